This design comes from an exercise in tuning for small area, a short achievable clock period and few clock cycles per item on the open sky130 flow, not from production work. Where RTL was checked, it was by simulation tests only, not by an equivalence proof against the original. The runs stand in the order in which they began. Some may have run side by side, so a run need not build on the results above it, and the first need not be the original design. The series may have gaps, and a smaller design here may also do less where the tests do not look. Only the layout flow was run in runs 2 to 6, 10, 13, 16, 17, 20 and 25; the RTL was not checked for function there. No activity file was given, so power comes from the tool's default toggle rates.

<file path="flow/config.mk">
export PLATFORM = sky130hd
export DESIGN_NAME = bresenham_line_stepper_top
export DESIGN_NICKNAME = bresenham_line_stepper_top
export VERILOG_FILES = /design/flow/design.v
export SDC_FILE = /design/flow/constraint.sdc
export NUM_CORES = 4
export LEC_CHECK = 0
export CAP_MARGIN = 20
export CORE_MARGIN = 2
export CORE_UTILIZATION = 40
export SLEW_MARGIN = 20
</file>
<file path="flow/constraint.sdc">
create_clock -name core_clock -period 20.0 [get_ports {i_clk}]
set_input_delay 4.0000 -clock core_clock [delete_from_list [all_inputs] [get_ports {i_clk}]]
set_output_delay 4.0000 -clock core_clock [all_outputs]
set_load 0.01 [all_outputs]
</file>
<file path="flow/design.v">
`default_nettype none
package bls_pkg;
    localparam int CFG_IDX_W  = 3;
    localparam int CFG_DATA_W = 16;
    localparam int DIM_W      = 13;
    localparam int COLOR_W    = 16;
    typedef logic [CFG_IDX_W-1:0] t_cfg_idx;
    localparam t_cfg_idx CFG_IMAGE_WIDTH  = 3'd0;
    localparam t_cfg_idx CFG_IMAGE_HEIGHT = 3'd1;
    localparam t_cfg_idx CFG_DRAW_RED     = 3'd2;
    localparam t_cfg_idx CFG_DRAW_GREEN   = 3'd3;
    localparam t_cfg_idx CFG_DRAW_BLUE    = 3'd4;
    localparam logic [DIM_W-1:0]   RST_IMAGE_WIDTH  = 13'd4096;
    localparam logic [DIM_W-1:0]   RST_IMAGE_HEIGHT = 13'd4096;
    localparam logic [COLOR_W-1:0] RST_DRAW_RED     = 16'd250;
    localparam logic [COLOR_W-1:0] RST_DRAW_GREEN   = 16'd40;
    localparam logic [COLOR_W-1:0] RST_DRAW_BLUE    = 16'd40;
    localparam logic REQ_START = 1'b0;
    localparam logic REQ_STEP  = 1'b1;
endpackage
`default_nettype wire
`default_nettype none
module bls_skid #(
    parameter int WIDTH = 75
) (
    input  wire logic             i_clk,
    input  wire logic             i_rst_n,
    input  wire logic             i_valid,
    output logic                  o_ready,
    input  wire logic [WIDTH-1:0] i_data,
    output logic                  o_valid,
    input  wire logic             i_ready,
    output logic [WIDTH-1:0]      o_data
);
    logic             r_out_valid;
    logic [WIDTH-1:0] r_out_data;
    logic             r_skid_valid;
    logic [WIDTH-1:0] r_skid_data;
    logic             in_fire;
    logic             out_fire;
    assign o_ready  = !r_skid_valid;
    assign o_valid  = r_out_valid;
    assign o_data   = r_out_data;
    assign in_fire  = i_valid && !r_skid_valid;
    assign out_fire = r_out_valid && i_ready;
    always_ff @(posedge i_clk) begin
        if (!i_rst_n) begin
            r_out_valid  <= 1'b0;
            r_skid_valid <= 1'b0;
        end else begin
            if (!r_out_valid || out_fire) begin
                if (r_skid_valid) begin
                    r_out_valid  <= 1'b1;
                    r_skid_valid <= 1'b0;
                end else begin
                    r_out_valid <= in_fire;
                end
            end else if (in_fire) begin
                r_skid_valid <= 1'b1;
            end
        end
    end
    always_ff @(posedge i_clk) begin
        if (!r_out_valid || out_fire) begin
            if (r_skid_valid) begin
                r_out_data <= r_skid_data;
            end else if (in_fire) begin
                r_out_data <= i_data;
            end
        end else if (in_fire) begin
            r_skid_data <= i_data;
        end
    end
endmodule
`default_nettype wire
`default_nettype none
module bresenham_line_stepper_top #(
    parameter int COORD_BITS = 12
) (
    input  wire logic                               i_clk,
    input  wire logic                               i_rst_n,
    input  wire logic                               i_req_valid,
    output logic                                    o_req_ready,
    input  wire logic                               i_req_type,
    input  wire logic [COORD_BITS-1:0]              i_req_x_start,
    input  wire logic [COORD_BITS-1:0]              i_req_y_start,
    input  wire logic [COORD_BITS-1:0]              i_req_x_end,
    input  wire logic [COORD_BITS-1:0]              i_req_y_end,
    output logic                                    o_pix_valid,
    input  wire logic                               i_pix_ready,
    output logic                                    o_pix_pixel_valid,
    output logic [COORD_BITS-1:0]                   o_pix_pixel_x,
    output logic [COORD_BITS-1:0]                   o_pix_pixel_y,
    output logic                                    o_pix_in_image,
    output logic                                    o_pix_last_pixel,
    output logic [bls_pkg::COLOR_W-1:0]             o_pix_pixel_red,
    output logic [bls_pkg::COLOR_W-1:0]             o_pix_pixel_green,
    output logic [bls_pkg::COLOR_W-1:0]             o_pix_pixel_blue,
    input  wire logic                               i_cfg_we,
    input  wire logic [bls_pkg::CFG_IDX_W-1:0]      i_cfg_idx,
    input  wire logic [bls_pkg::CFG_DATA_W-1:0]     i_cfg_data
);
    localparam int C     = COORD_BITS;
    localparam int E     = COORD_BITS + 3;
    localparam int CMP_W = (COORD_BITS > bls_pkg::DIM_W) ? COORD_BITS : bls_pkg::DIM_W;
    localparam int PW    = 2 * COORD_BITS + 3 + 3 * bls_pkg::COLOR_W;
    localparam logic [C-1:0] ONE = 1;
    logic [bls_pkg::DIM_W-1:0]   r_width;
    logic [bls_pkg::DIM_W-1:0]   r_height;
    logic [bls_pkg::COLOR_W-1:0] r_red;
    logic [bls_pkg::COLOR_W-1:0] r_green;
    logic [bls_pkg::COLOR_W-1:0] r_blue;
    always_ff @(posedge i_clk) begin
        if (!i_rst_n) begin
            r_width  <= bls_pkg::RST_IMAGE_WIDTH;
            r_height <= bls_pkg::RST_IMAGE_HEIGHT;
            r_red    <= bls_pkg::RST_DRAW_RED;
            r_green  <= bls_pkg::RST_DRAW_GREEN;
            r_blue   <= bls_pkg::RST_DRAW_BLUE;
        end else if (i_cfg_we) begin
            case (i_cfg_idx)
                bls_pkg::CFG_IMAGE_WIDTH:  r_width  <= i_cfg_data[bls_pkg::DIM_W-1:0];
                bls_pkg::CFG_IMAGE_HEIGHT: r_height <= i_cfg_data[bls_pkg::DIM_W-1:0];
                bls_pkg::CFG_DRAW_RED:     r_red    <= i_cfg_data;
                bls_pkg::CFG_DRAW_GREEN:   r_green  <= i_cfg_data;
                bls_pkg::CFG_DRAW_BLUE:    r_blue   <= i_cfg_data;
                default: ;
            endcase
        end
    end
    logic                r_active;
    logic                r_steep;
    logic [C-1:0]        r_major;
    logic [C-1:0]        r_minor;
    logic [C-1:0]        r_end;
    logic                r_down;
    logic signed [E-1:0] r_err;
    logic [C:0]          r_tmd;
    logic signed [E-1:0] r_tdd;
    logic                n_active;
    logic                n_steep;
    logic [C-1:0]        n_major;
    logic [C-1:0]        n_minor;
    logic [C-1:0]        n_end;
    logic                n_down;
    logic signed [E-1:0] n_err;
    logic [C:0]          n_tmd;
    logic signed [E-1:0] n_tdd;
    logic                is_start;
    logic [C-1:0]        adx, ady;
    logic                s_steep;
    logic [C-1:0]        a0r, b0r, a1r, b1r;
    logic                s_swap;
    logic [C-1:0]        a0, b0, a1, b1;
    logic [C-1:0]        da, adb;
    logic                s_down;
    logic signed [E-1:0] s_err, s_tdd;
    logic [C:0]          s_tmd;
    logic                emit;
    logic                c_steep, c_down;
    logic [C-1:0]        c_major, c_minor, c_end;
    logic signed [E-1:0] c_err, c_tdd;
    logic [C:0]          c_tmd;
    logic [C-1:0]        px, py;
    logic                last;
    logic                in_bounds;
    logic                in_fire;
    logic                p_valid;
    logic [C-1:0]        p_x, p_y;
    logic                p_in_image, p_last;
    logic [bls_pkg::COLOR_W-1:0] p_red, p_green, p_blue;
    logic [PW-1:0]       p_data, q_data;
    logic                skid_ready;
    assign is_start = (i_req_type == bls_pkg::REQ_START);
    assign in_fire  = i_req_valid && skid_ready;
    always_comb begin
        adx = (i_req_x_end >= i_req_x_start) ? i_req_x_end - i_req_x_start
                                             : i_req_x_start - i_req_x_end;
        ady = (i_req_y_end >= i_req_y_start) ? i_req_y_end - i_req_y_start
                                             : i_req_y_start - i_req_y_end;
        s_steep = !(ady < adx);
        a0r = s_steep ? i_req_y_start : i_req_x_start;
        b0r = s_steep ? i_req_x_start : i_req_y_start;
        a1r = s_steep ? i_req_y_end   : i_req_x_end;
        b1r = s_steep ? i_req_x_end   : i_req_y_end;
        s_swap = a0r > a1r;
        a0 = s_swap ? a1r : a0r;
        b0 = s_swap ? b1r : b0r;
        a1 = s_swap ? a0r : a1r;
        b1 = s_swap ? b0r : b1r;
        da = a1 - a0;
        s_down = b1 < b0;
        adb = s_down ? b0 - b1 : b1 - b0;
        s_tmd = {adb, 1'b0};
        s_tdd = $signed({2'b00, adb, 1'b0}) - $signed({2'b00, da, 1'b0});
        s_err = $signed({2'b00, adb, 1'b0}) - $signed({3'b000, da});
    end
    always_comb begin
        c_steep = is_start ? s_steep : r_steep;
        c_down  = is_start ? s_down  : r_down;
        c_major = is_start ? a0      : r_major;
        c_minor = is_start ? b0      : r_minor;
        c_end   = is_start ? a1      : r_end;
        c_err   = is_start ? s_err   : r_err;
        c_tmd   = is_start ? s_tmd   : r_tmd;
        c_tdd   = is_start ? s_tdd   : r_tdd;
        emit    = is_start || r_active;
        px        = c_steep ? c_minor : c_major;
        py        = c_steep ? c_major : c_minor;
        last      = (c_major == c_end);
        in_bounds = (CMP_W'(px) < CMP_W'(r_width)) && (CMP_W'(py) < CMP_W'(r_height));
        n_active = r_active;
        n_steep  = r_steep;
        n_down   = r_down;
        n_major  = r_major;
        n_minor  = r_minor;
        n_end    = r_end;
        n_err    = r_err;
        n_tmd    = r_tmd;
        n_tdd    = r_tdd;
        if (in_fire && emit) begin
            n_steep  = c_steep;
            n_down   = c_down;
            n_end    = c_end;
            n_tmd    = c_tmd;
            n_tdd    = c_tdd;
            n_major  = c_major;
            n_minor  = c_minor;
            n_err    = c_err;
            n_active = !last;
            if (!last) begin
                n_major = c_major + ONE;
                if (c_err > 0) begin
                    n_minor = c_down ? c_minor - ONE : c_minor + ONE;
                    n_err   = c_err + c_tdd;
                end else begin
                    n_err   = c_err + $signed({2'b00, c_tmd});
                end
            end
        end
        p_valid    = emit;
        p_x        = emit ? px : '0;
        p_y        = emit ? py : '0;
        p_in_image = emit && in_bounds;
        p_last     = emit && last;
        p_red      = emit ? r_red   : '0;
        p_green    = emit ? r_green : '0;
        p_blue     = emit ? r_blue  : '0;
    end
    always_ff @(posedge i_clk) begin
        if (!i_rst_n) begin
            r_active <= 1'b0;
        end else begin
            r_active <= n_active;
        end
    end
    always_ff @(posedge i_clk) begin
        r_steep <= n_steep;
        r_down  <= n_down;
        r_major <= n_major;
        r_minor <= n_minor;
        r_end   <= n_end;
        r_err   <= n_err;
        r_tmd   <= n_tmd;
        r_tdd   <= n_tdd;
    end
    assign p_data = {p_valid, p_x, p_y, p_in_image, p_last, p_red, p_green, p_blue};
    bls_skid #(
        .WIDTH (PW)
    ) u_skid (
        .i_clk   (i_clk),
        .i_rst_n (i_rst_n),
        .i_valid (i_req_valid),
        .o_ready (skid_ready),
        .i_data  (p_data),
        .o_valid (o_pix_valid),
        .i_ready (i_pix_ready),
        .o_data  (q_data)
    );
    assign o_req_ready = skid_ready;
    assign {o_pix_pixel_valid, o_pix_pixel_x, o_pix_pixel_y, o_pix_in_image,
            o_pix_last_pixel, o_pix_pixel_red, o_pix_pixel_green,
            o_pix_pixel_blue} = q_data;
endmodule
`default_nettype wire
</file>
<file path="flow/run.sh">
#!/bin/bash
# synth_recipe.tcl (not shown) runs the flow's synth.tcl, then flattens the netlist and writes it again
# the make line also repeats each setting of config.mk as NAME=value (left out here)
make -C /OpenROAD-flow-scripts/flow DESIGN_CONFIG=/design/flow/config.mk WORK_HOME=/design/flow/orfs CLKGATE_MAP_FILE= SYNTH_SCRIPT=/design/flow/synth_recipe.tcl finish
</file>
==> impl_metrics.csv, run 1 <==
group,metric,value,unit
yosys,yosys.area.top_type,"edfxtp_1",
clock_tree,h-tree-depth,2,
placement,place_inst,3137,
global_routing,grt_pass1_vias,16900,
yosys,ys_seq_area_frac,0.402,
floorplanning,die_y,234,um
drt,firstDrtPassIters,5,
critical_path,crit_path_frequent_cell,"a21oi_1",
yosys,synth-edff-count,231,
yosys,syn_avg_cell_area,9.26,um^2
critical_path,cp_slowest_stage_delay,500,ps
clock_tree,numCtsBuffers,34,
clock_tree,clk_pin_slew_worst_paths,60,ps
drt,via_count,17400,
floorplanning,fp.dieW,234,um
sta,setup_tns,0,ps
floorplanning,std_cell_rows,84,
global_routing,grt_pass1_wl,93.8,mm
sta,final-setup-viol-count,0,
yosys,syn_area,0.0211,mm^2
yosys,synth-async-reset-ratio,0,
sta,finalCritPeriodShare,0.951,
clock_tree,cts_root_buf,"clkbuf_16",
yosys,ys_top_cells_by_count,"nand2_1, edfxtp_1, ha_1",
drt,wl,60.3,mm
critical_path,cp.arrival,19420,ps
placement,gp_congestion,0.898,
floorplanning,die-area,0.0546,mm^2
clock_tree,ctsHoldBuffers,0,
run_status,status,"finished clean",
critical_path,cp_slowest_cell,"clkdlybuf4s50_1",
placement,io_buffers,149,
yosys,yosys.cell_types.count,80,
floorplanning,core_area,0.0523,mm^2
yosys,ys_top_cells_by_area,"edfxtp_1, ha_1, dfxtp_1",
critical_path,endpoint_kind,"flip-flop",
yosys,synth-warning-count,2,
clock_tree,cts_tree,"done",
floorplanning,ios,150,
critical_path,worst-path-max-fanout,13,
sta,timing.slew.headroom,0.295,
sta,worst_pin_slew,1060,ps
sta,fmax,0.0526,GHz
drt,drt-initial-drc-count,1121,
final_layout,final_nets,2735,
clock_tree,cts_num_sinks,308,
sta,hold_viol_final,0,
sta,min_period,19020,ps
drt,avgViaCountPerCell,5.43,
final_layout,area_growth,20.6,%
critical_path,cp.required,20400,ps
yosys,synth_seq_cells,308,
sta,skew,32.5,ps
final_layout,drive_above_1_share,0.133,
yosys,synth.most_common_cell,"nand2_1",
clock_tree,clk_path_buf_depth,3,
drt,ant_nets,0,
job,drv_cap,0,
yosys,synthesis.nets,2518,
yosys,synth_cells,2278,
min_path,min_path_type,"reg2reg",
floorplanning,start_util,0.403,
yosys,synth_top_area_frac,0.329,
yosys,synthFlopType,"edfxtp_1",
placement,place_hpwl,45.4,mm
clock_tree,clk_latency,560,ps
sta,drv_slew,0,
drt,drc,0,
global_routing,grt_max_degree,89,
global_routing,overflow,0,
global_routing,grt_use_total,0.219,
critical_path,cp-start-kind,"input port",
drt,wl_per_cell,18.8,um
final_layout,instances_no_fill,3209,
global_routing,antenna_found_initial,0,
critical_path,path_class,"in2reg",
state kept, by name, summed over array words and instances, names as in the netlist:
name,count
r_active,1
r_blue,16
r_down,1
r_end,12
r_err,15
r_green,16
r_height,13
r_major,12
r_minor,12
r_red,16
r_steep,1
r_tdd,15
r_tmd,13
r_width,13
u_skid.r_out_data,75
u_skid.r_out_valid,1
u_skid.r_skid_data,75
u_skid.r_skid_valid,1
area by class of cell:
type                       instances  area [um^2]
timing repair buffer             288         2600
clock inverter                    13          209
multi-input combinational       1708        11800
antenna                            1         2.50
fill                            4935        26900
sequential                       308         8480
inverter                         155          582
tap                              688          861
clock buffer                      48          943
cell usage in the layout (no fill, tap or decap), types with 10 or more instances in the layout:
master and instances:
clkbuf_16 34, xnor2_1 67, nand2b_1 18, nand4_1 14, o211ai_1 34, a21oi_1 139
xor2_1 24, inv_1 150, and2_1 79, nor2_1 103, clkdlybuf4s50_1 146, a21o_1 45
o21ai_1 17, edfxtp_1 231, a21boi_0 68, o21a_1 11, buf_4 135, clkbuf_1 10
a211oi_1 21, nor2b_1 13, or3_1 15, nand3_1 43, mux2i_1 45, ha_1 157
nor3_1 28, dfxtp_1 77, nand2_1 357, o31ai_1 14, mux2_1 10, o21bai_1 21
and3_1 14, o21ai_0 113, a31oi_1 12, mux2_2 97
what timing repair did:
action / CTS / global route
endpoints found under the setup margin: 0 / 7
setup buffers: 0 / 8
endpoints found under the hold margin: 0 / 0
resized for setup: 0 / 45
final timing paths:
kind	startpoint	end	slack (ps)	depth (start not counted)
max	i_req_y_start[0]	r_err[14]	980	81
min	r_green[4]	r_green[4]	460	2
max reg2reg	r_err[1]	r_err[14]	14680	26
min reg2reg	r_green[4]	r_green[4]	460	2
layer usage:
layer	track usage	part of all wire
met2	0.385	0.49
met4	0.0633	0.028
met5	0	0
met3	0.0319	0.044
met1	0.277	0.44
critical path: cells and delay by family:
family,cells,cell delay (ps)
and+or+nand+nor,23,2950
adders and majority gates,8,2480
xor gates and xnor gates,2,340
muxes,4,1340
buffers and inverters,5,1170
AOI/OAI and AO/OA,39,7120
kinds of logic after synthesis:
logic type | count (synthesis) | share of synthesized area
compound gates | 572 | 0.176
xor+xnor | 92 | 0.0382
fa+ha+maj | 167 | 0.102
mux | 152 | 0.0784
flops | 308 | 0.402
simple gates | 724 | 0.157
buf+inv | 263 | 0.0475
per-stage QoR:
step	instance area (um^2)	worst slack (ps)	hold slack, ps	util
after floorplan	21100	21.5	432	-
after global placement	24100	201	444	0.460
after detailed placement	24100	-140	454	0.460
after CTS	25300	363	462	0.482
after global routing	25500	-95.9	477	0.486
final	25500	979	462	0.486
Testbench counts, summed over its fixed seeds: cycles 48,515, items 48,507.
Power of run 1 is left out: the tool's default activity adds up to more than one toggle a clock period on the data nets, which glitch-free logic cannot reach.
==> run 2, diff against run 1 <==
==> flow/design.v (replaced) <==
`default_nettype none
package bls_pkg;
    localparam int CFG_IDX_W  = 3;
    localparam int CFG_DATA_W = 16;
    localparam int DIM_W      = 13;
    localparam int COLOR_W    = 16;
    typedef logic [CFG_IDX_W-1:0] t_cfg_idx;
    localparam t_cfg_idx CFG_IMAGE_WIDTH  = 3'd0;
    localparam t_cfg_idx CFG_IMAGE_HEIGHT = 3'd1;
    localparam t_cfg_idx CFG_DRAW_RED     = 3'd2;
    localparam t_cfg_idx CFG_DRAW_GREEN   = 3'd3;
    localparam t_cfg_idx CFG_DRAW_BLUE    = 3'd4;
    localparam logic [DIM_W-1:0]   RST_IMAGE_WIDTH  = 13'd4096;
    localparam logic [DIM_W-1:0]   RST_IMAGE_HEIGHT = 13'd4096;
    localparam logic [COLOR_W-1:0] RST_DRAW_RED     = 16'd250;
    localparam logic [COLOR_W-1:0] RST_DRAW_GREEN   = 16'd40;
    localparam logic [COLOR_W-1:0] RST_DRAW_BLUE    = 16'd40;
    localparam logic REQ_START = 1'b0;
    localparam logic REQ_STEP  = 1'b1;
endpackage
`default_nettype wire
`default_nettype none
module bls_skid #(
    parameter int WIDTH = 75
) (
    input  wire logic             i_clk,
    input  wire logic             i_rst_n,
    input  wire logic             i_valid,
    output logic                  o_ready,
    input  wire logic [WIDTH-1:0] i_data,
    output logic                  o_valid,
    input  wire logic             i_ready,
    output logic [WIDTH-1:0]      o_data
);
    logic             r_out_valid;
    logic [WIDTH-1:0] r_out_data;
    logic             r_skid_valid;
    logic [WIDTH-1:0] r_skid_data;
    logic             in_fire;
    logic             out_fire;
    assign o_ready  = !r_skid_valid;
    assign o_valid  = r_out_valid;
    assign o_data   = r_out_data;
    assign in_fire  = i_valid && !r_skid_valid;
    assign out_fire = r_out_valid && i_ready;
    always_ff @(posedge i_clk) begin
        if (!i_rst_n) begin
            r_out_valid  <= 1'b0;
            r_skid_valid <= 1'b0;
        end else begin
            if (!r_out_valid || out_fire) begin
                if (r_skid_valid) begin
                    r_out_valid  <= 1'b1;
                    r_skid_valid <= 1'b0;
                end else begin
                    r_out_valid <= in_fire;
                end
            end else if (in_fire) begin
                r_skid_valid <= 1'b1;
            end
        end
    end
    always_ff @(posedge i_clk) begin
        if (!r_out_valid || out_fire) begin
            if (r_skid_valid) begin
                r_out_data <= r_skid_data;
            end else if (in_fire) begin
                r_out_data <= i_data;
            end
        end else if (in_fire) begin
            r_skid_data <= i_data;
        end
    end
endmodule
`default_nettype wire
`default_nettype none
module bresenham_line_stepper_top #(
    parameter int COORD_BITS = 12
) (
    input  wire logic                               i_clk,
    input  wire logic                               i_rst_n,
    input  wire logic                               i_req_valid,
    output logic                                    o_req_ready,
    input  wire logic                               i_req_type,
    input  wire logic [COORD_BITS-1:0]              i_req_x_start,
    input  wire logic [COORD_BITS-1:0]              i_req_y_start,
    input  wire logic [COORD_BITS-1:0]              i_req_x_end,
    input  wire logic [COORD_BITS-1:0]              i_req_y_end,
    output logic                                    o_pix_valid,
    input  wire logic                               i_pix_ready,
    output logic                                    o_pix_pixel_valid,
    output logic [COORD_BITS-1:0]                   o_pix_pixel_x,
    output logic [COORD_BITS-1:0]                   o_pix_pixel_y,
    output logic                                    o_pix_in_image,
    output logic                                    o_pix_last_pixel,
    output logic [bls_pkg::COLOR_W-1:0]             o_pix_pixel_red,
    output logic [bls_pkg::COLOR_W-1:0]             o_pix_pixel_green,
    output logic [bls_pkg::COLOR_W-1:0]             o_pix_pixel_blue,
    input  wire logic                               i_cfg_we,
    input  wire logic [bls_pkg::CFG_IDX_W-1:0]      i_cfg_idx,
    input  wire logic [bls_pkg::CFG_DATA_W-1:0]     i_cfg_data
);
    localparam int C = COORD_BITS;
    function automatic logic [13:0] add13(input logic [12:0] a, input logic [12:0] b,
                                          input logic cin);
        logic [13:0] r;
        logic        c;
        c = cin;
        for (int i = 0; i < 13; i++) begin
            r[i] = a[i] ^ b[i] ^ c;
            c    = (a[i] & b[i]) | (c & (a[i] ^ b[i]));
        end
        r[13] = c;
        add13 = r;
    endfunction
    function automatic logic [11:0] incdec12(input logic [11:0] a, input logic inc,
                                             input logic dec);
        logic [11:0] r;
        logic        ci, cd;
        ci = inc;
        cd = dec;
        for (int i = 0; i < 12; i++) begin
            r[i] = a[i] ^ (ci | cd);
            ci   = ci & a[i];
            cd   = cd & ~a[i];
        end
        incdec12 = r;
    endfunction
    function automatic logic lt13(input logic [12:0] a, input logic [12:0] b);
        logic lt;
        lt = 1'b0;
        for (int i = 0; i < 13; i++) begin
            lt = (~a[i] & b[i]) | (~(a[i] ^ b[i]) & lt);
        end
        lt13 = lt;
    endfunction
    logic [bls_pkg::DIM_W-1:0]   r_width;
    logic [bls_pkg::DIM_W-1:0]   r_height;
    logic [bls_pkg::COLOR_W-1:0] r_red;
    logic [bls_pkg::COLOR_W-1:0] r_green;
    logic [bls_pkg::COLOR_W-1:0] r_blue;
    always_ff @(posedge i_clk) begin
        if (!i_rst_n) begin
            r_width  <= bls_pkg::RST_IMAGE_WIDTH;
            r_height <= bls_pkg::RST_IMAGE_HEIGHT;
            r_red    <= bls_pkg::RST_DRAW_RED;
            r_green  <= bls_pkg::RST_DRAW_GREEN;
            r_blue   <= bls_pkg::RST_DRAW_BLUE;
        end else if (i_cfg_we) begin
            case (i_cfg_idx)
                bls_pkg::CFG_IMAGE_WIDTH:  r_width  <= i_cfg_data[bls_pkg::DIM_W-1:0];
                bls_pkg::CFG_IMAGE_HEIGHT: r_height <= i_cfg_data[bls_pkg::DIM_W-1:0];
                bls_pkg::CFG_DRAW_RED:     r_red    <= i_cfg_data;
                bls_pkg::CFG_DRAW_GREEN:   r_green  <= i_cfg_data;
                bls_pkg::CFG_DRAW_BLUE:    r_blue   <= i_cfg_data;
                default: ;
            endcase
        end
    end
    logic                r_ov;
    logic                r_pv;
    logic                r_steep;
    logic                r_down;
    logic [C-1:0]        r_x, r_y;
    logic [C-1:0]        r_n;
    logic [C-1:0]        r_db;
    logic [C-1:0]        r_mc;
    logic signed [C:0]   r_f;
    logic ready, fire, is_start, last, active;
    assign last     = (r_n == '0);
    assign active   = r_pv && !last;
    assign ready    = !r_ov || i_pix_ready;
    assign fire     = i_req_valid && ready;
    assign is_start = (i_req_type == bls_pkg::REQ_START);
    logic [C:0]   ex, ey;
    logic         sx, sy;
    logic [C-1:0] adx, ady;
    logic [C:0]   diff;
    logic         s_steep, s_swap;
    logic [C-1:0] s_x, s_y, s_da, s_db, s_mc;
    logic [C:0]   s_f;
    logic [13:0] t_ex, t_ey, t_nx, t_ny, t_diff, t_sf;
    always_comb begin
        t_ex    = add13({1'b0, i_req_x_end}, ~{1'b0, i_req_x_start}, 1'b1);
        t_ey    = add13({1'b0, i_req_y_end}, ~{1'b0, i_req_y_start}, 1'b1);
        t_nx    = add13({1'b0, i_req_x_start}, ~{1'b0, i_req_x_end}, 1'b1);
        t_ny    = add13({1'b0, i_req_y_start}, ~{1'b0, i_req_y_end}, 1'b1);
        ex      = t_ex[C:0];
        ey      = t_ey[C:0];
        sx      = ex[C];
        sy      = ey[C];
        adx     = sx ? t_nx[C-1:0] : ex[C-1:0];
        ady     = sy ? t_ny[C-1:0] : ey[C-1:0];
        t_diff  = add13({1'b0, ady}, ~{1'b0, adx}, 1'b1);
        diff    = t_diff[C:0];
        s_steep = !diff[C];
        s_swap  = s_steep ? sy : sx;
        s_x     = s_swap ? i_req_x_end : i_req_x_start;
        s_y     = s_swap ? i_req_y_end : i_req_y_start;
        s_da    = s_steep ? ady : adx;
        s_db    = s_steep ? adx : ady;
        s_mc    = diff[C-1:0] ^ {C{diff[C]}};
        t_sf    = add13({1'b0, s_db}, ~{2'b00, s_da[C-1:1]}, 1'b0);
        s_f     = t_sf[C:0];
    end
    logic         cond;
    logic         x_inc, x_dec, y_inc, y_dec;
    logic [C:0]   t_f;
    logic [13:0]  t_fs;
    always_comb begin
        cond  = !r_f[C];
        x_inc = !r_steep || (cond && !r_down);
        x_dec = r_steep && cond && r_down;
        y_inc = r_steep || (cond && !r_down);
        y_dec = !r_steep && cond && r_down;
        t_fs  = add13(r_f, cond ? {1'b1, ~r_mc} : {1'b0, r_db}, cond && r_steep);
        t_f   = t_fs[C:0];
    end
    always_ff @(posedge i_clk) begin
        if (!i_rst_n) begin
            r_ov <= 1'b0;
            r_pv <= 1'b0;
        end else begin
            if (fire) begin
                r_ov <= 1'b1;
                r_pv <= is_start || active;
            end else if (i_pix_ready) begin
                r_ov <= 1'b0;
            end
        end
    end
    always_ff @(posedge i_clk) begin
        if (fire) begin
            if (is_start) begin
                r_steep <= s_steep;
                r_down  <= sx ^ sy;
                r_x     <= s_x;
                r_y     <= s_y;
                r_n     <= s_da;
                r_db    <= s_db;
                r_mc    <= s_mc;
                r_f     <= s_f;
            end else if (active) begin
                r_x <= incdec12(r_x, x_inc, x_dec);
                r_y <= incdec12(r_y, y_inc, y_dec);
                r_n <= incdec12(r_n, 1'b0, 1'b1);
                r_f <= t_f;
            end
        end
    end
    logic in_x, in_y;
    assign in_x = lt13({1'b0, r_x}, r_width);
    assign in_y = lt13({1'b0, r_y}, r_height);
    assign o_req_ready       = ready;
    assign o_pix_valid       = r_ov;
    assign o_pix_pixel_valid = r_pv;
    assign o_pix_pixel_x     = r_pv ? r_x : '0;
    assign o_pix_pixel_y     = r_pv ? r_y : '0;
    assign o_pix_in_image    = r_pv && in_x && in_y;
    assign o_pix_last_pixel  = r_pv && last;
    assign o_pix_pixel_red   = r_pv ? r_red   : '0;
    assign o_pix_pixel_green = r_pv ? r_green : '0;
    assign o_pix_pixel_blue  = r_pv ? r_blue  : '0;
endmodule
`default_nettype wire
==> impl_metrics.csv, run 2 <==
group,metric,value,unit
critical_path,critPathCapture,"r_f[12]",
drt,ant_nets,0,
drt,wl_met3,1.45,mm
yosys,synthFlopType,"dfxtp_1",
floorplanning,die_y,166,um
clock_tree,cts_root_buf,"clkbuf_16",
sta,skew,5.59,ps
critical_path,r2r.worst_path.cells,16,
pwr,pwr-share-seq,0.336,
yosys,ys_top_cells_by_count,"nand2_1, inv_1, a21oi_1",
pwr,peakVddDrop,0.0589,mV
drt,met1_length,13.4,mm
final_layout,final_area,0.0129,mm^2
critical_path,cp-start-kind,"input port",
placement,place_hpwl,22.1,mm
final_layout,reg_top3,"r_blue (16), r_green (16), r_red (16)",
drt,drt-initial-drc-count,635,
final_layout,drive_above_1_share,0.0538,
pwr,comb_power_share,0.394,
sta,hold_viol_final,0,
global_routing,antenna_found_initial,0,
placement,place_ws,1460,ps
pwr,p_leak,5.27,nW
critical_path,reg2reg_to,"r_f[12]",
critical_path,crit_path_start,"i_req_y_start[0]",
critical_path,r2r_slack,13860,ps
run_status,status,"finished clean",
critical_path,r2r_start,"r_f[12]",
clock_tree,clk_path_buf_depth,2,
sta,fmax,0.0554,GHz
clock_tree,clk_latency,430,ps
clock_tree,cts_tree,"done",
critical_path,crit_path_frequent_cell,"fa_1",
global_routing,overflow,0,
yosys,ys_top_cells_by_area,"edfxtp_1, dfxtp_1, fa_1",
sta,worst_pin_slew,903,ps
placement,place_area,0.0123,mm^2
yosys,synth_top_area_frac,0.214,
floorplanning,core_area,0.0260,mm^2
yosys,synth.most_common_cell,"nand2_1",
critical_path,cp_slowest_cell,"clkdlybuf4s50_1",
sta,drv_slew,0,
sta,setup_tns,0,ps
final_layout,diodes,0,
floorplanning,die-area,0.0277,mm^2
pwr,p_int,0.000776,W
critical_path,cp_slowest_stage_delay,510,ps
floorplanning,fp.dieW,166,um
yosys,synth-warning-count,1,
yosys,syn_avg_cell_area,9.14,um^2
floorplanning,std_cell_rows,59,
sta,timing.slew.headroom,0.398,
sta,grt_setup_unrepaired,"no",
clock_tree,clk_pin_slew_worst_paths,80,ps
job,drv_cap,0,
sta,finalCritPeriodShare,0.903,
global_routing,grt_max_degree,65,
final_layout,area_growth,22.5,%
drt,wl_met2,14.6,mm
pwr,powerDensity,95.9,mW/mm^2
pwr,p_sw,0.000462,W
yosys,syn_area,0.0105,mm^2
drt,firstDrtPassIters,5,
placement,gp_congestion,0.818,
floorplanning,start_util,0.406,
critical_path,cp.required,20190,ps
drt,wl_per_cell,18.4,um
sta,min_period,18060,ps
sta,final-setup-viol-count,0,
final_layout,final_nets,1461,
sta,setup_ws,1940,ps
clock_tree,post_cts_resized,0,
placement,io_buffers,149,
drt,drc,0,
critical_path,endpoint_kind,"flip-flop",
pwr,clkPwrFrac,0.270,
drt,wl,29.7,mm
clock_tree,h-tree-depth,4,
floorplanning,ios,150,
yosys,yosys.area.top_type,"edfxtp_1",
yosys,ys_seq_area_frac,0.358,
drt,avgViaCountPerCell,5.23,
yosys,synth_seq_cells,151,
global_routing,grt_use_total,0.215,
pwr,swShare,0.373,
clock_tree,numCtsBuffers,17,
final_layout,layout_common_cells,"nand2_1, clkdlybuf4s50_1, inv_1",
yosys,synth-async-reset-ratio,0,
yosys,synth_cells,1153,
critical_path,cp.arrival,18250,ps
clock_tree,cts_num_sinks,151,
yosys,yosys.cell_types.count,60,
drt,dr.max_layer_used,"met4",
final_layout,final_common_cell,"nand2_1",
clock_tree,ctsHoldBuffers,0,
drt,via_count,8464,
min_path,min_path_type,"reg2reg",
yosys,synth-edff-count,75,
sta,fin_hold_ws,454,ps
global_routing,grt_pass1_vias,8457,
yosys,synthesis.nets,1344,
critical_path,worst-path-max-fanout,13,
clock_tree,cts_setup_buffers,0,
critical_path,path_class,"in2reg",
global_routing,grt_pass1_wl,46.5,mm
## run 2: cell types whose count changed after synthesis, moves of 29 or more
cell,before,now
a21boi_0,68,0
a21oi_1,148,99
xnor2_1,68,10
edfxtp_1,231,75
a21o_1,45,10
fa_1,8,75
clkbuf_1,96,45
mux2_2,97,12
nor2_1,111,71
o21ai_0,129,12
ha_1,159,43
o211ai_1,34,5
nand2_1,358,172
## run 2: worst min-delay path by stage
stage / start / endpoint / slack, ps / cells past startpoint
2_1_floorplan: r_red[1] / r_red[1] / 430 / 2
3_3_place_gp: r_green[14] / r_green[14] / 440 / 2
3_5_place_dp: r_green[10] / r_green[10] / 450 / 2
4_1_cts: r_green[2] / r_green[2] / 460 / 2
5_1_grt: r_blue[11] / r_blue[11] / 470 / 2
6_report: r_green[4] / r_green[4] / 450 / 2
## run 2: routing by layer
layer / track usage / vias to the layer above
met4: 0.0446 / 0
met3: 0.0427 / 26
met2: 0.360 / 201
li1: - / 4104
met5: 0 / -
met1: 0.291 / 4133
## run 2: metrics by stage
step	instances	power, W	util
after floorplan	1153	0.000750	-
after global placement	1586	0.000904	0.473
after detailed placement	1586	0.000911	0.473
after CTS	1618	0.00125	0.497
after global routing	1618	0.00132	0.497
final	1618	0.00124	0.497
## run 2: power groups by stage
stage	registers, W	logic (W)	clock network [W]
5_1_grt	0.000420	0.000549	0.000352
4_1_cts	0.000416	0.000495	0.000339
6_report	0.000416	0.000488	0.000334
2_1_floorplan	0.000414	0.000337	0
3_5_place_dp	0.000422	0.000489	0
3_3_place_gp	0.000421	0.000482	0
## run 2: critical path, delay by kind of cell
kind | cells | cell delay [ps]
multiplexers | 3 | 930
buffers and inverters | 10 | 1210
adder cells (fa/ha/maj) | 35 | 12080
## run 2: kinds of logic (layout without fill, tap and decap cells)
family | after synthesis | in the layout | share of synthesized area
adders and majority gates | 118 | 118 | 0.194
buffers and inverters | 202 | 332 | 0.0748
and+or+nand+nor | 427 | 427 | 0.198
xor gates and xnor gates | 21 | 21 | 0.0175
DFF | 151 | 151 | 0.358
muxes | 62 | 62 | 0.0615
AOI/OAI and AO/OA | 172 | 172 | 0.0971
## run 2: area by class of cell
type	count	area (um^2)
Inverter	138	519
Timing Repair Buffer	162	1580
Sequential cell	151	3770
Clock inverter	15	198
Fill cell	2471	13100
Multi-Input combinational cell	800	5990
Tap cell	335	419
Clock buffer	17	425
==> run 3, diff against run 2 <==
--- a/flow/design.v
+++ b/flow/design.v
@@ -101,39 +101,6 @@
     input  wire logic [bls_pkg::CFG_DATA_W-1:0]     i_cfg_data
 );
     localparam int C = COORD_BITS;
-    function automatic logic [13:0] add13(input logic [12:0] a, input logic [12:0] b,
-                                          input logic cin);
-        logic [13:0] r;
-        logic        c;
-        c = cin;
-        for (int i = 0; i < 13; i++) begin
-            r[i] = a[i] ^ b[i] ^ c;
-            c    = (a[i] & b[i]) | (c & (a[i] ^ b[i]));
-        end
-        r[13] = c;
-        add13 = r;
-    endfunction
-    function automatic logic [11:0] incdec12(input logic [11:0] a, input logic inc,
-                                             input logic dec);
-        logic [11:0] r;
-        logic        ci, cd;
-        ci = inc;
-        cd = dec;
-        for (int i = 0; i < 12; i++) begin
-            r[i] = a[i] ^ (ci | cd);
-            ci   = ci & a[i];
-            cd   = cd & ~a[i];
-        end
-        incdec12 = r;
-    endfunction
-    function automatic logic lt13(input logic [12:0] a, input logic [12:0] b);
-        logic lt;
-        lt = 1'b0;
-        for (int i = 0; i < 13; i++) begin
-            lt = (~a[i] & b[i]) | (~(a[i] ^ b[i]) & lt);
-        end
-        lt13 = lt;
-    endfunction
     logic [bls_pkg::DIM_W-1:0]   r_width;
     logic [bls_pkg::DIM_W-1:0]   r_height;
     logic [bls_pkg::COLOR_W-1:0] r_red;
@@ -157,109 +124,153 @@
             endcase
         end
     end
-    logic                r_ov;
-    logic                r_pv;
-    logic                r_steep;
-    logic                r_down;
-    logic [C-1:0]        r_x, r_y;
-    logic [C-1:0]        r_n;
-    logic [C-1:0]        r_db;
-    logic [C-1:0]        r_mc;
-    logic signed [C:0]   r_f;
-    logic ready, fire, is_start, last, active;
-    assign last     = (r_n == '0);
-    assign active   = r_pv && !last;
-    assign ready    = !r_ov || i_pix_ready;
-    assign fire     = i_req_valid && ready;
-    assign is_start = (i_req_type == bls_pkg::REQ_START);
-    logic [C:0]   ex, ey;
+    logic          r_q_valid;
+    logic          r_q_type;
+    logic [C-1:0]  r_q_x0, r_q_y0, r_q_x1, r_q_y1;
+    logic                r_l_pend;
+    logic                r_l_pv;
+    logic                r_l_last;
+    logic                r_l_in;
+    logic [C-1:0]        r_l_x, r_l_y;
+    logic                r_l_steep;
+    logic                r_l_down;
+    logic [C-1:0]        r_l_n;
+    logic [C-1:0]        r_l_db;
+    logic [C-1:0]        r_l_mc;
+    logic [C:0]          r_l_f;
+    logic                r_e_valid;
+    logic                r_e_pv;
+    logic                r_e_last;
+    logic                r_e_in;
+    logic [C-1:0]        r_e_x, r_e_y;
+    logic push, pop, ready, is_start, active;
+    assign push     = r_q_valid && !r_e_valid;
+    assign ready    = !r_q_valid || !r_e_valid;
+    assign pop      = (r_e_valid || r_l_pend) && i_pix_ready;
+    assign is_start = (r_q_type == bls_pkg::REQ_START);
+    assign active   = r_l_pv && !r_l_last;
+    always_ff @(posedge i_clk) begin
+        if (!i_rst_n) begin
+            r_q_valid <= 1'b0;
+        end else if (ready) begin
+            r_q_valid <= i_req_valid;
+        end
+    end
+    always_ff @(posedge i_clk) begin
+        if (ready) begin
+            r_q_type <= i_req_type;
+            r_q_x0   <= i_req_x_start;
+            r_q_y0   <= i_req_y_start;
+            r_q_x1   <= i_req_x_end;
+            r_q_y1   <= i_req_y_end;
+        end
+    end
+    logic [C:0]   ex, ey, nx, ny;
     logic         sx, sy;
     logic [C-1:0] adx, ady;
     logic [C:0]   diff;
     logic         s_steep, s_swap;
     logic [C-1:0] s_x, s_y, s_da, s_db, s_mc;
     logic [C:0]   s_f;
-    logic [13:0] t_ex, t_ey, t_nx, t_ny, t_diff, t_sf;
+    logic         s_last;
     always_comb begin
-        t_ex    = add13({1'b0, i_req_x_end}, ~{1'b0, i_req_x_start}, 1'b1);
-        t_ey    = add13({1'b0, i_req_y_end}, ~{1'b0, i_req_y_start}, 1'b1);
-        t_nx    = add13({1'b0, i_req_x_start}, ~{1'b0, i_req_x_end}, 1'b1);
-        t_ny    = add13({1'b0, i_req_y_start}, ~{1'b0, i_req_y_end}, 1'b1);
-        ex      = t_ex[C:0];
-        ey      = t_ey[C:0];
+        ex      = {1'b0, r_q_x1} - {1'b0, r_q_x0};
+        ey      = {1'b0, r_q_y1} - {1'b0, r_q_y0};
+        nx      = {1'b0, r_q_x0} - {1'b0, r_q_x1};
+        ny      = {1'b0, r_q_y0} - {1'b0, r_q_y1};
         sx      = ex[C];
         sy      = ey[C];
-        adx     = sx ? t_nx[C-1:0] : ex[C-1:0];
-        ady     = sy ? t_ny[C-1:0] : ey[C-1:0];
-        t_diff  = add13({1'b0, ady}, ~{1'b0, adx}, 1'b1);
-        diff    = t_diff[C:0];
+        adx     = sx ? nx[C-1:0] : ex[C-1:0];
+        ady     = sy ? ny[C-1:0] : ey[C-1:0];
+        diff    = {1'b0, ady} - {1'b0, adx};
         s_steep = !diff[C];
         s_swap  = s_steep ? sy : sx;
-        s_x     = s_swap ? i_req_x_end : i_req_x_start;
-        s_y     = s_swap ? i_req_y_end : i_req_y_start;
+        s_x     = s_swap ? r_q_x1 : r_q_x0;
+        s_y     = s_swap ? r_q_y1 : r_q_y0;
         s_da    = s_steep ? ady : adx;
         s_db    = s_steep ? adx : ady;
         s_mc    = diff[C-1:0] ^ {C{diff[C]}};
-        t_sf    = add13({1'b0, s_db}, ~{2'b00, s_da[C-1:1]}, 1'b0);
-        s_f     = t_sf[C:0];
+        s_f     = {1'b0, s_db} + ~{2'b00, s_da[C-1:1]};
+        s_last  = (r_q_x0 == r_q_x1) && (r_q_y0 == r_q_y1);
     end
     logic         cond;
     logic         x_inc, x_dec, y_inc, y_dec;
+    logic [C-1:0] t_x, t_y;
     logic [C:0]   t_f;
-    logic [13:0]  t_fs;
     always_comb begin
-        cond  = !r_f[C];
-        x_inc = !r_steep || (cond && !r_down);
-        x_dec = r_steep && cond && r_down;
-        y_inc = r_steep || (cond && !r_down);
-        y_dec = !r_steep && cond && r_down;
-        t_fs  = add13(r_f, cond ? {1'b1, ~r_mc} : {1'b0, r_db}, cond && r_steep);
-        t_f   = t_fs[C:0];
-    end
-    always_ff @(posedge i_clk) begin
-        if (!i_rst_n) begin
-            r_ov <= 1'b0;
-            r_pv <= 1'b0;
-        end else begin
-            if (fire) begin
-                r_ov <= 1'b1;
-                r_pv <= is_start || active;
-            end else if (i_pix_ready) begin
-                r_ov <= 1'b0;
-            end
-        end
-    end
-    always_ff @(posedge i_clk) begin
-        if (fire) begin
+        cond  = !r_l_f[C];
+        x_inc = !r_l_steep || (cond && !r_l_down);
+        x_dec = r_l_steep && cond && r_l_down;
+        y_inc = r_l_steep || (cond && !r_l_down);
+        y_dec = !r_l_steep && cond && r_l_down;
+        t_x   = x_inc ? r_l_x + 1'b1 : x_dec ? r_l_x - 1'b1 : r_l_x;
+        t_y   = y_inc ? r_l_y + 1'b1 : y_dec ? r_l_y - 1'b1 : r_l_y;
+        t_f   = r_l_f + (cond ? {1'b1, ~r_l_mc} : {1'b0, r_l_db}) + {{C{1'b0}}, cond && r_l_steep};
+    end
+    logic         n_pv;
+    logic [C-1:0] n_x, n_y;
+    logic         n_in;
+    always_comb begin
+        n_pv = is_start || active;
+        n_x  = is_start ? s_x : active ? t_x : '0;
+        n_y  = is_start ? s_y : active ? t_y : '0;
+        n_in = n_pv && ({1'b0, n_x} < r_width) && ({1'b0, n_y} < r_height);
+    end
+    always_ff @(posedge i_clk) begin
+        if (!i_rst_n) begin
+            r_l_pend  <= 1'b0;
+            r_l_pv    <= 1'b0;
+            r_e_valid <= 1'b0;
+        end else if (push) begin
+            r_l_pend  <= 1'b1;
+            r_l_pv    <= n_pv;
+            r_e_valid <= r_l_pend && !pop;
+        end else if (pop) begin
+            if (r_e_valid) begin
+                r_e_valid <= 1'b0;
+            end else begin
+                r_l_pend <= 1'b0;
+            end
+        end
+    end
+    always_ff @(posedge i_clk) begin
+        if (push) begin
+            r_e_pv   <= r_l_pv;
+            r_e_last <= r_l_last;
+            r_e_in   <= r_l_in;
+            r_e_x    <= r_l_x;
+            r_e_y    <= r_l_y;
+            r_l_x    <= n_x;
+            r_l_y    <= n_y;
+            r_l_in   <= n_in;
             if (is_start) begin
-                r_steep <= s_steep;
-                r_down  <= sx ^ sy;
-                r_x     <= s_x;
-                r_y     <= s_y;
-                r_n     <= s_da;
-                r_db    <= s_db;
-                r_mc    <= s_mc;
-                r_f     <= s_f;
+                r_l_last  <= s_last;
+                r_l_steep <= s_steep;
+                r_l_down  <= sx ^ sy;
+                r_l_n     <= s_da;
+                r_l_db    <= s_db;
+                r_l_mc    <= s_mc;
+                r_l_f     <= s_f;
             end else if (active) begin
-                r_x <= incdec12(r_x, x_inc, x_dec);
-                r_y <= incdec12(r_y, y_inc, y_dec);
-                r_n <= incdec12(r_n, 1'b0, 1'b1);
-                r_f <= t_f;
-            end
-        end
-    end
-    logic in_x, in_y;
-    assign in_x = lt13({1'b0, r_x}, r_width);
-    assign in_y = lt13({1'b0, r_y}, r_height);
+                r_l_last <= (r_l_n == 1);
+                r_l_n    <= r_l_n - 1'b1;
+                r_l_f    <= t_f;
+            end else begin
+                r_l_last <= 1'b0;
+            end
+        end
+    end
+    logic o_pv;
+    assign o_pv = r_e_valid ? r_e_pv : r_l_pv;
     assign o_req_ready       = ready;
-    assign o_pix_valid       = r_ov;
-    assign o_pix_pixel_valid = r_pv;
-    assign o_pix_pixel_x     = r_pv ? r_x : '0;
-    assign o_pix_pixel_y     = r_pv ? r_y : '0;
-    assign o_pix_in_image    = r_pv && in_x && in_y;
-    assign o_pix_last_pixel  = r_pv && last;
-    assign o_pix_pixel_red   = r_pv ? r_red   : '0;
-    assign o_pix_pixel_green = r_pv ? r_green : '0;
-    assign o_pix_pixel_blue  = r_pv ? r_blue  : '0;
+    assign o_pix_valid       = r_e_valid || r_l_pend;
+    assign o_pix_pixel_valid = o_pv;
+    assign o_pix_pixel_x     = r_e_valid ? r_e_x    : r_l_x;
+    assign o_pix_pixel_y     = r_e_valid ? r_e_y    : r_l_y;
+    assign o_pix_in_image    = r_e_valid ? r_e_in   : r_l_in;
+    assign o_pix_last_pixel  = r_e_valid ? r_e_last : r_l_last;
+    assign o_pix_pixel_red   = o_pv ? r_red   : '0;
+    assign o_pix_pixel_green = o_pv ? r_green : '0;
+    assign o_pix_pixel_blue  = o_pv ? r_blue  : '0;
 endmodule
 `default_nettype wire
==> flow/flow/run.sh (new file) <==
#!/bin/bash
set -e
export BUFFER_PORTS_ARGS="-buffer_cell sky130_fd_sc_hd__buf_1"
bash standard.sh > standard.log 2>&1
==> flow/standard.sh (new file) <==
#!/bin/bash
# synth_recipe.tcl (not shown) runs the flow's synth.tcl, then flattens the netlist and writes it again
# the make line also repeats each setting of config.mk as NAME=value (left out here)
make -C /OpenROAD-flow-scripts/flow DESIGN_CONFIG=/design/flow/config.mk WORK_HOME=/design/flow/orfs CLKGATE_MAP_FILE= SYNTH_SCRIPT=/design/flow/synth_recipe.tcl "${@:-finish}"
--- a/flow/config.mk
+++ b/flow/config.mk
@@ -8,4 +8,5 @@
 export CAP_MARGIN = 20
 export CORE_MARGIN = 2
 export CORE_UTILIZATION = 40
+export CTS_BUF_LIST = sky130_fd_sc_hd__clkbuf_4
 export SLEW_MARGIN = 20
removed: flow/run.sh
==> impl_metrics.csv, run 3 <==
group,metric,value,unit
floorplanning,die-area,0.0382,mm^2
drt,via_count,11700,
min_path,hold_end,"r_red[2]",
clock_tree,cts_num_sinks,231,
clock_tree,cts_tree,"done",
floorplanning,start_util,0.403,
critical_path,cp_slowest_cell,"o31ai_1",
critical_path,r2r.worst_path.cells,25,
critical_path,crit_path_frequent_cell,"a21oi_1",
yosys,synth_seq_cells,231,
drt,drt-initial-drc-count,912,
yosys,yosys.area.top_type,"edfxtp_1",
min_path,hold_depth,2,
critical_path,endpoint_kind,"flip-flop",
critical_path,cp.required,20540,ps
sta,grt_setup_unrepaired,"no",
sta,finalCritPeriodShare,0.386,
drt,wl_per_cell,17.6,um
final_layout,utilization,0.453,
clock_tree,clk_pin_slew_worst_paths,60,ps
yosys,syn_avg_cell_area,9.46,um^2
yosys,synthesis.nets,1739,
pwr,powerDensity,115,mW/mm^2
drt,firstDrtPassIters,7,
yosys,synthFlopType,"edfxtp_1",
placement,place_hpwl,28.7,mm
clock_tree,clk_latency,750,ps
critical_path,r2r_start,"r_q_y1[9]",
yosys,syn_area,0.0147,mm^2
global_routing,overflow,0,
sta,fmax,0.130,GHz
critical_path,cp-start-kind,"flip-flop",
global_routing,grt_pass1_vias,11200,
run_status,status,"finished clean",
drt,avgViaCountPerCell,5.23,
sta,worst_pin_slew,1010,ps
yosys,synth.most_common_cell,"nand2_1",
final_layout,drive_above_1_share,0.101,
clock_tree,numCtsBuffers,68,
yosys,ys_top_cells_by_area,"edfxtp_1, dfxtp_1, ha_1",
yosys,ys_top_cells_by_count,"nand2_1, edfxtp_1, inv_1",
pwr,peakVddDrop,0.0503,mV
sta,min_period,7710,ps
clock_tree,clk_path_buf_depth,3,
yosys,synth-async-reset-ratio,0,
sta,drv_slew,0,
critical_path,crit_buf_inv,3,
sta,setup_tns,0,ps
critical_path,cp_slowest_stage_delay,640,ps
final_layout,layout_common_cells,"nand2_1, edfxtp_1, buf_1",
global_routing,antenna_found_initial,1,
yosys,yosys.cell_types.count,83,
clock_tree,h-tree-depth,3,
critical_path,worst-path-max-fanout,46,
floorplanning,std_cell_rows,70,
placement,io_buffers,149,
drt,wl,39.2,mm
yosys,synth_top_area_frac,0.313,
global_routing,grt_max_degree,79,
floorplanning,fp.dieW,195,um
floorplanning,core_area,0.0363,mm^2
clock_tree,post_cts_resized,0,
final_layout,final_nets,1899,
global_routing,grt_pass1_wl,61.0,mm
pwr,p_leak,6.44,nW
sta,hold_viol_final,0,
critical_path,reg2reg_to,"r_l_in",
drt,drc,0,
sta,fin_hold_ws,459,ps
yosys,ys_seq_area_frac,0.420,
critical_path,path_class,"reg2reg",
final_layout,reg_top3,"r_blue (16), r_green (16), r_red (16)",
global_routing,grt_use_total,0.205,
min_path,worstHoldStart,"r_red[2]",
yosys,synth_cells,1550,
clock_tree,cts_root_buf,"clkbuf_4",
clock_tree,ctsHoldBuffers,0,
sta,timing.slew.headroom,0.312,
placement,gp_congestion,0.928,
job,drv_cap,0,
critical_path,crit_family,"compound AO/OA/AOI/OAI gates",
yosys,synth-edff-count,153,
sta,final-setup-viol-count,0,
drt,ant_nets,0,
floorplanning,die_y,195,um
clock_tree,cts_setup_buffers,0,
min_path,min_path_type,"reg2reg",
floorplanning,ios,150,
sta,skew,64.6,ps
final_layout,nFillCells,3580,
yosys,synth-warning-count,1,
final_layout,final_common_cell,"nand2_1",
critical_path,cp.arrival,8250,ps
final_layout,area_growth,12.2,%
critical_path,r2r_slack,12290,ps
-- run 3: changes by cell type after synthesis, sizes merged, moves of 49 or more --
cell    change
edfxtp     +78
a21boi     +67
nor2b      +60
fa         -67
xnor2      +58
ha         +65
and2       -49
-- run 3: layer usage --
metal / track usage / vias to the layer above / share of wire
met3: 0.0339 / 64 / 0.050
li1: - / 5798 / -
met4: 0.0755 / 0 / 0.025
met1: 0.289 / 5469 / 0.48
met2: 0.317 / 322 / 0.45
met5: 0 / - / 0
-- run 3: stage by stage --
step                instance area (um^2)  total power (W)  std cells  worst slack [ps]
finish                             16500          0.00190       2230             12290
global route                       16500          0.00204       2230             11740
CTS                                16400          0.00192       2229             12290
detailed placement                 15600          0.00145       2108             12300
global placement                   15600          0.00144       2108             12370
floorplan                          14700          0.00125       1550             13520
-- run 3: worst max-delay path by stage --
stage	cells past startpoint	endpoint	startpoint
2_1_floorplan	32	r_l_f[10]	r_q_y1[0]
3_3_place_gp	25	r_l_in	r_q_y1[9]
4_1_cts	25	r_l_in	r_q_y1[9]
5_1_grt	25	r_l_in	r_q_y1[9]
6_report	25	r_l_in	r_q_y1[9]
3_5_place_dp	25	r_l_in	r_q_y1[9]
-- run 3: layout make-up --
| class | instances | area, um^2 | area share |
|---|---|---|---|
| clock inverter | 25 | 139 | 0.00844 |
| multi-input combinational | 1121 | 7730 | 0.470 |
| inverter | 128 | 480 | 0.0292 |
| sequential | 231 | 6160 | 0.374 |
| tap | 468 | 586 | 0.0356 |
| antenna | 1 | 2.50 | 0.000152 |
| clock buffer | 96 | 721 | 0.0438 |
| timing repair buffer | 160 | 643 | 0.0391 |
-- run 3: cell families after synthesis --
group	share of synthesized area
and+or+nand+nor	0.158
AOI/OAI and AO/OA	0.160
DFF	0.420
buffers and inverters	0.0549
adders and majority gates	0.103
xor gates and xnor gates	0.0532
muxes	0.0506
-- run 3: tightest hold or removal path, cell delays in order (launching register included) --
cell and delay [ps]:
dfxtp_1 310, nand2_1 40, a21boi_0 60
-- run 3: power by group --
part | total [W] | switching (W) | leakage [nW] | internal [W]
logic | 0.000827 | 0.000488 | 3.81 | 0.000339
clock network | 0.000453 | 0.000217 | 0.509 | 0.000236
registers | 0.000615 | 0.0000266 | 2.13 | 0.000588
==> run 4, diff against run 3 <==
--- a/flow/design.v
+++ b/flow/design.v
@@ -169,10 +169,11 @@
     logic         sx, sy;
     logic [C-1:0] adx, ady;
     logic [C:0]   diff;
-    logic         s_steep, s_swap;
+    logic         s_steep;
     logic [C-1:0] s_x, s_y, s_da, s_db, s_mc;
-    logic [C:0]   s_f;
-    logic         s_last;
+    logic [C:0]   s_f, f_st, f_fl;
+    logic         s_last, s_in;
+    logic         in0, in1;
     always_comb begin
         ex      = {1'b0, r_q_x1} - {1'b0, r_q_x0};
         ey      = {1'b0, r_q_y1} - {1'b0, r_q_y0};
@@ -183,14 +184,18 @@
         adx     = sx ? nx[C-1:0] : ex[C-1:0];
         ady     = sy ? ny[C-1:0] : ey[C-1:0];
         diff    = {1'b0, ady} - {1'b0, adx};
+        f_st    = {1'b0, adx} + ~{2'b00, ady[C-1:1]};
+        f_fl    = {1'b0, ady} + ~{2'b00, adx[C-1:1]};
+        in0     = ({1'b0, r_q_x0} < r_width) && ({1'b0, r_q_y0} < r_height);
+        in1     = ({1'b0, r_q_x1} < r_width) && ({1'b0, r_q_y1} < r_height);
         s_steep = !diff[C];
-        s_swap  = s_steep ? sy : sx;
-        s_x     = s_swap ? r_q_x1 : r_q_x0;
-        s_y     = s_swap ? r_q_y1 : r_q_y0;
+        s_x     = s_steep ? (sy ? r_q_x1 : r_q_x0) : (sx ? r_q_x1 : r_q_x0);
+        s_y     = s_steep ? (sy ? r_q_y1 : r_q_y0) : (sx ? r_q_y1 : r_q_y0);
+        s_in    = s_steep ? (sy ? in1 : in0) : (sx ? in1 : in0);
         s_da    = s_steep ? ady : adx;
         s_db    = s_steep ? adx : ady;
         s_mc    = diff[C-1:0] ^ {C{diff[C]}};
-        s_f     = {1'b0, s_db} + ~{2'b00, s_da[C-1:1]};
+        s_f     = s_steep ? f_st : f_fl;
         s_last  = (r_q_x0 == r_q_x1) && (r_q_y0 == r_q_y1);
     end
     logic         cond;
@@ -214,7 +219,8 @@
         n_pv = is_start || active;
         n_x  = is_start ? s_x : active ? t_x : '0;
         n_y  = is_start ? s_y : active ? t_y : '0;
-        n_in = n_pv && ({1'b0, n_x} < r_width) && ({1'b0, n_y} < r_height);
+        n_in = is_start ? s_in
+             : active && ({1'b0, t_x} < r_width) && ({1'b0, t_y} < r_height);
     end
     always_ff @(posedge i_clk) begin
         if (!i_rst_n) begin
==> impl_metrics.csv, run 4 <==
group,metric,value,unit
global_routing,antenna_found_initial,1,
final_layout,nFillCells,3863,
drt,drc,0,
critical_path,crit_family,"flip-flops",
clock_tree,cts_tree,"done",
floorplanning,start_util,0.408,
critical_path,cp.required,16000,ps
clock_tree,cts_setup_buffers,0,
global_routing,grt_max_degree,79,
critical_path,reg2reg_to,"r_l_f[1]",
critical_path,r2r.worst_path.cells,21,
clock_tree,clk_pin_slew_worst_paths,60,ps
yosys,synth.most_common_cell,"nand2_1",
job,drv_cap,0,
clock_tree,numCtsBuffers,68,
clock_tree,clk_path_buf_depth,3,
critical_path,crit_buf_inv,2,
yosys,synth-async-reset-ratio,0,
placement,gp_congestion,0.898,
yosys,syn_area,0.0163,mm^2
clock_tree,ctsHoldBuffers,0,
yosys,ys_top_cells_by_count,"nand2_1, inv_1, ha_1",
floorplanning,die_y,206,um
yosys,synth-warning-count,1,
critical_path,path_class,"reg2out",
yosys,synth_seq_cells,231,
sta,final-setup-viol-count,0,
sta,hold_viol_final,0,
sta,worst_pin_slew,1030,ps
yosys,yosys.cell_types.count,74,
critical_path,cp_slowest_cell,"dfxtp_2",
critical_path,endpoint_kind,"output port",
drt,ant_nets,0,
sta,min_period,6810,ps
min_path,worstHoldStart,"r_green[10]",
critical_path,cp-start-kind,"flip-flop",
sta,grt_setup_unrepaired,"no",
floorplanning,die-area,0.0423,mm^2
global_routing,grt_pass1_wl,70.6,mm
critical_path,worst-path-max-fanout,49,
floorplanning,ios,150,
floorplanning,core_area,0.0399,mm^2
drt,avgViaCountPerCell,5.34,
yosys,synth_cells,1748,
sta,finalCritPeriodShare,0.340,
drt,drt-initial-drc-count,836,
run_status,status,"finished clean",
yosys,synth-edff-count,153,
drt,via_count,13300,
critical_path,cp_slowest_stage_delay,940,ps
global_routing,grt_use_total,0.216,
yosys,ys_seq_area_frac,0.378,
sta,drv_slew,0,
final_layout,layout_common_cells,"nand2_1, inv_1, ha_1",
clock_tree,h-tree-depth,3,
yosys,ys_top_cells_by_area,"edfxtp_1, ha_1, dfxtp_1",
global_routing,grt_pass1_vias,13100,
critical_path,r2r_start,"r_q_x1[0]",
yosys,syn_avg_cell_area,9.31,um^2
global_routing,overflow,0,
drt,wl_per_cell,18.2,um
critical_path,cp.arrival,2810,ps
final_layout,final_nets,2147,
drt,wl,45.1,mm
sta,setup_tns,0,ps
critical_path,path_cells,"mux2i_4 -> buf_4 -> nor2b_1 -> buf_1",
min_path,hold_end,"r_green[10]",
yosys,synth_top_area_frac,0.282,
floorplanning,fp.dieW,206,um
placement,io_buffers,149,
min_path,min_path_type,"reg2reg",
final_layout,reg_top3,"r_blue (16), r_green (16), r_red (16)",
min_path,hold_depth,2,
pwr,p_leak,7.38,nW
yosys,synthFlopType,"edfxtp_1",
clock_tree,post_cts_resized,0,
final_layout,area_growth,11.6,%
yosys,synthesis.nets,1987,
clock_tree,clk_latency,760,ps
pwr,powerDensity,99.6,mW/mm^2
sta,timing.slew.headroom,0.311,
critical_path,r2r_slack,13240,ps
floorplanning,std_cell_rows,73,
clock_tree,cts_num_sinks,231,
placement,place_hpwl,32.9,mm
drt,firstDrtPassIters,6,
yosys,yosys.area.top_type,"edfxtp_1",
placement,place_inst,2363,
sta,skew,62.8,ps
final_layout,final_common_cell,"nand2_1",
clock_tree,cts_root_buf,"clkbuf_4",
final_layout,drive_above_1_share,0.0884,
final_layout,instances_no_fill,2482,
sta,fmax,0.147,GHz
pwr,peakVddDrop,0.0721,mV
-- run 4: changes by cell type in the layout (fill, tap and decap cells not counted), moves of 7 or more --
cell      before  now
a21o_1        32   54
a31oi_1        7   14
ha_1         108  158
inv_1        126  158
mux2i_1       39   63
nand2_1      217  230
nand2b_1       9   27
nor3_1        17   24
o21a_1        10   17
o21ai_0       60   76
o21ai_1        1   11
o22ai_1       29   18
xnor2_1       68   54
xor2_1        21   30
-- run 4: metal layers --
layer | vias up | global-route usage | share of wire
met3 | 80 | 0.0345 | 0.046
met1 | 6321 | 0.288 | 0.47
met2 | 349 | 0.344 | 0.45
met5 | - | 0 | 0
li1 | 6504 | - | -
met4 | 0 | 0.0974 | 0.034
-- run 4: metrics by stage --
step	hold slack (ps)	utilization	instance area (um^2)	worst slack [ps]	total power (W)
detailed placement	447	0.433	17300	13350	0.00135
CTS	462	0.455	18200	13080	0.00182
global placement	444	0.433	17300	13500	0.00134
global route	484	0.455	18200	12650	0.00193
finish	459	0.455	18200	13190	0.00181
floorplan	422	-	16300	14190	0.00118
-- run 4: cells by family after synthesis --
kind of cell               count (synthesis)  share of synthesized area
adders and majority gates                166                      0.131
AOI/OAI and AO/OA                        412                      0.168
and+or+nand+nor                          527                      0.155
xor gates and xnor gates                  90                     0.0524
muxes                                     93                     0.0601
buffers and inverters                    229                     0.0553
DFF                                      231                      0.378
-- run 4: cell type report --
type | count | area [um^2] | area share
Sequential cell | 231 | 6160 | 0.339
Antenna cell | 1 | 2.50 | 0.000138
Inverter | 161 | 604 | 0.0333
Clock buffer | 100 | 751 | 0.0413
Clock inverter | 18 | 114 | 0.00627
Tap cell | 525 | 657 | 0.0362
Multi-Input combinational cell | 1288 | 9250 | 0.509
Timing Repair Buffer | 158 | 628 | 0.0346
-- run 4: worst max-delay path by stage --
stage	cells past startpoint	startpoint	slack, ps	endpoint
finish	4	r_e_valid	13190	o_pix_pixel_blue[8]
floorplan	3	r_e_valid	14190	o_req_ready
global placement	21	r_q_x1[0]	13500	r_l_f[1]
detailed placement	21	r_q_x1[0]	13350	r_l_f[1]
CTS	4	r_e_valid	13080	o_pix_pixel_red[15]
global route	21	r_q_x1[0]	12650	r_l_f[1]
-- run 4: worst reg2reg max path: cells and delay by family (launching register included) --
family / cells / cell delay [ps]
compound gates: 9 / 3090
simple gates: 3 / 370
mux: 1 / 470
flops: 1 / 430
fa+ha+maj: 3 / 840
buf+inv: 5 / 1280
-- run 4: power breakdown --
group          switching, W  internal (W)  leakage [nW]  total (W)
Sequential        0.0000274      0.000575          2.13   0.000602
Combinational      0.000440      0.000307          4.75   0.000748
Clock              0.000217      0.000242         0.506   0.000460
Total              0.000685       0.00112          7.38    0.00181
==> run 5, diff against run 4 <==
--- a/flow/design.v
+++ b/flow/design.v
@@ -127,6 +127,7 @@
     logic          r_q_valid;
     logic          r_q_type;
     logic [C-1:0]  r_q_x0, r_q_y0, r_q_x1, r_q_y1;
+    logic          r_q_in0, r_q_in1;    
     logic                r_l_pend;
     logic                r_l_pv;
     logic                r_l_last;
@@ -138,6 +139,7 @@
     logic [C-1:0]        r_l_db;
     logic [C-1:0]        r_l_mc;
     logic [C:0]          r_l_f;
+    logic                r_l_fresh;    
     logic                r_e_valid;
     logic                r_e_pv;
     logic                r_e_last;
@@ -163,54 +165,71 @@
             r_q_y0   <= i_req_y_start;
             r_q_x1   <= i_req_x_end;
             r_q_y1   <= i_req_y_end;
-        end
-    end
-    logic [C:0]   ex, ey, nx, ny;
+            r_q_in0  <= ({1'b0, i_req_x_start} < r_width) && ({1'b0, i_req_y_start} < r_height);
+            r_q_in1  <= ({1'b0, i_req_x_end} < r_width) && ({1'b0, i_req_y_end} < r_height);
+        end
+    end
+    function automatic logic [11:0] absdiff(input logic [12:0] v);
+        logic [11:0] r;
+        logic        any;
+        any = 1'b0;
+        for (int i = 0; i < 12; i++) begin
+            r[i] = v[i] ^ (v[12] & any);
+            any  = any | v[i];
+        end
+        absdiff = r;
+    endfunction
+    function automatic logic [11:0] incdec(input logic [11:0] a, input logic inc,
+                                           input logic dec);
+        logic [11:0] r;
+        logic        ci, cd;
+        ci = inc;
+        cd = dec;
+        for (int i = 0; i < 12; i++) begin
+            r[i] = a[i] ^ (ci | cd);
+            ci   = ci & a[i];
+            cd   = cd & ~a[i];
+        end
+        incdec = r;
+    endfunction
+    logic [C:0]   ex, ey;
     logic         sx, sy;
     logic [C-1:0] adx, ady;
     logic [C:0]   diff;
     logic         s_steep;
     logic [C-1:0] s_x, s_y, s_da, s_db, s_mc;
-    logic [C:0]   s_f, f_st, f_fl;
     logic         s_last, s_in;
-    logic         in0, in1;
     always_comb begin
         ex      = {1'b0, r_q_x1} - {1'b0, r_q_x0};
         ey      = {1'b0, r_q_y1} - {1'b0, r_q_y0};
-        nx      = {1'b0, r_q_x0} - {1'b0, r_q_x1};
-        ny      = {1'b0, r_q_y0} - {1'b0, r_q_y1};
         sx      = ex[C];
         sy      = ey[C];
-        adx     = sx ? nx[C-1:0] : ex[C-1:0];
-        ady     = sy ? ny[C-1:0] : ey[C-1:0];
+        adx     = absdiff(ex);
+        ady     = absdiff(ey);
         diff    = {1'b0, ady} - {1'b0, adx};
-        f_st    = {1'b0, adx} + ~{2'b00, ady[C-1:1]};
-        f_fl    = {1'b0, ady} + ~{2'b00, adx[C-1:1]};
-        in0     = ({1'b0, r_q_x0} < r_width) && ({1'b0, r_q_y0} < r_height);
-        in1     = ({1'b0, r_q_x1} < r_width) && ({1'b0, r_q_y1} < r_height);
         s_steep = !diff[C];
         s_x     = s_steep ? (sy ? r_q_x1 : r_q_x0) : (sx ? r_q_x1 : r_q_x0);
         s_y     = s_steep ? (sy ? r_q_y1 : r_q_y0) : (sx ? r_q_y1 : r_q_y0);
-        s_in    = s_steep ? (sy ? in1 : in0) : (sx ? in1 : in0);
+        s_in    = s_steep ? (sy ? r_q_in1 : r_q_in0) : (sx ? r_q_in1 : r_q_in0);
         s_da    = s_steep ? ady : adx;
         s_db    = s_steep ? adx : ady;
         s_mc    = diff[C-1:0] ^ {C{diff[C]}};
-        s_f     = s_steep ? f_st : f_fl;
         s_last  = (r_q_x0 == r_q_x1) && (r_q_y0 == r_q_y1);
     end
     logic         cond;
     logic         x_inc, x_dec, y_inc, y_dec;
     logic [C-1:0] t_x, t_y;
-    logic [C:0]   t_f;
+    logic [C:0]   t_f, c_f;
     always_comb begin
-        cond  = !r_l_f[C];
+        c_f   = r_l_fresh ? {1'b0, r_l_db} + ~{2'b00, r_l_n[C-1:1]} : r_l_f;
+        cond  = !c_f[C];
         x_inc = !r_l_steep || (cond && !r_l_down);
         x_dec = r_l_steep && cond && r_l_down;
         y_inc = r_l_steep || (cond && !r_l_down);
         y_dec = !r_l_steep && cond && r_l_down;
-        t_x   = x_inc ? r_l_x + 1'b1 : x_dec ? r_l_x - 1'b1 : r_l_x;
-        t_y   = y_inc ? r_l_y + 1'b1 : y_dec ? r_l_y - 1'b1 : r_l_y;
-        t_f   = r_l_f + (cond ? {1'b1, ~r_l_mc} : {1'b0, r_l_db}) + {{C{1'b0}}, cond && r_l_steep};
+        t_x   = incdec(r_l_x, x_inc, x_dec);
+        t_y   = incdec(r_l_y, y_inc, y_dec);
+        t_f   = c_f + (cond ? {1'b1, ~r_l_mc} : {1'b0, r_l_db}) + {{C{1'b0}}, cond && r_l_steep};
     end
     logic         n_pv;
     logic [C-1:0] n_x, n_y;
@@ -256,11 +275,12 @@
                 r_l_n     <= s_da;
                 r_l_db    <= s_db;
                 r_l_mc    <= s_mc;
-                r_l_f     <= s_f;
+                r_l_fresh <= 1'b1;
             end else if (active) begin
                 r_l_last <= (r_l_n == 1);
                 r_l_n    <= r_l_n - 1'b1;
                 r_l_f    <= t_f;
+                r_l_fresh <= 1'b0;
             end else begin
                 r_l_last <= 1'b0;
             end
--- a/flow/config.mk
+++ b/flow/config.mk
@@ -5,8 +5,8 @@
 export SDC_FILE = /design/flow/constraint.sdc
 export NUM_CORES = 4
 export LEC_CHECK = 0
-export CAP_MARGIN = 20
+export CAP_MARGIN = 50
 export CORE_MARGIN = 2
 export CORE_UTILIZATION = 40
 export CTS_BUF_LIST = sky130_fd_sc_hd__clkbuf_4
-export SLEW_MARGIN = 20
+export SLEW_MARGIN = 75
==> impl_metrics.csv, run 5 <==
group,metric,value,unit
run_status,status,"finished clean",
yosys,synthMuxAreaShare,0.0415,
floorplanning,start_util,0.405,
drt,via_count,12300,
yosys,synth-warning-count,1,
clock_tree,ctsHoldBuffers,0,
floorplanning,fp.dieW,199,um
final_layout,final_common_cell,"nand2_1",
floorplanning,die-area,0.0397,mm^2
final_layout,final_nets,1987,
clock_tree,clk_path_buf_depth,3,
placement,io_buffers,149,
sta,drv_slew,0,
yosys,synth_seq_cells,234,
drt,ant_nets,0,
global_routing,antenna_found_initial,2,
yosys,ys_seq_area_frac,0.409,
pwr,peakVddDrop,0.0538,mV
yosys,synthXorXnorAreaFrac,0.0620,
yosys,synth.most_common_cell,"nand2_1",
sta,final-setup-viol-count,0,
critical_path,r2r_slack,14210,ps
clock_tree,numCtsBuffers,69,
critical_path,path_class,"reg2out",
clock_tree,clk_pin_slew_worst_paths,60,ps
yosys,synth-adder-area-share,0.111,
yosys,synthesis.nets,1788,
yosys,synth-async-reset-ratio,0,
sta,finalCritPeriodShare,0.304,
sta,setup_tns,0,ps
placement,place_hpwl,32.9,mm
yosys,synth_comb_area_leader,"compound AO/OA/AOI/OAI gates",
critical_path,r2r_start,"r_q_y1[0]",
sta,timing.slew.headroom,0.745,
drt,drc,0,
sta,fmax,0.165,GHz
sta,worst_pin_slew,380,ps
drt,wl,43.1,mm
sta,grt_setup_unrepaired,"no",
yosys,yosys.area.top_type,"edfxtp_1",
global_routing,overflow,0,
sta,hold_viol_final,0,
floorplanning,ios,150,
clock_tree,cts_num_sinks,234,
clock_tree,clk_latency,760,ps
critical_path,cp-start-kind,"flip-flop",
drt,firstDrtPassIters,5,
clock_tree,cts_setup_buffers,0,
sta,min_period,6070,ps
clock_tree,cts_root_buf,"clkbuf_4",
pwr,p_leak,6.93,nW
critical_path,reg2reg_to,"r_l_y[8]",
critical_path,crit_path_start,"r_e_valid",
drt,drt-initial-drc-count,760,
drt,wl_per_cell,18.4,um
yosys,synth_top_area_frac,0.307,
yosys,synth_cells,1583,
floorplanning,core_area,0.0377,mm^2
critical_path,worst-path-max-fanout,49,
global_routing,grt_pass1_vias,11800,
drt,avgViaCountPerCell,5.26,
final_layout,layout_common_cells,"nand2_1, edfxtp_1, buf_1",
final_layout,area_growth,18.4,%
final_layout,drive_above_1_share,0.167,
yosys,ys_top_cells_by_count,"nand2_1, edfxtp_1, ha_1",
clock_tree,h-tree-depth,3,
final_layout,nFillCells,3625,
critical_path,cp.arrival,2070,ps
yosys,syn_avg_cell_area,9.64,um^2
yosys,yosys.cell_types.count,82,
clock_tree,cts_tree,"done",
yosys,syn_area,0.0153,mm^2
floorplanning,std_cell_rows,71,
sta,skew,76.9,ps
critical_path,r2r.worst_path.cells,21,
yosys,synthSimpleGateAreaFrac,0.166,
yosys,synth-edff-count,156,
final_layout,reg_top3,"r_blue (16), r_green (16), r_red (16)",
sta,fin_hold_ws,455,ps
yosys,synthFlopType,"edfxtp_1",
pwr,powerDensity,98.0,mW/mm^2
job,drv_cap,0,
global_routing,grt_pass1_wl,65.8,mm
global_routing,grt_max_degree,50,
critical_path,critPathCapture,"o_pix_pixel_blue[2]",
placement,gp_congestion,0.905,
yosys,ys_top_cells_by_area,"edfxtp_1, ha_1, dfxtp_1",
floorplanning,die_y,199,um
yosys,synth-compound-area-share,0.171,
critical_path,cp.required,16000,ps
critical_path,endpoint_kind,"output port",
global_routing,grt_use_total,0.217,
min_path,min_path_type,"reg2reg",
clock_tree,post_cts_resized,0,
==> run 5: worst min-delay path by stage <==
stage               startpoint          to  slack [ps]  cells after the start
CTS                  r_blue[8]   r_blue[8]         460                      2
detailed placement   r_blue[5]   r_blue[5]         450                      2
global route        r_blue[10]  r_blue[10]         480                      2
global placement      r_red[3]    r_red[3]         440                      2
floorplan               r_l_in      r_e_in         420                      0
finish               r_blue[8]   r_blue[8]         450                      2
==> run 5: cells by family after synthesis <==
kind of cell / Yosys count
AOI/OAI and AO/OA: 374
xor gates and xnor gates: 108
adders and majority gates: 132
buffers and inverters: 156
DFF: 234
muxes: 58
and+or+nand+nor: 521
==> run 5: through the flow <==
stage          utilization  total power, W  cells  cell area, um^2  setup slack [ps]
2_1_floorplan            -         0.00110   1583            15300             14130
3_3_place_gp         0.434         0.00124   2195            16300             14100
3_5_place_dp         0.449         0.00128   2215            16900             14070
4_1_cts              0.473         0.00177   2339            17800             13850
5_1_grt              0.480         0.00188   2347            18100             13840
6_report             0.480         0.00177   2347            18100             13930
==> run 5: report_power, final <==
group          total, W  switching (W)  internal (W)
clock          0.000479       0.000216      0.000262
sequential     0.000612      0.0000233      0.000589
combinational  0.000681       0.000395      0.000286
total           0.00177       0.000634       0.00114
==> run 5: layout make-up <==
type                    instances  area [um^2]  share of cell area
clock buffers                 103          773              0.0428
diodes                          1         2.50            0.000138
flip-flops and latches        234         6250               0.346
clock inverters                21          146             0.00810
repair buffers                189          932              0.0516
inverters                      95          362              0.0200
well taps                     511          639              0.0354
multi-input cells            1193         8970               0.496
==> run 5: worst max-delay path: stages (launching register included) <==
cell     delay [ps]
dfxtp_1         430
mux2i_4         270
buf_8           290
nor2b_1         110
buf_1           170
==> run 5: routing by layer <==
metal / routed length [um] / up-vias / track usage
met2: 18600 / 367 / 0.322
met4: 1080 / 2 / 0.0818
met1: 20700 / 5793 / 0.309
met5: 2 / - / 0
li1: - / 6115 / -
met3: 2740 / 62 / 0.0476
==> run 6, diff against run 5 <==
--- a/flow/config.mk
+++ b/flow/config.mk
@@ -5,8 +5,8 @@
 export SDC_FILE = /design/flow/constraint.sdc
 export NUM_CORES = 4
 export LEC_CHECK = 0
-export CAP_MARGIN = 50
+export CAP_MARGIN = 20
 export CORE_MARGIN = 2
 export CORE_UTILIZATION = 40
 export CTS_BUF_LIST = sky130_fd_sc_hd__clkbuf_4
-export SLEW_MARGIN = 75
+export SLEW_MARGIN = 20
==> impl_metrics.csv, run 6 <==
group,metric,value,unit
critical_path,path_class,"reg2out",
critical_path,r2r.worst_path.cells,21,
floorplanning,std_cell_rows,71,
floorplanning,core_area,0.0377,mm^2
min_path,min_path_type,"reg2reg",
pwr,comb_power_share,0.369,
drt,firstDrtPassIters,5,
yosys,synth-warning-count,1,
final_layout,reg_top3,"r_blue (16), r_green (16), r_red (16)",
sta,setup_ws,13810,ps
sta,timing.slew.headroom,0.300,
pwr,p_int,0.00110,W
clock_tree,cts_num_sinks,234,
yosys,ys_top_cells_by_count,"nand2_1, edfxtp_1, ha_1",
placement,place_hpwl,32.1,mm
clock_tree,h-tree-depth,3,
yosys,synth-async-reset-ratio,0,
floorplanning,die_y,199,um
run_status,status,"finished clean",
pwr,clkPwrFrac,0.273,
yosys,synth.most_common_cell,"nand2_1",
yosys,syn_avg_cell_area,9.64,um^2
clock_tree,clk_pin_slew_worst_paths,60,ps
yosys,synth_cells,1583,
sta,finalCritPeriodShare,0.310,
yosys,syn_area,0.0153,mm^2
pwr,p_leak,6.49,nW
sta,final-setup-viol-count,0,
yosys,synth_top_area_frac,0.307,
yosys,yosys.area.top_type,"edfxtp_1",
critical_path,r2r_slack,13950,ps
yosys,synthesis.nets,1788,
critical_path,cp-start-kind,"flip-flop",
placement,io_buffers,149,
sta,fmax,0.162,GHz
drt,wl_per_cell,18.2,um
yosys,synthFlopType,"edfxtp_1",
clock_tree,ctsHoldBuffers,0,
critical_path,crit_family,"buffers and inverters",
drt,drc,0,
critical_path,cp.required,16000,ps
critical_path,worst-path-max-fanout,49,
sta,drv_slew,0,
drt,avgViaCountPerCell,5.27,
critical_path,r2r_start,"r_q_x1[0]",
critical_path,critPathCapture,"o_pix_pixel_blue[1]",
yosys,yosys.cell_types.count,82,
clock_tree,clk_path_buf_depth,3,
critical_path,crit_buf_inv,2,
global_routing,grt_use_total,0.213,
sta,min_period,6190,ps
yosys,ys_top_cells_by_area,"edfxtp_1, ha_1, dfxtp_1",
yosys,synth_seq_cells,234,
clock_tree,cts_root_buf,"clkbuf_4",
floorplanning,die-area,0.0397,mm^2
global_routing,overflow,0,
final_layout,nFillCells,3683,
drt,via_count,12200,
yosys,synth-edff-count,156,
sta,setup_tns,0,ps
pwr,powerDensity,99.7,mW/mm^2
final_layout,drive_above_1_share,0.109,
drt,ant_nets,0,
final_layout,instances_no_fill,2323,
global_routing,grt_pass1_vias,11500,
final_layout,final_common_cell,"nand2_1",
final_layout,area_growth,13.0,%
global_routing,grt_max_degree,79,
placement,place_inst,2195,
floorplanning,start_util,0.405,
drt,drt-initial-drc-count,734,
final_layout,layout_common_cells,"nand2_1, edfxtp_1, buf_1",
final_layout,utilization,0.458,
critical_path,path_cells,"mux2i_4 -> buf_4 -> nor2b_1 -> buf_1",
pwr,power,0.00172,W
floorplanning,fp.dieW,199,um
sta,skew,61.1,ps
clock_tree,clk_latency,750,ps
floorplanning,ios,150,
pwr,p_sw,0.000615,W
critical_path,reg2reg_to,"r_l_y[8]",
yosys,ys_seq_area_frac,0.409,
pwr,peakVddDrop,0.0600,mV
drt,wl,42.3,mm
clock_tree,post_cts_resized,0,
critical_path,endpoint_kind,"output port",
sta,grt_setup_unrepaired,"no",
critical_path,cp.arrival,2190,ps
placement,place_ws,14000,ps
sta,worst_pin_slew,1050,ps
clock_tree,cts_setup_buffers,0,
critical_path,cp_slowest_cell,"buf_4",
job,drv_cap,0,
final_layout,regArea,0.00625,mm^2
pwr,pwr-share-seq,0.358,
placement,gp_congestion,0.905,
global_routing,antenna_found_initial,3,
sta,hold_viol_final,0,
final_layout,final_nets,1962,
critical_path,crit_path_start,"r_e_valid",
critical_path,cp.depth,4,
final_layout,multiInputGateArea,0.00844,mm^2
pwr,swShare,0.358,
clock_tree,numCtsBuffers,71,
global_routing,grt_pass1_wl,64.4,mm
clock_tree,cts_tree,"done",
critical_path,cp_slowest_stage_delay,460,ps
[run 6: cell counts after synthesis]
Identical to the previous run, type by type.
[run 6: metal layers]
layer  global-route usage  vias to the layer above  wire (um)
li1                     -                     6073          -
met1                0.310                     5706      20700
met2                0.311                      382      18000
met3               0.0434                       67       2690
met4               0.0741                        4        943
met5                    0                        -         30
[run 6: worst register-to-register path, stage by stage, from the launching register on]
cell and delay [ps]:
edfxtp_1 350, inv_1 80, ha_1 170, inv_1 60, fa_1 400, a21o_1 230
a221o_1 380, nand2_1 120, o21a_1 470, o21ai_0 210, xor2_1 310, ha_1 320
nor2b_1 140, o21ai_0 200, a21oi_1 140, o21ai_1 180, a21o_1 690, mux2i_4 340
buf_4 420, mux2i_1 280, nor2_1 60, a211o_1 240
[run 6: cell families after synthesis]
logic type | count (synthesis) | synth area share
xor+xnor | 108 | 0.0620
compound gates | 374 | 0.171
mux | 58 | 0.0415
flops | 234 | 0.409
buf+inv | 156 | 0.0391
simple gates | 521 | 0.166
fa+ha+maj | 132 | 0.111
[run 6: stage by stage]
step	instance area (um^2)	hold slack, ps
after floorplan	15300	422
after global placement	16300	443
after detailed placement	16300	450
after CTS	17300	463
after global routing	17300	479
final	17300	458
[run 6: power groups by stage]
stage	sequential, W	clock, W	combinational [W]
6_report	0.000615	0.000470	0.000635
5_1_grt	0.000618	0.000512	0.000704
4_1_cts	0.000614	0.000487	0.000632
3_5_place_dp	0.000625	0	0.000630
3_3_place_gp	0.000624	0	0.000618
2_1_floorplan	0.000612	0	0.000492
[run 6: how the worst min path moves through the flow]
stage | start | to | slack, ps | depth (start not counted)
after floorplan | r_l_in | r_e_in | 420 | 0
after global placement | r_red[3] | r_red[3] | 440 | 2
after detailed placement | r_blue[5] | r_blue[5] | 450 | 2
after CTS | r_blue[13] | r_blue[13] | 460 | 2
after global routing | r_blue[10] | r_blue[10] | 480 | 2
final | r_blue[14] | r_blue[14] | 460 | 2
[run 6: area by class of cell]
cell class / count / share of cell area
Clock inverter: 23 / 0.00761
Inverter: 95 / 0.0207
Sequential cell: 234 / 0.362
Timing Repair Buffer: 162 / 0.0381
Tap cell: 511 / 0.0371
Antenna cell: 1 / 0.000145
Multi-Input combinational cell: 1193 / 0.489
Clock buffer: 104 / 0.0452
==> run 7, diff against run 6 <==
--- a/flow/design.v
+++ b/flow/design.v
@@ -101,6 +101,29 @@
     input  wire logic [bls_pkg::CFG_DATA_W-1:0]     i_cfg_data
 );
     localparam int C = COORD_BITS;
+    function automatic logic [11:0] absdiff(input logic [12:0] v);
+        logic [11:0] r;
+        logic        any;
+        any = 1'b0;
+        for (int i = 0; i < 12; i++) begin
+            r[i] = v[i] ^ (v[12] & any);
+            any  = any | v[i];
+        end
+        absdiff = r;
+    endfunction
+    function automatic logic [11:0] incdec(input logic [11:0] a, input logic inc,
+                                           input logic dec);
+        logic [11:0] r;
+        logic        ci, cd;
+        ci = inc;
+        cd = dec;
+        for (int i = 0; i < 12; i++) begin
+            r[i] = a[i] ^ (ci | cd);
+            ci   = ci & a[i];
+            cd   = cd & ~a[i];
+        end
+        incdec = r;
+    endfunction
     logic [bls_pkg::DIM_W-1:0]   r_width;
     logic [bls_pkg::DIM_W-1:0]   r_height;
     logic [bls_pkg::COLOR_W-1:0] r_red;
@@ -127,6 +150,7 @@
     logic          r_q_valid;
     logic          r_q_type;
     logic [C-1:0]  r_q_x0, r_q_y0, r_q_x1, r_q_y1;
+    logic [C:0]    r_q_ex, r_q_ey;      
     logic          r_q_in0, r_q_in1;    
     logic                r_l_pend;
     logic                r_l_pv;
@@ -137,75 +161,47 @@
     logic                r_l_down;
     logic [C-1:0]        r_l_n;
     logic [C-1:0]        r_l_db;
-    logic [C-1:0]        r_l_mc;
+    logic [C-1:0]        r_l_dm;
     logic [C:0]          r_l_f;
-    logic                r_l_fresh;    
+    logic                r_l_fresh;
     logic                r_e_valid;
+    logic                r_e_nvalid;    
     logic                r_e_pv;
     logic                r_e_last;
     logic                r_e_in;
     logic [C-1:0]        r_e_x, r_e_y;
-    logic push, pop, ready, is_start, active;
+    logic                r_o_ready;
+    logic                r_o_valid;
+    logic                r_o_pv_r, r_o_pv_g, r_o_npv_b;
+    logic push, pop, is_start, active;
     assign push     = r_q_valid && !r_e_valid;
-    assign ready    = !r_q_valid || !r_e_valid;
-    assign pop      = (r_e_valid || r_l_pend) && i_pix_ready;
+    assign pop      = r_o_valid && i_pix_ready;
     assign is_start = (r_q_type == bls_pkg::REQ_START);
     assign active   = r_l_pv && !r_l_last;
     always_ff @(posedge i_clk) begin
-        if (!i_rst_n) begin
-            r_q_valid <= 1'b0;
-        end else if (ready) begin
-            r_q_valid <= i_req_valid;
-        end
-    end
-    always_ff @(posedge i_clk) begin
-        if (ready) begin
+        if (r_o_ready) begin
             r_q_type <= i_req_type;
             r_q_x0   <= i_req_x_start;
             r_q_y0   <= i_req_y_start;
             r_q_x1   <= i_req_x_end;
             r_q_y1   <= i_req_y_end;
+            r_q_ex   <= {1'b0, i_req_x_end} - {1'b0, i_req_x_start};
+            r_q_ey   <= {1'b0, i_req_y_end} - {1'b0, i_req_y_start};
             r_q_in0  <= ({1'b0, i_req_x_start} < r_width) && ({1'b0, i_req_y_start} < r_height);
             r_q_in1  <= ({1'b0, i_req_x_end} < r_width) && ({1'b0, i_req_y_end} < r_height);
         end
     end
-    function automatic logic [11:0] absdiff(input logic [12:0] v);
-        logic [11:0] r;
-        logic        any;
-        any = 1'b0;
-        for (int i = 0; i < 12; i++) begin
-            r[i] = v[i] ^ (v[12] & any);
-            any  = any | v[i];
-        end
-        absdiff = r;
-    endfunction
-    function automatic logic [11:0] incdec(input logic [11:0] a, input logic inc,
-                                           input logic dec);
-        logic [11:0] r;
-        logic        ci, cd;
-        ci = inc;
-        cd = dec;
-        for (int i = 0; i < 12; i++) begin
-            r[i] = a[i] ^ (ci | cd);
-            ci   = ci & a[i];
-            cd   = cd & ~a[i];
-        end
-        incdec = r;
-    endfunction
-    logic [C:0]   ex, ey;
     logic         sx, sy;
     logic [C-1:0] adx, ady;
     logic [C:0]   diff;
     logic         s_steep;
-    logic [C-1:0] s_x, s_y, s_da, s_db, s_mc;
+    logic [C-1:0] s_x, s_y, s_da, s_db;
     logic         s_last, s_in;
     always_comb begin
-        ex      = {1'b0, r_q_x1} - {1'b0, r_q_x0};
-        ey      = {1'b0, r_q_y1} - {1'b0, r_q_y0};
-        sx      = ex[C];
-        sy      = ey[C];
-        adx     = absdiff(ex);
-        ady     = absdiff(ey);
+        sx      = r_q_ex[C];
+        sy      = r_q_ey[C];
+        adx     = absdiff(r_q_ex);
+        ady     = absdiff(r_q_ey);
         diff    = {1'b0, ady} - {1'b0, adx};
         s_steep = !diff[C];
         s_x     = s_steep ? (sy ? r_q_x1 : r_q_x0) : (sx ? r_q_x1 : r_q_x0);
@@ -213,8 +209,7 @@
         s_in    = s_steep ? (sy ? r_q_in1 : r_q_in0) : (sx ? r_q_in1 : r_q_in0);
         s_da    = s_steep ? ady : adx;
         s_db    = s_steep ? adx : ady;
-        s_mc    = diff[C-1:0] ^ {C{diff[C]}};
-        s_last  = (r_q_x0 == r_q_x1) && (r_q_y0 == r_q_y1);
+        s_last  = (r_q_ex == '0) && (r_q_ey == '0);
     end
     logic         cond;
     logic         x_inc, x_dec, y_inc, y_dec;
@@ -229,7 +224,8 @@
         y_dec = !r_l_steep && cond && r_l_down;
         t_x   = incdec(r_l_x, x_inc, x_dec);
         t_y   = incdec(r_l_y, y_inc, y_dec);
-        t_f   = c_f + (cond ? {1'b1, ~r_l_mc} : {1'b0, r_l_db}) + {{C{1'b0}}, cond && r_l_steep};
+        t_f   = c_f + (cond ? {1'b1, r_l_dm ^ {C{r_l_steep}}} : {1'b0, r_l_db})
+                    + {{C{1'b0}}, cond && r_l_steep};
     end
     logic         n_pv;
     logic [C-1:0] n_x, n_y;
@@ -241,21 +237,42 @@
         n_in = is_start ? s_in
              : active && ({1'b0, t_x} < r_width) && ({1'b0, t_y} < r_height);
     end
+    logic q_valid_nx, l_pend_nx, l_pv_nx, e_valid_nx, e_pv_nx, o_pv_nx;
+    always_comb begin
+        q_valid_nx = r_o_ready ? i_req_valid : r_q_valid;
+        if (push) begin
+            l_pend_nx  = 1'b1;
+            l_pv_nx    = n_pv;
+            e_valid_nx = r_l_pend && !pop;
+            e_pv_nx    = r_l_pv;
+        end else begin
+            l_pend_nx  = r_l_pend && !(pop && !r_e_valid);
+            l_pv_nx    = r_l_pv;
+            e_valid_nx = r_e_valid && !pop;
+            e_pv_nx    = r_e_pv;
+        end
+        o_pv_nx = e_valid_nx ? e_pv_nx : l_pv_nx;
+        if (!i_rst_n) begin
+            q_valid_nx = 1'b0;
+            l_pend_nx  = 1'b0;
+            l_pv_nx    = 1'b0;
+            e_valid_nx = 1'b0;
+        end
+    end
     always_ff @(posedge i_clk) begin
+        r_q_valid  <= q_valid_nx;
+        r_l_pend   <= l_pend_nx;
+        r_l_pv     <= l_pv_nx;
+        r_e_valid  <= e_valid_nx;
+        r_e_nvalid <= !e_valid_nx;
+        r_o_valid  <= e_valid_nx || l_pend_nx;
+        r_o_ready  <= !q_valid_nx || !e_valid_nx;
+        r_o_pv_g   <= o_pv_nx;
+        r_o_npv_b  <= !o_pv_nx;
         if (!i_rst_n) begin
-            r_l_pend  <= 1'b0;
-            r_l_pv    <= 1'b0;
-            r_e_valid <= 1'b0;
-        end else if (push) begin
-            r_l_pend  <= 1'b1;
-            r_l_pv    <= n_pv;
-            r_e_valid <= r_l_pend && !pop;
-        end else if (pop) begin
-            if (r_e_valid) begin
-                r_e_valid <= 1'b0;
-            end else begin
-                r_l_pend <= 1'b0;
-            end
+            r_o_pv_r <= 1'b0;
+        end else begin
+            r_o_pv_r <= o_pv_nx;
         end
     end
     always_ff @(posedge i_clk) begin
@@ -274,29 +291,27 @@
                 r_l_down  <= sx ^ sy;
                 r_l_n     <= s_da;
                 r_l_db    <= s_db;
-                r_l_mc    <= s_mc;
+                r_l_dm    <= diff[C-1:0];
                 r_l_fresh <= 1'b1;
             end else if (active) begin
-                r_l_last <= (r_l_n == 1);
-                r_l_n    <= r_l_n - 1'b1;
-                r_l_f    <= t_f;
+                r_l_last  <= (r_l_n == 1);
+                r_l_n     <= r_l_n - 1'b1;
+                r_l_f     <= t_f;
                 r_l_fresh <= 1'b0;
             end else begin
                 r_l_last <= 1'b0;
             end
         end
     end
-    logic o_pv;
-    assign o_pv = r_e_valid ? r_e_pv : r_l_pv;
-    assign o_req_ready       = ready;
-    assign o_pix_valid       = r_e_valid || r_l_pend;
-    assign o_pix_pixel_valid = o_pv;
-    assign o_pix_pixel_x     = r_e_valid ? r_e_x    : r_l_x;
-    assign o_pix_pixel_y     = r_e_valid ? r_e_y    : r_l_y;
-    assign o_pix_in_image    = r_e_valid ? r_e_in   : r_l_in;
-    assign o_pix_last_pixel  = r_e_valid ? r_e_last : r_l_last;
-    assign o_pix_pixel_red   = o_pv ? r_red   : '0;
-    assign o_pix_pixel_green = o_pv ? r_green : '0;
-    assign o_pix_pixel_blue  = o_pv ? r_blue  : '0;
+    assign o_req_ready       = r_o_ready;
+    assign o_pix_valid       = r_o_valid;
+    assign o_pix_pixel_valid = r_o_pv_g;
+    assign o_pix_pixel_x     = r_e_valid  ? r_e_x    : r_l_x;
+    assign o_pix_pixel_y     = r_e_nvalid ? r_l_y    : r_e_y;
+    assign o_pix_in_image    = r_e_nvalid ? r_l_in   : r_e_in;
+    assign o_pix_last_pixel  = r_e_nvalid ? r_l_last : r_e_last;
+    assign o_pix_pixel_red   = r_o_pv_r  ? r_red   : '0;
+    assign o_pix_pixel_green = r_o_pv_g  ? r_green : '0;
+    assign o_pix_pixel_blue  = r_o_npv_b ? '0      : r_blue;
 endmodule
 `default_nettype wire
==> impl_metrics.csv, run 7 <==
group,metric,value,unit
pwr,peakVddDrop,0.0550,mV
clock_tree,clk_path_buf_depth,3,
critical_path,crit_buf_inv,1,
global_routing,grt_util_met2,0.342,
global_routing,use_met3,0.0387,
sta,hold_viol_final,0,
critical_path,path_class,"reg2out",
sta,worst_pin_slew,1020,ps
clock_tree,cts_setup_buffers,0,
pwr,pwr-share-seq,0.401,
sta,setup_tns,0,ps
critical_path,endpoint_kind,"output port",
pwr,p_leak,6.87,nW
critical_path,crit_family,"flip-flops",
run_status,status,"finished clean",
clock_tree,h-tree-depth,3,
yosys,ys_top_cells_by_area,"edfxtp_1, dfxtp_1, ha_1",
drt,drt-initial-drc-count,781,
pwr,swShare,0.343,
yosys,synth_cells,1576,
drt,via_count,12100,
clock_tree,numCtsBuffers,74,
clock_tree,post_cts_resized,0,
pwr,p_int,0.00116,W
sta,timing.slew.headroom,0.318,
critical_path,cp_slowest_stage_delay,870,ps
yosys,synth_seq_cells,266,
final_layout,final_area,0.0176,mm^2
yosys,synth-warning-count,1,
sta,finalCritPeriodShare,0.311,
final_layout,drive_above_1_share,0.100,
drt,firstDrtPassIters,6,
critical_path,cp.arrival,2220,ps
critical_path,cp_slowest_cell,"dfxtp_1",
critical_path,cp.required,16000,ps
yosys,synthesis.nets,1781,
yosys,yosys.area.top_type,"edfxtp_1",
final_layout,final_common_cell,"nand2_1",
global_routing,grt_pass1_vias,11900,
yosys,yosys.cell_types.count,62,
floorplanning,die_y,201,um
yosys,synth-edff-count,181,
pwr,powerDensity,100,mW/mm^2
floorplanning,die-area,0.0405,mm^2
yosys,ys_seq_area_frac,0.458,
yosys,synth_top_area_frac,0.349,
critical_path,worst-path-max-fanout,16,
final_layout,nFillCells,3851,
yosys,synthFlopType,"edfxtp_1",
global_routing,overflow,0,
yosys,synth.most_common_cell,"nand2_1",
floorplanning,ios,150,
job,drv_cap,0,
floorplanning,std_cell_rows,72,
pwr,clkPwrFrac,0.274,
placement,gp_congestion,0.873,
drt,ant_nets,0,
final_layout,final_nets,1967,
floorplanning,start_util,0.404,
placement,place_hpwl,30.6,mm
global_routing,grt_pass1_wl,65.0,mm
global_routing,grt_max_degree,74,
sta,drv_slew,0,
critical_path,crit_path_start,"r_e_valid",
drt,wl_per_cell,17.6,um
yosys,syn_area,0.0156,mm^2
final_layout,area_growth,13.1,%
yosys,ys_top_cells_by_count,"nand2_1, edfxtp_1, a21oi_1",
global_routing,busiest_layer,"met2",
placement,io_buffers,149,
final_layout,reg_top3,"r_blue (16), r_green (16), r_red (16)",
yosys,synth-async-reset-ratio,0,
clock_tree,clk_latency,750,ps
critical_path,r2r_start,"r_l_n[1]",
sta,final-setup-viol-count,0,
pwr,comb_power_share,0.325,
min_path,worstHoldStart,"r_green[2]",
yosys,syn_avg_cell_area,9.88,um^2
global_routing,antenna_found_initial,5,
clock_tree,cts_num_sinks,266,
floorplanning,core_area,0.0386,mm^2
clock_tree,clk_pin_slew_worst_paths,60,ps
sta,grt_setup_unrepaired,"no",
drt,wl,41.2,mm
placement,place_area,0.0167,mm^2
critical_path,path_cells,"mux2_2 -> buf_1",
global_routing,gr-usage-met1,0.266,
clock_tree,cts_root_buf,"clkbuf_4",
sta,min_period,6220,ps
pwr,p_sw,0.000605,W
sta,fmax,0.161,GHz
global_routing,grt_use_total,0.203,
final_layout,layout_common_cells,"nand2_1, edfxtp_1, buf_1",
clock_tree,cts_tree,"done",
drt,avgViaCountPerCell,5.16,
sta,skew,70.7,ps
clock_tree,ctsHoldBuffers,0,
min_path,min_path_type,"reg2reg",
drt,drc,0,
critical_path,cp-start-kind,"flip-flop",
floorplanning,fp.dieW,201,um
## run 7: cell types whose count changed in the layout (fill, tap and decap cells not counted), moves of 18 or more
cell | previous run | this run
xor2_1 | 21 | 47
o22ai_1 | 6 | 26
inv_1 | 90 | 120
edfxtp_1 | 156 | 181
a21oi_1 | 91 | 145
nand2_1 | 203 | 221
a21boi_0 | 66 | 1
nor2b_1 | 70 | 28
o2bb2ai_1 | 19 | 1
xnor2_1 | 87 | 68
and2_1 | 10 | 38
nor2_1 | 94 | 75
## run 7: metal layers
layer / wire length, um / vias to the layer above
met2: 19900 / 315
met3: 2090 / 52
met5: 23 / -
met4: 831 / 4
li1: - / 5981
met1: 18400 / 5713
## run 7: worst register-to-register path: stages (launching register included)
cell       delay, ps
edfxtp_1         380
inv_1            130
ha_1             180
inv_1             50
fa_1             400
nand2b_1         180
a21o_1           220
a21oi_1          160
buf_4            180
o211ai_1         280
a21oi_1          440
nand2b_1         170
xnor2_1          180
inv_1             80
ha_1             290
a21oi_1          270
nand3_1          120
a31oi_1          160
a211oi_1         100
o2111ai_1        280
a211oi_1         160
o32ai_1          600
## run 7: layout make-up
| cell class | count | area [um^2] | share of cell area |
|---|---|---|---|
| multi-input combinational | 1135 | 7780 | 0.442 |
| sequential | 266 | 7140 | 0.405 |
| clock buffer | 107 | 803 | 0.0456 |
| timing repair buffer | 163 | 664 | 0.0377 |
| tap | 518 | 648 | 0.0368 |
| inverter | 122 | 458 | 0.0260 |
| clock inverter | 22 | 113 | 0.00639 |
| antenna | 4 | 10.0 | 0.000568 |
## run 7: stage by stage
stage	setup slack [ps]	util	power, W	std cells	hold slack [ps]
2_1_floorplan	13950	-	0.00114	1576	420
4_1_cts	13670	0.457	0.00178	2333	449
3_5_place_dp	13700	0.433	0.00129	2204	442
3_3_place_gp	13750	0.433	0.00128	2204	432
5_1_grt	13600	0.457	0.00188	2336	463
6_report	13780	0.457	0.00176	2337	449
## run 7: power groups by stage
stage          clock (W)  combinational (W)  sequential (W)
6_report        0.000484           0.000574        0.000707
3_3_place_gp           0           0.000563        0.000717
5_1_grt         0.000532           0.000639        0.000712
3_5_place_dp           0           0.000572        0.000719
2_1_floorplan          0           0.000440        0.000703
4_1_cts         0.000501           0.000576        0.000707
## run 7: logic make-up after synthesis
logic type,synth area share
buffers and inverters,0.0434
XOR/XNOR,0.0647
flip-flops,0.458
adder cells (fa/ha/maj),0.109
AND/OR/NAND/NOR,0.143
multiplexers,0.0531
AO/OA/AOI/OAI,0.129
## run 7: path summary, 6_finish.rpt
kind | endpoint | slack (ps) | cells after the start
setup / recovery | o_pix_pixel_x[9] | 13780 | 2
hold reg to reg | r_green[2] | 450 | 2
setup reg to reg | r_l_in | 14710 | 21
hold / removal | r_green[2] | 450 | 2
Testbench counts for the RTL of run 7, summed over its fixed seeds: cycles 48,523, items 48,507.
==> run 8, diff against run 7 <==
--- a/flow/config.mk
+++ b/flow/config.mk
@@ -8,5 +8,7 @@
 export CAP_MARGIN = 20
 export CORE_MARGIN = 2
 export CORE_UTILIZATION = 40
-export CTS_BUF_LIST = sky130_fd_sc_hd__clkbuf_4
+export CTS_BUF_LIST = sky130_fd_sc_hd__clkbuf_8
+export CTS_CLUSTER_DIAMETER = 60
+export CTS_CLUSTER_SIZE = 12
 export SLEW_MARGIN = 20
==> impl_metrics.csv, run 8 <==
group,metric,value,unit
yosys,synth_seq_cells,266,
clock_tree,clk_pin_slew_worst_paths,80,ps
min_path,hold_depth,2,
drt,avgViaCountPerCell,5.20,
critical_path,worst-path-max-fanout,16,
global_routing,busiest_layer,"met2",
sta,fin_hold_ws,453,ps
final_layout,drive_above_1_share,0.0611,
drt,ant_nets,0,
critical_path,cp.arrival,2130,ps
global_routing,grt_use_total,0.199,
floorplanning,fp.dieW,201,um
drt,drt-initial-drc-count,805,
clock_tree,cts_root_buf,"clkbuf_8",
final_layout,area_growth,11.2,%
yosys,synthFlopType,"edfxtp_1",
final_layout,instances_no_fill,2257,
yosys,synth-warning-count,1,
yosys,ys_top_cells_by_area,"edfxtp_1, dfxtp_1, ha_1",
pwr,p_leak,6.68,nW
critical_path,cp-start-kind,"flip-flop",
yosys,syn_avg_cell_area,9.88,um^2
global_routing,grt_pass1_wl,63.8,mm
sta,finalCritPeriodShare,0.307,
yosys,synthesis.nets,1781,
yosys,syn_area,0.0156,mm^2
clock_tree,clk_latency,650,ps
sta,setup_tns,0,ps
clock_tree,post_cts_resized,0,
pwr,powerDensity,97.1,mW/mm^2
global_routing,grt_util_met2,0.337,
final_layout,layout_common_cells,"nand2_1, edfxtp_1, buf_1",
global_routing,antenna_found_initial,4,
global_routing,gr-usage-met1,0.267,
drt,drc,0,
placement,io_buffers,149,
critical_path,path_class,"reg2out",
drt,via_count,11700,
clock_tree,clk_path_buf_depth,3,
clock_tree,h-tree-depth,1,
sta,final-setup-viol-count,0,
sta,hold_viol_final,0,
drt,firstDrtPassIters,5,
yosys,ys_top_cells_by_count,"nand2_1, edfxtp_1, a21oi_1",
clock_tree,ctsHoldBuffers,0,
placement,place_ws,13700,ps
floorplanning,std_cell_rows,72,
sta,min_period,6130,ps
clock_tree,cts_tree,"done",
yosys,synth-async-reset-ratio,0,
global_routing,use_met3,0.0254,
clock_tree,cts_setup_buffers,0,
critical_path,cp.required,16000,ps
floorplanning,start_util,0.404,
floorplanning,ios,150,
final_layout,reg_top3,"r_blue (16), r_green (16), r_red (16)",
sta,skew,54.3,ps
sta,setup_ws,13870,ps
global_routing,grt_max_degree,74,
yosys,synth.most_common_cell,"nand2_1",
floorplanning,die-area,0.0405,mm^2
placement,place_hpwl,30.6,mm
yosys,synth_top_area_frac,0.349,
floorplanning,die_y,201,um
clock_tree,numCtsBuffers,29,
yosys,synth-edff-count,181,
yosys,ys_seq_area_frac,0.458,
drt,wl_per_cell,18.1,um
job,drv_cap,0,
critical_path,r2r.worst_path.cells,21,
yosys,synth_cells,1576,
sta,worst_pin_slew,1030,ps
global_routing,overflow,0,
critical_path,endpoint_kind,"output port",
sta,timing.slew.headroom,0.312,
yosys,yosys.area.top_type,"edfxtp_1",
placement,place_inst,2204,
sta,grt_setup_unrepaired,"no",
run_status,status,"finished clean",
final_layout,final_nets,1922,
sta,fmax,0.163,GHz
clock_tree,cts_num_sinks,266,
min_path,min_path_type,"reg2reg",
floorplanning,core_area,0.0386,mm^2
global_routing,grt_pass1_vias,11400,
final_layout,final_common_cell,"nand2_1",
yosys,yosys.cell_types.count,62,
sta,drv_slew,0,
placement,gp_congestion,0.873,
pwr,peakVddDrop,0.0571,mV
final_layout,utilization,0.449,
drt,wl,40.8,mm
-- run 8: cell counts after synthesis --
No cell type changed its count.
-- run 8: report_power, final --
| part | internal, W | switching [W] | leakage (nW) | total, W |
|---|---|---|---|---|
| clock | 0.000193 | 0.000207 | 0.349 | 0.000401 |
| combinational | 0.000243 | 0.000331 | 3.87 | 0.000575 |
| sequential | 0.000668 | 0.0000384 | 2.46 | 0.000706 |
-- run 8: worst max-delay path: stages (launching register included) --
cell	delay, ps
dfxtp_1	880
mux2_2	460
buf_1	140
-- run 8: path summary, 6_finish.rpt --
kind                                 from                end  slack (ps)
worst min register to register   r_red[0]           r_red[0]         450
worst min-delay path             r_red[0]           r_red[0]         450
worst max-delay path            r_e_valid  o_pix_pixel_x[11]       13870
worst max register to register   r_l_n[1]             r_l_in       14640
-- run 8: cells by family (layout without fill, tap and decap cells) --
family / after synthesis / in the layout / synth area share
flip-flops: 266 / 266 / 0.458
multiplexers: 77 / 77 / 0.0531
AO/OA/AOI/OAI: 331 / 331 / 0.129
AND/OR/NAND/NOR: 480 / 480 / 0.143
XOR/XNOR: 115 / 115 / 0.0647
other: 0 / 3 / 0
adder cells (fa/ha/maj): 132 / 132 / 0.109
buffers and inverters: 175 / 335 / 0.0434
-- run 8: cell type report --
type	count	area, um^2
clock buffer	30	413
clock inverter	20	204
fill	3815	21200
timing repair buffer	163	664
sequential	266	7140
tap	518	648
inverter	122	458
antenna	3	7.51
multi-input combinational	1135	7780
-- run 8: per-layer routing --
layer | wire length, um | vias to the layer above
met5 | 28 | -
met4 | 1060 | 4
met3 | 1810 | 56
met2 | 19400 | 264
met1 | 18500 | 5573
li1 | - | 5838
-- run 8: per-stage QoR --
step	power, W	cell area (um^2)
after global routing	0.00178	17300
after global placement	0.00128	16700
after CTS	0.00169	17300
final	0.00168	17300
after detailed placement	0.00129	16700
after floorplan	0.00114	15600
==> run 9, diff against run 8 <==
--- a/flow/design.v
+++ b/flow/design.v
@@ -129,24 +129,32 @@
     logic [bls_pkg::COLOR_W-1:0] r_red;
     logic [bls_pkg::COLOR_W-1:0] r_green;
     logic [bls_pkg::COLOR_W-1:0] r_blue;
-    always_ff @(posedge i_clk) begin
-        if (!i_rst_n) begin
-            r_width  <= bls_pkg::RST_IMAGE_WIDTH;
-            r_height <= bls_pkg::RST_IMAGE_HEIGHT;
-            r_red    <= bls_pkg::RST_DRAW_RED;
-            r_green  <= bls_pkg::RST_DRAW_GREEN;
-            r_blue   <= bls_pkg::RST_DRAW_BLUE;
-        end else if (i_cfg_we) begin
-            case (i_cfg_idx)
-                bls_pkg::CFG_IMAGE_WIDTH:  r_width  <= i_cfg_data[bls_pkg::DIM_W-1:0];
-                bls_pkg::CFG_IMAGE_HEIGHT: r_height <= i_cfg_data[bls_pkg::DIM_W-1:0];
-                bls_pkg::CFG_DRAW_RED:     r_red    <= i_cfg_data;
-                bls_pkg::CFG_DRAW_GREEN:   r_green  <= i_cfg_data;
-                bls_pkg::CFG_DRAW_BLUE:    r_blue   <= i_cfg_data;
-                default: ;
-            endcase
+    logic [15:0] cfg_d0, cfg_d1;     
+    logic [4:0]  cfg_en;
+    assign cfg_d0 = i_rst_n ? i_cfg_data : 16'h0000;
+    assign cfg_d1 = i_rst_n ? i_cfg_data : 16'hffff;
+    always_comb begin
+        for (int k = 0; k < 5; k++) begin
+            cfg_en[k] = !i_rst_n || (i_cfg_we && (i_cfg_idx == 3'(k)));
         end
     end
+    function automatic logic [15:0] cfg_pick(input logic [15:0] rst_val);
+        logic [15:0] r;
+        for (int i = 0; i < 16; i++) begin
+            r[i] = rst_val[i] ? cfg_d1[i] : cfg_d0[i];
+        end
+        cfg_pick = r;
+    endfunction
+    logic [15:0] cfg_w, cfg_h;
+    assign cfg_w = cfg_pick({3'b000, bls_pkg::RST_IMAGE_WIDTH});
+    assign cfg_h = cfg_pick({3'b000, bls_pkg::RST_IMAGE_HEIGHT});
+    always_ff @(posedge i_clk) begin
+        if (cfg_en[0]) r_width  <= cfg_w[bls_pkg::DIM_W-1:0];
+        if (cfg_en[1]) r_height <= cfg_h[bls_pkg::DIM_W-1:0];
+        if (cfg_en[2]) r_red    <= cfg_pick(bls_pkg::RST_DRAW_RED);
+        if (cfg_en[3]) r_green  <= cfg_pick(bls_pkg::RST_DRAW_GREEN);
+        if (cfg_en[4]) r_blue   <= cfg_pick(bls_pkg::RST_DRAW_BLUE);
+    end
     logic          r_q_valid;
     logic          r_q_type;
     logic [C-1:0]  r_q_x0, r_q_y0, r_q_x1, r_q_y1;
@@ -164,22 +172,21 @@
     logic [C-1:0]        r_l_dm;
     logic [C:0]          r_l_f;
     logic                r_l_fresh;
-    logic                r_e_valid;
-    logic                r_e_nvalid;    
-    logic                r_e_pv;
-    logic                r_e_last;
-    logic                r_e_in;
-    logic [C-1:0]        r_e_x, r_e_y;
-    logic                r_o_ready;
     logic                r_o_valid;
-    logic                r_o_pv_r, r_o_pv_g, r_o_npv_b;
-    logic push, pop, is_start, active;
-    assign push     = r_q_valid && !r_e_valid;
-    assign pop      = r_o_valid && i_pix_ready;
+    logic                r_o_pv, r_o_npv_g, r_o_pv_b, r_o_npv_b;
+    logic                r_o_last;
+    logic                r_o_in;
+    logic [C-1:0]        r_o_x, r_o_y;
+    logic                r_o_ready;
+    logic push, o_free, o_load, is_start, active, q_en;
+    assign push     = r_q_valid && !r_l_pend;
+    assign q_en     = !r_q_valid || !r_l_pend;
+    assign o_free   = !r_o_valid || i_pix_ready;
+    assign o_load   = o_free && (r_l_pend || push);
     assign is_start = (r_q_type == bls_pkg::REQ_START);
     assign active   = r_l_pv && !r_l_last;
     always_ff @(posedge i_clk) begin
-        if (r_o_ready) begin
+        if (q_en) begin
             r_q_type <= i_req_type;
             r_q_x0   <= i_req_x_start;
             r_q_y0   <= i_req_y_start;
@@ -237,51 +244,30 @@
         n_in = is_start ? s_in
              : active && ({1'b0, t_x} < r_width) && ({1'b0, t_y} < r_height);
     end
-    logic q_valid_nx, l_pend_nx, l_pv_nx, e_valid_nx, e_pv_nx, o_pv_nx;
+    logic q_valid_nx, l_pend_nx, o_valid_nx, o_pv_nx;
     always_comb begin
-        q_valid_nx = r_o_ready ? i_req_valid : r_q_valid;
-        if (push) begin
-            l_pend_nx  = 1'b1;
-            l_pv_nx    = n_pv;
-            e_valid_nx = r_l_pend && !pop;
-            e_pv_nx    = r_l_pv;
-        end else begin
-            l_pend_nx  = r_l_pend && !(pop && !r_e_valid);
-            l_pv_nx    = r_l_pv;
-            e_valid_nx = r_e_valid && !pop;
-            e_pv_nx    = r_e_pv;
-        end
-        o_pv_nx = e_valid_nx ? e_pv_nx : l_pv_nx;
+        q_valid_nx = q_en ? i_req_valid : r_q_valid;
+        l_pend_nx  = r_l_pend ? !o_free : (push && !o_free);
+        o_valid_nx = o_free ? (r_l_pend || push) : 1'b1;
         if (!i_rst_n) begin
             q_valid_nx = 1'b0;
             l_pend_nx  = 1'b0;
-            l_pv_nx    = 1'b0;
-            e_valid_nx = 1'b0;
+            o_valid_nx = 1'b0;
         end
     end
     always_ff @(posedge i_clk) begin
-        r_q_valid  <= q_valid_nx;
-        r_l_pend   <= l_pend_nx;
-        r_l_pv     <= l_pv_nx;
-        r_e_valid  <= e_valid_nx;
-        r_e_nvalid <= !e_valid_nx;
-        r_o_valid  <= e_valid_nx || l_pend_nx;
-        r_o_ready  <= !q_valid_nx || !e_valid_nx;
-        r_o_pv_g   <= o_pv_nx;
-        r_o_npv_b  <= !o_pv_nx;
+        r_q_valid <= q_valid_nx;
+        r_l_pend  <= l_pend_nx;
+        r_o_valid <= o_valid_nx;
+        r_o_ready <= !q_valid_nx || !l_pend_nx;
         if (!i_rst_n) begin
-            r_o_pv_r <= 1'b0;
-        end else begin
-            r_o_pv_r <= o_pv_nx;
+            r_l_pv <= 1'b0;
+        end else if (push) begin
+            r_l_pv <= n_pv;
         end
     end
     always_ff @(posedge i_clk) begin
         if (push) begin
-            r_e_pv   <= r_l_pv;
-            r_e_last <= r_l_last;
-            r_e_in   <= r_l_in;
-            r_e_x    <= r_l_x;
-            r_e_y    <= r_l_y;
             r_l_x    <= n_x;
             r_l_y    <= n_y;
             r_l_in   <= n_in;
@@ -303,15 +289,36 @@
             end
         end
     end
+    assign o_pv_nx = r_l_pend ? r_l_pv : n_pv;
+    always_ff @(posedge i_clk) begin
+        if (o_load) begin
+            r_o_pv    <= o_pv_nx;
+            r_o_npv_g <= !o_pv_nx;
+            r_o_x     <= r_l_pend ? r_l_x : n_x;
+            r_o_y     <= r_l_pend ? r_l_y : n_y;
+            r_o_in    <= r_l_pend ? r_l_in : n_in;
+            r_o_last  <= r_l_pend ? r_l_last
+                       : is_start ? s_last : active && (r_l_n == 1);
+        end
+    end
+    always_ff @(posedge i_clk) begin
+        if (!i_rst_n) begin
+            r_o_pv_b  <= 1'b0;
+            r_o_npv_b <= 1'b1;
+        end else if (o_load) begin
+            r_o_pv_b  <= o_pv_nx;
+            r_o_npv_b <= !o_pv_nx;
+        end
+    end
     assign o_req_ready       = r_o_ready;
     assign o_pix_valid       = r_o_valid;
-    assign o_pix_pixel_valid = r_o_pv_g;
-    assign o_pix_pixel_x     = r_e_valid  ? r_e_x    : r_l_x;
-    assign o_pix_pixel_y     = r_e_nvalid ? r_l_y    : r_e_y;
-    assign o_pix_in_image    = r_e_nvalid ? r_l_in   : r_e_in;
-    assign o_pix_last_pixel  = r_e_nvalid ? r_l_last : r_e_last;
-    assign o_pix_pixel_red   = r_o_pv_r  ? r_red   : '0;
-    assign o_pix_pixel_green = r_o_pv_g  ? r_green : '0;
-    assign o_pix_pixel_blue  = r_o_npv_b ? '0      : r_blue;
+    assign o_pix_pixel_valid = r_o_pv;
+    assign o_pix_pixel_x     = r_o_x;
+    assign o_pix_pixel_y     = r_o_y;
+    assign o_pix_in_image    = r_o_in;
+    assign o_pix_last_pixel  = r_o_last;
+    assign o_pix_pixel_red   = {r_o_pv ? r_red[15:8] : 8'h00, r_o_npv_g ? 8'h00 : r_red[7:0]};
+    assign o_pix_pixel_green = {r_o_npv_g ? 8'h00 : r_green[15:8], r_o_pv_b ? r_green[7:0] : 8'h00};
+    assign o_pix_pixel_blue  = {r_o_pv_b ? r_blue[15:8] : 8'h00, r_o_npv_b ? 8'h00 : r_blue[7:0]};
 endmodule
 `default_nettype wire
--- a/flow/config.mk
+++ b/flow/config.mk
@@ -7,8 +7,9 @@
 export LEC_CHECK = 0
 export CAP_MARGIN = 20
 export CORE_MARGIN = 2
-export CORE_UTILIZATION = 40
+export CORE_UTILIZATION = 65
 export CTS_BUF_LIST = sky130_fd_sc_hd__clkbuf_8
 export CTS_CLUSTER_DIAMETER = 60
 export CTS_CLUSTER_SIZE = 12
+export PLACE_DENSITY = 0.75
 export SLEW_MARGIN = 20
==> impl_metrics.csv, run 9 <==
group,metric,value,unit
run_status,status,"finished clean",
critical_path,r2r_slack,14190,ps
yosys,synth-edff-count,257,
global_routing,busiest_layer,"met2",
pwr,power,0.00174,W
critical_path,reg2reg_to,"r_o_y[4]",
global_routing,grt_use_total,0.301,
global_routing,use_met3,0.0550,
critical_path,path_class,"in2reg",
floorplanning,die-area,0.0254,mm^2
critical_path,r2r_start,"r_q_ey[0]",
final_layout,final_common_cell,"edfxtp_1",
final_layout,drive_above_1_share,0.0629,
floorplanning,start_util,0.666,
pwr,peakVddDrop,0.0643,mV
min_path,worstHoldStart,"r_l_in",
min_path,min_path_type,"reg2reg",
pwr,swShare,0.354,
yosys,synthesis.nets,1631,
placement,place_inst,1861,
yosys,yosys.area.top_type,"edfxtp_1",
critical_path,endpoint_kind,"flip-flop",
yosys,syn_avg_cell_area,11.0,um^2
clock_tree,ctsHoldBuffers,0,
global_routing,grt_max_degree,78,
min_path,hold_end,"r_o_in",
pwr,comb_power_share,0.362,
yosys,synthFlopType,"edfxtp_1",
critical_path,worst-path-max-fanout,3,
yosys,synth_top_area_frac,0.491,
global_routing,grt_pass1_vias,10800,
pwr,pwr-share-seq,0.428,
yosys,synth-async-reset-ratio,0,
drt,firstDrtPassIters,8,
pwr,clkPwrFrac,0.210,
placement,gp_congestion,0.945,
drt,via_count,11400,
clock_tree,clk_pin_slew_worst_paths,90,ps
sta,timing.slew.headroom,0.329,
final_layout,final_nets,1778,
yosys,synth.most_common_cell,"edfxtp_1",
floorplanning,fp.dieW,160,um
clock_tree,h-tree-depth,1,
sta,skew,16.4,ps
pwr,p_int,0.00112,W
floorplanning,core_area,0.0236,mm^2
clock_tree,clk_path_buf_depth,3,
global_routing,antenna_found_initial,0,
clock_tree,cts_tree,"done",
placement,io_buffers,149,
drt,avgViaCountPerCell,5.98,
clock_tree,clk_latency,600,ps
pwr,p_leak,6.90,nW
sta,hold_viol_final,0,
final_layout,layout_common_cells,"edfxtp_1, buf_1, ha_1",
sta,setup_tns,0,ps
critical_path,cp_slowest_stage_delay,390,ps
yosys,synth-warning-count,1,
pwr,p_sw,0.000617,W
global_routing,gr-usage-met1,0.439,
yosys,synth_seq_cells,264,
drt,drc,0,
drt,ant_nets,0,
clock_tree,numCtsBuffers,28,
sta,finalCritPeriodShare,0.298,
yosys,yosys.cell_types.count,76,
sta,fmax,0.168,GHz
sta,worst_pin_slew,1010,ps
critical_path,r2r.worst_path.cells,15,
critical_path,cp_slowest_cell,"a211oi_1",
critical_path,path_cells,"buf_1 -> inv_1 -> ha_1 -> nor2b_1 -> o21ai_0 -> a21boi_0 -> o21ai_0 -> nand2b_1 -> a31oi_1 -> nor2_1 -> a211oi_1 -> xnor2_1",
floorplanning,ios,150,
floorplanning,std_cell_rows,56,
global_routing,grt_pass1_wl,59.4,mm
clock_tree,cts_num_sinks,264,
sta,grt_setup_unrepaired,"no",
clock_tree,post_cts_resized,0,
final_layout,area_growth,9.49,%
floorplanning,die_y,160,um
critical_path,crit_path_frequent_cell,"o21ai_0",
drt,wl_per_cell,20.2,um
sta,final-setup-viol-count,0,
pwr,powerDensity,101,mW/mm^2
critical_path,cp-start-kind,"input port",
placement,place_hpwl,29.3,mm
yosys,ys_top_cells_by_count,"edfxtp_1, ha_1, inv_1",
critical_path,cp.required,20340,ps
yosys,syn_area,0.0157,mm^2
final_layout,reg_top3,"r_blue (16), r_green (16), r_red (16)",
drt,drt-initial-drc-count,1074,
clock_tree,cts_setup_buffers,0,
global_routing,overflow,0,
sta,fin_hold_ws,554,ps
min_path,hold_depth,1,
yosys,ys_top_cells_by_area,"edfxtp_1, ha_1, xnor2_1",
job,drv_cap,0,
critical_path,cp.arrival,6300,ps
drt,wl,38.7,mm
yosys,synth_cells,1426,
global_routing,grt_util_met2,0.465,
sta,min_period,5960,ps
clock_tree,cts_root_buf,"clkbuf_8",
yosys,ys_seq_area_frac,0.500,
final_layout,instances_no_fill,1910,
sta,drv_slew,0,
## run 9: changes by cell type in the layout (fill, tap and decap cells not counted), moves of 10 or more
cell and change:
nor2_1 +12, o21ai_0 +16, nor2b_1 +13, nand2_1 -138, dfxtp_1 -77, mux2_2 -18, o2bb2ai_1 +10, nand3_1 -15
edfxtp_1 +76, mux2i_1 -17, a21oi_1 -45, nand2b_1 +12
## run 9: cell type report
class	count	area, um^2
sequential	264	7860
multi-input combinational	1001	7270
fill	1762	6400
timing repair buffer	166	707
inverter	112	420
tap	319	399
clock buffer	28	385
clock inverter	19	170
antenna	1	2.50
## run 9: routing by layer
metal / up-vias / part of all wire
met5: - / 0
met4: 0 / 0.026
met3: 72 / 0.096
met2: 527 / 0.45
met1: 5358 / 0.43
li1: 5467 / -
## run 9: kinds of logic after synthesis
family,synth area share
AND/OR/NAND/NOR,0.125
AO/OA/AOI/OAI,0.136
flip-flops,0.500
buffers and inverters,0.0399
adder cells (fa/ha/maj),0.108
XOR/XNOR,0.0629
multiplexers,0.0281
## run 9: critical path: cells and delay by family
family                   cells  cell delay [ps]
adder cells (fa/ha/maj)      1              340
buffers and inverters        2              250
XOR/XNOR                     1              120
AND/OR/NAND/NOR              3              350
AO/OA/AOI/OAI                5             1240
## run 9: power groups by stage
stage          sequential [W]  clock (W)  combinational, W
2_1_floorplan        0.000740          0          0.000453
3_3_place_gp         0.000754          0          0.000596
3_5_place_dp         0.000756          0          0.000614
4_1_cts              0.000744   0.000370          0.000619
5_1_grt              0.000750   0.000390          0.000693
6_report             0.000745   0.000366          0.000631
## run 9: worst max-delay path by stage
| stage | endpoint | cells after the start | slack, ps | startpoint |
|---|---|---|---|---|
| after detailed placement | r_q_ex[10] | 12 | 13550 | i_req_x_start[2] |
| after global placement | r_q_ey[11] | 12 | 13630 | i_req_y_start[1] |
| after CTS | r_q_ex[10] | 12 | 14090 | i_req_x_start[2] |
| after floorplan | r_q_ey[11] | 11 | 13960 | i_req_y_start[1] |
| final | r_q_ex[10] | 12 | 14040 | i_req_x_start[2] |
| after global routing | r_q_ey[11] | 12 | 13960 | i_req_y_start[1] |
## run 9: metrics by stage
stage / setup WS [ps] / cell area (um^2) / util
6_report: 14040 / 17200 / 0.729
5_1_grt: 13960 / 17200 / 0.729
4_1_cts: 14090 / 17200 / 0.728
3_5_place_dp: 13550 / 16600 / 0.704
3_3_place_gp: 13630 / 16600 / 0.704
2_1_floorplan: 13960 / 15700 / -
Testbench counts for the RTL of run 9, summed over its fixed seeds: cycles 48,523, items 48,507.
==> run 10, diff against run 9 <==
--- a/flow/design.v
+++ b/flow/design.v
@@ -101,13 +101,14 @@
     input  wire logic [bls_pkg::CFG_DATA_W-1:0]     i_cfg_data
 );
     localparam int C = COORD_BITS;
-    function automatic logic [11:0] absdiff(input logic [12:0] v);
+    function automatic logic [11:0] absdiff(input logic [12:0] v, input logic [11:0] a,
+                                            input logic [11:0] b);
         logic [11:0] r;
         logic        any;
         any = 1'b0;
         for (int i = 0; i < 12; i++) begin
             r[i] = v[i] ^ (v[12] & any);
-            any  = any | v[i];
+            any  = any | (a[i] ^ b[i]);
         end
         absdiff = r;
     endfunction
@@ -174,6 +175,7 @@
     logic                r_l_fresh;
     logic                r_o_valid;
     logic                r_o_pv, r_o_npv_g, r_o_pv_b, r_o_npv_b;
+    logic                r_o_pvf, r_o_npvf, r_o_pvf_b, r_o_npvf_b;
     logic                r_o_last;
     logic                r_o_in;
     logic [C-1:0]        r_o_x, r_o_y;
@@ -207,8 +209,8 @@
     always_comb begin
         sx      = r_q_ex[C];
         sy      = r_q_ey[C];
-        adx     = absdiff(r_q_ex);
-        ady     = absdiff(r_q_ey);
+        adx     = absdiff(r_q_ex, r_q_x0, r_q_x1);
+        ady     = absdiff(r_q_ey, r_q_y0, r_q_y1);
         diff    = {1'b0, ady} - {1'b0, adx};
         s_steep = !diff[C];
         s_x     = s_steep ? (sy ? r_q_x1 : r_q_x0) : (sx ? r_q_x1 : r_q_x0);
@@ -310,6 +312,21 @@
             r_o_npv_b <= !o_pv_nx;
         end
     end
+    always_ff @(posedge i_clk) begin
+        if (o_free) begin
+            r_o_pvf  <= o_pv_nx;
+            r_o_npvf <= !o_pv_nx;
+        end
+    end
+    always_ff @(posedge i_clk) begin
+        if (!i_rst_n) begin
+            r_o_pvf_b  <= 1'b0;
+            r_o_npvf_b <= 1'b1;
+        end else if (o_free) begin
+            r_o_pvf_b  <= o_pv_nx;
+            r_o_npvf_b <= !o_pv_nx;
+        end
+    end
     assign o_req_ready       = r_o_ready;
     assign o_pix_valid       = r_o_valid;
     assign o_pix_pixel_valid = r_o_pv;
@@ -317,8 +334,14 @@
     assign o_pix_pixel_y     = r_o_y;
     assign o_pix_in_image    = r_o_in;
     assign o_pix_last_pixel  = r_o_last;
-    assign o_pix_pixel_red   = {r_o_pv ? r_red[15:8] : 8'h00, r_o_npv_g ? 8'h00 : r_red[7:0]};
-    assign o_pix_pixel_green = {r_o_npv_g ? 8'h00 : r_green[15:8], r_o_pv_b ? r_green[7:0] : 8'h00};
-    assign o_pix_pixel_blue  = {r_o_pv_b ? r_blue[15:8] : 8'h00, r_o_npv_b ? 8'h00 : r_blue[7:0]};
+    assign o_pix_pixel_red   = {r_o_pv     ? r_red[15:10]   : 6'h00,
+                                r_o_npv_g  ? 5'h00 : r_red[9:5],
+                                r_o_pv_b   ? r_red[4:0]     : 5'h00};
+    assign o_pix_pixel_green = {r_o_npv_b  ? 6'h00 : r_green[15:10],
+                                r_o_pvf    ? r_green[9:5]   : 5'h00,
+                                r_o_npvf   ? 5'h00 : r_green[4:0]};
+    assign o_pix_pixel_blue  = {r_o_pvf_b  ? r_blue[15:10]  : 6'h00,
+                                r_o_npvf_b ? 5'h00 : r_blue[9:5],
+                                r_o_pvf    ? r_blue[4:0]    : 5'h00};
 endmodule
 `default_nettype wire
--- a/flow/config.mk
+++ b/flow/config.mk
@@ -7,9 +7,8 @@
 export LEC_CHECK = 0
 export CAP_MARGIN = 20
 export CORE_MARGIN = 2
-export CORE_UTILIZATION = 65
+export CORE_UTILIZATION = 40
 export CTS_BUF_LIST = sky130_fd_sc_hd__clkbuf_8
 export CTS_CLUSTER_DIAMETER = 60
 export CTS_CLUSTER_SIZE = 12
-export PLACE_DENSITY = 0.75
 export SLEW_MARGIN = 20
==> impl_metrics.csv, run 10 <==
group,metric,value,unit
placement,place_hpwl,34.2,mm
min_path,hold_end,"r_o_pvf_b",
sta,min_period,6270,ps
yosys,ys_seq_area_frac,0.489,
yosys,synth_seq_cells,268,
clock_tree,cts_root_buf,"clkbuf_8",
global_routing,overflow,0,
sta,setup_tns,0,ps
drt,ant_nets,0,
critical_path,cp-start-kind,"flip-flop",
global_routing,grt_pass1_wl,67.2,mm
global_routing,antenna_found_initial,1,
yosys,synth.most_common_cell,"edfxtp_1",
yosys,synth-async-reset-ratio,0,
floorplanning,die-area,0.0423,mm^2
yosys,yosys.cell_types.count,87,
global_routing,grt_max_degree,78,
critical_path,cp.arrival,6570,ps
floorplanning,std_cell_rows,73,
critical_path,r2r_slack,13730,ps
critical_path,cp.required,20300,ps
final_layout,utilization,0.451,
critical_path,cp_slowest_cell,"o41ai_1",
placement,place_area,0.0174,mm^2
yosys,synth_top_area_frac,0.478,
final_layout,final_nets,1812,
critical_path,cp_slowest_stage_delay,920,ps
clock_tree,cts_setup_buffers,0,
job,drv_cap,0,
min_path,hold_depth,2,
sta,hold_viol_final,0,
yosys,synth_cells,1451,
yosys,syn_area,0.0163,mm^2
sta,skew,41.2,ps
pwr,peakVddDrop,0.0510,mV
sta,fmax,0.160,GHz
final_layout,drive_above_1_share,0.0729,
clock_tree,ctsHoldBuffers,0,
min_path,worstHoldStart,"r_o_pvf_b",
drt,wl_per_cell,20.3,um
sta,fin_hold_ws,562,ps
clock_tree,cts_tree,"done",
critical_path,r2r.worst_path.cells,15,
floorplanning,ios,150,
yosys,synth-warning-count,1,
final_layout,nFillCells,3725,
min_path,min_path_type,"reg2reg",
clock_tree,clk_pin_slew_worst_paths,80,ps
sta,worst_pin_slew,1110,ps
sta,drv_slew,0,
final_layout,area_growth,10.6,%
final_layout,final_common_cell,"edfxtp_1",
global_routing,grt_pass1_vias,11600,
floorplanning,die_y,206,um
drt,wl,43.8,mm
final_layout,multiInputGateArea,0.00770,mm^2
critical_path,reg2reg_to,"r_o_y[6]",
yosys,ys_top_cells_by_count,"edfxtp_1, ha_1, inv_1",
clock_tree,h-tree-depth,2,
yosys,synthesis.nets,1656,
placement,io_buffers,149,
yosys,syn_avg_cell_area,11.2,um^2
yosys,ys_top_cells_by_area,"edfxtp_1, ha_1, xnor2_1",
yosys,yosys.area.top_type,"edfxtp_1",
final_layout,reg_top3,"r_blue (16), r_green (16), r_red (16)",
final_layout,regArea,0.00796,mm^2
pwr,power,0.00170,W
drt,firstDrtPassIters,5,
yosys,synthFlopType,"edfxtp_1",
critical_path,r2r_start,"r_q_x1[0]",
yosys,synth-edff-count,259,
clock_tree,clk_path_buf_depth,3,
clock_tree,cts_num_sinks,268,
run_status,status,"finished clean",
pwr,p_leak,6.96,nW
drt,via_count,11600,
drt,drt-initial-drc-count,833,
critical_path,worst-path-max-fanout,24,
floorplanning,fp.dieW,206,um
final_layout,layout_common_cells,"edfxtp_1, buf_1, ha_1",
final_layout,final_area,0.0180,mm^2
clock_tree,post_cts_resized,0,
drt,avgViaCountPerCell,5.39,
critical_path,path_cells,"xor2_1 -> o41ai_1 -> nand3_1 -> xnor2_1 -> ha_1 -> a21o_1 -> a21oi_1 -> nor3b_1 -> a21o_1 -> inv_2 -> mux2i_4 -> buf_4 -> mux2i_1 -> nor3_1 -> a211o_1",
critical_path,crit_path_frequent_cell,"a21o_1",
clock_tree,numCtsBuffers,34,
pwr,powerDensity,94.3,mW/mm^2
floorplanning,core_area,0.0399,mm^2
drt,drc,0,
sta,timing.slew.headroom,0.258,
critical_path,path_class,"reg2reg",
critical_path,endpoint_kind,"flip-flop",
sta,grt_setup_unrepaired,"no",
global_routing,grt_use_total,0.210,
sta,finalCritPeriodShare,0.313,
final_layout,diodes,0,
sta,final-setup-viol-count,0,
clock_tree,clk_latency,610,ps
placement,gp_congestion,0.960,
floorplanning,start_util,0.408,
## run 10: layer usage
metal | vias to the layer above | track usage | share of wire
li1 | 5643 | - | -
met1 | 5535 | 0.289 | 0.45
met2 | 369 | 0.328 | 0.45
met3 | 78 | 0.0375 | 0.064
met4 | 0 | 0.0874 | 0.038
met5 | - | 0 | 0
## run 10: how the worst max path moves through the flow
stage | endpoint | cells after the start | startpoint
finish | r_o_y[6] | 15 | r_q_x1[0]
global route | r_o_y[6] | 15 | r_q_x1[0]
CTS | r_o_y[6] | 15 | r_q_x1[0]
detailed placement | r_q_ey[12] | 12 | i_req_y_end[0]
global placement | r_q_ey[12] | 12 | i_req_y_end[0]
floorplan | r_q_ey[12] | 11 | i_req_y_end[0]
## run 10: final cells by class
class,instances,area share
sequential,268,0.442
multi-input combinational,1038,0.428
timing repair buffer,163,0.0369
tap,525,0.0365
clock buffer,35,0.0268
inverter,102,0.0213
clock inverter,26,0.00862
## run 10: kinds of logic (layout without fill, tap and decap cells)
group	count (synthesis)	in the layout	share of synthesized area
AOI/OAI and AO/OA	325	325	0.134
xor gates and xnor gates	129	129	0.0708
DFF	268	268	0.489
and+or+nand+nor	404	404	0.131
muxes	48	48	0.0317
adders and majority gates	132	132	0.104
buffers and inverters	145	326	0.0400
## run 10: critical path, delay by kind of cell (launching register included)
kind,cells,cell delay (ps)
compound gates,5,2190
xor+xnor,2,630
buf+inv,2,730
flops,1,400
fa+ha+maj,1,360
mux,2,1030
simple gates,3,630
## run 10: through the flow
stage	setup slack, ps	std cells
floorplan	13990	1451
global placement	13640	2096
detailed placement	13550	2096
CTS	13750	2157
global route	13300	2157
finish	13730	2157
## run 10: report_power, final
part	total (W)	internal, W	switching (W)
logic	0.000555	0.000225	0.000329
registers	0.000746	0.000705	0.0000404
clock network	0.000398	0.000171	0.000227
==> run 11, diff against run 10 <==
==> flow/design.v: back to that of run 9 <==
--- a/flow/config.mk
+++ b/flow/config.mk
@@ -11,4 +11,4 @@
 export CTS_BUF_LIST = sky130_fd_sc_hd__clkbuf_8
 export CTS_CLUSTER_DIAMETER = 60
 export CTS_CLUSTER_SIZE = 12
-export SLEW_MARGIN = 20
+export SLEW_MARGIN = 50
==> impl_metrics.csv, run 11 <==
group,metric,value,unit
global_routing,grt_pass1_vias,10900,
yosys,synthFlopType,"edfxtp_1",
clock_tree,clk_pin_slew_worst_paths,80,ps
critical_path,cp-start-kind,"input port",
final_layout,layout_common_cells,"edfxtp_1, buf_1, ha_1",
sta,final-setup-viol-count,0,
sta,grt_setup_unrepaired,"no",
critical_path,cp.arrival,6220,ps
global_routing,antenna_found_initial,0,
critical_path,path_cells,"buf_1 -> inv_1 -> ha_1 -> nor2b_1 -> o21ai_0 -> nand2b_1 -> a21o_1 -> a21o_1 -> a21oi_1 -> o21ai_0 -> o41ai_1 -> xnor2_1",
yosys,synth_cells,1426,
placement,gp_congestion,0.861,
yosys,ys_seq_area_frac,0.500,
sta,timing.slew.headroom,0.522,
job,drv_cap,0,
yosys,yosys.cell_types.count,76,
global_routing,overflow,0,
yosys,synth.most_common_cell,"edfxtp_1",
yosys,yosys.area.top_type,"edfxtp_1",
yosys,synth_seq_cells,264,
floorplanning,die_y,202,um
sta,worst_pin_slew,713,ps
critical_path,cp.required,20370,ps
pwr,p_leak,6.91,nW
floorplanning,std_cell_rows,72,
clock_tree,numCtsBuffers,29,
final_layout,diodes,0,
sta,finalCritPeriodShare,0.293,
floorplanning,start_util,0.406,
placement,place_ws,13540,ps
critical_path,worst-path-max-fanout,4,
placement,place_hpwl,31.4,mm
sta,setup_tns,0,ps
clock_tree,cts_tree,"done",
drt,wl_per_cell,19.2,um
clock_tree,clk_path_buf_depth,3,
drt,ant_nets,0,
yosys,synth-edff-count,257,
global_routing,grt_max_degree,78,
clock_tree,cts_root_buf,"clkbuf_8",
final_layout,reg_top3,"r_blue (16), r_green (16), r_red (16)",
final_layout,drive_above_1_share,0.0733,
drt,drt-initial-drc-count,871,
floorplanning,fp.dieW,202,um
drt,avgViaCountPerCell,5.29,
clock_tree,cts_num_sinks,264,
clock_tree,cts_setup_buffers,0,
final_layout,final_nets,1782,
yosys,synth-warning-count,1,
yosys,synth_top_area_frac,0.491,
floorplanning,core_area,0.0387,mm^2
placement,io_buffers,149,
global_routing,grt_use_total,0.196,
sta,hold_viol_final,0,
sta,fmax,0.171,GHz
pwr,powerDensity,98.5,mW/mm^2
critical_path,cp_slowest_stage_delay,370,ps
yosys,synth-async-reset-ratio,0,
sta,fin_hold_ws,555,ps
floorplanning,die-area,0.0409,mm^2
run_status,status,"finished clean",
sta,drv_slew,0,
drt,wl,40.7,mm
clock_tree,post_cts_resized,0,
critical_path,crit_buf_inv,2,
yosys,ys_top_cells_by_area,"edfxtp_1, ha_1, xnor2_1",
yosys,synthesis.nets,1631,
critical_path,crit_family,"compound AO/OA/AOI/OAI gates",
drt,drc,0,
clock_tree,h-tree-depth,1,
sta,setup_ws,14140,ps
clock_tree,ctsHoldBuffers,0,
yosys,syn_avg_cell_area,11.0,um^2
clock_tree,clk_latency,630,ps
yosys,syn_area,0.0157,mm^2
floorplanning,ios,150,
drt,via_count,11200,
critical_path,cp_slowest_cell,"o41ai_1",
pwr,peakVddDrop,0.0670,mV
sta,min_period,5860,ps
critical_path,path_class,"in2reg",
final_layout,final_common_cell,"edfxtp_1",
pwr,power,0.00173,W
sta,skew,36.9,ps
final_layout,area_growth,11.5,%
yosys,ys_top_cells_by_count,"edfxtp_1, ha_1, inv_1",
drt,firstDrtPassIters,6,
global_routing,grt_pass1_wl,61.6,mm
min_path,min_path_type,"reg2reg",
critical_path,endpoint_kind,"flip-flop",
run 11: cell types whose count changed after synthesis, moves of 8 or more:
cell	previous run	this run
or3_1	15	7
inv_1	101	112
o21ai_0	83	67
nor3_1	36	25
clkbuf_1	23	39
a21oi_1	71	100
nor4_1	15	5
o22ai_1	9	22
xnor2_1	75	61
nand2_1	75	84
run 11: worst register-to-register path, stage by stage (launching register included):
cell and delay, ps:
edfxtp_1 380, inv_1 120, ha_1 180, inv_1 50
fa_1 400, nor2b_1 180, o311a_1 200, o211ai_1 200
a211oi_2 400, nor2_1 80, buf_4 220, or4b_1 660
o2bb2ai_1 370, xor2_1 450, ha_1 200, nand4b_1 260
a2111o_1 420, a31o_2 260, a31o_2 250, mux2_2 270
run 11: cell families (layout without fill, tap and decap cells):
family                   Yosys count  in the layout  synth area share
buffers and inverters            161            332            0.0399
AND/OR/NAND/NOR                  381            381             0.125
adder cells (fa/ha/maj)          132            132             0.108
multiplexers                      42             42            0.0281
flip-flops                       264            264             0.500
AO/OA/AOI/OAI                    333            333             0.136
XOR/XNOR                         113            113            0.0629
run 11: stage by stage:
stage	util	cells	cell area, um^2
2_1_floorplan	-	1426	15700
3_3_place_gp	0.436	2061	16900
3_5_place_dp	0.437	2062	16900
4_1_cts	0.452	2113	17500
5_1_grt	0.453	2115	17500
6_report	0.453	2115	17500
run 11: layer usage:
metal | share of wire | wire, um | GRT usage | vias up
met5 | 0 | 0 | 0 | -
met4 | 0.032 | 1290 | 0.0673 | 0
met3 | 0.070 | 2860 | 0.0424 | 77
met2 | 0.45 | 18200 | 0.305 | 363
met1 | 0.45 | 18400 | 0.271 | 5274
li1 | - | - | - | 5480
run 11: layout make-up:
class,instances,area (um^2)
Clock buffer,30,413
Clock inverter,21,141
Fill cell,3695,21200
Inverter,112,420
Multi-Input combinational cell,1001,7330
Sequential cell,264,7860
Tap cell,518,648
Timing Repair Buffer,169,721
run 11: path summary, 6_finish.rpt:
check / start / end / slack (ps) / cells past startpoint
setup reg to reg: r_l_n[1] / r_o_in / 14230 / 19
hold / removal: r_l_in / r_o_in / 560 / 1
hold reg to reg: r_l_in / r_o_in / 560 / 1
setup / recovery: i_req_x_start[1] / r_q_ex[11] / 14140 / 12
run 11: power by group:
group / switching, W / total (W) / internal, W / leakage, nW
Sequential: 0.0000401 / 0.000744 / 0.000704 / 2.59
Clock: 0.000204 / 0.000359 / 0.000156 / 0.310
Combinational: 0.000371 / 0.000624 / 0.000253 / 4.01
Testbench counts for the RTL of run 11, summed over its fixed seeds: cycles 48,523, items 48,507.
==> run 12, diff against run 11 <==
--- a/flow/config.mk
+++ b/flow/config.mk
@@ -11,4 +11,4 @@
 export CTS_BUF_LIST = sky130_fd_sc_hd__clkbuf_8
 export CTS_CLUSTER_DIAMETER = 60
 export CTS_CLUSTER_SIZE = 12
-export SLEW_MARGIN = 50
+export SLEW_MARGIN = 20
==> impl_metrics.csv, run 12 <==
group,metric,value,unit
critical_path,path_cells,"or4_4 -> or4_4 -> or2_4 -> o31ai_1 -> xor2_1 -> inv_1 -> ha_1 -> or2_2 -> a21oi_1 -> a31o_2 -> mux2i_4 -> buf_4 -> mux2i_1 -> o22ai_1 -> nor2_1 -> a21oi_1",
final_layout,layout_common_cells,"edfxtp_1, buf_1, ha_1",
sta,fmax,0.170,GHz
sta,hold_viol_final,0,
clock_tree,clk_latency,680,ps
critical_path,path_class,"reg2reg",
critical_path,cp.arrival,6190,ps
critical_path,cp.required,20320,ps
yosys,ys_top_cells_by_count,"edfxtp_1, ha_1, inv_1",
critical_path,reg2reg_to,"r_o_x[0]",
yosys,syn_avg_cell_area,11.0,um^2
critical_path,r2r_slack,14120,ps
floorplanning,ios,150,
placement,io_buffers,149,
drt,avgViaCountPerCell,5.34,
yosys,synthFlopType,"edfxtp_1",
critical_path,r2r_start,"r_q_ey[0]",
floorplanning,die_y,202,um
final_layout,instances_no_fill,2120,
yosys,synth_top_area_frac,0.491,
drt,via_count,11300,
critical_path,endpoint_kind,"flip-flop",
floorplanning,core_area,0.0387,mm^2
sta,min_period,5880,ps
clock_tree,cts_tree,"done",
min_path,min_path_type,"reg2reg",
global_routing,grt_max_degree,78,
yosys,synth.most_common_cell,"edfxtp_1",
yosys,ys_seq_area_frac,0.500,
floorplanning,fp.dieW,202,um
final_layout,utilization,0.453,
final_layout,nFillCells,3719,
sta,setup_ws,14120,ps
pwr,p_leak,6.96,nW
critical_path,cp_slowest_cell,"mux2i_4",
sta,finalCritPeriodShare,0.294,
pwr,powerDensity,101,mW/mm^2
yosys,yosys.cell_types.count,76,
clock_tree,cts_setup_buffers,0,
floorplanning,std_cell_rows,72,
min_path,worstHoldStart,"r_l_in",
sta,drv_slew,0,
floorplanning,die-area,0.0409,mm^2
placement,place_inst,2061,
sta,final-setup-viol-count,0,
critical_path,r2r.worst_path.cells,16,
drt,firstDrtPassIters,5,
critical_path,cp_slowest_stage_delay,730,ps
critical_path,worst-path-max-fanout,16,
yosys,synth-async-reset-ratio,0,
global_routing,grt_pass1_vias,10900,
critical_path,critPathCapture,"r_o_x[0]",
critical_path,cp-start-kind,"flip-flop",
drt,drt-initial-drc-count,917,
drt,wl_per_cell,19.4,um
final_layout,final_common_cell,"edfxtp_1",
sta,skew,73.7,ps
yosys,synth_seq_cells,264,
pwr,peakVddDrop,0.0583,mV
placement,place_hpwl,31.4,mm
clock_tree,ctsHoldBuffers,0,
sta,grt_setup_unrepaired,"no",
sta,timing.slew.headroom,0.312,
job,drv_cap,0,
final_layout,area_growth,11.7,%
drt,wl,41.1,mm
clock_tree,numCtsBuffers,31,
sta,fin_hold_ws,509,ps
yosys,synthesis.nets,1631,
drt,drc,0,
clock_tree,h-tree-depth,1,
clock_tree,clk_pin_slew_worst_paths,90,ps
critical_path,crit_path_start,"r_q_ey[0]",
sta,setup_tns,0,ps
placement,place_ws,13550,ps
run_status,status,"finished clean",
clock_tree,cts_num_sinks,264,
sta,worst_pin_slew,1030,ps
yosys,syn_area,0.0157,mm^2
global_routing,antenna_found_initial,2,
yosys,yosys.area.top_type,"edfxtp_1",
placement,gp_congestion,0.861,
clock_tree,cts_root_buf,"clkbuf_8",
final_layout,final_nets,1781,
yosys,synth-warning-count,1,
yosys,synth-edff-count,257,
global_routing,grt_pass1_wl,62.7,mm
clock_tree,post_cts_resized,0,
global_routing,grt_use_total,0.199,
drt,ant_nets,0,
yosys,synth_cells,1426,
final_layout,drive_above_1_share,0.0687,
yosys,ys_top_cells_by_area,"edfxtp_1, ha_1, xnor2_1",
clock_tree,clk_path_buf_depth,3,
final_layout,reg_top3,"r_blue (16), r_green (16), r_red (16)",
global_routing,overflow,0,
floorplanning,start_util,0.406,
[run 12: cell counts after synthesis]
No cell type changed its count.
[run 12: cell type report]
class | count | area [um^2] | share of cell area
tap | 518 | 648 | 0.0369
timing repair buffer | 166 | 687 | 0.0391
inverter | 112 | 420 | 0.0239
clock buffer | 32 | 440 | 0.0251
clock inverter | 26 | 224 | 0.0128
sequential | 264 | 7860 | 0.448
multi-input combinational | 1001 | 7280 | 0.414
antenna | 1 | 2.50 | 0.000143
[run 12: report_power, final]
part	switching, W	internal, W	leakage [nW]	total [W]
clock	0.000218	0.000193	0.379	0.000411
combinational	0.000371	0.000250	4.00	0.000621
sequential	0.0000413	0.000704	2.59	0.000745
total	0.000630	0.00115	6.96	0.00178
[run 12: kinds of logic (layout without fill, tap and decap cells)]
logic type / count (synthesis) / count (layout) / synth area share
fa+ha+maj: 132 / 132 / 0.108
compound gates: 333 / 333 / 0.136
xor+xnor: 113 / 113 / 0.0629
simple gates: 381 / 381 / 0.125
buf+inv: 161 / 336 / 0.0399
other cells: 0 / 1 / 0
flops: 264 / 264 / 0.500
mux: 42 / 42 / 0.0281
[run 12: through the flow]
stage	instance area (um^2)	total power, W
after detailed placement	16900	0.00137
final	17600	0.00178
after CTS	17600	0.00179
after global routing	17600	0.00188
after floorplan	15700	0.00119
after global placement	16900	0.00136
[run 12: how the worst min path moves through the flow]
| stage | end | slack (ps) | depth (start not counted) |
|---|---|---|---|
| 2_1_floorplan | r_l_pv | 510 | 2 |
| 3_3_place_gp | r_l_pv | 540 | 2 |
| 3_5_place_dp | r_o_in | 550 | 1 |
| 4_1_cts | r_o_in | 550 | 1 |
| 5_1_grt | r_o_in | 540 | 1 |
| 6_report | r_o_in | 510 | 1 |
[run 12: layer usage]
layer  up-vias  global-route usage  routed length, um
met5         -                   0                 12
met4         2              0.0607               1060
met3        60              0.0318               2410
met2       350               0.313              18600
met1      5411               0.281              19000
li1       5493                   -                  -
[run 12: critical path: cells and delay by family, from the launching register on]
| family | cells | cell delay [ps] |
|---|---|---|
| compound gates | 5 | 1070 |
| mux | 2 | 1140 |
| simple gates | 5 | 1710 |
| buf+inv | 2 | 460 |
| xor+xnor | 1 | 350 |
| flops | 1 | 500 |
| fa+ha+maj | 1 | 320 |
==> run 13, diff against run 12 <==
--- a/flow/design.v
+++ b/flow/design.v
@@ -101,16 +101,6 @@
     input  wire logic [bls_pkg::CFG_DATA_W-1:0]     i_cfg_data
 );
     localparam int C = COORD_BITS;
-    function automatic logic [11:0] absdiff(input logic [12:0] v);
-        logic [11:0] r;
-        logic        any;
-        any = 1'b0;
-        for (int i = 0; i < 12; i++) begin
-            r[i] = v[i] ^ (v[12] & any);
-            any  = any | v[i];
-        end
-        absdiff = r;
-    endfunction
     function automatic logic [11:0] incdec(input logic [11:0] a, input logic inc,
                                            input logic dec);
         logic [11:0] r;
@@ -158,7 +148,8 @@
     logic          r_q_valid;
     logic          r_q_type;
     logic [C-1:0]  r_q_x0, r_q_y0, r_q_x1, r_q_y1;
-    logic [C:0]    r_q_ex, r_q_ey;      
+    logic          r_q_sx, r_q_sy;      
+    logic          r_q_same;            
     logic          r_q_in0, r_q_in1;    
     logic                r_l_pend;
     logic                r_l_pv;
@@ -192,8 +183,9 @@
             r_q_y0   <= i_req_y_start;
             r_q_x1   <= i_req_x_end;
             r_q_y1   <= i_req_y_end;
-            r_q_ex   <= {1'b0, i_req_x_end} - {1'b0, i_req_x_start};
-            r_q_ey   <= {1'b0, i_req_y_end} - {1'b0, i_req_y_start};
+            r_q_sx   <= i_req_x_end < i_req_x_start;
+            r_q_sy   <= i_req_y_end < i_req_y_start;
+            r_q_same <= (i_req_x_end == i_req_x_start) && (i_req_y_end == i_req_y_start);
             r_q_in0  <= ({1'b0, i_req_x_start} < r_width) && ({1'b0, i_req_y_start} < r_height);
             r_q_in1  <= ({1'b0, i_req_x_end} < r_width) && ({1'b0, i_req_y_end} < r_height);
         end
@@ -205,10 +197,10 @@
     logic [C-1:0] s_x, s_y, s_da, s_db;
     logic         s_last, s_in;
     always_comb begin
-        sx      = r_q_ex[C];
-        sy      = r_q_ey[C];
-        adx     = absdiff(r_q_ex);
-        ady     = absdiff(r_q_ey);
+        sx      = r_q_sx;
+        sy      = r_q_sy;
+        adx     = (sx ? r_q_x0 : r_q_x1) - (sx ? r_q_x1 : r_q_x0);
+        ady     = (sy ? r_q_y0 : r_q_y1) - (sy ? r_q_y1 : r_q_y0);
         diff    = {1'b0, ady} - {1'b0, adx};
         s_steep = !diff[C];
         s_x     = s_steep ? (sy ? r_q_x1 : r_q_x0) : (sx ? r_q_x1 : r_q_x0);
@@ -216,7 +208,7 @@
         s_in    = s_steep ? (sy ? r_q_in1 : r_q_in0) : (sx ? r_q_in1 : r_q_in0);
         s_da    = s_steep ? ady : adx;
         s_db    = s_steep ? adx : ady;
-        s_last  = (r_q_ex == '0) && (r_q_ey == '0);
+        s_last  = r_q_same;
     end
     logic         cond;
     logic         x_inc, x_dec, y_inc, y_dec;
==> impl_metrics.csv, run 13 <==
group,metric,value,unit
placement,io_buffers,149,
job,drv_cap,0,
global_routing,grt_max_degree,56,
yosys,synth_cells,1466,
critical_path,endpoint_kind,"flip-flop",
drt,wl,41.7,mm
critical_path,r2r_start,"r_q_sy",
clock_tree,clk_latency,640,ps
pwr,p_leak,7.00,nW
yosys,ys_top_cells_by_count,"edfxtp_1, ha_1, inv_1",
yosys,syn_area,0.0156,mm^2
sta,skew,46.4,ps
clock_tree,cts_num_sinks,241,
pwr,p_sw,0.000587,W
placement,place_area,0.0168,mm^2
clock_tree,numCtsBuffers,31,
sta,final-setup-viol-count,0,
drt,drt-initial-drc-count,983,
drt,firstDrtPassIters,5,
pwr,comb_power_share,0.351,
placement,gp_congestion,0.870,
final_layout,reg_top3,"r_blue (16), r_green (16), r_red (16)",
clock_tree,ctsHoldBuffers,0,
pwr,clkPwrFrac,0.247,
min_path,worstHoldStart,"r_l_in",
drt,avgViaCountPerCell,5.30,
placement,place_hpwl,32.8,mm
pwr,peakVddDrop,0.0539,mV
yosys,synthFlopType,"edfxtp_1",
floorplanning,ios,150,
critical_path,crit_family,"compound AO/OA/AOI/OAI gates",
critical_path,path_cells,"mux2i_1 -> ha_1 -> o41ai_2 -> a21boi_1 -> o32ai_2 -> a2111oi_1 -> nor3_2 -> o41a_2 -> nor3_1 -> a221oi_2 -> xnor2_2 -> ha_1 -> or2_2 -> a21oi_1 -> a31o_2 -> mux2i_4 -> buf_4 -> mux2i_1 -> nor2_1 -> a21oi_1 -> o2bb2ai_1",
floorplanning,fp.dieW,202,um
floorplanning,core_area,0.0386,mm^2
pwr,powerDensity,94.7,mW/mm^2
clock_tree,h-tree-depth,1,
critical_path,cp_slowest_cell,"edfxtp_1",
yosys,synth_top_area_frac,0.449,
yosys,synthesis.nets,1682,
clock_tree,cts_setup_buffers,0,
critical_path,r2r_slack,13430,ps
yosys,syn_avg_cell_area,10.7,um^2
final_layout,area_growth,12.0,%
yosys,ys_seq_area_frac,0.458,
critical_path,cp-start-kind,"flip-flop",
sta,drv_slew,0,
global_routing,overflow,0,
critical_path,cp.required,20350,ps
critical_path,cp_slowest_stage_delay,1040,ps
clock_tree,cts_tree,"done",
critical_path,path_class,"reg2reg",
drt,wl_per_cell,19.3,um
global_routing,grt_use_total,0.205,
run_status,status,"finished clean",
final_layout,final_nets,1834,
final_layout,final_area,0.0175,mm^2
sta,finalCritPeriodShare,0.328,
yosys,synth-async-reset-ratio,0,
sta,hold_viol_final,0,
clock_tree,cts_root_buf,"clkbuf_8",
pwr,pwr-share-seq,0.402,
clock_tree,clk_path_buf_depth,3,
global_routing,grt_pass1_wl,64.6,mm
sta,grt_setup_unrepaired,"no",
final_layout,nFillCells,3663,
critical_path,cp.arrival,6920,ps
floorplanning,start_util,0.405,
yosys,synth-edff-count,234,
sta,fmax,0.152,GHz
min_path,min_path_type,"reg2reg",
sta,timing.slew.headroom,0.304,
global_routing,grt_pass1_vias,11200,
yosys,yosys.area.top_type,"edfxtp_1",
drt,drc,0,
clock_tree,post_cts_resized,0,
clock_tree,clk_pin_slew_worst_paths,80,ps
floorplanning,die_y,202,um
final_layout,final_common_cell,"edfxtp_1",
final_layout,drive_above_1_share,0.0816,
critical_path,worst-path-max-fanout,28,
global_routing,antenna_found_initial,0,
final_layout,diodes,0,
yosys,yosys.cell_types.count,92,
drt,via_count,11400,
sta,min_period,6570,ps
pwr,swShare,0.354,
pwr,p_int,0.00107,W
yosys,synth.most_common_cell,"edfxtp_1",
critical_path,crit_buf_inv,1,
floorplanning,std_cell_rows,72,
yosys,ys_top_cells_by_area,"edfxtp_1, ha_1, xnor2_1",
final_layout,layout_common_cells,"edfxtp_1, buf_1, ha_1",
sta,setup_tns,0,ps
drt,ant_nets,0,
critical_path,crit_path_start,"r_q_sy",
sta,worst_pin_slew,1040,ps
yosys,synth_seq_cells,241,
yosys,synth-warning-count,1,
floorplanning,die-area,0.0407,mm^2
==> run 13: changes by cell type after synthesis, sizes merged, moves of 15 or more <==
cell | before | now
nand2b | 26 | 42
mux2i | 25 | 40
o21ai | 68 | 86
a21oi | 101 | 80
nor2b | 41 | 58
edfxtp | 257 | 234
xor2 | 52 | 24
o22ai | 22 | 7
==> run 13: through the flow <==
step / power, W / util / cells / setup slack [ps] / hold WS (ps)
2_1_floorplan: 0.00110 / - / 1466 / 14160 / 508
3_3_place_gp: 0.00124 / 0.435 / 2103 / 13660 / 523
3_5_place_dp: 0.00126 / 0.435 / 2103 / 13590 / 532
4_1_cts: 0.00167 / 0.453 / 2160 / 13520 / 547
5_1_grt: 0.00176 / 0.453 / 2160 / 12990 / 574
6_report: 0.00166 / 0.453 / 2160 / 13430 / 541
==> run 13: power groups by stage <==
| stage | Sequential, W | Clock [W] | Combinational [W] |
|---|---|---|---|
| global route | 0.000672 | 0.000439 | 0.000653 |
| global placement | 0.000677 | 0 | 0.000566 |
| CTS | 0.000666 | 0.000419 | 0.000581 |
| finish | 0.000667 | 0.000410 | 0.000582 |
| detailed placement | 0.000677 | 0 | 0.000579 |
| floorplan | 0.000663 | 0 | 0.000437 |
==> run 13: kinds of logic after synthesis <==
| logic type | Yosys count | synth area share |
|---|---|---|
| compound gates | 339 | 0.149 |
| xor+xnor | 89 | 0.0518 |
| fa+ha+maj | 144 | 0.117 |
| buf+inv | 160 | 0.0399 |
| flops | 241 | 0.458 |
| mux | 62 | 0.0415 |
| simple gates | 431 | 0.142 |
==> run 13: layout make-up <==
class	instances	area, um^2	share of cell area
multi-input combinational	1065	7890	0.450
sequential	241	7170	0.409
clock inverter	23	225	0.0129
clock buffer	34	468	0.0267
timing repair buffer	167	694	0.0397
tap	518	648	0.0370
inverter	112	420	0.0240
==> run 13: final timing paths <==
| kind | endpoint | depth (start not counted) |
|---|---|---|
| worst max-delay path | r_o_y[8] | 21 |
| worst min-delay path | r_o_in | 1 |
| worst max register to register | r_o_y[8] | 21 |
| worst min register to register | r_o_in | 1 |
==> run 13: layer usage <==
layer / share of wire / vias to the layer above / global-route usage
li1: - / 5654 / -
met5: 0 / - / 0
met4: 0.025 / 0 / 0.0557
met2: 0.44 / 319 / 0.321
met1: 0.48 / 5414 / 0.297
met3: 0.059 / 57 / 0.0306
==> run 14, diff against run 13 <==
==> flow/design.v: back to that of run 9 <==
==> flow/flow/run.sh (replaced) <==
#!/bin/bash
set -e
export BUFFER_PORTS_ARGS="-buffer_cell sky130_fd_sc_hd__buf_1"
export SETUP_SLACK_MARGIN=14.6
bash standard.sh > standard.log 2>&1
==> impl_metrics.csv, run 14 <==
group,metric,value,unit
critical_path,cp_slowest_cell,"edfxtp_1",
yosys,ys_seq_area_frac,0.500,
floorplanning,die_y,202,um
drt,ant_nets,0,
job,drv_cap,0,
final_layout,diodes,0,
yosys,synth-compound-area-share,0.136,
critical_path,reg2reg_to,"r_o_in",
critical_path,path_class,"reg2out",
min_path,hold_depth,2,
sta,hold_viol_final,0,
yosys,ys_top_cells_by_area,"edfxtp_1, ha_1, xnor2_1",
sta,setup_ws,14510,ps
sta,finalCritPeriodShare,0.274,
clock_tree,cts_num_sinks,264,
yosys,synthXorXnorAreaFrac,0.0629,
final_layout,layout_common_cells,"edfxtp_1, ha_1, inv_1",
drt,drt-initial-drc-count,850,
drt,firstDrtPassIters,5,
yosys,syn_area,0.0157,mm^2
yosys,synth-async-reset-ratio,0,
floorplanning,start_util,0.406,
floorplanning,std_cell_rows,72,
yosys,synthSimpleGateAreaFrac,0.125,
clock_tree,cts_tree,"done",
drt,dr.max_layer_used,"met5",
sta,worst_pin_slew,1100,ps
pwr,powerDensity,97.3,mW/mm^2
sta,min_period,5490,ps
critical_path,r2r_start,"r_l_n[1]",
pwr,p_leak,7.29,nW
final_layout,reg_top3,"r_blue (16), r_green (16), r_red (16)",
clock_tree,clk_latency,630,ps
yosys,synth_comb_area_leader,"compound AO/OA/AOI/OAI gates",
floorplanning,fp.dieW,202,um
placement,gp_congestion,0.872,
yosys,yosys.cell_types.count,76,
yosys,synth_cells,1426,
min_path,hold_end,"r_l_pend",
final_layout,utilization,0.472,
floorplanning,die-area,0.0409,mm^2
critical_path,cp_slowest_stage_delay,410,ps
placement,place_hpwl,31.0,mm
critical_path,cp.required,16000,ps
placement,place_ws,13720,ps
yosys,synthesis.nets,1631,
yosys,yosys.area.top_type,"edfxtp_1",
yosys,synth-edff-count,257,
drt,met1_length,19.4,mm
critical_path,cp.arrival,1490,ps
yosys,ys_top_cells_by_count,"edfxtp_1, ha_1, inv_1",
global_routing,overflow,0,
global_routing,grt_use_total,0.196,
drt,wl_met2,17.9,mm
run_status,status,"finished clean",
global_routing,grt_pass1_vias,11000,
final_layout,final_nets,1803,
critical_path,cp-start-kind,"flip-flop",
sta,skew,22.3,ps
final_layout,final_common_cell,"edfxtp_1",
floorplanning,core_area,0.0387,mm^2
sta,fmax,0.182,GHz
drt,wl,41.0,mm
min_path,worstHoldStart,"r_l_pend",
drt,via_count,11400,
placement,io_buffers,149,
global_routing,grt_max_degree,78,
final_layout,nFillCells,3618,
drt,wl_met3,2.82,mm
sta,grt_setup_unrepaired,"yes",
yosys,synth-adder-area-share,0.108,
min_path,min_path_type,"reg2reg",
clock_tree,cts_root_buf,"clkbuf_8",
drt,drc,0,
critical_path,path_cells,"buf_6 -> nor2b_1 -> buf_2",
yosys,synthFlopType,"edfxtp_1",
clock_tree,numCtsBuffers,29,
yosys,synth-warning-count,1,
floorplanning,ios,150,
yosys,syn_avg_cell_area,11.0,um^2
drt,avgViaCountPerCell,5.36,
critical_path,worst-path-max-fanout,16,
final_layout,area_growth,16.3,%
clock_tree,h-tree-depth,1,
clock_tree,clk_path_buf_depth,3,
sta,final-setup-viol-count,0,
final_layout,drive_above_1_share,0.158,
global_routing,grt_pass1_wl,62.7,mm
critical_path,r2r_slack,14700,ps
critical_path,r2r.worst_path.cells,20,
yosys,synth.most_common_cell,"edfxtp_1",
clock_tree,clk_pin_slew_worst_paths,70,ps
yosys,synth_seq_cells,264,
critical_path,endpoint_kind,"output port",
drt,wl_per_cell,19.2,um
sta,setup_tns,0,ps
yosys,synth_top_area_frac,0.491,
pwr,peakVddDrop,0.0495,mV
global_routing,antenna_found_initial,2,
yosys,synthMuxAreaShare,0.0281,
sta,drv_slew,0,
sta,timing.slew.headroom,0.267,
## run 14: changes by cell type after synthesis, sizes merged, moves of 15 or more
cell,before,now
xor2,24,52
edfxtp,234,257
a21oi,80,101
o21ai,86,68
nor2b,58,41
nand2b,42,26
mux2i,40,25
o22ai,7,22
## run 14: worst max-delay path by stage
stage,startpoint,to,slack (ps)
after floorplan,i_req_y_end[1],r_q_ey[11],14160
after global placement,i_req_x_end[0],r_q_ex[12],13750
after detailed placement,i_req_x_end[0],r_q_ex[12],13720
after CTS,r_o_npv_g,o_pix_pixel_red[6],14500
after global routing,r_o_npv_g,o_pix_pixel_red[5],14440
final,r_o_npv_g,o_pix_pixel_red[3],14510
## run 14: layout make-up
type / instances / area, um^2 / area share
inverters: 112 / 454 / 0.0248
clock buffers: 29 / 399 / 0.0218
clock inverters: 22 / 166 / 0.00910
repair inverters: 1 / 5.00 / 0.000274
flip-flops and latches: 264 / 7870 / 0.430
well taps: 518 / 648 / 0.0355
multi-input cells: 1001 / 7640 / 0.418
repair buffers: 189 / 1100 / 0.0604
## run 14: what timing repair did
| item | CTS | global route |
|---|---|---|
| pin swaps | 10 | 19 |
| setup buffers | 14 | 9 |
| setup endpoints to repair | 80 | 78 |
| cloned | 1 | 1 |
| resized for setup | 61 | 93 |
| hold buffers | 0 | 0 |
## run 14: metal layers
metal  vias up  global-route usage
met3        65              0.0447
met2       317               0.298
li1       5530                   -
met4         4              0.0485
met1      5532               0.284
met5         -                   0
## run 14: cells by family (layout without fill, tap and decap cells)
family	after synthesis	after routing
fa+ha+maj	132	132
simple gates	381	381
compound gates	333	333
mux	42	42
flops	264	264
xor+xnor	113	113
buf+inv	161	353
## run 14: per-stage QoR
step	std cells	total power [W]	instance area (um^2)	hold WS [ps]
final	2136	0.00178	18300	551
after global routing	2136	0.00188	18300	582
after CTS	2126	0.00176	17900	546
after detailed placement	2060	0.00137	17000	527
after global placement	2060	0.00136	17000	521
after floorplan	1426	0.00120	15900	515
## run 14: where the power goes
part           internal (W)  switching [W]  total, W
Clock              0.000164       0.000205  0.000369
Combinational      0.000276       0.000391  0.000666
Sequential         0.000704      0.0000395  0.000743
Total               0.00114       0.000635   0.00178
## run 14: critical path: cells and delay by family (launching register included)
family,cells,cell delay [ps]
flops,1,410
buf+inv,2,320
simple gates,1,130
Testbench counts for the RTL of run 14, summed over its fixed seeds: cycles 48,523, items 48,507.
==> run 15, diff against run 14 <==
==> flow/flow/run.sh (replaced) <==
#!/bin/bash
set -e
export BUFFER_PORTS_ARGS="-buffer_cell sky130_fd_sc_hd__buf_1"
bash standard.sh > standard.log 2>&1
--- a/flow/config.mk
+++ b/flow/config.mk
@@ -9,6 +9,6 @@
 export CORE_MARGIN = 2
 export CORE_UTILIZATION = 40
 export CTS_BUF_LIST = sky130_fd_sc_hd__clkbuf_8
-export CTS_CLUSTER_DIAMETER = 60
-export CTS_CLUSTER_SIZE = 12
+export CTS_CLUSTER_DIAMETER = 80
+export CTS_CLUSTER_SIZE = 16
 export SLEW_MARGIN = 20
==> impl_metrics.csv, run 15 <==
group,metric,value,unit
run_status,status,"finished clean",
sta,final-setup-viol-count,0,
yosys,synth.most_common_cell,"edfxtp_1",
yosys,syn_avg_cell_area,11.0,um^2
yosys,yosys.cell_types.count,76,
floorplanning,die_y,202,um
floorplanning,ios,150,
sta,grt_setup_unrepaired,"no",
placement,io_buffers,149,
job,drv_cap,0,
drt,drc,0,
yosys,synth_top_area_frac,0.491,
final_layout,final_common_cell,"edfxtp_1",
clock_tree,clk_pin_slew_worst_paths,110,ps
yosys,synth_seq_cells,264,
clock_tree,clk_latency,570,ps
yosys,synthesis.nets,1631,
sta,setup_tns,0,ps
placement,place_ws,13550,ps
clock_tree,clk_path_buf_depth,3,
clock_tree,ctsHoldBuffers,0,
global_routing,overflow,0,
clock_tree,cts_num_sinks,264,
drt,ant_nets,0,
floorplanning,start_util,0.406,
global_routing,grt_max_degree,78,
yosys,synth-async-reset-ratio,0,
sta,drv_slew,0,
floorplanning,core_area,0.0387,mm^2
global_routing,grt_pass1_wl,61.9,mm
sta,setup_ws,14150,ps
sta,worst_pin_slew,1020,ps
critical_path,cp.arrival,6170,ps
critical_path,endpoint_kind,"flip-flop",
critical_path,r2r.worst_path.cells,22,
yosys,ys_seq_area_frac,0.500,
sta,finalCritPeriodShare,0.292,
yosys,synth-warning-count,1,
yosys,yosys.area.top_type,"edfxtp_1",
yosys,synth_cells,1426,
floorplanning,std_cell_rows,72,
critical_path,path_class,"in2reg",
final_layout,area_growth,9.90,%
drt,firstDrtPassIters,7,
clock_tree,cts_root_buf,"clkbuf_8",
yosys,ys_top_cells_by_count,"edfxtp_1, ha_1, inv_1",
clock_tree,cts_setup_buffers,0,
floorplanning,die-area,0.0409,mm^2
drt,drt-initial-drc-count,929,
floorplanning,fp.dieW,202,um
yosys,syn_area,0.0157,mm^2
final_layout,final_nets,1771,
drt,via_count,11200,
sta,timing.slew.headroom,0.320,
placement,place_hpwl,31.4,mm
min_path,min_path_type,"reg2reg",
final_layout,diodes,0,
sta,fmax,0.171,GHz
sta,min_period,5850,ps
critical_path,cp-start-kind,"input port",
pwr,peakVddDrop,0.0507,mV
yosys,synth-edff-count,257,
clock_tree,h-tree-depth,1,
sta,hold_viol_final,0,
clock_tree,cts_tree,"done",
yosys,ys_top_cells_by_area,"edfxtp_1, ha_1, xnor2_1",
final_layout,layout_common_cells,"edfxtp_1, buf_1, ha_1",
global_routing,grt_use_total,0.196,
critical_path,cp.required,20330,ps
drt,avgViaCountPerCell,5.36,
clock_tree,numCtsBuffers,21,
final_layout,drive_above_1_share,0.0582,
pwr,p_leak,6.81,nW
final_layout,reg_top3,"r_blue (16), r_green (16), r_red (16)",
placement,gp_congestion,0.861,
min_path,hold_depth,1,
global_routing,antenna_found_initial,2,
clock_tree,post_cts_resized,0,
drt,wl,40.6,mm
pwr,powerDensity,96.1,mW/mm^2
drt,wl_per_cell,19.3,um
global_routing,grt_pass1_vias,10800,
yosys,synthFlopType,"edfxtp_1",
critical_path,worst-path-max-fanout,4,
sta,skew,24.8,ps
run 15: cell counts after synthesis:
No cell type changed its count.
run 15: final cells by class:
type	count	area [um^2]
clock buffer	21	289
clock inverter	16	101
fill	3763	21500
inverter	112	420
multi-input combinational	1001	7280
sequential	264	7860
tap	518	648
timing repair buffer	166	687
run 15: report_power, final:
part           total [W]  switching, W  internal, W
logic           0.000618      0.000369     0.000250
registers       0.000745     0.0000414     0.000704
clock network   0.000298      0.000185     0.000113
total            0.00166      0.000595      0.00107
run 15: worst max-delay path: stages:
cell and delay (ps):
buf_1 180, inv_1 70, ha_1 280, nor2b_1 130, o21ai_0 160, nand2b_1 100, a21o_1 180, a21o_1 190
a21o_1 190, a41o_1 250, o41ai_1 310, xnor2_1 110
run 15: metal layers:
metal / wire, um / track usage
met2: 18100 / 0.307
met5: 12 / 0
met3: 2480 / 0.0331
met1: 18700 / 0.276
met4: 1310 / 0.0633
run 15: kinds of logic after synthesis:
group,after synthesis,synth area share
and+or+nand+nor,381,0.125
AOI/OAI and AO/OA,333,0.136
DFF,264,0.500
buffers and inverters,161,0.0399
adders and majority gates,132,0.108
xor gates and xnor gates,113,0.0629
muxes,42,0.0281
run 15: final timing paths:
check	from	endpoint	slack, ps
min reg2reg	r_l_in	r_o_in	550
min	r_l_in	r_o_in	550
max reg2reg	r_l_n[1]	r_o_in	14180
max	i_req_y_start[1]	r_q_ey[11]	14150
run 15: metrics by stage:
stage	util	instance area [um^2]	instances	total power, W	hold slack [ps]
detailed placement	0.436	16900	2061	0.00137	551
global placement	0.436	16900	2061	0.00136	544
CTS	0.446	17300	2098	0.00167	568
finish	0.446	17300	2098	0.00166	553
global route	0.446	17300	2098	0.00176	579
floorplan	-	15700	1426	0.00119	515
==> run 16, diff against run 15 <==
--- a/flow/design.v
+++ b/flow/design.v
@@ -158,7 +158,6 @@
     logic          r_q_valid;
     logic          r_q_type;
     logic [C-1:0]  r_q_x0, r_q_y0, r_q_x1, r_q_y1;
-    logic [C:0]    r_q_ex, r_q_ey;      
     logic          r_q_in0, r_q_in1;    
     logic                r_l_pend;
     logic                r_l_pv;
@@ -192,12 +191,11 @@
             r_q_y0   <= i_req_y_start;
             r_q_x1   <= i_req_x_end;
             r_q_y1   <= i_req_y_end;
-            r_q_ex   <= {1'b0, i_req_x_end} - {1'b0, i_req_x_start};
-            r_q_ey   <= {1'b0, i_req_y_end} - {1'b0, i_req_y_start};
             r_q_in0  <= ({1'b0, i_req_x_start} < r_width) && ({1'b0, i_req_y_start} < r_height);
             r_q_in1  <= ({1'b0, i_req_x_end} < r_width) && ({1'b0, i_req_y_end} < r_height);
         end
     end
+    logic [C:0]   ex, ey;
     logic         sx, sy;
     logic [C-1:0] adx, ady;
     logic [C:0]   diff;
@@ -205,10 +203,12 @@
     logic [C-1:0] s_x, s_y, s_da, s_db;
     logic         s_last, s_in;
     always_comb begin
-        sx      = r_q_ex[C];
-        sy      = r_q_ey[C];
-        adx     = absdiff(r_q_ex);
-        ady     = absdiff(r_q_ey);
+        ex      = {1'b0, r_q_x1} - {1'b0, r_q_x0};
+        ey      = {1'b0, r_q_y1} - {1'b0, r_q_y0};
+        sx      = ex[C];
+        sy      = ey[C];
+        adx     = absdiff(ex);
+        ady     = absdiff(ey);
         diff    = {1'b0, ady} - {1'b0, adx};
         s_steep = !diff[C];
         s_x     = s_steep ? (sy ? r_q_x1 : r_q_x0) : (sx ? r_q_x1 : r_q_x0);
@@ -216,7 +216,7 @@
         s_in    = s_steep ? (sy ? r_q_in1 : r_q_in0) : (sx ? r_q_in1 : r_q_in0);
         s_da    = s_steep ? ady : adx;
         s_db    = s_steep ? adx : ady;
-        s_last  = (r_q_ex == '0) && (r_q_ey == '0);
+        s_last  = (r_q_x0 == r_q_x1) && (r_q_y0 == r_q_y1);
     end
     logic         cond;
     logic         x_inc, x_dec, y_inc, y_dec;
==> flow/flow/run.sh (replaced) <==
#!/bin/bash
set -e
export BUFFER_PORTS_ARGS="-buffer_cell sky130_fd_sc_hd__buf_1"
export SETUP_SLACK_MARGIN=14.6
bash standard.sh > standard.log 2>&1
--- a/flow/config.mk
+++ b/flow/config.mk
@@ -9,6 +9,6 @@
 export CORE_MARGIN = 2
 export CORE_UTILIZATION = 40
 export CTS_BUF_LIST = sky130_fd_sc_hd__clkbuf_8
-export CTS_CLUSTER_DIAMETER = 80
-export CTS_CLUSTER_SIZE = 16
+export CTS_CLUSTER_DIAMETER = 60
+export CTS_CLUSTER_SIZE = 12
 export SLEW_MARGIN = 20
==> impl_metrics.csv, run 16 <==
group,metric,value,unit
run_status,status,"finished clean",
sta,fin_hold_ws,554,ps
final_layout,final_area,0.0182,mm^2
floorplanning,die-area,0.0392,mm^2
critical_path,path_class,"reg2out",
pwr,p_leak,7.13,nW
yosys,ys_top_cells_by_count,"edfxtp_1, ha_1, nand2_1",
final_layout,final_nets,1785,
sta,fmax,0.181,GHz
floorplanning,die_y,198,um
clock_tree,cts_tree,"done",
yosys,synth_cells,1386,
sta,min_period,5530,ps
pwr,powerDensity,102,mW/mm^2
placement,gp_congestion,0.927,
final_layout,area_growth,20.7,%
floorplanning,fp.dieW,198,um
sta,timing.slew.headroom,0.426,
final_layout,regArea,0.00708,mm^2
final_layout,utilization,0.486,
final_layout,reg_top3,"r_blue (16), r_green (16), r_red (16)",
clock_tree,cts_num_sinks,238,
clock_tree,cts_root_buf,"clkbuf_8",
clock_tree,numCtsBuffers,29,
yosys,synth.most_common_cell,"edfxtp_1",
yosys,synth-async-reset-ratio,0,
final_layout,drive_above_1_share,0.192,
clock_tree,h-tree-depth,1,
global_routing,grt_pass1_vias,11200,
final_layout,layout_common_cells,"edfxtp_1, ha_1, buf_1",
sta,final-setup-viol-count,0,
yosys,ys_seq_area_frac,0.470,
global_routing,overflow,0,
min_path,min_path_type,"reg2reg",
floorplanning,std_cell_rows,71,
drt,firstDrtPassIters,5,
yosys,synthesis.nets,1591,
critical_path,r2r.worst_path.cells,26,
clock_tree,ctsHoldBuffers,0,
drt,ant_nets,0,
yosys,synth_seq_cells,238,
yosys,ys_top_cells_by_area,"edfxtp_1, ha_1, xnor2_1",
final_layout,multiInputGateArea,0.00812,mm^2
placement,place_area,0.0163,mm^2
final_layout,final_common_cell,"edfxtp_1",
yosys,yosys.cell_types.count,82,
critical_path,cp.required,16000,ps
clock_tree,clk_pin_slew_worst_paths,90,ps
clock_tree,clk_latency,620,ps
critical_path,r2r_slack,14570,ps
sta,worst_pin_slew,856,ps
floorplanning,core_area,0.0374,mm^2
yosys,synth_top_area_frac,0.461,
sta,grt_setup_unrepaired,"yes",
yosys,synth-edff-count,231,
sta,skew,27.6,ps
drt,wl,45.3,mm
placement,place_inst,2018,
drt,drc,0,
clock_tree,clk_path_buf_depth,3,
drt,wl_per_cell,21.4,um
sta,hold_viol_final,0,
drt,avgViaCountPerCell,5.49,
yosys,syn_area,0.0151,mm^2
floorplanning,ios,150,
final_layout,diodes,0,
sta,drv_slew,0,
drt,drt-initial-drc-count,1011,
job,drv_cap,0,
final_layout,instances_no_fill,2114,
global_routing,grt_pass1_wl,67.1,mm
critical_path,cp-start-kind,"flip-flop",
min_path,hold_depth,2,
sta,setup_tns,0,ps
global_routing,antenna_found_initial,4,
yosys,syn_avg_cell_area,10.9,um^2
yosys,yosys.area.top_type,"edfxtp_1",
critical_path,cp.arrival,1530,ps
sta,finalCritPeriodShare,0.276,
pwr,peakVddDrop,0.0534,mV
global_routing,grt_use_total,0.226,
global_routing,grt_max_degree,55,
yosys,synth-warning-count,1,
placement,io_buffers,149,
critical_path,endpoint_kind,"output port",
floorplanning,start_util,0.402,
critical_path,worst-path-max-fanout,16,
yosys,synthFlopType,"edfxtp_1",
placement,place_hpwl,33.3,mm
final_layout,nFillCells,3419,
drt,via_count,11600,
## run 16: cell types whose count changed in the layout (fill, tap and decap cells not counted), sizes merged, moves of 12 or more
cell	delta
inv	-21
buf	+37
xor2	-25
a21oi	-31
xnor2	+28
edfxtp	-26
nand2	+12
clkbuf	+13
## run 16: per-layer routing
layer  global-route usage  share of wire  vias to the layer above  wire length (um)
met5                    0         0.0012                        -                55
met4               0.0482          0.020                        8               920
met3               0.0325          0.067                       58              3020
met2                0.357           0.45                      404             20500
met1                0.329           0.46                     5654             20800
li1                     -              -                     5473                 -
## run 16: repair_timing
action | CTS | global route
setup endpoints to repair | 104 | 96
pin swaps | 4 | 28
resized for setup | 76 | 172
cloned | 3 | 2
setup buffers | 13 | 24
## run 16: stage by stage
stage	power, W	worst slack [ps]
2_1_floorplan	0.00111	14260
3_3_place_gp	0.00127	13670
3_5_place_dp	0.00128	13550
4_1_cts	0.00172	14480
5_1_grt	0.00194	14330
6_report	0.00185	14470
## run 16: final timing paths
| kind | endpoint | start |
|---|---|---|
| worst max-delay path | o_pix_pixel_red[5] | r_o_npv_g |
| worst min-delay path | r_l_pv | r_l_pv |
| worst max register to register | r_o_x[5] | r_q_x1[0] |
| worst min register to register | r_l_pv | r_l_pv |
## run 16: final cells by class
type,count,area share
clock buffers,29,0.0220
clock inverters,25,0.0130
inverters,91,0.0195
multi-input cells,1011,0.447
flip-flops and latches,238,0.390
well taps,511,0.0352
repair buffers,208,0.0726
repair inverters,1,0.000344
## run 16: worst max-delay path, stage by stage (launching register included)
cell and delay (ps):
edfxtp_1 400, buf_6 190, nor2b_1 150, buf_2 160
## run 16: where the power goes
group / internal [W] / total (W) / switching, W
registers: 0.000628 / 0.000658 / 0.0000301
clock network: 0.000192 / 0.000392 / 0.000200
logic: 0.000361 / 0.000796 / 0.000435
total: 0.00118 / 0.00185 / 0.000666
## run 16: logic make-up after synthesis
logic type	Yosys count	share of synthesized area
AND/OR/NAND/NOR	402	0.136
AO/OA/AOI/OAI	309	0.142
flip-flops	238	0.470
buffers and inverters	138	0.0348
adder cells (fa/ha/maj)	132	0.113
XOR/XNOR	116	0.0675
multiplexers	51	0.0366
==> run 17, diff against run 16 <==
--- a/flow/design.v
+++ b/flow/design.v
@@ -158,7 +158,6 @@
     logic          r_q_valid;
     logic          r_q_type;
     logic [C-1:0]  r_q_x0, r_q_y0, r_q_x1, r_q_y1;
-    logic          r_q_in0, r_q_in1;    
     logic                r_l_pend;
     logic                r_l_pv;
     logic                r_l_last;
@@ -191,8 +190,6 @@
             r_q_y0   <= i_req_y_start;
             r_q_x1   <= i_req_x_end;
             r_q_y1   <= i_req_y_end;
-            r_q_in0  <= ({1'b0, i_req_x_start} < r_width) && ({1'b0, i_req_y_start} < r_height);
-            r_q_in1  <= ({1'b0, i_req_x_end} < r_width) && ({1'b0, i_req_y_end} < r_height);
         end
     end
     logic [C:0]   ex, ey;
@@ -201,7 +198,7 @@
     logic [C:0]   diff;
     logic         s_steep;
     logic [C-1:0] s_x, s_y, s_da, s_db;
-    logic         s_last, s_in;
+    logic         s_last;
     always_comb begin
         ex      = {1'b0, r_q_x1} - {1'b0, r_q_x0};
         ey      = {1'b0, r_q_y1} - {1'b0, r_q_y0};
@@ -213,7 +210,6 @@
         s_steep = !diff[C];
         s_x     = s_steep ? (sy ? r_q_x1 : r_q_x0) : (sx ? r_q_x1 : r_q_x0);
         s_y     = s_steep ? (sy ? r_q_y1 : r_q_y0) : (sx ? r_q_y1 : r_q_y0);
-        s_in    = s_steep ? (sy ? r_q_in1 : r_q_in0) : (sx ? r_q_in1 : r_q_in0);
         s_da    = s_steep ? ady : adx;
         s_db    = s_steep ? adx : ady;
         s_last  = (r_q_x0 == r_q_x1) && (r_q_y0 == r_q_y1);
@@ -241,8 +237,7 @@
         n_pv = is_start || active;
         n_x  = is_start ? s_x : active ? t_x : '0;
         n_y  = is_start ? s_y : active ? t_y : '0;
-        n_in = is_start ? s_in
-             : active && ({1'b0, t_x} < r_width) && ({1'b0, t_y} < r_height);
+        n_in = n_pv && ({1'b0, n_x} < r_width) && ({1'b0, n_y} < r_height);
     end
     logic q_valid_nx, l_pend_nx, o_valid_nx, o_pv_nx;
     always_comb begin
==> impl_metrics.csv, run 17 <==
group,metric,value,unit
run_status,status,"finished clean",
final_layout,final_nets,1672,
sta,drv_slew,0,
min_path,min_path_type,"reg2reg",
sta,worst_pin_slew,951,ps
global_routing,grt_max_degree,62,
clock_tree,clk_path_buf_depth,3,
floorplanning,die_y,191,um
drt,wl,38.3,mm
critical_path,cp.required,20380,ps
floorplanning,fp.dieW,191,um
yosys,synthSimpleGateAreaFrac,0.134,
placement,io_buffers,149,
sta,min_period,6320,ps
drt,drt-initial-drc-count,795,
clock_tree,cts_tree,"done",
final_layout,reg_top3,"r_blue (16), r_green (16), r_red (16)",
yosys,yosys.cell_types.count,81,
critical_path,worst-path-max-fanout,6,
yosys,synthFlopType,"edfxtp_1",
sta,final-setup-viol-count,0,
final_layout,nFillCells,3174,
floorplanning,std_cell_rows,68,
placement,gp_congestion,0.900,
min_path,hold_depth,1,
yosys,synth_top_area_frac,0.490,
yosys,ys_seq_area_frac,0.500,
floorplanning,die-area,0.0366,mm^2
critical_path,r2r_start,"r_q_x0[0]",
drt,wl_per_cell,19.3,um
pwr,p_leak,6.70,nW
clock_tree,numCtsBuffers,28,
critical_path,r2r.worst_path.cells,24,
sta,timing.slew.headroom,0.362,
critical_path,reg2reg_to,"r_o_in",
yosys,ys_top_cells_by_count,"edfxtp_1, inv_1, nor2_1",
final_layout,layout_common_cells,"edfxtp_1, buf_1, inv_1",
placement,place_area,0.0152,mm^2
clock_tree,h-tree-depth,1,
final_layout,area_growth,22.4,%
sta,setup_tns,0,ps
floorplanning,ios,150,
yosys,synth.most_common_cell,"edfxtp_1",
sta,skew,53.5,ps
yosys,synth_cells,1284,
drt,firstDrtPassIters,6,
floorplanning,core_area,0.0345,mm^2
job,drv_cap,0,
placement,place_hpwl,27.1,mm
sta,hold_viol_final,0,
critical_path,cp_slowest_cell,"or4_4",
yosys,synth-compound-area-share,0.148,
final_layout,final_common_cell,"edfxtp_1",
yosys,synth-async-reset-ratio,0,
floorplanning,start_util,0.406,
drt,avgViaCountPerCell,5.43,
yosys,synth-adder-area-share,0.0834,
min_path,worstHoldStart,"r_l_pend",
clock_tree,cts_num_sinks,236,
drt,drc,0,
yosys,synthesis.nets,1447,
yosys,syn_avg_cell_area,10.9,um^2
clock_tree,ctsHoldBuffers,0,
yosys,synth-warning-count,1,
final_layout,diodes,0,
yosys,synthXorXnorAreaFrac,0.0704,
final_layout,final_area,0.0172,mm^2
sta,grt_setup_unrepaired,"yes",
yosys,synth_comb_area_leader,"compound AO/OA/AOI/OAI gates",
critical_path,r2r_slack,13680,ps
critical_path,path_cells,"buf_4 -> ha_2 -> inv_1 -> nor4b_4 -> mux2i_1 -> or4_4 -> nor3_4 -> nor2_1 -> xor2_1 -> ha_2 -> or4_4 -> o22a_4 -> o31ai_4 -> mux2i_4 -> buf_12 -> buf_4 -> mux2i_4 -> o22ai_1 -> ha_1 -> nand4_1 -> a211o_1 -> a41oi_2 -> nor3_2 -> a22o_1",
clock_tree,clk_pin_slew_worst_paths,80,ps
yosys,yosys.area.top_type,"edfxtp_1",
final_layout,regArea,0.00702,mm^2
clock_tree,clk_latency,630,ps
yosys,ys_top_cells_by_area,"edfxtp_1, ha_1, xnor2_1",
yosys,syn_area,0.0140,mm^2
sta,fmax,0.158,GHz
critical_path,path_class,"reg2reg",
pwr,peakVddDrop,0.0741,mV
yosys,synth-edff-count,229,
global_routing,grt_pass1_wl,58.3,mm
critical_path,cp-start-kind,"flip-flop",
final_layout,drive_above_1_share,0.224,
sta,finalCritPeriodShare,0.316,
yosys,synth_seq_cells,236,
min_path,hold_end,"r_o_valid",
global_routing,antenna_found_initial,0,
global_routing,grt_pass1_vias,10400,
critical_path,endpoint_kind,"flip-flop",
global_routing,overflow,0,
pwr,powerDensity,106,mW/mm^2
clock_tree,cts_root_buf,"clkbuf_8",
critical_path,cp.arrival,6700,ps
global_routing,grt_use_total,0.207,
drt,via_count,10800,
yosys,synthMuxAreaShare,0.0238,
final_layout,multiInputGateArea,0.00714,mm^2
critical_path,cp_slowest_stage_delay,580,ps
drt,ant_nets,0,
-- run 17: how the worst max path moves through the flow --
stage / start / end / slack (ps)
floorplan: r_q_x1[0] / r_o_in / 13980
global placement: r_q_x1[0] / r_o_in / 12660
detailed placement: r_q_x1[0] / r_o_in / 12540
CTS: r_q_x1[0] / r_o_in / 13820
global route: r_q_x1[2] / r_o_in / 13440
finish: r_q_x0[0] / r_o_in / 13680
-- run 17: area by class of cell --
cell class	instances	share of cell area
clock inverter	20	0.00743
tap	455	0.0332
clock buffer	28	0.0224
multi-input combinational	906	0.416
sequential	236	0.409
inverter	100	0.0219
timing repair buffer	237	0.0903
-- run 17: cell families after synthesis --
family / after synthesis
AO/OA/AOI/OAI: 307
XOR/XNOR: 112
adder cells (fa/ha/maj): 90
buffers and inverters: 143
flip-flops: 236
multiplexers: 29
AND/OR/NAND/NOR: 367
-- run 17: where the power goes --
part / total [W] / switching (W) / internal, W / leakage, nW
clock: 0.000326 / 0.000190 / 0.000136 / 0.282
combinational: 0.000844 / 0.000462 / 0.000381 / 4.12
sequential: 0.000651 / 0.0000257 / 0.000626 / 2.29
-- run 17: critical path: cells and delay by family, from the launching register on --
kind,cells,cell delay (ps)
AO/OA/AOI/OAI,6,1220
XOR/XNOR,1,180
adder cells (fa/ha/maj),3,980
buffers and inverters,4,630
flip-flops,1,440
multiplexers,3,780
AND/OR/NAND/NOR,7,1880
-- run 17: stage by stage --
stage	util	worst slack, ps	cells	hold slack [ps]	power, W
global placement	0.439	12660	1863	537	0.00128
floorplan	-	13980	1284	514	0.00113
global route	0.497	13440	1982	578	0.00193
detailed placement	0.439	12540	1863	522	0.00129
finish	0.497	13680	1982	553	0.00182
CTS	0.485	13820	1963	551	0.00179
-- run 17: layer usage --
layer	part of all wire	global-route usage
met1	0.44	0.285
met5	0	0
met2	0.47	0.332
met4	0.037	0.0805
met3	0.057	0.0250
-- run 17: repair_timing --
action	CTS	global route
setup endpoints to repair	114	86
setup buffers	46	18
cloned	6	1
pin swaps	44	21
resized for setup	134	77
==> run 18, diff against run 17 <==
--- a/flow/design.v
+++ b/flow/design.v
@@ -158,6 +158,7 @@
     logic          r_q_valid;
     logic          r_q_type;
     logic [C-1:0]  r_q_x0, r_q_y0, r_q_x1, r_q_y1;
+    logic          r_q_in0, r_q_in1;    
     logic                r_l_pend;
     logic                r_l_pv;
     logic                r_l_last;
@@ -172,6 +173,7 @@
     logic                r_l_fresh;
     logic                r_o_valid;
     logic                r_o_pv, r_o_npv_g, r_o_pv_b, r_o_npv_b;
+    logic                r_o_pvf, r_o_npvf, r_o_pvf_b, r_o_npvf_b;
     logic                r_o_last;
     logic                r_o_in;
     logic [C-1:0]        r_o_x, r_o_y;
@@ -190,6 +192,8 @@
             r_q_y0   <= i_req_y_start;
             r_q_x1   <= i_req_x_end;
             r_q_y1   <= i_req_y_end;
+            r_q_in0  <= ({1'b0, i_req_x_start} < r_width) && ({1'b0, i_req_y_start} < r_height);
+            r_q_in1  <= ({1'b0, i_req_x_end} < r_width) && ({1'b0, i_req_y_end} < r_height);
         end
     end
     logic [C:0]   ex, ey;
@@ -198,7 +202,7 @@
     logic [C:0]   diff;
     logic         s_steep;
     logic [C-1:0] s_x, s_y, s_da, s_db;
-    logic         s_last;
+    logic         s_last, s_in;
     always_comb begin
         ex      = {1'b0, r_q_x1} - {1'b0, r_q_x0};
         ey      = {1'b0, r_q_y1} - {1'b0, r_q_y0};
@@ -210,6 +214,7 @@
         s_steep = !diff[C];
         s_x     = s_steep ? (sy ? r_q_x1 : r_q_x0) : (sx ? r_q_x1 : r_q_x0);
         s_y     = s_steep ? (sy ? r_q_y1 : r_q_y0) : (sx ? r_q_y1 : r_q_y0);
+        s_in    = s_steep ? (sy ? r_q_in1 : r_q_in0) : (sx ? r_q_in1 : r_q_in0);
         s_da    = s_steep ? ady : adx;
         s_db    = s_steep ? adx : ady;
         s_last  = (r_q_x0 == r_q_x1) && (r_q_y0 == r_q_y1);
@@ -237,7 +242,8 @@
         n_pv = is_start || active;
         n_x  = is_start ? s_x : active ? t_x : '0;
         n_y  = is_start ? s_y : active ? t_y : '0;
-        n_in = n_pv && ({1'b0, n_x} < r_width) && ({1'b0, n_y} < r_height);
+        n_in = is_start ? s_in
+             : active && ({1'b0, t_x} < r_width) && ({1'b0, t_y} < r_height);
     end
     logic q_valid_nx, l_pend_nx, o_valid_nx, o_pv_nx;
     always_comb begin
@@ -305,6 +311,21 @@
             r_o_npv_b <= !o_pv_nx;
         end
     end
+    always_ff @(posedge i_clk) begin
+        if (o_free) begin
+            r_o_pvf  <= o_pv_nx;
+            r_o_npvf <= !o_pv_nx;
+        end
+    end
+    always_ff @(posedge i_clk) begin
+        if (!i_rst_n) begin
+            r_o_pvf_b  <= 1'b0;
+            r_o_npvf_b <= 1'b1;
+        end else if (o_free) begin
+            r_o_pvf_b  <= o_pv_nx;
+            r_o_npvf_b <= !o_pv_nx;
+        end
+    end
     assign o_req_ready       = r_o_ready;
     assign o_pix_valid       = r_o_valid;
     assign o_pix_pixel_valid = r_o_pv;
@@ -312,8 +333,14 @@
     assign o_pix_pixel_y     = r_o_y;
     assign o_pix_in_image    = r_o_in;
     assign o_pix_last_pixel  = r_o_last;
-    assign o_pix_pixel_red   = {r_o_pv ? r_red[15:8] : 8'h00, r_o_npv_g ? 8'h00 : r_red[7:0]};
-    assign o_pix_pixel_green = {r_o_npv_g ? 8'h00 : r_green[15:8], r_o_pv_b ? r_green[7:0] : 8'h00};
-    assign o_pix_pixel_blue  = {r_o_pv_b ? r_blue[15:8] : 8'h00, r_o_npv_b ? 8'h00 : r_blue[7:0]};
+    assign o_pix_pixel_red   = {r_o_pv     ? r_red[15:10]   : 6'h00,
+                                r_o_npv_g  ? 5'h00 : r_red[9:5],
+                                r_o_pv_b   ? r_red[4:0]     : 5'h00};
+    assign o_pix_pixel_green = {r_o_npv_b  ? 6'h00 : r_green[15:10],
+                                r_o_pvf    ? r_green[9:5]   : 5'h00,
+                                r_o_npvf   ? 5'h00 : r_green[4:0]};
+    assign o_pix_pixel_blue  = {r_o_pvf_b  ? r_blue[15:10]  : 6'h00,
+                                r_o_npvf_b ? 5'h00 : r_blue[9:5],
+                                r_o_pvf    ? r_blue[4:0]    : 5'h00};
 endmodule
 `default_nettype wire
==> flow/flow/run.sh (replaced) <==
#!/bin/bash
set -e
export BUFFER_PORTS_ARGS="-buffer_cell sky130_fd_sc_hd__buf_1"
export SETUP_SLACK_MARGIN=14.8
bash standard.sh > standard.log 2>&1
==> impl_metrics.csv, run 18 <==
group,metric,value,unit
run_status,status,"finished clean",
yosys,synth-edff-count,233,
yosys,synthesis.nets,1672,
final_layout,multiInputGateArea,0.00859,mm^2
placement,place_area,0.0165,mm^2
global_routing,overflow,0,
clock_tree,numCtsBuffers,31,
clock_tree,clk_path_buf_depth,3,
clock_tree,h-tree-depth,1,
final_layout,area_growth,21.1,%
yosys,ys_top_cells_by_count,"edfxtp_1, ha_1, inv_1",
yosys,yosys.cell_types.count,78,
drt,ant_nets,0,
drt,wl_met2,20.0,mm
floorplanning,core_area,0.0378,mm^2
yosys,ys_seq_area_frac,0.466,
global_routing,antenna_found_initial,5,
sta,fmax,0.182,GHz
yosys,synth_top_area_frac,0.454,
job,drv_cap,0,
floorplanning,std_cell_rows,71,
drt,wl_met3,3.47,mm
clock_tree,cts_num_sinks,242,
yosys,synth.most_common_cell,"edfxtp_1",
yosys,ys_top_cells_by_area,"edfxtp_1, ha_1, xnor2_1",
clock_tree,cts_root_buf,"clkbuf_8",
placement,gp_congestion,0.902,
drt,drt-initial-drc-count,905,
drt,wl,46.0,mm
clock_tree,ctsHoldBuffers,0,
critical_path,cp-start-kind,"flip-flop",
critical_path,crit_path_start,"r_o_pvf",
yosys,syn_area,0.0154,mm^2
critical_path,path_class,"reg2out",
min_path,min_path_type,"reg2reg",
sta,finalCritPeriodShare,0.275,
critical_path,r2r.worst_path.cells,22,
final_layout,regArea,0.00719,mm^2
clock_tree,clk_pin_slew_worst_paths,90,ps
final_layout,drive_above_1_share,0.201,
critical_path,reg2reg_to,"r_o_in",
critical_path,r2r_slack,14760,ps
critical_path,critPathCapture,"o_pix_pixel_blue[1]",
critical_path,endpoint_kind,"output port",
critical_path,r2r_start,"r_q_x1[0]",
sta,skew,40.7,ps
critical_path,cp.arrival,1500,ps
yosys,yosys.area.top_type,"edfxtp_1",
yosys,synth-async-reset-ratio,0,
drt,avgViaCountPerCell,5.54,
clock_tree,clk_latency,630,ps
sta,final-setup-viol-count,0,
floorplanning,fp.dieW,200,um
global_routing,grt_pass1_vias,11800,
yosys,synth-warning-count,1,
global_routing,grt_max_degree,64,
drt,met1_length,21.1,mm
floorplanning,die_y,200,um
yosys,synthFlopType,"edfxtp_1",
pwr,p_leak,7.35,nW
pwr,peakVddDrop,0.0576,mV
sta,worst_pin_slew,951,ps
final_layout,reg_top3,"r_blue (16), r_green (16), r_red (16)",
final_layout,final_common_cell,"edfxtp_1",
global_routing,grt_use_total,0.218,
yosys,synth_cells,1467,
critical_path,cp.required,16000,ps
pwr,powerDensity,97.6,mW/mm^2
yosys,synth_seq_cells,242,
global_routing,grt_pass1_wl,68.3,mm
placement,io_buffers,149,
sta,drv_slew,0,
sta,hold_viol_final,0,
drt,wl_per_cell,21.0,um
final_layout,utilization,0.493,
sta,grt_setup_unrepaired,"yes",
sta,timing.slew.headroom,0.366,
drt,dr.max_layer_used,"met5",
placement,place_hpwl,33.3,mm
yosys,syn_avg_cell_area,10.5,um^2
final_layout,nFillCells,3527,
floorplanning,die-area,0.0401,mm^2
clock_tree,cts_tree,"done",
drt,via_count,12100,
floorplanning,start_util,0.407,
drt,firstDrtPassIters,7,
sta,min_period,5500,ps
sta,setup_tns,0,ps
final_layout,final_nets,1855,
floorplanning,ios,150,
drt,drc,0,
final_layout,final_area,0.0187,mm^2
final_layout,layout_common_cells,"edfxtp_1, ha_1, inv_1",
critical_path,worst-path-max-fanout,10,
-- run 18: cell types whose count changed after synthesis, sizes merged, moves of 10 or more --
cell,before,now
ha,84,126
o21ai,58,81
clkbuf,30,47
xnor2,87,71
nor3,18,31
o22ai,30,18
nand2,80,91
a21o,26,36
nor2,93,103
o2bb2ai,3,13
xor2,25,35
-- run 18: logic make-up (layout without fill, tap and decap cells) --
| group | Yosys count | in the layout | synth area share |
|---|---|---|---|
| flip-flops | 242 | 242 | 0.466 |
| other | 0 | 1 | 0 |
| AO/OA/AOI/OAI | 363 | 364 | 0.157 |
| multiplexers | 36 | 40 | 0.0248 |
| AND/OR/NAND/NOR | 427 | 427 | 0.142 |
| buffers and inverters | 161 | 363 | 0.0404 |
| adder cells (fa/ha/maj) | 132 | 132 | 0.110 |
| XOR/XNOR | 106 | 106 | 0.0602 |
-- run 18: metrics by stage --
step                      instances  hold WS (ps)  power [W]  setup WS (ps)
after floorplan                1467           488    0.00110          14560
after global placement         2083           541    0.00125          13780
after detailed placement       2083           533    0.00126          13660
after CTS                      2158           541    0.00171          14480
after global routing           2185           562    0.00192          14450
final                          2186           546    0.00182          14500
-- run 18: where the power goes --
part           internal, W  total, W  switching [W]
clock network     0.000179  0.000387       0.000208
registers         0.000634  0.000666      0.0000313
logic             0.000336  0.000770       0.000434
total              0.00115   0.00182       0.000673
-- run 18: worst max-delay path, stage by stage, from the launching register on --
cell      delay (ps)
edfxtp_1         430
buf_12           160
and2_1           150
buf_1            130
-- run 18: repair_timing --
action	4_1_cts	5_1_grt
pin swaps	18	46
setup buffers	15	24
gates resized for setup	101	178
endpoints found under the hold margin	0	0
endpoints found under the setup margin	123	145
gates cloned	3	3
-- run 18: area by class of cell --
class | count | area share
antenna | 1 | 0.000134
clock buffer | 31 | 0.0229
clock inverter | 26 | 0.0115
inverter | 105 | 0.0217
multi-input combinational | 1069 | 0.460
sequential | 242 | 0.385
tap | 511 | 0.0343
timing repair buffer | 200 | 0.0636
timing repair inverter | 1 | 0.000335
-- run 18: metal layers --
metal,vias to the layer above,GRT usage
li1,5769,-
met1,5831,0.306
met2,411,0.334
met3,89,0.0553
met4,8,0.0598
met5,-,0
-- run 18: worst min path at each step --
stage	from	to	cells past startpoint	slack (ps)
2_1_floorplan	r_o_pv_b	r_o_pv_b	2	490
3_3_place_gp	r_l_in	r_o_in	1	540
3_5_place_dp	r_l_in	r_o_in	1	530
4_1_cts	r_o_npvf_b	r_o_npvf_b	1	540
5_1_grt	r_o_pv_b	r_o_pv_b	2	560
6_report	r_o_pv_b	r_o_pv_b	2	550
Testbench counts for the RTL of run 18, summed over its fixed seeds: cycles 48,523, items 48,507.
==> run 19, diff against run 18 <==
--- a/flow/config.mk
+++ b/flow/config.mk
@@ -8,7 +8,7 @@
 export CAP_MARGIN = 20
 export CORE_MARGIN = 2
 export CORE_UTILIZATION = 40
-export CTS_BUF_LIST = sky130_fd_sc_hd__clkbuf_8
-export CTS_CLUSTER_DIAMETER = 60
-export CTS_CLUSTER_SIZE = 12
+export CTS_BUF_LIST = sky130_fd_sc_hd__clkbuf_16
+export CTS_CLUSTER_DIAMETER = 100
+export CTS_CLUSTER_SIZE = 20
 export SLEW_MARGIN = 20
==> impl_metrics.csv, run 19 <==
group,metric,value,unit
run_status,status,"finished clean",
sta,fmax,0.186,GHz
pwr,powerDensity,95.6,mW/mm^2
clock_tree,cts_num_sinks,242,
drt,ant_nets,0,
final_layout,reg_top3,"r_blue (16), r_green (16), r_red (16)",
yosys,synthSimpleGateAreaFrac,0.142,
critical_path,cp.arrival,1380,ps
drt,drt-initial-drc-count,970,
sta,worst_pin_slew,939,ps
floorplanning,start_util,0.407,
pwr,p_int,0.00111,W
floorplanning,die_y,200,um
sta,hold_viol_final,0,
yosys,ys_top_cells_by_area,"edfxtp_1, ha_1, xnor2_1",
sta,finalCritPeriodShare,0.269,
sta,setup_tns,0,ps
min_path,min_path_type,"reg2reg",
global_routing,overflow,0,
yosys,synth_top_area_frac,0.454,
drt,drc,0,
yosys,synth-edff-count,233,
placement,place_hpwl,33.3,mm
yosys,yosys.area.top_type,"edfxtp_1",
drt,wl,45.8,mm
final_layout,instances_no_fill,2148,
yosys,ys_seq_area_frac,0.466,
drt,avgViaCountPerCell,5.58,
final_layout,final_common_cell,"edfxtp_1",
clock_tree,clk_path_buf_depth,3,
yosys,syn_avg_cell_area,10.5,um^2
drt,wl_per_cell,21.3,um
pwr,peakVddDrop,0.0740,mV
placement,gp_congestion,0.902,
sta,drv_slew,0,
global_routing,grt_pass1_wl,67.8,mm
pwr,power,0.00174,W
global_routing,grt_pass1_vias,11700,
yosys,synth-adder-area-share,0.110,
pwr,pwr-share-seq,0.382,
pwr,p_sw,0.000633,W
job,drv_cap,0,
critical_path,cp-start-kind,"flip-flop",
sta,grt_setup_unrepaired,"yes",
yosys,synth-async-reset-ratio,0,
final_layout,area_growth,18.1,%
final_layout,layout_common_cells,"edfxtp_1, ha_1, inv_1",
clock_tree,clk_pin_slew_worst_paths,80,ps
yosys,synth.most_common_cell,"edfxtp_1",
global_routing,grt_use_total,0.216,
drt,firstDrtPassIters,5,
yosys,synth-compound-area-share,0.157,
pwr,p_leak,7.11,nW
sta,fin_hold_ws,538,ps
global_routing,antenna_found_initial,5,
sta,final-setup-viol-count,0,
sta,timing.slew.headroom,0.374,
yosys,synth_cells,1467,
yosys,syn_area,0.0154,mm^2
clock_tree,cts_root_buf,"clkbuf_16",
global_routing,grt_max_degree,64,
floorplanning,fp.dieW,200,um
yosys,synthMuxAreaShare,0.0248,
clock_tree,clk_latency,520,ps
final_layout,drive_above_1_share,0.169,
yosys,synth_seq_cells,242,
yosys,synthXorXnorAreaFrac,0.0602,
yosys,yosys.cell_types.count,78,
critical_path,path_class,"reg2out",
final_layout,final_area,0.0182,mm^2
placement,io_buffers,149,
floorplanning,std_cell_rows,71,
yosys,synthFlopType,"edfxtp_1",
yosys,ys_top_cells_by_count,"edfxtp_1, ha_1, inv_1",
critical_path,endpoint_kind,"output port",
final_layout,final_nets,1831,
yosys,synth-warning-count,1,
floorplanning,ios,150,
floorplanning,die-area,0.0401,mm^2
floorplanning,core_area,0.0378,mm^2
placement,place_inst,2083,
yosys,synth_comb_area_leader,"compound AO/OA/AOI/OAI gates",
pwr,clkPwrFrac,0.202,
clock_tree,cts_tree,"done",
sta,skew,20.5,ps
placement,place_area,0.0165,mm^2
yosys,synthesis.nets,1672,
clock_tree,h-tree-depth,1,
drt,via_count,12000,
critical_path,cp.required,16000,ps
pwr,swShare,0.364,
pwr,comb_power_share,0.416,
sta,min_period,5380,ps
clock_tree,ctsHoldBuffers,0,
critical_path,worst-path-max-fanout,10,
clock_tree,numCtsBuffers,16,
## run 19: cell counts after synthesis
No cell type changed its count.
## run 19: power by group through the flow
stage	sequential (W)	clock, W	combinational, W
3_5_place_dp	0.000675	0	0.000586
4_1_cts	0.000663	0.000358	0.000642
6_report	0.000665	0.000351	0.000723
2_1_floorplan	0.000662	0	0.000443
3_3_place_gp	0.000674	0	0.000576
5_1_grt	0.000670	0.000372	0.000785
## run 19: kinds of logic after synthesis
family,count (synthesis)
xor+xnor,106
fa+ha+maj,132
simple gates,427
buf+inv,161
mux,36
compound gates,363
flops,242
## run 19: final cells by class
class / instances / area [um^2]
Inverter: 105 / 404
Clock inverter: 11 / 78.8
Clock buffer: 17 / 425
Sequential cell: 242 / 7190
Tap cell: 511 / 639
Fill cell: 3563 / 19700
Timing Repair Buffer: 190 / 1010
Multi-Input combinational cell: 1070 / 8430
Timing Repair inverter: 1 / 6.26
Antenna cell: 1 / 2.50
## run 19: routing by layer
layer  routed length, um  up-vias  GRT usage
met4                1080        8     0.0550
li1                    -     5708          -
met3                3610       71     0.0524
met5                  58        -          0
met2               20000      420      0.333
met1               21000     5785      0.306
## run 19: worst paths after layout
| check | start | cells past startpoint | slack, ps | end |
|---|---|---|---|---|
| worst max-delay path | r_o_pvf | 3 | 14620 | o_pix_pixel_blue[1] |
| worst min-delay path | r_o_pv_b | 2 | 540 | r_o_pv_b |
| worst max register to register | r_q_x1[0] | 22 | 14720 | r_o_x[11] |
| worst min register to register | r_o_pv_b | 2 | 540 | r_o_pv_b |
## run 19: stage by stage
step,util,setup slack (ps)
finish,0.481,14620
global route,0.481,14580
CTS,0.460,14620
detailed placement,0.437,13660
global placement,0.437,13780
floorplan,-,14560
## run 19: what timing repair did
action	in CTS	in global routing
gates resized for setup	68	153
endpoints found under the setup margin	141	105
pin swaps	14	41
setup buffers	9	20
cloned	4	3
## run 19: worst max-delay path: stages (launching register included)
cell	delay [ps]
edfxtp_1	430
buf_12	160
and2_1	150
buf_1	130
==> run 20, diff against run 19 <==
--- a/flow/design.v
+++ b/flow/design.v
@@ -173,7 +173,6 @@
     logic                r_l_fresh;
     logic                r_o_valid;
     logic                r_o_pv, r_o_npv_g, r_o_pv_b, r_o_npv_b;
-    logic                r_o_pvf, r_o_npvf, r_o_pvf_b, r_o_npvf_b;
     logic                r_o_last;
     logic                r_o_in;
     logic [C-1:0]        r_o_x, r_o_y;
@@ -311,21 +310,6 @@
             r_o_npv_b <= !o_pv_nx;
         end
     end
-    always_ff @(posedge i_clk) begin
-        if (o_free) begin
-            r_o_pvf  <= o_pv_nx;
-            r_o_npvf <= !o_pv_nx;
-        end
-    end
-    always_ff @(posedge i_clk) begin
-        if (!i_rst_n) begin
-            r_o_pvf_b  <= 1'b0;
-            r_o_npvf_b <= 1'b1;
-        end else if (o_free) begin
-            r_o_pvf_b  <= o_pv_nx;
-            r_o_npvf_b <= !o_pv_nx;
-        end
-    end
     assign o_req_ready       = r_o_ready;
     assign o_pix_valid       = r_o_valid;
     assign o_pix_pixel_valid = r_o_pv;
@@ -333,14 +317,8 @@
     assign o_pix_pixel_y     = r_o_y;
     assign o_pix_in_image    = r_o_in;
     assign o_pix_last_pixel  = r_o_last;
-    assign o_pix_pixel_red   = {r_o_pv     ? r_red[15:10]   : 6'h00,
-                                r_o_npv_g  ? 5'h00 : r_red[9:5],
-                                r_o_pv_b   ? r_red[4:0]     : 5'h00};
-    assign o_pix_pixel_green = {r_o_npv_b  ? 6'h00 : r_green[15:10],
-                                r_o_pvf    ? r_green[9:5]   : 5'h00,
-                                r_o_npvf   ? 5'h00 : r_green[4:0]};
-    assign o_pix_pixel_blue  = {r_o_pvf_b  ? r_blue[15:10]  : 6'h00,
-                                r_o_npvf_b ? 5'h00 : r_blue[9:5],
-                                r_o_pvf    ? r_blue[4:0]    : 5'h00};
+    assign o_pix_pixel_red   = {r_o_pv ? r_red[15:8] : 8'h00, r_o_npv_g ? 8'h00 : r_red[7:0]};
+    assign o_pix_pixel_green = {r_o_npv_g ? 8'h00 : r_green[15:8], r_o_pv_b ? r_green[7:0] : 8'h00};
+    assign o_pix_pixel_blue  = {r_o_pv_b ? r_blue[15:8] : 8'h00, r_o_npv_b ? 8'h00 : r_blue[7:0]};
 endmodule
 `default_nettype wire
==> flow/flow/run.sh (replaced) <==
#!/bin/bash
set -e
export BUFFER_PORTS_ARGS="-buffer_cell sky130_fd_sc_hd__buf_1"
export SETUP_SLACK_MARGIN=14.6
bash standard.sh > standard.log 2>&1
==> impl_metrics.csv, run 20 <==
group,metric,value,unit
drt,drc,0,
pwr,peakVddDrop,0.0522,mV
yosys,syn_avg_cell_area,10.9,um^2
critical_path,r2r_slack,14460,ps
critical_path,cp_slowest_cell,"fa_2",
placement,place_area,0.0163,mm^2
clock_tree,cts_tree,"done",
sta,fmax,0.181,GHz
sta,setup_tns,0,ps
min_path,min_path_type,"reg2reg",
global_routing,grt_pass1_vias,11100,
placement,gp_congestion,0.927,
final_layout,final_nets,1779,
yosys,synth-edff-count,231,
yosys,synth_seq_cells,238,
placement,place_hpwl,33.3,mm
clock_tree,h-tree-depth,1,
clock_tree,cts_root_buf,"clkbuf_16",
floorplanning,start_util,0.402,
drt,drt-initial-drc-count,915,
sta,drv_slew,0,
yosys,synth.most_common_cell,"edfxtp_1",
critical_path,cp.required,20270,ps
placement,place_inst,2018,
critical_path,cp-start-kind,"flip-flop",
final_layout,regArea,0.00708,mm^2
yosys,synth-async-reset-ratio,0,
clock_tree,clk_pin_slew_worst_paths,90,ps
yosys,yosys.cell_types.count,82,
final_layout,drive_above_1_share,0.156,
job,drv_cap,0,
critical_path,path_class,"reg2reg",
clock_tree,cts_num_sinks,238,
global_routing,grt_max_degree,55,
sta,worst_pin_slew,879,ps
drt,wl_per_cell,21.3,um
yosys,syn_area,0.0151,mm^2
yosys,synth-warning-count,1,
critical_path,crit_family,"compound AO/OA/AOI/OAI gates",
final_layout,multiInputGateArea,0.00812,mm^2
global_routing,grt_use_total,0.223,
yosys,synthesis.nets,1591,
global_routing,grt_pass1_wl,66.5,mm
yosys,synth_top_area_frac,0.461,
yosys,ys_seq_area_frac,0.470,
sta,fin_hold_ws,554,ps
global_routing,overflow,0,
critical_path,endpoint_kind,"flip-flop",
floorplanning,std_cell_rows,71,
final_layout,diodes,0,
pwr,power,0.00180,W
clock_tree,clk_path_buf_depth,3,
yosys,yosys.area.top_type,"edfxtp_1",
final_layout,instances_no_fill,2091,
drt,wl,44.5,mm
drt,avgViaCountPerCell,5.52,
sta,timing.slew.headroom,0.410,
sta,grt_setup_unrepaired,"yes",
sta,finalCritPeriodShare,0.277,
final_layout,reg_top3,"r_blue (16), r_green (16), r_red (16)",
clock_tree,clk_latency,510,ps
critical_path,cp.arrival,5810,ps
yosys,synthFlopType,"edfxtp_1",
final_layout,final_common_cell,"edfxtp_1",
final_layout,nFillCells,3437,
floorplanning,fp.dieW,198,um
floorplanning,die-area,0.0392,mm^2
critical_path,crit_buf_inv,8,
clock_tree,numCtsBuffers,16,
critical_path,worst-path-max-fanout,8,
yosys,ys_top_cells_by_area,"edfxtp_1, ha_1, xnor2_1",
yosys,synth_cells,1386,
drt,via_count,11500,
sta,hold_viol_final,0,
final_layout,layout_common_cells,"edfxtp_1, buf_1, ha_1",
sta,skew,23.4,ps
final_layout,final_area,0.0178,mm^2
floorplanning,core_area,0.0374,mm^2
critical_path,cp_slowest_stage_delay,420,ps
placement,io_buffers,149,
final_layout,area_growth,18.6,%
floorplanning,die_y,198,um
sta,final-setup-viol-count,0,
sta,min_period,5540,ps
floorplanning,ios,150,
pwr,powerDensity,101,mW/mm^2
pwr,p_leak,6.91,nW
drt,firstDrtPassIters,5,
yosys,ys_top_cells_by_count,"edfxtp_1, ha_1, nand2_1",
global_routing,antenna_found_initial,4,
run_status,status,"finished clean",
drt,ant_nets,0,
==> run 20: cell count changes in the layout (fill, tap and decap cells not counted), sizes merged, moves of 10 or more <==
cell   change
a31oi     -11
xnor2     +18
inv       -20
nor2      -14
a21oi     -22
buf       +31
o21ai     -16
nor3      -10
==> run 20: stage by stage <==
stage | setup slack, ps | util
finish | 14460 | 0.477
global route | 14260 | 0.477
CTS | 14580 | 0.458
detailed placement | 13550 | 0.435
global placement | 13670 | 0.435
floorplan | 14260 | -
==> run 20: timing repair <==
| item | CTS | global route |
|---|---|---|
| cloned | 4 | 1 |
| hold buffers | 0 | 0 |
| endpoints found under the hold margin | 0 | 0 |
| setup buffers | 12 | 32 |
| endpoints found under the setup margin | 91 | 102 |
| pin swaps | 7 | 35 |
| gates resized for setup | 48 | 115 |
==> run 20: where the power goes <==
group | total (W) | internal [W] | switching [W] | leakage [nW]
sequential | 0.000658 | 0.000628 | 0.0000299 | 2.31
clock | 0.000332 | 0.000156 | 0.000176 | 0.240
combinational | 0.000806 | 0.000367 | 0.000439 | 4.36
==> run 20: final cells by class <==
| cell class | instances | area share |
|---|---|---|
| clock buffers | 17 | 0.0238 |
| clock inverters | 7 | 0.00238 |
| inverters | 91 | 0.0198 |
| multi-input cells | 1011 | 0.455 |
| flip-flops and latches | 238 | 0.397 |
| well taps | 511 | 0.0358 |
| repair buffers | 215 | 0.0663 |
| repair inverters | 1 | 0.000351 |
==> run 20: cells by family after synthesis <==
family,synth area share
buf+inv,0.0348
fa+ha+maj,0.113
flops,0.470
mux,0.0366
xor+xnor,0.0675
compound gates,0.142
simple gates,0.136
==> run 20: routing by layer <==
layer | track usage | part of all wire | vias to the layer above
met5 | 0 | 0.0012 | -
met4 | 0.0521 | 0.025 | 8
met3 | 0.0290 | 0.061 | 66
met2 | 0.350 | 0.45 | 415
met1 | 0.327 | 0.46 | 5597
li1 | - | - | 5446
==> run 20: worst register-to-register path, cell delays in order, from the launching register on <==
cell	delay, ps
edfxtp_1	400
inv_1	70
ha_2	180
inv_2	40
fa_2	420
a21o_4	240
a221oi_4	290
o211ai_1	160
a41oi_1	270
buf_4	180
o21ai_2	70
xnor2_1	200
buf_4	170
ha_4	210
nor2b_4	120
o21ai_2	170
a21boi_2	120
o41ai_4	390
a31o_4	270
clkinv_8	70
mux2i_4	280
buf_6	160
buf_16	130
buf_12	140
mux2i_1	240
nor2_1	60
a221o_1	260
==> run 20: path summary, 6_finish.rpt <==
| check | start | endpoint | cells past startpoint |
|---|---|---|---|
| worst min-delay path | r_l_pv | r_l_pv | 2 |
| worst min register to register | r_l_pv | r_l_pv | 2 |
| worst max-delay path | r_q_x1[0] | r_o_y[2] | 26 |
| worst max register to register | r_q_x1[0] | r_o_y[2] | 26 |
==> run 21, diff against run 20 <==
--- a/flow/design.v
+++ b/flow/design.v
@@ -173,6 +173,7 @@
     logic                r_l_fresh;
     logic                r_o_valid;
     logic                r_o_pv, r_o_npv_g, r_o_pv_b, r_o_npv_b;
+    logic                r_o_pvf, r_o_npvf, r_o_pvf_b, r_o_npvf_b;
     logic                r_o_last;
     logic                r_o_in;
     logic [C-1:0]        r_o_x, r_o_y;
@@ -310,6 +311,21 @@
             r_o_npv_b <= !o_pv_nx;
         end
     end
+    always_ff @(posedge i_clk) begin
+        if (o_free) begin
+            r_o_pvf  <= o_pv_nx;
+            r_o_npvf <= !o_pv_nx;
+        end
+    end
+    always_ff @(posedge i_clk) begin
+        if (!i_rst_n) begin
+            r_o_pvf_b  <= 1'b0;
+            r_o_npvf_b <= 1'b1;
+        end else if (o_free) begin
+            r_o_pvf_b  <= o_pv_nx;
+            r_o_npvf_b <= !o_pv_nx;
+        end
+    end
     assign o_req_ready       = r_o_ready;
     assign o_pix_valid       = r_o_valid;
     assign o_pix_pixel_valid = r_o_pv;
@@ -317,8 +333,14 @@
     assign o_pix_pixel_y     = r_o_y;
     assign o_pix_in_image    = r_o_in;
     assign o_pix_last_pixel  = r_o_last;
-    assign o_pix_pixel_red   = {r_o_pv ? r_red[15:8] : 8'h00, r_o_npv_g ? 8'h00 : r_red[7:0]};
-    assign o_pix_pixel_green = {r_o_npv_g ? 8'h00 : r_green[15:8], r_o_pv_b ? r_green[7:0] : 8'h00};
-    assign o_pix_pixel_blue  = {r_o_pv_b ? r_blue[15:8] : 8'h00, r_o_npv_b ? 8'h00 : r_blue[7:0]};
+    assign o_pix_pixel_red   = {r_o_pv     ? r_red[15:10]   : 6'h00,
+                                r_o_npv_g  ? 5'h00 : r_red[9:5],
+                                r_o_pv_b   ? r_red[4:0]     : 5'h00};
+    assign o_pix_pixel_green = {r_o_npv_b  ? 6'h00 : r_green[15:10],
+                                r_o_pvf    ? r_green[9:5]   : 5'h00,
+                                r_o_npvf   ? 5'h00 : r_green[4:0]};
+    assign o_pix_pixel_blue  = {r_o_pvf_b  ? r_blue[15:10]  : 6'h00,
+                                r_o_npvf_b ? 5'h00 : r_blue[9:5],
+                                r_o_pvf    ? r_blue[4:0]    : 5'h00};
 endmodule
 `default_nettype wire
==> impl_metrics.csv, run 21 <==
group,metric,value,unit
sta,worst_pin_slew,744,ps
sta,setup_tns,0,ps
global_routing,grt_use_total,0.212,
clock_tree,ctsHoldBuffers,0,
placement,place_hpwl,33.1,mm
yosys,synth-warning-count,1,
yosys,synthesis.nets,1672,
drt,wl,44.3,mm
yosys,synth_cells,1467,
floorplanning,fp.dieW,200,um
final_layout,nFillCells,3583,
final_layout,final_nets,1826,
sta,hold_viol_final,0,
sta,drv_slew,0,
floorplanning,std_cell_rows,71,
clock_tree,clk_latency,510,ps
critical_path,worst-path-max-fanout,2,
sta,final-setup-viol-count,0,
yosys,ys_top_cells_by_count,"edfxtp_1, ha_1, inv_1",
final_layout,utilization,0.465,
drt,avgViaCountPerCell,5.58,
floorplanning,die-area,0.0401,mm^2
yosys,synth_top_area_frac,0.454,
pwr,powerDensity,96.3,mW/mm^2
drt,wl_per_cell,20.7,um
clock_tree,cts_num_sinks,242,
global_routing,grt_max_degree,63,
pwr,power,0.00169,W
critical_path,path_class,"in2reg",
floorplanning,start_util,0.407,
yosys,synth_seq_cells,242,
global_routing,grt_pass1_wl,66.7,mm
run_status,status,"finished clean",
clock_tree,clk_pin_slew_worst_paths,90,ps
critical_path,endpoint_kind,"flip-flop",
placement,place_inst,2090,
final_layout,diodes,0,
yosys,synth.most_common_cell,"edfxtp_1",
critical_path,crit_family,"compound AO/OA/AOI/OAI gates",
drt,via_count,12000,
sta,fmax,0.186,GHz
sta,finalCritPeriodShare,0.269,
yosys,syn_avg_cell_area,10.5,um^2
yosys,syn_area,0.0154,mm^2
drt,firstDrtPassIters,6,
min_path,min_path_type,"reg2reg",
yosys,synthFlopType,"edfxtp_1",
critical_path,cp.arrival,5740,ps
critical_path,cp.required,20370,ps
clock_tree,cts_tree,"done",
yosys,yosys.cell_types.count,78,
clock_tree,numCtsBuffers,16,
critical_path,cp_slowest_stage_delay,220,ps
critical_path,cp_slowest_cell,"ha_4",
sta,timing.slew.headroom,0.504,
global_routing,overflow,0,
yosys,ys_top_cells_by_area,"edfxtp_1, ha_1, xnor2_1",
placement,io_buffers,149,
drt,drt-initial-drc-count,1018,
drt,ant_nets,0,
pwr,p_leak,6.83,nW
final_layout,final_common_cell,"edfxtp_1",
critical_path,path_cells,"buf_1 -> ha_4 -> a21o_1 -> a21o_1 -> a21o_1 -> a21o_1 -> a21o_1 -> a21o_1 -> a21oi_1 -> o211a_1",
clock_tree,cts_root_buf,"clkbuf_16",
sta,min_period,5370,ps
yosys,synth-edff-count,233,
final_layout,instances_no_fill,2142,
global_routing,grt_pass1_vias,11300,
critical_path,cp-start-kind,"input port",
yosys,ys_seq_area_frac,0.466,
final_layout,layout_common_cells,"edfxtp_1, buf_1, ha_1",
final_layout,drive_above_1_share,0.0944,
final_layout,area_growth,14.2,%
floorplanning,ios,150,
critical_path,crit_path_frequent_cell,"a21o_1",
job,drv_cap,0,
floorplanning,die_y,200,um
final_layout,reg_top3,"r_blue (16), r_green (16), r_red (16)",
pwr,peakVddDrop,0.0617,mV
clock_tree,h-tree-depth,1,
yosys,synth-async-reset-ratio,0,
critical_path,crit_buf_inv,1,
clock_tree,clk_path_buf_depth,3,
global_routing,antenna_found_initial,2,
floorplanning,core_area,0.0378,mm^2
yosys,yosys.area.top_type,"edfxtp_1",
drt,drc,0,
placement,gp_congestion,0.916,
sta,skew,22.0,ps
sta,grt_setup_unrepaired,"yes",
[run 21: power breakdown]
group	leakage [nW]	internal (W)	switching [W]	total, W
sequential	2.35	0.000634	0.0000299	0.000664
clock	0.268	0.000156	0.000177	0.000333
combinational	4.21	0.000289	0.000409	0.000697
[run 21: path summary, 6_finish.rpt]
path,start,end,slack (ps),cells past startpoint
worst max-delay path,i_req_y_start[1],r_q_in0,14630,10
worst min-delay path,r_o_pv_b,r_o_pv_b,560,2
worst max register to register,r_q_x1[0],r_o_x[10],14690,22
worst min register to register,r_o_pv_b,r_o_pv_b,560,2
[run 21: routing by layer]
| layer | global-route usage | up-vias | share of wire |
|---|---|---|---|
| met5 | 0 | - | 0.00056 |
| met4 | 0.0376 | 4 | 0.018 |
| met3 | 0.0327 | 53 | 0.073 |
| met2 | 0.324 | 422 | 0.43 |
| met1 | 0.322 | 5759 | 0.47 |
| li1 | - | 5718 | - |
[run 21: layout make-up]
class | instances | area [um^2] | area share
timing repair buffer | 187 | 863 | 0.0491
multi-input combinational | 1068 | 8030 | 0.456
clock buffer | 17 | 425 | 0.0242
tap | 511 | 639 | 0.0363
timing repair inverter | 1 | 6.26 | 0.000355
inverter | 105 | 402 | 0.0228
sequential | 242 | 7180 | 0.408
clock inverter | 11 | 53.8 | 0.00306
[run 21: kinds of logic after synthesis]
family / share of synthesized area
and+or+nand+nor: 0.142
buffers and inverters: 0.0404
DFF: 0.466
xor gates and xnor gates: 0.0602
AOI/OAI and AO/OA: 0.157
muxes: 0.0248
adders and majority gates: 0.110
[run 21: worst reg2reg max path: stages (launching register included)]
cell	delay [ps]
edfxtp_1	410
inv_1	70
ha_1	160
inv_1	60
fa_2	370
a211o_1	340
a21oi_2	180
o31ai_1	150
o22a_2	320
nor2_2	160
xor2_2	310
ha_4	270
nor2b_2	150
o31a_1	330
o221ai_4	230
a21oi_4	100
a31oi_4	280
inv_8	90
buf_4	160
mux2_4	350
mux2i_1	250
a2bb2oi_2	180
o221ai_1	120
[run 21: metrics by stage]
stage / cell area, um^2 / hold WS (ps) / setup WS [ps]
finish: 17600 / 556 / 14630
global route: 17600 / 586 / 14550
CTS: 17200 / 557 / 14600
detailed placement: 16600 / 540 / 13650
global placement: 16600 / 540 / 13780
floorplan: 15400 / 488 / 14260
[run 21: what timing repair did]
item | in CTS | in global routing
resized for setup | 21 | 50
cloned | 4 | 1
pin swaps | 2 | 16
endpoints found under the setup margin | 57 | 57
setup buffers | 5 | 14
Testbench counts for the RTL of run 21, summed over its fixed seeds: cycles 48,523, items 48,507.
==> run 22, diff against run 21 <==
--- a/flow/design.v
+++ b/flow/design.v
@@ -200,7 +200,7 @@
     logic         sx, sy;
     logic [C-1:0] adx, ady;
     logic [C:0]   diff;
-    logic         s_steep;
+    logic         s_steep, s_swap;
     logic [C-1:0] s_x, s_y, s_da, s_db;
     logic         s_last, s_in;
     always_comb begin
@@ -212,9 +212,10 @@
         ady     = absdiff(ey);
         diff    = {1'b0, ady} - {1'b0, adx};
         s_steep = !diff[C];
-        s_x     = s_steep ? (sy ? r_q_x1 : r_q_x0) : (sx ? r_q_x1 : r_q_x0);
-        s_y     = s_steep ? (sy ? r_q_y1 : r_q_y0) : (sx ? r_q_y1 : r_q_y0);
-        s_in    = s_steep ? (sy ? r_q_in1 : r_q_in0) : (sx ? r_q_in1 : r_q_in0);
+        s_swap  = s_steep ? sy : sx;
+        s_x     = s_swap ? r_q_x1 : r_q_x0;
+        s_y     = s_swap ? r_q_y1 : r_q_y0;
+        s_in    = s_swap ? r_q_in1 : r_q_in0;
         s_da    = s_steep ? ady : adx;
         s_db    = s_steep ? adx : ady;
         s_last  = (r_q_x0 == r_q_x1) && (r_q_y0 == r_q_y1);
--- a/flow/config.mk
+++ b/flow/config.mk
@@ -9,6 +9,6 @@
 export CORE_MARGIN = 2
 export CORE_UTILIZATION = 40
 export CTS_BUF_LIST = sky130_fd_sc_hd__clkbuf_16
-export CTS_CLUSTER_DIAMETER = 100
-export CTS_CLUSTER_SIZE = 20
+export CTS_CLUSTER_DIAMETER = 120
+export CTS_CLUSTER_SIZE = 25
 export SLEW_MARGIN = 20
==> impl_metrics.csv, run 22 <==
group,metric,value,unit
drt,wl,41.0,mm
yosys,synth.most_common_cell,"edfxtp_1",
global_routing,overflow,0,
job,drv_cap,0,
clock_tree,cts_num_sinks,242,
pwr,p_sw,0.000586,W
final_layout,area_growth,15.7,%
clock_tree,h-tree-depth,1,
yosys,synth-warning-count,1,
critical_path,cp-start-kind,"flip-flop",
global_routing,grt_use_total,0.204,
critical_path,worst-path-max-fanout,6,
pwr,p_int,0.00111,W
critical_path,cp.arrival,1350,ps
clock_tree,clk_path_buf_depth,3,
run_status,status,"finished clean",
yosys,synthFlopType,"edfxtp_1",
clock_tree,clk_pin_slew_worst_paths,110,ps
floorplanning,start_util,0.404,
floorplanning,die_y,198,um
drt,avgViaCountPerCell,5.35,
sta,final-setup-viol-count,0,
yosys,synth-edff-count,233,
pwr,p_leak,6.73,nW
yosys,synth_seq_cells,242,
final_layout,multiInputGateArea,0.00787,mm^2
yosys,synth-async-reset-ratio,0,
final_layout,drive_above_1_share,0.128,
placement,gp_congestion,0.899,
sta,worst_pin_slew,855,ps
drt,ant_nets,0,
clock_tree,ctsHoldBuffers,0,
pwr,pwr-share-seq,0.394,
sta,fin_hold_ws,552,ps
sta,skew,20.6,ps
final_layout,nFillCells,3489,
drt,drc,0,
floorplanning,fp.dieW,198,um
floorplanning,ios,150,
yosys,ys_top_cells_by_area,"edfxtp_1, ha_1, xnor2_1",
critical_path,path_cells,"buf_4 -> and2_1 -> buf_1",
yosys,synthesis.nets,1572,
critical_path,r2r.worst_path.cells,20,
critical_path,r2r_start,"r_q_x0[1]",
yosys,ys_seq_area_frac,0.475,
yosys,syn_area,0.0151,mm^2
final_layout,final_nets,1747,
sta,fmax,0.187,GHz
critical_path,path_class,"reg2out",
drt,drt-initial-drc-count,732,
drt,wl_per_cell,19.9,um
critical_path,reg2reg_to,"r_o_x[8]",
clock_tree,cts_root_buf,"clkbuf_16",
drt,firstDrtPassIters,7,
final_layout,final_common_cell,"edfxtp_1",
pwr,power,0.00169,W
sta,min_period,5350,ps
placement,place_ws,13590,ps
critical_path,cp_slowest_stage_delay,410,ps
yosys,ys_top_cells_by_count,"edfxtp_1, ha_1, nor2_1",
sta,timing.slew.headroom,0.430,
final_layout,utilization,0.468,
final_layout,layout_common_cells,"edfxtp_1, buf_1, ha_1",
pwr,comb_power_share,0.418,
floorplanning,core_area,0.0374,mm^2
critical_path,cp.required,16000,ps
critical_path,r2r_slack,14710,ps
min_path,min_path_type,"reg2reg",
clock_tree,numCtsBuffers,13,
yosys,yosys.cell_types.count,75,
clock_tree,cts_tree,"done",
final_layout,regArea,0.00718,mm^2
sta,drv_slew,0,
pwr,powerDensity,96.9,mW/mm^2
pwr,clkPwrFrac,0.188,
pwr,swShare,0.346,
critical_path,endpoint_kind,"output port",
global_routing,grt_pass1_vias,10700,
min_path,worstHoldStart,"r_o_pv_b",
sta,hold_viol_final,0,
yosys,syn_avg_cell_area,11.1,um^2
yosys,synth_top_area_frac,0.463,
global_routing,antenna_found_initial,1,
min_path,hold_end,"r_o_pv_b",
min_path,hold_depth,2,
floorplanning,die-area,0.0394,mm^2
final_layout,reg_top3,"r_blue (16), r_green (16), r_red (16)",
clock_tree,clk_latency,510,ps
global_routing,grt_pass1_wl,61.6,mm
placement,io_buffers,149,
sta,setup_tns,0,ps
sta,finalCritPeriodShare,0.268,
floorplanning,std_cell_rows,71,
yosys,yosys.area.top_type,"edfxtp_1",
drt,via_count,11000,
sta,grt_setup_unrepaired,"yes",
global_routing,grt_max_degree,52,
placement,place_hpwl,31.0,mm
pwr,peakVddDrop,0.0677,mV
critical_path,cp_slowest_cell,"edfxtp_1",
yosys,synth_cells,1367,
sta,setup_ws,14650,ps
-- run 22: cell count changes after synthesis, moves of 13 or more --
cell / delta
nand2_1: -25
o21ai_0: -22
inv_1: -14
a21oi_1: -13
clkbuf_1: -13
o2bb2ai_2: +13
xnor2_1: +13
-- run 22: repair_timing --
| action | in CTS | in global routing |
|---|---|---|
| endpoints found under the setup margin | 62 | 59 |
| gates cloned | 0 | 2 |
| hold endpoints to repair | 0 | 0 |
| gates resized for setup | 15 | 80 |
| pin swaps | 5 | 6 |
| setup buffers | 9 | 19 |
-- run 22: worst max-delay path, delay by kind of cell (launching register included) --
family        cells  cell delay, ps
flops             1             410
buf+inv           2             310
simple gates      1             140
-- run 22: metal layers --
| metal | wire length (um) | global-route usage | vias to the layer above |
|---|---|---|---|
| met2 | 19600 | 0.342 | 251 |
| met3 | 1880 | 0.0292 | 42 |
| met5 | 0 | 0 | - |
| met4 | 911 | 0.0515 | 0 |
| li1 | - | - | 5368 |
| met1 | 18600 | 0.280 | 5354 |
-- run 22: kinds of logic (layout without fill, tap and decap cells) --
kind of cell               Yosys count  after routing  share of synthesized area
DFF                                242            242                      0.475
muxes                               62             62                     0.0444
xor gates and xnor gates           110            110                     0.0637
adders and majority gates          132            132                      0.112
AOI/OAI and AO/OA                  310            310                      0.141
other                                0              1                          0
buffers and inverters              133            314                     0.0342
and+or+nand+nor                    378            378                      0.130
-- run 22: worst max-delay path by stage --
| stage | end | slack (ps) | startpoint | cells past startpoint |
|---|---|---|---|---|
| floorplan | r_green[0] | 14260 | i_cfg_idx[2] | 2 |
| global placement | r_o_y[2] | 13750 | r_q_y0[0] | 21 |
| detailed placement | r_o_y[2] | 13590 | r_q_y0[0] | 21 |
| CTS | r_l_f[12] | 14580 | r_l_n[1] | 19 |
| global route | r_o_y[2] | 14510 | r_q_x0[1] | 19 |
| finish | o_pix_pixel_green[7] | 14650 | r_o_pvf | 3 |
-- run 22: through the flow --
| step | instances | cell area (um^2) |
|---|---|---|
| CTS | 2038 | 16900 |
| detailed placement | 2008 | 16400 |
| finish | 2060 | 17500 |
| floorplan | 1367 | 15200 |
| global route | 2059 | 17500 |
| global placement | 2008 | 16400 |
-- run 22: cell type report --
type / count / share of cell area
Multi-Input combinational cell: 992 / 0.450
Sequential cell: 242 / 0.410
Timing Repair Buffer: 200 / 0.0595
Tap cell: 511 / 0.0366
Inverter: 93 / 0.0200
Clock buffer: 13 / 0.0186
Clock inverter: 8 / 0.00501
Antenna cell: 1 / 0.000143
-- run 22: power by group through the flow --
stage / clock network, W / logic (W) / registers (W)
detailed placement: 0 / 0.000608 / 0.000679
global placement: 0 / 0.000595 / 0.000678
CTS: 0.000325 / 0.000623 / 0.000667
global route: 0.000340 / 0.000779 / 0.000672
finish: 0.000318 / 0.000709 / 0.000667
floorplan: 0 / 0.000467 / 0.000666
Testbench counts for the RTL of run 22, summed over its fixed seeds: cycles 48,523, items 48,507.
==> run 23, diff against run 22 <==
--- a/flow/config.mk
+++ b/flow/config.mk
@@ -9,6 +9,6 @@
 export CORE_MARGIN = 2
 export CORE_UTILIZATION = 40
 export CTS_BUF_LIST = sky130_fd_sc_hd__clkbuf_16
-export CTS_CLUSTER_DIAMETER = 120
-export CTS_CLUSTER_SIZE = 25
+export CTS_CLUSTER_DIAMETER = 100
+export CTS_CLUSTER_SIZE = 20
 export SLEW_MARGIN = 20
==> impl_metrics.csv, run 23 <==
group,metric,value,unit
sta,min_period,5360,ps
pwr,clkPwrFrac,0.199,
critical_path,path_class,"in2reg",
yosys,synthFlopType,"edfxtp_1",
critical_path,endpoint_kind,"flip-flop",
sta,worst_pin_slew,860,ps
floorplanning,fp.dieW,198,um
sta,final-setup-viol-count,0,
sta,setup_ws,14640,ps
pwr,swShare,0.348,
floorplanning,die-area,0.0394,mm^2
global_routing,grt_pass1_vias,10700,
clock_tree,cts_num_sinks,242,
clock_tree,cts_tree,"done",
pwr,comb_power_share,0.405,
yosys,synth-warning-count,1,
yosys,synth_cells,1367,
min_path,hold_depth,2,
yosys,syn_avg_cell_area,11.1,um^2
sta,drv_slew,0,
critical_path,cp_slowest_cell,"ha_1",
critical_path,crit_buf_inv,1,
min_path,worstHoldStart,"r_o_pv_b",
clock_tree,clk_pin_slew_worst_paths,80,ps
clock_tree,clk_latency,510,ps
pwr,pwr-share-seq,0.397,
final_layout,layout_common_cells,"edfxtp_1, buf_1, ha_1",
placement,place_hpwl,31.0,mm
yosys,synth_top_area_frac,0.463,
yosys,ys_seq_area_frac,0.475,
sta,finalCritPeriodShare,0.268,
final_layout,utilization,0.465,
min_path,min_path_type,"reg2reg",
final_layout,reg_top3,"r_blue (16), r_green (16), r_red (16)",
yosys,synth-edff-count,233,
placement,gp_congestion,0.899,
critical_path,cp.arrival,5700,ps
critical_path,crit_family,"compound AO/OA/AOI/OAI gates",
floorplanning,start_util,0.404,
floorplanning,die_y,198,um
yosys,syn_area,0.0151,mm^2
pwr,p_sw,0.000585,W
clock_tree,clk_path_buf_depth,3,
pwr,powerDensity,96.8,mW/mm^2
sta,grt_setup_unrepaired,"yes",
critical_path,crit_path_start,"i_req_y_start[1]",
final_layout,area_growth,15.0,%
drt,drc,0,
placement,place_ws,13590,ps
sta,timing.slew.headroom,0.427,
critical_path,cp.required,20340,ps
yosys,yosys.cell_types.count,75,
critical_path,cp.depth,10,
sta,hold_viol_final,0,
critical_path,path_cells,"buf_1 -> ha_1 -> a21o_1 -> a21o_1 -> a21oi_1 -> nor2b_1 -> o21ai_1 -> a21oi_1 -> o31a_1 -> a211oi_1",
global_routing,grt_max_degree,52,
critical_path,worst-path-max-fanout,2,
yosys,synth.most_common_cell,"edfxtp_1",
critical_path,r2r_start,"r_q_x0[0]",
sta,setup_tns,0,ps
sta,skew,22.0,ps
drt,via_count,11000,
yosys,yosys.area.top_type,"edfxtp_1",
final_layout,final_nets,1744,
floorplanning,std_cell_rows,71,
pwr,p_int,0.00110,W
pwr,p_leak,6.71,nW
global_routing,antenna_found_initial,1,
pwr,peakVddDrop,0.0628,mV
min_path,hold_end,"r_o_pv_b",
drt,ant_nets,0,
run_status,status,"finished clean",
yosys,synth-async-reset-ratio,0,
drt,wl,41.0,mm
sta,fmax,0.186,GHz
critical_path,r2r.worst_path.cells,20,
drt,wl_per_cell,19.9,um
global_routing,overflow,0,
job,drv_cap,0,
drt,drt-initial-drc-count,734,
floorplanning,core_area,0.0374,mm^2
yosys,synth_seq_cells,242,
final_layout,drive_above_1_share,0.120,
critical_path,cp_slowest_stage_delay,300,ps
global_routing,grt_pass1_wl,61.7,mm
global_routing,grt_use_total,0.205,
clock_tree,numCtsBuffers,16,
placement,io_buffers,149,
critical_path,r2r_slack,14740,ps
yosys,ys_top_cells_by_count,"edfxtp_1, ha_1, nor2_1",
final_layout,final_common_cell,"edfxtp_1",
yosys,ys_top_cells_by_area,"edfxtp_1, ha_1, xnor2_1",
clock_tree,ctsHoldBuffers,0,
drt,firstDrtPassIters,7,
clock_tree,h-tree-depth,1,
critical_path,reg2reg_to,"r_o_y[2]",
floorplanning,ios,150,
critical_path,cp-start-kind,"input port",
yosys,synthesis.nets,1572,
clock_tree,cts_root_buf,"clkbuf_16",
drt,avgViaCountPerCell,5.34,
[run 23: cell counts after synthesis]
Identical to the previous run, type by type.
[run 23: layout make-up]
class / count / area [um^2]
Multi-Input combinational cell: 992 / 7780
Clock buffer: 17 / 425
Clock inverter: 9 / 43.8
Timing Repair Buffer: 194 / 975
Inverter: 93 / 349
Fill cell: 3512 / 20000
Antenna cell: 1 / 2.50
Tap cell: 511 / 639
Sequential cell: 242 / 7180
[run 23: repair_timing]
| item | in CTS | in global routing |
|---|---|---|
| pin swaps | 4 | 5 |
| gates resized for setup | 13 | 64 |
| setup buffers | 7 | 16 |
| cloned | 0 | 1 |
| setup endpoints to repair | 61 | 61 |
[run 23: kinds of logic (layout without fill, tap and decap cells)]
group,Yosys count,count (layout),synth area share
compound gates,310,310,0.141
fa+ha+maj,132,132,0.112
other cells,0,1,0
simple gates,378,378,0.130
flops,242,242,0.475
xor+xnor,110,110,0.0637
buf+inv,133,313,0.0342
mux,62,62,0.0444
[run 23: worst max path at each step]
stage,to,slack (ps)
2_1_floorplan,r_green[0],14260
3_3_place_gp,r_o_y[2],13750
3_5_place_dp,r_o_y[2],13590
4_1_cts,r_o_y[2],14590
5_1_grt,r_o_y[2],14530
6_report,r_q_in0,14640
[run 23: metal layers]
| metal | GRT usage | part of all wire | vias to the layer above |
|---|---|---|---|
| li1 | - | - | 5352 |
| met1 | 0.278 | 0.46 | 5353 |
| met2 | 0.339 | 0.47 | 236 |
| met3 | 0.0305 | 0.041 | 54 |
| met4 | 0.0671 | 0.030 | 0 |
| met5 | 0 | 0 | - |
[run 23: stage by stage]
step | hold WS (ps) | total power, W | cell area, um^2 | instances
6_report | 541 | 0.00168 | 17400 | 2059
4_1_cts | 548 | 0.00163 | 16900 | 2041
5_1_grt | 574 | 0.00178 | 17400 | 2058
3_3_place_gp | 530 | 0.00127 | 16400 | 2008
2_1_floorplan | 488 | 0.00113 | 15200 | 1367
3_5_place_dp | 535 | 0.00129 | 16400 | 2008
[run 23: power by group through the flow]
stage	combinational [W]	sequential, W	clock, W
finish	0.000681	0.000668	0.000334
global route	0.000749	0.000672	0.000360
CTS	0.000622	0.000667	0.000341
detailed placement	0.000608	0.000679	0
global placement	0.000595	0.000678	0
floorplan	0.000467	0.000666	0
[run 23: tightest hold or removal path, stage by stage (launching register included)]
cell,delay [ps]
dfxtp_1,350
nor2_1,110
nor2_1,40
==> run 24, diff against run 23 <==
--- a/flow/config.mk
+++ b/flow/config.mk
@@ -7,7 +7,7 @@
 export LEC_CHECK = 0
 export CAP_MARGIN = 20
 export CORE_MARGIN = 2
-export CORE_UTILIZATION = 40
+export CORE_UTILIZATION = 55
 export CTS_BUF_LIST = sky130_fd_sc_hd__clkbuf_16
 export CTS_CLUSTER_DIAMETER = 100
 export CTS_CLUSTER_SIZE = 20
==> impl_metrics.csv, run 24 <==
group,metric,value,unit
sta,final-setup-viol-count,0,
placement,place_hpwl,30.2,mm
sta,setup_tns,0,ps
yosys,ys_seq_area_frac,0.475,
sta,min_period,5340,ps
min_path,min_path_type,"reg2reg",
min_path,worstHoldStart,"r_o_pv_b",
yosys,synthXorXnorAreaFrac,0.0637,
clock_tree,clk_path_buf_depth,3,
yosys,synth-adder-area-share,0.112,
critical_path,crit_path_start,"r_q_y1[2]",
yosys,syn_avg_cell_area,11.1,um^2
yosys,synthSimpleGateAreaFrac,0.130,
yosys,ys_top_cells_by_count,"edfxtp_1, ha_1, nor2_1",
yosys,synth_top_area_frac,0.463,
yosys,synth-compound-area-share,0.141,
final_layout,final_common_cell,"edfxtp_1",
placement,gp_congestion,0.914,
global_routing,grt_use_total,0.276,
critical_path,worst-path-max-fanout,8,
sta,worst_pin_slew,925,ps
yosys,synthesis.nets,1572,
global_routing,grt_pass1_wl,60.5,mm
drt,via_count,11100,
yosys,synthFlopType,"edfxtp_1",
clock_tree,clk_latency,500,ps
pwr,powerDensity,99.0,mW/mm^2
critical_path,path_cells,"ha_1 -> o21a_1 -> o21ai_1 -> a311oi_2 -> nor4b_4 -> nor2_2 -> a21oi_1 -> xnor2_2 -> ha_1 -> o21a_1 -> o21ai_0 -> a31oi_2 -> o41a_1 -> buf_12 -> mux2i_4 -> buf_4 -> buf_6 -> mux2i_2 -> o2bb2ai_2 -> mux2_1",
sta,drv_slew,0,
pwr,peakVddDrop,0.0750,mV
final_layout,instances_no_fill,1890,
drt,ant_nets,0,
placement,place_ws,13690,ps
sta,setup_ws,14660,ps
global_routing,antenna_found_initial,1,
critical_path,cp.required,20240,ps
clock_tree,h-tree-depth,1,
floorplanning,die_y,170,um
final_layout,area_growth,13.9,%
yosys,synth-async-reset-ratio,0,
clock_tree,ctsHoldBuffers,0,
final_layout,final_nets,1748,
final_layout,layout_common_cells,"edfxtp_1, buf_1, ha_1",
critical_path,cp_slowest_stage_delay,490,ps
final_layout,drive_above_1_share,0.116,
final_layout,diodes,0,
yosys,synth.most_common_cell,"edfxtp_1",
clock_tree,cts_root_buf,"clkbuf_16",
floorplanning,die-area,0.0288,mm^2
yosys,synth-edff-count,233,
clock_tree,cts_tree,"done",
clock_tree,clk_pin_slew_worst_paths,90,ps
final_layout,nFillCells,2235,
yosys,synth_seq_cells,242,
drt,wl_per_cell,21.5,um
critical_path,r2r_start,"r_q_y1[2]",
sta,skew,22.1,ps
yosys,synth_comb_area_leader,"compound AO/OA/AOI/OAI gates",
critical_path,cp-start-kind,"flip-flop",
placement,io_buffers,149,
floorplanning,ios,150,
drt,wl,40.6,mm
pwr,p_leak,6.74,nW
yosys,ys_top_cells_by_area,"edfxtp_1, ha_1, xnor2_1",
floorplanning,start_util,0.561,
critical_path,crit_buf_inv,3,
critical_path,cp_slowest_cell,"ha_1",
yosys,synth_cells,1367,
yosys,synth-warning-count,1,
global_routing,grt_max_degree,52,
floorplanning,std_cell_rows,60,
drt,drc,0,
critical_path,endpoint_kind,"flip-flop",
clock_tree,cts_num_sinks,242,
yosys,yosys.area.top_type,"edfxtp_1",
sta,fmax,0.187,GHz
yosys,syn_area,0.0151,mm^2
drt,firstDrtPassIters,5,
sta,grt_setup_unrepaired,"yes",
sta,timing.slew.headroom,0.367,
final_layout,reg_top3,"r_blue (16), r_green (16), r_red (16)",
sta,fin_hold_ws,553,ps
floorplanning,core_area,0.0270,mm^2
sta,hold_viol_final,0,
run_status,status,"finished clean",
clock_tree,numCtsBuffers,16,
critical_path,path_class,"reg2reg",
yosys,synthMuxAreaShare,0.0444,
drt,avgViaCountPerCell,5.85,
critical_path,crit_family,"compound AO/OA/AOI/OAI gates",
job,drv_cap,0,
placement,place_inst,1836,
sta,finalCritPeriodShare,0.267,
yosys,yosys.cell_types.count,75,
floorplanning,fp.dieW,170,um
critical_path,cp.arrival,5580,ps
global_routing,overflow,0,
drt,drt-initial-drc-count,779,
global_routing,grt_pass1_vias,10700,
-- run 24: cell count changes in the layout (fill, tap and decap cells not counted), sizes merged --
cell      change
clkinvlp      -1
inv           -1
buf           +5
clkbuf        -1
diode         -1
-- run 24: timing repair --
action / CTS / global route
pin swaps: 4 / 21
setup buffers: 8 / 19
gates resized for setup: 13 / 60
cloned: 0 / 3
endpoints found under the setup margin: 64 / 60
-- run 24: stage by stage --
step | util | instance area (um^2) | total power (W)
after floorplan | - | 15200 | 0.00113
after global placement | 0.599 | 16100 | 0.00128
after detailed placement | 0.599 | 16100 | 0.00129
after CTS | 0.620 | 16700 | 0.00163
after global routing | 0.639 | 17200 | 0.00180
final | 0.639 | 17200 | 0.00170
-- run 24: routing by layer --
layer / up-vias / track usage / part of all wire
met5: - / 0 / 0.00020
met2: 300 / 0.459 / 0.48
met3: 74 / 0.0415 / 0.053
met1: 5317 / 0.371 / 0.43
li1: 5365 / - / -
met4: 2 / 0.0974 / 0.036
-- run 24: final timing paths --
path	cells past startpoint	slack, ps	endpoint
setup / recovery	20	14660	r_o_x[6]
hold / removal	2	550	r_o_pv_b
setup reg to reg	20	14660	r_o_x[6]
hold reg to reg	2	550	r_o_pv_b
-- run 24: cells by family (layout without fill, tap and decap cells) --
kind of cell | after synthesis | in the layout
AND/OR/NAND/NOR | 378 | 378
adder cells (fa/ha/maj) | 132 | 132
flip-flops | 242 | 242
buffers and inverters | 133 | 315
multiplexers | 62 | 62
XOR/XNOR | 110 | 110
AO/OA/AOI/OAI | 310 | 310
-- run 24: worst min-delay path: cells and delay by family, from the launching register on --
| kind | cells | cell delay, ps |
|---|---|---|
| DFF | 1 | 360 |
| and+or+nand+nor | 2 | 150 |
-- run 24: area by class of cell --
type                    count  area [um^2]  area share
clock inverters             7         43.8     0.00254
flip-flops and latches    242         7180       0.417
repair buffers            198         1040      0.0602
well taps                 341          427      0.0248
inverters                  93          349      0.0203
multi-input cells         992         7760       0.451
clock buffers              17          425      0.0247
-- run 24: power by group --
part	leakage, nW	total, W	switching [W]	internal, W
sequential	2.35	0.000667	0.0000298	0.000637
clock	0.247	0.000326	0.000171	0.000155
combinational	4.15	0.000711	0.000387	0.000324
==> run 25, diff against run 24 <==
--- a/flow/design.v
+++ b/flow/design.v
@@ -170,7 +170,6 @@
     logic [C-1:0]        r_l_db;
     logic [C-1:0]        r_l_dm;
     logic [C:0]          r_l_f;
-    logic                r_l_fresh;
     logic                r_o_valid;
     logic                r_o_pv, r_o_npv_g, r_o_pv_b, r_o_npv_b;
     logic                r_o_pvf, r_o_npvf, r_o_pvf_b, r_o_npvf_b;
@@ -225,7 +224,7 @@
     logic [C-1:0] t_x, t_y;
     logic [C:0]   t_f, c_f;
     always_comb begin
-        c_f   = r_l_fresh ? {1'b0, r_l_db} + ~{2'b00, r_l_n[C-1:1]} : r_l_f;
+        c_f   = r_l_f;
         cond  = !c_f[C];
         x_inc = !r_l_steep || (cond && !r_l_down);
         x_dec = r_l_steep && cond && r_l_down;
@@ -280,12 +279,11 @@
                 r_l_n     <= s_da;
                 r_l_db    <= s_db;
                 r_l_dm    <= diff[C-1:0];
-                r_l_fresh <= 1'b1;
+                r_l_f     <= {1'b0, s_db} + ~{2'b00, s_da[C-1:1]};
             end else if (active) begin
                 r_l_last  <= (r_l_n == 1);
                 r_l_n     <= r_l_n - 1'b1;
                 r_l_f     <= t_f;
-                r_l_fresh <= 1'b0;
             end else begin
                 r_l_last <= 1'b0;
             end
--- a/flow/config.mk
+++ b/flow/config.mk
@@ -7,7 +7,7 @@
 export LEC_CHECK = 0
 export CAP_MARGIN = 20
 export CORE_MARGIN = 2
-export CORE_UTILIZATION = 55
+export CORE_UTILIZATION = 40
 export CTS_BUF_LIST = sky130_fd_sc_hd__clkbuf_16
 export CTS_CLUSTER_DIAMETER = 100
 export CTS_CLUSTER_SIZE = 20
==> impl_metrics.csv, run 25 <==
group,metric,value,unit
final_layout,reg_top3,"r_blue (16), r_green (16), r_red (16)",
sta,finalCritPeriodShare,0.362,
placement,gp_congestion,0.872,
placement,io_buffers,149,
yosys,syn_avg_cell_area,10.7,um^2
placement,place_hpwl,29.3,mm
clock_tree,cts_tree,"done",
global_routing,grt_pass1_vias,11100,
final_layout,instances_no_fill,2069,
drt,dr.max_layer_used,"met5",
floorplanning,die-area,0.0390,mm^2
critical_path,crit_path_frequent_cell,"maj3_2",
yosys,synth_cells,1397,
drt,drt-initial-drc-count,618,
drt,wl_per_cell,19.4,um
drt,met1_length,17.3,mm
clock_tree,ctsHoldBuffers,0,
drt,via_count,11200,
pwr,peakVddDrop,0.0766,mV
yosys,synth-edff-count,232,
final_layout,area_growth,19.3,%
yosys,yosys.cell_types.count,78,
sta,hold_viol_final,0,
floorplanning,std_cell_rows,70,
drt,wl_met3,2.46,mm
critical_path,path_class,"reg2reg",
yosys,ys_top_cells_by_area,"edfxtp_1, ha_1, xnor2_1",
final_layout,final_common_cell,"edfxtp_1",
final_layout,drive_above_1_share,0.172,
yosys,synth-warning-count,1,
sta,timing.slew.headroom,0.417,
global_routing,grt_max_degree,59,
drt,firstDrtPassIters,6,
drt,ant_nets,0,
floorplanning,core_area,0.0368,mm^2
pwr,p_leak,6.92,nW
critical_path,cp-start-kind,"flip-flop",
critical_path,cp_slowest_stage_delay,450,ps
clock_tree,h-tree-depth,1,
final_layout,final_nets,1790,
floorplanning,ios,150,
job,drv_cap,0,
placement,place_inst,1986,
sta,min_period,7240,ps
clock_tree,clk_path_buf_depth,3,
drt,avgViaCountPerCell,5.39,
final_layout,final_area,0.0179,mm^2
yosys,synthesis.nets,1593,
drt,drc,0,
clock_tree,cts_num_sinks,241,
global_routing,overflow,0,
yosys,syn_area,0.0150,mm^2
global_routing,antenna_found_initial,2,
sta,skew,26.0,ps
global_routing,grt_pass1_wl,61.9,mm
sta,worst_pin_slew,873,ps
yosys,ys_seq_area_frac,0.477,
clock_tree,clk_pin_slew_worst_paths,90,ps
critical_path,worst-path-max-fanout,8,
drt,wl,40.1,mm
critical_path,cp.required,20220,ps
critical_path,cp_slowest_cell,"edfxtp_1",
min_path,min_path_type,"reg2reg",
floorplanning,start_util,0.407,
pwr,powerDensity,120,mW/mm^2
placement,place_area,0.0163,mm^2
clock_tree,numCtsBuffers,16,
yosys,synth_seq_cells,241,
global_routing,grt_use_total,0.204,
sta,grt_setup_unrepaired,"yes",
yosys,synth.most_common_cell,"edfxtp_1",
clock_tree,cts_root_buf,"clkbuf_16",
yosys,synth-async-reset-ratio,0,
yosys,synthFlopType,"edfxtp_1",
sta,setup_tns,0,ps
drt,wl_met2,19.3,mm
floorplanning,die_y,198,um
final_layout,layout_common_cells,"edfxtp_1, buf_1, ha_1",
sta,drv_slew,0,
yosys,synth_top_area_frac,0.465,
yosys,yosys.area.top_type,"edfxtp_1",
run_status,status,"finished clean",
critical_path,endpoint_kind,"flip-flop",
sta,fin_hold_ws,553,ps
floorplanning,fp.dieW,198,um
clock_tree,clk_latency,500,ps
sta,final-setup-viol-count,0,
final_layout,diodes,0,
critical_path,cp.arrival,7450,ps
sta,fmax,0.138,GHz
yosys,ys_top_cells_by_count,"edfxtp_1, ha_1, o21ai_0",
-- run 25: cell types whose count changed after synthesis, moves of 8 or more --
cell	before	now
ha_1	126	118
xnor2_1	84	75
a21oi_1	78	92
nor2b_1	42	51
o2bb2ai_2	13	0
xor2_1	26	40
mux2i_1	31	11
nand2_1	66	93
nand2b_1	19	37
nor2_1	98	87
o21ai_0	57	103
-- run 25: what timing repair did --
action / 4_1_cts / 5_1_grt
cloned: 2 / 1
gates resized for setup: 71 / 63
pin swaps: 62 / 50
endpoints found under the setup margin: 89 / 100
setup buffers: 31 / 24
-- run 25: routing by layer --
| layer | track usage | vias up |
|---|---|---|
| met3 | 0.0377 | 70 |
| met4 | 0.0582 | 4 |
| met5 | 0 | - |
| met1 | 0.264 | 5338 |
| li1 | - | 5429 |
| met2 | 0.349 | 318 |
-- run 25: cell families after synthesis --
logic type	Yosys count	share of synthesized area
flops	241	0.477
compound gates	333	0.140
fa+ha+maj	133	0.112
simple gates	404	0.140
xor+xnor	116	0.0683
buf+inv	129	0.0324
mux	41	0.0302
-- run 25: report_power, final --
group          internal (W)  switching, W
Combinational      0.000513      0.000618
Clock              0.000156      0.000177
Sequential         0.000647     0.0000263
-- run 25: worst max-delay path, delay by kind of cell (launching register included) --
kind	cells	cell delay (ps)
AND/OR/NAND/NOR	5	1070
AO/OA/AOI/OAI	8	1750
multiplexers	2	320
flip-flops	1	450
adder cells (fa/ha/maj)	9	2280
buffers and inverters	5	690
XOR/XNOR	2	390
-- run 25: path summary, 6_finish.rpt --
kind / from / endpoint / slack (ps) / cells after the start
max: r_q_x1[4] / r_l_f[7] / 12760 / 31
min: r_o_pv_b / r_o_pv_b / 550 / 2
max reg2reg: r_q_x1[4] / r_l_f[7] / 12760 / 31
min reg2reg: r_o_pv_b / r_o_pv_b / 550 / 2
-- run 25: cell type report --
cell class                 count  area (um^2)
timing repair inverter         1         5.00
tap                          468          586
multi-input combinational   1028         8130
clock buffer                  17          425
fill                        3373        18900
timing repair buffer         221         1190
clock inverter                 8         47.5
inverter                      85          342
sequential                   241         7150
-- run 25: through the flow --
step,utilization,power [W],setup WS [ps]
after floorplan,-,0.00139,12910
after global placement,0.444,0.00157,11680
after detailed placement,0.444,0.00158,11540
after CTS,0.473,0.00203,12890
after global routing,0.486,0.00228,12420
final,0.486,0.00214,12760
==> run 26, diff against run 25 <==
--- a/flow/design.v
+++ b/flow/design.v
@@ -170,6 +170,7 @@
     logic [C-1:0]        r_l_db;
     logic [C-1:0]        r_l_dm;
     logic [C:0]          r_l_f;
+    logic                r_l_fresh;
     logic                r_o_valid;
     logic                r_o_pv, r_o_npv_g, r_o_pv_b, r_o_npv_b;
     logic                r_o_pvf, r_o_npvf, r_o_pvf_b, r_o_npvf_b;
@@ -224,7 +225,7 @@
     logic [C-1:0] t_x, t_y;
     logic [C:0]   t_f, c_f;
     always_comb begin
-        c_f   = r_l_f;
+        c_f   = r_l_fresh ? {1'b0, r_l_db} + ~{2'b00, r_l_n[C-1:1]} : r_l_f;
         cond  = !c_f[C];
         x_inc = !r_l_steep || (cond && !r_l_down);
         x_dec = r_l_steep && cond && r_l_down;
@@ -279,11 +280,12 @@
                 r_l_n     <= s_da;
                 r_l_db    <= s_db;
                 r_l_dm    <= diff[C-1:0];
-                r_l_f     <= {1'b0, s_db} + ~{2'b00, s_da[C-1:1]};
+                r_l_fresh <= 1'b1;
             end else if (active) begin
                 r_l_last  <= (r_l_n == 1);
                 r_l_n     <= r_l_n - 1'b1;
                 r_l_f     <= t_f;
+                r_l_fresh <= 1'b0;
             end else begin
                 r_l_last <= 1'b0;
             end
==> flow/flow/run.sh (replaced) <==
#!/bin/bash
set -e
export BUFFER_PORTS_ARGS="-buffer_cell sky130_fd_sc_hd__buf_1"
export SETUP_SLACK_MARGIN=14.75
bash standard.sh > standard.log 2>&1
==> impl_metrics.csv, run 26 <==
group,metric,value,unit
run_status,status,"finished clean",
floorplanning,ios,150,
clock_tree,h-tree-depth,1,
sta,fmax,0.187,GHz
yosys,syn_area,0.0151,mm^2
critical_path,cp.required,16000,ps
yosys,ys_top_cells_by_count,"edfxtp_1, ha_1, nor2_1",
final_layout,instances_no_fill,2076,
yosys,synth_seq_cells,242,
clock_tree,clk_pin_slew_worst_paths,80,ps
drt,drc,0,
sta,grt_setup_unrepaired,"yes",
floorplanning,die-area,0.0394,mm^2
sta,setup_tns,0,ps
yosys,synth-async-reset-ratio,0,
yosys,synthFlopType,"edfxtp_1",
sta,drv_slew,0,
sta,final-setup-viol-count,0,
global_routing,grt_pass1_vias,10900,
sta,hold_viol_final,0,
drt,firstDrtPassIters,4,
final_layout,regArea,0.00718,mm^2
sta,finalCritPeriodShare,0.268,
drt,wl,42.7,mm
min_path,min_path_type,"reg2reg",
critical_path,path_class,"reg2out",
pwr,p_leak,7.00,nW
yosys,synth_cells,1367,
placement,io_buffers,149,
yosys,synth-edff-count,233,
pwr,power,0.00180,W
yosys,yosys.area.top_type,"edfxtp_1",
drt,drt-initial-drc-count,834,
global_routing,grt_pass1_wl,63.1,mm
critical_path,r2r.worst_path.cells,23,
yosys,synth-warning-count,1,
pwr,powerDensity,98.8,mW/mm^2
final_layout,multiInputGateArea,0.00823,mm^2
final_layout,layout_common_cells,"edfxtp_1, buf_1, ha_1",
job,drv_cap,0,
global_routing,grt_max_degree,52,
yosys,synth_top_area_frac,0.463,
clock_tree,cts_tree,"done",
critical_path,worst-path-max-fanout,6,
yosys,synthesis.nets,1572,
yosys,ys_seq_area_frac,0.475,
final_layout,diodes,0,
final_layout,utilization,0.486,
critical_path,cp.arrival,1350,ps
floorplanning,die_y,198,um
clock_tree,clk_latency,510,ps
clock_tree,numCtsBuffers,16,
sta,timing.slew.headroom,0.384,
critical_path,cp-start-kind,"flip-flop",
final_layout,area_growth,20.2,%
floorplanning,std_cell_rows,71,
yosys,syn_avg_cell_area,11.1,um^2
drt,ant_nets,0,
clock_tree,clk_path_buf_depth,3,
floorplanning,fp.dieW,198,um
sta,skew,11.1,ps
drt,via_count,11200,
global_routing,grt_use_total,0.209,
floorplanning,core_area,0.0374,mm^2
final_layout,final_common_cell,"edfxtp_1",
yosys,ys_top_cells_by_area,"edfxtp_1, ha_1, xnor2_1",
drt,wl_per_cell,20.6,um
drt,avgViaCountPerCell,5.40,
floorplanning,start_util,0.404,
global_routing,overflow,0,
yosys,synth.most_common_cell,"edfxtp_1",
min_path,hold_depth,2,
global_routing,antenna_found_initial,1,
sta,worst_pin_slew,924,ps
critical_path,endpoint_kind,"output port",
placement,gp_congestion,0.899,
final_layout,nFillCells,3434,
final_layout,final_nets,1762,
yosys,yosys.cell_types.count,75,
clock_tree,cts_root_buf,"clkbuf_16",
placement,place_inst,2004,
pwr,peakVddDrop,0.0869,mV
sta,min_period,5350,ps
clock_tree,cts_num_sinks,242,
placement,place_hpwl,31.0,mm
final_layout,drive_above_1_share,0.190,
final_layout,reg_top3,"r_blue (16), r_green (16), r_red (16)",
-- run 26: cell families (layout without fill, tap and decap cells) --
group | after synthesis | count (layout) | synth area share
AOI/OAI and AO/OA | 310 | 310 | 0.141
xor gates and xnor gates | 110 | 110 | 0.0637
adders and majority gates | 132 | 132 | 0.112
buffers and inverters | 133 | 331 | 0.0342
DFF | 242 | 242 | 0.475
muxes | 62 | 62 | 0.0444
and+or+nand+nor | 378 | 378 | 0.130
-- run 26: routing by layer --
| metal | up-vias | global-route usage | wire length, um |
|---|---|---|---|
| li1 | 5412 | - | - |
| met1 | 5430 | 0.282 | 18800 |
| met2 | 305 | 0.349 | 20300 |
| met3 | 60 | 0.0310 | 2320 |
| met4 | 2 | 0.0649 | 1240 |
| met5 | - | 0 | 13 |
-- run 26: timing repair --
item	in CTS	in global routing
hold buffers	0	0
gates cloned	1	2
pin swaps	8	46
setup buffers	13	30
gates resized for setup	47	182
setup endpoints to repair	96	97
-- run 26: final cells by class --
class                           instances  share of cell area
Multi-Input combinational cell        992               0.453
Sequential cell                       242               0.395
Timing Repair Buffer                  212              0.0702
Tap cell                              511              0.0352
Clock buffer                           17              0.0234
Inverter                               93              0.0192
Clock inverter                          9             0.00372
-- run 26: power breakdown --
group	leakage [nW]	total, W	switching (W)	internal (W)
logic	4.39	0.000775	0.000407	0.000368
registers	2.35	0.000670	0.0000323	0.000637
clock network	0.259	0.000351	0.000183	0.000168
total	7.00	0.00180	0.000622	0.00117
-- run 26: worst paths after layout --
path / from / to / slack, ps
max reg2reg: r_q_x1[0] / r_o_y[8] / 14740
min: r_o_pv_b / r_o_pv_b / 520
max: r_o_pvf / o_pix_pixel_green[7] / 14650
min reg2reg: r_o_pv_b / r_o_pv_b / 520
-- run 26: critical path, cell delays in order, from the launching register on --
cell	delay, ps
edfxtp_1	430
buf_6	160
and2_4	140
buf_6	110
-- run 26: stage by stage --
step	hold slack [ps]	instance area [um^2]	setup WS, ps
after floorplan	488	15200	14510
after global placement	527	16300	13890
after detailed placement	544	16300	13680
after CTS	549	17100	14650
after global routing	561	18200	14590
final	522	18200	14650
Testbench counts for the RTL of run 26, summed over its fixed seeds: cycles 48,523, items 48,507.
==> run 27, diff against run 26 <==
==> flow/flow/run.sh (replaced) <==
#!/bin/bash
set -e
export BUFFER_PORTS_ARGS="-buffer_cell sky130_fd_sc_hd__buf_1"
export SETUP_SLACK_MARGIN=14.6
bash standard.sh > standard.log 2>&1
--- a/flow/config.mk
+++ b/flow/config.mk
@@ -5,10 +5,10 @@
 export SDC_FILE = /design/flow/constraint.sdc
 export NUM_CORES = 4
 export LEC_CHECK = 0
-export CAP_MARGIN = 20
+export CAP_MARGIN = 10
 export CORE_MARGIN = 2
 export CORE_UTILIZATION = 40
 export CTS_BUF_LIST = sky130_fd_sc_hd__clkbuf_16
 export CTS_CLUSTER_DIAMETER = 100
 export CTS_CLUSTER_SIZE = 20
-export SLEW_MARGIN = 20
+export SLEW_MARGIN = 10
==> impl_metrics.csv, run 27 <==
group,metric,value,unit
global_routing,overflow,0,
pwr,comb_power_share,0.405,
clock_tree,cts_root_buf,"clkbuf_16",
job,drv_cap,0,
final_layout,drive_above_1_share,0.120,
final_layout,final_common_cell,"edfxtp_1",
sta,worst_pin_slew,860,ps
critical_path,worst-path-max-fanout,2,
floorplanning,fp.dieW,198,um
pwr,p_int,0.00110,W
yosys,ys_seq_area_frac,0.475,
sta,hold_viol_final,0,
drt,avgViaCountPerCell,5.34,
sta,skew,22.0,ps
global_routing,antenna_found_initial,1,
pwr,peakVddDrop,0.0628,mV
sta,final-setup-viol-count,0,
floorplanning,die_y,198,um
critical_path,cp.required,20340,ps
drt,ant_nets,0,
yosys,syn_area,0.0151,mm^2
critical_path,cp_slowest_stage_delay,300,ps
drt,via_count,11000,
yosys,yosys.area.top_type,"edfxtp_1",
floorplanning,die-area,0.0394,mm^2
floorplanning,start_util,0.404,
sta,grt_setup_unrepaired,"yes",
critical_path,path_cells,"buf_1 -> ha_1 -> a21o_1 -> a21o_1 -> a21oi_1 -> nor2b_1 -> o21ai_1 -> a21oi_1 -> o31a_1 -> a211oi_1",
final_layout,layout_common_cells,"edfxtp_1, buf_1, ha_1",
yosys,ys_top_cells_by_area,"edfxtp_1, ha_1, xnor2_1",
sta,timing.slew.headroom,0.427,
run_status,status,"finished clean",
global_routing,grt_use_total,0.205,
drt,drt-initial-drc-count,734,
critical_path,crit_buf_inv,1,
clock_tree,clk_pin_slew_worst_paths,80,ps
min_path,min_path_type,"reg2reg",
critical_path,cp-start-kind,"input port",
pwr,p_leak,6.71,nW
global_routing,grt_pass1_vias,10700,
yosys,yosys.cell_types.count,75,
drt,wl_per_cell,19.9,um
clock_tree,h-tree-depth,1,
final_layout,final_nets,1744,
critical_path,cp.arrival,5700,ps
critical_path,r2r_start,"r_q_x0[0]",
clock_tree,cts_tree,"done",
floorplanning,std_cell_rows,71,
final_layout,area_growth,15.0,%
clock_tree,numCtsBuffers,16,
yosys,synth_seq_cells,242,
yosys,synthFlopType,"edfxtp_1",
placement,gp_congestion,0.899,
sta,finalCritPeriodShare,0.268,
clock_tree,cts_num_sinks,242,
pwr,powerDensity,96.8,mW/mm^2
critical_path,cp_slowest_cell,"ha_1",
yosys,synthesis.nets,1572,
placement,io_buffers,149,
yosys,synth_cells,1367,
yosys,synth-warning-count,1,
final_layout,utilization,0.465,
global_routing,grt_max_degree,52,
critical_path,crit_path_start,"i_req_y_start[1]",
drt,wl,41.0,mm
global_routing,grt_pass1_wl,61.7,mm
yosys,synth.most_common_cell,"edfxtp_1",
pwr,clkPwrFrac,0.199,
drt,drc,0,
clock_tree,clk_path_buf_depth,3,
sta,drv_slew,0,
clock_tree,clk_latency,510,ps
drt,firstDrtPassIters,7,
yosys,ys_top_cells_by_count,"edfxtp_1, ha_1, nor2_1",
final_layout,reg_top3,"r_blue (16), r_green (16), r_red (16)",
floorplanning,ios,150,
sta,min_period,5360,ps
yosys,synth_top_area_frac,0.463,
pwr,pwr-share-seq,0.397,
yosys,synth-edff-count,233,
pwr,p_sw,0.000585,W
placement,place_hpwl,31.0,mm
floorplanning,core_area,0.0374,mm^2
pwr,swShare,0.348,
critical_path,path_class,"in2reg",
sta,setup_tns,0,ps
yosys,synth-async-reset-ratio,0,
sta,fmax,0.186,GHz
yosys,syn_avg_cell_area,11.1,um^2
critical_path,crit_family,"compound AO/OA/AOI/OAI gates",
critical_path,endpoint_kind,"flip-flop",
min_path,worstHoldStart,"r_o_pv_b",
-- run 27: layout make-up --
cell class	count	area [um^2]
Sequential cell	242	7180
Antenna cell	1	2.50
Timing Repair Buffer	194	975
Inverter	93	349
Fill cell	3512	20000
Tap cell	511	639
Clock inverter	9	43.8
Clock buffer	17	425
Multi-Input combinational cell	992	7780
-- run 27: kinds of logic after synthesis --
group           synth area share
simple gates               0.130
compound gates             0.141
flops                      0.475
xor+xnor                  0.0637
fa+ha+maj                  0.112
buf+inv                   0.0342
mux                       0.0444
-- run 27: metrics by stage --
stage,worst slack [ps],std cells,hold WS (ps),instance area (um^2),power (W)
floorplan,14260,1367,488,15200,0.00113
global placement,13750,2008,530,16400,0.00127
detailed placement,13590,2008,535,16400,0.00129
CTS,14590,2041,548,16900,0.00163
global route,14530,2058,574,17400,0.00178
finish,14640,2059,541,17400,0.00168
-- run 27: tightest hold or removal path, cell delays in order (launching register included) --
cell,delay [ps]
dfxtp_1,350
nor2_1,110
nor2_1,40
-- run 27: path summary, 6_finish.rpt --
kind              endpoint  slack [ps]  cells past startpoint
setup / recovery   r_q_in0       14640                     10
setup reg to reg  r_o_y[2]       14740                     20
hold / removal    r_o_pv_b         540                      2
hold reg to reg   r_o_pv_b         540                      2
-- run 27: layer usage --
layer | wire length [um] | share of wire | GRT usage | vias to the layer above
met5 | 0 | 0 | 0 | -
met4 | 1230 | 0.030 | 0.0671 | 0
met3 | 1660 | 0.041 | 0.0305 | 54
li1 | - | - | - | 5352
met1 | 18700 | 0.46 | 0.278 | 5353
met2 | 19400 | 0.47 | 0.339 | 236
-- run 27: power by group through the flow --
stage | registers, W | logic, W | clock network, W
finish | 0.000668 | 0.000681 | 0.000334
global route | 0.000672 | 0.000749 | 0.000360
CTS | 0.000667 | 0.000622 | 0.000341
detailed placement | 0.000679 | 0.000608 | 0
global placement | 0.000678 | 0.000595 | 0
floorplan | 0.000666 | 0.000467 | 0
-- run 27: timing repair --
action | 4_1_cts | 5_1_grt
cloned | 0 | 1
setup endpoints to repair | 61 | 61
hold buffers | 0 | 0
setup buffers | 7 | 16
resized for setup | 13 | 64
hold endpoints to repair | 0 | 0
pin swaps | 4 | 5
==> run 28, diff against run 27 <==
==> flow/flow/run.sh (replaced) <==
#!/bin/bash
set -e
export BUFFER_PORTS_ARGS="-buffer_cell sky130_fd_sc_hd__buf_1"
export SETUP_SLACK_MARGIN=14.45
bash standard.sh > standard.log 2>&1
--- a/flow/config.mk
+++ b/flow/config.mk
@@ -5,10 +5,10 @@
 export SDC_FILE = /design/flow/constraint.sdc
 export NUM_CORES = 4
 export LEC_CHECK = 0
-export CAP_MARGIN = 10
+export CAP_MARGIN = 20
 export CORE_MARGIN = 2
 export CORE_UTILIZATION = 40
 export CTS_BUF_LIST = sky130_fd_sc_hd__clkbuf_16
 export CTS_CLUSTER_DIAMETER = 100
 export CTS_CLUSTER_SIZE = 20
-export SLEW_MARGIN = 10
+export SLEW_MARGIN = 20
==> impl_metrics.csv, run 28 <==
group,metric,value,unit
floorplanning,core_area,0.0374,mm^2
yosys,ys_top_cells_by_count,"edfxtp_1, ha_1, nor2_1",
yosys,synthesis.nets,1572,
global_routing,antenna_found_initial,0,
final_layout,reg_top3,"r_blue (16), r_green (16), r_red (16)",
yosys,yosys.area.top_type,"edfxtp_1",
floorplanning,die_y,198,um
yosys,synthMuxAreaShare,0.0444,
clock_tree,numCtsBuffers,16,
critical_path,cp-start-kind,"input port",
yosys,synth-edff-count,233,
drt,wl,40.6,mm
drt,via_count,11000,
final_layout,nFillCells,3490,
sta,finalCritPeriodShare,0.272,
min_path,hold_depth,2,
floorplanning,fp.dieW,198,um
sta,timing.slew.headroom,0.412,
drt,drt-initial-drc-count,757,
global_routing,grt_max_degree,52,
sta,hold_viol_final,0,
yosys,synth-async-reset-ratio,0,
min_path,worstHoldStart,"r_o_pv_b",
clock_tree,clk_pin_slew_worst_paths,80,ps
global_routing,grt_pass1_vias,10700,
yosys,synth_cells,1367,
critical_path,reg2reg_to,"r_o_x[3]",
yosys,synthFlopType,"edfxtp_1",
critical_path,worst-path-max-fanout,2,
yosys,synth_comb_area_leader,"compound AO/OA/AOI/OAI gates",
final_layout,layout_common_cells,"edfxtp_1, buf_1, ha_1",
pwr,powerDensity,98.2,mW/mm^2
critical_path,r2r_start,"r_q_y0[0]",
yosys,syn_area,0.0151,mm^2
min_path,hold_end,"r_o_pv_b",
sta,setup_tns,0,ps
clock_tree,cts_num_sinks,242,
yosys,synth_top_area_frac,0.463,
sta,skew,15.5,ps
global_routing,overflow,0,
sta,final-setup-viol-count,0,
critical_path,cp_slowest_stage_delay,310,ps
yosys,synth-warning-count,1,
floorplanning,std_cell_rows,71,
yosys,ys_seq_area_frac,0.475,
clock_tree,h-tree-depth,1,
sta,fmax,0.184,GHz
yosys,synthXorXnorAreaFrac,0.0637,
final_layout,final_nets,1734,
critical_path,endpoint_kind,"flip-flop",
final_layout,final_common_cell,"edfxtp_1",
pwr,peakVddDrop,0.0709,mV
drt,ant_nets,0,
final_layout,instances_no_fill,2048,
floorplanning,die-area,0.0394,mm^2
yosys,ys_top_cells_by_area,"edfxtp_1, ha_1, xnor2_1",
global_routing,grt_pass1_wl,61.5,mm
final_layout,area_growth,13.8,%
job,drv_cap,0,
critical_path,r2r.worst_path.cells,20,
critical_path,cp.required,20380,ps
drt,wl_per_cell,19.8,um
yosys,synth-compound-area-share,0.141,
yosys,yosys.cell_types.count,75,
placement,place_ws,13640,ps
sta,min_period,5440,ps
yosys,synthSimpleGateAreaFrac,0.130,
clock_tree,clk_path_buf_depth,3,
run_status,status,"finished clean",
sta,worst_pin_slew,883,ps
sta,grt_setup_unrepaired,"no",
clock_tree,cts_tree,"done",
critical_path,crit_path_start,"i_req_y_end[1]",
sta,drv_slew,0,
yosys,synth-adder-area-share,0.112,
critical_path,cp_slowest_cell,"a21oi_1",
global_routing,grt_use_total,0.204,
critical_path,crit_path_frequent_cell,"a21oi_1",
critical_path,r2r_slack,14610,ps
critical_path,path_cells,"buf_1 -> ha_1 -> a21o_1 -> a21oi_1 -> nor2b_1 -> o21ai_0 -> a21oi_1 -> or3_1 -> a21oi_1 -> o31a_1",
yosys,syn_avg_cell_area,11.1,um^2
placement,place_inst,2006,
placement,place_hpwl,30.7,mm
pwr,p_leak,6.64,nW
critical_path,path_class,"in2reg",
min_path,min_path_type,"reg2reg",
placement,gp_congestion,0.868,
final_layout,drive_above_1_share,0.0930,
sta,setup_ws,14560,ps
yosys,synth.most_common_cell,"edfxtp_1",
floorplanning,ios,150,
drt,avgViaCountPerCell,5.37,
clock_tree,clk_latency,510,ps
clock_tree,cts_root_buf,"clkbuf_16",
critical_path,cp.arrival,5820,ps
yosys,synth_seq_cells,242,
drt,drc,0,
final_layout,diodes,0,
placement,io_buffers,149,
drt,firstDrtPassIters,7,
floorplanning,start_util,0.404,
final_layout,utilization,0.460,
==> run 28: cell types whose count changed in the layout (fill, tap and decap cells not counted), sizes merged <==
| cell | delta |
|---|---|
| clkinvlp | -1 |
| bufinv | +1 |
| buf | -3 |
| clkbuf | -7 |
| diode | -1 |
==> run 28: worst max-delay path: cells and delay by family <==
family / cells / cell delay [ps]
fa+ha+maj: 1 / 300
simple gates: 2 / 390
buf+inv: 1 / 110
compound gates: 6 / 1010
==> run 28: cell type report <==
class / instances / area [um^2] / share of cell area
clock buffers: 17 / 425 / 0.0247
multi-input cells: 992 / 7640 / 0.444
clock inverters: 9 / 67.6 / 0.00393
flip-flops and latches: 242 / 7180 / 0.417
inverters: 93 / 349 / 0.0203
well taps: 511 / 639 / 0.0372
repair buffers: 184 / 911 / 0.0529
==> run 28: what timing repair did <==
| action | 4_1_cts | 5_1_grt |
|---|---|---|
| pin swaps | 1 | 8 |
| setup buffers | 1 | 13 |
| hold buffers | 0 | 0 |
| gates resized for setup | 6 | 36 |
| cloned | 0 | 2 |
| endpoints found under the setup margin | 50 | 54 |
==> run 28: metal layers <==
layer  GRT usage  routed length, um  up-vias  part of all wire
li1            -                  -     5351                 -
met5           0                  0        -                 0
met3      0.0314               2090       51             0.052
met4      0.0554               1060        0             0.026
met2       0.341              19300      302              0.47
met1       0.275              18200     5289              0.45
==> run 28: metrics by stage <==
step	cell area [um^2]	hold slack (ps)	total power [W]
floorplan	15100	488	0.00113
global placement	16300	532	0.00127
detailed placement	16300	540	0.00128
CTS	16900	551	0.00164
global route	17200	618	0.00179
finish	17200	541	0.00169
==> run 28: logic make-up after synthesis <==
| family | after synthesis |
|---|---|
| buf+inv | 133 |
| flops | 242 |
| xor+xnor | 110 |
| fa+ha+maj | 132 |
| compound gates | 310 |
| mux | 62 |
| simple gates | 378 |
==> run 28: power breakdown <==
part	total [W]	internal [W]	switching, W
Combinational	0.000675	0.000302	0.000373
Sequential	0.000667	0.000637	0.0000302
Clock	0.000347	0.000168	0.000179
==> run 28: worst max-delay path by stage <==
stage / cells after the start / endpoint
3_5_place_dp: 21 / r_o_y[6]
3_3_place_gp: 21 / r_o_y[2]
6_report: 10 / r_q_in1
4_1_cts: 21 / r_o_y[6]
2_1_floorplan: 2 / r_green[0]
5_1_grt: 23 / r_o_x[3]
==> run 29, diff against run 28 <==
--- a/flow/design.v
+++ b/flow/design.v
@@ -224,6 +224,7 @@
     logic         x_inc, x_dec, y_inc, y_dec;
     logic [C-1:0] t_x, t_y;
     logic [C:0]   t_f, c_f;
+    logic [C+1:0] t_fw;
     always_comb begin
         c_f   = r_l_fresh ? {1'b0, r_l_db} + ~{2'b00, r_l_n[C-1:1]} : r_l_f;
         cond  = !c_f[C];
@@ -233,8 +234,9 @@
         y_dec = !r_l_steep && cond && r_l_down;
         t_x   = incdec(r_l_x, x_inc, x_dec);
         t_y   = incdec(r_l_y, y_inc, y_dec);
-        t_f   = c_f + (cond ? {1'b1, r_l_dm ^ {C{r_l_steep}}} : {1'b0, r_l_db})
-                    + {{C{1'b0}}, cond && r_l_steep};
+        t_fw  = {c_f, 1'b1} + {(cond ? {1'b1, r_l_dm ^ {C{r_l_steep}}} : {1'b0, r_l_db}),
+                               cond && r_l_steep};
+        t_f   = t_fw[C+1:1];
     end
     logic         n_pv;
     logic [C-1:0] n_x, n_y;
==> flow/flow/run.sh (replaced) <==
#!/bin/bash
set -e
export BUFFER_PORTS_ARGS="-buffer_cell sky130_fd_sc_hd__buf_1"
export SETUP_SLACK_MARGIN=14.6
bash standard.sh > standard.log 2>&1
==> impl_metrics.csv, run 29 <==
group,metric,value,unit
yosys,synthesis.nets,1636,
global_routing,grt_max_degree,44,
yosys,synth_seq_cells,242,
critical_path,cp.arrival,1380,ps
yosys,synth_top_area_frac,0.453,
clock_tree,clk_latency,520,ps
yosys,synth-async-reset-ratio,0,
yosys,synth_cells,1431,
clock_tree,clk_path_buf_depth,3,
placement,place_ws,14160,ps
pwr,powerDensity,94.9,mW/mm^2
drt,wl,42.6,mm
drt,drt-initial-drc-count,746,
drt,drc,0,
final_layout,drive_above_1_share,0.0772,
critical_path,r2r_slack,14870,ps
floorplanning,std_cell_rows,71,
drt,avgViaCountPerCell,5.41,
critical_path,cp.required,16000,ps
final_layout,utilization,0.458,
min_path,hold_depth,2,
floorplanning,die-area,0.0402,mm^2
sta,skew,15.2,ps
yosys,ys_seq_area_frac,0.465,
yosys,synth-edff-count,233,
sta,grt_setup_unrepaired,"yes",
sta,min_period,5380,ps
yosys,ys_top_cells_by_count,"edfxtp_1, ha_1, inv_1",
clock_tree,cts_tree,"done",
pwr,p_leak,6.78,nW
drt,via_count,11400,
floorplanning,start_util,0.408,
sta,drv_slew,0,
critical_path,r2r.worst_path.cells,17,
placement,io_buffers,149,
placement,place_hpwl,32.4,mm
global_routing,antenna_found_initial,1,
yosys,yosys.area.top_type,"edfxtp_1",
drt,ant_nets,0,
yosys,ys_top_cells_by_area,"edfxtp_1, ha_1, xnor2_1",
final_layout,reg_top3,"r_blue (16), r_green (16), r_red (16)",
sta,hold_viol_final,0,
placement,place_inst,2070,
global_routing,grt_pass1_vias,11400,
clock_tree,cts_num_sinks,242,
critical_path,worst-path-max-fanout,7,
min_path,min_path_type,"reg2reg",
yosys,syn_avg_cell_area,10.8,um^2
final_layout,diodes,0,
yosys,syn_area,0.0154,mm^2
sta,finalCritPeriodShare,0.269,
final_layout,instances_no_fill,2104,
clock_tree,clk_pin_slew_worst_paths,80,ps
placement,gp_congestion,0.851,
global_routing,grt_use_total,0.206,
job,drv_cap,0,
run_status,status,"finished clean",
floorplanning,fp.dieW,200,um
final_layout,final_nets,1790,
critical_path,endpoint_kind,"output port",
floorplanning,ios,150,
critical_path,path_class,"reg2out",
final_layout,final_common_cell,"edfxtp_1",
global_routing,grt_pass1_wl,65.5,mm
clock_tree,h-tree-depth,1,
sta,final-setup-viol-count,0,
final_layout,nFillCells,3640,
critical_path,cp-start-kind,"flip-flop",
sta,worst_pin_slew,873,ps
sta,timing.slew.headroom,0.418,
yosys,synth-warning-count,1,
floorplanning,core_area,0.0378,mm^2
yosys,yosys.cell_types.count,89,
drt,wl_per_cell,20.2,um
clock_tree,cts_root_buf,"clkbuf_16",
sta,fmax,0.186,GHz
final_layout,layout_common_cells,"edfxtp_1, buf_1, ha_1",
pwr,peakVddDrop,0.0582,mV
yosys,synth.most_common_cell,"edfxtp_1",
sta,setup_tns,0,ps
drt,firstDrtPassIters,6,
sta,setup_ws,14620,ps
global_routing,overflow,0,
floorplanning,die_y,200,um
final_layout,area_growth,12.4,%
clock_tree,numCtsBuffers,16,
yosys,synthFlopType,"edfxtp_1",
==> run 29: changes by cell type in the layout (fill, tap and decap cells not counted), moves of 13 or more <==
cell	previous run	this run
nand3_1	15	29
inv_1	95	110
o2bb2ai_2	13	0
nand2_1	65	88
==> run 29: critical path, stage by stage (launching register included) <==
cell,delay (ps)
edfxtp_1,520
and2_1,220
clkbuf_2,130
==> run 29: layout make-up <==
type	count	area [um^2]	share of cell area
Multi-Input combinational cell	1045	7850	0.452
Sequential cell	242	7180	0.414
Timing Repair Buffer	175	778	0.0449
Tap cell	511	639	0.0369
Clock buffer	16	400	0.0231
Inverter	105	395	0.0228
Clock inverter	10	110	0.00635
==> run 29: worst paths after layout <==
check,end,from
min reg2reg,r_o_pv_b,r_o_pv_b
min,r_o_pv_b,r_o_pv_b
max reg2reg,r_o_y[7],r_q_x0[0]
max,o_pix_pixel_red[10],r_o_pv
==> run 29: where the power goes <==
group          switching [W]  total, W  internal, W
registers          0.0000261  0.000660     0.000634
clock network       0.000181  0.000355     0.000175
logic               0.000370  0.000631     0.000261
==> run 29: cells by family after synthesis <==
| kind of cell | count (synthesis) | share of synthesized area |
|---|---|---|
| AOI/OAI and AO/OA | 326 | 0.148 |
| and+or+nand+nor | 424 | 0.143 |
| DFF | 242 | 0.465 |
| buffers and inverters | 146 | 0.0375 |
| muxes | 54 | 0.0365 |
| xor gates and xnor gates | 107 | 0.0607 |
| adders and majority gates | 132 | 0.109 |
==> run 29: stage by stage <==
stage / hold slack [ps] / cell area (um^2) / total power (W)
6_report: 549 / 17400 / 0.00165
4_1_cts: 546 / 17200 / 0.00163
3_5_place_dp: 527 / 16600 / 0.00128
5_1_grt: 597 / 17400 / 0.00174
2_1_floorplan: 488 / 15400 / 0.00112
3_3_place_gp: 532 / 16600 / 0.00127
==> run 29: what timing repair did <==
item | in CTS | in global routing
cloned | 0 | 2
pin swaps | 0 | 5
hold buffers | 0 | 0
setup buffers | 1 | 5
gates resized for setup | 4 | 27
setup endpoints to repair | 61 | 52
==> run 29: metal layers <==
metal	track usage	up-vias	share of wire
met5	0	-	0.00026
met4	0.0529	2	0.026
met3	0.0278	57	0.051
met2	0.354	329	0.48
met1	0.274	5390	0.44
li1	-	5603	-
Testbench counts for the RTL of run 29, summed over its fixed seeds: cycles 48,523, items 48,507.
==> run 30, diff against run 29 <==
--- a/flow/config.mk
+++ b/flow/config.mk
@@ -8,7 +8,7 @@
 export CAP_MARGIN = 20
 export CORE_MARGIN = 2
 export CORE_UTILIZATION = 40
-export CTS_BUF_LIST = sky130_fd_sc_hd__clkbuf_16
-export CTS_CLUSTER_DIAMETER = 100
-export CTS_CLUSTER_SIZE = 20
+export CTS_BUF_LIST = sky130_fd_sc_hd__clkbuf_8 sky130_fd_sc_hd__clkbuf_16
+export CTS_CLUSTER_DIAMETER = 80
+export CTS_CLUSTER_SIZE = 16
 export SLEW_MARGIN = 20
==> impl_metrics.csv, run 30 <==
group,metric,value,unit
critical_path,path_cells,"and2_1 -> clkbuf_2",
critical_path,cp.required,16000,ps
floorplanning,fp.dieW,200,um
clock_tree,clk_latency,560,ps
sta,drv_slew,0,
sta,fin_hold_ws,540,ps
yosys,yosys.cell_types.count,89,
drt,wl_per_cell,20.2,um
sta,hold_viol_final,0,
yosys,synth.most_common_cell,"edfxtp_1",
yosys,synth-edff-count,233,
placement,place_inst,2070,
pwr,p_leak,6.94,nW
clock_tree,clk_path_buf_depth,3,
global_routing,grt_pass1_wl,65.6,mm
pwr,power,0.00174,W
pwr,swShare,0.350,
critical_path,worst-path-max-fanout,7,
pwr,comb_power_share,0.366,
pwr,peakVddDrop,0.0619,mV
critical_path,cp_slowest_stage_delay,520,ps
clock_tree,clk_pin_slew_worst_paths,70,ps
placement,place_hpwl,32.4,mm
final_layout,reg_top3,"r_blue (16), r_green (16), r_red (16)",
yosys,synth-async-reset-ratio,0,
min_path,min_path_type,"reg2reg",
critical_path,cp_slowest_cell,"edfxtp_1",
final_layout,final_area,0.0176,mm^2
floorplanning,ios,150,
job,drv_cap,0,
sta,worst_pin_slew,879,ps
sta,grt_setup_unrepaired,"yes",
yosys,ys_seq_area_frac,0.465,
global_routing,grt_max_degree,44,
critical_path,r2r.worst_path.cells,19,
critical_path,path_class,"reg2out",
critical_path,crit_buf_inv,1,
floorplanning,start_util,0.408,
drt,ant_nets,0,
placement,place_area,0.0166,mm^2
yosys,synth_seq_cells,242,
critical_path,r2r_start,"r_q_y0[0]",
clock_tree,cts_root_buf,"clkbuf_16",
yosys,ys_top_cells_by_area,"edfxtp_1, ha_1, xnor2_1",
yosys,synth_cells,1431,
yosys,yosys.area.top_type,"edfxtp_1",
yosys,ys_top_cells_by_count,"edfxtp_1, ha_1, inv_1",
sta,finalCritPeriodShare,0.271,
final_layout,area_growth,14.0,%
pwr,pwr-share-seq,0.380,
pwr,p_sw,0.000610,W
critical_path,cp.depth,2,
placement,io_buffers,149,
critical_path,crit_path_start,"r_o_pv",
final_layout,drive_above_1_share,0.0926,
yosys,syn_area,0.0154,mm^2
global_routing,antenna_found_initial,1,
floorplanning,core_area,0.0378,mm^2
sta,setup_tns,0,ps
clock_tree,h-tree-depth,1,
critical_path,r2r_slack,14780,ps
yosys,synthesis.nets,1636,
critical_path,endpoint_kind,"output port",
floorplanning,std_cell_rows,71,
critical_path,cp-start-kind,"flip-flop",
clock_tree,cts_num_sinks,242,
final_layout,diodes,0,
global_routing,overflow,0,
yosys,synth_top_area_frac,0.453,
final_layout,final_nets,1799,
drt,via_count,11500,
run_status,status,"finished clean",
yosys,syn_avg_cell_area,10.8,um^2
drt,drc,0,
sta,final-setup-viol-count,0,
sta,min_period,5410,ps
drt,wl,42.8,mm
floorplanning,die_y,200,um
global_routing,grt_pass1_vias,11500,
placement,gp_congestion,0.851,
critical_path,cp.arrival,1410,ps
global_routing,grt_use_total,0.207,
sta,timing.slew.headroom,0.410,
sta,skew,32.2,ps
pwr,p_int,0.00113,W
final_layout,layout_common_cells,"edfxtp_1, ha_1, buf_1",
clock_tree,cts_tree,"done",
sta,fmax,0.185,GHz
critical_path,crit_family,"flip-flops",
drt,drt-initial-drc-count,735,
critical_path,reg2reg_to,"r_o_y[0]",
final_layout,final_common_cell,"edfxtp_1",
floorplanning,die-area,0.0402,mm^2
final_layout,nFillCells,3649,
drt,avgViaCountPerCell,5.45,
clock_tree,numCtsBuffers,23,
pwr,clkPwrFrac,0.254,
critical_path,critPathCapture,"o_pix_pixel_red[10]",
pwr,powerDensity,98.8,mW/mm^2
final_layout,instances_no_fill,2120,
yosys,synth-warning-count,1,
yosys,synthFlopType,"edfxtp_1",
drt,firstDrtPassIters,5,
## run 30: cell count changes in the layout (fill, tap and decap cells not counted), moves of 2 or more
cell,change
inv_6,+3
buf_2,+3
clkinv_8,+2
clkbuf_2,+11
buf_1,-14
clkbuf_16,+7
buf_4,+2
## run 30: cell type report
cell class                      instances  area, um^2  area share
Multi-Input combinational cell       1045        7830       0.445
Sequential cell                       242        7180       0.408
Timing Repair Buffer                  177         811      0.0461
Tap cell                              511         639      0.0363
Clock buffer                           23         576      0.0327
Inverter                              105         397      0.0225
Clock inverter                         17         170     0.00967
## run 30: worst register-to-register path: cells and delay by family, from the launching register on
family,cells,cell delay (ps)
adder cells (fa/ha/maj),3,1030
XOR/XNOR,1,280
buffers and inverters,1,70
flip-flops,1,420
AND/OR/NAND/NOR,5,750
multiplexers,3,960
AO/OA/AOI/OAI,6,1420
## run 30: how the worst min path moves through the flow
stage / start / endpoint / slack (ps) / cells after the start
4_1_cts: r_o_pv_b / r_o_pv_b / 540 / 2
3_3_place_gp: r_o_pv_b / r_o_pv_b / 530 / 2
5_1_grt: r_o_pvf_b / r_o_pvf_b / 570 / 2
3_5_place_dp: r_o_pv_b / r_o_pv_b / 530 / 2
6_report: r_o_pvf_b / r_o_pvf_b / 540 / 2
2_1_floorplan: r_o_pv_b / r_o_pv_b / 490 / 2
## run 30: through the flow
| stage | worst slack (ps) | util |
|---|---|---|
| 2_1_floorplan | 14260 | - |
| 3_3_place_gp | 14210 | 0.439 |
| 3_5_place_dp | 14160 | 0.439 |
| 4_1_cts | 14560 | 0.460 |
| 5_1_grt | 14510 | 0.465 |
| 6_report | 14590 | 0.465 |
## run 30: logic make-up (layout without fill, tap and decap cells)
family | count (synthesis) | after routing | share of synthesized area
AOI/OAI and AO/OA | 326 | 326 | 0.148
DFF | 242 | 242 | 0.465
buffers and inverters | 146 | 322 | 0.0375
adders and majority gates | 132 | 132 | 0.109
muxes | 54 | 56 | 0.0365
and+or+nand+nor | 424 | 424 | 0.143
xor gates and xnor gates | 107 | 107 | 0.0607
## run 30: power by group through the flow
stage | Clock (W) | Combinational [W] | Sequential [W]
after floorplan | 0 | 0.000457 | 0.000663
after detailed placement | 0 | 0.000605 | 0.000672
after CTS | 0.000453 | 0.000611 | 0.000661
after global routing | 0.000470 | 0.000704 | 0.000666
after global placement | 0 | 0.000596 | 0.000671
final | 0.000442 | 0.000637 | 0.000661
## run 30: layer usage
layer  GRT usage  vias to the layer above  part of all wire
li1            -                     5631                 -
met5           0                        -           0.00030
met4      0.0672                        2             0.035
met3      0.0380                       83             0.058
met2       0.350                      349              0.47
met1       0.269                     5479              0.43
## run 30: what timing repair did
action                     4_1_cts  5_1_grt
resized for setup                7       38
hold buffers                     0        0
cloned                           0        2
hold endpoints to repair         0        0
setup buffers                    1        7
setup endpoints to repair       66       57
pin swaps                        0        5

==> separate check: timing with driven ports <==
The flow's constraints put no driver on any port. The routed layouts listed below were extracted and timed again, unchanged, in two steps. Step 1 sets driving cells, clkbuf_16 on the clock port and buf_2 on the other inputs (assumed; they add their load-dependent delay and slew). Step 2 times the ports against the registers' clock, not the clock port: input delays grow and output delays shrink by t, the midpoint of the rising clock arrivals with the driver on. a / b / c = ideal / step 1 / step 2; a / b = the first two.
run	shift t [ns]	slack for setup (ns)	worst setup path at the end	latest minus earliest clock arrival (ns)	pins driven straight from the clock port
run 1	0.601	0.979 / 1.009 / 0.408	input to register	0.034 / 0.033	1
run 2	0.478	1.937 / 1.959 / 1.481	input to register	0.017 / 0.017	1
run 3	0.764	12.289 / 12.289 / 12.289	register to register	0.065 / 0.065	1
run 4	0.782	13.191 / 13.140 / 13.243	register to register	0.063 / 0.063	1
run 5	0.770	13.930 / 13.879 / 14.037	input to register	0.077 / 0.077	1
run 6	0.770	13.809 / 13.757 / 13.947	register to register	0.061 / 0.061	1
run 7	0.762	13.784 / 13.731 / 13.699	input to register	0.071 / 0.071	1
run 8	0.677	13.869 / 13.818 / 13.702	input to register	0.056 / 0.057	1
run 9	0.645	14.038 / 14.065 / 13.421	input to register	0.017 / 0.017	1
run 10	0.643	13.731 / 13.731 / 13.536	input to register	0.041 / 0.042	1
run 11	0.667	14.145 / 14.166 / 13.499	input to register	0.037 / 0.037	1
run 12	0.695	14.124 / 14.124 / 13.553	input to register	0.081 / 0.081	1
run 13	0.670	13.431 / 13.431 / 13.431	register to register	0.046 / 0.046	1
run 14	0.659	14.513 / 14.471 / 13.948	input to register	0.022 / 0.022	1
run 15	0.611	14.154 / 14.167 / 13.556	input to register	0.025 / 0.026	1
run 16	0.665	14.474 / 14.419 / 14.039	input to register	0.028 / 0.028	1
run 17	0.647	13.684 / 13.684 / 13.684	register to register	0.054 / 0.053	1
run 18	0.665	14.502 / 14.449 / 14.144	input to register	0.041 / 0.041	1
run 19	0.572	14.616 / 14.557 / 14.150	input to register	0.021 / 0.020	1
run 20	0.551	14.461 / 14.461 / 14.132	input to register	0.024 / 0.023	1
run 21	0.555	14.629 / 14.599 / 14.091	input to register	0.022 / 0.022	1
run 22	0.548	14.646 / 14.593 / 14.144	input to register	0.021 / 0.021	1
run 23	0.553	14.637 / 14.607 / 14.120	input to register	0.022 / 0.022	1
run 24	0.542	14.658 / 14.618 / 14.165	input to register	0.023 / 0.023	1
run 25	0.544	12.763 / 12.763 / 12.763	register to register	0.026 / 0.026	1
run 26	0.558	14.649 / 14.594 / 14.139	input to register	0.012 / 0.011	1
run 27	0.553	14.637 / 14.607 / 14.120	input to register	0.022 / 0.022	1
run 28	0.550	14.560 / 14.510 / 14.043	input to register	0.016 / 0.016	1
run 29	0.566	14.621 / 14.565 / 14.212	input to register	0.015 / 0.016	1
run 30	0.597	14.586 / 14.528 / 14.185	input to register	0.032 / 0.033	1
After both steps every run listed still meets setup and hold. For run 11, which loses most, drivers alone change the setup slack by +0.021 ns; drivers and shift together by -0.646 ns.
